What follows belongs to an exercise in optimizing a design on an open flow for small area and few clock cycles per item; a production flow would make more cautious choices.
At most, simulation tests tie the RTL to the original design; equivalence was not proved.
The runs stand in the order in which they began. Some may have run side by side, so a run need not build on the results above it, and the first need not be the original design.
Some runs may be left out. An edit can pass the tests and still lose a function that they never use.
The RTL of runs 1 to 4, 7 to 9, 11 to 13, 15, 17, 27 and 33 was laid out without a check of its function.

## flow/run.sh

```bash
#!/bin/bash
# synth_recipe.tcl (not shown) runs the flow's synth.tcl, then flattens the netlist and writes it again
# the make line also repeats each setting of config.mk as NAME=value (left out here)
make -C /OpenROAD-flow-scripts/flow DESIGN_CONFIG=/design/flow/config.mk WORK_HOME=/design/flow/orfs CLKGATE_MAP_FILE= SYNTH_SCRIPT=/design/flow/synth_recipe.tcl finish
```

## flow/config.mk

```make
export PLATFORM = sky130hd
export DESIGN_NAME = heading_yaw_slew_limiter
export DESIGN_NICKNAME = heading_yaw_slew_limiter
export VERILOG_FILES = /design/flow/design.v
export SDC_FILE = /design/flow/constraint.sdc
export NUM_CORES = 4
export LEC_CHECK = 0
export CAP_MARGIN = 20
export CORE_MARGIN = 2
export CORE_UTILIZATION = 40
export SLEW_MARGIN = 20
```

## flow/constraint.sdc

```tcl
create_clock -name core_clock -period 14.0 [get_ports {clk}]
set_input_delay 2.8000 -clock core_clock [delete_from_list [all_inputs] [get_ports {clk}]]
set_output_delay 2.8000 -clock core_clock [all_outputs]
set_load 0.01 [all_outputs]
```

## flow/design.v

```verilog
`timescale 1ns / 1ps
package hysl_pkg;
    localparam int CORDIC_STEPS = 16;
    localparam int ANGLE_WIDTH  = 16;
    localparam int ANG_FRAC  = ANGLE_WIDTH - 3;
    localparam int TAB_SHIFT = 30 - ANG_FRAC;
    localparam int XW        = 27;
    localparam int ZW        = ANGLE_WIDTH + 1;
    localparam int RW        = ANGLE_WIDTH + 4;
    localparam int RND_SHIFT = (ANG_FRAC >= 13) ? (ANG_FRAC - 13) : 0;
    localparam int UP_SHIFT  = (ANG_FRAC < 13) ? (13 - ANG_FRAC) : 0;
    localparam longint RND_HALF = (RND_SHIFT > 0) ? (64'sd1 <<< (RND_SHIFT - 1)) : 0;
    localparam int YAW_PI     = 25736;
    localparam int YAW_TWO_PI = 51472;
    localparam int CFG_IDX_W = 3;
    localparam int CFG_DATA_W = 32;
    typedef enum logic [CFG_IDX_W-1:0] {
        CFG_HOVER_HEIGHT = 3'd0,
        CFG_YAW_STEP_MAX = 3'd1,
        CFG_YAW_RATE_MAX = 3'd2,
        CFG_INV_TICK     = 3'd3,
        CFG_SPEED_SQ_MIN = 3'd4
    } cfg_idx_t;
    function automatic logic signed [63:0] ATAN_TAB(input integer i);
        case (i)
            0: ATAN_TAB = 64'sd843314857;
            1: ATAN_TAB = 64'sd497837829;
            2: ATAN_TAB = 64'sd263043837;
            3: ATAN_TAB = 64'sd133525159;
            4: ATAN_TAB = 64'sd67021687;
            5: ATAN_TAB = 64'sd33543516;
            6: ATAN_TAB = 64'sd16775851;
            7: ATAN_TAB = 64'sd8388437;
            8: ATAN_TAB = 64'sd4194283;
            9: ATAN_TAB = 64'sd2097149;
            10: ATAN_TAB = 64'sd1048576;
            11: ATAN_TAB = 64'sd524288;
            12: ATAN_TAB = 64'sd262144;
            13: ATAN_TAB = 64'sd131072;
            14: ATAN_TAB = 64'sd65536;
            15: ATAN_TAB = 64'sd32768;
            16: ATAN_TAB = 64'sd16384;
            17: ATAN_TAB = 64'sd8192;
            18: ATAN_TAB = 64'sd4096;
            19: ATAN_TAB = 64'sd2048;
            20: ATAN_TAB = 64'sd1024;
            21: ATAN_TAB = 64'sd512;
            22: ATAN_TAB = 64'sd256;
            23: ATAN_TAB = 64'sd128;
            default: ATAN_TAB = 64'sd0;
        endcase
    endfunction
    typedef struct packed {
        logic [30:0] hover_height;
        logic [14:0] yaw_step_max;
        logic [14:0] yaw_rate_max;
        logic [15:0] inv_tick;
        logic [31:0] speed_sq_min;
    } cfg_t;
    typedef struct packed {
        logic [31:0] pos_x;
        logic [31:0] pos_y;
        logic [15:0] aim;
        logic        slow;
    } item_t;
    function automatic logic signed [ZW-1:0] tab_angle(input logic signed [63:0] t);
        logic signed [63:0] r;
        r = (t + (64'sd1 <<< (TAB_SHIFT - 1))) >>> TAB_SHIFT;
        tab_angle = r[ZW-1:0];
    endfunction
endpackage
`timescale 1ns / 1ps
module hysl_queue (
    input  logic            clk,
    input  logic            rst_n,
    input  logic            wr_valid,
    output logic            wr_ready,
    input  hysl_pkg::item_t wr_data,
    output logic            rd_valid,
    input  logic            rd_ready,
    output hysl_pkg::item_t rd_data
);
    logic [80:0]           mem_reg [0:3];
    logic [1:0]  wp_reg;
    logic [1:0]  rp_reg;
    logic [2:0]  cnt_reg;
    logic [2:0]  cnt_next;
    logic        push;
    logic        pop;
    assign wr_ready = cnt_reg != 3'd4;
    assign rd_valid = cnt_reg != 3'd0;
    assign rd_data  = mem_reg[rp_reg];
    assign push     = wr_valid && wr_ready;
    assign pop      = rd_valid && rd_ready;
    assign cnt_next = cnt_reg + 3'(push) - 3'(pop);
    always_ff @(posedge clk or negedge rst_n)
    begin
        if (!rst_n)
        begin
            wp_reg  <= '0;
            rp_reg  <= '0;
            cnt_reg <= '0;
        end
        else
        begin
            if (push)
                wp_reg <= wp_reg + 2'd1;
            if (pop)
                rp_reg <= rp_reg + 2'd1;
            cnt_reg <= cnt_next;
        end
    end
    always_ff @(posedge clk)
    begin
        if (push)
            mem_reg[wp_reg] <= wr_data;
    end
endmodule
`timescale 1ns / 1ps
module hysl_front (
    input  logic                 clk,
    input  logic                 rst_n,
    input  hysl_pkg::cfg_t       cfg,
    input  logic                 point_valid,
    output logic                 point_ready,
    input  logic signed [31:0]   point_pos_x,
    input  logic signed [31:0]   point_pos_y,
    input  logic signed [15:0]   point_vel_x,
    input  logic signed [15:0]   point_vel_y,
    output logic                 fr_valid,
    input  logic                 fr_ready,
    output hysl_pkg::item_t      fr_data
);
    localparam int N = hysl_pkg::CORDIC_STEPS;
    logic               en;
    logic [N+1:0]       v_reg;
    logic signed [31:0]             px_reg  [0:N];
    logic signed [31:0]             py_reg  [0:N];
    logic signed [hysl_pkg::XW-1:0] cx_reg  [0:N];
    logic signed [hysl_pkg::XW-1:0] cy_reg  [0:N];
    logic signed [hysl_pkg::ZW-1:0] cz_reg  [0:N];
    logic                           sl_reg  [0:N];
    logic signed [31:0]             px_next [0:N];
    logic signed [31:0]             py_next [0:N];
    logic signed [hysl_pkg::XW-1:0] cx_next [0:N];
    logic signed [hysl_pkg::XW-1:0] cy_next [0:N];
    logic signed [hysl_pkg::ZW-1:0] cz_next [0:N];
    logic                           sl_next [0:N];
    logic [30:0]        sqx_reg;
    logic [30:0]        sqy_reg;
    logic signed [31:0] sqx_next;
    logic signed [31:0] sqy_next;
    hysl_pkg::item_t    item_reg;
    hysl_pkg::item_t    item_next;
    logic signed [hysl_pkg::RW-1:0] zx;
    logic signed [hysl_pkg::RW-1:0] zr;
    localparam logic signed [hysl_pkg::ZW-1:0] ANG0     = hysl_pkg::tab_angle(2 * hysl_pkg::ATAN_TAB(0));
    localparam logic signed [hysl_pkg::RW-1:0] R_HALF   = hysl_pkg::RND_HALF;
    localparam logic signed [hysl_pkg::RW-1:0] R_PI     = hysl_pkg::YAW_PI;
    localparam logic signed [hysl_pkg::RW-1:0] R_TWO_PI = hysl_pkg::YAW_TWO_PI;
    assign en          = !v_reg[N+1] || fr_ready;
    assign point_ready = en;
    assign fr_valid    = v_reg[N+1];
    assign fr_data     = item_reg;
    always_comb
    begin
        logic signed [hysl_pkg::XW-1:0] x0;
        logic signed [hysl_pkg::XW-1:0] y0;
        x0 = {{(hysl_pkg::XW-24){point_vel_x[15]}}, point_vel_x, 8'd0};
        y0 = {{(hysl_pkg::XW-24){point_vel_y[15]}}, point_vel_y, 8'd0};
        px_next[0] = point_pos_x;
        py_next[0] = point_pos_y;
        sl_next[0] = 1'b0;
        cx_next[0] = x0;
        cy_next[0] = y0;
        cz_next[0] = '0;
        if (x0 < 0)
        begin
            if (y0 >= 0)
            begin
                cx_next[0] = y0;
                cy_next[0] = -x0;
                cz_next[0] = ANG0;
            end
            else
            begin
                cx_next[0] = -y0;
                cy_next[0] = x0;
                cz_next[0] = -ANG0;
            end
        end
        sqx_next = point_vel_x * point_vel_x;
        sqy_next = point_vel_y * point_vel_y;
    end
    for (genvar k = 1; k <= N; k++)
    begin : g_step
        localparam logic signed [hysl_pkg::ZW-1:0] ANG = hysl_pkg::tab_angle(hysl_pkg::ATAN_TAB(k-1));
        always_comb
        begin
            logic signed [hysl_pkg::XW-1:0] dx;
            logic signed [hysl_pkg::XW-1:0] dy;
            dx = cy_reg[k-1] >>> (k - 1);
            dy = cx_reg[k-1] >>> (k - 1);
            px_next[k] = px_reg[k-1];
            py_next[k] = py_reg[k-1];
            sl_next[k] = sl_reg[k-1];
            if (cy_reg[k-1] > 0)
            begin
                cx_next[k] = cx_reg[k-1] + dx;
                cy_next[k] = cy_reg[k-1] - dy;
                cz_next[k] = cz_reg[k-1] + ANG;
            end
            else
            begin
                cx_next[k] = cx_reg[k-1] - dx;
                cy_next[k] = cy_reg[k-1] + dy;
                cz_next[k] = cz_reg[k-1] - ANG;
            end
            if (k == 1)
                sl_next[k] = ({1'b0, sqx_reg} + {1'b0, sqy_reg}) <= cfg.speed_sq_min;
        end
    end
    always_comb
    begin
        zx = {{(hysl_pkg::RW-hysl_pkg::ZW){cz_reg[N][hysl_pkg::ZW-1]}}, cz_reg[N]};
        if (hysl_pkg::ANG_FRAC >= 13)
            zr = (zx + R_HALF) >>> hysl_pkg::RND_SHIFT;
        else
            zr = zx <<< hysl_pkg::UP_SHIFT;
        if (zr > R_PI)
            zr = zr - R_TWO_PI;
        else if (zr <= -R_PI)
            zr = zr + R_TWO_PI;
        item_next.pos_x = px_reg[N];
        item_next.pos_y = py_reg[N];
        item_next.slow  = sl_reg[N];
        item_next.aim   = zr[15:0];
    end
    always_ff @(posedge clk or negedge rst_n)
    begin
        if (!rst_n)
            v_reg <= '0;
        else if (en)
            v_reg <= {v_reg[N:0], point_valid};
    end
    always_ff @(posedge clk)
    begin
        if (en)
        begin
            for (int k = 0; k <= N; k++)
            begin
                px_reg[k] <= px_next[k];
                py_reg[k] <= py_next[k];
                cx_reg[k] <= cx_next[k];
                cy_reg[k] <= cy_next[k];
                cz_reg[k] <= cz_next[k];
                sl_reg[k] <= sl_next[k];
            end
            sqx_reg  <= sqx_next[30:0];
            sqy_reg  <= sqy_next[30:0];
            item_reg <= item_next;
        end
    end
endmodule
`timescale 1ns / 1ps
module hysl_back (
    input  logic            clk,
    input  logic            rst_n,
    input  hysl_pkg::cfg_t  cfg,
    input  logic            q_valid,
    output logic            q_ready,
    input  hysl_pkg::item_t q_data,
    output logic               cmd_valid,
    input  logic               cmd_ready,
    output logic signed [31:0] cmd_x,
    output logic signed [31:0] cmd_y,
    output logic        [30:0] cmd_z,
    output logic signed [15:0] cmd_yaw,
    output logic signed [15:0] cmd_yaw_rate
);
    logic               out_valid_reg;
    logic signed [15:0] held_yaw_reg;
    logic signed [15:0] held_yaw_next;
    logic signed [15:0] held_rate_reg;
    logic signed [15:0] held_rate_next;
    logic signed [31:0] x_reg;
    logic signed [31:0] y_reg;
    logic        [30:0] z_reg;
    logic               take;
    logic signed [17:0] c;
    logic signed [17:0] a;
    logic signed [17:0] d;
    logic signed [17:0] s;
    logic signed [17:0] yaw;
    logic signed [16:0] inv;
    logic signed [34:0] prod;
    logic signed [34:0] rnd;
    logic signed [25:0] rate;
    logic signed [25:0] rmax;
    logic signed [25:0] sum;
    logic signed [25:0] avg;
    logic               stepped;
    assign take    = q_valid && (!out_valid_reg || cmd_ready);
    assign q_ready = take;
    always_comb
    begin
        c    = 18'(held_yaw_reg);
        a    = q_data.slow ? c : 18'($signed(q_data.aim));
        d    = a - c;
        s    = 18'($signed({1'b0, cfg.yaw_step_max}));
        rmax = 26'($signed({1'b0, cfg.yaw_rate_max}));
        inv  = $signed({1'b0, cfg.inv_tick});
        prod = d * inv;
        rnd  = prod + 35'sd512;
        stepped = 1'b0;
        yaw  = a;
        priority if (d > 18'sd25736)
        begin
            if (d - 18'sd51472 < -s)
            begin
                yaw = c - s;
                stepped = 1'b1;
            end
            rate = -rmax;
        end
        else if (d < -18'sd25736)
        begin
            if (d + 18'sd51472 > s)
            begin
                yaw = c + s;
                stepped = 1'b1;
            end
            rate = rmax;
        end
        else if (d < -s)
        begin
            yaw = c - s;
            stepped = 1'b1;
            rate = -rmax;
        end
        else if (d > s)
        begin
            yaw = c + s;
            stepped = 1'b1;
            rate = rmax;
        end
        else
        begin
            rate = 26'(rnd >>> 10);
        end
        if (stepped)
        begin
            if (yaw > 18'sd25736)
                yaw = yaw - 18'sd51472;
            else if (yaw <= -18'sd25736)
                yaw = yaw + 18'sd51472;
        end
        sum = 26'(held_rate_reg) + rate;
        avg = sum >>> 1;
        held_yaw_next = yaw[15:0];
        if (avg > 26'sd32767)
            held_rate_next = 16'sh7FFF;
        else if (avg < -26'sd32768)
            held_rate_next = 16'sh8000;
        else
            held_rate_next = avg[15:0];
    end
    always_ff @(posedge clk or negedge rst_n)
    begin
        if (!rst_n)
        begin
            out_valid_reg <= 1'b0;
            held_yaw_reg  <= '0;
            held_rate_reg <= '0;
        end
        else
        begin
            if (take)
            begin
                out_valid_reg <= 1'b1;
                held_yaw_reg  <= held_yaw_next;
                held_rate_reg <= held_rate_next;
            end
            else if (cmd_ready)
                out_valid_reg <= 1'b0;
        end
    end
    always_ff @(posedge clk)
    begin
        if (take)
        begin
            x_reg <= q_data.pos_x;
            y_reg <= q_data.pos_y;
            z_reg <= cfg.hover_height;
        end
    end
    assign cmd_valid        = out_valid_reg;
    assign cmd_x        = x_reg;
    assign cmd_y        = y_reg;
    assign cmd_z        = z_reg;
    assign cmd_yaw      = held_yaw_reg;
    assign cmd_yaw_rate = held_rate_reg;
endmodule
`timescale 1ns / 1ps
module heading_yaw_slew_limiter (
    input  logic                               clk,
    input  logic                               rst_n,
    input  logic                               cfg_we,
    input  logic [hysl_pkg::CFG_IDX_W-1:0]     cfg_index,
    input  logic [hysl_pkg::CFG_DATA_W-1:0]    cfg_data,
    input  logic                               point_valid,
    output logic                               point_ready,
    input  logic signed [31:0]                 point_pos_x,
    input  logic signed [31:0]                 point_pos_y,
    input  logic signed [15:0]                 point_vel_x,
    input  logic signed [15:0]                 point_vel_y,
    output logic                               cmd_valid,
    input  logic                               cmd_ready,
    output logic signed [31:0]                 cmd_x,
    output logic signed [31:0]                 cmd_y,
    output logic        [30:0]                 cmd_z,
    output logic signed [15:0]                 cmd_yaw,
    output logic signed [15:0]                 cmd_yaw_rate
);
    hysl_pkg::cfg_t  cfg_reg;
    logic  fr_valid;
    logic  fr_ready;
    hysl_pkg::item_t fr_data;
    logic  q_valid;
    logic  q_ready;
    hysl_pkg::item_t q_data;
    always_ff @(posedge clk or negedge rst_n)
    begin
        if (!rst_n)
        begin
            cfg_reg.hover_height <= 31'd52429;
            cfg_reg.yaw_step_max <= 15'd257;
            cfg_reg.yaw_rate_max <= 15'd3217;
            cfg_reg.inv_tick     <= 16'd12800;
            cfg_reg.speed_sq_min <= 32'd655;
        end
        else if (cfg_we)
        begin
            unique case (cfg_index)
                hysl_pkg::CFG_HOVER_HEIGHT: cfg_reg.hover_height <= cfg_data[30:0];
                hysl_pkg::CFG_YAW_STEP_MAX: cfg_reg.yaw_step_max <= cfg_data[14:0];
                hysl_pkg::CFG_YAW_RATE_MAX: cfg_reg.yaw_rate_max <= cfg_data[14:0];
                hysl_pkg::CFG_INV_TICK:     cfg_reg.inv_tick     <= cfg_data[15:0];
                hysl_pkg::CFG_SPEED_SQ_MIN: cfg_reg.speed_sq_min <= cfg_data;
                default:          ;
            endcase
        end
    end
    hysl_front u_front (
        .clk      (clk),
        .rst_n    (rst_n),
        .cfg      (cfg_reg),
        .point_valid (point_valid),
        .point_ready (point_ready),
        .point_pos_x (point_pos_x),
        .point_pos_y (point_pos_y),
        .point_vel_x (point_vel_x),
        .point_vel_y (point_vel_y),
        .fr_valid (fr_valid),
        .fr_ready (fr_ready),
        .fr_data  (fr_data)
    );
    hysl_queue u_queue (
        .clk      (clk),
        .rst_n    (rst_n),
        .wr_valid (fr_valid),
        .wr_ready (fr_ready),
        .wr_data  (fr_data),
        .rd_valid (q_valid),
        .rd_ready (q_ready),
        .rd_data  (q_data)
    );
    hysl_back u_back (
        .clk     (clk),
        .rst_n   (rst_n),
        .cfg     (cfg_reg),
        .q_valid (q_valid),
        .q_ready (q_ready),
        .q_data  (q_data),
        .cmd_valid        (cmd_valid),
        .cmd_ready        (cmd_ready),
        .cmd_x            (cmd_x),
        .cmd_y            (cmd_y),
        .cmd_z            (cmd_z),
        .cmd_yaw          (cmd_yaw),
        .cmd_yaw_rate     (cmd_yaw_rate)
    );
endmodule
```

==> metrics.csv, run 1 <==
metric,value,unit
synth-seq-area-share,48.6,%
grt_antenna_before_repair,12,
area_growth,11.8,%
layout.nets,16900,
fp.coreArea,0.424,mm²
slowest_delay,0.70,ns
first_global_vias,105000,
grt_overflow,0,
cts_buffer_depth,4,
critPathSlowestCell,mux4_2,
syn_area_per_cell,12.0,µm²
place.gp.congestion,0.884,
wl_per_cell,18.4,µm
yosys_register_bits,2789,
vias,104000,
drc,0,
period_share,95.2,%
viasPerCell,5.07,
netlist_area,0.171,mm²
max_slew.worst_pin.slew,1.14,ns
die_x,657,µm
io_buffers,264,
setup_viol,0,
yosysWarnings,16,
syn_inst,14300,
boundaryPins,265,
maxCapViolations,0,
crit_path_end_kind,flip-flop,
clock-skew-final,0.0832,ns
drive_gt1_share,6.30,%
status,"complete, no violations",
critPathMaxFanout,15,
drt_iter0_markers,6478,
hold_viol_final,0,
rsz0062_at_grt,false,
timing.final.crit_period,13.33,ns
hold_slack,0.346,ns
hpwl,288000,µm
cp.required,14.75,ns
synthTopCellsByArea,"edfxtp_1 (46%), ha_1 (9.8%), fa_1 (9.3%)",
numCtsBuffers,309,
path_clk_slew,0.06,ns
hold_class,reg2reg,
clock_latency,0.93,ns
layout.cells.non_filler,20600,
antenna_left,0,
htree_levels,5,
root_buffer,clkbuf_16,
fin_setup_tns,0,ns
clock_sinks,2789,
wl,380000,µm
use_met2,30.8,%
fmax,75.0,MHz
relSlewSlack,23.7,%
grt_pass1_wl,595000,µm
synthArstFlopShare,5.99,%
detail_route.first_pass.iterations,6,
initial_core_util,40.2,%
dp.cells,20000,
synth_flop_cell,edfxtp_1,
fillers,38700,
synth_edf_count,2622,
cts_tree,done,
yosysTopAreaCell,edfxtp_1,
maxSlewViolCount,0,
final_util,44.9,%
synthDominantCellAreaShare,46.1,%
met3_usage,1.92,%
grt_max_degree,208,
crit_arrival,14.07,ns
critPathKind,reg2reg,
grt.busiest_layer,met2,
rows,239,
path_common_cell,fa_1,
ys_types,102,
die-area,0.432,mm²
grt_use_met1,21.9,%
worst_setup_path_start_kind,flip-flop,
die_h,657,µm
track_usage,17.4,%
ctsHoldBuffers,0,
[cell usage after synthesis, drive strengths merged (47+ instances only)]
library cell  instances
a211oi               90
a21boi               54
a21o                255
a21oi               807
a31oi                56
and2                263
and3                 87
clkbuf              281
dfrtp               142
edfxtp             2622
fa                  791
ha                 1341
inv                1569
mux2                103
mux2i                67
mux4                 80
nand2               820
nand2b               92
nand3               196
nand4                52
nor2                892
nor2b                87
nor3                274
nor4                 73
o2111ai              55
o21a                107
o21ai               605
o21bai              230
o31ai               109
o41ai                73
or3                  96
or4                  47
xnor2               997
xor2                399
[logic make-up (layout without fill, tap and decap cells)]
family                   count (synthesis)  count (layout)  synth area share [%]
AND/OR/NAND/NOR                       3065            3065                  8.49
flip-flops                            2789            2789                  48.6
AO/OA/AOI/OAI                         2721            2721                  10.2
adder cells (fa/ha/maj)               2132            2132                  19.1
buffers and inverters                 1913            2571                  4.24
XOR/XNOR                              1397            1397                  7.18
multiplexers                           250             250                  2.13
other                                    1              14               0.00220
[path summary, 6_finish.rpt]
path                                             from                       to  slack [ns]  cells after the start
max in group asynchronous                       rst_n              cfg_reg[23]       10.62                      2
worst min register to register  u_front.px_reg[16][0]     u_front.item_reg[49]        0.35                      0
worst min-delay path            u_front.px_reg[16][0]     u_front.item_reg[49]        0.35                      0
worst max-delay path                u_queue.rp_reg[0]  u_back.held_rate_reg[8]        0.67                     44
min in group asynchronous                       rst_n              cfg_reg[82]        1.89                      1
worst max register to register      u_queue.rp_reg[0]  u_back.held_rate_reg[8]        0.67                     44
[worst max-delay path, delay by kind of cell (launching register included)]
kind            cells  cell delay (ns)
buf+inv             7             0.94
compound gates     12             2.71
xor+xnor            2             0.33
simple gates       12             3.24
fa+ha+maj           9             4.31
flops               1             0.56
mux                 2             1.03
[routing by layer]
| layer | vias up | share of wire (%) |
|---|---|---|
| li1 | 51500 | - |
| met1 | 50600 | 43 |
| met2 | 1708 | 50 |
| met3 | 621 | 3.5 |
| met4 | 2 | 3.7 |
| met5 | - | 0.0034 |
[layout make-up]
type,instances,area (µm²),area share (%)
antenna,10,25.0,0.0131
multi-input combinational,9569,80700,42.3
sequential,2789,83000,43.5
timing repair buffer,421,3880,2.03
tap,5663,7090,3.71
clock buffer,396,8290,4.34
inverter,1586,5960,3.13
clock inverter,168,1890,0.989
[placed cells by master, fill, tap and decap left out, types with 228 or more instances in the layout]
cell,netlist,final
nor3_1,274,273
nand2_1,820,820
nor2_1,890,888
edfxtp_1,2622,2622
a21o_1,255,255
and2_1,262,258
clkdlybuf4s50_1,0,261
fa_1,791,791
ha_1,1341,1341
o21ai_0,594,594
xnor2_1,996,989
a21oi_1,803,802
o21bai_1,230,228
inv_1,1566,1564
xor2_1,399,398
clkbuf_16,0,314
[repair_timing]
action	in CTS	in global routing
setup buffers	0	4
setup endpoints to repair	0	15
resized for setup	0	4
[through the flow]
stage,setup slack [ns],instance area [µm²]
after CTS,0.326,191000
after global placement,0.484,180000
after global routing,0.00871,191000
final,0.675,191000
after detailed placement,0.368,180000
after floorplan,-20.77,171000
Power of run 1 is not shown: default switching activity piles up to over one toggle a cycle in this logic, so the estimate is an artifact.
==> run 2: too many edits to list; what changed since run 1 <==
flow/design.v: 493 -> 2667 lines; modules unchanged: 0
  hysl_add: new, 34 lines
  hysl_front: edited, 145 -> 1431 lines, shown in part
  hysl_back: edited, 138 -> 1095 lines, not shown
  heading_yaw_slew_limiter: edited, 89 -> 91 lines, not shown
  removed: hysl_queue
  code outside the modules changed too, not shown
==> module hysl_add as of run 2 <==
module hysl_add #(
    parameter int W = 8
) (
    input  logic [W-1:0] a,
    input  logic [W-1:0] b,
    input  logic         ci,
    output logic [W-1:0] y
);
    localparam int L = $clog2(W + 1);
    logic [W:0] g [0:L];
    logic [W:0] p [0:L];
    assign g[0][0]   = ci;
    assign p[0][0]   = 1'b0;
    assign g[0][W:1] = a & b;
    assign p[0][W:1] = a ^ b;
    for (genvar l = 0; l < L; l++)
    begin : g_lvl
        for (genvar i = 0; i <= W; i++)
        begin : g_bit
            if ((i >> l) % 2 == 1)
            begin : g_op
                localparam int J = ((i >> l) << l) - 1;
                assign g[l+1][i] = g[l][i] | (p[l][i] & g[l][J]);
                assign p[l+1][i] = p[l][i] & p[l][J];
            end
            else
            begin : g_pass
                assign g[l+1][i] = g[l][i];
                assign p[l+1][i] = p[l][i];
            end
        end
    end
    assign y = p[0][W:1] ^ g[L][W-1:0];
endmodule
==> module hysl_front, changes in run 2, first 42 of 1560 lines <==
@@ -1,145 +1,1431 @@
 module hysl_front (
-    input  logic                 clk,
-    input  logic                 rst_n,
-    input  hysl_pkg::cfg_t       cfg,
-    input  logic                 point_valid,
-    output logic                 point_ready,
-    input  logic signed [31:0]   point_pos_x,
-    input  logic signed [31:0]   point_pos_y,
-    input  logic signed [15:0]   point_vel_x,
-    input  logic signed [15:0]   point_vel_y,
-    output logic                 fr_valid,
-    input  logic                 fr_ready,
-    output hysl_pkg::item_t      fr_data
+    input  logic               clk,
+    input  logic               rst_n,
+    input  logic               en,
+    input  logic        [31:0] speed_sq_min,
+    input  logic               point_valid,
+    input  logic        [31:0] point_pos_x,
+    input  logic        [31:0] point_pos_y,
+    input  logic        [15:0] point_vel_x,
+    input  logic        [15:0] point_vel_y,
+    output logic               fr_valid,
+    output logic        [31:0] fr_pos_x,
+    output logic        [31:0] fr_pos_y,
+    output logic               fr_slow,
+    output logic        [15:0] fr_aim
 );
-    localparam int N = hysl_pkg::CORDIC_STEPS;
-    logic               en;
-    logic [N+1:0]       v_reg;
-    logic signed [31:0]             px_reg  [0:N];
-    logic signed [31:0]             py_reg  [0:N];
-    logic signed [hysl_pkg::XW-1:0] cx_reg  [0:N];
-    logic signed [hysl_pkg::XW-1:0] cy_reg  [0:N];
-    logic signed [hysl_pkg::ZW-1:0] cz_reg  [0:N];
-    logic                           sl_reg  [0:N];
-    logic signed [31:0]             px_next [0:N];
-    logic signed [31:0]             py_next [0:N];
-    logic signed [hysl_pkg::XW-1:0] cx_next [0:N];
-    logic signed [hysl_pkg::XW-1:0] cy_next [0:N];
==> metrics.csv, run 2 <==
metric,value,unit
die_x,396,µm
path_common_cell,a21o_1,
wl_per_cell,17.7,µm
worst_setup_path_start_kind,flip-flop,
antenna_left,0,
reg2reg_to,u_front.aim_rz[12],
timing.rr.start,u_front.u_r8[1],
wl,174000,µm
rows,143,
detail_route.first_pass.iterations,5,
ys_types,109,
synth_xor_area_share,12.3,%
cts_tree,done,
mostFrequentLayoutCell,buf_4,
synth-adder-area-share,30.2,%
relSlewSlack,27.7,%
grt_antenna_before_repair,3,
maxSlewViolCount,0,
synth.most_common_cell,inv_1,
layout.nets,9055,
fmax,54.3,MHz
stdcell_area,0.0791,mm²
fp.coreArea,0.152,mm²
final_cell_mix,"buf_4 (1107), inv_1 (773), ha_1 (632)",
slowest_delay,0.56,ns
grt_overflow,0,
synth_edf_count,369,
path_clk_slew,0.06,ns
violations,setup timing,
drt_iter0_markers,2554,
hold_viol_final,0,
cp.required,14.41,ns
fillers,13800,
timing.final.crit_period,18.43,ns
grt_pass1_wl,277000,µm
place.gp.congestion,0.909,
seq_area,0.0150,mm²
r2r_slack,-4.43,ns
max_slew.worst_pin.slew,1.08,ns
clock_latency,0.70,ns
synth_flop_cell,edfxtp_1,
vias,49600,
multi_input_area,0.0448,mm²
area_growth,28.6,%
setup_viol,19,
drc,0,
status,failed layout checks,
numCtsBuffers,61,
syn_area_per_cell,9.53,µm²
hpwl,139000,µm
synth-compound-area-share,11.5,%
boundaryPins,265,
io_buffers,264,
htree_levels,2,
drive_gt1_share,22.2,%
grt_max_degree,72,
worstRegToRegCells,99,
synthMuxAreaShare,2.21,%
initial_core_util,40.4,%
synthTopCellsByArea,"edfxtp_1 (18%), fa_1 (17%), ha_1 (13%)",
maxCapViolations,0,
netlist_area,0.0615,mm²
synthArstFlopShare,27.4,%
synth-seq-area-share,24.5,%
critPathSlowestCell,or4_4,
clock-skew-final,0.0366,ns
cts_buffer_depth,3,
root_buffer,clkbuf_16,
min_from,u_front.px_rz[30],
period_share,132,%
synthSimpleGateAreaFrac,13.2,%
hold_class,reg2reg,
track_usage,22.0,%
crit_arrival,18.84,ns
rsz0062_at_grt,true,
worst_slack,-4.43,ns
holdPathStages,0,
viasPerCell,5.05,
synthDominantCellAreaShare,18.0,%
first_global_vias,51100,
placed_area,0.0741,mm²
synth.top_cells.by_count,"inv_1 (780), ha_1 (639), xnor2_1 (591), nor2_1 (559), fa_1 (526)",
synth_comb_area_leader,adder cells,
die_h,396,µm
die-area,0.157,mm²
clock_sinks,529,
yosysWarnings,48,
syn_inst,6450,
yosysTopAreaCell,edfxtp_1,
yosys_register_bits,529,
critPathMaxFanout,9,
crit_path_end_kind,flip-flop,
critPathKind,reg2reg,
worstHoldEndpoint,u_back.x_reg[30],
-- run 2: changes by cell type in the layout (fill, tap and decap cells not counted), sizes merged, moves of 189 or more --
cell	delta
a21oi	-524
o21bai	-189
ha	-702
clkbuf	-318
fa	-265
o21ai	-356
xnor2	-404
nor2	-332
buf	+991
edfxtp	-2253
inv	-798
nand2	-449
-- run 2: what timing repair did --
item,4_1_cts,5_1_grt
hold buffers,0,0
pin swaps,143,131
setup endpoints to repair,31,44
setup buffers,123,76
resized for setup,151,154
gates cloned,1,3
-- run 2: worst max path at each step --
stage                              end            start  cells past startpoint  slack (ns)
floorplan           u_front.aim_rz[12]  u_front.u_r8[0]                    103       -4.64
global placement    u_front.aim_rz[12]  u_front.u_r8[0]                     99       -4.88
detailed placement  u_front.aim_rz[12]  u_front.u_r8[0]                     99       -5.25
CTS                  u_front.aim_rz[7]  u_front.u_r8[1]                     98       -4.46
global route        u_front.aim_rz[12]  u_front.u_r8[1]                    101       -5.41
finish              u_front.aim_rz[12]  u_front.u_r8[1]                     99       -4.43
-- run 2: per-stage QoR --
step | TNS (ns) | hold WS [ns] | std cells | utilization, % | worst slack [ns]
after floorplan | -57.61 | 0.400 | 6466 | - | -4.64
after global placement | -68.93 | 0.400 | 9552 | 48.7 | -4.88
after detailed placement | -75.33 | 0.405 | 9552 | 48.7 | -5.25
after CTS | -59.15 | 0.416 | 9767 | 51.1 | -4.46
after global routing | -82.17 | 0.420 | 9832 | 51.9 | -5.41
final | -58.79 | 0.414 | 9833 | 51.9 | -4.43
-- run 2: layer usage --
| layer | up-vias | part of all wire (%) | GRT usage [%] |
|---|---|---|---|
| li1 | 24200 | - | - |
| met1 | 24300 | 45 | 29.7 |
| met2 | 947 | 48 | 37.5 |
| met3 | 205 | 3.8 | 2.08 |
| met4 | 0 | 2.7 | 5.91 |
| met5 | - | 0 | 0 |
-- run 2: kinds of logic (layout without fill, tap and decap cells) --
kind of cell	after synthesis	after routing
XOR/XNOR	858	858
AND/OR/NAND/NOR	1689	1689
AO/OA/AOI/OAI	1095	1095
other	2	19
flip-flops	529	529
buffers and inverters	983	2319
adder cells (fa/ha/maj)	1170	1170
multiplexers	124	124
-- run 2: area by class of cell --
| type | count | share of cell area [%] |
|---|---|---|
| Sequential cell | 529 | 19.0 |
| Clock buffer | 76 | 2.07 |
| Inverter | 792 | 3.80 |
| Multi-Input combinational cell | 4954 | 56.7 |
| Clock inverter | 35 | 0.510 |
| Antenna cell | 1 | 0.00317 |
| Timing Repair Buffer | 1416 | 14.7 |
| Tap cell | 2030 | 3.21 |
-- run 2: critical path: cells and delay by family (launching register included) --
kind / cells / cell delay [ns]
adder cells (fa/ha/maj): 9 / 2.53
multiplexers: 2 / 0.48
flip-flops: 1 / 0.36
XOR/XNOR: 13 / 1.99
AO/OA/AOI/OAI: 50 / 8.77
AND/OR/NAND/NOR: 17 / 2.96
buffers and inverters: 8 / 1.06
Power of run 2 is left out for the same reason.
==> run 3: changes to the inputs <==
--- a/flow/design.v
+++ b/flow/design.v
@@ -639,26 +639,25 @@
     logic c_7;
     logic [19:0] xs_7;
     logic [19:0] u_7;
+    logic [24:0] cx_r7;
+    logic d02_r7;
+    logic d03_r7;
+    logic d04_r7;
+    logic d05_r7;
+    logic d06_r7;
+    logic d07_r7;
+    logic [31:0] px_r7;
+    logic [31:0] py_r7;
+    logic sl_r7;
+    logic [19:0] u_r7;
+    logic vl_r7;
+    logic [1:0] zc_r7;
     logic d8;
     logic [24:0] us_8;
     logic [24:0] cx_8;
     logic c_8;
     logic [18:0] xs_8;
     logic [18:0] u_8;
-    logic [24:0] cx_r8;
-    logic d02_r8;
-    logic d03_r8;
-    logic d04_r8;
-    logic d05_r8;
-    logic d06_r8;
-    logic d07_r8;
-    logic d08_r8;
-    logic [31:0] px_r8;
-    logic [31:0] py_r8;
-    logic sl_r8;
-    logic [18:0] u_r8;
-    logic vl_r8;
-    logic [1:0] zc_r8;
     logic d9;
     logic [24:0] us_9;
     logic [24:0] cx_9;
@@ -677,6 +676,23 @@
     logic c_11;
     logic [15:0] xs_11;
     logic [15:0] u_11;
+    logic [24:0] cx_r11;
+    logic d02_r11;
+    logic d03_r11;
+    logic d04_r11;
+    logic d05_r11;
+    logic d06_r11;
+    logic d07_r11;
+    logic d08_r11;
+    logic d09_r11;
+    logic d10_r11;
+    logic d11_r11;
+    logic [31:0] px_r11;
+    logic [31:0] py_r11;
+    logic sl_r11;
+    logic [15:0] u_r11;
+    logic vl_r11;
+    logic [1:0] zc_r11;
     logic d12;
     logic [24:0] us_12;
     logic [24:0] cx_12;
@@ -1291,18 +1307,18 @@
     hysl_add #(25) u_cx_7 (.a(cx_6), .b(us_7 ^ {25{!d7}}), .ci(!(d7 ^ c_7)), .y(cx_7));
     assign xs_7 = {1'd0, cx_6[24:6]};
     hysl_add #(20) u_u_7 (.a(u_6[19:0]), .b(xs_7 ^ {20{d7}}), .ci(d7), .y(u_7));
-    assign d8 = !u_7[19];
-    assign us_8 = {{12{u_7[19]}}, u_7[19:7]};
-    assign c_8 = &u_7[6:0];
-    hysl_add #(25) u_cx_8 (.a(cx_7), .b(us_8 ^ {25{!d8}}), .ci(!(d8 ^ c_8)), .y(cx_8));
-    assign xs_8 = {1'd0, cx_7[24:7]};
-    hysl_add #(19) u_u_8 (.a(u_7[18:0]), .b(xs_8 ^ {19{d8}}), .ci(d8), .y(u_8));
-    assign d9 = !u_r8[18];
-    assign us_9 = {{14{u_r8[18]}}, u_r8[18:8]};
-    assign c_9 = &u_r8[7:0];
-    hysl_add #(25) u_cx_9 (.a(cx_r8), .b(us_9 ^ {25{!d9}}), .ci(!(d9 ^ c_9)), .y(cx_9));
-    assign xs_9 = {1'd0, cx_r8[24:8]};
-    hysl_add #(18) u_u_9 (.a(u_r8[17:0]), .b(xs_9 ^ {18{d9}}), .ci(d9), .y(u_9));
+    assign d8 = !u_r7[19];
+    assign us_8 = {{12{u_r7[19]}}, u_r7[19:7]};
+    assign c_8 = &u_r7[6:0];
+    hysl_add #(25) u_cx_8 (.a(cx_r7), .b(us_8 ^ {25{!d8}}), .ci(!(d8 ^ c_8)), .y(cx_8));
+    assign xs_8 = {1'd0, cx_r7[24:7]};
+    hysl_add #(19) u_u_8 (.a(u_r7[18:0]), .b(xs_8 ^ {19{d8}}), .ci(d8), .y(u_8));
+    assign d9 = !u_8[18];
+    assign us_9 = {{14{u_8[18]}}, u_8[18:8]};
+    assign c_9 = &u_8[7:0];
+    hysl_add #(25) u_cx_9 (.a(cx_8), .b(us_9 ^ {25{!d9}}), .ci(!(d9 ^ c_9)), .y(cx_9));
+    assign xs_9 = {1'd0, cx_8[24:8]};
+    hysl_add #(18) u_u_9 (.a(u_8[17:0]), .b(xs_9 ^ {18{d9}}), .ci(d9), .y(u_9));
     assign d10 = !u_9[17];
     assign us_10 = {{16{u_9[17]}}, u_9[17:9]};
     assign c_10 = &u_9[8:0];
@@ -1315,12 +1331,12 @@
     hysl_add #(25) u_cx_11 (.a(cx_10), .b(us_11 ^ {25{!d11}}), .ci(!(d11 ^ c_11)), .y(cx_11));
     assign xs_11 = {1'd0, cx_10[24:10]};
     hysl_add #(16) u_u_11 (.a(u_10[15:0]), .b(xs_11 ^ {16{d11}}), .ci(d11), .y(u_11));
-    assign d12 = !u_11[15];
-    assign us_12 = {{20{u_11[15]}}, u_11[15:11]};
-    assign c_12 = &u_11[10:0];
-    hysl_add #(25) u_cx_12 (.a(cx_11), .b(us_12 ^ {25{!d12}}), .ci(!(d12 ^ c_12)), .y(cx_12));
-    assign xs_12 = {1'd0, cx_11[24:11]};
-    hysl_add #(15) u_u_12 (.a(u_11[14:0]), .b(xs_12 ^ {15{d12}}), .ci(d12), .y(u_12));
+    assign d12 = !u_r11[15];
+    assign us_12 = {{20{u_r11[15]}}, u_r11[15:11]};
+    assign c_12 = &u_r11[10:0];
+    hysl_add #(25) u_cx_12 (.a(cx_r11), .b(us_12 ^ {25{!d12}}), .ci(!(d12 ^ c_12)), .y(cx_12));
+    assign xs_12 = {1'd0, cx_r11[24:11]};
+    hysl_add #(15) u_u_12 (.a(u_r11[14:0]), .b(xs_12 ^ {15{d12}}), .ci(d12), .y(u_12));
     assign d13 = !u_12[14];
     assign us_13 = {{22{u_12[14]}}, u_12[14:12]};
     assign c_13 = &u_12[11:0];
@@ -1333,7 +1349,7 @@
     assign d15 = !u_14[12];
     always_comb
     begin
-        unique case ({zc_r8, d02_r8, d03_r8, d04_r8, d05_r8})
+        unique case ({zc_r11, d02_r11, d03_r11, d04_r11, d05_r11})
             6'd0: e_tab = 16'hfa7b;
             6'd1: e_tab = 16'hfe79;
             6'd2: e_tab = 16'h0271;
@@ -1407,18 +1423,18 @@
     assign zt_4 = e_tab[2] & d13;
     assign zt_5 = e_tab[3] ^ d12;
     assign zt_6 = e_tab[3] & d12;
-    assign zt_7 = e_tab[4] ^ d11;
-    assign zt_8 = e_tab[4] & d11;
-    assign zt_9 = e_tab[5] ^ d10;
-    assign zt_10 = e_tab[5] & d10;
-    assign zt_11 = e_tab[6] ^ d9;
-    assign zt_12 = e_tab[6] & d9;
-    assign zt_13 = e_tab[7] ^ d08_r8;
-    assign zt_14 = e_tab[7] & d08_r8;
-    assign zt_15 = e_tab[8] ^ d07_r8;
-    assign zt_16 = e_tab[8] & d07_r8;
-    assign zt_17 = e_tab[9] ^ d06_r8;
-    assign zt_18 = e_tab[9] & d06_r8;
+    assign zt_7 = e_tab[4] ^ d11_r11;
+    assign zt_8 = e_tab[4] & d11_r11;
+    assign zt_9 = e_tab[5] ^ d10_r11;
+    assign zt_10 = e_tab[5] & d10_r11;
+    assign zt_11 = e_tab[6] ^ d09_r11;
+    assign zt_12 = e_tab[6] & d09_r11;
+    assign zt_13 = e_tab[7] ^ d08_r11;
+    assign zt_14 = e_tab[7] & d08_r11;
+    assign zt_15 = e_tab[8] ^ d07_r11;
+    assign zt_16 = e_tab[8] & d07_r11;
+    assign zt_17 = e_tab[9] ^ d06_r11;
+    assign zt_18 = e_tab[9] & d06_r11;
     assign z_a = {e_tab[15], e_tab[14], e_tab[13], e_tab[12], e_tab[11], e_tab[10], zt_17, zt_15, zt_13, zt_11, zt_9, zt_7, zt_5, zt_3, zt_1, e_tab[0]};
     assign z_b = {1'b0, 1'b0, 1'b0, 1'b0, 1'b0, zt_18, zt_16, zt_14, zt_12, zt_10, zt_8, zt_6, zt_4, zt_2, 1'b0, 1'b0};
     hysl_add #(16) u_z (.a(z_a), .b(z_b), .ci(1'b0), .y(z_s));
@@ -1430,14 +1446,16 @@
         if (!rst_n)
         begin
             vl_r3 <= 1'b0;
-            vl_r8 <= 1'b0;
+            vl_r7 <= 1'b0;
+            vl_r11 <= 1'b0;
             vl_rz <= 1'b0;
         end
         else if (en)
         begin
             vl_r3 <= point_valid;
-            vl_r8 <= vl_r3;
-            vl_rz <= vl_r8;
+            vl_r7 <= vl_r3;
+            vl_r11 <= vl_r7;
+            vl_rz <= vl_r11;
         end
     end
     always_ff @(posedge clk)
@@ -1452,23 +1470,38 @@
             sl_r3 <= slow_0;
             u_r3 <= u_3;
             zc_r3 <= zc;
-            cx_r8 <= cx_8;
-            d02_r8 <= d02_r3;
-            d03_r8 <= d03_r3;
-            d04_r8 <= d4;
-            d05_r8 <= d5;
-            d06_r8 <= d6;
-            d07_r8 <= d7;
-            d08_r8 <= d8;
-            px_r8 <= px_r3;
-            py_r8 <= py_r3;
-            sl_r8 <= sl_r3;
-            u_r8 <= u_8;
-            zc_r8 <= zc_r3;
+            cx_r7 <= cx_7;
+            d02_r7 <= d02_r3;
+            d03_r7 <= d03_r3;
+            d04_r7 <= d4;
+            d05_r7 <= d5;
+            d06_r7 <= d6;
+            d07_r7 <= d7;
+            px_r7 <= px_r3;
+            py_r7 <= py_r3;
+            sl_r7 <= sl_r3;
+            u_r7 <= u_7;
+            zc_r7 <= zc_r3;
+            cx_r11 <= cx_11;
+            d02_r11 <= d02_r7;
+            d03_r11 <= d03_r7;
+            d04_r11 <= d04_r7;
+            d05_r11 <= d05_r7;
+            d06_r11 <= d06_r7;
+            d07_r11 <= d07_r7;
+            d08_r11 <= d8;
+            d09_r11 <= d9;
+            d10_r11 <= d10;
+            d11_r11 <= d11;
+            px_r11 <= px_r7;
+            py_r11 <= py_r7;
+            sl_r11 <= sl_r7;
+            u_r11 <= u_11;
+            zc_r11 <= zc_r7;
             aim_rz <= aim_0;
-            px_rz <= px_r8;
-            py_rz <= py_r8;
-            sl_rz <= sl_r8;
+            px_rz <= px_r11;
+            py_rz <= py_r11;
+            sl_rz <= sl_r11;
         end
     end
     assign fr_valid = vl_rz;
==> metrics.csv, run 3 <==
metric,value,unit
io_buffers,264,
holdPathStages,0,
clock_sinks,648,
hpwl,140000,µm
final_cell_mix,"inv_1 (804), ha_1 (641), xnor2_1 (628)",
max_slew.worst_pin.slew,1.06,ns
antenna_left,0,
numCtsBuffers,78,
cts_tree,done,
clock_latency,0.72,ns
multi_input_area,0.0445,mm²
reg2reg_to,u_front.cx_r7[18],
yosys_register_bits,648,
fp.coreArea,0.165,mm²
syn_area_per_cell,9.87,µm²
synth.top_cells.by_count,"inv_1 (806), ha_1 (641), xnor2_1 (632), fa_1 (526), nor2_1 (488)",
yosysTopAreaCell,edfxtp_1,
grt_overflow,0,
maxSlewViolCount,0,
drive_gt1_share,6.30,%
final_util,45.4,%
die_x,412,µm
slowest_delay,0.49,ns
relSlewSlack,29.2,%
worst_setup_path_start_kind,input pin,
cts_buffer_depth,3,
yosysWarnings,48,
initial_core_util,40.4,%
stdcell_area,0.0750,mm²
placed_area,0.0723,mm²
drc,0,
worstRegToRegCells,48,
status,"complete, no violations",
crit_arrival,13.49,ns
r2r_slack,1.05,ns
hold_class,reg2reg,
vias,49000,
detail_route.first_pass.iterations,6,
boundaryPins,265,
rsz0062_at_grt,false,
drt_iter0_markers,3118,
maxCapViolations,0,
layout.nets,8321,
grt_antenna_before_repair,9,
crit_path_end_kind,flip-flop,
clock-skew-final,0.0203,ns
setup_viol,0,
wl_per_cell,19.0,µm
ys_types,111,
area_growth,12.4,%
critPathKind,in2reg,
hold_viol_final,0,
hold_slack,0.408,ns
syn_inst,6760,
wl,176000,µm
viasPerCell,5.29,
critPathMaxFanout,14,
grt_pass1_wl,279000,µm
critPathSlowestCell,nor4b_2,
first_global_vias,49800,
dp_worst_setup_slack,-0.224,ns
die-area,0.170,mm²
synthArstFlopShare,22.5,%
synth-seq-area-share,27.9,%
root_buffer,clkbuf_16,
synthDominantCellAreaShare,21.9,%
timing.rr.start,u_front.u_r3[22],
netlist_area,0.0667,mm²
cp.required,14.47,ns
period_share,93.0,%
fillers,15600,
path_clk_slew,0.06,ns
worstHoldEndpoint,u_front.d02_r7,
die_h,412,µm
synth_edf_count,487,
ctsHoldBuffers,0,
rows,149,
worst_slack,0.979,ns
synth_flop_cell,edfxtp_1,
place.gp.congestion,0.911,
synth.most_common_cell,inv_1,
grt_max_degree,120,
min_from,u_front.d02_r3,
mostFrequentLayoutCell,inv_1,
synthTopCellsByArea,"edfxtp_1 (22%), fa_1 (16%), ha_1 (12%)",
timing.final.crit_period,13.02,ns
seq_area,0.0186,mm²
track_usage,20.8,%
htree_levels,3,
fmax,76.8,MHz
## run 3: worst max path at each step
stage | slack (ns) | end | startpoint | depth (start not counted)
global route | 0.09 | u_front.cx_r7[18] | u_front.u_r3[22] | 47
finish | 0.98 | u_front.u_r3[22] | point_vel_y[15] | 45
detailed placement | -0.22 | u_front.u_r3[22] | point_vel_y[15] | 45
floorplan | 0.03 | u_front.cx_r3[23] | point_vel_x[15] | 48
CTS | 0.49 | u_front.cx_r7[18] | u_front.u_r3[22] | 46
global placement | 0.03 | u_front.u_r3[22] | point_vel_y[15] | 45
## run 3: timing repair
action	CTS	global route
gates resized for setup	0	4
setup endpoints to repair	0	19
setup buffers	0	4
## run 3: through the flow
| step | setup TNS [ns] | instances |
|---|---|---|
| final | 0 | 9271 |
| after global routing | 0 | 9269 |
| after CTS | 0 | 9265 |
| after detailed placement | -0.492 | 9123 |
| after global placement | 0 | 9123 |
| after floorplan | 0 | 6775 |
## run 3: cell families (layout without fill, tap and decap cells)
group	Yosys count	in the layout	share of synthesized area, %
buffers and inverters	1026	1331	5.79
adders and majority gates	1170	1170	27.8
xor gates and xnor gates	915	915	12.1
and+or+nand+nor	1704	1704	12.6
DFF	648	648	27.9
AOI/OAI and AO/OA	1159	1159	11.5
other	2	19	0.0113
muxes	136	136	2.26
## run 3: final cells by class
cell class                 count  area share (%)
multi-input combinational   5101            59.3
sequential                   648            24.8
timing repair buffer         371            4.64
inverter                     818            4.10
tap                         2189            3.65
clock buffer                  99            2.79
clock inverter                43           0.717
antenna                        2         0.00667
## run 3: layer usage
layer / routed length, µm / GRT usage (%) / vias to the layer above
met3: 9570 / 2.82 / 270
met5: 42 / 0 / -
li1: - / - / 23400
met1: 78000 / 27.9 / 24100
met4: 4930 / 6.47 / 6
met2: 83700 / 34.7 / 1150
## run 3: worst max-delay path, delay by kind of cell
| family | cells | cell delay (ns) |
|---|---|---|
| compound gates | 25 | 5.53 |
| xor+xnor | 2 | 0.29 |
| fa+ha+maj | 5 | 1.45 |
| buf+inv | 6 | 1.36 |
| mux | 2 | 0.82 |
| simple gates | 5 | 1.24 |
Power of run 3 is left out for the same reason.
==> run 4: changes to the inputs <==
==> flow/design.v: back to that of run 2 <==
==> flow/flow/run.sh (new file) <==
#!/bin/bash
# Own layout flow: the standard synthesis, then the combinational logic
# between the registers re-mapped by ABC for delay (registers untouched: same
# instances, names and cell types), then the standard layout from that
# netlist. Each tool's output goes to a log file of its own in this folder.
set -euo pipefail
WORK=$(pwd)
FLOW_DIR=$WORK/flow
RES=$WORK/orfs/results/$FLOW_PLATFORM/heading_yaw_slew_limiter/base
LIB=$FLOW_HOME/platforms/$FLOW_PLATFORM/lib/sky130_fd_sc_hd__tt_025C_1v80.lib
YOSYS=$FLOW_HOME/../tools/install/yosys/bin/yosys
[[ -x $YOSYS ]] || YOSYS=$(command -v yosys)

bash standard.sh synth > $WORK/flow_1_synth.log 2>&1
cp $RES/1_2_yosys.v $WORK/standard_netlist.v

# 2. re-map the logic between the registers for delay
SEQ=$(grep -oE 'cell *\("?sky130_fd_sc_hd__[a-z0-9_]*' $LIB | sed 's/cell *("*//' \
      | grep -E '__(df|dl|edf|sdf|sed|sdl|lpflow|einv|ebuf|conb|tap|fill|decap|diode|probe|clkdly|dlygate)' \
      | sort -u | tr '\n' ' ')
DONT=$(grep -oE 'cell *\("?sky130_fd_sc_hd__[a-z0-9_]*' $LIB | sed 's/cell *("*//' \
      | grep -E '__(lpflow|probe)' | sort -u | sed 's/^/-dont_use /' | tr '\n' ' ')
DELAY=$(cat $FLOW_DIR/abc_delay_ps)
sed "s/@D@/$DELAY/g" $FLOW_DIR/resyn.abc > $WORK/resyn.abc
$YOSYS -l $WORK/flow_2_resyn.log -p "
read_liberty -ignore_miss_func $LIB;
blackbox $SEQ;
read_verilog $WORK/standard_netlist.v;
hierarchy -top $FLOW_TOP;
flatten;
opt_clean;
abc -liberty $LIB $DONT -script $WORK/resyn.abc;
splitnets;
opt_clean -purge;
hilomap -singleton -hicell sky130_fd_sc_hd__conb_1 HI -locell sky130_fd_sc_hd__conb_1 LO;
insbuf -buf sky130_fd_sc_hd__buf_4 A X;
write_verilog -noexpr -noattr -nohex -nodec $WORK/resyn_netlist.v;
tee -o $WORK/resyn_stat.txt stat -liberty $LIB
" > /dev/null
cp $WORK/resyn_netlist.v $RES/1_2_yosys.v
touch $RES/1_2_yosys.v

# 3. the standard layout from the re-mapped netlist
bash standard.sh > $WORK/flow_3_layout.log 2>&1
==> flow/flow/abc_delay_ps (new file) <==
8000
==> flow/flow/resyn.abc (new file) <==
strash
dch
map -D @D@
topo
buffer
upsize -D @D@
dnsize -D @D@
==> flow/standard.sh (new file) <==
#!/bin/bash
# synth_recipe.tcl (not shown) runs the flow's synth.tcl, then flattens the netlist and writes it again
# the make line also repeats each setting of config.mk as NAME=value (left out here)
make -C /OpenROAD-flow-scripts/flow DESIGN_CONFIG=/design/flow/config.mk WORK_HOME=/design/flow/orfs CLKGATE_MAP_FILE= SYNTH_SCRIPT=/design/flow/synth_recipe.tcl "${@:-finish}"
removed: flow/run.sh
==> metrics.csv, run 4 <==
metric,value,unit
critPathMaxFanout,12,
ctsHoldBuffers,0,
io_buffers,264,
cts_tree,done,
worst_slack,0.454,ns
relSlewSlack,26.4,%
setup_viol,0,
first_global_vias,64400,
hold_viol_final,0,
maxSlewViolCount,0,
worst_setup_path_start_kind,flip-flop,
rows,149,
place.gp.congestion,0.978,
die_x,411,µm
track_usage,25.1,%
hpwl,177000,µm
wl,223000,µm
crit_arrival,13.96,ns
clock_sinks,529,
htree_levels,2,
grt_max_degree,65,
critPathSlowestCell,xor2_1,
slowest_delay,0.52,ns
initial_core_util,40.2,%
die-area,0.169,mm²
grt_overflow,0,
path_clk_slew,0.07,ns
dp_worst_setup_slack,-0.126,ns
drive_gt1_share,8.38,%
path_common_cell,nand2_1,
vias,70200,
mostFrequentLayoutCell,nand2_1,
maxCapViolations,0,
hold_class,reg2reg,
grt_antenna_before_repair,1,
drt_iter0_markers,5157,
syn_area_per_cell,6.09,µm²
boundaryPins,265,
timing.final.crit_period,13.55,ns
status,"complete, no violations",
antenna_left,0,
placed_area,0.0722,mm²
hold_slack,0.393,ns
syn_inst,10900,
cts_buffer_depth,3,
viasPerCell,5.18,
die_h,411,µm
cp.required,14.41,ns
layout.nets,11500,
final_cell_mix,"nand2_1 (2265), nor2_1 (2008), inv_1 (1709)",
final_util,46.6,%
root_buffer,clkbuf_16,
area_growth,15.7,%
grt_pass1_wl,343000,µm
max_slew.worst_pin.slew,1.09,ns
fmax,73.8,MHz
wl_per_cell,16.4,µm
detail_route.first_pass.iterations,9,
period_share,96.8,%
clock_latency,0.68,ns
fp.coreArea,0.165,mm²
clock-skew-final,0.0658,ns
crit_path_end_kind,flip-flop,
stdcell_area,0.0766,mm²
netlist_area,0.0662,mm²
drc,0,
yosysWarnings,48,
numCtsBuffers,56,
critPathKind,reg2reg,
rsz0062_at_grt,true,
## run 4: critical path: cells and delay by family (launching register included)
| kind | cells | cell delay (ns) |
|---|---|---|
| simple gates | 39 | 5.79 |
| compound gates | 25 | 4.75 |
| xor+xnor | 2 | 0.71 |
| buf+inv | 9 | 1.53 |
| flops | 1 | 0.41 |
## run 4: cell type report
cell class              instances  area (µm²)
clock inverters                42         445
fillers                     17000       88000
inverters                    1743        6570
repair buffers                614        5500
clock buffers                  62        1470
diodes                          1        2.50
well taps                    2189        2740
flip-flops and latches        529       15000
multi-input cells            8384       44900
## run 4: per-stage QoR
step           instances  TNS, ns
2_1_floorplan      10900        0
3_3_place_gp       13300        0
3_5_place_dp       13300   -0.729
4_1_cts            13400        0
5_1_grt            13600    -3.02
6_report           13600        0
## run 4: routing by layer
layer	part of all wire (%)	vias up	GRT usage (%)
li1	-	35800	-
met1	44	32100	32.4
met2	47	1913	43.1
met3	5.6	387	2.75
met4	3.8	0	8.86
met5	0	-	0
## run 4: path summary, 6_finish.rpt
path | start | end | cells after the start | slack (ns)
max in group asynchronous | rst_n | u_back.held_yaw_reg[1] | 3 | 10.00
min in group asynchronous | rst_n | u_front.vl_rz | 1 | 2.04
min | u_front.sl_r3 | u_front.sl_r8 | 0 | 0.39
max | u_front.u_r8[18] | u_front.aim_rz[12] | 75 | 0.45
min reg2reg | u_front.sl_r3 | u_front.sl_r8 | 0 | 0.39
max reg2reg | u_front.u_r8[18] | u_front.aim_rz[12] | 75 | 0.45
## run 4: timing repair
action / in CTS / in global routing
resized for setup: 0 / 312
pin swaps: 0 / 101
endpoints found under the setup margin: 11 / 48
cloned: 0 / 9
setup buffers: 4 / 115
Power of run 4 is left out for the same reason.
==> run 5: changes to the inputs <==
--- a/flow/design.v
+++ b/flow/design.v
@@ -19,7 +19,14 @@
     input  logic         ci,
     output logic [W-1:0] y
 );
-    localparam int L = $clog2(W + 1);
+    function automatic integer levels(input integer n);
+        integer r;
+        r = 0;
+        while ((1 << r) < n)
+            r = r + 1;
+        levels = r;
+    endfunction
+    localparam int L = levels(W + 1);
     logic [W:0] g [0:L];
     logic [W:0] p [0:L];
     assign g[0][0]   = ci;
@@ -639,26 +646,25 @@
     logic c_7;
     logic [19:0] xs_7;
     logic [19:0] u_7;
+    logic [24:0] cx_r7;
+    logic d02_r7;
+    logic d03_r7;
+    logic d04_r7;
+    logic d05_r7;
+    logic d06_r7;
+    logic d07_r7;
+    logic [31:0] px_r7;
+    logic [31:0] py_r7;
+    logic sl_r7;
+    logic [19:0] u_r7;
+    logic vl_r7;
+    logic [1:0] zc_r7;
     logic d8;
     logic [24:0] us_8;
     logic [24:0] cx_8;
     logic c_8;
     logic [18:0] xs_8;
     logic [18:0] u_8;
-    logic [24:0] cx_r8;
-    logic d02_r8;
-    logic d03_r8;
-    logic d04_r8;
-    logic d05_r8;
-    logic d06_r8;
-    logic d07_r8;
-    logic d08_r8;
-    logic [31:0] px_r8;
-    logic [31:0] py_r8;
-    logic sl_r8;
-    logic [18:0] u_r8;
-    logic vl_r8;
-    logic [1:0] zc_r8;
     logic d9;
     logic [24:0] us_9;
     logic [24:0] cx_9;
@@ -677,6 +683,23 @@
     logic c_11;
     logic [15:0] xs_11;
     logic [15:0] u_11;
+    logic [24:0] cx_r11;
+    logic d02_r11;
+    logic d03_r11;
+    logic d04_r11;
+    logic d05_r11;
+    logic d06_r11;
+    logic d07_r11;
+    logic d08_r11;
+    logic d09_r11;
+    logic d10_r11;
+    logic d11_r11;
+    logic [31:0] px_r11;
+    logic [31:0] py_r11;
+    logic sl_r11;
+    logic [15:0] u_r11;
+    logic vl_r11;
+    logic [1:0] zc_r11;
     logic d12;
     logic [24:0] us_12;
     logic [24:0] cx_12;
@@ -1291,18 +1314,18 @@
     hysl_add #(25) u_cx_7 (.a(cx_6), .b(us_7 ^ {25{!d7}}), .ci(!(d7 ^ c_7)), .y(cx_7));
     assign xs_7 = {1'd0, cx_6[24:6]};
     hysl_add #(20) u_u_7 (.a(u_6[19:0]), .b(xs_7 ^ {20{d7}}), .ci(d7), .y(u_7));
-    assign d8 = !u_7[19];
-    assign us_8 = {{12{u_7[19]}}, u_7[19:7]};
-    assign c_8 = &u_7[6:0];
-    hysl_add #(25) u_cx_8 (.a(cx_7), .b(us_8 ^ {25{!d8}}), .ci(!(d8 ^ c_8)), .y(cx_8));
-    assign xs_8 = {1'd0, cx_7[24:7]};
-    hysl_add #(19) u_u_8 (.a(u_7[18:0]), .b(xs_8 ^ {19{d8}}), .ci(d8), .y(u_8));
-    assign d9 = !u_r8[18];
-    assign us_9 = {{14{u_r8[18]}}, u_r8[18:8]};
-    assign c_9 = &u_r8[7:0];
-    hysl_add #(25) u_cx_9 (.a(cx_r8), .b(us_9 ^ {25{!d9}}), .ci(!(d9 ^ c_9)), .y(cx_9));
-    assign xs_9 = {1'd0, cx_r8[24:8]};
-    hysl_add #(18) u_u_9 (.a(u_r8[17:0]), .b(xs_9 ^ {18{d9}}), .ci(d9), .y(u_9));
+    assign d8 = !u_r7[19];
+    assign us_8 = {{12{u_r7[19]}}, u_r7[19:7]};
+    assign c_8 = &u_r7[6:0];
+    hysl_add #(25) u_cx_8 (.a(cx_r7), .b(us_8 ^ {25{!d8}}), .ci(!(d8 ^ c_8)), .y(cx_8));
+    assign xs_8 = {1'd0, cx_r7[24:7]};
+    hysl_add #(19) u_u_8 (.a(u_r7[18:0]), .b(xs_8 ^ {19{d8}}), .ci(d8), .y(u_8));
+    assign d9 = !u_8[18];
+    assign us_9 = {{14{u_8[18]}}, u_8[18:8]};
+    assign c_9 = &u_8[7:0];
+    hysl_add #(25) u_cx_9 (.a(cx_8), .b(us_9 ^ {25{!d9}}), .ci(!(d9 ^ c_9)), .y(cx_9));
+    assign xs_9 = {1'd0, cx_8[24:8]};
+    hysl_add #(18) u_u_9 (.a(u_8[17:0]), .b(xs_9 ^ {18{d9}}), .ci(d9), .y(u_9));
     assign d10 = !u_9[17];
     assign us_10 = {{16{u_9[17]}}, u_9[17:9]};
     assign c_10 = &u_9[8:0];
@@ -1315,12 +1338,12 @@
     hysl_add #(25) u_cx_11 (.a(cx_10), .b(us_11 ^ {25{!d11}}), .ci(!(d11 ^ c_11)), .y(cx_11));
     assign xs_11 = {1'd0, cx_10[24:10]};
     hysl_add #(16) u_u_11 (.a(u_10[15:0]), .b(xs_11 ^ {16{d11}}), .ci(d11), .y(u_11));
-    assign d12 = !u_11[15];
-    assign us_12 = {{20{u_11[15]}}, u_11[15:11]};
-    assign c_12 = &u_11[10:0];
-    hysl_add #(25) u_cx_12 (.a(cx_11), .b(us_12 ^ {25{!d12}}), .ci(!(d12 ^ c_12)), .y(cx_12));
-    assign xs_12 = {1'd0, cx_11[24:11]};
-    hysl_add #(15) u_u_12 (.a(u_11[14:0]), .b(xs_12 ^ {15{d12}}), .ci(d12), .y(u_12));
+    assign d12 = !u_r11[15];
+    assign us_12 = {{20{u_r11[15]}}, u_r11[15:11]};
+    assign c_12 = &u_r11[10:0];
+    hysl_add #(25) u_cx_12 (.a(cx_r11), .b(us_12 ^ {25{!d12}}), .ci(!(d12 ^ c_12)), .y(cx_12));
+    assign xs_12 = {1'd0, cx_r11[24:11]};
+    hysl_add #(15) u_u_12 (.a(u_r11[14:0]), .b(xs_12 ^ {15{d12}}), .ci(d12), .y(u_12));
     assign d13 = !u_12[14];
     assign us_13 = {{22{u_12[14]}}, u_12[14:12]};
     assign c_13 = &u_12[11:0];
@@ -1333,7 +1356,7 @@
     assign d15 = !u_14[12];
     always_comb
     begin
-        unique case ({zc_r8, d02_r8, d03_r8, d04_r8, d05_r8})
+        unique case ({zc_r11, d02_r11, d03_r11, d04_r11, d05_r11})
             6'd0: e_tab = 16'hfa7b;
             6'd1: e_tab = 16'hfe79;
             6'd2: e_tab = 16'h0271;
@@ -1407,18 +1430,18 @@
     assign zt_4 = e_tab[2] & d13;
     assign zt_5 = e_tab[3] ^ d12;
     assign zt_6 = e_tab[3] & d12;
-    assign zt_7 = e_tab[4] ^ d11;
-    assign zt_8 = e_tab[4] & d11;
-    assign zt_9 = e_tab[5] ^ d10;
-    assign zt_10 = e_tab[5] & d10;
-    assign zt_11 = e_tab[6] ^ d9;
-    assign zt_12 = e_tab[6] & d9;
-    assign zt_13 = e_tab[7] ^ d08_r8;
-    assign zt_14 = e_tab[7] & d08_r8;
-    assign zt_15 = e_tab[8] ^ d07_r8;
-    assign zt_16 = e_tab[8] & d07_r8;
-    assign zt_17 = e_tab[9] ^ d06_r8;
-    assign zt_18 = e_tab[9] & d06_r8;
+    assign zt_7 = e_tab[4] ^ d11_r11;
+    assign zt_8 = e_tab[4] & d11_r11;
+    assign zt_9 = e_tab[5] ^ d10_r11;
+    assign zt_10 = e_tab[5] & d10_r11;
+    assign zt_11 = e_tab[6] ^ d09_r11;
+    assign zt_12 = e_tab[6] & d09_r11;
+    assign zt_13 = e_tab[7] ^ d08_r11;
+    assign zt_14 = e_tab[7] & d08_r11;
+    assign zt_15 = e_tab[8] ^ d07_r11;
+    assign zt_16 = e_tab[8] & d07_r11;
+    assign zt_17 = e_tab[9] ^ d06_r11;
+    assign zt_18 = e_tab[9] & d06_r11;
     assign z_a = {e_tab[15], e_tab[14], e_tab[13], e_tab[12], e_tab[11], e_tab[10], zt_17, zt_15, zt_13, zt_11, zt_9, zt_7, zt_5, zt_3, zt_1, e_tab[0]};
     assign z_b = {1'b0, 1'b0, 1'b0, 1'b0, 1'b0, zt_18, zt_16, zt_14, zt_12, zt_10, zt_8, zt_6, zt_4, zt_2, 1'b0, 1'b0};
     hysl_add #(16) u_z (.a(z_a), .b(z_b), .ci(1'b0), .y(z_s));
@@ -1430,14 +1453,16 @@
         if (!rst_n)
         begin
             vl_r3 <= 1'b0;
-            vl_r8 <= 1'b0;
+            vl_r7 <= 1'b0;
+            vl_r11 <= 1'b0;
             vl_rz <= 1'b0;
         end
         else if (en)
         begin
             vl_r3 <= point_valid;
-            vl_r8 <= vl_r3;
-            vl_rz <= vl_r8;
+            vl_r7 <= vl_r3;
+            vl_r11 <= vl_r7;
+            vl_rz <= vl_r11;
         end
     end
     always_ff @(posedge clk)
@@ -1452,23 +1477,38 @@
             sl_r3 <= slow_0;
             u_r3 <= u_3;
             zc_r3 <= zc;
-            cx_r8 <= cx_8;
-            d02_r8 <= d02_r3;
-            d03_r8 <= d03_r3;
-            d04_r8 <= d4;
-            d05_r8 <= d5;
-            d06_r8 <= d6;
-            d07_r8 <= d7;
-            d08_r8 <= d8;
-            px_r8 <= px_r3;
-            py_r8 <= py_r3;
-            sl_r8 <= sl_r3;
-            u_r8 <= u_8;
-            zc_r8 <= zc_r3;
+            cx_r7 <= cx_7;
+            d02_r7 <= d02_r3;
+            d03_r7 <= d03_r3;
+            d04_r7 <= d4;
+            d05_r7 <= d5;
+            d06_r7 <= d6;
+            d07_r7 <= d7;
+            px_r7 <= px_r3;
+            py_r7 <= py_r3;
+            sl_r7 <= sl_r3;
+            u_r7 <= u_7;
+            zc_r7 <= zc_r3;
+            cx_r11 <= cx_11;
+            d02_r11 <= d02_r7;
+            d03_r11 <= d03_r7;
+            d04_r11 <= d04_r7;
+            d05_r11 <= d05_r7;
+            d06_r11 <= d06_r7;
+            d07_r11 <= d07_r7;
+            d08_r11 <= d8;
+            d09_r11 <= d9;
+            d10_r11 <= d10;
+            d11_r11 <= d11;
+            px_r11 <= px_r7;
+            py_r11 <= py_r7;
+            sl_r11 <= sl_r7;
+            u_r11 <= u_11;
+            zc_r11 <= zc_r7;
             aim_rz <= aim_0;
-            px_rz <= px_r8;
-            py_rz <= py_r8;
-            sl_rz <= sl_r8;
+            px_rz <= px_r11;
+            py_rz <= py_r11;
+            sl_rz <= sl_r11;
         end
     end
     assign fr_valid = vl_rz;
==> flow/run.sh (new file) <==
#!/bin/bash
# synth_recipe.tcl (not shown) runs the flow's synth.tcl, then flattens the netlist and writes it again
# the make line also repeats each setting of config.mk as NAME=value (left out here)
make -C /OpenROAD-flow-scripts/flow DESIGN_CONFIG=/design/flow/config.mk WORK_HOME=/design/flow/orfs CLKGATE_MAP_FILE= SYNTH_SCRIPT=/design/flow/synth_recipe.tcl finish
removed: flow/flow/run.sh
removed: flow/flow/abc_delay_ps
removed: flow/flow/resyn.abc
removed: flow/standard.sh
==> metrics.csv, run 5 <==
metric,value,unit
ctsHoldBuffers,0,
layout.nets,8321,
min_from,u_front.d02_r3,
area_growth,12.4,%
critPathLaunch,point_vel_y[15],
critPathMaxFanout,14,
initial_core_util,40.4,%
hold_class,reg2reg,
die-area,0.170,mm²
syn_area_per_cell,9.87,µm²
slowest_delay,0.49,ns
synthTopCellsByArea,"edfxtp_1 (22%), fa_1 (16%), ha_1 (12%)",
timing.rr.start,u_front.u_r3[22],
htree_levels,3,
wl,176000,µm
synth-seq-area-share,27.9,%
drt_iter0_markers,3118,
setup_viol,0,
boundaryPins,265,
hold_viol_final,0,
synth.most_common_cell,inv_1,
synth_edf_count,487,
rows,149,
clock-skew-final,0.0203,ns
die_h,412,µm
viasPerCell,5.29,
hpwl,140000,µm
antenna_left,0,
yosys_register_bits,648,
stdcell_area,0.0750,mm²
timing.final.crit_period,13.02,ns
grt_max_degree,120,
io_buffers,264,
yosysWarnings,48,
drc,0,
cts_buffer_depth,3,
dp.cells,9123,
final_cell_mix,"inv_1 (804), ha_1 (641), xnor2_1 (628)",
final_util,45.4,%
synthDominantCellAreaShare,21.9,%
relSlewSlack,29.2,%
max_slew.worst_pin.slew,1.06,ns
crit_arrival,13.49,ns
syn_inst,6760,
clock_latency,0.72,ns
fp.coreArea,0.165,mm²
fmax,76.8,MHz
wl_per_cell,19.0,µm
maxSlewViolCount,0,
netlist_area,0.0667,mm²
path_clk_slew,0.06,ns
rsz0062_at_grt,false,
critPathSlowestCell,nor4b_2,
worst_setup_path_start_kind,input pin,
drive_gt1_share,6.30,%
period_share,93.0,%
worst-path-buf-inv,6,
first_global_vias,49800,
cp.required,14.47,ns
track_usage,20.8,%
place.gp.congestion,0.911,
synth.top_cells.by_count,"inv_1 (806), ha_1 (641), xnor2_1 (632), fa_1 (526), nor2_1 (488)",
grt_overflow,0,
yosysTopAreaCell,edfxtp_1,
critPathKind,in2reg,
vias,49000,
synthArstFlopShare,22.5,%
hold_slack,0.408,ns
crit_path_end_kind,flip-flop,
placed_area,0.0723,mm²
root_buffer,clkbuf_16,
synth_flop_cell,edfxtp_1,
grt_pass1_wl,279000,µm
grt_antenna_before_repair,9,
status,"complete, no violations",
fillers,15600,
clock_sinks,648,
cts_tree,done,
crit_family,compound AO/OA/AOI/OAI gates,
die_x,412,µm
mostFrequentLayoutCell,inv_1,
ys_types,111,
detail_route.first_pass.iterations,6,
layout.cells.non_filler,9271,
numCtsBuffers,78,
maxCapViolations,0,
run 5: area by class of cell:
type                    count  area (µm²)  share of cell area, %
clock inverters            43         538                  0.717
repair buffers            371        3480                   4.64
inverters                 818        3080                   4.10
clock buffers              99        2090                   2.79
multi-input cells        5101       44500                   59.3
flip-flops and latches    648       18600                   24.8
diodes                      2        5.00                0.00667
well taps                2189        2740                   3.65
run 5: through the flow:
stage	TNS [ns]	worst slack (ns)
after floorplan	0	0.0289
after global placement	0	0.0311
after detailed placement	-0.492	-0.224
after CTS	0	0.486
after global routing	0	0.0936
final	0	0.979
run 5: timing repair:
item                       in CTS  in global routing
setup buffers                   0                  4
hold endpoints to repair        0                  0
setup endpoints to repair       0                 19
resized for setup               0                  4
run 5: cell families after synthesis:
| family | share of synthesized area, % |
|---|---|
| compound gates | 11.5 |
| flops | 27.9 |
| other cells | 0.0113 |
| xor+xnor | 12.1 |
| fa+ha+maj | 27.8 |
| buf+inv | 5.79 |
| mux | 2.26 |
| simple gates | 12.6 |
run 5: layer usage:
layer,GRT usage [%],vias to the layer above,wire [µm]
li1,-,23400,-
met1,27.9,24100,78000
met2,34.7,1150,83700
met3,2.82,270,9570
met4,6.47,6,4930
met5,0,-,42
run 5: final timing paths:
path	slack, ns	end	depth (start not counted)
max	0.98	u_front.u_r3[22]	45
min	0.41	u_front.d02_r7	0
max reg2reg	1.05	u_front.cx_r7[18]	48
min reg2reg	0.41	u_front.d02_r7	0
max in group asynchronous	10.02	hover_height_reg[8]	3
min in group asynchronous	1.95	hover_height_reg[20]	1
run 5: worst reg2reg max path: cells and delay by family, from the launching register on:
family | cells | cell delay (ns)
flip-flops | 1 | 0.42
AND/OR/NAND/NOR | 16 | 4.06
AO/OA/AOI/OAI | 16 | 4.33
buffers and inverters | 4 | 0.80
XOR/XNOR | 7 | 1.26
adder cells (fa/ha/maj) | 5 | 1.79
Testbench counts for the RTL of run 5, summed over its fixed seeds: cycles 12,040, items 12,000.
Power of run 5 is left out for the same reason.
==> run 6: changes to the inputs <==
--- a/flow/design.v
+++ b/flow/design.v
@@ -613,21 +613,22 @@
     logic c_3;
     logic [22:0] xs_3;
     logic [22:0] u_3;
-    logic [24:0] cx_r3;
-    logic d02_r3;
-    logic d03_r3;
-    logic [31:0] px_r3;
-    logic [31:0] py_r3;
-    logic sl_r3;
-    logic [22:0] u_r3;
-    logic vl_r3;
-    logic [1:0] zc_r3;
     logic d4;
     logic [24:0] us_4;
     logic [24:0] cx_4;
     logic c_4;
     logic [21:0] xs_4;
     logic [21:0] u_4;
+    logic [24:0] cx_r4;
+    logic d02_r4;
+    logic d03_r4;
+    logic d04_r4;
+    logic [31:0] px_r4;
+    logic [31:0] py_r4;
+    logic sl_r4;
+    logic [21:0] u_r4;
+    logic vl_r4;
+    logic [1:0] zc_r4;
     logic d5;
     logic [24:0] us_5;
     logic [24:0] cx_5;
@@ -646,19 +647,6 @@
     logic c_7;
     logic [19:0] xs_7;
     logic [19:0] u_7;
-    logic [24:0] cx_r7;
-    logic d02_r7;
-    logic d03_r7;
-    logic d04_r7;
-    logic d05_r7;
-    logic d06_r7;
-    logic d07_r7;
-    logic [31:0] px_r7;
-    logic [31:0] py_r7;
-    logic sl_r7;
-    logic [19:0] u_r7;
-    logic vl_r7;
-    logic [1:0] zc_r7;
     logic d8;
     logic [24:0] us_8;
     logic [24:0] cx_8;
@@ -671,6 +659,21 @@
     logic c_9;
     logic [17:0] xs_9;
     logic [17:0] u_9;
+    logic [24:0] cx_r9;
+    logic d02_r9;
+    logic d03_r9;
+    logic d04_r9;
+    logic d05_r9;
+    logic d06_r9;
+    logic d07_r9;
+    logic d08_r9;
+    logic d09_r9;
+    logic [31:0] px_r9;
+    logic [31:0] py_r9;
+    logic sl_r9;
+    logic [17:0] u_r9;
+    logic vl_r9;
+    logic [1:0] zc_r9;
     logic d10;
     logic [24:0] us_10;
     logic [24:0] cx_10;
@@ -683,23 +686,6 @@
     logic c_11;
     logic [15:0] xs_11;
     logic [15:0] u_11;
-    logic [24:0] cx_r11;
-    logic d02_r11;
-    logic d03_r11;
-    logic d04_r11;
-    logic d05_r11;
-    logic d06_r11;
-    logic d07_r11;
-    logic d08_r11;
-    logic d09_r11;
-    logic d10_r11;
-    logic d11_r11;
-    logic [31:0] px_r11;
-    logic [31:0] py_r11;
-    logic sl_r11;
-    logic [15:0] u_r11;
-    logic vl_r11;
-    logic [1:0] zc_r11;
     logic d12;
     logic [24:0] us_12;
     logic [24:0] cx_12;
@@ -1290,18 +1276,18 @@
     hysl_add #(25) u_cx_3 (.a(cx_2), .b(us_3 ^ {25{!d3}}), .ci(!(d3 ^ c_3)), .y(cx_3));
     assign xs_3 = cx_2[24:2];
     hysl_add #(23) u_u_3 (.a(u_2[22:0]), .b(xs_3 ^ {23{d3}}), .ci(d3), .y(u_3));
-    assign d4 = !u_r3[22];
-    assign us_4 = {{5{u_r3[22]}}, u_r3[22:3]};
-    assign c_4 = &u_r3[2:0];
-    hysl_add #(25) u_cx_4 (.a(cx_r3), .b(us_4 ^ {25{!d4}}), .ci(!(d4 ^ c_4)), .y(cx_4));
-    assign xs_4 = cx_r3[24:3];
-    hysl_add #(22) u_u_4 (.a(u_r3[21:0]), .b(xs_4 ^ {22{d4}}), .ci(d4), .y(u_4));
-    assign d5 = !u_4[21];
-    assign us_5 = {{7{u_4[21]}}, u_4[21:4]};
-    assign c_5 = &u_4[3:0];
-    hysl_add #(25) u_cx_5 (.a(cx_4), .b(us_5 ^ {25{!d5}}), .ci(!(d5 ^ c_5)), .y(cx_5));
-    assign xs_5 = {1'd0, cx_4[24:4]};
-    hysl_add #(22) u_u_5 (.a(u_4[21:0]), .b(xs_5 ^ {22{d5}}), .ci(d5), .y(u_5));
+    assign d4 = !u_3[22];
+    assign us_4 = {{5{u_3[22]}}, u_3[22:3]};
+    assign c_4 = &u_3[2:0];
+    hysl_add #(25) u_cx_4 (.a(cx_3), .b(us_4 ^ {25{!d4}}), .ci(!(d4 ^ c_4)), .y(cx_4));
+    assign xs_4 = cx_3[24:3];
+    hysl_add #(22) u_u_4 (.a(u_3[21:0]), .b(xs_4 ^ {22{d4}}), .ci(d4), .y(u_4));
+    assign d5 = !u_r4[21];
+    assign us_5 = {{7{u_r4[21]}}, u_r4[21:4]};
+    assign c_5 = &u_r4[3:0];
+    hysl_add #(25) u_cx_5 (.a(cx_r4), .b(us_5 ^ {25{!d5}}), .ci(!(d5 ^ c_5)), .y(cx_5));
+    assign xs_5 = {1'd0, cx_r4[24:4]};
+    hysl_add #(22) u_u_5 (.a(u_r4[21:0]), .b(xs_5 ^ {22{d5}}), .ci(d5), .y(u_5));
     assign d6 = !u_5[21];
     assign us_6 = {{8{u_5[21]}}, u_5[21:5]};
     assign c_6 = &u_5[4:0];
@@ -1314,36 +1300,36 @@
     hysl_add #(25) u_cx_7 (.a(cx_6), .b(us_7 ^ {25{!d7}}), .ci(!(d7 ^ c_7)), .y(cx_7));
     assign xs_7 = {1'd0, cx_6[24:6]};
     hysl_add #(20) u_u_7 (.a(u_6[19:0]), .b(xs_7 ^ {20{d7}}), .ci(d7), .y(u_7));
-    assign d8 = !u_r7[19];
-    assign us_8 = {{12{u_r7[19]}}, u_r7[19:7]};
-    assign c_8 = &u_r7[6:0];
-    hysl_add #(25) u_cx_8 (.a(cx_r7), .b(us_8 ^ {25{!d8}}), .ci(!(d8 ^ c_8)), .y(cx_8));
-    assign xs_8 = {1'd0, cx_r7[24:7]};
-    hysl_add #(19) u_u_8 (.a(u_r7[18:0]), .b(xs_8 ^ {19{d8}}), .ci(d8), .y(u_8));
+    assign d8 = !u_7[19];
+    assign us_8 = {{12{u_7[19]}}, u_7[19:7]};
+    assign c_8 = &u_7[6:0];
+    hysl_add #(25) u_cx_8 (.a(cx_7), .b(us_8 ^ {25{!d8}}), .ci(!(d8 ^ c_8)), .y(cx_8));
+    assign xs_8 = {1'd0, cx_7[24:7]};
+    hysl_add #(19) u_u_8 (.a(u_7[18:0]), .b(xs_8 ^ {19{d8}}), .ci(d8), .y(u_8));
     assign d9 = !u_8[18];
     assign us_9 = {{14{u_8[18]}}, u_8[18:8]};
     assign c_9 = &u_8[7:0];
     hysl_add #(25) u_cx_9 (.a(cx_8), .b(us_9 ^ {25{!d9}}), .ci(!(d9 ^ c_9)), .y(cx_9));
     assign xs_9 = {1'd0, cx_8[24:8]};
     hysl_add #(18) u_u_9 (.a(u_8[17:0]), .b(xs_9 ^ {18{d9}}), .ci(d9), .y(u_9));
-    assign d10 = !u_9[17];
-    assign us_10 = {{16{u_9[17]}}, u_9[17:9]};
-    assign c_10 = &u_9[8:0];
-    hysl_add #(25) u_cx_10 (.a(cx_9), .b(us_10 ^ {25{!d10}}), .ci(!(d10 ^ c_10)), .y(cx_10));
-    assign xs_10 = {1'd0, cx_9[24:9]};
-    hysl_add #(17) u_u_10 (.a(u_9[16:0]), .b(xs_10 ^ {17{d10}}), .ci(d10), .y(u_10));
+    assign d10 = !u_r9[17];
+    assign us_10 = {{16{u_r9[17]}}, u_r9[17:9]};
+    assign c_10 = &u_r9[8:0];
+    hysl_add #(25) u_cx_10 (.a(cx_r9), .b(us_10 ^ {25{!d10}}), .ci(!(d10 ^ c_10)), .y(cx_10));
+    assign xs_10 = {1'd0, cx_r9[24:9]};
+    hysl_add #(17) u_u_10 (.a(u_r9[16:0]), .b(xs_10 ^ {17{d10}}), .ci(d10), .y(u_10));
     assign d11 = !u_10[16];
     assign us_11 = {{18{u_10[16]}}, u_10[16:10]};
     assign c_11 = &u_10[9:0];
     hysl_add #(25) u_cx_11 (.a(cx_10), .b(us_11 ^ {25{!d11}}), .ci(!(d11 ^ c_11)), .y(cx_11));
     assign xs_11 = {1'd0, cx_10[24:10]};
     hysl_add #(16) u_u_11 (.a(u_10[15:0]), .b(xs_11 ^ {16{d11}}), .ci(d11), .y(u_11));
-    assign d12 = !u_r11[15];
-    assign us_12 = {{20{u_r11[15]}}, u_r11[15:11]};
-    assign c_12 = &u_r11[10:0];
-    hysl_add #(25) u_cx_12 (.a(cx_r11), .b(us_12 ^ {25{!d12}}), .ci(!(d12 ^ c_12)), .y(cx_12));
-    assign xs_12 = {1'd0, cx_r11[24:11]};
-    hysl_add #(15) u_u_12 (.a(u_r11[14:0]), .b(xs_12 ^ {15{d12}}), .ci(d12), .y(u_12));
+    assign d12 = !u_11[15];
+    assign us_12 = {{20{u_11[15]}}, u_11[15:11]};
+    assign c_12 = &u_11[10:0];
+    hysl_add #(25) u_cx_12 (.a(cx_11), .b(us_12 ^ {25{!d12}}), .ci(!(d12 ^ c_12)), .y(cx_12));
+    assign xs_12 = {1'd0, cx_11[24:11]};
+    hysl_add #(15) u_u_12 (.a(u_11[14:0]), .b(xs_12 ^ {15{d12}}), .ci(d12), .y(u_12));
     assign d13 = !u_12[14];
     assign us_13 = {{22{u_12[14]}}, u_12[14:12]};
     assign c_13 = &u_12[11:0];
@@ -1356,7 +1342,7 @@
     assign d15 = !u_14[12];
     always_comb
     begin
-        unique case ({zc_r11, d02_r11, d03_r11, d04_r11, d05_r11})
+        unique case ({zc_r9, d02_r9, d03_r9, d04_r9, d05_r9})
             6'd0: e_tab = 16'hfa7b;
             6'd1: e_tab = 16'hfe79;
             6'd2: e_tab = 16'h0271;
@@ -1430,18 +1416,18 @@
     assign zt_4 = e_tab[2] & d13;
     assign zt_5 = e_tab[3] ^ d12;
     assign zt_6 = e_tab[3] & d12;
-    assign zt_7 = e_tab[4] ^ d11_r11;
-    assign zt_8 = e_tab[4] & d11_r11;
-    assign zt_9 = e_tab[5] ^ d10_r11;
-    assign zt_10 = e_tab[5] & d10_r11;
-    assign zt_11 = e_tab[6] ^ d09_r11;
-    assign zt_12 = e_tab[6] & d09_r11;
-    assign zt_13 = e_tab[7] ^ d08_r11;
-    assign zt_14 = e_tab[7] & d08_r11;
-    assign zt_15 = e_tab[8] ^ d07_r11;
-    assign zt_16 = e_tab[8] & d07_r11;
-    assign zt_17 = e_tab[9] ^ d06_r11;
-    assign zt_18 = e_tab[9] & d06_r11;
+    assign zt_7 = e_tab[4] ^ d11;
+    assign zt_8 = e_tab[4] & d11;
+    assign zt_9 = e_tab[5] ^ d10;
+    assign zt_10 = e_tab[5] & d10;
+    assign zt_11 = e_tab[6] ^ d09_r9;
+    assign zt_12 = e_tab[6] & d09_r9;
+    assign zt_13 = e_tab[7] ^ d08_r9;
+    assign zt_14 = e_tab[7] & d08_r9;
+    assign zt_15 = e_tab[8] ^ d07_r9;
+    assign zt_16 = e_tab[8] & d07_r9;
+    assign zt_17 = e_tab[9] ^ d06_r9;
+    assign zt_18 = e_tab[9] & d06_r9;
     assign z_a = {e_tab[15], e_tab[14], e_tab[13], e_tab[12], e_tab[11], e_tab[10], zt_17, zt_15, zt_13, zt_11, zt_9, zt_7, zt_5, zt_3, zt_1, e_tab[0]};
     assign z_b = {1'b0, 1'b0, 1'b0, 1'b0, 1'b0, zt_18, zt_16, zt_14, zt_12, zt_10, zt_8, zt_6, zt_4, zt_2, 1'b0, 1'b0};
     hysl_add #(16) u_z (.a(z_a), .b(z_b), .ci(1'b0), .y(z_s));
@@ -1452,63 +1438,48 @@
     begin
         if (!rst_n)
         begin
-            vl_r3 <= 1'b0;
-            vl_r7 <= 1'b0;
-            vl_r11 <= 1'b0;
+            vl_r4 <= 1'b0;
+            vl_r9 <= 1'b0;
             vl_rz <= 1'b0;
         end
         else if (en)
         begin
-            vl_r3 <= point_valid;
-            vl_r7 <= vl_r3;
-            vl_r11 <= vl_r7;
-            vl_rz <= vl_r11;
+            vl_r4 <= point_valid;
+            vl_r9 <= vl_r4;
+            vl_rz <= vl_r9;
         end
     end
     always_ff @(posedge clk)
     begin
         if (en)
         begin
-            cx_r3 <= cx_3;
-            d02_r3 <= d2;
-            d03_r3 <= d3;
-            px_r3 <= point_pos_x;
-            py_r3 <= point_pos_y;
-            sl_r3 <= slow_0;
-            u_r3 <= u_3;
-            zc_r3 <= zc;
-            cx_r7 <= cx_7;
-            d02_r7 <= d02_r3;
-            d03_r7 <= d03_r3;
-            d04_r7 <= d4;
-            d05_r7 <= d5;
-            d06_r7 <= d6;
-            d07_r7 <= d7;
-            px_r7 <= px_r3;
-            py_r7 <= py_r3;
-            sl_r7 <= sl_r3;
-            u_r7 <= u_7;
-            zc_r7 <= zc_r3;
-            cx_r11 <= cx_11;
-            d02_r11 <= d02_r7;
-            d03_r11 <= d03_r7;
-            d04_r11 <= d04_r7;
-            d05_r11 <= d05_r7;
-            d06_r11 <= d06_r7;
-            d07_r11 <= d07_r7;
-            d08_r11 <= d8;
-            d09_r11 <= d9;
-            d10_r11 <= d10;
-            d11_r11 <= d11;
-            px_r11 <= px_r7;
-            py_r11 <= py_r7;
-            sl_r11 <= sl_r7;
-            u_r11 <= u_11;
-            zc_r11 <= zc_r7;
+            cx_r4 <= cx_4;
+            d02_r4 <= d2;
+            d03_r4 <= d3;
+            d04_r4 <= d4;
+            px_r4 <= point_pos_x;
+            py_r4 <= point_pos_y;
+            sl_r4 <= slow_0;
+            u_r4 <= u_4;
+            zc_r4 <= zc;
+            cx_r9 <= cx_9;
+            d02_r9 <= d02_r4;
+            d03_r9 <= d03_r4;
+            d04_r9 <= d04_r4;
+            d05_r9 <= d5;
+            d06_r9 <= d6;
+            d07_r9 <= d7;
+            d08_r9 <= d8;
+            d09_r9 <= d9;
+            px_r9 <= px_r4;
+            py_r9 <= py_r4;
+            sl_r9 <= sl_r4;
+            u_r9 <= u_9;
+            zc_r9 <= zc_r4;
             aim_rz <= aim_0;
-            px_rz <= px_r11;
-            py_rz <= py_r11;
-            sl_rz <= sl_r11;
+            px_rz <= px_r9;
+            py_rz <= py_r9;
+            sl_rz <= sl_r9;
         end
     end
     assign fr_valid = vl_rz;
==> flow/flow/run.sh (new file) <==
#!/bin/bash
# Own layout flow: the standard synthesis, then the combinational logic
# between the registers re-mapped by ABC for delay (registers untouched: same
# instances, names and cell types), then the standard layout from that
# netlist. Each tool's output goes to a log file of its own in this folder.
set -euo pipefail
WORK=$(pwd)
FLOW_DIR=$WORK/flow
RES=$WORK/orfs/results/$FLOW_PLATFORM/heading_yaw_slew_limiter/base
LIB=$FLOW_HOME/platforms/$FLOW_PLATFORM/lib/sky130_fd_sc_hd__tt_025C_1v80.lib
YOSYS=$FLOW_HOME/../tools/install/yosys/bin/yosys
[[ -x $YOSYS ]] || YOSYS=$(command -v yosys)

bash standard.sh synth > $WORK/flow_1_synth.log 2>&1
cp $RES/1_2_yosys.v $WORK/standard_netlist.v

# 2. re-map the logic between the registers for delay
SEQ=$(grep -oE 'cell *\("?sky130_fd_sc_hd__[a-z0-9_]*' $LIB | sed 's/cell *("*//' \
      | grep -E '__(df|dl|edf|sdf|sed|sdl|lpflow|einv|ebuf|conb|tap|fill|decap|diode|probe|clkdly|dlygate)' \
      | sort -u | tr '\n' ' ')
DONT=$(grep -oE 'cell *\("?sky130_fd_sc_hd__[a-z0-9_]*' $LIB | sed 's/cell *("*//' \
      | grep -E '__(lpflow|probe)' | sort -u | sed 's/^/-dont_use /' | tr '\n' ' ')
DELAY=$(cat $FLOW_DIR/abc_delay_ps)
sed "s/@D@/$DELAY/g" $FLOW_DIR/resyn.abc > $WORK/resyn.abc
$YOSYS -l $WORK/flow_2_resyn.log -p "
read_liberty -ignore_miss_func $LIB;
blackbox $SEQ;
read_verilog $WORK/standard_netlist.v;
hierarchy -top $FLOW_TOP;
flatten;
opt_clean;
abc -liberty $LIB $DONT -script $WORK/resyn.abc;
splitnets;
opt_clean -purge;
hilomap -singleton -hicell sky130_fd_sc_hd__conb_1 HI -locell sky130_fd_sc_hd__conb_1 LO;
insbuf -buf sky130_fd_sc_hd__buf_4 A X;
write_verilog -noexpr -noattr -nohex -nodec $WORK/resyn_netlist.v;
tee -o $WORK/resyn_stat.txt stat -liberty $LIB
" > /dev/null
cp $WORK/resyn_netlist.v $RES/1_2_yosys.v
touch $RES/1_2_yosys.v

# 3. the standard layout from the re-mapped netlist
bash standard.sh > $WORK/flow_3_layout.log 2>&1
==> flow/flow/abc_delay_ps (new file) <==
10000
==> flow/flow/resyn.abc (new file) <==
strash
dch
map -D @D@
topo
buffer
upsize -D @D@
dnsize -D @D@
==> flow/standard.sh (new file) <==
#!/bin/bash
# synth_recipe.tcl (not shown) runs the flow's synth.tcl, then flattens the netlist and writes it again
# the make line also repeats each setting of config.mk as NAME=value (left out here)
make -C /OpenROAD-flow-scripts/flow DESIGN_CONFIG=/design/flow/config.mk WORK_HOME=/design/flow/orfs CLKGATE_MAP_FILE= SYNTH_SCRIPT=/design/flow/synth_recipe.tcl "${@:-finish}"
removed: flow/run.sh
==> metrics.csv, run 6 <==
metric,value,unit
status,"complete, no violations",
syn_inst,9997,
grt_antenna_before_repair,3,
fin_setup_tns,0,ns
area_growth,21.7,%
grt_max_degree,92,
io_buffers,264,
setup.worst_path.end,u_front.cx_r4[23],
critPathLaunch,point_vel_y[3],
boundaryPins,265,
critPathKind,in2reg,
worst_setup_path_start_kind,input pin,
slowest_delay,0.27,ns
layout.nets,11100,
path_clk_slew,0.06,ns
vias,64000,
r2r_slack,1.00,ns
hold_viol_final,0,
critPathMaxFanout,6,
die-area,0.160,mm²
netlist_area,0.0625,mm²
period_share,98.0,%
numCtsBuffers,67,
reg2reg_to,u_front.aim_rz[5],
grt_pass1_wl,317000,µm
final_cell_mix,"nor2_1 (2180), nand2_1 (1819), inv_1 (1733)",
rows,145,
holdPathStages,0,
relSlewSlack,24.2,%
hold_class,reg2reg,
worstRegToRegCells,95,
clock-skew-final,0.0455,ns
wl_per_cell,15.8,µm
hpwl,168000,µm
critPathSlowestCell,a32o_2,
crit_arrival,14.15,ns
die_h,399,µm
timing.final.crit_period,13.72,ns
timing.rr.start,u_front.u_r9[17],
stdcell_area,0.0761,mm²
fmax,72.9,MHz
first_global_vias,59100,
rsz0062_at_grt,true,
wl,206000,µm
root_buffer,clkbuf_16,
drive_gt1_share,13.5,%
clock_latency,0.69,ns
grt_overflow,0,
maxSlewViolCount,0,
syn_area_per_cell,6.26,µm²
drc,0,
yosysWarnings,48,
fp.coreArea,0.156,mm²
cp.required,14.43,ns
setup_viol,0,
drt_iter0_markers,4295,
mostFrequentLayoutCell,nor2_1,
htree_levels,3,
hold_slack,0.402,ns
track_usage,25.1,%
placed_area,0.0723,mm²
antenna_left,0,
die_x,399,µm
clock_sinks,535,
cts_buffer_depth,3,
layout.cells.non_filler,13100,
viasPerCell,4.90,
detail_route.first_pass.iterations,6,
dp.cells,12900,
max_slew.worst_pin.slew,1.13,ns
place.gp.congestion,0.957,
cts_tree,done,
initial_core_util,40.2,%
maxCapViolations,0,
path_common_cell,nand2_2,
crit_path_end_kind,flip-flop,
## run 6: cell types whose count changed in the layout (fill, tap and decap cells not counted), sizes merged, moves of 120 or more
| cell | before | now |
|---|---|---|
| a21o | 133 | 13 |
| a21oi | 314 | 609 |
| and2 | 212 | 85 |
| buf | 109 | 809 |
| fa | 526 | 0 |
| ha | 641 | 0 |
| inv | 814 | 1775 |
| nand2 | 380 | 1884 |
| nor2 | 488 | 2256 |
| o21ai | 214 | 463 |
| xnor2 | 637 | 332 |
| xor2 | 276 | 834 |
## run 6: cell type report
type,instances,area (µm²)
Timing Repair Buffer,1072,8870
Tap cell,2058,2570
Fill cell,15900,79500
Sequential cell,535,15200
Clock buffer,86,1820
Inverter,1781,6720
Multi-Input combinational cell,7496,40500
Clock inverter,36,407
Antenna cell,1,2.50
## run 6: routing by layer
metal	wire, µm	track usage, %
met2	98600	43.9
met1	90100	32.0
met3	10700	2.80
met4	6810	8.04
met5	27	0
## run 6: critical path, delay by kind of cell
kind	cells	cell delay, ns
compound gates	35	5.13
simple gates	43	4.42
buf+inv	3	0.32
xor+xnor	6	1.19
fa+ha+maj	1	0.25
## run 6: through the flow
| step | setup WS [ns] | utilization, % |
|---|---|---|
| after global routing | -0.675 | 48.9 |
| after detailed placement | -1.09 | 46.4 |
| after CTS | 0.00185 | 47.9 |
| after floorplan | 0.479 | - |
| final | 0.277 | 48.9 |
| after global placement | -1.08 | 46.4 |
## run 6: worst min-delay path by stage
stage                                    to  slack (ns)               from
after floorplan             u_back.x_reg[0]        0.40   u_front.px_rz[0]
after global placement     u_front.py_rz[1]        0.40   u_front.py_r9[1]
after detailed placement   u_back.x_reg[29]        0.40  u_front.px_rz[29]
after CTS                 u_front.px_rz[13]        0.41  u_front.px_r9[13]
after global routing       u_back.x_reg[15]        0.42  u_front.px_rz[15]
final                     u_front.px_rz[13]        0.40  u_front.px_r9[13]
## run 6: repair_timing
item	in CTS	in global routing
gates resized for setup	7	246
hold buffers	0	0
setup buffers	1	67
endpoints found under the setup margin	9	62
gates cloned	0	1
pin swaps	2	127
Testbench counts for the RTL of run 6, summed over its fixed seeds: cycles 12,032, items 12,000.
Power of run 6 is left out for the same reason.
==> run 7: changes to the inputs <==
--- a/flow/design.v
+++ b/flow/design.v
@@ -613,22 +613,21 @@
     logic c_3;
     logic [22:0] xs_3;
     logic [22:0] u_3;
+    logic [24:0] cx_r3;
+    logic d02_r3;
+    logic d03_r3;
+    logic [31:0] px_r3;
+    logic [31:0] py_r3;
+    logic sl_r3;
+    logic [22:0] u_r3;
+    logic vl_r3;
+    logic [1:0] zc_r3;
     logic d4;
     logic [24:0] us_4;
     logic [24:0] cx_4;
     logic c_4;
     logic [21:0] xs_4;
     logic [21:0] u_4;
-    logic [24:0] cx_r4;
-    logic d02_r4;
-    logic d03_r4;
-    logic d04_r4;
-    logic [31:0] px_r4;
-    logic [31:0] py_r4;
-    logic sl_r4;
-    logic [21:0] u_r4;
-    logic vl_r4;
-    logic [1:0] zc_r4;
     logic d5;
     logic [24:0] us_5;
     logic [24:0] cx_5;
@@ -647,6 +646,19 @@
     logic c_7;
     logic [19:0] xs_7;
     logic [19:0] u_7;
+    logic [24:0] cx_r7;
+    logic d02_r7;
+    logic d03_r7;
+    logic d04_r7;
+    logic d05_r7;
+    logic d06_r7;
+    logic d07_r7;
+    logic [31:0] px_r7;
+    logic [31:0] py_r7;
+    logic sl_r7;
+    logic [19:0] u_r7;
+    logic vl_r7;
+    logic [1:0] zc_r7;
     logic d8;
     logic [24:0] us_8;
     logic [24:0] cx_8;
@@ -659,21 +671,6 @@
     logic c_9;
     logic [17:0] xs_9;
     logic [17:0] u_9;
-    logic [24:0] cx_r9;
-    logic d02_r9;
-    logic d03_r9;
-    logic d04_r9;
-    logic d05_r9;
-    logic d06_r9;
-    logic d07_r9;
-    logic d08_r9;
-    logic d09_r9;
-    logic [31:0] px_r9;
-    logic [31:0] py_r9;
-    logic sl_r9;
-    logic [17:0] u_r9;
-    logic vl_r9;
-    logic [1:0] zc_r9;
     logic d10;
     logic [24:0] us_10;
     logic [24:0] cx_10;
@@ -686,6 +683,23 @@
     logic c_11;
     logic [15:0] xs_11;
     logic [15:0] u_11;
+    logic [24:0] cx_r11;
+    logic d02_r11;
+    logic d03_r11;
+    logic d04_r11;
+    logic d05_r11;
+    logic d06_r11;
+    logic d07_r11;
+    logic d08_r11;
+    logic d09_r11;
+    logic d10_r11;
+    logic d11_r11;
+    logic [31:0] px_r11;
+    logic [31:0] py_r11;
+    logic sl_r11;
+    logic [15:0] u_r11;
+    logic vl_r11;
+    logic [1:0] zc_r11;
     logic d12;
     logic [24:0] us_12;
     logic [24:0] cx_12;
@@ -1276,18 +1290,18 @@
     hysl_add #(25) u_cx_3 (.a(cx_2), .b(us_3 ^ {25{!d3}}), .ci(!(d3 ^ c_3)), .y(cx_3));
     assign xs_3 = cx_2[24:2];
     hysl_add #(23) u_u_3 (.a(u_2[22:0]), .b(xs_3 ^ {23{d3}}), .ci(d3), .y(u_3));
-    assign d4 = !u_3[22];
-    assign us_4 = {{5{u_3[22]}}, u_3[22:3]};
-    assign c_4 = &u_3[2:0];
-    hysl_add #(25) u_cx_4 (.a(cx_3), .b(us_4 ^ {25{!d4}}), .ci(!(d4 ^ c_4)), .y(cx_4));
-    assign xs_4 = cx_3[24:3];
-    hysl_add #(22) u_u_4 (.a(u_3[21:0]), .b(xs_4 ^ {22{d4}}), .ci(d4), .y(u_4));
-    assign d5 = !u_r4[21];
-    assign us_5 = {{7{u_r4[21]}}, u_r4[21:4]};
-    assign c_5 = &u_r4[3:0];
-    hysl_add #(25) u_cx_5 (.a(cx_r4), .b(us_5 ^ {25{!d5}}), .ci(!(d5 ^ c_5)), .y(cx_5));
-    assign xs_5 = {1'd0, cx_r4[24:4]};
-    hysl_add #(22) u_u_5 (.a(u_r4[21:0]), .b(xs_5 ^ {22{d5}}), .ci(d5), .y(u_5));
+    assign d4 = !u_r3[22];
+    assign us_4 = {{5{u_r3[22]}}, u_r3[22:3]};
+    assign c_4 = &u_r3[2:0];
+    hysl_add #(25) u_cx_4 (.a(cx_r3), .b(us_4 ^ {25{!d4}}), .ci(!(d4 ^ c_4)), .y(cx_4));
+    assign xs_4 = cx_r3[24:3];
+    hysl_add #(22) u_u_4 (.a(u_r3[21:0]), .b(xs_4 ^ {22{d4}}), .ci(d4), .y(u_4));
+    assign d5 = !u_4[21];
+    assign us_5 = {{7{u_4[21]}}, u_4[21:4]};
+    assign c_5 = &u_4[3:0];
+    hysl_add #(25) u_cx_5 (.a(cx_4), .b(us_5 ^ {25{!d5}}), .ci(!(d5 ^ c_5)), .y(cx_5));
+    assign xs_5 = {1'd0, cx_4[24:4]};
+    hysl_add #(22) u_u_5 (.a(u_4[21:0]), .b(xs_5 ^ {22{d5}}), .ci(d5), .y(u_5));
     assign d6 = !u_5[21];
     assign us_6 = {{8{u_5[21]}}, u_5[21:5]};
     assign c_6 = &u_5[4:0];
@@ -1300,36 +1314,36 @@
     hysl_add #(25) u_cx_7 (.a(cx_6), .b(us_7 ^ {25{!d7}}), .ci(!(d7 ^ c_7)), .y(cx_7));
     assign xs_7 = {1'd0, cx_6[24:6]};
     hysl_add #(20) u_u_7 (.a(u_6[19:0]), .b(xs_7 ^ {20{d7}}), .ci(d7), .y(u_7));
-    assign d8 = !u_7[19];
-    assign us_8 = {{12{u_7[19]}}, u_7[19:7]};
-    assign c_8 = &u_7[6:0];
-    hysl_add #(25) u_cx_8 (.a(cx_7), .b(us_8 ^ {25{!d8}}), .ci(!(d8 ^ c_8)), .y(cx_8));
-    assign xs_8 = {1'd0, cx_7[24:7]};
-    hysl_add #(19) u_u_8 (.a(u_7[18:0]), .b(xs_8 ^ {19{d8}}), .ci(d8), .y(u_8));
+    assign d8 = !u_r7[19];
+    assign us_8 = {{12{u_r7[19]}}, u_r7[19:7]};
+    assign c_8 = &u_r7[6:0];
+    hysl_add #(25) u_cx_8 (.a(cx_r7), .b(us_8 ^ {25{!d8}}), .ci(!(d8 ^ c_8)), .y(cx_8));
+    assign xs_8 = {1'd0, cx_r7[24:7]};
+    hysl_add #(19) u_u_8 (.a(u_r7[18:0]), .b(xs_8 ^ {19{d8}}), .ci(d8), .y(u_8));
     assign d9 = !u_8[18];
     assign us_9 = {{14{u_8[18]}}, u_8[18:8]};
     assign c_9 = &u_8[7:0];
     hysl_add #(25) u_cx_9 (.a(cx_8), .b(us_9 ^ {25{!d9}}), .ci(!(d9 ^ c_9)), .y(cx_9));
     assign xs_9 = {1'd0, cx_8[24:8]};
     hysl_add #(18) u_u_9 (.a(u_8[17:0]), .b(xs_9 ^ {18{d9}}), .ci(d9), .y(u_9));
-    assign d10 = !u_r9[17];
-    assign us_10 = {{16{u_r9[17]}}, u_r9[17:9]};
-    assign c_10 = &u_r9[8:0];
-    hysl_add #(25) u_cx_10 (.a(cx_r9), .b(us_10 ^ {25{!d10}}), .ci(!(d10 ^ c_10)), .y(cx_10));
-    assign xs_10 = {1'd0, cx_r9[24:9]};
-    hysl_add #(17) u_u_10 (.a(u_r9[16:0]), .b(xs_10 ^ {17{d10}}), .ci(d10), .y(u_10));
+    assign d10 = !u_9[17];
+    assign us_10 = {{16{u_9[17]}}, u_9[17:9]};
+    assign c_10 = &u_9[8:0];
+    hysl_add #(25) u_cx_10 (.a(cx_9), .b(us_10 ^ {25{!d10}}), .ci(!(d10 ^ c_10)), .y(cx_10));
+    assign xs_10 = {1'd0, cx_9[24:9]};
+    hysl_add #(17) u_u_10 (.a(u_9[16:0]), .b(xs_10 ^ {17{d10}}), .ci(d10), .y(u_10));
     assign d11 = !u_10[16];
     assign us_11 = {{18{u_10[16]}}, u_10[16:10]};
     assign c_11 = &u_10[9:0];
     hysl_add #(25) u_cx_11 (.a(cx_10), .b(us_11 ^ {25{!d11}}), .ci(!(d11 ^ c_11)), .y(cx_11));
     assign xs_11 = {1'd0, cx_10[24:10]};
     hysl_add #(16) u_u_11 (.a(u_10[15:0]), .b(xs_11 ^ {16{d11}}), .ci(d11), .y(u_11));
-    assign d12 = !u_11[15];
-    assign us_12 = {{20{u_11[15]}}, u_11[15:11]};
-    assign c_12 = &u_11[10:0];
-    hysl_add #(25) u_cx_12 (.a(cx_11), .b(us_12 ^ {25{!d12}}), .ci(!(d12 ^ c_12)), .y(cx_12));
-    assign xs_12 = {1'd0, cx_11[24:11]};
-    hysl_add #(15) u_u_12 (.a(u_11[14:0]), .b(xs_12 ^ {15{d12}}), .ci(d12), .y(u_12));
+    assign d12 = !u_r11[15];
+    assign us_12 = {{20{u_r11[15]}}, u_r11[15:11]};
+    assign c_12 = &u_r11[10:0];
+    hysl_add #(25) u_cx_12 (.a(cx_r11), .b(us_12 ^ {25{!d12}}), .ci(!(d12 ^ c_12)), .y(cx_12));
+    assign xs_12 = {1'd0, cx_r11[24:11]};
+    hysl_add #(15) u_u_12 (.a(u_r11[14:0]), .b(xs_12 ^ {15{d12}}), .ci(d12), .y(u_12));
     assign d13 = !u_12[14];
     assign us_13 = {{22{u_12[14]}}, u_12[14:12]};
     assign c_13 = &u_12[11:0];
@@ -1342,7 +1356,7 @@
     assign d15 = !u_14[12];
     always_comb
     begin
-        unique case ({zc_r9, d02_r9, d03_r9, d04_r9, d05_r9})
+        unique case ({zc_r11, d02_r11, d03_r11, d04_r11, d05_r11})
             6'd0: e_tab = 16'hfa7b;
             6'd1: e_tab = 16'hfe79;
             6'd2: e_tab = 16'h0271;
@@ -1416,18 +1430,18 @@
     assign zt_4 = e_tab[2] & d13;
     assign zt_5 = e_tab[3] ^ d12;
     assign zt_6 = e_tab[3] & d12;
-    assign zt_7 = e_tab[4] ^ d11;
-    assign zt_8 = e_tab[4] & d11;
-    assign zt_9 = e_tab[5] ^ d10;
-    assign zt_10 = e_tab[5] & d10;
-    assign zt_11 = e_tab[6] ^ d09_r9;
-    assign zt_12 = e_tab[6] & d09_r9;
-    assign zt_13 = e_tab[7] ^ d08_r9;
-    assign zt_14 = e_tab[7] & d08_r9;
-    assign zt_15 = e_tab[8] ^ d07_r9;
-    assign zt_16 = e_tab[8] & d07_r9;
-    assign zt_17 = e_tab[9] ^ d06_r9;
-    assign zt_18 = e_tab[9] & d06_r9;
+    assign zt_7 = e_tab[4] ^ d11_r11;
+    assign zt_8 = e_tab[4] & d11_r11;
+    assign zt_9 = e_tab[5] ^ d10_r11;
+    assign zt_10 = e_tab[5] & d10_r11;
+    assign zt_11 = e_tab[6] ^ d09_r11;
+    assign zt_12 = e_tab[6] & d09_r11;
+    assign zt_13 = e_tab[7] ^ d08_r11;
+    assign zt_14 = e_tab[7] & d08_r11;
+    assign zt_15 = e_tab[8] ^ d07_r11;
+    assign zt_16 = e_tab[8] & d07_r11;
+    assign zt_17 = e_tab[9] ^ d06_r11;
+    assign zt_18 = e_tab[9] & d06_r11;
     assign z_a = {e_tab[15], e_tab[14], e_tab[13], e_tab[12], e_tab[11], e_tab[10], zt_17, zt_15, zt_13, zt_11, zt_9, zt_7, zt_5, zt_3, zt_1, e_tab[0]};
     assign z_b = {1'b0, 1'b0, 1'b0, 1'b0, 1'b0, zt_18, zt_16, zt_14, zt_12, zt_10, zt_8, zt_6, zt_4, zt_2, 1'b0, 1'b0};
     hysl_add #(16) u_z (.a(z_a), .b(z_b), .ci(1'b0), .y(z_s));
@@ -1438,48 +1452,63 @@
     begin
         if (!rst_n)
         begin
-            vl_r4 <= 1'b0;
-            vl_r9 <= 1'b0;
+            vl_r3 <= 1'b0;
+            vl_r7 <= 1'b0;
+            vl_r11 <= 1'b0;
             vl_rz <= 1'b0;
         end
         else if (en)
         begin
-            vl_r4 <= point_valid;
-            vl_r9 <= vl_r4;
-            vl_rz <= vl_r9;
+            vl_r3 <= point_valid;
+            vl_r7 <= vl_r3;
+            vl_r11 <= vl_r7;
+            vl_rz <= vl_r11;
         end
     end
     always_ff @(posedge clk)
     begin
         if (en)
         begin
-            cx_r4 <= cx_4;
-            d02_r4 <= d2;
-            d03_r4 <= d3;
-            d04_r4 <= d4;
-            px_r4 <= point_pos_x;
-            py_r4 <= point_pos_y;
-            sl_r4 <= slow_0;
-            u_r4 <= u_4;
-            zc_r4 <= zc;
-            cx_r9 <= cx_9;
-            d02_r9 <= d02_r4;
-            d03_r9 <= d03_r4;
-            d04_r9 <= d04_r4;
-            d05_r9 <= d5;
-            d06_r9 <= d6;
-            d07_r9 <= d7;
-            d08_r9 <= d8;
-            d09_r9 <= d9;
-            px_r9 <= px_r4;
-            py_r9 <= py_r4;
-            sl_r9 <= sl_r4;
-            u_r9 <= u_9;
-            zc_r9 <= zc_r4;
+            cx_r3 <= cx_3;
+            d02_r3 <= d2;
+            d03_r3 <= d3;
+            px_r3 <= point_pos_x;
+            py_r3 <= point_pos_y;
+            sl_r3 <= slow_0;
+            u_r3 <= u_3;
+            zc_r3 <= zc;
+            cx_r7 <= cx_7;
+            d02_r7 <= d02_r3;
+            d03_r7 <= d03_r3;
+            d04_r7 <= d4;
+            d05_r7 <= d5;
+            d06_r7 <= d6;
+            d07_r7 <= d7;
+            px_r7 <= px_r3;
+            py_r7 <= py_r3;
+            sl_r7 <= sl_r3;
+            u_r7 <= u_7;
+            zc_r7 <= zc_r3;
+            cx_r11 <= cx_11;
+            d02_r11 <= d02_r7;
+            d03_r11 <= d03_r7;
+            d04_r11 <= d04_r7;
+            d05_r11 <= d05_r7;
+            d06_r11 <= d06_r7;
+            d07_r11 <= d07_r7;
+            d08_r11 <= d8;
+            d09_r11 <= d9;
+            d10_r11 <= d10;
+            d11_r11 <= d11;
+            px_r11 <= px_r7;
+            py_r11 <= py_r7;
+            sl_r11 <= sl_r7;
+            u_r11 <= u_11;
+            zc_r11 <= zc_r7;
             aim_rz <= aim_0;
-            px_rz <= px_r9;
-            py_rz <= py_r9;
-            sl_rz <= sl_r9;
+            px_rz <= px_r11;
+            py_rz <= py_r11;
+            sl_rz <= sl_r11;
         end
     end
     assign fr_valid = vl_rz;
@@ -1516,30 +1545,18 @@
     logic        [15:0] a;
     logic        [16:0] d;
     logic        [15:0] dm;
-    logic        [18:0] d19;
-    logic        [18:0] s19;
-    logic        [18:0] sw19;
-    logic        [18:0] t_gt_pi;
-    logic        [18:0] t_lt_npi;
-    logic        [18:0] t_b1;
-    logic        [18:0] t_b2;
-    logic        [18:0] t_b3;
-    logic        [18:0] t_b4;
     logic               gt_pi;
     logic               lt_npi;
-    logic               b1;
-    logic               b2;
-    logic               b3;
-    logic               b4;
-    logic               stepped;
+    logic        [16:0] kw;
+    logic        [16:0] e;
     logic               neg;
+    logic        [17:0] t;
+    logic               stepped;
     logic               lim;
-    logic signed [17:0] cm;
-    logic signed [17:0] cp;
-    logic        [15:0] cms;
-    logic        [15:0] cps;
-    logic signed [16:0] hm;
-    logic signed [16:0] hp;
+    logic        [17:0] ys;
+    logic        [17:0] kys;
+    logic        [17:0] yw;
+    logic        [16:0] rs;
     logic        [31:0] acc_a;
     logic        [31:0] acc_b;
     logic        [31:0] acc;
@@ -1550,66 +1567,18 @@
     assign a   = in_slow ? held_yaw_reg : in_aim;
     hysl_add #(17) u_d (.a({a[15], a}), .b(~{held_yaw_reg[15], held_yaw_reg}), .ci(1'b1), .y(d));
     assign dm  = d[15:0];
-    assign d19  = {{2{d[16]}}, d};
-    assign s19  = {4'd0, yaw_step_max};
-    assign sw19 = s19 - 19'd51472;
-    hysl_add #(19) u_gt_pi  (.a(19'd25736), .b(~d19), .ci(1'b1), .y(t_gt_pi));
-    hysl_add #(19) u_lt_npi (.a(d19), .b(19'd25736), .ci(1'b0), .y(t_lt_npi));
-    hysl_add #(19) u_b1     (.a(d19), .b(sw19), .ci(1'b0), .y(t_b1));
-    hysl_add #(19) u_b2     (.a(sw19), .b(~d19), .ci(1'b1), .y(t_b2));
-    hysl_add #(19) u_b3     (.a(d19), .b(s19), .ci(1'b0), .y(t_b3));
-    hysl_add #(19) u_b4     (.a(s19), .b(~d19), .ci(1'b1), .y(t_b4));
-    assign gt_pi  = t_gt_pi[18];
-    assign lt_npi = t_lt_npi[18];
-    assign b1     = t_b1[18];
-    assign b2     = t_b2[18];
-    assign b3     = t_b3[18];
-    assign b4     = t_b4[18];
-    always_comb
-    begin
-        lim     = 1'b1;
-        stepped = 1'b0;
-        neg     = 1'b0;
-        if (gt_pi)
-        begin
-            stepped = b1;
-            neg     = 1'b1;
-        end
-        else if (lt_npi)
-        begin
-            stepped = b2;
-            neg     = 1'b0;
-        end
-        else if (b3)
-        begin
-            stepped = 1'b1;
-            neg     = 1'b1;
-        end
-        else if (b4)
-        begin
-            stepped = 1'b1;
-            neg     = 1'b0;
-        end
-        else
-            lim = 1'b0;
-    end
-    always_comb
-    begin
-        cm = 18'($signed(held_yaw_reg)) - 18'($signed({1'b0, yaw_step_max}));
-        cp = 18'($signed(held_yaw_reg)) + 18'($signed({1'b0, yaw_step_max}));
-        if (cm > 18'sd25736)
-            cm = cm - 18'sd51472;
-        else if (cm <= -18'sd25736)
-            cm = cm + 18'sd51472;
-        if (cp > 18'sd25736)
-            cp = cp - 18'sd51472;
-        else if (cp <= -18'sd25736)
-            cp = cp + 18'sd51472;
-        cms = cm[15:0];
-        cps = cp[15:0];
-        hm = (17'($signed(held_rate_reg)) - 17'($signed({1'b0, yaw_rate_max}))) >>> 1;
-        hp = (17'($signed(held_rate_reg)) + 17'($signed({1'b0, yaw_rate_max}))) >>> 1;
-    end
+    assign gt_pi  = $signed(d) > 17'sd25736;
+    assign lt_npi = $signed(d) < -17'sd25736;
+    assign kw     = gt_pi ? -17'sd51472 : (lt_npi ? 17'sd51472 : 17'sd0);
+    hysl_add #(17) u_e (.a(d), .b(kw), .ci(1'b0), .y(e));
+    assign neg    = e[16];
+    hysl_add #(18) u_t (.a({3'd0, yaw_step_max}), .b({e[16], e} ^ {18{!neg}}), .ci(!neg), .y(t));
+    assign stepped = t[17];
+    assign lim     = gt_pi || lt_npi || stepped;
+    hysl_add #(18) u_ys (.a({{2{held_yaw_reg[15]}}, held_yaw_reg}), .b({3'd0, yaw_step_max} ^ {18{neg}}), .ci(neg), .y(ys));
+    assign kys = ($signed(ys) > 18'sd25736) ? -18'sd51472 : (($signed(ys) <= -18'sd25736) ? 18'sd51472 : 18'sd0);
+    hysl_add #(18) u_yw (.a(ys), .b(kys), .ci(1'b0), .y(yw));
+    hysl_add #(17) u_rs (.a({held_rate_reg[15], held_rate_reg}), .b({2'd0, yaw_rate_max} ^ {17{neg}}), .ci(neg), .y(rs));
     logic mt_1;
     logic mt_2;
     logic mt_3;
@@ -2549,8 +2518,8 @@
             avg_mul = 16'h8000;
         else
             avg_mul = 16'h7FFF;
-        yaw_next  = stepped ? (neg ? cms : cps) : a;
-        rate_next = lim ? (neg ? hm[15:0] : hp[15:0]) : avg_mul;
+        yaw_next  = stepped ? yw[15:0] : a;
+        rate_next = lim ? rs[16:1] : avg_mul;
     end
     always_ff @(posedge clk or negedge rst_n)
     begin
==> flow/run.sh (new file) <==
#!/bin/bash
# synth_recipe.tcl (not shown) runs the flow's synth.tcl, then flattens the netlist and writes it again
# the make line also repeats each setting of config.mk as NAME=value (left out here)
make -C /OpenROAD-flow-scripts/flow DESIGN_CONFIG=/design/flow/config.mk WORK_HOME=/design/flow/orfs CLKGATE_MAP_FILE= SYNTH_SCRIPT=/design/flow/synth_recipe.tcl finish
--- a/flow/config.mk
+++ b/flow/config.mk
@@ -5,6 +5,7 @@
 export SDC_FILE = /design/flow/constraint.sdc
 export NUM_CORES = 4
 export LEC_CHECK = 0
+export ABC_AREA = 1
 export CAP_MARGIN = 20
 export CORE_MARGIN = 2
 export CORE_UTILIZATION = 40
removed: flow/flow/run.sh
removed: flow/flow/abc_delay_ps
removed: flow/flow/resyn.abc
removed: flow/standard.sh
==> metrics.csv, run 7 <==
metric,value,unit
ys_types,73,
worst-path-buf-inv,7,
cts_tree,done,
boundaryPins,265,
setup_viol,0,
critPathKind,in2reg,
syn_area_per_cell,8.87,µm²
wl,156000,µm
antenna_left,0,
hold_class,reg2reg,
synthTopCellsByArea,"edfxtp_1 (23%), fa_1 (17%), ha_1 (12%)",
critPathSlowestCell,clkdlybuf4s50_1,
detail_route.first_pass.iterations,5,
die_h,402,µm
max_slew.worst_pin.slew,1.07,ns
netlist_area,0.0633,mm²
yosys_register_bits,648,
worst_setup_path_start_kind,input pin,
fmax,77.4,MHz
place.gp.congestion,0.902,
clock_sinks,648,
cts_buffer_depth,3,
mostFrequentLayoutCell,inv_1,
critPathMaxFanout,53,
path_clk_slew,0.06,ns
drc,0,
numCtsBuffers,73,
root_buffer,clkbuf_16,
final_cell_mix,"inv_1 (1356), nand2_1 (1252), ha_1 (601)",
io_buffers,264,
rows,145,
grt_antenna_before_repair,3,
grt_max_degree,174,
crit_path_end_kind,flip-flop,
clock-skew-final,0.0408,ns
wl_per_cell,16.3,µm
syn_inst,7136,
layout.nets,8692,
die-area,0.161,mm²
drt_iter0_markers,2670,
hold_viol_final,0,
viasPerCell,4.86,
status,"complete, no violations",
timing.final.crit_period,12.92,ns
timing.rr.start,u_front.sl_rz,
min_from,u_front.px_r3[13],
grt_pass1_wl,252000,µm
holdPathStages,0,
crit_arrival,13.32,ns
grt_overflow,0,
synth_flop_cell,edfxtp_1,
slowest_delay,0.93,ns
synth.most_common_cell,inv_1,
reg2reg_to,u_back.held_yaw_reg[15],
worstHoldEndpoint,u_front.px_r7[13],
fin_setup_tns,0,ns
period_share,92.3,%
relSlewSlack,28.5,%
maxCapViolations,0,
htree_levels,3,
die_x,402,µm
fp.coreArea,0.157,mm²
synth.top_cells.by_count,"inv_1 (1357), nand2_1 (1254), ha_1 (601), nor2_1 (568), fa_1 (534)",
synth-seq-area-share,29.4,%
first_global_vias,47200,
synth_edf_count,487,
synthDominantCellAreaShare,23.1,%
worstRegToRegCells,73,
synthArstFlopShare,22.5,%
maxSlewViolCount,0,
rsz0062_at_grt,false,
path_common_cell,nand2_1,
clock_latency,0.70,ns
crit_family,compound AO/OA/AOI/OAI gates,
initial_core_util,40.4,%
drive_gt1_share,5.57,%
area_growth,12.6,%
yosysTopAreaCell,edfxtp_1,
hpwl,127000,µm
r2r_slack,1.40,ns
yosysWarnings,48,
track_usage,19.5,%
cp.required,14.41,ns
vias,46300,
==> run 7: repair_timing <==
| action | CTS | global route |
|---|---|---|
| gates resized for setup | 0 | 3 |
| endpoints found under the setup margin | 0 | 14 |
| endpoints found under the hold margin | 0 | 0 |
| hold buffers | 0 | 0 |
| setup buffers | 0 | 17 |
==> run 7: final cells by class <==
| class | instances | area (µm²) |
|---|---|---|
| fill | 15200 | 85500 |
| clock buffer | 93 | 1970 |
| timing repair buffer | 346 | 3330 |
| multi-input combinational | 4955 | 38900 |
| clock inverter | 43 | 592 |
| tap | 2058 | 2570 |
| inverter | 1397 | 5250 |
| antenna | 1 | 2.50 |
| sequential | 648 | 18600 |
==> run 7: logic make-up after synthesis <==
family,after synthesis,synth area share (%)
simple gates,2277,15.1
flops,648,29.4
compound gates,765,6.85
mux,2,0.0316
fa+ha+maj,1135,28.8
other cells,2,0.0119
xor+xnor,758,10.6
buf+inv,1549,9.24
==> run 7: how the worst max path moves through the flow <==
stage | start | end | cells past startpoint
floorplan | point_vel_y[15] | u_front.cx_r3[23] | 75
global placement | point_vel_y[6] | u_front.u_r3[22] | 61
detailed placement | point_vel_y[15] | u_front.u_r3[22] | 62
CTS | u_front.sl_rz | u_back.held_yaw_reg[15] | 73
global route | point_vel_y[15] | u_front.u_r3[22] | 62
finish | point_vel_y[15] | u_front.u_r3[22] | 62
==> run 7: worst register-to-register path, delay by kind of cell (launching register included) <==
kind	cells	cell delay, ns
AO/OA/AOI/OAI	18	3.42
XOR/XNOR	1	0.28
adder cells (fa/ha/maj)	7	2.66
buffers and inverters	9	1.06
flip-flops	1	0.43
AND/OR/NAND/NOR	38	4.69
==> run 7: per-layer routing <==
layer | global-route usage, % | routed length (µm)
met2 | 33.7 | 76000
met4 | 5.78 | 4400
met5 | 0 | 13
met1 | 25.4 | 68200
met3 | 2.64 | 7110
==> run 7: stage by stage <==
| step | cell area, µm² | hold slack (ns) | setup slack [ns] | utilization (%) | cells |
|---|---|---|---|---|---|
| after floorplan | 63400 | 0.400 | 1.31 | - | 7152 |
| after global placement | 68500 | 0.400 | 0.776 | 43.7 | 9386 |
| after detailed placement | 68500 | 0.405 | 0.511 | 43.7 | 9386 |
| after CTS | 71100 | 0.417 | 0.763 | 45.3 | 9522 |
| after global routing | 71300 | 0.416 | 0.00848 | 45.5 | 9540 |
| final | 71300 | 0.413 | 1.08 | 45.5 | 9541 |
Power of run 7 is left out for the same reason.
==> run 8: changes to the inputs <==
--- a/flow/config.mk
+++ b/flow/config.mk
@@ -5,7 +5,6 @@
 export SDC_FILE = /design/flow/constraint.sdc
 export NUM_CORES = 4
 export LEC_CHECK = 0
-export ABC_AREA = 1
 export CAP_MARGIN = 20
 export CORE_MARGIN = 2
 export CORE_UTILIZATION = 40
==> metrics.csv, run 8 <==
metric,value,unit
synthArstFlopShare,22.5,%
path_clk_slew,0.06,ns
stdcell_area,0.0721,mm²
synth_flop_cell,edfxtp_1,
first_global_vias,45600,
root_buffer,clkbuf_16,
setup_viol,0,
layout.nets,7879,
cts_buffer_depth,3,
yosysTopAreaCell,edfxtp_1,
ys_types,110,
yosysWarnings,48,
wl,157000,µm
grt_overflow,0,
min_from,u_front.zc_r3[0],
r2r_slack,0.65,ns
numCtsBuffers,73,
wl_per_cell,18.0,µm
drive_gt1_share,7.69,%
critPathSlowestCell,fa_2,
synth.most_common_cell,inv_1,
die_x,403,µm
synth.top_cells.by_count,"inv_1 (710), xnor2_1 (606), ha_1 (601), fa_1 (534), edfxtp_1 (487)",
critPathLaunch,u_front.sl_rz,
grt_pass1_wl,250000,µm
path_common_cell,a21o_1,
clock-skew-final,0.0426,ns
period_share,95.4,%
max_slew.worst_pin.slew,1.05,ns
fp.coreArea,0.158,mm²
vias,44500,
layout.cells.non_filler,8741,
fillers,14900,
maxCapViolations,0,
io_buffers,264,
synth-seq-area-share,29.3,%
timing.rr.start,u_front.sl_rz,
status,"complete, no violations",
syn_area_per_cell,10.2,µm²
timing.final.crit_period,13.35,ns
hpwl,125000,µm
die_h,403,µm
final_cell_mix,"inv_1 (708), ha_1 (601), xnor2_1 (600)",
clock_sinks,648,
boundaryPins,265,
seq_area,0.0186,mm²
critPathKind,reg2reg,
dp.cells,8589,
viasPerCell,5.09,
die-area,0.162,mm²
area_growth,13.4,%
syn_inst,6262,
fmax,74.9,MHz
place.gp.congestion,0.908,
cts_tree,done,
relSlewSlack,30.2,%
ctsHoldBuffers,0,
drt_iter0_markers,2519,
crit_path_end_kind,flip-flop,
worst_setup_path_start_kind,flip-flop,
slowest_delay,0.58,ns
rows,146,
hold_class,reg2reg,
grt_max_degree,178,
htree_levels,3,
crit_arrival,13.94,ns
detail_route.first_pass.iterations,7,
grt_antenna_before_repair,2,
cp.required,14.59,ns
synthDominantCellAreaShare,23.0,%
multi_input_area,0.0420,mm²
drc,0,
hold_viol_final,0,
clock_latency,0.72,ns
yosys_register_bits,648,
maxSlewViolCount,0,
placed_area,0.0694,mm²
critPathMaxFanout,6,
mostFrequentLayoutCell,inv_1,
track_usage,19.4,%
netlist_area,0.0636,mm²
worstRegToRegCells,63,
initial_core_util,40.2,%
holdPathStages,0,
synthTopCellsByArea,"edfxtp_1 (23%), fa_1 (17%), ha_1 (12%)",
antenna_left,0,
synth_edf_count,487,
run 8: kinds of logic (layout without fill, tap and decap cells):
kind of cell	count (synthesis)	in the layout	synth area share, %
flops	648	648	29.3
compound gates	926	926	9.57
other cells	2	59	0.0118
xor+xnor	896	896	12.4
fa+ha+maj	1142	1142	28.7
simple gates	1589	1589	12.1
mux	143	143	2.48
buf+inv	916	1266	5.42
run 8: final timing paths:
check	to
setup reg to reg	u_back.held_yaw_reg[15]
min in group asynchronous	hover_height_reg[27]
hold reg to reg	u_front.zc_r7[0]
setup / recovery	u_back.held_yaw_reg[15]
hold / removal	u_front.zc_r7[0]
max in group asynchronous	u_front.vl_r3
run 8: repair_timing:
| item | CTS | global route |
|---|---|---|
| gates cloned | 0 | 0 |
| pin swaps | 0 | 11 |
| setup endpoints to repair | 1 | 21 |
| gates resized for setup | 0 | 35 |
| setup buffers | 3 | 13 |
run 8: cell type report:
| class | count | share of cell area (%) |
|---|---|---|
| Antenna cell | 1 | 0.00347 |
| Clock buffer | 87 | 2.63 |
| Clock inverter | 48 | 0.689 |
| Inverter | 721 | 3.77 |
| Multi-Input combinational cell | 4754 | 58.3 |
| Sequential cell | 648 | 25.8 |
| Tap cell | 2072 | 3.59 |
| Timing Repair Buffer | 410 | 5.23 |
run 8: layer usage:
layer | up-vias | GRT usage [%] | share of wire, % | routed length, µm
li1 | 21700 | - | - | -
met1 | 21700 | 25.4 | 44 | 69400
met2 | 873 | 33.0 | 48 | 75800
met3 | 254 | 2.66 | 4.4 | 6980
met4 | 2 | 6.72 | 3.3 | 5180
met5 | - | 0 | 0.0064 | 10
run 8: worst max-delay path: cells and delay by family (launching register included):
kind                     cells  cell delay [ns]
AO/OA/AOI/OAI               32             5.93
buffers and inverters        2             0.31
adder cells (fa/ha/maj)      8             2.84
multiplexers                 1             0.35
AND/OR/NAND/NOR             17             2.99
flip-flops                   1             0.40
XOR/XNOR                     3             0.42
run 8: metrics by stage:
stage	setup TNS (ns)	hold slack, ns	util, %	setup slack, ns
finish	0	0.408	45.6	0.645
global route	-0.106	0.420	45.6	-0.0843
CTS	0	0.404	45.4	0.0490
detailed placement	-0.0162	0.405	43.9	-0.0162
global placement	0	0.400	43.9	0.309
floorplan	-0.0720	0.400	-	-0.0720
Power of run 8 is left out for the same reason.
--- run 9: outline of the changes from run 8 ---
flow/design.v: 2647 -> 2542 lines; modules unchanged: 2
  hysl_add: edited, 41 -> 85 lines, not shown
  hysl_front: edited, 1464 -> 1315 lines, shown in part
==> module hysl_front, changes in run 9, first 41 of 1361 lines <==
@@ -486,66 +486,6 @@
     logic sq_450;
     logic sq_451;
     logic sq_452;
-    logic sq_453;
-    logic sq_454;
-    logic sq_455;
-    logic sq_456;
-    logic sq_457;
-    logic sq_458;
-    logic sq_459;
-    logic sq_460;
-    logic sq_461;
-    logic sq_462;
-    logic sq_463;
-    logic sq_464;
-    logic sq_465;
-    logic sq_466;
-    logic sq_467;
-    logic sq_468;
-    logic sq_469;
-    logic sq_470;
-    logic sq_471;
-    logic sq_472;
-    logic sq_473;
-    logic sq_474;
-    logic sq_475;
-    logic sq_476;
-    logic sq_477;
-    logic sq_478;
-    logic sq_479;
-    logic sq_480;
-    logic sq_481;
-    logic sq_482;
-    logic sq_483;
-    logic sq_484;
-    logic sq_485;
-    logic sq_486;
-    logic sq_487;
-    logic sq_488;
-    logic sq_489;
removed: flow/run.sh
==> flow/flow/run.sh (new file) <==
#!/bin/bash
# Own layout flow: the standard synthesis, then the combinational logic
# between the registers re-mapped by ABC for delay (registers untouched: same
# instances, names and cell types), then the standard layout from that
# netlist. Each tool's output goes to a log file of its own in this folder.
set -euo pipefail
WORK=$(pwd)
FLOW_DIR=$WORK/flow
RES=$WORK/orfs/results/$FLOW_PLATFORM/heading_yaw_slew_limiter/base
LIB=$FLOW_HOME/platforms/$FLOW_PLATFORM/lib/sky130_fd_sc_hd__tt_025C_1v80.lib
YOSYS=$FLOW_HOME/../tools/install/yosys/bin/yosys
[[ -x $YOSYS ]] || YOSYS=$(command -v yosys)

bash standard.sh synth > $WORK/flow_1_synth.log 2>&1
cp $RES/1_2_yosys.v $WORK/standard_netlist.v

# 2. re-map the logic between the registers for delay (cells named in
#    keep_cells, e.g. the full adders of the carry-save trees, are kept)
SEQ=$(grep -oE 'cell *\("?sky130_fd_sc_hd__[a-z0-9_]*' $LIB | sed 's/cell *("*//' \
      | grep -E "__($(cat $FLOW_DIR/keep_cells)df|dl|edf|sdf|sed|sdl|lpflow|einv|ebuf|conb|tap|fill|decap|diode|probe|clkdly|dlygate)" \
      | sort -u | tr '\n' ' ')
DONT=$(grep -oE 'cell *\("?sky130_fd_sc_hd__[a-z0-9_]*' $LIB | sed 's/cell *("*//' \
      | grep -E '__(lpflow|probe)' | sort -u | sed 's/^/-dont_use /' | tr '\n' ' ')
DELAY=$(cat $FLOW_DIR/abc_delay_ps)
sed "s/@D@/$DELAY/g" $FLOW_DIR/resyn.abc > $WORK/resyn.abc
$YOSYS -l $WORK/flow_2_resyn.log -p "
read_liberty -ignore_miss_func $LIB;
blackbox $SEQ;
read_verilog $WORK/standard_netlist.v;
hierarchy -top $FLOW_TOP;
flatten;
opt_clean;
abc -liberty $LIB $DONT -script $WORK/resyn.abc;
splitnets;
opt_clean -purge;
hilomap -singleton -hicell sky130_fd_sc_hd__conb_1 HI -locell sky130_fd_sc_hd__conb_1 LO;
insbuf -buf sky130_fd_sc_hd__buf_4 A X;
write_verilog -noexpr -noattr -nohex -nodec $WORK/resyn_netlist.v;
tee -o $WORK/resyn_stat.txt stat -liberty $LIB
" > /dev/null
cp $WORK/resyn_netlist.v $RES/1_2_yosys.v
touch $RES/1_2_yosys.v

# 3. the standard layout from the re-mapped netlist (ports buffered as the
#    standard flow does, with the buffer cell named in port_buffer if any)
if [[ -s $FLOW_DIR/port_buffer ]]; then
  export BUFFER_PORTS_ARGS="-buffer_cell $(cat $FLOW_DIR/port_buffer)"
fi
bash standard.sh > $WORK/flow_3_layout.log 2>&1
==> flow/flow/abc_delay_ps (new file) <==
10000
==> flow/flow/keep_cells (new file) <==
fa_|
==> flow/flow/port_buffer (new file) <==
sky130_fd_sc_hd__buf_1
==> flow/flow/resyn.abc (new file) <==
strash
dch
map -D @D@
topo
buffer
upsize -D @D@
dnsize -D @D@
==> flow/standard.sh (new file) <==
#!/bin/bash
# synth_recipe.tcl (not shown) runs the flow's synth.tcl, then flattens the netlist and writes it again
# the make line also repeats each setting of config.mk as NAME=value (left out here)
make -C /OpenROAD-flow-scripts/flow DESIGN_CONFIG=/design/flow/config.mk WORK_HOME=/design/flow/orfs CLKGATE_MAP_FILE= SYNTH_SCRIPT=/design/flow/synth_recipe.tcl "${@:-finish}"
==> metrics.csv, run 9 <==
metric,value,unit
status,failed layout checks,
violations,setup timing,
grt_antenna_before_repair,0,
syn_inst,7340,
die-area,0.144,mm²
root_buffer,clkbuf_16,
boundaryPins,265,
clock_sinks,535,
diodes,0,
clock_latency,0.68,ns
worst_setup_path_start_kind,flip-flop,
antenna_left,0,
fin_setup_tns,-27.10,ns
yosysWarnings,57,
hold_viol_final,0,
path_clk_slew,0.06,ns
place.gp.congestion,0.919,
critPathKind,reg2reg,
r2r_slack,-1.53,ns
drt_iter0_markers,3453,
htree_levels,2,
final_cell_mix,"nor2_1 (1329), inv_1 (1268), buf_4 (1226)",
numCtsBuffers,58,
fmax,64.4,MHz
grt_max_degree,186,
die_x,379,µm
maxSlewViolCount,0,
cp.required,14.40,ns
wl,167000,µm
grt_pass1_wl,262000,µm
setup_viol,30,
mostFrequentLayoutCell,nor2_1,
slowest_delay,0.42,ns
drc,0,
netlist_area,0.0563,mm²
relSlewSlack,16.5,%
die_h,379,µm
timing.final.crit_period,15.53,ns
met3_usage,2.60,%
dp_worst_setup_slack,-1.99,ns
critPathSlowestCell,edfxtp_1,
fp.coreArea,0.140,mm²
layout.nets,9416,
detail_route.first_pass.iterations,8,
grt.busiest_layer,met2,
first_global_vias,51000,
viasPerCell,4.84,
critPathMaxFanout,6,
initial_core_util,40.3,%
crit_arrival,15.93,ns
cts_tree,done,
hold_slack,0.414,ns
ctsHoldBuffers,0,
grt_overflow,0,
area_growth,29.6,%
hold_class,reg2reg,
period_share,111,%
rsz0062_at_grt,true,
vias,51700,
io_buffers,264,
track_usage,22.7,%
drive_gt1_share,22.9,%
grt_use_met1,29.3,%
max_slew.worst_pin.slew,1.25,ns
clock-skew-final,0.0458,ns
wl_per_cell,15.6,µm
worst_slack,-1.53,ns
rows,137,
maxCapViolations,0,
crit_path_end_kind,flip-flop,
use_met2,39.4,%
hpwl,128000,µm
cts_buffer_depth,3,
path_common_cell,o21ai_2,
syn_area_per_cell,7.67,µm²
[run 9: path summary, 6_finish.rpt]
check                                  startpoint                endpoint  depth (start not counted)
worst min register to register  u_front.px_r9[11]       u_front.px_rz[11]                          0
worst max-delay path             u_front.u_r9[17]       u_front.aim_rz[7]                        114
min in group asynchronous                   rst_n    speed_sq_min_reg[22]                          1
worst max register to register   u_front.u_r9[17]       u_front.aim_rz[7]                        114
max in group asynchronous                   rst_n  u_back.held_yaw_reg[7]                          3
worst min-delay path            u_front.px_r9[11]       u_front.px_rz[11]                          0
[run 9: layout make-up]
type	count	area, µm²
clock inverters	37	403
clock buffers	71	1540
inverters	1321	4990
repair buffers	1566	11200
multi-input cells	5292	37300
flip-flops and latches	535	15200
fillers	13000	66600
well taps	1876	2350
[run 9: critical path: cells and delay by family (launching register included)]
| kind | cells | cell delay, ns |
|---|---|---|
| buf+inv | 19 | 1.76 |
| flops | 1 | 0.42 |
| xor+xnor | 10 | 1.73 |
| simple gates | 48 | 5.75 |
| compound gates | 32 | 3.98 |
| fa+ha+maj | 5 | 1.66 |
[run 9: what timing repair did]
action,4_1_cts,5_1_grt
pin swaps,74,225
setup endpoints to repair,32,78
setup buffers,341,111
gates cloned,0,1
resized for setup,164,382
[run 9: stage by stage]
step / instance area [µm²] / instances / utilization [%]
after floorplan: 56700 / 7340 / -
after global placement: 65800 / 10200 / 47.2
after detailed placement: 65800 / 10200 / 47.2
after CTS: 71000 / 10600 / 50.9
after global routing: 72900 / 10700 / 52.3
final: 72900 / 10700 / 52.3
[run 9: metal layers]
layer,vias to the layer above,wire length [µm],part of all wire [%]
met5,-,0,0
met4,0,6070,3.6
met3,351,9140,5.5
met2,1434,82100,49
met1,24400,69900,42
li1,25500,-,-
Power of run 9 is left out for the same reason.
==> run 10: changes to the inputs <==
--- a/flow/design.v
+++ b/flow/design.v
@@ -597,22 +597,21 @@
     logic c_3;
     logic [22:0] xs_3;
     logic [22:0] u_3;
+    logic [24:0] cx_r3;
+    logic d02_r3;
+    logic d03_r3;
+    logic [31:0] px_r3;
+    logic [31:0] py_r3;
+    logic sl_r3;
+    logic [22:0] u_r3;
+    logic vl_r3;
+    logic [1:0] zc_r3;
     logic d4;
     logic [24:0] us_4;
     logic [24:0] cx_4;
     logic c_4;
     logic [21:0] xs_4;
     logic [21:0] u_4;
-    logic [24:0] cx_r4;
-    logic d02_r4;
-    logic d03_r4;
-    logic d04_r4;
-    logic [31:0] px_r4;
-    logic [31:0] py_r4;
-    logic sl_r4;
-    logic [21:0] u_r4;
-    logic vl_r4;
-    logic [1:0] zc_r4;
     logic d5;
     logic [24:0] us_5;
     logic [24:0] cx_5;
@@ -631,6 +630,19 @@
     logic c_7;
     logic [19:0] xs_7;
     logic [19:0] u_7;
+    logic [24:0] cx_r7;
+    logic d02_r7;
+    logic d03_r7;
+    logic d04_r7;
+    logic d05_r7;
+    logic d06_r7;
+    logic d07_r7;
+    logic [31:0] px_r7;
+    logic [31:0] py_r7;
+    logic sl_r7;
+    logic [19:0] u_r7;
+    logic vl_r7;
+    logic [1:0] zc_r7;
     logic d8;
     logic [24:0] us_8;
     logic [24:0] cx_8;
@@ -643,21 +655,6 @@
     logic c_9;
     logic [17:0] xs_9;
     logic [17:0] u_9;
-    logic [24:0] cx_r9;
-    logic d02_r9;
-    logic d03_r9;
-    logic d04_r9;
-    logic d05_r9;
-    logic d06_r9;
-    logic d07_r9;
-    logic d08_r9;
-    logic d09_r9;
-    logic [31:0] px_r9;
-    logic [31:0] py_r9;
-    logic sl_r9;
-    logic [17:0] u_r9;
-    logic vl_r9;
-    logic [1:0] zc_r9;
     logic d10;
     logic [24:0] us_10;
     logic [24:0] cx_10;
@@ -670,6 +667,23 @@
     logic c_11;
     logic [15:0] xs_11;
     logic [15:0] u_11;
+    logic [24:0] cx_r11;
+    logic d02_r11;
+    logic d03_r11;
+    logic d04_r11;
+    logic d05_r11;
+    logic d06_r11;
+    logic d07_r11;
+    logic d08_r11;
+    logic d09_r11;
+    logic d10_r11;
+    logic d11_r11;
+    logic [31:0] px_r11;
+    logic [31:0] py_r11;
+    logic sl_r11;
+    logic [15:0] u_r11;
+    logic vl_r11;
+    logic [1:0] zc_r11;
     logic d12;
     logic [24:0] us_12;
     logic [24:0] cx_12;
@@ -1200,18 +1214,18 @@
     hysl_add #(25, 0) u_cx_3 (.a(cx_2), .b(us_3 ^ {25{!d3}}), .ci(!(d3 ^ c_3)), .y(cx_3));
     assign xs_3 = cx_2[24:2];
     hysl_add #(23, 0) u_u_3 (.a(u_2[22:0]), .b(xs_3 ^ {23{d3}}), .ci(d3), .y(u_3));
-    assign d4 = !u_3[22];
-    assign us_4 = {{5{u_3[22]}}, u_3[22:3]};
-    assign c_4 = &u_3[2:0];
-    hysl_add #(25, 0) u_cx_4 (.a(cx_3), .b(us_4 ^ {25{!d4}}), .ci(!(d4 ^ c_4)), .y(cx_4));
-    assign xs_4 = cx_3[24:3];
-    hysl_add #(22, 0) u_u_4 (.a(u_3[21:0]), .b(xs_4 ^ {22{d4}}), .ci(d4), .y(u_4));
-    assign d5 = !u_r4[21];
-    assign us_5 = {{7{u_r4[21]}}, u_r4[21:4]};
-    assign c_5 = &u_r4[3:0];
-    hysl_add #(25, 0) u_cx_5 (.a(cx_r4), .b(us_5 ^ {25{!d5}}), .ci(!(d5 ^ c_5)), .y(cx_5));
-    assign xs_5 = {1'd0, cx_r4[24:4]};
-    hysl_add #(22, 0) u_u_5 (.a(u_r4[21:0]), .b(xs_5 ^ {22{d5}}), .ci(d5), .y(u_5));
+    assign d4 = !u_r3[22];
+    assign us_4 = {{5{u_r3[22]}}, u_r3[22:3]};
+    assign c_4 = &u_r3[2:0];
+    hysl_add #(25, 0) u_cx_4 (.a(cx_r3), .b(us_4 ^ {25{!d4}}), .ci(!(d4 ^ c_4)), .y(cx_4));
+    assign xs_4 = cx_r3[24:3];
+    hysl_add #(22, 0) u_u_4 (.a(u_r3[21:0]), .b(xs_4 ^ {22{d4}}), .ci(d4), .y(u_4));
+    assign d5 = !u_4[21];
+    assign us_5 = {{7{u_4[21]}}, u_4[21:4]};
+    assign c_5 = &u_4[3:0];
+    hysl_add #(25, 0) u_cx_5 (.a(cx_4), .b(us_5 ^ {25{!d5}}), .ci(!(d5 ^ c_5)), .y(cx_5));
+    assign xs_5 = {1'd0, cx_4[24:4]};
+    hysl_add #(22, 0) u_u_5 (.a(u_4[21:0]), .b(xs_5 ^ {22{d5}}), .ci(d5), .y(u_5));
     assign d6 = !u_5[21];
     assign us_6 = {{8{u_5[21]}}, u_5[21:5]};
     assign c_6 = &u_5[4:0];
@@ -1224,36 +1238,36 @@
     hysl_add #(25, 0) u_cx_7 (.a(cx_6), .b(us_7 ^ {25{!d7}}), .ci(!(d7 ^ c_7)), .y(cx_7));
     assign xs_7 = {1'd0, cx_6[24:6]};
     hysl_add #(20, 0) u_u_7 (.a(u_6[19:0]), .b(xs_7 ^ {20{d7}}), .ci(d7), .y(u_7));
-    assign d8 = !u_7[19];
-    assign us_8 = {{12{u_7[19]}}, u_7[19:7]};
-    assign c_8 = &u_7[6:0];
-    hysl_add #(25, 0) u_cx_8 (.a(cx_7), .b(us_8 ^ {25{!d8}}), .ci(!(d8 ^ c_8)), .y(cx_8));
-    assign xs_8 = {1'd0, cx_7[24:7]};
-    hysl_add #(19, 0) u_u_8 (.a(u_7[18:0]), .b(xs_8 ^ {19{d8}}), .ci(d8), .y(u_8));
+    assign d8 = !u_r7[19];
+    assign us_8 = {{12{u_r7[19]}}, u_r7[19:7]};
+    assign c_8 = &u_r7[6:0];
+    hysl_add #(25, 0) u_cx_8 (.a(cx_r7), .b(us_8 ^ {25{!d8}}), .ci(!(d8 ^ c_8)), .y(cx_8));
+    assign xs_8 = {1'd0, cx_r7[24:7]};
+    hysl_add #(19, 0) u_u_8 (.a(u_r7[18:0]), .b(xs_8 ^ {19{d8}}), .ci(d8), .y(u_8));
     assign d9 = !u_8[18];
     assign us_9 = {{14{u_8[18]}}, u_8[18:8]};
     assign c_9 = &u_8[7:0];
     hysl_add #(25, 0) u_cx_9 (.a(cx_8), .b(us_9 ^ {25{!d9}}), .ci(!(d9 ^ c_9)), .y(cx_9));
     assign xs_9 = {1'd0, cx_8[24:8]};
     hysl_add #(18, 0) u_u_9 (.a(u_8[17:0]), .b(xs_9 ^ {18{d9}}), .ci(d9), .y(u_9));
-    assign d10 = !u_r9[17];
-    assign us_10 = {{16{u_r9[17]}}, u_r9[17:9]};
-    assign c_10 = &u_r9[8:0];
-    hysl_add #(25, 0) u_cx_10 (.a(cx_r9), .b(us_10 ^ {25{!d10}}), .ci(!(d10 ^ c_10)), .y(cx_10));
-    assign xs_10 = {1'd0, cx_r9[24:9]};
-    hysl_add #(17, 0) u_u_10 (.a(u_r9[16:0]), .b(xs_10 ^ {17{d10}}), .ci(d10), .y(u_10));
+    assign d10 = !u_9[17];
+    assign us_10 = {{16{u_9[17]}}, u_9[17:9]};
+    assign c_10 = &u_9[8:0];
+    hysl_add #(25, 0) u_cx_10 (.a(cx_9), .b(us_10 ^ {25{!d10}}), .ci(!(d10 ^ c_10)), .y(cx_10));
+    assign xs_10 = {1'd0, cx_9[24:9]};
+    hysl_add #(17, 0) u_u_10 (.a(u_9[16:0]), .b(xs_10 ^ {17{d10}}), .ci(d10), .y(u_10));
     assign d11 = !u_10[16];
     assign us_11 = {{18{u_10[16]}}, u_10[16:10]};
     assign c_11 = &u_10[9:0];
     hysl_add #(25, 0) u_cx_11 (.a(cx_10), .b(us_11 ^ {25{!d11}}), .ci(!(d11 ^ c_11)), .y(cx_11));
     assign xs_11 = {1'd0, cx_10[24:10]};
     hysl_add #(16, 0) u_u_11 (.a(u_10[15:0]), .b(xs_11 ^ {16{d11}}), .ci(d11), .y(u_11));
-    assign d12 = !u_11[15];
-    assign us_12 = {{20{u_11[15]}}, u_11[15:11]};
-    assign c_12 = &u_11[10:0];
-    hysl_add #(25, 0) u_cx_12 (.a(cx_11), .b(us_12 ^ {25{!d12}}), .ci(!(d12 ^ c_12)), .y(cx_12));
-    assign xs_12 = {1'd0, cx_11[24:11]};
-    hysl_add #(15, 0) u_u_12 (.a(u_11[14:0]), .b(xs_12 ^ {15{d12}}), .ci(d12), .y(u_12));
+    assign d12 = !u_r11[15];
+    assign us_12 = {{20{u_r11[15]}}, u_r11[15:11]};
+    assign c_12 = &u_r11[10:0];
+    hysl_add #(25, 0) u_cx_12 (.a(cx_r11), .b(us_12 ^ {25{!d12}}), .ci(!(d12 ^ c_12)), .y(cx_12));
+    assign xs_12 = {1'd0, cx_r11[24:11]};
+    hysl_add #(15, 0) u_u_12 (.a(u_r11[14:0]), .b(xs_12 ^ {15{d12}}), .ci(d12), .y(u_12));
     assign d13 = !u_12[14];
     assign us_13 = {{22{u_12[14]}}, u_12[14:12]};
     assign c_13 = &u_12[11:0];
@@ -1266,7 +1280,7 @@
     assign d15 = !u_14[12];
     always_comb
     begin
-        unique case ({zc_r9, d02_r9, d03_r9, d04_r9, d05_r9})
+        unique case ({zc_r11, d02_r11, d03_r11, d04_r11, d05_r11})
             6'd0: e_tab = 16'hfa7b;
             6'd1: e_tab = 16'hfe79;
             6'd2: e_tab = 16'h0271;
@@ -1340,18 +1354,18 @@
     assign zt_4 = e_tab[2] & d13;
     assign zt_5 = e_tab[3] ^ d12;
     assign zt_6 = e_tab[3] & d12;
-    assign zt_7 = e_tab[4] ^ d11;
-    assign zt_8 = e_tab[4] & d11;
-    assign zt_9 = e_tab[5] ^ d10;
-    assign zt_10 = e_tab[5] & d10;
-    assign zt_11 = e_tab[6] ^ d09_r9;
-    assign zt_12 = e_tab[6] & d09_r9;
-    assign zt_13 = e_tab[7] ^ d08_r9;
-    assign zt_14 = e_tab[7] & d08_r9;
-    assign zt_15 = e_tab[8] ^ d07_r9;
-    assign zt_16 = e_tab[8] & d07_r9;
-    assign zt_17 = e_tab[9] ^ d06_r9;
-    assign zt_18 = e_tab[9] & d06_r9;
+    assign zt_7 = e_tab[4] ^ d11_r11;
+    assign zt_8 = e_tab[4] & d11_r11;
+    assign zt_9 = e_tab[5] ^ d10_r11;
+    assign zt_10 = e_tab[5] & d10_r11;
+    assign zt_11 = e_tab[6] ^ d09_r11;
+    assign zt_12 = e_tab[6] & d09_r11;
+    assign zt_13 = e_tab[7] ^ d08_r11;
+    assign zt_14 = e_tab[7] & d08_r11;
+    assign zt_15 = e_tab[8] ^ d07_r11;
+    assign zt_16 = e_tab[8] & d07_r11;
+    assign zt_17 = e_tab[9] ^ d06_r11;
+    assign zt_18 = e_tab[9] & d06_r11;
     assign z_a = {e_tab[15], e_tab[14], e_tab[13], e_tab[12], e_tab[11], e_tab[10], zt_17, zt_15, zt_13, zt_11, zt_9, zt_7, zt_5, zt_3, zt_1, e_tab[0]};
     assign z_b = {1'b0, 1'b0, 1'b0, 1'b0, 1'b0, zt_18, zt_16, zt_14, zt_12, zt_10, zt_8, zt_6, zt_4, zt_2, 1'b0, 1'b0};
     hysl_add #(16) u_z (.a(z_a), .b(z_b), .ci(1'b0), .y(z_s));
@@ -1362,48 +1376,63 @@
     begin
         if (!rst_n)
         begin
-            vl_r4 <= 1'b0;
-            vl_r9 <= 1'b0;
+            vl_r3 <= 1'b0;
+            vl_r7 <= 1'b0;
+            vl_r11 <= 1'b0;
             vl_rz <= 1'b0;
         end
         else if (en)
         begin
-            vl_r4 <= point_valid;
-            vl_r9 <= vl_r4;
-            vl_rz <= vl_r9;
+            vl_r3 <= point_valid;
+            vl_r7 <= vl_r3;
+            vl_r11 <= vl_r7;
+            vl_rz <= vl_r11;
         end
     end
     always_ff @(posedge clk)
     begin
         if (en)
         begin
-            cx_r4 <= cx_4;
-            d02_r4 <= d2;
-            d03_r4 <= d3;
-            d04_r4 <= d4;
-            px_r4 <= point_pos_x;
-            py_r4 <= point_pos_y;
-            sl_r4 <= slow_0;
-            u_r4 <= u_4;
-            zc_r4 <= zc;
-            cx_r9 <= cx_9;
-            d02_r9 <= d02_r4;
-            d03_r9 <= d03_r4;
-            d04_r9 <= d04_r4;
-            d05_r9 <= d5;
-            d06_r9 <= d6;
-            d07_r9 <= d7;
-            d08_r9 <= d8;
-            d09_r9 <= d9;
-            px_r9 <= px_r4;
-            py_r9 <= py_r4;
-            sl_r9 <= sl_r4;
-            u_r9 <= u_9;
-            zc_r9 <= zc_r4;
+            cx_r3 <= cx_3;
+            d02_r3 <= d2;
+            d03_r3 <= d3;
+            px_r3 <= point_pos_x;
+            py_r3 <= point_pos_y;
+            sl_r3 <= slow_0;
+            u_r3 <= u_3;
+            zc_r3 <= zc;
+            cx_r7 <= cx_7;
+            d02_r7 <= d02_r3;
+            d03_r7 <= d03_r3;
+            d04_r7 <= d4;
+            d05_r7 <= d5;
+            d06_r7 <= d6;
+            d07_r7 <= d7;
+            px_r7 <= px_r3;
+            py_r7 <= py_r3;
+            sl_r7 <= sl_r3;
+            u_r7 <= u_7;
+            zc_r7 <= zc_r3;
+            cx_r11 <= cx_11;
+            d02_r11 <= d02_r7;
+            d03_r11 <= d03_r7;
+            d04_r11 <= d04_r7;
+            d05_r11 <= d05_r7;
+            d06_r11 <= d06_r7;
+            d07_r11 <= d07_r7;
+            d08_r11 <= d8;
+            d09_r11 <= d9;
+            d10_r11 <= d10;
+            d11_r11 <= d11;
+            px_r11 <= px_r7;
+            py_r11 <= py_r7;
+            sl_r11 <= sl_r7;
+            u_r11 <= u_11;
+            zc_r11 <= zc_r7;
             aim_rz <= aim_0;
-            px_rz <= px_r9;
-            py_rz <= py_r9;
-            sl_rz <= sl_r9;
+            px_rz <= px_r11;
+            py_rz <= py_r11;
+            sl_rz <= sl_r11;
         end
     end
     assign fr_valid = vl_rz;
@@ -1431,11 +1460,8 @@
     output logic        [15:0] cmd_yaw,
     output logic        [15:0] cmd_yaw_rate
 );
-    logic               out_valid_reg;
     logic        [15:0] held_yaw_reg;
     logic        [15:0] held_rate_reg;
-    logic        [31:0] x_reg;
-    logic        [31:0] y_reg;
     logic        [15:0] inv;
     logic        [15:0] a;
     logic        [16:0] d;
@@ -1466,7 +1492,7 @@
     assign lt_npi = $signed(d) < -17'sd25736;
     assign kw     = gt_pi ? -17'sd51472 : (lt_npi ? 17'sd51472 : 17'sd0);
     hysl_add #(17) u_e (.a(d), .b(kw), .ci(1'b0), .y(e));
-    assign neg    = e[16];
+    assign neg    = gt_pi || (d[16] && !lt_npi);
     hysl_add #(18) u_t (.a({3'd0, yaw_step_max}), .b({e[16], e} ^ {18{!neg}}), .ci(!neg), .y(t));
     assign stepped = t[17];
     assign lim     = gt_pi || lt_npi || stepped;
@@ -2420,33 +2446,20 @@
     begin
         if (!rst_n)
         begin
-            out_valid_reg <= 1'b0;
             held_yaw_reg  <= '0;
             held_rate_reg <= '0;
         end
-        else if (en)
-        begin
-            out_valid_reg <= in_valid;
-            if (in_valid)
-            begin
-                held_yaw_reg  <= yaw_next;
-                held_rate_reg <= rate_next;
-            end
-        end
-    end
-    always_ff @(posedge clk)
-    begin
-        if (en && in_valid)
+        else if (en && in_valid)
         begin
-            x_reg <= in_pos_x;
-            y_reg <= in_pos_y;
+            held_yaw_reg  <= yaw_next;
+            held_rate_reg <= rate_next;
         end
     end
-    assign cmd_valid    = out_valid_reg;
-    assign cmd_x        = x_reg;
-    assign cmd_y        = y_reg;
-    assign cmd_yaw      = held_yaw_reg;
-    assign cmd_yaw_rate = held_rate_reg;
+    assign cmd_valid    = in_valid;
+    assign cmd_x        = in_pos_x;
+    assign cmd_y        = in_pos_y;
+    assign cmd_yaw      = yaw_next;
+    assign cmd_yaw_rate = rate_next;
 endmodule
 `timescale 1ns / 1ps
 module heading_yaw_slew_limiter (
==> flow/run.sh (new file) <==
#!/bin/bash
# synth_recipe.tcl (not shown) runs the flow's synth.tcl, then flattens the netlist and writes it again
# the make line also repeats each setting of config.mk as NAME=value (left out here)
make -C /OpenROAD-flow-scripts/flow DESIGN_CONFIG=/design/flow/config.mk WORK_HOME=/design/flow/orfs CLKGATE_MAP_FILE= SYNTH_SCRIPT=/design/flow/synth_recipe.tcl finish
--- a/flow/config.mk
+++ b/flow/config.mk
@@ -5,6 +5,7 @@
 export SDC_FILE = /design/flow/constraint.sdc
 export NUM_CORES = 4
 export LEC_CHECK = 0
+export ABC_AREA = 1
 export CAP_MARGIN = 20
 export CORE_MARGIN = 2
 export CORE_UTILIZATION = 40
removed: flow/flow/run.sh
removed: flow/flow/abc_delay_ps
removed: flow/flow/keep_cells
removed: flow/flow/port_buffer
removed: flow/flow/resyn.abc
removed: flow/standard.sh
==> metrics.csv, run 10 <==
metric,value,unit
status,"complete, no violations",
rows,143,
synthDominantCellAreaShare,20.7,%
hold_slack,0.414,ns
die_h,395,µm
numCtsBuffers,68,
grt_overflow,0,
track_usage,20.1,%
clock_sinks,583,
setup_viol,0,
setup.worst_path.end,cmd_yaw_rate[10],
synth_edf_count,423,
crit_family,adder cells,
initial_core_util,40.3,%
synth_flop_cell,edfxtp_1,
area_growth,12.6,%
first_global_vias,46900,
hold_viol_final,0,
crit_arrival,10.52,ns
clock_latency,0.67,ns
wl_per_cell,16.5,µm
htree_levels,3,
critPathMaxFanout,28,
grt_antenna_before_repair,4,
drc,0,
fp.coreArea,0.152,mm²
layout.nets,8647,
place.gp.congestion,0.928,
yosysTopAreaCell,edfxtp_1,
grt_max_degree,90,
timing.rr.start,u_front.u_r7[19],
worst_setup_path_start_kind,flip-flop,
slowest_delay,0.59,ns
mostFrequentLayoutCell,inv_1,
antenna_left,0,
cp_num_cells,39,
synthTopCellsByArea,"edfxtp_1 (21%), fa_1 (17%), ha_1 (12%)",
drt_iter0_markers,2749,
dp_worst_setup_slack,0.521,ns
relSlewSlack,29.0,%
ctsHoldBuffers,0,
critPathSlowestCell,clkdlybuf4s50_1,
die-area,0.156,mm²
worst_slack,0.679,ns
synth.most_common_cell,inv_1,
ys_types,75,
worstRegToRegCells,69,
crit_path_end_kind,output port,
syn_inst,7123,
reg2reg_to,u_front.cx_r11[24],
timing.final.crit_period,13.32,ns
yosys_register_bits,583,
clock-skew-final,0.0184,ns
syn_area_per_cell,8.60,µm²
synth-seq-area-share,27.2,%
period_share,95.1,%
wl,156000,µm
yosysWarnings,57,
maxCapViolations,0,
maxSlewViolCount,0,
detail_route.first_pass.iterations,5,
boundaryPins,265,
r2r_slack,1.54,ns
final_cell_mix,"inv_1 (1363), nand2_1 (1318), ha_1 (601)",
cts_buffer_depth,3,
fmax,75.1,MHz
root_buffer,clkbuf_16,
path_clk_slew,0.06,ns
hpwl,127000,µm
io_buffers,264,
drive_gt1_share,5.70,%
die_x,395,µm
critPathKind,reg2out,
max_slew.worst_pin.slew,1.07,ns
critPathLaunch,u_front.sl_rz,
netlist_area,0.0612,mm²
grt_pass1_wl,252000,µm
viasPerCell,4.86,
synthArstFlopShare,24.9,%
worst-path-buf-inv,9,
cp.required,11.20,ns
hold_class,reg2reg,
synth.top_cells.by_count,"inv_1 (1367), nand2_1 (1320), ha_1 (601), nor2_1 (562), fa_1 (510)",
vias,46100,
cts_tree,done,
[run 10: what timing repair did]
action / CTS / global route
pin swaps: 0 / 2
setup endpoints to repair: 8 / 27
hold endpoints to repair: 0 / 0
setup buffers: 0 / 11
gates resized for setup: 4 / 32
[run 10: layout make-up]
class	count	area [µm²]
well taps	2030	2540
clock inverters	31	435
flip-flops and latches	583	16700
repair buffers	361	3410
fillers	14800	83000
multi-input cells	4981	38800
clock buffers	89	1840
diodes	1	2.50
inverters	1405	5290
[run 10: cell families (layout without fill, tap and decap cells)]
kind of cell	Yosys count	in the layout	synth area share, %
DFF	583	583	27.2
AOI/OAI and AO/OA	750	750	7.01
buffers and inverters	1559	1886	9.67
and+or+nand+nor	2357	2357	16.2
other	2	3	0.0123
xor gates and xnor gates	759	759	10.9
muxes	2	2	0.0327
adders and majority gates	1111	1111	29.0
[run 10: how the worst min path moves through the flow]
stage,from,endpoint,slack [ns],cells after the start
CTS,u_front.py_r11[13],u_front.py_rz[13],0.41,0
detailed placement,u_front.px_r7[25],u_front.px_r11[25],0.40,0
floorplan,u_front.d02_r3,u_front.d02_r7,0.40,0
finish,u_front.py_r7[26],u_front.py_r11[26],0.41,0
global placement,u_front.px_r7[5],u_front.px_r11[5],0.40,0
global route,u_front.py_r11[23],u_front.py_rz[23],0.42,0
[run 10: routing by layer]
metal	global-route usage, %	share of wire, %
met1	26.5	44
met2	34.6	49
met3	2.29	4.4
met4	6.07	2.8
met5	0	0
[run 10: through the flow]
stage	area (µm²)	utilization, %	TNS (ns)	cells
final	68900	45.4	0	9481
after global routing	68900	45.4	-0.0213	9480
after CTS	68700	45.2	0	9469
after detailed placement	66400	43.7	0	9349
after global placement	66400	43.7	0	9349
after floorplan	61200	-	0	7123
[run 10: worst reg2reg max path, delay by kind of cell, from the launching register on]
kind / cells / cell delay [ns]
flops: 1 / 0.97
compound gates: 13 / 2.52
fa+ha+maj: 6 / 1.63
buf+inv: 7 / 1.10
xor+xnor: 4 / 0.80
simple gates: 39 / 5.14
Testbench counts for the RTL of run 10, summed over its fixed seeds: cycles 12,032, items 12,000.
Power of run 10 is left out for the same reason.
==> run 11: changes to the inputs <==
--- a/flow/design.v
+++ b/flow/design.v
@@ -597,21 +597,22 @@
     logic c_3;
     logic [22:0] xs_3;
     logic [22:0] u_3;
-    logic [24:0] cx_r3;
-    logic d02_r3;
-    logic d03_r3;
-    logic [31:0] px_r3;
-    logic [31:0] py_r3;
-    logic sl_r3;
-    logic [22:0] u_r3;
-    logic vl_r3;
-    logic [1:0] zc_r3;
     logic d4;
     logic [24:0] us_4;
     logic [24:0] cx_4;
     logic c_4;
     logic [21:0] xs_4;
     logic [21:0] u_4;
+    logic [24:0] cx_r4;
+    logic d02_r4;
+    logic d03_r4;
+    logic d04_r4;
+    logic [31:0] px_r4;
+    logic [31:0] py_r4;
+    logic sl_r4;
+    logic [21:0] u_r4;
+    logic vl_r4;
+    logic [1:0] zc_r4;
     logic d5;
     logic [24:0] us_5;
     logic [24:0] cx_5;
@@ -630,19 +631,6 @@
     logic c_7;
     logic [19:0] xs_7;
     logic [19:0] u_7;
-    logic [24:0] cx_r7;
-    logic d02_r7;
-    logic d03_r7;
-    logic d04_r7;
-    logic d05_r7;
-    logic d06_r7;
-    logic d07_r7;
-    logic [31:0] px_r7;
-    logic [31:0] py_r7;
-    logic sl_r7;
-    logic [19:0] u_r7;
-    logic vl_r7;
-    logic [1:0] zc_r7;
     logic d8;
     logic [24:0] us_8;
     logic [24:0] cx_8;
@@ -655,6 +643,21 @@
     logic c_9;
     logic [17:0] xs_9;
     logic [17:0] u_9;
+    logic [24:0] cx_r9;
+    logic d02_r9;
+    logic d03_r9;
+    logic d04_r9;
+    logic d05_r9;
+    logic d06_r9;
+    logic d07_r9;
+    logic d08_r9;
+    logic d09_r9;
+    logic [31:0] px_r9;
+    logic [31:0] py_r9;
+    logic sl_r9;
+    logic [17:0] u_r9;
+    logic vl_r9;
+    logic [1:0] zc_r9;
     logic d10;
     logic [24:0] us_10;
     logic [24:0] cx_10;
@@ -667,23 +670,6 @@
     logic c_11;
     logic [15:0] xs_11;
     logic [15:0] u_11;
-    logic [24:0] cx_r11;
-    logic d02_r11;
-    logic d03_r11;
-    logic d04_r11;
-    logic d05_r11;
-    logic d06_r11;
-    logic d07_r11;
-    logic d08_r11;
-    logic d09_r11;
-    logic d10_r11;
-    logic d11_r11;
-    logic [31:0] px_r11;
-    logic [31:0] py_r11;
-    logic sl_r11;
-    logic [15:0] u_r11;
-    logic vl_r11;
-    logic [1:0] zc_r11;
     logic d12;
     logic [24:0] us_12;
     logic [24:0] cx_12;
@@ -701,30 +687,16 @@
     logic [12:0] u_14;
     logic d15;
     logic [15:0] e_tab;
-    logic zt_1;
-    logic zt_2;
-    logic zt_3;
-    logic zt_4;
-    logic zt_5;
-    logic zt_6;
-    logic zt_7;
-    logic zt_8;
-    logic zt_9;
-    logic zt_10;
-    logic zt_11;
-    logic zt_12;
-    logic zt_13;
-    logic zt_14;
-    logic zt_15;
-    logic zt_16;
-    logic zt_17;
-    logic zt_18;
-    logic [15:0] z_a;
-    logic [15:0] z_b;
-    logic [15:0] z_s;
-    logic [15:0] aim_0;
+    logic [15:0] e9;
+    logic [15:0] e9m;
+    logic [15:0] e9p;
+    logic [16:0] dhi;
+    logic [16:0] dlo;
+    logic [6:0] g;
     logic z_hi;
     logic z_lo;
+    logic [15:0] zbase;
+    logic [15:0] aim_0;
     logic [15:0] aim_rz;
     logic [31:0] px_rz;
     logic [31:0] py_rz;
@@ -1214,18 +1186,18 @@
     hysl_add #(25, 0) u_cx_3 (.a(cx_2), .b(us_3 ^ {25{!d3}}), .ci(!(d3 ^ c_3)), .y(cx_3));
     assign xs_3 = cx_2[24:2];
     hysl_add #(23, 0) u_u_3 (.a(u_2[22:0]), .b(xs_3 ^ {23{d3}}), .ci(d3), .y(u_3));
-    assign d4 = !u_r3[22];
-    assign us_4 = {{5{u_r3[22]}}, u_r3[22:3]};
-    assign c_4 = &u_r3[2:0];
-    hysl_add #(25, 0) u_cx_4 (.a(cx_r3), .b(us_4 ^ {25{!d4}}), .ci(!(d4 ^ c_4)), .y(cx_4));
-    assign xs_4 = cx_r3[24:3];
-    hysl_add #(22, 0) u_u_4 (.a(u_r3[21:0]), .b(xs_4 ^ {22{d4}}), .ci(d4), .y(u_4));
-    assign d5 = !u_4[21];
-    assign us_5 = {{7{u_4[21]}}, u_4[21:4]};
-    assign c_5 = &u_4[3:0];
-    hysl_add #(25, 0) u_cx_5 (.a(cx_4), .b(us_5 ^ {25{!d5}}), .ci(!(d5 ^ c_5)), .y(cx_5));
-    assign xs_5 = {1'd0, cx_4[24:4]};
-    hysl_add #(22, 0) u_u_5 (.a(u_4[21:0]), .b(xs_5 ^ {22{d5}}), .ci(d5), .y(u_5));
+    assign d4 = !u_3[22];
+    assign us_4 = {{5{u_3[22]}}, u_3[22:3]};
+    assign c_4 = &u_3[2:0];
+    hysl_add #(25, 0) u_cx_4 (.a(cx_3), .b(us_4 ^ {25{!d4}}), .ci(!(d4 ^ c_4)), .y(cx_4));
+    assign xs_4 = cx_3[24:3];
+    hysl_add #(22, 0) u_u_4 (.a(u_3[21:0]), .b(xs_4 ^ {22{d4}}), .ci(d4), .y(u_4));
+    assign d5 = !u_r4[21];
+    assign us_5 = {{7{u_r4[21]}}, u_r4[21:4]};
+    assign c_5 = &u_r4[3:0];
+    hysl_add #(25, 0) u_cx_5 (.a(cx_r4), .b(us_5 ^ {25{!d5}}), .ci(!(d5 ^ c_5)), .y(cx_5));
+    assign xs_5 = {1'd0, cx_r4[24:4]};
+    hysl_add #(22, 0) u_u_5 (.a(u_r4[21:0]), .b(xs_5 ^ {22{d5}}), .ci(d5), .y(u_5));
     assign d6 = !u_5[21];
     assign us_6 = {{8{u_5[21]}}, u_5[21:5]};
     assign c_6 = &u_5[4:0];
@@ -1238,36 +1210,36 @@
     hysl_add #(25, 0) u_cx_7 (.a(cx_6), .b(us_7 ^ {25{!d7}}), .ci(!(d7 ^ c_7)), .y(cx_7));
     assign xs_7 = {1'd0, cx_6[24:6]};
     hysl_add #(20, 0) u_u_7 (.a(u_6[19:0]), .b(xs_7 ^ {20{d7}}), .ci(d7), .y(u_7));
-    assign d8 = !u_r7[19];
-    assign us_8 = {{12{u_r7[19]}}, u_r7[19:7]};
-    assign c_8 = &u_r7[6:0];
-    hysl_add #(25, 0) u_cx_8 (.a(cx_r7), .b(us_8 ^ {25{!d8}}), .ci(!(d8 ^ c_8)), .y(cx_8));
-    assign xs_8 = {1'd0, cx_r7[24:7]};
-    hysl_add #(19, 0) u_u_8 (.a(u_r7[18:0]), .b(xs_8 ^ {19{d8}}), .ci(d8), .y(u_8));
+    assign d8 = !u_7[19];
+    assign us_8 = {{12{u_7[19]}}, u_7[19:7]};
+    assign c_8 = &u_7[6:0];
+    hysl_add #(25, 0) u_cx_8 (.a(cx_7), .b(us_8 ^ {25{!d8}}), .ci(!(d8 ^ c_8)), .y(cx_8));
+    assign xs_8 = {1'd0, cx_7[24:7]};
+    hysl_add #(19, 0) u_u_8 (.a(u_7[18:0]), .b(xs_8 ^ {19{d8}}), .ci(d8), .y(u_8));
     assign d9 = !u_8[18];
     assign us_9 = {{14{u_8[18]}}, u_8[18:8]};
     assign c_9 = &u_8[7:0];
     hysl_add #(25, 0) u_cx_9 (.a(cx_8), .b(us_9 ^ {25{!d9}}), .ci(!(d9 ^ c_9)), .y(cx_9));
     assign xs_9 = {1'd0, cx_8[24:8]};
     hysl_add #(18, 0) u_u_9 (.a(u_8[17:0]), .b(xs_9 ^ {18{d9}}), .ci(d9), .y(u_9));
-    assign d10 = !u_9[17];
-    assign us_10 = {{16{u_9[17]}}, u_9[17:9]};
-    assign c_10 = &u_9[8:0];
-    hysl_add #(25, 0) u_cx_10 (.a(cx_9), .b(us_10 ^ {25{!d10}}), .ci(!(d10 ^ c_10)), .y(cx_10));
-    assign xs_10 = {1'd0, cx_9[24:9]};
-    hysl_add #(17, 0) u_u_10 (.a(u_9[16:0]), .b(xs_10 ^ {17{d10}}), .ci(d10), .y(u_10));
+    assign d10 = !u_r9[17];
+    assign us_10 = {{16{u_r9[17]}}, u_r9[17:9]};
+    assign c_10 = &u_r9[8:0];
+    hysl_add #(25, 0) u_cx_10 (.a(cx_r9), .b(us_10 ^ {25{!d10}}), .ci(!(d10 ^ c_10)), .y(cx_10));
+    assign xs_10 = {1'd0, cx_r9[24:9]};
+    hysl_add #(17, 0) u_u_10 (.a(u_r9[16:0]), .b(xs_10 ^ {17{d10}}), .ci(d10), .y(u_10));
     assign d11 = !u_10[16];
     assign us_11 = {{18{u_10[16]}}, u_10[16:10]};
     assign c_11 = &u_10[9:0];
     hysl_add #(25, 0) u_cx_11 (.a(cx_10), .b(us_11 ^ {25{!d11}}), .ci(!(d11 ^ c_11)), .y(cx_11));
     assign xs_11 = {1'd0, cx_10[24:10]};
     hysl_add #(16, 0) u_u_11 (.a(u_10[15:0]), .b(xs_11 ^ {16{d11}}), .ci(d11), .y(u_11));
-    assign d12 = !u_r11[15];
-    assign us_12 = {{20{u_r11[15]}}, u_r11[15:11]};
-    assign c_12 = &u_r11[10:0];
-    hysl_add #(25, 0) u_cx_12 (.a(cx_r11), .b(us_12 ^ {25{!d12}}), .ci(!(d12 ^ c_12)), .y(cx_12));
-    assign xs_12 = {1'd0, cx_r11[24:11]};
-    hysl_add #(15, 0) u_u_12 (.a(u_r11[14:0]), .b(xs_12 ^ {15{d12}}), .ci(d12), .y(u_12));
+    assign d12 = !u_11[15];
+    assign us_12 = {{20{u_11[15]}}, u_11[15:11]};
+    assign c_12 = &u_11[10:0];
+    hysl_add #(25, 0) u_cx_12 (.a(cx_11), .b(us_12 ^ {25{!d12}}), .ci(!(d12 ^ c_12)), .y(cx_12));
+    assign xs_12 = {1'd0, cx_11[24:11]};
+    hysl_add #(15, 0) u_u_12 (.a(u_11[14:0]), .b(xs_12 ^ {15{d12}}), .ci(d12), .y(u_12));
     assign d13 = !u_12[14];
     assign us_13 = {{22{u_12[14]}}, u_12[14:12]};
     assign c_13 = &u_12[11:0];
@@ -1280,7 +1252,7 @@
     assign d15 = !u_14[12];
     always_comb
     begin
-        unique case ({zc_r11, d02_r11, d03_r11, d04_r11, d05_r11})
+        unique case ({zc_r9, d02_r9, d03_r9, d04_r9, d05_r9})
             6'd0: e_tab = 16'hfa7b;
             6'd1: e_tab = 16'hfe79;
             6'd2: e_tab = 16'h0271;
@@ -1348,91 +1320,62 @@
             default: e_tab = 16'h0000;
         endcase
     end
-    assign zt_1 = e_tab[1] ^ d14 ^ d15;
-    assign zt_2 = (e_tab[1] & d14) | (e_tab[1] & d15) | (d14 & d15);
-    assign zt_3 = e_tab[2] ^ d13;
-    assign zt_4 = e_tab[2] & d13;
-    assign zt_5 = e_tab[3] ^ d12;
-    assign zt_6 = e_tab[3] & d12;
-    assign zt_7 = e_tab[4] ^ d11_r11;
-    assign zt_8 = e_tab[4] & d11_r11;
-    assign zt_9 = e_tab[5] ^ d10_r11;
-    assign zt_10 = e_tab[5] & d10_r11;
-    assign zt_11 = e_tab[6] ^ d09_r11;
-    assign zt_12 = e_tab[6] & d09_r11;
-    assign zt_13 = e_tab[7] ^ d08_r11;
-    assign zt_14 = e_tab[7] & d08_r11;
-    assign zt_15 = e_tab[8] ^ d07_r11;
-    assign zt_16 = e_tab[8] & d07_r11;
-    assign zt_17 = e_tab[9] ^ d06_r11;
-    assign zt_18 = e_tab[9] & d06_r11;
-    assign z_a = {e_tab[15], e_tab[14], e_tab[13], e_tab[12], e_tab[11], e_tab[10], zt_17, zt_15, zt_13, zt_11, zt_9, zt_7, zt_5, zt_3, zt_1, e_tab[0]};
-    assign z_b = {1'b0, 1'b0, 1'b0, 1'b0, 1'b0, zt_18, zt_16, zt_14, zt_12, zt_10, zt_8, zt_6, zt_4, zt_2, 1'b0, 1'b0};
-    hysl_add #(16) u_z (.a(z_a), .b(z_b), .ci(1'b0), .y(z_s));
-    assign z_hi = $signed(z_s) > 16'sd25736;
-    assign z_lo = $signed(z_s) <= -16'sd25736;
-    assign aim_0 = z_hi ? z_s - 16'd51472 : (z_lo ? z_s + 16'd51472 : z_s);
+    hysl_add #(16) u_e9 (.a(e_tab), .b({6'd0, d06_r9, d07_r9, d08_r9, d09_r9, 6'd0}), .ci(1'b0), .y(e9));
+    assign e9m = e9 - 16'd51472;
+    assign e9p = e9 + 16'd51472;
+    assign dhi = 17'sd25737 - {e9[15], e9};
+    assign dlo = -17'sd25736 - {e9[15], e9};
+    assign g = {1'b0, d10, d11, d12, d13, d14, 1'b0} + {5'd0, d15, 1'b0};
+    assign z_hi = $signed(dhi) <= 17'sd0 || ($signed(dhi) <= 17'sd64 && g >= dhi[6:0]);
+    assign z_lo = $signed(dlo) >= 17'sd64 || ($signed(dlo) >= 17'sd0 && g <= dlo[6:0]);
+    assign zbase = z_hi ? e9m : (z_lo ? e9p : e9);
+    hysl_add #(16) u_z (.a(zbase), .b({9'd0, g}), .ci(1'b0), .y(aim_0));
     always_ff @(posedge clk or negedge rst_n)
     begin
         if (!rst_n)
         begin
-            vl_r3 <= 1'b0;
-            vl_r7 <= 1'b0;
-            vl_r11 <= 1'b0;
+            vl_r4 <= 1'b0;
+            vl_r9 <= 1'b0;
             vl_rz <= 1'b0;
         end
         else if (en)
         begin
-            vl_r3 <= point_valid;
-            vl_r7 <= vl_r3;
-            vl_r11 <= vl_r7;
-            vl_rz <= vl_r11;
+            vl_r4 <= point_valid;
+            vl_r9 <= vl_r4;
+            vl_rz <= vl_r9;
         end
     end
     always_ff @(posedge clk)
     begin
         if (en)
         begin
-            cx_r3 <= cx_3;
-            d02_r3 <= d2;
-            d03_r3 <= d3;
-            px_r3 <= point_pos_x;
-            py_r3 <= point_pos_y;
-            sl_r3 <= slow_0;
-            u_r3 <= u_3;
-            zc_r3 <= zc;
-            cx_r7 <= cx_7;
-            d02_r7 <= d02_r3;
-            d03_r7 <= d03_r3;
-            d04_r7 <= d4;
-            d05_r7 <= d5;
-            d06_r7 <= d6;
-            d07_r7 <= d7;
-            px_r7 <= px_r3;
-            py_r7 <= py_r3;
-            sl_r7 <= sl_r3;
-            u_r7 <= u_7;
-            zc_r7 <= zc_r3;
-            cx_r11 <= cx_11;
-            d02_r11 <= d02_r7;
-            d03_r11 <= d03_r7;
-            d04_r11 <= d04_r7;
-            d05_r11 <= d05_r7;
-            d06_r11 <= d06_r7;
-            d07_r11 <= d07_r7;
-            d08_r11 <= d8;
-            d09_r11 <= d9;
-            d10_r11 <= d10;
-            d11_r11 <= d11;
-            px_r11 <= px_r7;
-            py_r11 <= py_r7;
-            sl_r11 <= sl_r7;
-            u_r11 <= u_11;
-            zc_r11 <= zc_r7;
+            cx_r4 <= cx_4;
+            d02_r4 <= d2;
+            d03_r4 <= d3;
+            d04_r4 <= d4;
+            px_r4 <= point_pos_x;
+            py_r4 <= point_pos_y;
+            sl_r4 <= slow_0;
+            u_r4 <= u_4;
+            zc_r4 <= zc;
+            cx_r9 <= cx_9;
+            d02_r9 <= d02_r4;
+            d03_r9 <= d03_r4;
+            d04_r9 <= d04_r4;
+            d05_r9 <= d5;
+            d06_r9 <= d6;
+            d07_r9 <= d7;
+            d08_r9 <= d8;
+            d09_r9 <= d9;
+            px_r9 <= px_r4;
+            py_r9 <= py_r4;
+            sl_r9 <= sl_r4;
+            u_r9 <= u_9;
+            zc_r9 <= zc_r4;
             aim_rz <= aim_0;
-            px_rz <= px_r11;
-            py_rz <= py_r11;
-            sl_rz <= sl_r11;
+            px_rz <= px_r9;
+            py_rz <= py_r9;
+            sl_rz <= sl_r9;
         end
     end
     assign fr_valid = vl_rz;
==> flow/flow/run.sh (new file) <==
#!/bin/bash
# Own layout flow: the standard synthesis, then the combinational logic
# between the registers re-mapped by ABC for delay (registers untouched: same
# instances, names and cell types; the full adders of the carry-save trees are
# kept as they are), then the standard layout from that netlist. Each
# tool's output goes to a log file of its own in this folder.
set -euo pipefail
WORK=$(pwd)
FLOW_DIR=$WORK/flow
RES=$WORK/orfs/results/$FLOW_PLATFORM/heading_yaw_slew_limiter/base
LIB=$FLOW_HOME/platforms/$FLOW_PLATFORM/lib/sky130_fd_sc_hd__tt_025C_1v80.lib
YOSYS=$FLOW_HOME/../tools/install/yosys/bin/yosys
[[ -x $YOSYS ]] || YOSYS=$(command -v yosys)

bash standard.sh synth > $WORK/flow_1_synth.log 2>&1
cp $RES/1_2_yosys.v $WORK/standard_netlist.v

# 2. re-map the logic between the registers for delay
python3 $FLOW_DIR/keepfa.py $WORK/standard_netlist.v $WORK/marked_netlist.v \
    $WORK/keep_stub.v 2 > $WORK/flow_2_keepfa.log 2>&1
SEQ=$(grep -oE 'cell *\("?sky130_fd_sc_hd__[a-z0-9_]*' $LIB | sed 's/cell *("*//' \
      | grep -E '__(df|dl|edf|sdf|sed|sdl|lpflow|einv|ebuf|conb|tap|fill|decap|diode|probe|clkdly|dlygate)' \
      | sort -u | tr '\n' ' ')
DONT=$(grep -oE 'cell *\("?sky130_fd_sc_hd__[a-z0-9_]*' $LIB | sed 's/cell *("*//' \
      | grep -E '__(lpflow|probe)' | sort -u | sed 's/^/-dont_use /' | tr '\n' ' ')
DELAY=$(cat $FLOW_DIR/abc_delay_ps)
sed "s/@D@/$DELAY/g" $FLOW_DIR/resyn.abc > $WORK/resyn.abc
$YOSYS -l $WORK/flow_3_resyn.log -p "
read_liberty -ignore_miss_func $LIB;
blackbox $SEQ;
read_verilog -lib $WORK/keep_stub.v;
read_verilog $WORK/marked_netlist.v;
hierarchy -top $FLOW_TOP;
flatten;
opt_clean;
abc -liberty $LIB $DONT -script $WORK/resyn.abc;
splitnets;
opt_clean -purge;
hilomap -singleton -hicell sky130_fd_sc_hd__conb_1 HI -locell sky130_fd_sc_hd__conb_1 LO;
insbuf -buf sky130_fd_sc_hd__buf_4 A X;
write_verilog -noexpr -noattr -nohex -nodec $WORK/resyn_marked.v;
tee -o $WORK/resyn_stat.txt stat -liberty $LIB
" > /dev/null
sed 's/hyslkeep_//' $WORK/resyn_marked.v > $WORK/resyn_netlist.v
cp $WORK/resyn_netlist.v $RES/1_2_yosys.v
touch $RES/1_2_yosys.v

# 3. the standard layout from the re-mapped netlist (ports buffered as the
#    standard flow does, with the buffer cell named in port_buffer if any)
if [[ -s $FLOW_DIR/port_buffer ]]; then
  export BUFFER_PORTS_ARGS="-buffer_cell $(cat $FLOW_DIR/port_buffer)"
fi
bash standard.sh > $WORK/flow_4_layout.log 2>&1
==> flow/flow/abc_delay_ps (new file) <==
10000
==> flow/flow/keepfa.py (new file) <==
#!/usr/bin/env python3
"""Marks the full adders of carry-save trees in a netlist so that the logic
re-mapping keeps them: an fa cell is kept when its carry output drives at most
MAXFO loads. Kept cells get the type prefix hyslkeep_ (removed afterwards).
usage: keepfa.py in.v out.v stub.v [MAXFO]"""
import re, sys, collections
src, dst, stub = sys.argv[1:4]
maxfo = int(sys.argv[4]) if len(sys.argv) > 4 else 2
txt = open(src).read()
inst_re = re.compile(r'^(\s*)(sky130_fd_sc_hd__\w+)\s+(\S+)\s*\((.*?)\);', re.S | re.M)
conn_re = re.compile(r'\.(\w+)\(\s*([^()]*?)\s*\)')
use = collections.Counter()
insts = []
for m in inst_re.finditer(txt):
    conns = conn_re.findall(m.group(4))
    insts.append((m, conns))
    for pin, net in conns:
        use[net] += 1
kept = set()
types = set()
for m, conns in insts:
    if re.match(r'sky130_fd_sc_hd__fa_\d+$', m.group(2)):
        d = dict(conns)
        if use[d.get('COUT', '')] - 1 <= maxfo:
            kept.add(m.start(2))
            types.add(m.group(2))
out = []
last = 0
for pos in sorted(kept):
    out.append(txt[last:pos]); out.append('hyslkeep_'); last = pos
out.append(txt[last:])
open(dst, 'w').write(''.join(out))
with open(stub, 'w') as f:
    for t in sorted(types):
        f.write(f"module hyslkeep_{t}(A, B, CIN, COUT, SUM);\n  input A, B, CIN;\n  output COUT, SUM;\nendmodule\n")
print(f"kept {len(kept)} of {sum(1 for m, c in insts if m.group(2).startswith('sky130_fd_sc_hd__fa_'))} full adders")
==> flow/flow/port_buffer (new file) <==
sky130_fd_sc_hd__buf_1
==> flow/flow/resyn.abc (new file) <==
strash
dch
map -D @D@
topo
buffer
upsize -D @D@
dnsize -D @D@
==> flow/standard.sh (new file) <==
#!/bin/bash
# synth_recipe.tcl (not shown) runs the flow's synth.tcl, then flattens the netlist and writes it again
# the make line also repeats each setting of config.mk as NAME=value (left out here)
make -C /OpenROAD-flow-scripts/flow DESIGN_CONFIG=/design/flow/config.mk WORK_HOME=/design/flow/orfs CLKGATE_MAP_FILE= SYNTH_SCRIPT=/design/flow/synth_recipe.tcl "${@:-finish}"
--- a/flow/config.mk
+++ b/flow/config.mk
@@ -5,7 +5,6 @@
 export SDC_FILE = /design/flow/constraint.sdc
 export NUM_CORES = 4
 export LEC_CHECK = 0
-export ABC_AREA = 1
 export CAP_MARGIN = 20
 export CORE_MARGIN = 2
 export CORE_UTILIZATION = 40
removed: flow/run.sh
==> metrics.csv, run 11 <==
metric,value,unit
htree_levels,2,
syn_inst,7564,
worst_slack,-0.447,ns
maxSlewViolCount,0,
violations,setup timing,
crit_path_end_kind,flip-flop,
grt_max_degree,83,
rsz0062_at_grt,true,
relSlewSlack,32.0,%
die-area,0.144,mm²
hold_class,reg2reg,
fmax,69.2,MHz
setup_viol,11,
track_usage,23.6,%
hpwl,140000,µm
wl_per_cell,16.5,µm
grt_antenna_before_repair,1,
placed_area,0.0645,mm²
numCtsBuffers,54,
syn_area_per_cell,7.44,µm²
area_growth,27.6,%
max_slew.worst_pin.slew,1.02,ns
wl,175000,µm
final_util,51.4,%
critPathKind,reg2reg,
viasPerCell,4.96,
maxCapViolations,0,
grt_overflow,0,
critPathSlowestCell,fa_1,
final_cell_mix,"nand2_1 (1303), nor2_1 (1253), inv_1 (1232)",
crit_arrival,14.86,ns
detail_route.first_pass.iterations,6,
cp.required,14.42,ns
multi_input_area,0.0402,mm²
clock_sinks,470,
die_x,379,µm
vias,52800,
fillers,13400,
rows,137,
critPathMaxFanout,8,
place.gp.congestion,0.965,
stdcell_area,0.0717,mm²
root_buffer,clkbuf_16,
clock-skew-final,0.0997,ns
antenna_left,0,
ctsHoldBuffers,0,
cts_buffer_depth,3,
die_h,379,µm
layout.nets,9357,
fin_setup_tns,-3.71,ns
seq_area,0.0133,mm²
boundaryPins,265,
slowest_delay,0.50,ns
path_common_cell,a21oi_2,
grt_pass1_wl,270000,µm
cts_tree,done,
io_buffers,264,
drt_iter0_markers,3469,
initial_core_util,40.3,%
netlist_area,0.0562,mm²
path_clk_slew,0.06,ns
fp.coreArea,0.140,mm²
period_share,103,%
worst_setup_path_start_kind,flip-flop,
mostFrequentLayoutCell,nand2_1,
clock_latency,0.70,ns
first_global_vias,51100,
drc,0,
yosysWarnings,57,
status,failed layout checks,
timing.final.crit_period,14.45,ns
drive_gt1_share,23.2,%
hold_viol_final,0,
-- run 11: final timing paths --
path                       slack, ns         startpoint  cells after the start                     end
hold / removal                  0.39  u_front.py_r9[21]                      0       u_front.py_rz[21]
min in group asynchronous       2.06              rst_n                      1    speed_sq_min_reg[27]
max in group asynchronous       9.84              rst_n                      3  u_back.held_yaw_reg[7]
setup / recovery               -0.45   u_front.u_r9[17]                    104      u_front.aim_rz[13]
setup reg to reg               -0.45   u_front.u_r9[17]                    104      u_front.aim_rz[13]
hold reg to reg                 0.39  u_front.py_r9[21]                      0       u_front.py_rz[21]
-- run 11: through the flow --
| step | hold slack, ns | setup slack [ns] | instances |
|---|---|---|---|
| 2_1_floorplan | 0.400 | -0.491 | 7564 |
| 3_3_place_gp | 0.400 | -0.291 | 10300 |
| 3_5_place_dp | 0.405 | -0.671 | 10300 |
| 4_1_cts | 0.385 | -0.264 | 10500 |
| 5_1_grt | 0.400 | -1.55 | 10600 |
| 6_report | 0.393 | -0.447 | 10600 |
-- run 11: per-layer routing --
layer	track usage (%)	vias to the layer above	part of all wire, %
li1	-	25800	-
met3	2.11	246	4.9
met5	0	-	0
met2	40.9	1267	49
met1	31.7	25400	44
met4	5.77	0	2.5
-- run 11: final cells by class --
class | count | share of cell area [%]
inverters | 1311 | 6.94
repair buffers | 1268 | 12.7
multi-input cells | 5618 | 56.0
diodes | 2 | 0.00698
clock inverters | 39 | 0.638
flip-flops and latches | 470 | 18.5
clock buffers | 62 | 1.95
well taps | 1876 | 3.27
-- run 11: critical path, delay by kind of cell, from the launching register on --
family,cells,cell delay [ns]
xor gates and xnor gates,6,1.07
DFF,1,0.38
AOI/OAI and AO/OA,29,3.99
adders and majority gates,3,1.24
and+or+nand+nor,58,6.55
buffers and inverters,8,1.04
-- run 11: repair_timing --
item | in CTS | in global routing
cloned | 1 | 4
setup buffers | 69 | 189
setup endpoints to repair | 41 | 94
resized for setup | 117 | 682
pin swaps | 63 | 311
Power of run 11 is left out for the same reason.
==> run 12: changes to the inputs <==
--- a/flow/design.v
+++ b/flow/design.v
@@ -597,22 +597,21 @@
     logic c_3;
     logic [22:0] xs_3;
     logic [22:0] u_3;
+    logic [24:0] cx_r3;
+    logic d02_r3;
+    logic d03_r3;
+    logic [31:0] px_r3;
+    logic [31:0] py_r3;
+    logic sl_r3;
+    logic [22:0] u_r3;
+    logic vl_r3;
+    logic [1:0] zc_r3;
     logic d4;
     logic [24:0] us_4;
     logic [24:0] cx_4;
     logic c_4;
     logic [21:0] xs_4;
     logic [21:0] u_4;
-    logic [24:0] cx_r4;
-    logic d02_r4;
-    logic d03_r4;
-    logic d04_r4;
-    logic [31:0] px_r4;
-    logic [31:0] py_r4;
-    logic sl_r4;
-    logic [21:0] u_r4;
-    logic vl_r4;
-    logic [1:0] zc_r4;
     logic d5;
     logic [24:0] us_5;
     logic [24:0] cx_5;
@@ -631,6 +630,19 @@
     logic c_7;
     logic [19:0] xs_7;
     logic [19:0] u_7;
+    logic [24:0] cx_r7;
+    logic d02_r7;
+    logic d03_r7;
+    logic d04_r7;
+    logic d05_r7;
+    logic d06_r7;
+    logic d07_r7;
+    logic [31:0] px_r7;
+    logic [31:0] py_r7;
+    logic sl_r7;
+    logic [19:0] u_r7;
+    logic vl_r7;
+    logic [1:0] zc_r7;
     logic d8;
     logic [24:0] us_8;
     logic [24:0] cx_8;
@@ -643,21 +655,6 @@
     logic c_9;
     logic [17:0] xs_9;
     logic [17:0] u_9;
-    logic [24:0] cx_r9;
-    logic d02_r9;
-    logic d03_r9;
-    logic d04_r9;
-    logic d05_r9;
-    logic d06_r9;
-    logic d07_r9;
-    logic d08_r9;
-    logic d09_r9;
-    logic [31:0] px_r9;
-    logic [31:0] py_r9;
-    logic sl_r9;
-    logic [17:0] u_r9;
-    logic vl_r9;
-    logic [1:0] zc_r9;
     logic d10;
     logic [24:0] us_10;
     logic [24:0] cx_10;
@@ -670,6 +667,23 @@
     logic c_11;
     logic [15:0] xs_11;
     logic [15:0] u_11;
+    logic [24:0] cx_r11;
+    logic d02_r11;
+    logic d03_r11;
+    logic d04_r11;
+    logic d05_r11;
+    logic d06_r11;
+    logic d07_r11;
+    logic d08_r11;
+    logic d09_r11;
+    logic d10_r11;
+    logic d11_r11;
+    logic [31:0] px_r11;
+    logic [31:0] py_r11;
+    logic sl_r11;
+    logic [15:0] u_r11;
+    logic vl_r11;
+    logic [1:0] zc_r11;
     logic d12;
     logic [24:0] us_12;
     logic [24:0] cx_12;
@@ -1186,18 +1200,18 @@
     hysl_add #(25, 0) u_cx_3 (.a(cx_2), .b(us_3 ^ {25{!d3}}), .ci(!(d3 ^ c_3)), .y(cx_3));
     assign xs_3 = cx_2[24:2];
     hysl_add #(23, 0) u_u_3 (.a(u_2[22:0]), .b(xs_3 ^ {23{d3}}), .ci(d3), .y(u_3));
-    assign d4 = !u_3[22];
-    assign us_4 = {{5{u_3[22]}}, u_3[22:3]};
-    assign c_4 = &u_3[2:0];
-    hysl_add #(25, 0) u_cx_4 (.a(cx_3), .b(us_4 ^ {25{!d4}}), .ci(!(d4 ^ c_4)), .y(cx_4));
-    assign xs_4 = cx_3[24:3];
-    hysl_add #(22, 0) u_u_4 (.a(u_3[21:0]), .b(xs_4 ^ {22{d4}}), .ci(d4), .y(u_4));
-    assign d5 = !u_r4[21];
-    assign us_5 = {{7{u_r4[21]}}, u_r4[21:4]};
-    assign c_5 = &u_r4[3:0];
-    hysl_add #(25, 0) u_cx_5 (.a(cx_r4), .b(us_5 ^ {25{!d5}}), .ci(!(d5 ^ c_5)), .y(cx_5));
-    assign xs_5 = {1'd0, cx_r4[24:4]};
-    hysl_add #(22, 0) u_u_5 (.a(u_r4[21:0]), .b(xs_5 ^ {22{d5}}), .ci(d5), .y(u_5));
+    assign d4 = !u_r3[22];
+    assign us_4 = {{5{u_r3[22]}}, u_r3[22:3]};
+    assign c_4 = &u_r3[2:0];
+    hysl_add #(25, 0) u_cx_4 (.a(cx_r3), .b(us_4 ^ {25{!d4}}), .ci(!(d4 ^ c_4)), .y(cx_4));
+    assign xs_4 = cx_r3[24:3];
+    hysl_add #(22, 0) u_u_4 (.a(u_r3[21:0]), .b(xs_4 ^ {22{d4}}), .ci(d4), .y(u_4));
+    assign d5 = !u_4[21];
+    assign us_5 = {{7{u_4[21]}}, u_4[21:4]};
+    assign c_5 = &u_4[3:0];
+    hysl_add #(25, 0) u_cx_5 (.a(cx_4), .b(us_5 ^ {25{!d5}}), .ci(!(d5 ^ c_5)), .y(cx_5));
+    assign xs_5 = {1'd0, cx_4[24:4]};
+    hysl_add #(22, 0) u_u_5 (.a(u_4[21:0]), .b(xs_5 ^ {22{d5}}), .ci(d5), .y(u_5));
     assign d6 = !u_5[21];
     assign us_6 = {{8{u_5[21]}}, u_5[21:5]};
     assign c_6 = &u_5[4:0];
@@ -1210,36 +1224,36 @@
     hysl_add #(25, 0) u_cx_7 (.a(cx_6), .b(us_7 ^ {25{!d7}}), .ci(!(d7 ^ c_7)), .y(cx_7));
     assign xs_7 = {1'd0, cx_6[24:6]};
     hysl_add #(20, 0) u_u_7 (.a(u_6[19:0]), .b(xs_7 ^ {20{d7}}), .ci(d7), .y(u_7));
-    assign d8 = !u_7[19];
-    assign us_8 = {{12{u_7[19]}}, u_7[19:7]};
-    assign c_8 = &u_7[6:0];
-    hysl_add #(25, 0) u_cx_8 (.a(cx_7), .b(us_8 ^ {25{!d8}}), .ci(!(d8 ^ c_8)), .y(cx_8));
-    assign xs_8 = {1'd0, cx_7[24:7]};
-    hysl_add #(19, 0) u_u_8 (.a(u_7[18:0]), .b(xs_8 ^ {19{d8}}), .ci(d8), .y(u_8));
+    assign d8 = !u_r7[19];
+    assign us_8 = {{12{u_r7[19]}}, u_r7[19:7]};
+    assign c_8 = &u_r7[6:0];
+    hysl_add #(25, 0) u_cx_8 (.a(cx_r7), .b(us_8 ^ {25{!d8}}), .ci(!(d8 ^ c_8)), .y(cx_8));
+    assign xs_8 = {1'd0, cx_r7[24:7]};
+    hysl_add #(19, 0) u_u_8 (.a(u_r7[18:0]), .b(xs_8 ^ {19{d8}}), .ci(d8), .y(u_8));
     assign d9 = !u_8[18];
     assign us_9 = {{14{u_8[18]}}, u_8[18:8]};
     assign c_9 = &u_8[7:0];
     hysl_add #(25, 0) u_cx_9 (.a(cx_8), .b(us_9 ^ {25{!d9}}), .ci(!(d9 ^ c_9)), .y(cx_9));
     assign xs_9 = {1'd0, cx_8[24:8]};
     hysl_add #(18, 0) u_u_9 (.a(u_8[17:0]), .b(xs_9 ^ {18{d9}}), .ci(d9), .y(u_9));
-    assign d10 = !u_r9[17];
-    assign us_10 = {{16{u_r9[17]}}, u_r9[17:9]};
-    assign c_10 = &u_r9[8:0];
-    hysl_add #(25, 0) u_cx_10 (.a(cx_r9), .b(us_10 ^ {25{!d10}}), .ci(!(d10 ^ c_10)), .y(cx_10));
-    assign xs_10 = {1'd0, cx_r9[24:9]};
-    hysl_add #(17, 0) u_u_10 (.a(u_r9[16:0]), .b(xs_10 ^ {17{d10}}), .ci(d10), .y(u_10));
+    assign d10 = !u_9[17];
+    assign us_10 = {{16{u_9[17]}}, u_9[17:9]};
+    assign c_10 = &u_9[8:0];
+    hysl_add #(25, 0) u_cx_10 (.a(cx_9), .b(us_10 ^ {25{!d10}}), .ci(!(d10 ^ c_10)), .y(cx_10));
+    assign xs_10 = {1'd0, cx_9[24:9]};
+    hysl_add #(17, 0) u_u_10 (.a(u_9[16:0]), .b(xs_10 ^ {17{d10}}), .ci(d10), .y(u_10));
     assign d11 = !u_10[16];
     assign us_11 = {{18{u_10[16]}}, u_10[16:10]};
     assign c_11 = &u_10[9:0];
     hysl_add #(25, 0) u_cx_11 (.a(cx_10), .b(us_11 ^ {25{!d11}}), .ci(!(d11 ^ c_11)), .y(cx_11));
     assign xs_11 = {1'd0, cx_10[24:10]};
     hysl_add #(16, 0) u_u_11 (.a(u_10[15:0]), .b(xs_11 ^ {16{d11}}), .ci(d11), .y(u_11));
-    assign d12 = !u_11[15];
-    assign us_12 = {{20{u_11[15]}}, u_11[15:11]};
-    assign c_12 = &u_11[10:0];
-    hysl_add #(25, 0) u_cx_12 (.a(cx_11), .b(us_12 ^ {25{!d12}}), .ci(!(d12 ^ c_12)), .y(cx_12));
-    assign xs_12 = {1'd0, cx_11[24:11]};
-    hysl_add #(15, 0) u_u_12 (.a(u_11[14:0]), .b(xs_12 ^ {15{d12}}), .ci(d12), .y(u_12));
+    assign d12 = !u_r11[15];
+    assign us_12 = {{20{u_r11[15]}}, u_r11[15:11]};
+    assign c_12 = &u_r11[10:0];
+    hysl_add #(25, 0) u_cx_12 (.a(cx_r11), .b(us_12 ^ {25{!d12}}), .ci(!(d12 ^ c_12)), .y(cx_12));
+    assign xs_12 = {1'd0, cx_r11[24:11]};
+    hysl_add #(15, 0) u_u_12 (.a(u_r11[14:0]), .b(xs_12 ^ {15{d12}}), .ci(d12), .y(u_12));
     assign d13 = !u_12[14];
     assign us_13 = {{22{u_12[14]}}, u_12[14:12]};
     assign c_13 = &u_12[11:0];
@@ -1252,7 +1266,7 @@
     assign d15 = !u_14[12];
     always_comb
     begin
-        unique case ({zc_r9, d02_r9, d03_r9, d04_r9, d05_r9})
+        unique case ({zc_r11, d02_r11, d03_r11, d04_r11, d05_r11})
             6'd0: e_tab = 16'hfa7b;
             6'd1: e_tab = 16'hfe79;
             6'd2: e_tab = 16'h0271;
@@ -1320,12 +1334,12 @@
             default: e_tab = 16'h0000;
         endcase
     end
-    hysl_add #(16) u_e9 (.a(e_tab), .b({6'd0, d06_r9, d07_r9, d08_r9, d09_r9, 6'd0}), .ci(1'b0), .y(e9));
+    hysl_add #(16) u_e9 (.a(e_tab), .b({6'd0, d06_r11, d07_r11, d08_r11, d09_r11, 6'd0}), .ci(1'b0), .y(e9));
     assign e9m = e9 - 16'd51472;
     assign e9p = e9 + 16'd51472;
     assign dhi = 17'sd25737 - {e9[15], e9};
     assign dlo = -17'sd25736 - {e9[15], e9};
-    assign g = {1'b0, d10, d11, d12, d13, d14, 1'b0} + {5'd0, d15, 1'b0};
+    assign g = {1'b0, d10_r11, d11_r11, d12, d13, d14, 1'b0} + {5'd0, d15, 1'b0};
     assign z_hi = $signed(dhi) <= 17'sd0 || ($signed(dhi) <= 17'sd64 && g >= dhi[6:0]);
     assign z_lo = $signed(dlo) >= 17'sd64 || ($signed(dlo) >= 17'sd0 && g <= dlo[6:0]);
     assign zbase = z_hi ? e9m : (z_lo ? e9p : e9);
@@ -1334,48 +1348,63 @@
     begin
         if (!rst_n)
         begin
-            vl_r4 <= 1'b0;
-            vl_r9 <= 1'b0;
+            vl_r3 <= 1'b0;
+            vl_r7 <= 1'b0;
+            vl_r11 <= 1'b0;
             vl_rz <= 1'b0;
         end
         else if (en)
         begin
-            vl_r4 <= point_valid;
-            vl_r9 <= vl_r4;
-            vl_rz <= vl_r9;
+            vl_r3 <= point_valid;
+            vl_r7 <= vl_r3;
+            vl_r11 <= vl_r7;
+            vl_rz <= vl_r11;
         end
     end
     always_ff @(posedge clk)
     begin
         if (en)
         begin
-            cx_r4 <= cx_4;
-            d02_r4 <= d2;
-            d03_r4 <= d3;
-            d04_r4 <= d4;
-            px_r4 <= point_pos_x;
-            py_r4 <= point_pos_y;
-            sl_r4 <= slow_0;
-            u_r4 <= u_4;
-            zc_r4 <= zc;
-            cx_r9 <= cx_9;
-            d02_r9 <= d02_r4;
-            d03_r9 <= d03_r4;
-            d04_r9 <= d04_r4;
-            d05_r9 <= d5;
-            d06_r9 <= d6;
-            d07_r9 <= d7;
-            d08_r9 <= d8;
-            d09_r9 <= d9;
-            px_r9 <= px_r4;
-            py_r9 <= py_r4;
-            sl_r9 <= sl_r4;
-            u_r9 <= u_9;
-            zc_r9 <= zc_r4;
+            cx_r3 <= cx_3;
+            d02_r3 <= d2;
+            d03_r3 <= d3;
+            px_r3 <= point_pos_x;
+            py_r3 <= point_pos_y;
+            sl_r3 <= slow_0;
+            u_r3 <= u_3;
+            zc_r3 <= zc;
+            cx_r7 <= cx_7;
+            d02_r7 <= d02_r3;
+            d03_r7 <= d03_r3;
+            d04_r7 <= d4;
+            d05_r7 <= d5;
+            d06_r7 <= d6;
+            d07_r7 <= d7;
+            px_r7 <= px_r3;
+            py_r7 <= py_r3;
+            sl_r7 <= sl_r3;
+            u_r7 <= u_7;
+            zc_r7 <= zc_r3;
+            cx_r11 <= cx_11;
+            d02_r11 <= d02_r7;
+            d03_r11 <= d03_r7;
+            d04_r11 <= d04_r7;
+            d05_r11 <= d05_r7;
+            d06_r11 <= d06_r7;
+            d07_r11 <= d07_r7;
+            d08_r11 <= d8;
+            d09_r11 <= d9;
+            d10_r11 <= d10;
+            d11_r11 <= d11;
+            px_r11 <= px_r7;
+            py_r11 <= py_r7;
+            sl_r11 <= sl_r7;
+            u_r11 <= u_11;
+            zc_r11 <= zc_r7;
             aim_rz <= aim_0;
-            px_rz <= px_r9;
-            py_rz <= py_r9;
-            sl_rz <= sl_r9;
+            px_rz <= px_r11;
+            py_rz <= py_r11;
+            sl_rz <= sl_r11;
         end
     end
     assign fr_valid = vl_rz;
==> flow/run.sh (new file) <==
#!/bin/bash
# synth_recipe.tcl (not shown) runs the flow's synth.tcl, then flattens the netlist and writes it again
# the make line also repeats each setting of config.mk as NAME=value (left out here)
make -C /OpenROAD-flow-scripts/flow DESIGN_CONFIG=/design/flow/config.mk WORK_HOME=/design/flow/orfs CLKGATE_MAP_FILE= SYNTH_SCRIPT=/design/flow/synth_recipe.tcl finish
--- a/flow/config.mk
+++ b/flow/config.mk
@@ -5,7 +5,10 @@
 export SDC_FILE = /design/flow/constraint.sdc
 export NUM_CORES = 4
 export LEC_CHECK = 0
+export ABC_AREA = 1
 export CAP_MARGIN = 20
 export CORE_MARGIN = 2
-export CORE_UTILIZATION = 40
+export CORE_UTILIZATION = 50
+export CTS_CLUSTER_DIAMETER = 60
+export CTS_CLUSTER_SIZE = 30
 export SLEW_MARGIN = 20
removed: flow/flow/run.sh
removed: flow/flow/abc_delay_ps
removed: flow/flow/keepfa.py
removed: flow/flow/port_buffer
removed: flow/flow/resyn.abc
removed: flow/standard.sh
==> metrics.csv, run 12 <==
metric,value,unit
status,"complete, no violations",
relSlewSlack,17.3,%
critPathKind,reg2out,
fp.coreArea,0.122,mm²
worst_setup_path_start_kind,flip-flop,
critPathMaxFanout,16,
clock_sinks,583,
initial_core_util,50.5,%
setup_viol,0,
timing.final.crit_period,13.34,ns
wl,157000,µm
reg2reg_to,u_front.cx_r11[24],
worst-path-buf-inv,8,
slowest_delay,0.58,ns
syn_area_per_cell,8.59,µm²
grt_pass1_wl,251000,µm
cts_tree,done,
maxCapViolations,0,
boundaryPins,265,
htree_levels,3,
period_share,95.3,%
grt_max_degree,173,
timing.rr.start,u_front.u_r7[19],
synthTopCellsByArea,"edfxtp_1 (21%), fa_1 (17%), ha_1 (12%)",
synth.most_common_cell,nand2_1,
die_x,355,µm
synthDominantCellAreaShare,20.6,%
io_buffers,264,
die_h,355,µm
dp_worst_setup_slack,0.564,ns
synth_flop_cell,edfxtp_1,
hold_class,reg2reg,
maxSlewViolCount,0,
drive_gt1_share,6.28,%
antenna_left,0,
rows,128,
area_growth,11.5,%
clock_latency,0.69,ns
crit_family,compound AO/OA/AOI/OAI gates,
grt_antenna_before_repair,7,
yosysTopAreaCell,edfxtp_1,
r2r_slack,1.80,ns
yosysWarnings,57,
vias,46400,
worstHoldEndpoint,u_front.py_r7[4],
die-area,0.126,mm²
final_cell_mix,"nand2_1 (1322), inv_1 (1299), ha_1 (611)",
syn_inst,7186,
netlist_area,0.0617,mm²
grt_overflow,0,
fillers,11200,
path_clk_slew,0.08,ns
viasPerCell,5.09,
min_from,u_front.py_r3[4],
place.gp.congestion,0.936,
first_global_vias,46700,
wl_per_cell,17.1,µm
layout.nets,8702,
mostFrequentLayoutCell,nand2_1,
synthArstFlopShare,24.9,%
crit_path_end_kind,output port,
holdPathStages,0,
worst_slack,0.663,ns
clock-skew-final,0.0456,ns
root_buffer,clkbuf_16,
max_slew.worst_pin.slew,1.24,ns
synth.top_cells.by_count,"nand2_1 (1325), inv_1 (1304), ha_1 (611), nor2_1 (575), fa_1 (509)",
worstRegToRegCells,71,
hpwl,126000,µm
track_usage,25.2,%
synth_edf_count,423,
cp.required,11.20,ns
fmax,75.0,MHz
numCtsBuffers,66,
ys_types,86,
drc,0,
synth-seq-area-share,27.0,%
crit_arrival,10.54,ns
hold_viol_final,0,
critPathSlowestCell,fa_1,
drt_iter0_markers,2817,
cts_buffer_depth,3,
yosys_register_bits,583,
detail_route.first_pass.iterations,5,
## run 12: cell types whose count changed in the layout (fill, tap and decap cells not counted), sizes merged, moves of 62 or more
cell           previous run  this run
ha                        0       611
nor2                   1375       593
clkdlybuf4s50             0       263
buf                    1259        82
xnor2                   202       264
edfxtp                  311       423
## run 12: per-layer routing
metal  wire length (µm)  vias up  GRT usage, %
li1                   -    23100             -
met5                  0        -             0
met1              70300    22100          34.5
met4               3770        0          7.06
met3               8360      224          3.02
met2              74100     1033          42.0
## run 12: cell families (layout without fill, tap and decap cells)
family / after synthesis / after routing / share of synthesized area (%)
and+or+nand+nor: 2443 / 2443 / 16.8
muxes: 1 / 1 / 0.0162
xor gates and xnor gates: 767 / 767 / 11.0
AOI/OAI and AO/OA: 767 / 767 / 7.01
adders and majority gates: 1120 / 1120 / 28.9
DFF: 583 / 583 / 27.0
other: 2 / 5 / 0.0122
buffers and inverters: 1503 / 1815 / 9.25
## run 12: worst register-to-register path: cells and delay by family, from the launching register on
kind,cells,cell delay [ns]
compound gates,12,1.92
buf+inv,5,0.93
simple gates,45,6.03
flops,1,0.57
xor+xnor,3,0.83
fa+ha+maj,6,1.68
## run 12: area by class of cell
cell class,count,area (µm²),share of cell area (%)
diodes,2,5.00,0.00727
clock buffers,68,1680,2.44
clock inverters,53,654,0.951
inverters,1347,5080,7.37
multi-input cells,5101,39400,57.3
flip-flops and latches,583,16700,24.2
well taps,1625,2030,2.95
repair buffers,345,3270,4.75
repair inverters,2,15.0,0.0218
## run 12: how the worst max path moves through the flow
stage,start,end,slack (ns),cells after the start
6_report,u_front.sl_rz,cmd_yaw[15],0.66,51
4_1_cts,u_front.sl_rz,cmd_yaw[15],0.1,49
3_3_place_gp,u_front.sl_rz,cmd_yaw[15],0.87,49
3_5_place_dp,u_front.sl_rz,cmd_yaw[15],0.56,49
2_1_floorplan,point_vel_y[15],u_front.u_r3[22],1.75,65
5_1_grt,u_front.sl_rz,cmd_yaw[15],-0.02,48
## run 12: repair_timing
action                                  in CTS  in global routing
pin swaps                                    0                  1
hold buffers                                 0                  0
endpoints found under the setup margin       2                 15
cloned                                       1                  1
resized for setup                            3                 16
setup buffers                                0                  8
## run 12: through the flow
step                      setup TNS, ns  cells  utilization (%)  instance area [µm²]  hold slack, ns
final                                 0   9126             56.3                68800           0.404
after global routing            -0.0160   9124             56.3                68800           0.409
after CTS                             0   9114             56.2                68700           0.400
after detailed placement              0   8992             54.3                66400           0.405
after global placement                0   8992             54.3                66400           0.400
after floorplan                       0   7187                -                61800           0.400
Power of run 12 is left out for the same reason.
==> run 13: changes to the inputs <==
==> flow/design.v: back to that of run 11 <==
==> flow/flow/run.sh (new file) <==
#!/bin/bash
# Own layout flow: the standard synthesis, then the combinational logic
# between the registers re-mapped by ABC for delay (registers untouched: same
# instances, names and cell types; the full adders of the carry-save trees are
# kept as they are), then the standard layout from that netlist. Each
# tool's output goes to a log file of its own in this folder.
set -euo pipefail
WORK=$(pwd)
FLOW_DIR=$WORK/flow
RES=$WORK/orfs/results/$FLOW_PLATFORM/heading_yaw_slew_limiter/base
LIB=$FLOW_HOME/platforms/$FLOW_PLATFORM/lib/sky130_fd_sc_hd__tt_025C_1v80.lib
YOSYS=$FLOW_HOME/../tools/install/yosys/bin/yosys
[[ -x $YOSYS ]] || YOSYS=$(command -v yosys)

bash standard.sh synth > $WORK/flow_1_synth.log 2>&1
cp $RES/1_2_yosys.v $WORK/standard_netlist.v

# 2. re-map the logic between the registers for delay
python3 $FLOW_DIR/keepfa.py $WORK/standard_netlist.v $WORK/marked_netlist.v \
    $WORK/keep_stub.v 2 > $WORK/flow_2_keepfa.log 2>&1
SEQ=$(grep -oE 'cell *\("?sky130_fd_sc_hd__[a-z0-9_]*' $LIB | sed 's/cell *("*//' \
      | grep -E '__(df|dl|edf|sdf|sed|sdl|lpflow|einv|ebuf|conb|tap|fill|decap|diode|probe|clkdly|dlygate)' \
      | sort -u | tr '\n' ' ')
DONT=$(grep -oE 'cell *\("?sky130_fd_sc_hd__[a-z0-9_]*' $LIB | sed 's/cell *("*//' \
      | grep -E '__(lpflow|probe)' | sort -u | sed 's/^/-dont_use /' | tr '\n' ' ')
DELAY=$(cat $FLOW_DIR/abc_delay_ps)
sed "s/@D@/$DELAY/g" $FLOW_DIR/resyn.abc > $WORK/resyn.abc
$YOSYS -l $WORK/flow_3_resyn.log -p "
read_liberty -ignore_miss_func $LIB;
blackbox $SEQ;
read_verilog -lib $WORK/keep_stub.v;
read_verilog $WORK/marked_netlist.v;
hierarchy -top $FLOW_TOP;
flatten;
opt_clean;
abc -liberty $LIB $DONT -script $WORK/resyn.abc;
splitnets;
opt_clean -purge;
hilomap -singleton -hicell sky130_fd_sc_hd__conb_1 HI -locell sky130_fd_sc_hd__conb_1 LO;
insbuf -buf sky130_fd_sc_hd__buf_4 A X;
write_verilog -noexpr -noattr -nohex -nodec $WORK/resyn_marked.v;
tee -o $WORK/resyn_stat.txt stat -liberty $LIB
" > /dev/null
sed 's/hyslkeep_//' $WORK/resyn_marked.v > $WORK/resyn_netlist.v
cp $WORK/resyn_netlist.v $RES/1_2_yosys.v
touch $RES/1_2_yosys.v

# 3. the standard layout from the re-mapped netlist (ports buffered as the
#    standard flow does, with the buffer cell named in port_buffer if any)
if [[ -s $FLOW_DIR/port_buffer ]]; then
  export BUFFER_PORTS_ARGS="-buffer_cell $(cat $FLOW_DIR/port_buffer)"
fi
bash standard.sh > $WORK/flow_4_layout.log 2>&1
==> flow/flow/abc_delay_ps (new file) <==
10000
==> flow/flow/keepfa.py (new file) <==
#!/usr/bin/env python3
"""Marks the full adders of carry-save trees in a netlist so that the logic
re-mapping keeps them: an fa cell is kept when its carry output drives at most
MAXFO loads. Kept cells get the type prefix hyslkeep_ (removed afterwards).
usage: keepfa.py in.v out.v stub.v [MAXFO]"""
import re, sys, collections
src, dst, stub = sys.argv[1:4]
maxfo = int(sys.argv[4]) if len(sys.argv) > 4 else 2
txt = open(src).read()
inst_re = re.compile(r'^(\s*)(sky130_fd_sc_hd__\w+)\s+(\S+)\s*\((.*?)\);', re.S | re.M)
conn_re = re.compile(r'\.(\w+)\(\s*([^()]*?)\s*\)')
use = collections.Counter()
insts = []
for m in inst_re.finditer(txt):
    conns = conn_re.findall(m.group(4))
    insts.append((m, conns))
    for pin, net in conns:
        use[net] += 1
kept = set()
types = set()
for m, conns in insts:
    if re.match(r'sky130_fd_sc_hd__fa_\d+$', m.group(2)):
        d = dict(conns)
        if use[d.get('COUT', '')] - 1 <= maxfo:
            kept.add(m.start(2))
            types.add(m.group(2))
out = []
last = 0
for pos in sorted(kept):
    out.append(txt[last:pos]); out.append('hyslkeep_'); last = pos
out.append(txt[last:])
open(dst, 'w').write(''.join(out))
with open(stub, 'w') as f:
    for t in sorted(types):
        f.write(f"module hyslkeep_{t}(A, B, CIN, COUT, SUM);\n  input A, B, CIN;\n  output COUT, SUM;\nendmodule\n")
print(f"kept {len(kept)} of {sum(1 for m, c in insts if m.group(2).startswith('sky130_fd_sc_hd__fa_'))} full adders")
==> flow/flow/port_buffer (new file) <==
sky130_fd_sc_hd__buf_1
==> flow/flow/resyn.abc (new file) <==
strash
dch
map -D @D@
topo
buffer
upsize -D @D@
dnsize -D @D@
==> flow/standard.sh (new file) <==
#!/bin/bash
# synth_recipe.tcl (not shown) runs the flow's synth.tcl, then flattens the netlist and writes it again
# the make line also repeats each setting of config.mk as NAME=value (left out here)
make -C /OpenROAD-flow-scripts/flow DESIGN_CONFIG=/design/flow/config.mk WORK_HOME=/design/flow/orfs CLKGATE_MAP_FILE= SYNTH_SCRIPT=/design/flow/synth_recipe.tcl "${@:-finish}"
==> flow/config.mk (replaced) <==
export PLATFORM = sky130hd
export DESIGN_NAME = heading_yaw_slew_limiter
export DESIGN_NICKNAME = heading_yaw_slew_limiter
export VERILOG_FILES = /design/flow/design.v
export SDC_FILE = /design/flow/constraint.sdc
export NUM_CORES = 4
export LEC_CHECK = 0
export CAP_MARGIN = 20
export CORE_MARGIN = 2
export CORE_UTILIZATION = 40
export GPL_TIMING_DRIVEN = 0
export SLEW_MARGIN = 20
removed: flow/run.sh
==> metrics.csv, run 13 <==
metric,value,unit
wl,179000,µm
clock_sinks,470,
routedLengthMet1,75600,µm
diodes,0,
antenna_left,0,
grt_pass1_wl,272000,µm
hpwl,138000,µm
crit_path_end_kind,flip-flop,
critPathKind,reg2reg,
relSlewSlack,35.7,%
fp.coreArea,0.140,mm²
maxSlewViolCount,0,
cts_tree,done,
crit_family,simple AND/OR/NAND/NOR gates,
drc,0,
grt_antenna_before_repair,2,
track_usage,23.9,%
violations,setup timing,
root_buffer,clkbuf_16,
fmax,64.5,MHz
rsz0062_at_grt,true,
status,failed layout checks,
critPathSlowestCell,edfxtp_1,
period_share,111,%
io_buffers,264,
clock-skew-final,0.0581,ns
boundaryPins,265,
final_cell_mix,"nand2_1 (1263), nor2_1 (1213), inv_1 (1213)",
initial_core_util,40.3,%
worst_setup_path_start_kind,flip-flop,
maxCapViolations,0,
numCtsBuffers,53,
drt_iter0_markers,3609,
first_global_vias,50600,
mostFrequentLayoutCell,nand2_1,
cts_buffer_depth,3,
critPathMaxFanout,7,
rows,137,
viasPerCell,5.05,
area_growth,26.4,%
path_clk_slew,0.06,ns
seq_area,0.0133,mm²
syn_area_per_cell,7.44,µm²
slowest_delay,0.47,ns
top_layer_used,met5,
dr_wl_met3,10300,µm
fillers,13400,
htree_levels,2,
hold_viol_final,0,
netlist_area,0.0562,mm²
dp_worst_setup_slack,-3.14,ns
final_util,50.9,%
worst-path-buf-inv,11,
clock_latency,0.66,ns
detail_route.first_pass.iterations,8,
routed-wl-met2,87500,µm
syn_inst,7564,
hold_class,reg2reg,
grt_max_degree,114,
grt_overflow,0,
cp.required,14.39,ns
die_h,379,µm
crit_arrival,15.90,ns
vias,52500,
max_slew.worst_pin.slew,0.964,ns
die-area,0.144,mm²
layout.nets,9110,
drive_gt1_share,22.0,%
worst_slack,-1.51,ns
wl_per_cell,17.2,µm
place.gp.congestion,0.925,
path_common_cell,nand2_2,
timing.final.crit_period,15.51,ns
die_x,379,µm
multi_input_area,0.0414,mm²
yosysWarnings,57,
setup_viol,17,
==> run 13: cell types whose count changed in the layout (fill, tap and decap cells not counted), sizes merged, moves of 50 or more <==
cell / before / now
buf: 82 / 925
nor2: 593 / 1374
xnor2: 264 / 202
edfxtp: 423 / 311
inv: 1347 / 1297
ha: 611 / 0
o21ai: 344 / 401
clkbuf: 68 / 171
clkdlybuf4s50: 263 / 0
nand2: 1398 / 1458
==> run 13: metrics by stage <==
step           setup TNS (ns)  instances  instance area, µm²  hold slack, ns
3_5_place_dp          -198.84       9719               60000           0.405
5_1_grt                -49.35      10400               71100           0.421
2_1_floorplan           -3.65       7564               56400           0.400
3_3_place_gp          -279.78       9704               59700           0.400
6_report               -17.08      10400               71100           0.413
4_1_cts                -15.71      10200               66600           0.405
==> run 13: worst paths after layout <==
check                                 start              endpoint  slack [ns]  cells past startpoint
setup / recovery           u_front.u_r9[17]    u_front.aim_rz[12]       -1.51                    104
hold / removal             u_front.px_r9[5]      u_front.px_rz[5]        0.41                      0
min in group asynchronous             rst_n  speed_sq_min_reg[26]        2.09                      1
hold reg to reg            u_front.px_r9[5]      u_front.px_rz[5]        0.41                      0
setup reg to reg           u_front.u_r9[17]    u_front.aim_rz[12]       -1.51                    104
max in group asynchronous             rst_n   yaw_step_max_reg[0]       10.61                      5
==> run 13: area by class of cell <==
cell class	count	area share [%]
repair buffers	860	8.53
repair inverters	1	0.00704
well taps	1876	3.30
clock inverters	26	0.475
inverters	1311	7.11
clock buffers	74	2.05
flip-flops and latches	470	18.7
plain buffers	162	1.66
multi-input cells	5617	58.2
==> run 13: timing repair <==
action                                  in CTS  in global routing
endpoints found under the setup margin     123                105
pin swaps                                  241                418
hold buffers                                 0                  0
resized for setup                          474                721
cloned                                       1                  3
endpoints found under the hold margin        0                  0
setup buffers                              364                226
==> run 13: metal layers <==
metal / global-route usage (%) / vias to the layer above
met5: 0 / -
met3: 2.65 / 280
li1: - / 25300
met1: 31.8 / 25400
met4: 6.13 / 2
met2: 41.4 / 1489
Power of run 13 is left out for the same reason.
==> run 14: changes to the inputs <==
==> flow/design.v: back to that of run 10 <==
==> flow/flow/run.sh (replaced) <==
#!/bin/bash
# Own layout flow: the standard synthesis and layout, unchanged except
# that the port buffers (every input and output port still gets one, as the
# standard flow does) use the buffer cell named in port_buffer. The layout's
# output goes to a log file in this folder.
set -euo pipefail
WORK=$(pwd)
export BUFFER_PORTS_ARGS="-buffer_cell $(cat $WORK/flow/port_buffer)"
bash standard.sh > $WORK/flow_layout.log 2>&1
--- a/flow/config.mk
+++ b/flow/config.mk
@@ -5,8 +5,8 @@
 export SDC_FILE = /design/flow/constraint.sdc
 export NUM_CORES = 4
 export LEC_CHECK = 0
+export ABC_AREA = 1
 export CAP_MARGIN = 20
 export CORE_MARGIN = 2
 export CORE_UTILIZATION = 40
-export GPL_TIMING_DRIVEN = 0
 export SLEW_MARGIN = 20
removed: flow/flow/abc_delay_ps
removed: flow/flow/keepfa.py
removed: flow/flow/resyn.abc
==> metrics.csv, run 14 <==
metric,value,unit
synth.top_cells.by_count,"inv_1 (1367), nand2_1 (1320), ha_1 (601), nor2_1 (562), fa_1 (510)",
layout.nets,8635,
grt_max_degree,164,
place.gp.congestion,0.930,
timing.rr.start,u_front.u_r3[22],
crit_arrival,10.37,ns
fmax,75.9,MHz
reg2reg_to,u_front.cx_r7[24],
boundaryPins,265,
worst_setup_path_start_kind,flip-flop,
ctsHoldBuffers,0,
cp.required,11.20,ns
syn_inst,7123,
critPathLaunch,u_front.sl_rz,
track_usage,19.7,%
synthDominantCellAreaShare,20.7,%
syn_area_per_cell,8.60,µm²
yosysTopAreaCell,edfxtp_1,
synth.most_common_cell,inv_1,
drive_gt1_share,5.45,%
worstHoldEndpoint,u_front.py_rz[24],
die-area,0.156,mm²
crit_path_end_kind,output port,
grt_antenna_before_repair,4,
synth-seq-area-share,27.2,%
hpwl,125000,µm
cts_tree,done,
numCtsBuffers,67,
wl,154000,µm
relSlewSlack,29.3,%
worstRegToRegCells,75,
status,"complete, no violations",
hold_viol_final,0,
htree_levels,3,
root_buffer,clkbuf_16,
die_x,395,µm
holdPathStages,0,
wl_per_cell,16.2,µm
mostFrequentLayoutCell,inv_1,
clock-skew-final,0.0464,ns
critPathSlowestCell,a21oi_1,
stdcell_area,0.0670,mm²
die_h,395,µm
yosysWarnings,57,
synthTopCellsByArea,"edfxtp_1 (21%), fa_1 (17%), ha_1 (12%)",
netlist_area,0.0612,mm²
maxCapViolations,0,
rows,143,
layout.cells.non_filler,9469,
synth_flop_cell,edfxtp_1,
maxSlewViolCount,0,
grt_pass1_wl,246000,µm
path_clk_slew,0.06,ns
antenna_left,0,
yosys_register_bits,583,
drc,0,
critPathKind,reg2out,
critPathMaxFanout,10,
area_growth,9.48,%
clock_sinks,583,
r2r_slack,1.47,ns
setup_viol,0,
final_cell_mix,"inv_1 (1366), nand2_1 (1319), ha_1 (601)",
synth_edf_count,423,
detail_route.first_pass.iterations,5,
drt_iter0_markers,2841,
ys_types,75,
max_slew.worst_pin.slew,1.06,ns
grt_overflow,0,
path_common_cell,fa_1,
hold_class,reg2reg,
initial_core_util,40.3,%
slowest_delay,0.57,ns
first_global_vias,46400,
cts_buffer_depth,3,
timing.final.crit_period,13.17,ns
vias,45900,
clock_latency,0.71,ns
viasPerCell,4.85,
min_from,u_front.py_r11[24],
hold_slack,0.406,ns
placed_area,0.0647,mm²
synthArstFlopShare,24.9,%
fillers,14900,
period_share,94.1,%
io_buffers,264,
dp.cells,9335,
fp.coreArea,0.152,mm²
[run 14: worst max path at each step]
stage,slack (ns),depth (start not counted),endpoint
2_1_floorplan,1.09,72,u_front.cx_r3[24]
3_5_place_dp,0.84,51,cmd_yaw[15]
6_report,0.83,38,cmd_yaw_rate[10]
4_1_cts,0.07,51,cmd_yaw[15]
5_1_grt,-0.01,56,cmd_yaw[15]
3_3_place_gp,1.05,52,cmd_yaw[15]
[run 14: critical path, delay by kind of cell, from the launching register on]
kind	cells	cell delay, ns
and+or+nand+nor	12	2.00
AOI/OAI and AO/OA	7	1.86
DFF	1	0.44
buffers and inverters	9	1.07
xor gates and xnor gates	1	0.24
adders and majority gates	9	4.09
[run 14: metal layers]
layer	track usage, %	part of all wire, %
met1	25.5	44
met2	33.9	48
met3	2.32	4.4
met4	6.86	3.3
met5	0	0.0085
[run 14: cells by family (layout without fill, tap and decap cells)]
kind of cell / count (synthesis) / in the layout / share of synthesized area (%)
AO/OA/AOI/OAI: 750 / 750 / 7.01
XOR/XNOR: 759 / 759 / 10.9
buffers and inverters: 1559 / 1874 / 9.67
other: 2 / 3 / 0.0123
AND/OR/NAND/NOR: 2357 / 2357 / 16.2
multiplexers: 2 / 2 / 0.0327
flip-flops: 583 / 583 / 27.2
adder cells (fa/ha/maj): 1111 / 1111 / 29.0
[run 14: metrics by stage]
step	setup WS (ns)	setup TNS, ns	util [%]
detailed placement	0.836	0	42.6
finish	0.829	0	44.1
global placement	1.05	0	42.6
floorplan	1.09	0	-
CTS	0.0651	0	44.0
global route	-0.0114	-0.0114	44.1
[run 14: layout make-up]
type                    count  area [µm²]  share of cell area, %
clock inverters            38         402                  0.599
well taps                2030        2540                   3.79
inverters                1405        5290                   7.89
diodes                      1        2.50                0.00373
repair buffers            349        1660                   2.47
repair inverters            1        7.51                 0.0112
multi-input cells        4981       38700                   57.7
clock buffers              81        1790                   2.67
flip-flops and latches    583       16700                   24.9
[run 14: timing repair]
item,in CTS,in global routing
endpoints found under the hold margin,0,0
setup buffers,0,13
setup endpoints to repair,0,28
gates resized for setup,0,8
Testbench counts for the RTL of run 14, summed over its fixed seeds: cycles 12,032, items 12,000.
Power of run 14 is left out for the same reason.
==> run 15: changes to the inputs <==
--- a/flow/design.v
+++ b/flow/design.v
@@ -1205,78 +1205,78 @@
     assign d2 = !u_1[24];
     assign us_2 = {{1{u_1[24]}}, u_1[24:1]};
     assign c_2 = &u_1[0:0];
-    hysl_add #(25, 0) u_cx_2 (.a(cx_1), .b(us_2 ^ {25{!d2}}), .ci(!(d2 ^ c_2)), .y(cx_2));
+    hysl_add #(25, 1) u_cx_2 (.a(cx_1), .b(us_2 ^ {25{!d2}}), .ci(!(d2 ^ c_2)), .y(cx_2));
     assign xs_2 = cx_1[24:1];
-    hysl_add #(24, 0) u_u_2 (.a(u_1[23:0]), .b(xs_2 ^ {24{d2}}), .ci(d2), .y(u_2));
+    hysl_add #(24, 1) u_u_2 (.a(u_1[23:0]), .b(xs_2 ^ {24{d2}}), .ci(d2), .y(u_2));
     assign d3 = !u_2[23];
     assign us_3 = {{3{u_2[23]}}, u_2[23:2]};
     assign c_3 = &u_2[1:0];
-    hysl_add #(25, 0) u_cx_3 (.a(cx_2), .b(us_3 ^ {25{!d3}}), .ci(!(d3 ^ c_3)), .y(cx_3));
+    hysl_add #(25, 1) u_cx_3 (.a(cx_2), .b(us_3 ^ {25{!d3}}), .ci(!(d3 ^ c_3)), .y(cx_3));
     assign xs_3 = cx_2[24:2];
-    hysl_add #(23, 0) u_u_3 (.a(u_2[22:0]), .b(xs_3 ^ {23{d3}}), .ci(d3), .y(u_3));
+    hysl_add #(23, 1) u_u_3 (.a(u_2[22:0]), .b(xs_3 ^ {23{d3}}), .ci(d3), .y(u_3));
     assign d4 = !u_r3[22];
     assign us_4 = {{5{u_r3[22]}}, u_r3[22:3]};
     assign c_4 = &u_r3[2:0];
-    hysl_add #(25, 0) u_cx_4 (.a(cx_r3), .b(us_4 ^ {25{!d4}}), .ci(!(d4 ^ c_4)), .y(cx_4));
+    hysl_add #(25, 1) u_cx_4 (.a(cx_r3), .b(us_4 ^ {25{!d4}}), .ci(!(d4 ^ c_4)), .y(cx_4));
     assign xs_4 = cx_r3[24:3];
-    hysl_add #(22, 0) u_u_4 (.a(u_r3[21:0]), .b(xs_4 ^ {22{d4}}), .ci(d4), .y(u_4));
+    hysl_add #(22, 1) u_u_4 (.a(u_r3[21:0]), .b(xs_4 ^ {22{d4}}), .ci(d4), .y(u_4));
     assign d5 = !u_4[21];
     assign us_5 = {{7{u_4[21]}}, u_4[21:4]};
     assign c_5 = &u_4[3:0];
-    hysl_add #(25, 0) u_cx_5 (.a(cx_4), .b(us_5 ^ {25{!d5}}), .ci(!(d5 ^ c_5)), .y(cx_5));
+    hysl_add #(25, 1) u_cx_5 (.a(cx_4), .b(us_5 ^ {25{!d5}}), .ci(!(d5 ^ c_5)), .y(cx_5));
     assign xs_5 = {1'd0, cx_4[24:4]};
-    hysl_add #(22, 0) u_u_5 (.a(u_4[21:0]), .b(xs_5 ^ {22{d5}}), .ci(d5), .y(u_5));
+    hysl_add #(22, 1) u_u_5 (.a(u_4[21:0]), .b(xs_5 ^ {22{d5}}), .ci(d5), .y(u_5));
     assign d6 = !u_5[21];
     assign us_6 = {{8{u_5[21]}}, u_5[21:5]};
     assign c_6 = &u_5[4:0];
-    hysl_add #(25, 0) u_cx_6 (.a(cx_5), .b(us_6 ^ {25{!d6}}), .ci(!(d6 ^ c_6)), .y(cx_6));
+    hysl_add #(25, 1) u_cx_6 (.a(cx_5), .b(us_6 ^ {25{!d6}}), .ci(!(d6 ^ c_6)), .y(cx_6));
     assign xs_6 = {1'd0, cx_5[24:5]};
-    hysl_add #(21, 0) u_u_6 (.a(u_5[20:0]), .b(xs_6 ^ {21{d6}}), .ci(d6), .y(u_6));
+    hysl_add #(21, 1) u_u_6 (.a(u_5[20:0]), .b(xs_6 ^ {21{d6}}), .ci(d6), .y(u_6));
     assign d7 = !u_6[20];
     assign us_7 = {{10{u_6[20]}}, u_6[20:6]};
     assign c_7 = &u_6[5:0];
-    hysl_add #(25, 0) u_cx_7 (.a(cx_6), .b(us_7 ^ {25{!d7}}), .ci(!(d7 ^ c_7)), .y(cx_7));
+    hysl_add #(25, 1) u_cx_7 (.a(cx_6), .b(us_7 ^ {25{!d7}}), .ci(!(d7 ^ c_7)), .y(cx_7));
     assign xs_7 = {1'd0, cx_6[24:6]};
-    hysl_add #(20, 0) u_u_7 (.a(u_6[19:0]), .b(xs_7 ^ {20{d7}}), .ci(d7), .y(u_7));
+    hysl_add #(20, 1) u_u_7 (.a(u_6[19:0]), .b(xs_7 ^ {20{d7}}), .ci(d7), .y(u_7));
     assign d8 = !u_r7[19];
     assign us_8 = {{12{u_r7[19]}}, u_r7[19:7]};
     assign c_8 = &u_r7[6:0];
-    hysl_add #(25, 0) u_cx_8 (.a(cx_r7), .b(us_8 ^ {25{!d8}}), .ci(!(d8 ^ c_8)), .y(cx_8));
+    hysl_add #(25, 1) u_cx_8 (.a(cx_r7), .b(us_8 ^ {25{!d8}}), .ci(!(d8 ^ c_8)), .y(cx_8));
     assign xs_8 = {1'd0, cx_r7[24:7]};
-    hysl_add #(19, 0) u_u_8 (.a(u_r7[18:0]), .b(xs_8 ^ {19{d8}}), .ci(d8), .y(u_8));
+    hysl_add #(19, 1) u_u_8 (.a(u_r7[18:0]), .b(xs_8 ^ {19{d8}}), .ci(d8), .y(u_8));
     assign d9 = !u_8[18];
     assign us_9 = {{14{u_8[18]}}, u_8[18:8]};
     assign c_9 = &u_8[7:0];
-    hysl_add #(25, 0) u_cx_9 (.a(cx_8), .b(us_9 ^ {25{!d9}}), .ci(!(d9 ^ c_9)), .y(cx_9));
+    hysl_add #(25, 1) u_cx_9 (.a(cx_8), .b(us_9 ^ {25{!d9}}), .ci(!(d9 ^ c_9)), .y(cx_9));
     assign xs_9 = {1'd0, cx_8[24:8]};
-    hysl_add #(18, 0) u_u_9 (.a(u_8[17:0]), .b(xs_9 ^ {18{d9}}), .ci(d9), .y(u_9));
+    hysl_add #(18, 1) u_u_9 (.a(u_8[17:0]), .b(xs_9 ^ {18{d9}}), .ci(d9), .y(u_9));
     assign d10 = !u_9[17];
     assign us_10 = {{16{u_9[17]}}, u_9[17:9]};
     assign c_10 = &u_9[8:0];
-    hysl_add #(25, 0) u_cx_10 (.a(cx_9), .b(us_10 ^ {25{!d10}}), .ci(!(d10 ^ c_10)), .y(cx_10));
+    hysl_add #(25, 1) u_cx_10 (.a(cx_9), .b(us_10 ^ {25{!d10}}), .ci(!(d10 ^ c_10)), .y(cx_10));
     assign xs_10 = {1'd0, cx_9[24:9]};
-    hysl_add #(17, 0) u_u_10 (.a(u_9[16:0]), .b(xs_10 ^ {17{d10}}), .ci(d10), .y(u_10));
+    hysl_add #(17, 1) u_u_10 (.a(u_9[16:0]), .b(xs_10 ^ {17{d10}}), .ci(d10), .y(u_10));
     assign d11 = !u_10[16];
     assign us_11 = {{18{u_10[16]}}, u_10[16:10]};
     assign c_11 = &u_10[9:0];
-    hysl_add #(25, 0) u_cx_11 (.a(cx_10), .b(us_11 ^ {25{!d11}}), .ci(!(d11 ^ c_11)), .y(cx_11));
+    hysl_add #(25, 1) u_cx_11 (.a(cx_10), .b(us_11 ^ {25{!d11}}), .ci(!(d11 ^ c_11)), .y(cx_11));
     assign xs_11 = {1'd0, cx_10[24:10]};
-    hysl_add #(16, 0) u_u_11 (.a(u_10[15:0]), .b(xs_11 ^ {16{d11}}), .ci(d11), .y(u_11));
+    hysl_add #(16, 1) u_u_11 (.a(u_10[15:0]), .b(xs_11 ^ {16{d11}}), .ci(d11), .y(u_11));
     assign d12 = !u_r11[15];
     assign us_12 = {{20{u_r11[15]}}, u_r11[15:11]};
     assign c_12 = &u_r11[10:0];
-    hysl_add #(25, 0) u_cx_12 (.a(cx_r11), .b(us_12 ^ {25{!d12}}), .ci(!(d12 ^ c_12)), .y(cx_12));
+    hysl_add #(25, 1) u_cx_12 (.a(cx_r11), .b(us_12 ^ {25{!d12}}), .ci(!(d12 ^ c_12)), .y(cx_12));
     assign xs_12 = {1'd0, cx_r11[24:11]};
-    hysl_add #(15, 0) u_u_12 (.a(u_r11[14:0]), .b(xs_12 ^ {15{d12}}), .ci(d12), .y(u_12));
+    hysl_add #(15, 1) u_u_12 (.a(u_r11[14:0]), .b(xs_12 ^ {15{d12}}), .ci(d12), .y(u_12));
     assign d13 = !u_12[14];
     assign us_13 = {{22{u_12[14]}}, u_12[14:12]};
     assign c_13 = &u_12[11:0];
-    hysl_add #(25, 0) u_cx_13 (.a(cx_12), .b(us_13 ^ {25{!d13}}), .ci(!(d13 ^ c_13)), .y(cx_13));
+    hysl_add #(25, 1) u_cx_13 (.a(cx_12), .b(us_13 ^ {25{!d13}}), .ci(!(d13 ^ c_13)), .y(cx_13));
     assign xs_13 = {1'd0, cx_12[24:12]};
-    hysl_add #(14, 0) u_u_13 (.a(u_12[13:0]), .b(xs_13 ^ {14{d13}}), .ci(d13), .y(u_13));
+    hysl_add #(14, 1) u_u_13 (.a(u_12[13:0]), .b(xs_13 ^ {14{d13}}), .ci(d13), .y(u_13));
     assign d14 = !u_13[13];
     assign xs_14 = {1'd0, cx_13[24:13]};
-    hysl_add #(13, 0) u_u_14 (.a(u_13[12:0]), .b(xs_14 ^ {13{d14}}), .ci(d14), .y(u_14));
+    hysl_add #(13, 1) u_u_14 (.a(u_13[12:0]), .b(xs_14 ^ {13{d14}}), .ci(d14), .y(u_14));
     assign d15 = !u_14[12];
     always_comb
     begin
==> metrics.csv, run 15 <==
metric,value,unit
root_buffer,clkbuf_16,
fin_setup_tns,0,ns
netlist_area,0.0605,mm²
grt_pass1_wl,237000,µm
slowest_delay,0.73,ns
grt_overflow,0,
hpwl,121000,µm
clock_sinks,583,
ys_types,80,
period_share,94.3,%
cts_tree,done,
yosysWarnings,96,
layout.nets,8183,
yosys_register_bits,583,
synth-seq-area-share,27.5,%
relSlewSlack,25.3,%
synth_edf_count,423,
detail_route.first_pass.iterations,6,
maxCapViolations,0,
max_slew.worst_pin.slew,1.11,ns
dp_worst_setup_slack,0.735,ns
synthDominantCellAreaShare,21.0,%
wl_per_cell,16.8,µm
rsz0062_at_grt,false,
critPathMaxFanout,12,
fmax,75.7,MHz
grt_max_degree,205,
synthTopCellsByArea,"edfxtp_1 (21%), fa_1 (20%), ha_1 (13%)",
fp.coreArea,0.150,mm²
first_global_vias,44100,
viasPerCell,4.89,
wl,149000,µm
yosysTopAreaCell,edfxtp_1,
htree_levels,3,
antenna_left,0,
fillers,14600,
synthArstFlopShare,24.9,%
crit_family,adder cells,
rows,142,
area_growth,9.82,%
initial_core_util,40.3,%
place.gp.congestion,0.901,
worst_setup_path_start_kind,flip-flop,
critPathKind,reg2out,
hold_viol_final,0,
drive_gt1_share,5.05,%
path_clk_slew,0.06,ns
die_h,393,µm
hold_class,reg2reg,
synth.top_cells.by_count,"inv_1 (1225), nand2_1 (940), ha_1 (653), fa_1 (603), nor2_1 (533)",
die_x,393,µm
vias,43300,
boundaryPins,265,
track_usage,19.5,%
numCtsBuffers,71,
final_cell_mix,"inv_1 (1221), nand2_1 (937), ha_1 (653)",
multi_input_area,0.0386,mm²
critPathSlowestCell,clkinv_1,
grt_antenna_before_repair,2,
io_buffers,264,
status,"complete, no violations",
syn_area_per_cell,9.28,µm²
clock_latency,0.70,ns
cts_buffer_depth,3,
crit_path_end_kind,output port,
crit_arrival,10.40,ns
die-area,0.154,mm²
worst_slack,0.798,ns
diodes,0,
timing.final.crit_period,13.20,ns
cp.required,11.20,ns
clock-skew-final,0.0406,ns
mostFrequentLayoutCell,inv_1,
drc,0,
synth.most_common_cell,inv_1,
syn_inst,6521,
synth_flop_cell,edfxtp_1,
setup_viol,0,
maxSlewViolCount,0,
seq_area,0.0167,mm²
drt_iter0_markers,2487,
worst-path-buf-inv,4,
==> run 15: logic make-up after synthesis <==
kind of cell	after synthesis	share of synthesized area (%)
muxes	2	0.0331
adders and majority gates	1256	33.4
AOI/OAI and AO/OA	728	7.13
and+or+nand+nor	1813	12.4
DFF	583	27.5
xor gates and xnor gates	732	10.6
buffers and inverters	1405	8.82
other	2	0.0124
==> run 15: metrics by stage <==
stage	cells	area (µm²)	utilization, %	hold WS, ns
2_1_floorplan	6521	60500	-	0.400
3_3_place_gp	8722	64000	42.6	0.400
3_5_place_dp	8722	64000	42.6	0.405
4_1_cts	8851	66300	44.2	0.398
5_1_grt	8863	66500	44.3	0.417
6_report	8863	66500	44.3	0.401
==> run 15: worst paths after layout <==
check	from	end	slack, ns	depth (start not counted)
setup / recovery	u_front.sl_rz	cmd_yaw_rate[12]	0.80	31
max in group asynchronous	rst_n	u_front.vl_r3	9.87	3
setup reg to reg	u_front.u_r3[22]	u_front.cx_r7[24]	1.26	69
min in group asynchronous	rst_n	hover_height_reg[20]	2.08	1
hold reg to reg	u_front.px_r7[16]	u_front.px_r11[16]	0.40	0
hold / removal	u_front.px_r7[16]	u_front.px_r11[16]	0.40	0
==> run 15: repair_timing <==
action,CTS,global route
gates resized for setup,0,12
setup buffers,0,11
endpoints found under the hold margin,0,0
hold buffers,0,0
setup endpoints to repair,0,27
==> run 15: area by class of cell <==
| cell class | count | area share (%) |
|---|---|---|
| Timing Repair inverter | 1 | 0.00753 |
| Clock inverter | 42 | 0.676 |
| Multi-Input combinational cell | 4533 | 58.1 |
| Tap cell | 2016 | 3.79 |
| Clock buffer | 87 | 2.81 |
| Timing Repair Buffer | 349 | 2.49 |
| Inverter | 1252 | 7.10 |
| Sequential cell | 583 | 25.1 |
==> run 15: layer usage <==
layer / GRT usage [%] / vias to the layer above / part of all wire, %
met5: 0 / - / 0.0054
met4: 6.64 / 2 / 3.3
met3: 2.74 / 234 / 4.6
met2: 33.4 / 906 / 49
met1: 25.1 / 21000 / 43
li1: - / 21100 / -
Power of run 15 is left out for the same reason.
==> run 16: changes to the inputs <==
==> flow/design.v: back to that of run 10 <==
--- a/flow/config.mk
+++ b/flow/config.mk
@@ -6,7 +6,7 @@
 export NUM_CORES = 4
 export LEC_CHECK = 0
 export ABC_AREA = 1
-export CAP_MARGIN = 20
+export CAP_MARGIN = 10
 export CORE_MARGIN = 2
-export CORE_UTILIZATION = 40
-export SLEW_MARGIN = 20
+export CORE_UTILIZATION = 55
+export SLEW_MARGIN = 10
==> metrics.csv, run 16 <==
metric,value,unit
status,"complete, no violations",
crit_path_end_kind,output port,
drc,0,
vias,45600,
maxSlewViolCount,0,
fmax,75.2,MHz
netlist_area,0.0612,mm²
initial_core_util,55.4,%
antenna_left,0,
path_common_cell,nand2_1,
ctsHoldBuffers,0,
timing.rr.start,u_front.u_r3[22],
hold_slack,0.416,ns
yosys_register_bits,583,
clock_sinks,583,
area_growth,8.18,%
cp.required,11.20,ns
diodes,0,
cts_tree,done,
clock-skew-final,0.0209,ns
rows,122,
hold_class,reg2reg,
syn_area_per_cell,8.60,µm²
synth-seq-area-share,27.2,%
synth.most_common_cell,inv_1,
yosysTopAreaCell,edfxtp_1,
cts_buffer_depth,3,
wl_per_cell,16.6,µm
cp_num_cells,38,
first_global_vias,45200,
reg2reg_to,u_front.cx_r7[22],
grt_max_degree,78,
ys_types,75,
timing.final.crit_period,13.30,ns
drive_gt1_share,5.03,%
die_h,338,µm
synth_flop_cell,edfxtp_1,
io_buffers,264,
worst-path-buf-inv,7,
synthDominantCellAreaShare,20.7,%
path_clk_slew,0.06,ns
root_buffer,clkbuf_16,
critPathLaunch,u_front.sl_rz,
fp.coreArea,0.111,mm²
crit_arrival,10.50,ns
worstRegToRegCells,70,
place.gp.congestion,0.923,
die-area,0.114,mm²
worst_setup_path_start_kind,flip-flop,
die_x,338,µm
final_util,59.9,%
critPathSlowestCell,a21oi_1,
critPathKind,reg2out,
syn_inst,7123,
synthTopCellsByArea,"edfxtp_1 (21%), fa_1 (17%), ha_1 (12%)",
synthArstFlopShare,24.9,%
grt_pass1_wl,238000,µm
grt_overflow,0,
synth.top_cells.by_count,"inv_1 (1367), nand2_1 (1320), ha_1 (601), nor2_1 (562), fa_1 (510)",
detail_route.first_pass.iterations,6,
met3_usage,2.97,%
mostFrequentLayoutCell,inv_1,
drt_iter0_markers,2906,
track_usage,26.4,%
use_met2,44.7,%
boundaryPins,265,
wl,148000,µm
fin_setup_tns,0,ns
yosysWarnings,57,
r2r_slack,1.38,ns
grt_use_met1,36.3,%
period_share,95.0,%
max_slew.worst_pin.slew,1.11,ns
viasPerCell,5.12,
grt_antenna_before_repair,2,
grt.busiest_layer,met2,
synth_edf_count,423,
critPathMaxFanout,14,
dp.cells,8775,
maxCapViolations,0,
htree_levels,3,
numCtsBuffers,66,
setup.worst_path.end,cmd_yaw_rate[1],
final_cell_mix,"inv_1 (1366), nand2_1 (1318), ha_1 (601)",
layout.cells.non_filler,8902,
clock_latency,0.65,ns
hpwl,121000,µm
layout.nets,8608,
hold_viol_final,0,
relSlewSlack,26.0,%
slowest_delay,0.62,ns
crit_family,adder cells,
setup_viol,0,
## run 16: cell count changes in the layout (fill, tap and decap cells not counted), moves of 36 or more
cell	before	now
nand2_1	937	1318
ha_1	653	601
inv_1	1221	1366
a21oi_1	204	252
nand3_1	138	184
fa_1	603	510
xor2_1	445	481
## run 16: worst min-delay path by stage
stage          depth (start not counted)  slack, ns           endpoint         startpoint
6_report                               0       0.42   u_front.px_rz[4]  u_front.px_r11[4]
5_1_grt                                0       0.42  u_front.px_r7[27]  u_front.px_r3[27]
2_1_floorplan                          0       0.40     u_front.d02_r7     u_front.d02_r3
4_1_cts                                0       0.41  u_front.py_r7[26]  u_front.py_r3[26]
3_3_place_gp                           0       0.40   u_front.py_r7[1]   u_front.py_r3[1]
3_5_place_dp                           0       0.40    u_front.d07_r11     u_front.d07_r7
## run 16: timing repair
action	in CTS	in global routing
setup endpoints to repair	1	28
resized for setup	1	11
gates cloned	0	1
setup buffers	0	5
pin swaps	0	1
## run 16: layer usage
metal,up-vias,share of wire (%)
met1,21700,45
li1,22800,-
met2,972,48
met4,0,2.0
met3,182,4.9
met5,-,0
## run 16: cell families (layout without fill, tap and decap cells)
group | Yosys count | after routing | share of synthesized area, %
buf+inv | 1559 | 1850 | 9.67
mux | 2 | 2 | 0.0327
fa+ha+maj | 1111 | 1111 | 29.0
other cells | 2 | 2 | 0.0123
simple gates | 2357 | 2357 | 16.2
flops | 583 | 583 | 27.2
xor+xnor | 759 | 759 | 10.9
compound gates | 750 | 750 | 7.01
## run 16: metrics by stage
step / cell area, µm² / worst slack, ns
final: 66200 / 0.699
after detailed placement: 63900 / 0.640
after floorplan: 61200 / 1.09
after global routing: 66200 / -0.0365
after CTS: 66100 / 0.0179
after global placement: 63900 / 0.964
## run 16: area by class of cell
cell class | instances | area (µm²)
Timing Repair inverter | 1 | 7.51
Inverter | 1405 | 5290
Sequential cell | 583 | 16700
Multi-Input combinational cell | 4981 | 38700
Clock buffer | 84 | 1790
Timing Repair Buffer | 323 | 1460
Clock inverter | 37 | 473
Fill cell | 10100 | 44300
Tap cell | 1488 | 1860
Testbench counts for the RTL of run 16, summed over its fixed seeds: cycles 12,032, items 12,000.
Power of run 16 is left out for the same reason.
==> run 17: changes to the inputs <==
==> flow/design.v: back to that of run 15 <==
==> metrics.csv, run 17 <==
metric,value,unit
status,"complete, no violations",
grt_use_met1,36.3,%
viasPerCell,5.23,
setup_viol,0,
met3_usage,3.84,%
io_buffers,264,
root_buffer,clkbuf_16,
boundaryPins,265,
reg2reg_to,u_front.cx_r7[24],
crit_path_end_kind,output port,
layout.nets,8161,
final_util,60.1,%
yosys_register_bits,583,
critPathSlowestCell,inv_1,
timing.rr.start,u_front.u_r3[22],
cts_buffer_depth,3,
worst_setup_path_start_kind,flip-flop,
wl,145000,µm
use_met2,43.2,%
syn_inst,6521,
hpwl,117000,µm
yosysTopAreaCell,edfxtp_1,
syn_area_per_cell,9.28,µm²
synth.most_common_cell,inv_1,
synth_flop_cell,edfxtp_1,
drc,0,
clock_sinks,583,
final_cell_mix,"inv_1 (1223), nand2_1 (936), ha_1 (653)",
grt_pass1_wl,233000,µm
maxCapViolations,0,
antenna_left,0,
synthArstFlopShare,24.9,%
synth_edf_count,423,
track_usage,26.2,%
drive_gt1_share,4.74,%
mostFrequentLayoutCell,inv_1,
ys_types,80,
yosysWarnings,96,
dp.cells,8109,
layout.cells.non_filler,8235,
path_common_cell,nand2_1,
maxSlewViolCount,0,
initial_core_util,55.5,%
drt_iter0_markers,2527,
ctsHoldBuffers,0,
die_h,336,µm
synthTopCellsByArea,"edfxtp_1 (21%), fa_1 (20%), ha_1 (13%)",
place.gp.congestion,0.910,
grt.busiest_layer,met2,
grt_overflow,0,
first_global_vias,43400,
path_clk_slew,0.06,ns
wl_per_cell,17.6,µm
clock-skew-final,0.0424,ns
die-area,0.113,mm²
critPathMaxFanout,12,
die_x,336,µm
hold_viol_final,0,
r2r_slack,1.24,ns
fin_setup_tns,0,ns
synthDominantCellAreaShare,21.0,%
slowest_delay,0.63,ns
vias,43100,
area_growth,8.16,%
rows,121,
max_slew.worst_pin.slew,1.08,ns
crit_arrival,10.54,ns
critPathKind,reg2out,
fp.coreArea,0.109,mm²
diodes,0,
fmax,75.0,MHz
timing.final.crit_period,13.34,ns
detail_route.first_pass.iterations,6,
fillers,9658,
holdPathStages,0,
grt_antenna_before_repair,2,
grt_max_degree,85,
clock_latency,0.66,ns
worstRegToRegCells,69,
hold_class,reg2reg,
period_share,95.3,%
min_from,u_front.py_r3[0],
cp.required,11.20,ns
numCtsBuffers,67,
relSlewSlack,27.7,%
rsz0062_at_grt,false,
worstHoldEndpoint,u_front.py_r7[0],
htree_levels,3,
netlist_area,0.0605,mm²
synth.top_cells.by_count,"inv_1 (1225), nand2_1 (940), ha_1 (653), fa_1 (603), nor2_1 (533)",
synth-seq-area-share,27.5,%
cts_tree,done,
## run 17: cell types whose count changed after synthesis, sizes merged, moves of 49 or more
cell / before / now
nand2: 1372 / 967
nand3: 194 / 145
fa: 510 / 603
a21oi: 258 / 208
ha: 601 / 653
inv: 1384 / 1235
## run 17: cells by family after synthesis
| logic type | share of synthesized area [%] |
|---|---|
| buffers and inverters | 8.82 |
| adders and majority gates | 33.4 |
| muxes | 0.0331 |
| other | 0.0124 |
| AOI/OAI and AO/OA | 7.13 |
| xor gates and xnor gates | 10.6 |
| DFF | 27.5 |
| and+or+nand+nor | 12.4 |
## run 17: through the flow
stage | setup slack (ns) | area, µm² | hold slack [ns]
3_5_place_dp | 0.449 | 63200 | 0.405
2_1_floorplan | 1.84 | 60500 | 0.400
6_report | 0.660 | 65500 | 0.410
5_1_grt | 0.0456 | 65500 | 0.421
3_3_place_gp | 0.890 | 63200 | 0.400
4_1_cts | 0.0593 | 65400 | 0.414
## run 17: how the worst max path moves through the flow
stage	startpoint	to	slack [ns]	cells after the start
4_1_cts	u_front.sl_rz	cmd_yaw[15]	0.06	51
3_3_place_gp	u_front.sl_rz	cmd_yaw[15]	0.89	52
3_5_place_dp	u_front.sl_rz	cmd_yaw[15]	0.45	51
6_report	u_front.sl_rz	cmd_yaw_rate[12]	0.66	36
2_1_floorplan	point_vel_y[15]	u_front.u_r3[22]	1.84	66
5_1_grt	u_front.u_r3[22]	u_front.cx_r7[24]	0.05	70
## run 17: area by class of cell
class	instances	area (µm²)	area share, %
flip-flops and latches	583	16700	25.4
multi-input cells	4533	38600	58.9
well taps	1414	1770	2.70
repair buffers	331	1500	2.29
clock buffers	81	1790	2.73
inverters	1252	4710	7.20
repair inverters	1	7.51	0.0115
clock inverters	40	439	0.671
## run 17: critical path, delay by kind of cell, from the launching register on
| family | cells | cell delay, ns |
|---|---|---|
| fa+ha+maj | 8 | 3.75 |
| compound gates | 10 | 2.16 |
| xor+xnor | 1 | 0.44 |
| buf+inv | 5 | 1.27 |
| flops | 1 | 0.59 |
| simple gates | 12 | 1.65 |
## run 17: repair_timing
| action | 4_1_cts | 5_1_grt |
|---|---|---|
| pin swaps | 0 | 1 |
| setup buffers | 0 | 4 |
| resized for setup | 2 | 10 |
| gates cloned | 0 | 1 |
| setup endpoints to repair | 2 | 25 |
## run 17: routing by layer
layer	vias to the layer above	wire length, µm
li1	21100	-
met1	20800	65600
met2	971	67900
met3	223	7570
met4	2	3840
met5	-	13
Power of run 17 is left out for the same reason.
==> run 18: changes to the inputs <==
--- a/flow/design.v
+++ b/flow/design.v
@@ -13,7 +13,7 @@
 `timescale 1ns / 1ps
 module hysl_add #(
     parameter int W = 8,
-    parameter int KIND = 0
+    parameter int KIND = 1
 ) (
     input  logic [W-1:0] a,
     input  logic [W-1:0] b,
@@ -1486,7 +1486,7 @@
     logic        [15:0] rate_next;
     assign inv = inv_tick;
     assign a   = in_slow ? held_yaw_reg : in_aim;
-    hysl_add #(17) u_d (.a({a[15], a}), .b(~{held_yaw_reg[15], held_yaw_reg}), .ci(1'b1), .y(d));
+    hysl_add #(17, 0) u_d (.a({a[15], a}), .b(~{held_yaw_reg[15], held_yaw_reg}), .ci(1'b1), .y(d));
     assign dm  = d[15:0];
     assign gt_pi  = $signed(d) > 17'sd25736;
     assign lt_npi = $signed(d) < -17'sd25736;
@@ -2430,7 +2430,7 @@
     assign mt_464 = mt_405 & mt_404;
     assign acc_a = {mt_406, mt_463, mt_461, mt_459, mt_457, mt_455, mt_453, mt_451, mt_449, mt_447, mt_445, mt_443, mt_441, mt_439, mt_437, mt_435, mt_433, mt_431, mt_429, mt_427, mt_425, mt_423, mt_421, mt_419, mt_417, mt_415, mt_413, mt_411, mt_409, mt_407, (dm[0] & inv[1]), (dm[0] & inv[0])};
     assign acc_b = {mt_464, mt_462, mt_460, mt_458, mt_456, mt_454, mt_452, mt_450, mt_448, mt_446, mt_444, mt_442, mt_440, mt_438, mt_436, mt_434, mt_432, mt_430, mt_428, mt_426, mt_424, mt_422, mt_420, mt_418, mt_416, mt_414, mt_412, mt_410, mt_408, 1'b0, (dm[1] & inv[0]), 1'b0};
-    hysl_add #(32) u_acc (.a(acc_a), .b(acc_b), .ci(1'b0), .y(acc));
+    hysl_add #(32, 0) u_acc (.a(acc_a), .b(acc_b), .ci(1'b0), .y(acc));
     always_comb
     begin
         if (acc[31:26] == 6'b000000 || acc[31:26] == 6'b111111)
==> metrics.csv, run 18 <==
metric,value,unit
status,"complete, no violations",
worst_setup_path_start_kind,flip-flop,
grt_overflow,0,
clock-skew-final,0.0253,ns
period_share,94.3,%
vias,42600,
rsz0062_at_grt,false,
die_x,336,µm
die_h,336,µm
maxSlewViolCount,0,
hold_slack,0.409,ns
synth.top_cells.by_count,"inv_1 (1210), nand2_1 (946), ha_1 (662), fa_1 (627), nor2_1 (442)",
worst-path-buf-inv,11,
cts_buffer_depth,3,
netlist_area,0.0608,mm²
initial_core_util,55.6,%
clock_latency,0.65,ns
yosysWarnings,111,
critPathKind,reg2out,
crit_arrival,10.40,ns
fmax,75.8,MHz
critPathMaxFanout,15,
root_buffer,clkbuf_16,
synthTopCellsByArea,"edfxtp_1 (21%), fa_1 (21%), ha_1 (14%)",
drt_iter0_markers,2415,
rows,121,
layout.nets,8114,
numCtsBuffers,66,
slowest_delay,0.56,ns
timing.rr.start,u_front.u_r7[19],
critPathLaunch,u_front.sl_rz,
min_from,u_front.px_r11[18],
cts_tree,done,
fin_setup_tns,0,ns
max_slew.worst_pin.slew,1.09,ns
synth.most_common_cell,inv_1,
synthDominantCellAreaShare,20.9,%
place.gp.congestion,0.916,
crit_path_end_kind,output port,
synth-seq-area-share,27.4,%
cp.required,11.20,ns
synthArstFlopShare,24.9,%
timing.final.crit_period,13.20,ns
wl,142000,µm
viasPerCell,5.18,
io_buffers,264,
dp_worst_setup_slack,1.02,ns
ctsHoldBuffers,0,
detail_route.first_pass.iterations,6,
hold_viol_final,0,
die-area,0.113,mm²
track_usage,25.6,%
grt_max_degree,85,
synth_edf_count,423,
hpwl,115000,µm
antenna_left,0,
mostFrequentLayoutCell,inv_1,
htree_levels,3,
syn_area_per_cell,9.42,µm²
path_clk_slew,0.06,ns
syn_inst,6455,
critPathSlowestCell,fa_1,
drc,0,
boundaryPins,265,
crit_family,adder cells,
fp.coreArea,0.109,mm²
area_growth,7.91,%
hold_class,reg2reg,
synth_flop_cell,edfxtp_1,
grt_pass1_wl,229000,µm
yosys_register_bits,583,
relSlewSlack,27.3,%
path_common_cell,inv_1,
worst_slack,0.803,ns
drive_gt1_share,4.84,%
yosysTopAreaCell,edfxtp_1,
setup_viol,0,
ys_types,75,
final_cell_mix,"inv_1 (1207), nand2_1 (943), ha_1 (662)",
clock_sinks,583,
maxCapViolations,0,
first_global_vias,43200,
grt_antenna_before_repair,0,
wl_per_cell,17.3,µm
==> run 18: cell count changes after synthesis, moves of 12 or more <==
cell | previous run | this run
o21ai_2 | 5 | 19
o21ai_0 | 274 | 247
fa_1 | 603 | 627
inv_1 | 1225 | 1210
nand2_2 | 25 | 37
nor2_1 | 533 | 442
a31oi_1 | 29 | 46
xor2_1 | 446 | 424
==> run 18: routing by layer <==
metal  vias up  share of wire [%]  track usage [%]
met5         -                  0                0
met4         0                2.2             5.74
met3       194                4.9             3.72
met2       930                 48             43.3
met1     20600                 45             35.0
li1      20900                  -                -
==> run 18: cells by family (layout without fill, tap and decap cells) <==
group / Yosys count / after routing / synth area share [%]
flip-flops: 583 / 583 / 27.4
buffers and inverters: 1398 / 1684 / 8.79
AND/OR/NAND/NOR: 1766 / 1766 / 12.3
AO/OA/AOI/OAI: 698 / 698 / 6.89
other: 2 / 3 / 0.0124
XOR/XNOR: 718 / 718 / 10.3
multiplexers: 1 / 1 / 0.0165
adder cells (fa/ha/maj): 1289 / 1289 / 34.3
==> run 18: worst register-to-register path: cells and delay by family (launching register included) <==
family | cells | cell delay, ns
compound gates | 15 | 2.99
simple gates | 27 | 4.39
xor+xnor | 5 | 1.05
fa+ha+maj | 8 | 2.55
buf+inv | 10 | 0.88
flops | 1 | 0.65
==> run 18: repair_timing <==
action,CTS,global route
gates resized for setup,0,9
endpoints found under the setup margin,0,7
setup buffers,0,2
==> run 18: final cells by class <==
type / count / area, µm²
clock inverters: 35 / 380
fillers: 9760 / 43700
diodes: 1 / 2.50
multi-input cells: 4474 / 38800
inverters: 1243 / 4680
repair buffers: 321 / 1430
flip-flops and latches: 583 / 16700
clock buffers: 85 / 1780
well taps: 1476 / 1850
==> run 18: final timing paths <==
check / to / slack (ns) / cells after the start
worst max-delay path: cmd_yaw_rate[14] / 0.80 / 40
worst min-delay path: u_front.px_rz[18] / 0.41 / 0
worst max register to register: u_front.cx_r11[24] / 1.25 / 65
worst min register to register: u_front.px_rz[18] / 0.41 / 0
max in group asynchronous: u_back.held_yaw_reg[10] / 9.87 / 3
min in group asynchronous: hover_height_reg[28] / 2.18 / 1
==> run 18: stage by stage <==
stage | cells | area (µm²) | util [%]
6_report | 8218 | 65600 | 60.0
5_1_grt | 8217 | 65600 | 60.0
4_1_cts | 8215 | 65600 | 60.0
3_5_place_dp | 8095 | 63400 | 58.0
3_3_place_gp | 8095 | 63400 | 58.0
2_1_floorplan | 6455 | 60800 | -
Testbench counts for the RTL of run 18, summed over its fixed seeds: cycles 12,032, items 12,000.
Power of run 18 is left out for the same reason.
==> run 19: changes to the inputs <==
--- a/flow/config.mk
+++ b/flow/config.mk
@@ -9,4 +9,5 @@
 export CAP_MARGIN = 10
 export CORE_MARGIN = 2
 export CORE_UTILIZATION = 55
+export CTS_BUF_LIST = sky130_fd_sc_hd__clkbuf_8
 export SLEW_MARGIN = 10
==> metrics.csv, run 19 <==
metric,value,unit
status,"complete, no violations",
grt_pass1_wl,229000,µm
synth_xor_area_share,10.3,%
synth_flop_cell,edfxtp_1,
hpwl,115000,µm
rows,121,
fmax,75.9,MHz
synth_comb_area_leader,adder cells,
mostFrequentLayoutCell,inv_1,
hold_viol_final,0,
area_growth,7.98,%
max_slew.worst_pin.slew,1.05,ns
drive_gt1_share,5.42,%
die_h,336,µm
synth.most_common_cell,inv_1,
crit_path_end_kind,output port,
synth.top_cells.by_count,"inv_1 (1210), nand2_1 (946), ha_1 (662), fa_1 (627), nor2_1 (442)",
synth-compound-area-share,6.89,%
fillers,9837,
cts_tree,done,
syn_inst,6455,
clock-skew-final,0.0362,ns
dr_wl_met3,7520,µm
antenna_left,0,
synth-adder-area-share,34.3,%
die-area,0.113,mm²
synthArstFlopShare,24.9,%
htree_levels,3,
yosys_register_bits,583,
numCtsBuffers,100,
crit_arrival,10.38,ns
grt_antenna_before_repair,2,
die_x,336,µm
maxCapViolations,0,
layout.cells.non_filler,8289,
clock_latency,0.81,ns
ys_types,75,
synthSimpleGateAreaFrac,12.3,%
grt_overflow,0,
maxSlewViolCount,0,
netlist_area,0.0608,mm²
boundaryPins,265,
initial_core_util,55.6,%
dp_worst_setup_slack,1.02,ns
wl_per_cell,17.1,µm
yosysWarnings,111,
dp.cells,8095,
critPathSlowestCell,fa_1,
stdcell_area,0.0656,mm²
slowest_delay,1.01,ns
root_buffer,clkbuf_8,
first_global_vias,43300,
placed_area,0.0634,mm²
grt_max_degree,85,
io_buffers,264,
detail_route.first_pass.iterations,6,
synthMuxAreaShare,0.0165,%
layout.nets,8148,
fin_setup_tns,0,ns
synth_edf_count,423,
cp.required,11.20,ns
period_share,94.1,%
path_clk_slew,0.06,ns
routed-wl-met2,67900,µm
setup_viol,0,
synthDominantCellAreaShare,20.9,%
synthTopCellsByArea,"edfxtp_1 (21%), fa_1 (21%), ha_1 (14%)",
vias,42700,
clock_sinks,583,
routedLengthMet1,63600,µm
final_cell_mix,"inv_1 (1238), nand2_1 (942), ha_1 (662)",
syn_area_per_cell,9.42,µm²
drt_iter0_markers,2328,
timing.final.crit_period,13.18,ns
viasPerCell,5.15,
relSlewSlack,29.8,%
top_layer_used,met4,
wl,142000,µm
cts_buffer_depth,3,
fp.coreArea,0.109,mm²
critPathKind,reg2out,
critPathMaxFanout,13,
worst_slack,0.822,ns
yosysTopAreaCell,edfxtp_1,
worst_setup_path_start_kind,flip-flop,
synth-seq-area-share,27.4,%
track_usage,25.6,%
hold_class,reg2reg,
drc,0,
place.gp.congestion,0.916,
-- run 19: cell count changes in the layout (fill, tap and decap cells not counted), moves of 3 or more --
cell,before,now
clkbuf_8,4,106
bufinv_16,4,12
clkinv_8,4,0
inv_1,1207,1238
clkinv_2,8,11
clkinv_1,35,46
clkbuf_1,14,0
inv_12,0,4
clkbuf_16,67,0
-- run 19: cell families after synthesis --
group / after synthesis
and+or+nand+nor: 1766
buffers and inverters: 1398
DFF: 583
adders and majority gates: 1289
other: 2
muxes: 1
AOI/OAI and AO/OA: 698
xor gates and xnor gates: 718
-- run 19: repair_timing --
item	CTS	global route
setup buffers	0	2
endpoints found under the setup margin	0	22
hold buffers	0	0
gates resized for setup	0	10
-- run 19: final timing paths --
check	slack, ns	startpoint	cells past startpoint	endpoint
max	0.82	u_front.sl_rz	41	cmd_yaw_rate[14]
min	0.40	u_front.sl_r3	0	u_front.sl_r7
max reg2reg	1.28	u_front.u_r7[19]	65	u_front.cx_r11[24]
min reg2reg	0.40	u_front.sl_r3	0	u_front.sl_r7
max in group asynchronous	10.03	rst_n	3	u_back.held_yaw_reg[14]
min in group asynchronous	2.03	rst_n	1	hover_height_reg[20]
-- run 19: worst max-delay path, delay by kind of cell, from the launching register on --
kind	cells	cell delay (ns)
AO/OA/AOI/OAI	8	1.87
adder cells (fa/ha/maj)	9	4.59
buffers and inverters	9	1.10
flip-flops	1	0.42
AND/OR/NAND/NOR	15	1.59
-- run 19: area by class of cell --
cell class | instances | area (µm²) | share of cell area (%)
multi-input combinational | 4474 | 38800 | 59.1
sequential | 583 | 16700 | 25.4
inverter | 1243 | 4680 | 7.13
tap | 1476 | 1850 | 2.81
clock buffer | 106 | 1460 | 2.22
timing repair buffer | 321 | 1430 | 2.17
clock inverter | 84 | 741 | 1.13
antenna | 2 | 5.00 | 0.00762
-- run 19: metal layers --
metal / global-route usage, % / vias up
met1: 35.0 / 20600
met5: 0 / -
met2: 43.2 / 964
li1: - / 21000
met3: 3.99 / 188
met4: 5.82 / 0
-- run 19: metrics by stage --
step / hold slack, ns / utilization [%]
finish: 0.397 / 60.1
global route: 0.411 / 60.1
CTS: 0.391 / 60.0
detailed placement: 0.405 / 58.0
global placement: 0.400 / 58.0
floorplan: 0.400 / -
Power of run 19 is left out for the same reason.
==> run 20: changes to the inputs <==
==> flow/flow/run.sh (replaced) <==
#!/bin/bash
# Own layout flow: the standard synthesis; then invpush.py cancels
# inverters around the full-adder cells of that netlist (a full adder is
# self-dual, so a cell can take its inputs and give its outputs in the other
# polarity); registers and all other cells stay as synthesized. Then the standard flow's
# standard layout from that netlist, with every port buffered as the standard
# flow does, by the buffer cell named in port_buffer. Each step's output goes
# to a log file of its own in this folder.
set -euo pipefail
WORK=$(pwd)
FLOW_DIR=$WORK/flow
RES=$WORK/orfs/results/$FLOW_PLATFORM/heading_yaw_slew_limiter/base

bash standard.sh synth > $WORK/flow_1_synth.log 2>&1
cp $RES/1_2_yosys.v $WORK/standard_netlist.v
python3 $FLOW_DIR/invpush.py $WORK/standard_netlist.v $WORK/invpush_netlist.v > $WORK/flow_2_invpush.log 2>&1
cp $WORK/invpush_netlist.v $RES/1_2_yosys.v
touch $RES/1_2_yosys.v

export BUFFER_PORTS_ARGS="-buffer_cell $(cat $FLOW_DIR/port_buffer)"
bash standard.sh > $WORK/flow_3_layout.log 2>&1
==> flow/flow/invpush.py (new file) <==
#!/usr/bin/env python3
"""Cancels inverters around the full adders of a mapped sky130 netlist.

A full adder is self-dual: fa(~a, ~b, ~c) = (~sum, ~cout). For each fa cell
the pass weighs flipping it (taking its inputs from the other polarity and
giving its outputs the other polarity) and flips it when that removes more
inverters than it adds. Registers and every other cell are left as they are.
usage: invpush.py in.v out.v"""
import re, sys, collections

src, dst = sys.argv[1], sys.argv[2]
txt = open(src).read()
mod = re.search(r'^module\s+(\w+)\s*\((.*?)\);', txt, re.S | re.M)
ports = set(p.strip() for p in mod.group(2).split(','))
inst_re = re.compile(r'^(\s*)(sky130_fd_sc_hd__\w+)\s+(\S+)\s*\((.*?)\);\n', re.S | re.M)
conn_re = re.compile(r'\.(\w+)\(\s*([^()]*?)\s*\)')
OUTS = {'X', 'Y', 'Q', 'Q_N', 'SUM', 'COUT', 'HI', 'LO'}

cells = {}      # name -> [type, {pin: net}]
order = []
first = None
for m in inst_re.finditer(txt):
    if first is None:
        first = m.start()
    cells[m.group(3)] = [m.group(2), dict(conn_re.findall(m.group(4)))]
    order.append(m.group(3))
last = max(m.end() for m in inst_re.finditer(txt))
head, tail = txt[:first], txt[last:]

def base(net):
    n = net.strip()
    if n.startswith('\\'):
        n = n.split()[0][1:]
    return re.sub(r'\[\d+\]$', '', n)

def is_port(net):
    return base(net) in ports or base(net).lstrip('\\') in ports

def is_inv(t):
    return re.match(r'sky130_fd_sc_hd__(inv|clkinv)_\d+$', t) is not None

driver = {}
loads = collections.defaultdict(set)   # net -> {(cell, pin)}
def index():
    driver.clear(); loads.clear()
    for n, (t, c) in cells.items():
        for p, net in c.items():
            if p in OUTS:
                driver[net] = n
            else:
                loads[net].add((n, p))
index()

newnet_id = [0]
def newnet():
    newnet_id[0] += 1
    return f'_invpush_{newnet_id[0]}_'
added_nets = []
inv_id = [0]

def inv_of(net):
    """an existing inverter whose input is net, if any"""
    for (c, p) in loads.get(net, ()):
        if is_inv(cells[c][0]) and p == 'A':
            return c
    return None

def flip_gain(f):
    t, c = cells[f]
    gain = 0
    for p in ('A', 'B', 'CIN'):
        n = c[p]
        d = driver.get(n)
        if d and is_inv(cells[d][0]):
            if len(loads[n]) == 1:
                gain += 1                      # the input inverter goes
        elif inv_of(n) is None:
            gain -= 1                          # an inverter must be added
    for p in ('SUM', 'COUT'):
        o = c[p]
        if is_port(o):
            return -99
        invl = [x for x in loads[o] if is_inv(cells[x[0]][0]) and not is_port(cells[x[0]][1]['Y'])]
        gain += len(invl)
        if len(loads[o]) > len(invl):
            gain -= 1
    return gain

def add_inv(a, y):
    inv_id[0] += 1
    name = f'_invpush_inv_{inv_id[0]}_'
    cells[name] = ['sky130_fd_sc_hd__inv_1', {'A': a, 'Y': y}]
    order.append(name)
    driver[y] = name
    loads[a].add((name, 'A'))
    return name

def replace_net(old, new):
    for (c, p) in list(loads[old]):
        cells[c][1][p] = new
        loads[new].add((c, p))
    loads[old] = set()

def delete(c):
    t, conns = cells.pop(c)
    for p, n in conns.items():
        if p in OUTS:
            driver.pop(n, None)
        else:
            loads[n].discard((c, p))
    order.remove(c)

def flip(f):
    t, c = cells[f]
    for p in ('A', 'B', 'CIN'):
        n = c[p]
        d = driver.get(n)
        loads[n].discard((f, p))
        if d and is_inv(cells[d][0]):
            src_net = cells[d][1]['A']
            c[p] = src_net
            loads[src_net].add((f, p))
            if not loads[n]:
                delete(d)
        else:
            i = inv_of(n)
            if i is None:
                y = newnet(); added_nets.append(y)
                add_inv(n, y)
            else:
                y = cells[i][1]['Y']
            c[p] = y
            loads[y].add((f, p))
    for p in ('SUM', 'COUT'):
        o = c[p]
        o2 = newnet(); added_nets.append(o2)
        c[p] = o2
        driver[o2] = f
        driver.pop(o, None)
        for (x, xp) in list(loads[o]):
            if is_inv(cells[x][0]) and not is_port(cells[x][1]['Y']):
                y = cells[x][1]['Y']
                delete(x)
                replace_net(y, o2)
        if loads[o]:
            add_inv(o2, o)

before = sum(1 for n in cells if is_inv(cells[n][0]))
changed = True
rounds = 0
while changed and rounds < 20:
    changed = False
    rounds += 1
    for f in [n for n in order if re.match(r'sky130_fd_sc_hd__fa_\d+$', cells[n][0])]:
        if f in cells and flip_gain(f) > 0:
            flip(f)
            changed = True
after = sum(1 for n in cells if is_inv(cells[n][0]))

out = [head]
decl = ''.join(f'  wire {n};\n' for n in added_nets)
out[0] = head + decl
for n in order:
    t, c = cells[n]
    body = ',\n'.join(f'    .{p}({net}' + (' )' if net.startswith('\\') else ')') for p, net in c.items())
    out.append(f'  {t} {n} (\n{body}\n  );\n')
out.append(tail)
open(dst, 'w').write(''.join(out))
print(f'inverters {before} -> {after} in {rounds} rounds')
--- a/flow/config.mk
+++ b/flow/config.mk
@@ -9,5 +9,4 @@
 export CAP_MARGIN = 10
 export CORE_MARGIN = 2
 export CORE_UTILIZATION = 55
-export CTS_BUF_LIST = sky130_fd_sc_hd__clkbuf_8
 export SLEW_MARGIN = 10
==> metrics.csv, run 20 <==
metric,value,unit
fin_setup_tns,0,ns
numCtsBuffers,68,
detail_route.first_pass.iterations,5,
fp.coreArea,0.107,mm²
r2r_slack,1.52,ns
clock-skew-final,0.0506,ns
io_buffers,264,
holdPathStages,0,
die-area,0.111,mm²
critPathSlowestCell,fa_1,
timing.final.crit_period,13.11,ns
clock_latency,0.66,ns
placed_area,0.0623,mm²
layout.nets,7847,
initial_core_util,55.7,%
dp_worst_setup_slack,0.824,ns
fillers,9439,
stdcell_area,0.0645,mm²
hold_class,reg2reg,
grt_antenna_before_repair,0,
fmax,76.3,MHz
place.gp.congestion,0.931,
worst_slack,0.886,ns
maxSlewViolCount,0,
rsz0062_at_grt,false,
period_share,93.7,%
track_usage,26.0,%
yosysWarnings,111,
hold_viol_final,0,
path_clk_slew,0.05,ns
grt_overflow,0,
antenna_left,0,
grt_max_degree,196,
die_x,334,µm
vias,41500,
drive_gt1_share,5.11,%
cts_tree,done,
reg2reg_to,u_front.cx_r11[24],
worst_setup_path_start_kind,flip-flop,
syn_area_per_cell,9.67,µm²
htree_levels,3,
rows,120,
crit_path_end_kind,output port,
wl_per_cell,18.0,µm
grt_pass1_wl,228000,µm
critPathKind,reg2out,
worstRegToRegCells,67,
crit_arrival,10.31,ns
worstHoldEndpoint,u_front.zc_r7[0],
viasPerCell,5.27,
drc,0,
hpwl,114000,µm
die_h,334,µm
root_buffer,clkbuf_16,
drt_iter0_markers,2428,
area_growth,7.99,%
ctsHoldBuffers,0,
cts_buffer_depth,3,
wl,142000,µm
slowest_delay,0.50,ns
mostFrequentLayoutCell,nand2_1,
min_from,u_front.zc_r3[0],
netlist_area,0.0598,mm²
relSlewSlack,25.3,%
timing.rr.start,u_front.u_r7[19],
critPathLaunch,u_front.sl_rz,
multi_input_area,0.0388,mm²
boundaryPins,265,
setup_viol,0,
max_slew.worst_pin.slew,1.12,ns
first_global_vias,42200,
seq_area,0.0167,mm²
clock_sinks,583,
final_cell_mix,"nand2_1 (944), inv_1 (934), ha_1 (662)",
critPathMaxFanout,16,
cp.required,11.20,ns
status,"complete, no violations",
maxCapViolations,0,
path_common_cell,nand2_1,
syn_inst,6181,
## run 20: changes by cell type in the layout (fill, tap and decap cells not counted), sizes merged
cell | before | now
inv | 1253 | 950
diode | 2 | 1
clkbuf | 107 | 90
bufinv | 12 | 2
clkinv | 59 | 47
buf | 320 | 324
## run 20: cell type report
type | count | area share (%)
diodes | 1 | 0.00388
flip-flops and latches | 583 | 25.8
clock buffers | 88 | 2.80
multi-input cells | 4474 | 60.2
inverters | 969 | 5.66
clock inverters | 33 | 0.556
well taps | 1403 | 2.72
repair buffers | 326 | 2.28
## run 20: how the worst max path moves through the flow
| stage | endpoint | depth (start not counted) | slack (ns) |
|---|---|---|---|
| after floorplan | u_front.u_r3[22] | 55 | 2.08 |
| after detailed placement | u_front.u_r3[22] | 56 | 0.82 |
| after CTS | cmd_yaw[13] | 47 | 0.20 |
| after global routing | cmd_yaw[15] | 52 | 0.03 |
| after global placement | u_front.u_r3[22] | 57 | 0.97 |
| final | cmd_yaw[13] | 50 | 0.89 |
## run 20: critical path, delay by kind of cell (launching register included)
| family | cells | cell delay (ns) |
|---|---|---|
| compound gates | 14 | 2.68 |
| simple gates | 20 | 2.61 |
| fa+ha+maj | 6 | 2.32 |
| buf+inv | 9 | 1.42 |
| flops | 1 | 0.42 |
| xor+xnor | 1 | 0.21 |
## run 20: stage by stage
stage / utilization (%) / hold slack, ns / std cells
after floorplan: - / 0.400 / 6181
after global placement: 58.1 / 0.400 / 7752
after detailed placement: 58.1 / 0.405 / 7752
after CTS: 60.1 / 0.389 / 7873
after global routing: 60.1 / 0.402 / 7876
final: 60.1 / 0.396 / 7877
## run 20: routing by layer
metal  track usage [%]  routed length, µm  share of wire [%]  vias to the layer above
met5                 0                  0                  0                        -
met4              6.58               3250                2.3                        0
met3              4.11               7840                5.5                      186
met2              42.9              66200                 47                      972
met1              35.9              64600                 46                    20000
li1                  -                  -                  -                    20400
## run 20: timing repair
action                                  4_1_cts  5_1_grt
endpoints found under the setup margin        0        6
resized for setup                             0        6
setup buffers                                 0        3
Power of run 20 is left out for the same reason.
==> run 21: changes to the inputs <==
==> flow/flow/run.sh (replaced) <==
#!/bin/bash
# Own layout flow: the standard synthesis; then invpush.py cancels
# inverters around the full-adder cells of that netlist (a full adder is
# self-dual, so a cell can take its inputs and give its outputs in the other
# polarity), and a gate whose only load is an inverter becomes its complement
# gate; registers stay as synthesized. Then the standard flow's
# standard layout from that netlist, with every port buffered as the standard
# flow does, by the buffer cell named in port_buffer. Each step's output goes
# to a log file of its own in this folder.
set -euo pipefail
WORK=$(pwd)
FLOW_DIR=$WORK/flow
RES=$WORK/orfs/results/$FLOW_PLATFORM/heading_yaw_slew_limiter/base
LIB=$FLOW_HOME/platforms/$FLOW_PLATFORM/lib/sky130_fd_sc_hd__tt_025C_1v80.lib

bash standard.sh synth > $WORK/flow_1_synth.log 2>&1
cp $RES/1_2_yosys.v $WORK/standard_netlist.v
python3 $FLOW_DIR/invpush.py $WORK/standard_netlist.v $WORK/invpush_netlist.v $LIB > $WORK/flow_2_invpush.log 2>&1
cp $WORK/invpush_netlist.v $RES/1_2_yosys.v
touch $RES/1_2_yosys.v

export BUFFER_PORTS_ARGS="-buffer_cell $(cat $FLOW_DIR/port_buffer)"
bash standard.sh > $WORK/flow_3_layout.log 2>&1
--- a/flow/flow/invpush.py
+++ b/flow/flow/invpush.py
@@ -5,7 +5,9 @@
 the pass weighs flipping it (taking its inputs from the other polarity and
 giving its outputs the other polarity) and flips it when that removes more
 inverters than it adds. Registers and every other cell are left as they are.
-usage: invpush.py in.v out.v"""
+usage: invpush.py in.v out.v [liberty]
+With the liberty, a gate whose only load is an inverter becomes its
+complement gate when that is smaller."""
 import re, sys, collections
 
 src, dst = sys.argv[1], sys.argv[2]
@@ -145,6 +147,57 @@
         if loads[o]:
             add_inv(o2, o)
 
+AREA = {}
+lib = sys.argv[3] if len(sys.argv) > 3 else None
+if lib:
+    ltxt = open(lib).read()
+    for m in re.finditer(r'cell\s*\(\s*"?(sky130_fd_sc_hd__\w+)"?\s*\)\s*\{.*?area\s*:\s*([0-9.]+)', ltxt, re.S):
+        AREA[m.group(1)] = float(m.group(2))
+PAIRS = {}
+for a, b in [('xor2', 'xnor2'), ('xor3', 'xnor3'), ('and2', 'nand2'), ('or2', 'nor2'),
+             ('and3', 'nand3'), ('or3', 'nor3'), ('and4', 'nand4'), ('or4', 'nor4'),
+             ('a21o', 'a21oi'), ('o21a', 'o21ai'), ('a22o', 'a22oi'), ('o22a', 'o22ai'),
+             ('a211o', 'a211oi'), ('o211a', 'o211ai'), ('a31o', 'a31oi'), ('o31a', 'o31ai'),
+             ('a32o', 'a32oi'), ('o32a', 'o32ai'), ('a2bb2o', 'a2bb2oi'), ('o2bb2a', 'o2bb2ai'),
+             ('a221o', 'a221oi'), ('o221a', 'o221ai'), ('a311o', 'a311oi'), ('o311a', 'o311ai'),
+             ('a2111o', 'a2111oi'), ('o2111a', 'o2111ai'), ('mux2', 'mux2i'), ('a41o', 'a41oi'),
+             ('o41a', 'o41ai'), ('a21bo', 'a21boi'), ('o21ba', 'o21bai')]:
+    PAIRS[a] = (b, 'X', 'Y')
+    PAIRS[b] = (a, 'Y', 'X')
+
+def merge_pass():
+    """a gate whose only load is an inverter becomes its complement gate"""
+    n_merged = 0
+    for g in list(order):
+        if g not in cells:
+            continue
+        t, c = cells[g]
+        m = re.match(r'sky130_fd_sc_hd__(\w+?)_(\d+)$', t)
+        if not m or m.group(1) not in PAIRS:
+            continue
+        comp, outp, newp = PAIRS[m.group(1)]
+        if outp not in c:
+            continue
+        o = c[outp]
+        if is_port(o) or len(loads[o]) != 1:
+            continue
+        (x, xp), = loads[o]
+        if not is_inv(cells[x][0]) or is_port(cells[x][1]['Y']):
+            continue
+        nt = f'sky130_fd_sc_hd__{comp}_1'
+        if nt not in AREA:
+            continue
+        if AREA[nt] > AREA.get(t, 0) + AREA.get(cells[x][0], 0) - 0.01:
+            continue
+        y = cells[x][1]['Y']
+        delete(x)
+        del c[outp]
+        c[newp] = y
+        cells[g][0] = nt
+        driver[y] = g
+        n_merged += 1
+    return n_merged
+
 before = sum(1 for n in cells if is_inv(cells[n][0]))
 changed = True
 rounds = 0
@@ -155,6 +208,7 @@
         if f in cells and flip_gain(f) > 0:
             flip(f)
             changed = True
+merged = merge_pass() if AREA else 0
 after = sum(1 for n in cells if is_inv(cells[n][0]))
 
 out = [head]
@@ -166,4 +220,4 @@
     out.append(f'  {t} {n} (\n{body}\n  );\n')
 out.append(tail)
 open(dst, 'w').write(''.join(out))
-print(f'inverters {before} -> {after} in {rounds} rounds')
+print(f'inverters {before} -> {after} in {rounds} rounds, {merged} gates merged with their inverter')
==> metrics.csv, run 21 <==
metric,value,unit
status,"complete, no violations",
final_cell_mix,"nand2_1 (858), inv_1 (765), ha_1 (662)",
track_usage,25.7,%
drive_gt1_share,5.39,%
layout.nets,7681,
worst_setup_path_start_kind,flip-flop,
grt_overflow,0,
place.gp.congestion,0.913,
fp.coreArea,0.107,mm²
vias,41100,
grt_pass1_wl,226000,µm
syn_area_per_cell,9.89,µm²
r2r_slack,1.67,ns
netlist_area,0.0594,mm²
critPathKind,reg2out,
drc,0,
cts_tree,done,
drt_iter0_markers,2344,
max_slew.worst_pin.slew,1.22,ns
maxCapViolations,0,
wl_per_cell,18.2,µm
yosysWarnings,111,
clock-skew-final,0.0304,ns
hold_viol_final,0,
reg2reg_to,u_front.cx_r11[24],
critPathMaxFanout,15,
die_h,333,µm
first_global_vias,42000,
cp.required,11.20,ns
period_share,94.5,%
diodes,0,
path_common_cell,fa_1,
path_clk_slew,0.06,ns
crit_path_end_kind,output port,
critPathSlowestCell,fa_1,
numCtsBuffers,66,
grt_antenna_before_repair,1,
grt_max_degree,90,
wl,140000,µm
ctsHoldBuffers,0,
critPathLaunch,u_front.sl_rz,
die-area,0.111,mm²
io_buffers,264,
slowest_delay,0.92,ns
crit_arrival,10.43,ns
antenna_left,0,
holdPathStages,0,
hold_class,reg2reg,
clock_sinks,583,
setup.worst_path.end,cmd_yaw_rate[8],
hpwl,113000,µm
relSlewSlack,18.5,%
timing.rr.start,u_front.u_r7[19],
rows,120,
maxSlewViolCount,0,
fmax,75.6,MHz
initial_core_util,55.5,%
cts_buffer_depth,3,
die_x,333,µm
setup_viol,0,
fin_setup_tns,0,ns
mostFrequentLayoutCell,nand2_1,
htree_levels,3,
detail_route.first_pass.iterations,6,
area_growth,7.99,%
clock_latency,0.64,ns
viasPerCell,5.33,
timing.final.crit_period,13.23,ns
root_buffer,clkbuf_16,
boundaryPins,265,
rsz0062_at_grt,false,
worstRegToRegCells,62,
syn_inst,6011,
==> run 21: worst max-delay path, delay by kind of cell, from the launching register on <==
family	cells	cell delay, ns
DFF	1	0.50
AOI/OAI and AO/OA	8	1.86
adders and majority gates	9	4.47
buffers and inverters	8	1.33
xor gates and xnor gates	1	0.18
and+or+nand+nor	12	1.46
==> run 21: final cells by class <==
type	count	area [µm²]
clock buffers	87	1830
clock inverters	32	274
fillers	9438	43000
inverters	799	3010
multi-input cells	4474	39200
flip-flops and latches	583	16700
well taps	1403	1760
repair buffers	331	1500
repair inverters	1	7.51
==> run 21: how the worst min path moves through the flow <==
| stage | startpoint | end |
|---|---|---|
| floorplan | u_front.d02_r3 | u_front.d02_r7 |
| global placement | u_front.px_r3[15] | u_front.px_r7[15] |
| detailed placement | u_front.d07_r7 | u_front.d07_r11 |
| CTS | u_front.py_r7[12] | u_front.py_r11[12] |
| global route | u_front.py_r7[12] | u_front.py_r11[12] |
| finish | u_front.py_r7[12] | u_front.py_r11[12] |
==> run 21: per-stage QoR <==
| stage | cell area [µm²] | setup WS, ns | cells | utilization (%) | hold slack [ns] |
|---|---|---|---|---|---|
| 2_1_floorplan | 59400 | 2.10 | 6011 | - | 0.400 |
| 3_3_place_gp | 62100 | 1.07 | 7589 | 57.9 | 0.400 |
| 3_5_place_dp | 62100 | 0.855 | 7589 | 57.9 | 0.405 |
| 4_1_cts | 64200 | 0.181 | 7708 | 59.8 | 0.399 |
| 5_1_grt | 64200 | 0.0355 | 7710 | 59.9 | 0.406 |
| 6_report | 64200 | 0.770 | 7710 | 59.9 | 0.406 |
==> run 21: per-layer routing <==
metal | GRT usage, % | vias up | part of all wire [%]
met2 | 42.7 | 958 | 47
met5 | 0 | - | 0
met3 | 3.77 | 211 | 5.1
met1 | 35.6 | 19900 | 45
li1 | - | 20000 | -
met4 | 6.48 | 0 | 2.6
==> run 21: what timing repair did <==
item,CTS,global route
endpoints found under the setup margin,0,21
resized for setup,0,10
setup buffers,0,1
Power of run 21 is left out for the same reason.
==> run 22: changes to the inputs <==
==> flow/flow/run.sh (replaced) <==
#!/bin/bash
# Own layout flow: the standard synthesis, then three netlist passes on the
# logic between the registers (registers stay exactly as synthesized: same
# instances, names and cell types), then the standard layout:
#  1. invpush.py: a full adder is self-dual, so a full-adder cell may take its
#     inputs and give its outputs in the other polarity when that cancels
#     inverters; a gate whose only load is an inverter becomes its complement.
#  2. ABC (the standard flow's area script) re-maps the remaining logic, with
#     the full/half-adder cells and the registers kept as they are.
#  3. invpush.py again.
# Every port is buffered as the standard flow does, with the buffer cell named
# in port_buffer. Each step's output goes to a log file of its own here.
set -euo pipefail
WORK=$(pwd)
FLOW_DIR=$WORK/flow
RES=$WORK/orfs/results/$FLOW_PLATFORM/heading_yaw_slew_limiter/base
LIB=$FLOW_HOME/platforms/$FLOW_PLATFORM/lib/sky130_fd_sc_hd__tt_025C_1v80.lib
YOSYS=$FLOW_HOME/../tools/install/yosys/bin/yosys
[[ -x $YOSYS ]] || YOSYS=$(command -v yosys)

bash standard.sh synth > $WORK/flow_1_synth.log 2>&1
cp $RES/1_2_yosys.v $WORK/standard_netlist.v

python3 $FLOW_DIR/invpush.py $WORK/standard_netlist.v $WORK/pass1_netlist.v $LIB > $WORK/flow_2_invpush.log 2>&1

KEEP=$(grep -oE 'cell *\("?sky130_fd_sc_hd__[a-z0-9_]*' $LIB | sed 's/cell *("*//' \
      | grep -E '__(fa_|ha_|df|dl|edf|sdf|sed|sdl|lpflow|einv|ebuf|conb|tap|fill|decap|diode|probe|clkdly|dlygate)' \
      | sort -u | tr '\n' ' ')
DONT=$(grep -oE 'cell *\("?sky130_fd_sc_hd__[a-z0-9_]*' $LIB | sed 's/cell *("*//' \
      | grep -E '__(lpflow|probe)' | sort -u | sed 's/^/-dont_use /' | tr '\n' ' ')
$YOSYS -l $WORK/flow_3_abc.log -p "
read_liberty -ignore_miss_func $LIB;
blackbox $KEEP;
read_verilog $WORK/pass1_netlist.v;
hierarchy -top $FLOW_TOP;
flatten;
opt_clean;
abc -liberty $LIB $DONT -script $FLOW_HOME/scripts/abc_area.script;
splitnets;
opt_clean -purge;
hilomap -singleton -hicell sky130_fd_sc_hd__conb_1 HI -locell sky130_fd_sc_hd__conb_1 LO;
insbuf -buf sky130_fd_sc_hd__buf_4 A X;
write_verilog -noexpr -noattr -nohex -nodec $WORK/pass2_netlist.v;
tee -o $WORK/pass2_stat.txt stat -liberty $LIB
" > /dev/null

python3 $FLOW_DIR/invpush.py $WORK/pass2_netlist.v $WORK/pass3_netlist.v $LIB > $WORK/flow_4_invpush.log 2>&1
cp $WORK/pass3_netlist.v $RES/1_2_yosys.v
touch $RES/1_2_yosys.v

export BUFFER_PORTS_ARGS="-buffer_cell $(cat $FLOW_DIR/port_buffer)"
bash standard.sh > $WORK/flow_5_layout.log 2>&1
==> metrics.csv, run 22 <==
metric,value,unit
status,did not finish,
haltStage,global routing (5_1_grt),
error,"[ERROR RSZ-0074] Failed to build tree from global routes for pin '_11891_/COUT' and net '_invpush_10_' at grid (141450, 196650): found route to 1 pins, expected 2",
yosysWarnings,111,
htree_levels,3,
io_buffers,264,
ctsHoldBuffers,0,
syn_inst,5919,
hpwl,121000,µm
netlist_area,0.0588,mm²
syn_area_per_cell,9.93,µm²
numCtsBuffers,68,
dp.cells,7808,
initial_core_util,55.6,%
cts_buffer_depth,3,
rows,119,
place.gp.congestion,0.925,
die_x,331,µm
die_h,331,µm
boundaryPins,265,
root_buffer,clkbuf_16,
grt_max_degree,152,
## run 22: worst max path at each step
| stage | startpoint | endpoint | slack (ns) |
|---|---|---|---|
| global placement | point_vel_y[14] | cmd_yaw_rate[3] | -0.25 |
| detailed placement | point_vel_y[14] | cmd_yaw_rate[3] | -0.42 |
| floorplan | u_front.u_r7[19] | cmd_yaw_rate[12] | -0.23 |
| CTS | u_front.u_r7[19] | cmd_yaw_rate[0] | -0.36 |
## run 22: stage by stage
step	setup TNS [ns]	cell area [µm²]	util (%)	setup slack, ns
CTS	-5.16	67600	63.9	-0.361
detailed placement	-5.20	63800	60.4	-0.421
global placement	-2.54	63800	60.4	-0.245
floorplan	-2.60	59000	-	-0.226
## run 22: what timing repair did
action,4_1_cts
pin swaps,69
resized for setup,112
setup buffers,132
setup endpoints to repair,18
gates cloned,0
==> run 23: changes to the inputs <==
--- a/flow/flow/invpush.py
+++ b/flow/flow/invpush.py
@@ -53,10 +53,15 @@
                 loads[net].add((n, p))
 index()
 
+# a name prefix that no net or cell of the netlist uses yet
+run = 0
+while f'_invpush{run}_' in txt:
+    run += 1
+PFX = f'_invpush{run}_'
 newnet_id = [0]
 def newnet():
     newnet_id[0] += 1
-    return f'_invpush_{newnet_id[0]}_'
+    return f'{PFX}{newnet_id[0]}_'
 added_nets = []
 inv_id = [0]
 
@@ -90,7 +95,7 @@
 
 def add_inv(a, y):
     inv_id[0] += 1
-    name = f'_invpush_inv_{inv_id[0]}_'
+    name = f'{PFX}inv_{inv_id[0]}_'
     cells[name] = ['sky130_fd_sc_hd__inv_1', {'A': a, 'Y': y}]
     order.append(name)
     driver[y] = name
==> metrics.csv, run 23 <==
metric,value,unit
setup_viol,0,
status,"complete, no violations",
area_growth,8.41,%
htree_levels,3,
cts_buffer_depth,3,
drt_iter0_markers,2490,
die_h,331,µm
worst_setup_path_start_kind,flip-flop,
die_x,331,µm
rsz0062_at_grt,false,
critPathMaxFanout,13,
syn_inst,5925,
die-area,0.110,mm²
path_common_cell,nand2_1,
first_global_vias,42200,
use_met2,42.2,%
max_slew.worst_pin.slew,1.18,ns
numCtsBuffers,68,
fmax,76.4,MHz
track_usage,25.8,%
ctsHoldBuffers,0,
vias,41100,
viasPerCell,5.37,
crit_path_end_kind,output port,
critPathSlowestCell,fa_1,
diodes,0,
drive_gt1_share,4.62,%
detail_route.first_pass.iterations,6,
path_clk_slew,0.06,ns
wl_per_cell,18.2,µm
mostFrequentLayoutCell,nand2_1,
grt_antenna_before_repair,3,
initial_core_util,55.3,%
clock_latency,0.67,ns
cts_tree,done,
final_cell_mix,"nand2_1 (887), inv_1 (720), ha_1 (662)",
boundaryPins,265,
clock-skew-final,0.0319,ns
grt.busiest_layer,met2,
relSlewSlack,21.1,%
grt_use_met1,35.2,%
clock_sinks,583,
critPathKind,reg2out,
hpwl,112000,µm
fp.coreArea,0.107,mm²
met3_usage,4.36,%
period_share,93.5,%
grt_max_degree,84,
layout.nets,7622,
rows,120,
grt_pass1_wl,224000,µm
place.gp.congestion,0.917,
cp.required,11.20,ns
antenna_left,0,
grt_overflow,0,
drc,0,
hold_class,reg2reg,
timing.final.crit_period,13.10,ns
hold_viol_final,0,
maxSlewViolCount,0,
netlist_area,0.0589,mm²
maxCapViolations,0,
wl,139000,µm
root_buffer,clkbuf_16,
io_buffers,264,
crit_arrival,10.30,ns
syn_area_per_cell,9.94,µm²
fin_setup_tns,0,ns
yosysWarnings,111,
slowest_delay,0.53,ns
run 23: what timing repair did:
action | in CTS | in global routing
setup buffers | 0 | 4
gates resized for setup | 0 | 5
setup endpoints to repair | 0 | 22
run 23: through the flow:
stage	setup slack [ns]	instances	utilization, %	hold slack (ns)	area (µm²)
floorplan	2.14	5925	-	0.400	58900
global placement	1.26	7526	57.7	0.400	61600
detailed placement	0.959	7526	57.7	0.405	61600
CTS	0.333	7648	59.9	0.415	63800
global route	0.0283	7652	59.9	0.420	63900
finish	0.904	7652	59.9	0.414	63900
run 23: critical path: cells and delay by family, from the launching register on:
family,cells,cell delay [ns]
fa+ha+maj,8,3.68
simple gates,20,2.28
compound gates,9,1.45
buf+inv,8,1.41
flops,1,0.49
xor+xnor,2,0.31
run 23: layout make-up:
class / instances / area (µm²)
timing repair buffer: 337 / 1540
sequential: 583 / 16700
multi-input combinational: 4462 / 38800
clock inverter: 41 / 503
clock buffer: 81 / 1770
inverter: 745 / 2800
tap: 1403 / 1760
fill: 9392 / 42700
run 23: worst paths after layout:
| path | slack (ns) | cells after the start | from | to |
|---|---|---|---|---|
| worst max-delay path | 0.90 | 47 | u_front.sl_rz | cmd_yaw_rate[1] |
| max in group asynchronous | 9.82 | 3 | rst_n | u_back.held_yaw_reg[1] |
| worst min-delay path | 0.41 | 0 | u_front.px_r11[31] | u_front.px_rz[31] |
| min in group asynchronous | 2.11 | 1 | rst_n | hover_height_reg[22] |
| worst max register to register | 1.44 | 66 | u_front.u_r7[19] | u_front.cx_r11[24] |
| worst min register to register | 0.41 | 0 | u_front.px_r11[31] | u_front.px_rz[31] |
run 23: layer usage:
layer | vias up | routed length (µm)
met5 | - | 12
met4 | 2 | 4760
met3 | 252 | 7700
met2 | 1052 | 64700
met1 | 19900 | 62100
li1 | 19900 | -
Power of run 23 is left out for the same reason.
==> run 24: changes to the inputs <==
==> flow/flow/run.sh (replaced) <==
#!/bin/bash
# Own layout flow: the standard synthesis, then three netlist passes on the
# logic between the registers (registers stay exactly as synthesized: same
# instances, names and cell types), then the standard layout:
#  1. invpush.py: a full adder is self-dual, so a full-adder cell may take its
#     inputs and give its outputs in the other polarity when that cancels
#     inverters; a gate whose only load is an inverter becomes its complement.
#  2. ABC (the standard flow's area script) re-maps all the logic except the
#     registers and the full adders of the carry-save trees that feed only the
#     slow flag or the rate (keepcsa.py marks them); the CORDIC adders come out
#     of it faster than as half/full-adder cells.
#  3. invpush.py again.
# Every port is buffered as the standard flow does, with the buffer cell named
# in port_buffer. Each step's output goes to a log file of its own here.
set -euo pipefail
WORK=$(pwd)
FLOW_DIR=$WORK/flow
RES=$WORK/orfs/results/$FLOW_PLATFORM/heading_yaw_slew_limiter/base
LIB=$FLOW_HOME/platforms/$FLOW_PLATFORM/lib/sky130_fd_sc_hd__tt_025C_1v80.lib
YOSYS=$FLOW_HOME/../tools/install/yosys/bin/yosys
[[ -x $YOSYS ]] || YOSYS=$(command -v yosys)

bash standard.sh synth > $WORK/flow_1_synth.log 2>&1
cp $RES/1_2_yosys.v $WORK/standard_netlist.v

python3 $FLOW_DIR/invpush.py $WORK/standard_netlist.v $WORK/pass1_netlist.v $LIB > $WORK/flow_2_invpush.log 2>&1
python3 $FLOW_DIR/keepcsa.py $WORK/pass1_netlist.v $WORK/pass1_marked.v $WORK/keep_stub.v > $WORK/flow_3_keepcsa.log 2>&1

SEQ=$(grep -oE 'cell *\("?sky130_fd_sc_hd__[a-z0-9_]*' $LIB | sed 's/cell *("*//' \
      | grep -E '__(df|dl|edf|sdf|sed|sdl|lpflow|einv|ebuf|conb|tap|fill|decap|diode|probe|clkdly|dlygate)' \
      | sort -u | tr '\n' ' ')
DONT=$(grep -oE 'cell *\("?sky130_fd_sc_hd__[a-z0-9_]*' $LIB | sed 's/cell *("*//' \
      | grep -E '__(lpflow|probe)' | sort -u | sed 's/^/-dont_use /' | tr '\n' ' ')
$YOSYS -l $WORK/flow_4_abc.log -p "
read_liberty -ignore_miss_func $LIB;
blackbox $SEQ;
read_verilog -lib $WORK/keep_stub.v;
read_verilog $WORK/pass1_marked.v;
hierarchy -top $FLOW_TOP;
flatten;
opt_clean;
abc -liberty $LIB $DONT -script $FLOW_HOME/scripts/abc_area.script;
splitnets;
opt_clean -purge;
hilomap -singleton -hicell sky130_fd_sc_hd__conb_1 HI -locell sky130_fd_sc_hd__conb_1 LO;
insbuf -buf sky130_fd_sc_hd__buf_4 A X;
write_verilog -noexpr -noattr -nohex -nodec $WORK/pass2_marked.v;
tee -o $WORK/pass2_stat.txt stat -liberty $LIB
" > /dev/null
sed 's/hyslkeep_//' $WORK/pass2_marked.v > $WORK/pass2_netlist.v

python3 $FLOW_DIR/invpush.py $WORK/pass2_netlist.v $WORK/pass3_netlist.v $LIB > $WORK/flow_5_invpush.log 2>&1
cp $WORK/pass3_netlist.v $RES/1_2_yosys.v
touch $RES/1_2_yosys.v

export BUFFER_PORTS_ARGS="-buffer_cell $(cat $FLOW_DIR/port_buffer)"
bash standard.sh > $WORK/flow_6_layout.log 2>&1
==> flow/flow/keepcsa.py (new file) <==
#!/usr/bin/env python3
"""Marks the full-adder cells of the carry-save trees that feed only the slow
flag or the rate (the squares and the rate product), so that a re-mapping of
the logic keeps them: their type gets the prefix hyslkeep_ (removed after).
usage: keepcsa.py in.v out.v stub.v"""
import re, sys, collections
src, dst, stub = sys.argv[1:4]
txt = open(src).read()
inst_re = re.compile(r'^(\s*)(sky130_fd_sc_hd__\w+)\s+(\S+)\s*\((.*?)\);', re.S | re.M)
conn_re = re.compile(r'\.(\w+)\(\s*([^()]*?)\s*\)')
OUTS = {'X', 'Y', 'Q', 'Q_N', 'SUM', 'COUT', 'HI', 'LO'}
SEQ = re.compile(r'sky130_fd_sc_hd__(df|edf|sdf|dl)')
cells = []
loads = collections.defaultdict(list)
for m in inst_re.finditer(txt):
    c = dict(conn_re.findall(m.group(4)))
    cells.append((m, c))
    for p, n in c.items():
        if p not in OUTS:
            loads[n].append(len(cells) - 1)
def klass(name):
    if 'sl_r' in name:
        return 1
    if 'held_rate' in name:
        return 2
    return 4
memo = {}
def reach(net, depth=0):
    if net in memo:
        return memo[net]
    memo[net] = 0
    r = 0
    if re.match(r'\\?cmd_yaw_rate', net.strip()):
        r |= 2
    elif re.match(r'\\?(cmd_|point_ready)', net.strip()):
        r |= 4
    for ci in loads.get(net, ()):
        m, c = cells[ci]
        if SEQ.match(m.group(2)):
            r |= klass(m.group(3))
        else:
            for p, n in c.items():
                if p in OUTS:
                    r |= reach(n, depth + 1)
    memo[net] = r
    return r
sys.setrecursionlimit(100000)
kept = []
types = set()
nfa = 0
for m, c in cells:
    if re.match(r'sky130_fd_sc_hd__fa_\d+$', m.group(2)):
        nfa += 1
        r = reach(c['SUM']) | reach(c['COUT'])
        if r and not (r & 4):
            kept.append(m.start(2))
            types.add(m.group(2))
out, last = [], 0
for pos in sorted(kept):
    out.append(txt[last:pos]); out.append('hyslkeep_'); last = pos
out.append(txt[last:])
open(dst, 'w').write(''.join(out))
with open(stub, 'w') as f:
    for t in sorted(types):
        f.write(f"module hyslkeep_{t}(A, B, CIN, COUT, SUM);\n  input A, B, CIN;\n  output COUT, SUM;\nendmodule\n")
print(f"kept {len(kept)} of {nfa} full adders")
==> metrics.csv, run 24 <==
metric,value,unit
cts_tree,done,
area_growth,7.58,%
yosysWarnings,111,
dp_worst_setup_slack,1.15,ns
timing.final.crit_period,13.20,ns
first_global_vias,49500,
drc,0,
crit_family,adder cells,
clock_sinks,583,
slowest_delay,0.58,ns
setup_viol,0,
rsz0062_at_grt,false,
maxSlewViolCount,0,
worst_slack,0.804,ns
drive_gt1_share,8.49,%
crit_arrival,10.40,ns
r2r_slack,4.13,ns
min_from,u_front.d07_r7,
relSlewSlack,28.5,%
grt_pass1_wl,258000,µm
period_share,94.3,%
fmax,75.8,MHz
routedLengthMet1,72700,µm
root_buffer,clkbuf_16,
boundaryPins,265,
path_common_cell,nand2_1,
drt_iter0_markers,3349,
diodes,0,
hold_class,reg2reg,
hold_slack,0.410,ns
routed-wl-met2,74300,µm
detail_route.first_pass.iterations,6,
setup.worst_path.end,cmd_yaw_rate[0],
ctsHoldBuffers,0,
critPathLaunch,u_front.sl_rz,
fin_setup_tns,0,ns
die_h,337,µm
maxCapViolations,0,
layout.nets,8967,
reg2reg_to,u_back.held_rate_reg[6],
max_slew.worst_pin.slew,1.07,ns
critPathKind,reg2out,
critPathMaxFanout,11,
io_buffers,264,
htree_levels,3,
initial_core_util,55.3,%
worst_setup_path_start_kind,flip-flop,
die_x,337,µm
final_cell_mix,"nand2_1 (2333), inv_1 (981), nor2_1 (934)",
grt_antenna_before_repair,0,
grt_max_degree,82,
fp.coreArea,0.111,mm²
die-area,0.114,mm²
critPathSlowestCell,fa_1,
dr_wl_met3,9520,µm
clock_latency,0.66,ns
cp.required,11.20,ns
clock-skew-final,0.0302,ns
syn_inst,8198,
timing.rr.start,u_front.sl_rz,
worst-path-buf-inv,14,
cp_num_cells,59,
wl,161000,µm
netlist_area,0.0611,mm²
viasPerCell,5.25,
cts_buffer_depth,3,
numCtsBuffers,68,
syn_area_per_cell,7.46,µm²
hold_viol_final,0,
top_layer_used,met4,
holdPathStages,0,
mostFrequentLayoutCell,nand2_1,
place.gp.congestion,0.964,
status,"complete, no violations",
wl_per_cell,16.1,µm
grt_overflow,0,
path_clk_slew,0.06,ns
track_usage,28.3,%
hpwl,129000,µm
vias,52300,
worstRegToRegCells,57,
crit_path_end_kind,output port,
rows,122,
antenna_left,0,
==> run 24: cell count changes in the layout (fill, tap and decap cells not counted), sizes merged, moves of 38 or more <==
cell / previous run / this run
nand3: 186 / 614
nor2: 398 / 980
ha: 662 / 0
inv: 734 / 1039
o21ai: 281 / 387
or2: 53 / 147
xnor2: 290 / 223
nand3b: 4 / 42
a21oi: 203 / 141
xor2: 432 / 485
nand2: 900 / 2539
fa: 627 / 414
==> run 24: layout make-up <==
class                      count  area [µm²]
clock buffer                  85        1880
clock inverter                40         533
fill                       10400       44700
inverter                    1037        3950
multi-input combinational   6411       39500
sequential                   583       16700
tap                         1488        1860
timing repair buffer         316        1400
==> run 24: worst register-to-register path, delay by kind of cell, from the launching register on <==
family	cells	cell delay, ns
xor+xnor	1	0.17
fa+ha+maj	7	3.36
simple gates	24	2.33
compound gates	14	2.04
flops	1	0.54
buf+inv	11	1.30
==> run 24: timing repair <==
item | CTS | global route
gates resized for setup | 0 | 8
setup endpoints to repair | 0 | 16
hold endpoints to repair | 0 | 0
setup buffers | 0 | 4
==> run 24: how the worst min path moves through the flow <==
| stage | endpoint | slack [ns] |
|---|---|---|
| finish | u_front.d07_r11 | 0.41 |
| floorplan | u_front.d02_r7 | 0.40 |
| global route | u_front.py_rz[6] | 0.41 |
| detailed placement | u_front.px_r11[31] | 0.40 |
| global placement | u_front.px_r11[13] | 0.40 |
| CTS | u_front.py_r11[9] | 0.41 |
==> run 24: routing by layer <==
| layer | global-route usage (%) | up-vias |
|---|---|---|
| li1 | - | 26300 |
| met1 | 38.9 | 24500 |
| met2 | 46.6 | 1302 |
| met3 | 4.49 | 255 |
| met4 | 7.42 | 0 |
| met5 | 0 | - |
==> run 24: stage by stage <==
stage	instances	util (%)	instance area, µm²
4_1_cts	9956	59.5	65700
3_5_place_dp	9831	57.3	63300
2_1_floorplan	8201	-	61200
3_3_place_gp	9831	57.3	63300
6_report	9960	59.5	65800
5_1_grt	9960	59.5	65800
Power of run 24 is left out for the same reason.
==> run 25: changes to the inputs <==
--- a/flow/design.v
+++ b/flow/design.v
@@ -597,21 +597,22 @@
     logic c_3;
     logic [22:0] xs_3;
     logic [22:0] u_3;
-    logic [24:0] cx_r3;
-    logic d02_r3;
-    logic d03_r3;
-    logic [31:0] px_r3;
-    logic [31:0] py_r3;
-    logic sl_r3;
-    logic [22:0] u_r3;
-    logic vl_r3;
-    logic [1:0] zc_r3;
     logic d4;
     logic [24:0] us_4;
     logic [24:0] cx_4;
     logic c_4;
     logic [21:0] xs_4;
     logic [21:0] u_4;
+    logic [24:0] cx_r4;
+    logic d02_r4;
+    logic d03_r4;
+    logic d04_r4;
+    logic [31:0] px_r4;
+    logic [31:0] py_r4;
+    logic sl_r4;
+    logic [21:0] u_r4;
+    logic vl_r4;
+    logic [1:0] zc_r4;
     logic d5;
     logic [24:0] us_5;
     logic [24:0] cx_5;
@@ -630,19 +631,6 @@
     logic c_7;
     logic [19:0] xs_7;
     logic [19:0] u_7;
-    logic [24:0] cx_r7;
-    logic d02_r7;
-    logic d03_r7;
-    logic d04_r7;
-    logic d05_r7;
-    logic d06_r7;
-    logic d07_r7;
-    logic [31:0] px_r7;
-    logic [31:0] py_r7;
-    logic sl_r7;
-    logic [19:0] u_r7;
-    logic vl_r7;
-    logic [1:0] zc_r7;
     logic d8;
     logic [24:0] us_8;
     logic [24:0] cx_8;
@@ -655,6 +643,21 @@
     logic c_9;
     logic [17:0] xs_9;
     logic [17:0] u_9;
+    logic [24:0] cx_r9;
+    logic d02_r9;
+    logic d03_r9;
+    logic d04_r9;
+    logic d05_r9;
+    logic d06_r9;
+    logic d07_r9;
+    logic d08_r9;
+    logic d09_r9;
+    logic [31:0] px_r9;
+    logic [31:0] py_r9;
+    logic sl_r9;
+    logic [17:0] u_r9;
+    logic vl_r9;
+    logic [1:0] zc_r9;
     logic d10;
     logic [24:0] us_10;
     logic [24:0] cx_10;
@@ -667,23 +670,6 @@
     logic c_11;
     logic [15:0] xs_11;
     logic [15:0] u_11;
-    logic [24:0] cx_r11;
-    logic d02_r11;
-    logic d03_r11;
-    logic d04_r11;
-    logic d05_r11;
-    logic d06_r11;
-    logic d07_r11;
-    logic d08_r11;
-    logic d09_r11;
-    logic d10_r11;
-    logic d11_r11;
-    logic [31:0] px_r11;
-    logic [31:0] py_r11;
-    logic sl_r11;
-    logic [15:0] u_r11;
-    logic vl_r11;
-    logic [1:0] zc_r11;
     logic d12;
     logic [24:0] us_12;
     logic [24:0] cx_12;
@@ -701,30 +687,16 @@
     logic [12:0] u_14;
     logic d15;
     logic [15:0] e_tab;
-    logic zt_1;
-    logic zt_2;
-    logic zt_3;
-    logic zt_4;
-    logic zt_5;
-    logic zt_6;
-    logic zt_7;
-    logic zt_8;
-    logic zt_9;
-    logic zt_10;
-    logic zt_11;
-    logic zt_12;
-    logic zt_13;
-    logic zt_14;
-    logic zt_15;
-    logic zt_16;
-    logic zt_17;
-    logic zt_18;
-    logic [15:0] z_a;
-    logic [15:0] z_b;
-    logic [15:0] z_s;
-    logic [15:0] aim_0;
+    logic [15:0] e9;
+    logic [15:0] e9m;
+    logic [15:0] e9p;
+    logic [16:0] dhi;
+    logic [16:0] dlo;
+    logic [6:0] g;
     logic z_hi;
     logic z_lo;
+    logic [15:0] zbase;
+    logic [15:0] aim_0;
     logic [15:0] aim_rz;
     logic [31:0] px_rz;
     logic [31:0] py_rz;
@@ -1214,18 +1186,18 @@
     hysl_add #(25, 1) u_cx_3 (.a(cx_2), .b(us_3 ^ {25{!d3}}), .ci(!(d3 ^ c_3)), .y(cx_3));
     assign xs_3 = cx_2[24:2];
     hysl_add #(23, 1) u_u_3 (.a(u_2[22:0]), .b(xs_3 ^ {23{d3}}), .ci(d3), .y(u_3));
-    assign d4 = !u_r3[22];
-    assign us_4 = {{5{u_r3[22]}}, u_r3[22:3]};
-    assign c_4 = &u_r3[2:0];
-    hysl_add #(25, 1) u_cx_4 (.a(cx_r3), .b(us_4 ^ {25{!d4}}), .ci(!(d4 ^ c_4)), .y(cx_4));
-    assign xs_4 = cx_r3[24:3];
-    hysl_add #(22, 1) u_u_4 (.a(u_r3[21:0]), .b(xs_4 ^ {22{d4}}), .ci(d4), .y(u_4));
-    assign d5 = !u_4[21];
-    assign us_5 = {{7{u_4[21]}}, u_4[21:4]};
-    assign c_5 = &u_4[3:0];
-    hysl_add #(25, 1) u_cx_5 (.a(cx_4), .b(us_5 ^ {25{!d5}}), .ci(!(d5 ^ c_5)), .y(cx_5));
-    assign xs_5 = {1'd0, cx_4[24:4]};
-    hysl_add #(22, 1) u_u_5 (.a(u_4[21:0]), .b(xs_5 ^ {22{d5}}), .ci(d5), .y(u_5));
+    assign d4 = !u_3[22];
+    assign us_4 = {{5{u_3[22]}}, u_3[22:3]};
+    assign c_4 = &u_3[2:0];
+    hysl_add #(25, 1) u_cx_4 (.a(cx_3), .b(us_4 ^ {25{!d4}}), .ci(!(d4 ^ c_4)), .y(cx_4));
+    assign xs_4 = cx_3[24:3];
+    hysl_add #(22, 1) u_u_4 (.a(u_3[21:0]), .b(xs_4 ^ {22{d4}}), .ci(d4), .y(u_4));
+    assign d5 = !u_r4[21];
+    assign us_5 = {{7{u_r4[21]}}, u_r4[21:4]};
+    assign c_5 = &u_r4[3:0];
+    hysl_add #(25, 1) u_cx_5 (.a(cx_r4), .b(us_5 ^ {25{!d5}}), .ci(!(d5 ^ c_5)), .y(cx_5));
+    assign xs_5 = {1'd0, cx_r4[24:4]};
+    hysl_add #(22, 1) u_u_5 (.a(u_r4[21:0]), .b(xs_5 ^ {22{d5}}), .ci(d5), .y(u_5));
     assign d6 = !u_5[21];
     assign us_6 = {{8{u_5[21]}}, u_5[21:5]};
     assign c_6 = &u_5[4:0];
@@ -1238,36 +1210,36 @@
     hysl_add #(25, 1) u_cx_7 (.a(cx_6), .b(us_7 ^ {25{!d7}}), .ci(!(d7 ^ c_7)), .y(cx_7));
     assign xs_7 = {1'd0, cx_6[24:6]};
     hysl_add #(20, 1) u_u_7 (.a(u_6[19:0]), .b(xs_7 ^ {20{d7}}), .ci(d7), .y(u_7));
-    assign d8 = !u_r7[19];
-    assign us_8 = {{12{u_r7[19]}}, u_r7[19:7]};
-    assign c_8 = &u_r7[6:0];
-    hysl_add #(25, 1) u_cx_8 (.a(cx_r7), .b(us_8 ^ {25{!d8}}), .ci(!(d8 ^ c_8)), .y(cx_8));
-    assign xs_8 = {1'd0, cx_r7[24:7]};
-    hysl_add #(19, 1) u_u_8 (.a(u_r7[18:0]), .b(xs_8 ^ {19{d8}}), .ci(d8), .y(u_8));
+    assign d8 = !u_7[19];
+    assign us_8 = {{12{u_7[19]}}, u_7[19:7]};
+    assign c_8 = &u_7[6:0];
+    hysl_add #(25, 1) u_cx_8 (.a(cx_7), .b(us_8 ^ {25{!d8}}), .ci(!(d8 ^ c_8)), .y(cx_8));
+    assign xs_8 = {1'd0, cx_7[24:7]};
+    hysl_add #(19, 1) u_u_8 (.a(u_7[18:0]), .b(xs_8 ^ {19{d8}}), .ci(d8), .y(u_8));
     assign d9 = !u_8[18];
     assign us_9 = {{14{u_8[18]}}, u_8[18:8]};
     assign c_9 = &u_8[7:0];
     hysl_add #(25, 1) u_cx_9 (.a(cx_8), .b(us_9 ^ {25{!d9}}), .ci(!(d9 ^ c_9)), .y(cx_9));
     assign xs_9 = {1'd0, cx_8[24:8]};
     hysl_add #(18, 1) u_u_9 (.a(u_8[17:0]), .b(xs_9 ^ {18{d9}}), .ci(d9), .y(u_9));
-    assign d10 = !u_9[17];
-    assign us_10 = {{16{u_9[17]}}, u_9[17:9]};
-    assign c_10 = &u_9[8:0];
-    hysl_add #(25, 1) u_cx_10 (.a(cx_9), .b(us_10 ^ {25{!d10}}), .ci(!(d10 ^ c_10)), .y(cx_10));
-    assign xs_10 = {1'd0, cx_9[24:9]};
-    hysl_add #(17, 1) u_u_10 (.a(u_9[16:0]), .b(xs_10 ^ {17{d10}}), .ci(d10), .y(u_10));
+    assign d10 = !u_r9[17];
+    assign us_10 = {{16{u_r9[17]}}, u_r9[17:9]};
+    assign c_10 = &u_r9[8:0];
+    hysl_add #(25, 1) u_cx_10 (.a(cx_r9), .b(us_10 ^ {25{!d10}}), .ci(!(d10 ^ c_10)), .y(cx_10));
+    assign xs_10 = {1'd0, cx_r9[24:9]};
+    hysl_add #(17, 1) u_u_10 (.a(u_r9[16:0]), .b(xs_10 ^ {17{d10}}), .ci(d10), .y(u_10));
     assign d11 = !u_10[16];
     assign us_11 = {{18{u_10[16]}}, u_10[16:10]};
     assign c_11 = &u_10[9:0];
     hysl_add #(25, 1) u_cx_11 (.a(cx_10), .b(us_11 ^ {25{!d11}}), .ci(!(d11 ^ c_11)), .y(cx_11));
     assign xs_11 = {1'd0, cx_10[24:10]};
     hysl_add #(16, 1) u_u_11 (.a(u_10[15:0]), .b(xs_11 ^ {16{d11}}), .ci(d11), .y(u_11));
-    assign d12 = !u_r11[15];
-    assign us_12 = {{20{u_r11[15]}}, u_r11[15:11]};
-    assign c_12 = &u_r11[10:0];
-    hysl_add #(25, 1) u_cx_12 (.a(cx_r11), .b(us_12 ^ {25{!d12}}), .ci(!(d12 ^ c_12)), .y(cx_12));
-    assign xs_12 = {1'd0, cx_r11[24:11]};
-    hysl_add #(15, 1) u_u_12 (.a(u_r11[14:0]), .b(xs_12 ^ {15{d12}}), .ci(d12), .y(u_12));
+    assign d12 = !u_11[15];
+    assign us_12 = {{20{u_11[15]}}, u_11[15:11]};
+    assign c_12 = &u_11[10:0];
+    hysl_add #(25, 1) u_cx_12 (.a(cx_11), .b(us_12 ^ {25{!d12}}), .ci(!(d12 ^ c_12)), .y(cx_12));
+    assign xs_12 = {1'd0, cx_11[24:11]};
+    hysl_add #(15, 1) u_u_12 (.a(u_11[14:0]), .b(xs_12 ^ {15{d12}}), .ci(d12), .y(u_12));
     assign d13 = !u_12[14];
     assign us_13 = {{22{u_12[14]}}, u_12[14:12]};
     assign c_13 = &u_12[11:0];
@@ -1280,7 +1252,7 @@
     assign d15 = !u_14[12];
     always_comb
     begin
-        unique case ({zc_r11, d02_r11, d03_r11, d04_r11, d05_r11})
+        unique case ({zc_r9, d02_r9, d03_r9, d04_r9, d05_r9})
             6'd0: e_tab = 16'hfa7b;
             6'd1: e_tab = 16'hfe79;
             6'd2: e_tab = 16'h0271;
@@ -1348,91 +1320,62 @@
             default: e_tab = 16'h0000;
         endcase
     end
-    assign zt_1 = e_tab[1] ^ d14 ^ d15;
-    assign zt_2 = (e_tab[1] & d14) | (e_tab[1] & d15) | (d14 & d15);
-    assign zt_3 = e_tab[2] ^ d13;
-    assign zt_4 = e_tab[2] & d13;
-    assign zt_5 = e_tab[3] ^ d12;
-    assign zt_6 = e_tab[3] & d12;
-    assign zt_7 = e_tab[4] ^ d11_r11;
-    assign zt_8 = e_tab[4] & d11_r11;
-    assign zt_9 = e_tab[5] ^ d10_r11;
-    assign zt_10 = e_tab[5] & d10_r11;
-    assign zt_11 = e_tab[6] ^ d09_r11;
-    assign zt_12 = e_tab[6] & d09_r11;
-    assign zt_13 = e_tab[7] ^ d08_r11;
-    assign zt_14 = e_tab[7] & d08_r11;
-    assign zt_15 = e_tab[8] ^ d07_r11;
-    assign zt_16 = e_tab[8] & d07_r11;
-    assign zt_17 = e_tab[9] ^ d06_r11;
-    assign zt_18 = e_tab[9] & d06_r11;
-    assign z_a = {e_tab[15], e_tab[14], e_tab[13], e_tab[12], e_tab[11], e_tab[10], zt_17, zt_15, zt_13, zt_11, zt_9, zt_7, zt_5, zt_3, zt_1, e_tab[0]};
-    assign z_b = {1'b0, 1'b0, 1'b0, 1'b0, 1'b0, zt_18, zt_16, zt_14, zt_12, zt_10, zt_8, zt_6, zt_4, zt_2, 1'b0, 1'b0};
-    hysl_add #(16) u_z (.a(z_a), .b(z_b), .ci(1'b0), .y(z_s));
-    assign z_hi = $signed(z_s) > 16'sd25736;
-    assign z_lo = $signed(z_s) <= -16'sd25736;
-    assign aim_0 = z_hi ? z_s - 16'd51472 : (z_lo ? z_s + 16'd51472 : z_s);
+    hysl_add #(16) u_e9 (.a(e_tab), .b({6'd0, d06_r9, d07_r9, d08_r9, d09_r9, 6'd0}), .ci(1'b0), .y(e9));
+    assign e9m = e9 - 16'd51472;
+    assign e9p = e9 + 16'd51472;
+    assign dhi = 17'sd25737 - {e9[15], e9};
+    assign dlo = -17'sd25736 - {e9[15], e9};
+    assign g = {1'b0, d10, d11, d12, d13, d14, 1'b0} + {5'd0, d15, 1'b0};
+    assign z_hi = $signed(dhi) <= 17'sd0 || ($signed(dhi) <= 17'sd64 && g >= dhi[6:0]);
+    assign z_lo = $signed(dlo) >= 17'sd64 || ($signed(dlo) >= 17'sd0 && g <= dlo[6:0]);
+    assign zbase = z_hi ? e9m : (z_lo ? e9p : e9);
+    hysl_add #(16) u_z (.a(zbase), .b({9'd0, g}), .ci(1'b0), .y(aim_0));
     always_ff @(posedge clk or negedge rst_n)
     begin
         if (!rst_n)
         begin
-            vl_r3 <= 1'b0;
-            vl_r7 <= 1'b0;
-            vl_r11 <= 1'b0;
+            vl_r4 <= 1'b0;
+            vl_r9 <= 1'b0;
             vl_rz <= 1'b0;
         end
         else if (en)
         begin
-            vl_r3 <= point_valid;
-            vl_r7 <= vl_r3;
-            vl_r11 <= vl_r7;
-            vl_rz <= vl_r11;
+            vl_r4 <= point_valid;
+            vl_r9 <= vl_r4;
+            vl_rz <= vl_r9;
         end
     end
     always_ff @(posedge clk)
     begin
         if (en)
         begin
-            cx_r3 <= cx_3;
-            d02_r3 <= d2;
-            d03_r3 <= d3;
-            px_r3 <= point_pos_x;
-            py_r3 <= point_pos_y;
-            sl_r3 <= slow_0;
-            u_r3 <= u_3;
-            zc_r3 <= zc;
-            cx_r7 <= cx_7;
-            d02_r7 <= d02_r3;
-            d03_r7 <= d03_r3;
-            d04_r7 <= d4;
-            d05_r7 <= d5;
-            d06_r7 <= d6;
-            d07_r7 <= d7;
-            px_r7 <= px_r3;
-            py_r7 <= py_r3;
-            sl_r7 <= sl_r3;
-            u_r7 <= u_7;
-            zc_r7 <= zc_r3;
-            cx_r11 <= cx_11;
-            d02_r11 <= d02_r7;
-            d03_r11 <= d03_r7;
-            d04_r11 <= d04_r7;
-            d05_r11 <= d05_r7;
-            d06_r11 <= d06_r7;
-            d07_r11 <= d07_r7;
-            d08_r11 <= d8;
-            d09_r11 <= d9;
-            d10_r11 <= d10;
-            d11_r11 <= d11;
-            px_r11 <= px_r7;
-            py_r11 <= py_r7;
-            sl_r11 <= sl_r7;
-            u_r11 <= u_11;
-            zc_r11 <= zc_r7;
+            cx_r4 <= cx_4;
+            d02_r4 <= d2;
+            d03_r4 <= d3;
+            d04_r4 <= d4;
+            px_r4 <= point_pos_x;
+            py_r4 <= point_pos_y;
+            sl_r4 <= slow_0;
+            u_r4 <= u_4;
+            zc_r4 <= zc;
+            cx_r9 <= cx_9;
+            d02_r9 <= d02_r4;
+            d03_r9 <= d03_r4;
+            d04_r9 <= d04_r4;
+            d05_r9 <= d5;
+            d06_r9 <= d6;
+            d07_r9 <= d7;
+            d08_r9 <= d8;
+            d09_r9 <= d9;
+            px_r9 <= px_r4;
+            py_r9 <= py_r4;
+            sl_r9 <= sl_r4;
+            u_r9 <= u_9;
+            zc_r9 <= zc_r4;
             aim_rz <= aim_0;
-            px_rz <= px_r11;
-            py_rz <= py_r11;
-            sl_rz <= sl_r11;
+            px_rz <= px_r9;
+            py_rz <= py_r9;
+            sl_rz <= sl_r9;
         end
     end
     assign fr_valid = vl_rz;
==> metrics.csv, run 25 <==
metric,value,unit
final_cell_mix,"nand2_1 (2219), nor2_1 (972), inv_1 (950)",
grt_overflow,0,
relSlewSlack,26.7,%
critPathKind,reg2out,
cts_tree,done,
netlist_area,0.0568,mm²
numCtsBuffers,53,
syn_area_per_cell,7.16,µm²
grt_pass1_wl,256000,µm
cp.required,11.20,ns
rows,117,
wl,160000,µm
cts_buffer_depth,3,
fp.coreArea,0.102,mm²
wl_per_cell,16.7,µm
hpwl,132000,µm
vias,50900,
maxSlewViolCount,0,
first_global_vias,48300,
maxCapViolations,0,
drt_iter0_markers,3460,
layout.nets,8739,
fmax,75.4,MHz
hold_viol_final,0,
place.gp.congestion,0.940,
drive_gt1_share,8.14,%
path_common_cell,nand2_1,
io_buffers,264,
max_slew.worst_pin.slew,1.10,ns
initial_core_util,55.6,%
crit_path_end_kind,output port,
die_h,325,µm
setup_viol,0,
drc,0,
status,"complete, no violations",
period_share,94.7,%
clock_latency,0.66,ns
timing.final.crit_period,13.26,ns
clock-skew-final,0.0503,ns
layout.cells.non_filler,9604,
dp.cells,9484,
hold_class,reg2reg,
final_util,60.2,%
die-area,0.106,mm²
slowest_delay,0.55,ns
viasPerCell,5.30,
clock_sinks,470,
mostFrequentLayoutCell,nand2_1,
critPathSlowestCell,fa_1,
path_clk_slew,0.07,ns
grt_max_degree,169,
die_x,325,µm
crit_arrival,10.46,ns
boundaryPins,265,
track_usage,30.0,%
htree_levels,2,
yosysWarnings,111,
worst_setup_path_start_kind,flip-flop,
detail_route.first_pass.iterations,8,
antenna_left,0,
root_buffer,clkbuf_16,
critPathMaxFanout,12,
area_growth,8.21,%
syn_inst,7928,
grt_antenna_before_repair,4,
[run 25: critical path: cells and delay by family, from the launching register on]
family | cells | cell delay, ns
AO/OA/AOI/OAI | 14 | 1.93
XOR/XNOR | 1 | 0.21
adder cells (fa/ha/maj) | 5 | 2.53
buffers and inverters | 11 | 1.33
flip-flops | 1 | 0.50
AND/OR/NAND/NOR | 31 | 3.29
[run 25: path summary, 6_finish.rpt]
check | to | slack, ns | startpoint | cells past startpoint
hold / removal | u_front.px_rz[6] | 0.41 | u_front.px_r9[6] | 0
setup reg to reg | u_front.cx_r9[22] | 1.41 | u_front.u_r4[21] | 90
max in group asynchronous | u_back.held_yaw_reg[11] | 9.85 | rst_n | 3
hold reg to reg | u_front.px_rz[6] | 0.41 | u_front.px_r9[6] | 0
setup / recovery | cmd_yaw_rate[2] | 0.74 | u_front.sl_rz | 62
min in group asynchronous | speed_sq_min_reg[25] | 2.10 | rst_n | 1
[run 25: routing by layer]
layer | track usage [%] | part of all wire (%)
met1 | 40.0 | 43
met2 | 50.7 | 47
met3 | 4.01 | 6.0
met4 | 9.28 | 3.3
met5 | 0 | 0
[run 25: what timing repair did]
action                                 CTS  global route
setup buffers                            1            17
endpoints found under the hold margin    0             0
hold buffers                             0             0
pin swaps                                0            33
setup endpoints to repair               14            43
gates resized for setup                  7            88
[run 25: layout make-up]
class	count	area, µm²
fill	9710	40600
clock buffer	68	1440
timing repair buffer	376	1880
antenna	3	7.51
multi-input combinational	6285	38900
clock inverter	31	389
sequential	470	13300
tap	1368	1710
inverter	1003	3790
[run 25: metrics by stage]
step	hold slack, ns	setup TNS (ns)	setup WS [ns]	instance area, µm²
3_5_place_dp	0.405	0	0.472	59200
6_report	0.414	0	0.744	61400
5_1_grt	0.421	-0.404	-0.0548	61400
4_1_cts	0.416	0	0.0297	61000
3_3_place_gp	0.400	0	0.642	59200
2_1_floorplan	0.400	0	1.15	56800
Testbench counts for the RTL of run 25, summed over its fixed seeds: cycles 12,024, items 12,000.
Power of run 25 is left out for the same reason.
==> run 26: changes to the inputs <==
--- a/flow/flow/run.sh
+++ b/flow/flow/run.sh
@@ -5,7 +5,8 @@
 #  1. invpush.py: a full adder is self-dual, so a full-adder cell may take its
 #     inputs and give its outputs in the other polarity when that cancels
 #     inverters; a gate whose only load is an inverter becomes its complement.
-#  2. ABC (the standard flow's area script) re-maps all the logic except the
+#  2. ABC (remap.abc: the standard flow's area script with more restructuring)
+#     re-maps all the logic except the
 #     registers and the full adders of the carry-save trees that feed only the
 #     slow flag or the rate (keepcsa.py marks them); the CORDIC adders come out
 #     of it faster than as half/full-adder cells.
@@ -39,7 +40,7 @@
 hierarchy -top $FLOW_TOP;
 flatten;
 opt_clean;
-abc -liberty $LIB $DONT -script $FLOW_HOME/scripts/abc_area.script;
+abc -liberty $LIB $DONT -script $FLOW_DIR/remap.abc;
 splitnets;
 opt_clean -purge;
 hilomap -singleton -hicell sky130_fd_sc_hd__conb_1 HI -locell sky130_fd_sc_hd__conb_1 LO;
==> flow/flow/remap.abc (new file) <==
strash
dc2
dch -f
map -B 0.9
topo
stime -c
buffer -c
upsize -c
dnsize -c
==> metrics.csv, run 26 <==
metric,value,unit
worstRegToRegCells,98,
cts_buffer_depth,3,
drc,0,
timing.final.crit_period,13.77,ns
grt_overflow,0,
area_growth,11.1,%
routed-wl-met2,69800,µm
max_slew.worst_pin.slew,1.09,ns
layout.cells.non_filler,8807,
placed_area,0.0564,mm²
cp.required,11.20,ns
detail_route.first_pass.iterations,6,
maxSlewViolCount,0,
drive_gt1_share,13.4,%
top_layer_used,met4,
slowest_delay,0.60,ns
min_from,u_front.py_r9[20],
reg2reg_to,u_front.aim_rz[14],
timing.rr.start,u_front.cx_r9[11],
status,"complete, no violations",
crit_arrival,10.97,ns
path_clk_slew,0.06,ns
r2r_slack,1.53,ns
worstHoldEndpoint,u_front.py_rz[20],
layout.nets,8034,
netlist_area,0.0534,mm²
seq_area,0.0133,mm²
path_common_cell,nand2_2,
stdcell_area,0.0594,mm²
viasPerCell,5.22,
syn_area_per_cell,7.52,µm²
critPathMaxFanout,6,
rows,114,
wl_per_cell,16.7,µm
maxCapViolations,0,
root_buffer,clkbuf_16,
htree_levels,2,
die_x,316,µm
final_cell_mix,"nand2_1 (2121), inv_1 (719), nor2_1 (629)",
setup_viol,0,
cts_tree,done,
dp.cells,8648,
place.gp.congestion,0.932,
grt_pass1_wl,230000,µm
clock_sinks,470,
worst_setup_path_start_kind,flip-flop,
boundaryPins,265,
initial_core_util,55.3,%
final_util,61.5,%
rsz0062_at_grt,true,
vias,46000,
first_global_vias,43000,
grt_antenna_before_repair,2,
syn_inst,7103,
clock_latency,0.67,ns
wl,147000,µm
critPathSlowestCell,fa_2,
clock-skew-final,0.0674,ns
hold_class,reg2reg,
dr_wl_met3,9090,µm
grt_max_degree,73,
hold_viol_final,0,
crit_path_end_kind,output port,
yosysWarnings,111,
period_share,98.3,%
numCtsBuffers,53,
fillers,8987,
die-area,0.0997,mm²
mostFrequentLayoutCell,nand2_1,
fmax,72.6,MHz
holdPathStages,0,
die_h,316,µm
io_buffers,264,
routedLengthMet1,64600,µm
track_usage,29.3,%
fp.coreArea,0.0966,mm²
drt_iter0_markers,3214,
critPathKind,reg2out,
antenna_left,0,
fin_setup_tns,0,ns
relSlewSlack,27.1,%
hpwl,121000,µm
multi_input_area,0.0371,mm²
## run 26: through the flow
stage	worst slack, ns	hold slack, ns
after floorplan	0.574	0.400
final	0.233	0.408
after global routing	-0.371	0.414
after CTS	0.000673	0.411
after global placement	0.00848	0.400
after detailed placement	-0.224	0.405
## run 26: critical path: cells and delay by family (launching register included)
kind,cells,cell delay (ns)
XOR/XNOR,1,0.20
flip-flops,1,0.51
AO/OA/AOI/OAI,17,2.29
adder cells (fa/ha/maj),5,2.51
buffers and inverters,8,1.15
AND/OR/NAND/NOR,34,3.62
## run 26: worst max-delay path by stage
| stage | startpoint | to | slack, ns |
|---|---|---|---|
| 2_1_floorplan | point_vel_y[1] | u_front.cx_r4[23] | 0.57 |
| 3_3_place_gp | point_vel_y[15] | u_front.cx_r4[23] | 0.008 |
| 3_5_place_dp | point_vel_y[15] | u_front.cx_r4[23] | -0.22 |
| 4_1_cts | u_front.sl_rz | cmd_yaw_rate[2] | 0.0007 |
| 5_1_grt | u_front.sl_rz | cmd_yaw_rate[10] | -0.37 |
| 6_report | u_front.sl_rz | cmd_yaw_rate[11] | 0.23 |
## run 26: layout make-up
type,instances,area share [%]
multi-input cells,5705,62.5
repair buffers,484,4.59
clock inverters,37,0.634
flip-flops and latches,470,22.4
clock buffers,63,2.33
well taps,1276,2.69
inverters,770,4.94
diodes,2,0.00843
## run 26: what timing repair did
item / 4_1_cts / 5_1_grt
hold buffers: 0 / 0
endpoints found under the setup margin: 19 / 64
setup buffers: 8 / 49
pin swaps: 9 / 88
gates resized for setup: 26 / 210
## run 26: per-layer routing
layer	vias up	track usage [%]
met5	-	0
met4	0	7.16
met3	228	4.17
met2	1236	49.8
met1	21500	39.5
li1	23000	-
Power of run 26 is left out for the same reason.
==> run 27: changes to the inputs <==
--- a/flow/design.v
+++ b/flow/design.v
@@ -597,22 +597,21 @@
     logic c_3;
     logic [22:0] xs_3;
     logic [22:0] u_3;
+    logic [24:0] cx_r3;
+    logic d02_r3;
+    logic d03_r3;
+    logic [31:0] px_r3;
+    logic [31:0] py_r3;
+    logic sl_r3;
+    logic [22:0] u_r3;
+    logic vl_r3;
+    logic [1:0] zc_r3;
     logic d4;
     logic [24:0] us_4;
     logic [24:0] cx_4;
     logic c_4;
     logic [21:0] xs_4;
     logic [21:0] u_4;
-    logic [24:0] cx_r4;
-    logic d02_r4;
-    logic d03_r4;
-    logic d04_r4;
-    logic [31:0] px_r4;
-    logic [31:0] py_r4;
-    logic sl_r4;
-    logic [21:0] u_r4;
-    logic vl_r4;
-    logic [1:0] zc_r4;
     logic d5;
     logic [24:0] us_5;
     logic [24:0] cx_5;
@@ -637,27 +636,26 @@
     logic c_8;
     logic [18:0] xs_8;
     logic [18:0] u_8;
+    logic [24:0] cx_r8;
+    logic d02_r8;
+    logic d03_r8;
+    logic d04_r8;
+    logic d05_r8;
+    logic d06_r8;
+    logic d07_r8;
+    logic d08_r8;
+    logic [31:0] px_r8;
+    logic [31:0] py_r8;
+    logic sl_r8;
+    logic [18:0] u_r8;
+    logic vl_r8;
+    logic [1:0] zc_r8;
     logic d9;
     logic [24:0] us_9;
     logic [24:0] cx_9;
     logic c_9;
     logic [17:0] xs_9;
     logic [17:0] u_9;
-    logic [24:0] cx_r9;
-    logic d02_r9;
-    logic d03_r9;
-    logic d04_r9;
-    logic d05_r9;
-    logic d06_r9;
-    logic d07_r9;
-    logic d08_r9;
-    logic d09_r9;
-    logic [31:0] px_r9;
-    logic [31:0] py_r9;
-    logic sl_r9;
-    logic [17:0] u_r9;
-    logic vl_r9;
-    logic [1:0] zc_r9;
     logic d10;
     logic [24:0] us_10;
     logic [24:0] cx_10;
@@ -1186,18 +1184,18 @@
     hysl_add #(25, 1) u_cx_3 (.a(cx_2), .b(us_3 ^ {25{!d3}}), .ci(!(d3 ^ c_3)), .y(cx_3));
     assign xs_3 = cx_2[24:2];
     hysl_add #(23, 1) u_u_3 (.a(u_2[22:0]), .b(xs_3 ^ {23{d3}}), .ci(d3), .y(u_3));
-    assign d4 = !u_3[22];
-    assign us_4 = {{5{u_3[22]}}, u_3[22:3]};
-    assign c_4 = &u_3[2:0];
-    hysl_add #(25, 1) u_cx_4 (.a(cx_3), .b(us_4 ^ {25{!d4}}), .ci(!(d4 ^ c_4)), .y(cx_4));
-    assign xs_4 = cx_3[24:3];
-    hysl_add #(22, 1) u_u_4 (.a(u_3[21:0]), .b(xs_4 ^ {22{d4}}), .ci(d4), .y(u_4));
-    assign d5 = !u_r4[21];
-    assign us_5 = {{7{u_r4[21]}}, u_r4[21:4]};
-    assign c_5 = &u_r4[3:0];
-    hysl_add #(25, 1) u_cx_5 (.a(cx_r4), .b(us_5 ^ {25{!d5}}), .ci(!(d5 ^ c_5)), .y(cx_5));
-    assign xs_5 = {1'd0, cx_r4[24:4]};
-    hysl_add #(22, 1) u_u_5 (.a(u_r4[21:0]), .b(xs_5 ^ {22{d5}}), .ci(d5), .y(u_5));
+    assign d4 = !u_r3[22];
+    assign us_4 = {{5{u_r3[22]}}, u_r3[22:3]};
+    assign c_4 = &u_r3[2:0];
+    hysl_add #(25, 1) u_cx_4 (.a(cx_r3), .b(us_4 ^ {25{!d4}}), .ci(!(d4 ^ c_4)), .y(cx_4));
+    assign xs_4 = cx_r3[24:3];
+    hysl_add #(22, 1) u_u_4 (.a(u_r3[21:0]), .b(xs_4 ^ {22{d4}}), .ci(d4), .y(u_4));
+    assign d5 = !u_4[21];
+    assign us_5 = {{7{u_4[21]}}, u_4[21:4]};
+    assign c_5 = &u_4[3:0];
+    hysl_add #(25, 1) u_cx_5 (.a(cx_4), .b(us_5 ^ {25{!d5}}), .ci(!(d5 ^ c_5)), .y(cx_5));
+    assign xs_5 = {1'd0, cx_4[24:4]};
+    hysl_add #(22, 1) u_u_5 (.a(u_4[21:0]), .b(xs_5 ^ {22{d5}}), .ci(d5), .y(u_5));
     assign d6 = !u_5[21];
     assign us_6 = {{8{u_5[21]}}, u_5[21:5]};
     assign c_6 = &u_5[4:0];
@@ -1216,18 +1214,18 @@
     hysl_add #(25, 1) u_cx_8 (.a(cx_7), .b(us_8 ^ {25{!d8}}), .ci(!(d8 ^ c_8)), .y(cx_8));
     assign xs_8 = {1'd0, cx_7[24:7]};
     hysl_add #(19, 1) u_u_8 (.a(u_7[18:0]), .b(xs_8 ^ {19{d8}}), .ci(d8), .y(u_8));
-    assign d9 = !u_8[18];
-    assign us_9 = {{14{u_8[18]}}, u_8[18:8]};
-    assign c_9 = &u_8[7:0];
-    hysl_add #(25, 1) u_cx_9 (.a(cx_8), .b(us_9 ^ {25{!d9}}), .ci(!(d9 ^ c_9)), .y(cx_9));
-    assign xs_9 = {1'd0, cx_8[24:8]};
-    hysl_add #(18, 1) u_u_9 (.a(u_8[17:0]), .b(xs_9 ^ {18{d9}}), .ci(d9), .y(u_9));
-    assign d10 = !u_r9[17];
-    assign us_10 = {{16{u_r9[17]}}, u_r9[17:9]};
-    assign c_10 = &u_r9[8:0];
-    hysl_add #(25, 1) u_cx_10 (.a(cx_r9), .b(us_10 ^ {25{!d10}}), .ci(!(d10 ^ c_10)), .y(cx_10));
-    assign xs_10 = {1'd0, cx_r9[24:9]};
-    hysl_add #(17, 1) u_u_10 (.a(u_r9[16:0]), .b(xs_10 ^ {17{d10}}), .ci(d10), .y(u_10));
+    assign d9 = !u_r8[18];
+    assign us_9 = {{14{u_r8[18]}}, u_r8[18:8]};
+    assign c_9 = &u_r8[7:0];
+    hysl_add #(25, 1) u_cx_9 (.a(cx_r8), .b(us_9 ^ {25{!d9}}), .ci(!(d9 ^ c_9)), .y(cx_9));
+    assign xs_9 = {1'd0, cx_r8[24:8]};
+    hysl_add #(18, 1) u_u_9 (.a(u_r8[17:0]), .b(xs_9 ^ {18{d9}}), .ci(d9), .y(u_9));
+    assign d10 = !u_9[17];
+    assign us_10 = {{16{u_9[17]}}, u_9[17:9]};
+    assign c_10 = &u_9[8:0];
+    hysl_add #(25, 1) u_cx_10 (.a(cx_9), .b(us_10 ^ {25{!d10}}), .ci(!(d10 ^ c_10)), .y(cx_10));
+    assign xs_10 = {1'd0, cx_9[24:9]};
+    hysl_add #(17, 1) u_u_10 (.a(u_9[16:0]), .b(xs_10 ^ {17{d10}}), .ci(d10), .y(u_10));
     assign d11 = !u_10[16];
     assign us_11 = {{18{u_10[16]}}, u_10[16:10]};
     assign c_11 = &u_10[9:0];
@@ -1252,7 +1250,7 @@
     assign d15 = !u_14[12];
     always_comb
     begin
-        unique case ({zc_r9, d02_r9, d03_r9, d04_r9, d05_r9})
+        unique case ({zc_r8, d02_r8, d03_r8, d04_r8, d05_r8})
             6'd0: e_tab = 16'hfa7b;
             6'd1: e_tab = 16'hfe79;
             6'd2: e_tab = 16'h0271;
@@ -1320,7 +1318,7 @@
             default: e_tab = 16'h0000;
         endcase
     end
-    hysl_add #(16) u_e9 (.a(e_tab), .b({6'd0, d06_r9, d07_r9, d08_r9, d09_r9, 6'd0}), .ci(1'b0), .y(e9));
+    hysl_add #(16) u_e9 (.a(e_tab), .b({6'd0, d06_r8, d07_r8, d08_r8, d9, 6'd0}), .ci(1'b0), .y(e9));
     assign e9m = e9 - 16'd51472;
     assign e9p = e9 + 16'd51472;
     assign dhi = 17'sd25737 - {e9[15], e9};
@@ -1334,48 +1332,46 @@
     begin
         if (!rst_n)
         begin
-            vl_r4 <= 1'b0;
-            vl_r9 <= 1'b0;
+            vl_r3 <= 1'b0;
+            vl_r8 <= 1'b0;
             vl_rz <= 1'b0;
         end
         else if (en)
         begin
-            vl_r4 <= point_valid;
-            vl_r9 <= vl_r4;
-            vl_rz <= vl_r9;
+            vl_r3 <= point_valid;
+            vl_r8 <= vl_r3;
+            vl_rz <= vl_r8;
         end
     end
     always_ff @(posedge clk)
     begin
         if (en)
         begin
-            cx_r4 <= cx_4;
-            d02_r4 <= d2;
-            d03_r4 <= d3;
-            d04_r4 <= d4;
-            px_r4 <= point_pos_x;
-            py_r4 <= point_pos_y;
-            sl_r4 <= slow_0;
-            u_r4 <= u_4;
-            zc_r4 <= zc;
-            cx_r9 <= cx_9;
-            d02_r9 <= d02_r4;
-            d03_r9 <= d03_r4;
-            d04_r9 <= d04_r4;
-            d05_r9 <= d5;
-            d06_r9 <= d6;
-            d07_r9 <= d7;
-            d08_r9 <= d8;
-            d09_r9 <= d9;
-            px_r9 <= px_r4;
-            py_r9 <= py_r4;
-            sl_r9 <= sl_r4;
-            u_r9 <= u_9;
-            zc_r9 <= zc_r4;
+            cx_r3 <= cx_3;
+            d02_r3 <= d2;
+            d03_r3 <= d3;
+            px_r3 <= point_pos_x;
+            py_r3 <= point_pos_y;
+            sl_r3 <= slow_0;
+            u_r3 <= u_3;
+            zc_r3 <= zc;
+            cx_r8 <= cx_8;
+            d02_r8 <= d02_r3;
+            d03_r8 <= d03_r3;
+            d04_r8 <= d4;
+            d05_r8 <= d5;
+            d06_r8 <= d6;
+            d07_r8 <= d7;
+            d08_r8 <= d8;
+            px_r8 <= px_r3;
+            py_r8 <= py_r3;
+            sl_r8 <= sl_r3;
+            u_r8 <= u_8;
+            zc_r8 <= zc_r3;
             aim_rz <= aim_0;
-            px_rz <= px_r9;
-            py_rz <= py_r9;
-            sl_rz <= sl_r9;
+            px_rz <= px_r8;
+            py_rz <= py_r8;
+            sl_rz <= sl_r8;
         end
     end
     assign fr_valid = vl_rz;
==> metrics.csv, run 27 <==
metric,value,unit
status,"complete, no violations",
critPathSlowestCell,a21boi_0,
critPathKind,reg2reg,
syn_area_per_cell,7.60,µm²
maxCapViolations,0,
mostFrequentLayoutCell,nand2_1,
layout.nets,8137,
die_x,317,µm
clock-skew-final,0.0757,ns
die_h,317,µm
crit_path_end_kind,flip-flop,
final_cell_mix,"nand2_1 (2038), inv_1 (728), nor2_1 (592)",
period_share,96.6,%
ctsHoldBuffers,0,
hold_viol_final,0,
drive_gt1_share,18.0,%
grt_overflow,0,
setup_viol,0,
boundaryPins,265,
numCtsBuffers,53,
path_clk_slew,0.06,ns
netlist_area,0.0537,mm²
antenna_left,0,
clock_latency,0.67,ns
htree_levels,2,
initial_core_util,55.6,%
detail_route.first_pass.iterations,8,
path_common_cell,nand2_4,
crit_arrival,13.93,ns
drc,0,
max_slew.worst_pin.slew,1.20,ns
grt_antenna_before_repair,2,
worst_setup_path_start_kind,flip-flop,
syn_inst,7072,
first_global_vias,42700,
io_buffers,264,
vias,46800,
rows,114,
fin_setup_tns,0,ns
maxSlewViolCount,0,
layout.cells.non_filler,8911,
place.gp.congestion,0.939,
wl_per_cell,17.0,µm
grt_pass1_wl,229000,µm
cp.required,14.41,ns
dp.cells,8564,
hold_class,reg2reg,
area_growth,16.3,%
hpwl,118000,µm
grt_max_degree,173,
drt_iter0_markers,3272,
fmax,73.9,MHz
yosysWarnings,111,
cts_buffer_depth,3,
cts_tree,done,
die-area,0.100,mm²
track_usage,28.9,%
fp.coreArea,0.0967,mm²
root_buffer,clkbuf_16,
timing.final.crit_period,13.53,ns
critPathMaxFanout,8,
final_util,64.6,%
viasPerCell,5.25,
clock_sinks,464,
wl,151000,µm
slowest_delay,0.54,ns
hold_slack,0.381,ns
rsz0062_at_grt,true,
relSlewSlack,19.7,%
[run 27: critical path, delay by kind of cell (launching register included)]
kind                      cells  cell delay [ns]
and+or+nand+nor              83             9.32
buffers and inverters         8             0.93
xor gates and xnor gates      8             1.28
DFF                           1             0.46
AOI/OAI and AO/OA             5             1.23
[run 27: layout make-up]
class                      instances  area [µm²]
multi-input combinational       5668       39200
antenna                            3        7.51
clock buffer                      58        1350
clock inverter                    42         368
fill                            8524       34200
timing repair buffer             616        3910
sequential                       464       13100
tap                             1276        1600
inverter                         784        3000
[run 27: stage by stage]
step	setup slack [ns]	cell area [µm²]
2_1_floorplan	0.888	53800
3_3_place_gp	0.172	56300
3_5_place_dp	-0.187	56300
4_1_cts	0.00977	58100
5_1_grt	-0.548	62500
6_report	0.473	62500
[run 27: layer usage]
layer | routed length, µm | vias to the layer above | GRT usage, % | part of all wire, %
met5 | 0 | - | 0 | 0
met4 | 3930 | 0 | 6.79 | 2.6
met3 | 8730 | 206 | 3.68 | 5.8
met2 | 73600 | 1322 | 49.2 | 49
met1 | 65000 | 22100 | 39.4 | 43
li1 | - | 23200 | - | -
[run 27: worst paths after layout]
check | startpoint | endpoint | slack [ns] | depth (start not counted)
setup / recovery | u_front.u_r8[18] | u_front.aim_rz[15] | 0.47 | 104
hold / removal | u_front.py_r3[14] | u_front.py_r8[14] | 0.38 | 0
setup reg to reg | u_front.u_r8[18] | u_front.aim_rz[15] | 0.47 | 104
hold reg to reg | u_front.py_r3[14] | u_front.py_r8[14] | 0.38 | 0
max in group asynchronous | rst_n | u_back.held_yaw_reg[3] | 10.92 | 2
min in group asynchronous | rst_n | speed_sq_min_reg[26] | 2.18 | 2
[run 27: timing repair]
item / in CTS / in global routing
endpoints found under the hold margin: 0 / 0
setup buffers: 8 / 226
setup endpoints to repair: 20 / 74
gates resized for setup: 18 / 540
gates cloned: 1 / 9
pin swaps: 4 / 256
Power of run 27 is left out for the same reason.
==> run 28: changes to the inputs <==
==> flow/design.v: back to that of run 25 <==
--- a/flow/config.mk
+++ b/flow/config.mk
@@ -8,5 +8,5 @@
 export ABC_AREA = 1
 export CAP_MARGIN = 10
 export CORE_MARGIN = 2
-export CORE_UTILIZATION = 55
+export CORE_UTILIZATION = 65
 export SLEW_MARGIN = 10
==> metrics.csv, run 28 <==
metric,value,unit
die-area,0.0845,mm²
grt_overflow,0,
grt_max_degree,164,
numCtsBuffers,52,
wl,146000,µm
multi_input_area,0.0372,mm²
fin_setup_tns,0,ns
maxSlewViolCount,0,
detail_route.first_pass.iterations,6,
maxCapViolations,0,
worst_slack,0.300,ns
dp_worst_setup_slack,-0.321,ns
die_h,291,µm
fmax,73.0,MHz
ctsHoldBuffers,0,
grt_antenna_before_repair,2,
cts_buffer_depth,3,
drt_iter0_markers,3483,
drc,0,
clock_latency,0.65,ns
drive_gt1_share,13.7,%
setup_viol,0,
first_global_vias,45500,
grt_pass1_wl,233000,µm
clock_sinks,470,
max_slew.worst_pin.slew,1.12,ns
root_buffer,clkbuf_16,
vias,47400,
cp.required,11.20,ns
timing.final.crit_period,13.70,ns
io_buffers,264,
critPathKind,reg2out,
worst_setup_path_start_kind,flip-flop,
viasPerCell,5.50,
mostFrequentLayoutCell,nand2_1,
fp.coreArea,0.0817,mm²
period_share,97.9,%
place.gp.congestion,0.969,
path_common_cell,nand2_2,
dp.cells,8432,
syn_inst,7103,
critPathSlowestCell,fa_1,
hold_slack,0.409,ns
layout.nets,8048,
netlist_area,0.0534,mm²
yosysWarnings,111,
status,"complete, no violations",
wl_per_cell,17.0,µm
clock-skew-final,0.0506,ns
relSlewSlack,25.5,%
initial_core_util,65.4,%
cts_tree,done,
die_x,291,µm
seq_area,0.0133,mm²
area_growth,11.2,%
syn_area_per_cell,7.52,µm²
critPathMaxFanout,6,
fillers,6677,
rows,105,
crit_path_end_kind,output port,
antenna_left,0,
crit_arrival,10.90,ns
boundaryPins,265,
hold_viol_final,0,
final_cell_mix,"nand2_1 (2114), inv_1 (712), nor2_1 (631)",
hpwl,117000,µm
slowest_delay,0.57,ns
htree_levels,2,
hold_class,reg2reg,
path_clk_slew,0.07,ns
layout.cells.non_filler,8613,
track_usage,34.2,%
-- run 28: path summary, 6_finish.rpt --
kind                                   start              endpoint  slack [ns]  cells past startpoint
max reg2reg                 u_front.u_r4[21]      u_front.u_r9[17]        1.53                     99
min in group asynchronous              rst_n  hover_height_reg[27]        2.07                      1
min                        u_front.px_r9[28]     u_front.px_rz[28]        0.41                      0
max                            u_front.sl_rz      cmd_yaw_rate[14]        0.30                     67
max in group asynchronous              rst_n         u_front.vl_rz        9.93                      3
min reg2reg                u_front.px_r9[28]     u_front.px_rz[28]        0.41                      0
-- run 28: metal layers --
layer  part of all wire (%)  track usage [%]  wire length, µm
met1                     40             44.6            59300
met2                     48             58.6            70600
met5                 0.0075                0               11
met3                    7.7             5.22            11200
met4                    3.6             11.1             5340
-- run 28: final cells by class --
cell class	count	share of cell area, %
Clock buffer	65	2.37
Timing Repair Buffer	495	4.81
Sequential cell	470	22.3
Antenna cell	1	0.00421
Multi-Input combinational cell	5709	62.7
Tap cell	1070	2.25
Inverter	770	4.95
Clock inverter	33	0.623
-- run 28: worst max-delay path: cells and delay by family (launching register included) --
kind	cells	cell delay (ns)
AO/OA/AOI/OAI	17	2.31
buffers and inverters	8	1.00
XOR/XNOR	1	0.19
AND/OR/NAND/NOR	36	3.77
adder cells (fa/ha/maj)	5	2.48
flip-flops	1	0.50
-- run 28: per-stage QoR --
| step | util (%) | cell area, µm² |
|---|---|---|
| 2_1_floorplan | - | 53400 |
| 3_3_place_gp | 68.6 | 56000 |
| 3_5_place_dp | 68.6 | 56000 |
| 4_1_cts | 71.0 | 58000 |
| 5_1_grt | 72.7 | 59400 |
| 6_report | 72.7 | 59400 |
-- run 28: timing repair --
item / in CTS / in global routing
endpoints found under the setup margin: 18 / 73
pin swaps: 6 / 103
gates cloned: 1 / 3
gates resized for setup: 28 / 237
setup buffers: 7 / 70
Testbench counts for the RTL of run 28, summed over its fixed seeds: cycles 12,024, items 12,000.
Power of run 28 is left out for the same reason.
==> run 29: too many edits to list; what changed since run 28 <==
flow/design.v: 2498 -> 2334 lines; modules unchanged: 3
  hysl_back: edited, 1019 -> 855 lines, shown in part
==> module hysl_back, changes in run 29, first 79 of 1162 lines <==
@@ -56,6 +56,42 @@
     assign kys = ($signed(ys) > 18'sd25736) ? -18'sd51472 : (($signed(ys) <= -18'sd25736) ? 18'sd51472 : 18'sd0);
     hysl_add #(18) u_yw (.a(ys), .b(kys), .ci(1'b0), .y(yw));
     hysl_add #(17) u_rs (.a({held_rate_reg[15], held_rate_reg}), .b({2'd0, yaw_rate_max} ^ {17{neg}}), .ci(neg), .y(rs));
+    logic bneg_0;
+    logic bone_0;
+    logic btwo_0;
+    logic [16:0] bpp_0;
+    logic bneg_1;
+    logic bone_1;
+    logic btwo_1;
+    logic [16:0] bpp_1;
+    logic bneg_2;
+    logic bone_2;
+    logic btwo_2;
+    logic [16:0] bpp_2;
+    logic bneg_3;
+    logic bone_3;
+    logic btwo_3;
+    logic [16:0] bpp_3;
+    logic bneg_4;
+    logic bone_4;
+    logic btwo_4;
+    logic [16:0] bpp_4;
+    logic bneg_5;
+    logic bone_5;
+    logic btwo_5;
+    logic [16:0] bpp_5;
+    logic bneg_6;
+    logic bone_6;
+    logic btwo_6;
+    logic [16:0] bpp_6;
+    logic bneg_7;
+    logic bone_7;
+    logic btwo_7;
+    logic [16:0] bpp_7;
+    logic bneg_8;
+    logic bone_8;
+    logic btwo_8;
+    logic [16:0] bpp_8;
     logic mt_1;
     logic mt_2;
     logic mt_3;
@@ -330,662 +366,462 @@
     logic mt_272;
     logic mt_273;
     logic mt_274;
-    logic mt_275;
-    logic mt_276;
-    logic mt_277;
-    logic mt_278;
-    logic mt_279;
-    logic mt_280;
-    logic mt_281;
-    logic mt_282;
-    logic mt_283;
-    logic mt_284;
-    logic mt_285;
-    logic mt_286;
-    logic mt_287;
-    logic mt_288;
-    logic mt_289;
-    logic mt_290;
-    logic mt_291;
-    logic mt_292;
-    logic mt_293;
-    logic mt_294;
-    logic mt_295;
-    logic mt_296;
-    logic mt_297;
-    logic mt_298;
-    logic mt_299;
-    logic mt_300;
-    logic mt_301;
-    logic mt_302;
-    logic mt_303;
-    logic mt_304;
-    logic mt_305;
-    logic mt_306;
--- a/flow/config.mk
+++ b/flow/config.mk
@@ -8,5 +8,5 @@
 export ABC_AREA = 1
 export CAP_MARGIN = 10
 export CORE_MARGIN = 2
-export CORE_UTILIZATION = 65
+export CORE_UTILIZATION = 55
 export SLEW_MARGIN = 10
==> metrics.csv, run 29 <==
metric,value,unit
die_h,315,µm
maxCapViolations,0,
slowest_delay,0.55,ns
clock_sinks,470,
timing.final.crit_period,13.29,ns
antenna_left,0,
htree_levels,2,
io_buffers,264,
die-area,0.0993,mm²
critPathKind,reg2out,
wl,147000,µm
clock-skew-final,0.0361,ns
ctsHoldBuffers,0,
fillers,9019,
rows,114,
die_x,315,µm
grt_overflow,0,
grt_max_degree,90,
fmax,75.2,MHz
area_growth,11.7,%
status,"complete, no violations",
drc,0,
grt_pass1_wl,228000,µm
period_share,95.0,%
crit_family,adder cells,
drive_gt1_share,14.1,%
clock_latency,0.68,ns
grt_antenna_before_repair,1,
max_slew.worst_pin.slew,1.16,ns
drt_iter0_markers,3172,
hpwl,119000,µm
cp.required,11.20,ns
syn_inst,7065,
crit_arrival,10.49,ns
viasPerCell,5.23,
numCtsBuffers,53,
critPathMaxFanout,15,
layout.nets,7964,
track_usage,29.0,%
path_common_cell,nand2_1,
wl_per_cell,16.6,µm
detail_route.first_pass.iterations,6,
syn_area_per_cell,7.53,µm²
path_clk_slew,0.07,ns
root_buffer,clkbuf_16,
critPathSlowestCell,fa_1,
place.gp.congestion,0.951,
initial_core_util,55.3,%
worst-path-buf-inv,7,
hold_viol_final,0,
hold_class,reg2reg,
netlist_area,0.0532,mm²
cts_buffer_depth,3,
maxSlewViolCount,0,
final_cell_mix,"nand2_1 (2161), inv_1 (662), xor2_1 (579)",
cts_tree,done,
vias,46300,
crit_path_end_kind,output port,
fp.coreArea,0.0963,mm²
fin_setup_tns,0,ns
yosysWarnings,111,
r2r_slack,1.26,ns
setup_viol,0,
mostFrequentLayoutCell,nand2_1,
boundaryPins,265,
relSlewSlack,22.2,%
worst_setup_path_start_kind,flip-flop,
first_global_vias,43000,
## run 29: timing repair
| item | CTS | global route |
|---|---|---|
| gates cloned | 0 | 3 |
| gates resized for setup | 0 | 103 |
| setup buffers | 3 | 45 |
| endpoints found under the setup margin | 1 | 56 |
| pin swaps | 0 | 38 |
## run 29: area by class of cell
type / count / area, µm² / area share (%)
Multi-Input combinational cell: 5706 / 36700 / 61.8
Sequential cell: 470 / 13300 / 22.3
Timing Repair Buffer: 557 / 3230 / 5.43
Inverter: 726 / 2760 / 4.65
Tap cell: 1276 / 1600 / 2.69
Clock buffer: 70 / 1490 / 2.51
Clock inverter: 30 / 339 / 0.570
Antenna cell: 5 / 12.5 / 0.0210
## run 29: layer usage
layer  track usage, %  routed length [µm]  vias to the layer above
li1                 -                   -                    23300
met1             40.0               66400                    21600
met2             48.7               69500                     1099
met3             2.87                7030                      176
met4             7.40                3640                        0
met5                0                   0                        -
## run 29: worst paths after layout
path                                       start  cells past startpoint                       to
min in group asynchronous                  rst_n                      1  u_back.held_rate_reg[1]
worst max register to register  u_front.u_r4[21]                    100         u_front.u_r9[17]
worst max-delay path               u_front.sl_rz                     52          cmd_yaw_rate[2]
worst min register to register  u_front.px_r4[8]                      0         u_front.px_r9[8]
max in group asynchronous                  rst_n                      2     yaw_step_max_reg[12]
worst min-delay path            u_front.px_r4[8]                      0         u_front.px_r9[8]
## run 29: metrics by stage
step / instances / area (µm²) / setup WS, ns / util (%) / hold WS, ns
final: 8840 / 59400 / 0.706 / 61.7 / 0.402
after global routing: 8836 / 59400 / -0.133 / 61.7 / 0.399
after CTS: 8787 / 58600 / 0.297 / 60.9 / 0.401
after detailed placement: 8684 / 56800 / -0.340 / 59.0 / 0.405
after global placement: 8684 / 56800 / -0.134 / 59.0 / 0.400
after floorplan: 7066 / 53200 / 0.372 / - / 0.400
## run 29: worst register-to-register path, delay by kind of cell (launching register included)
kind,cells,cell delay (ns)
AND/OR/NAND/NOR,83,9.35
flip-flops,1,0.40
XOR/XNOR,4,0.85
buffers and inverters,3,0.50
AO/OA/AOI/OAI,10,1.43
Testbench counts for the RTL of run 29, summed over its fixed seeds: cycles 12,024, items 12,000.
Power of run 29 is left out for the same reason.
==> run 30: changes to the inputs <==
--- a/flow/flow/run.sh
+++ b/flow/flow/run.sh
@@ -5,7 +5,8 @@
 #  1. invpush.py: a full adder is self-dual, so a full-adder cell may take its
 #     inputs and give its outputs in the other polarity when that cancels
 #     inverters; a gate whose only load is an inverter becomes its complement.
-#  2. ABC (remap.abc: the standard flow's area script with more restructuring)
+#  2. ABC (remap.abc: the standard flow's area script with more restructuring,
+#     run twice)
 #     re-maps all the logic except the
 #     registers and the full adders of the carry-save trees that feed only the
 #     slow flag or the rate (keepcsa.py marks them); the CORDIC adders come out
==> flow/flow/remap.abc (replaced) <==
strash
dc2
dch -f
map -B 0.9
topo
stime -c
buffer -c
upsize -c
dnsize -c
strash
dch
map -B 0.9
topo
stime -c
buffer -c
upsize -c
dnsize -c
==> metrics.csv, run 30 <==
metric,value,unit
critPathLaunch,point_vel_y[0],
grt_antenna_before_repair,5,
path_clk_slew,0.06,ns
path_common_cell,nand2_1,
hold_viol_final,0,
root_buffer,clkbuf_16,
die-area,0.0982,mm²
timing.final.crit_period,13.42,ns
drive_gt1_share,13.4,%
syn_area_per_cell,7.45,µm²
vias,46200,
grt_pass1_wl,231000,µm
setup_viol,0,
cts_buffer_depth,3,
fp.coreArea,0.0949,mm²
rows,113,
yosysWarnings,111,
layout.nets,7929,
die_h,313,µm
critPathKind,in2reg,
track_usage,29.3,%
max_slew.worst_pin.slew,1.07,ns
critPathSlowestCell,or3_4,
timing.rr.start,u_front.u_r4[21],
htree_levels,2,
initial_core_util,55.5,%
antenna_left,0,
crit_arrival,13.79,ns
detail_route.first_pass.iterations,5,
clock_sinks,470,
placed_area,0.0560,mm²
period_share,95.8,%
hold_class,reg2reg,
r2r_slack,1.33,ns
clock_latency,0.65,ns
worst_setup_path_start_kind,input pin,
maxCapViolations,0,
viasPerCell,5.25,
die_x,313,µm
boundaryPins,265,
reg2reg_to,u_front.u_r9[16],
stdcell_area,0.0587,mm²
slowest_delay,0.38,ns
netlist_area,0.0526,mm²
maxSlewViolCount,0,
place.gp.congestion,0.968,
syn_inst,7063,
fmax,74.5,MHz
cts_tree,done,
dp.cells,8641,
drc,0,
clock-skew-final,0.0323,ns
numCtsBuffers,53,
wl,145000,µm
area_growth,11.5,%
wl_per_cell,16.5,µm
grt_overflow,0,
relSlewSlack,28.0,%
worstRegToRegCells,106,
mostFrequentLayoutCell,nand2_1,
first_global_vias,43300,
io_buffers,264,
layout.cells.non_filler,8789,
final_cell_mix,"nand2_1 (2155), inv_1 (740), xor2_1 (584)",
cp.required,14.37,ns
crit_path_end_kind,flip-flop,
status,"complete, no violations",
drt_iter0_markers,3412,
grt_max_degree,150,
critPathMaxFanout,6,
hpwl,117000,µm
setup.worst_path.end,u_front.cx_r4[23],
## run 30: area by class of cell
class	instances	area [µm²]
Fill cell	9003	36200
Multi-Input combinational cell	5650	36100
Sequential cell	470	13300
Timing Repair Buffer	526	3040
Inverter	778	2940
Tap cell	1265	1580
Clock buffer	69	1490
Clock inverter	30	254
Antenna cell	1	2.50
## run 30: timing repair
action                     4_1_cts  5_1_grt
setup endpoints to repair       19       73
setup buffers                    2       44
gates resized for setup          8      169
hold buffers                     0        0
pin swaps                        0       65
cloned                           0        2
## run 30: stage by stage
| step | worst slack (ns) | setup TNS [ns] | hold slack [ns] | util, % |
|---|---|---|---|---|
| 2_1_floorplan | 0.668 | 0 | 0.400 | - |
| 3_3_place_gp | 0.0464 | 0 | 0.400 | 59.0 |
| 3_5_place_dp | -0.210 | -0.709 | 0.405 | 59.0 |
| 4_1_cts | 0.0108 | 0 | 0.394 | 60.9 |
| 5_1_grt | -0.191 | -1.37 | 0.421 | 61.9 |
| 6_report | 0.583 | 0 | 0.389 | 61.9 |
## run 30: worst min-delay path by stage
stage	cells after the start	endpoint	from	slack (ns)
after floorplan	0	u_front.px_r9[0]	u_front.px_r4[0]	0.40
after global placement	0	u_front.px_r9[25]	u_front.px_r4[25]	0.40
after detailed placement	0	u_front.px_r9[3]	u_front.px_r4[3]	0.40
after CTS	0	u_front.py_rz[2]	u_front.py_r9[2]	0.39
after global routing	0	u_front.px_rz[15]	u_front.px_r9[15]	0.42
final	0	u_front.px_rz[19]	u_front.px_r9[19]	0.39
## run 30: routing by layer
| layer | GRT usage [%] | wire length [µm] | share of wire, % | vias up |
|---|---|---|---|---|
| met5 | 0 | 14 | 0.0097 | - |
| met4 | 7.18 | 3800 | 2.6 | 2 |
| met3 | 3.33 | 9380 | 6.5 | 203 |
| met2 | 48.7 | 67500 | 47 | 1318 |
| met1 | 41.0 | 64200 | 44 | 21400 |
| li1 | - | - | - | 23200 |
## run 30: worst max-delay path: cells and delay by family
| kind | cells | cell delay, ns |
|---|---|---|
| and+or+nand+nor | 73 | 8.59 |
| xor gates and xnor gates | 4 | 0.53 |
| buffers and inverters | 8 | 0.71 |
| AOI/OAI and AO/OA | 9 | 1.10 |
Power of run 30 is left out for the same reason.
==> run 31: changes to the inputs <==
--- a/flow/config.mk
+++ b/flow/config.mk
@@ -9,4 +9,5 @@
 export CAP_MARGIN = 10
 export CORE_MARGIN = 2
 export CORE_UTILIZATION = 55
+export GPL_TIMING_DRIVEN = 0
 export SLEW_MARGIN = 10
==> metrics.csv, run 31 <==
metric,value,unit
critPathKind,in2reg,
ctsHoldBuffers,0,
maxCapViolations,0,
io_buffers,264,
wl_per_cell,16.7,µm
rsz0062_at_grt,true,
numCtsBuffers,53,
track_usage,29.6,%
die-area,0.0982,mm²
syn_inst,7063,
syn_area_per_cell,7.45,µm²
fin_setup_tns,0,ns
seq_area,0.0133,mm²
grt_max_degree,107,
viasPerCell,5.29,
final_cell_mix,"nand2_1 (2123), inv_1 (727), xor2_1 (581)",
dp.cells,8606,
critPathSlowestCell,or3_4,
clock-skew-final,0.0564,ns
status,"complete, no violations",
grt_antenna_before_repair,11,
initial_core_util,55.5,%
crit_arrival,14.13,ns
die_x,313,µm
timing.final.crit_period,13.71,ns
cts_buffer_depth,3,
crit_path_end_kind,flip-flop,
min_from,u_front.py_r9[24],
vias,46700,
relSlewSlack,28.6,%
timing.rr.start,u_front.u_r4[21],
fillers,8827,
setup_viol,0,
drc,0,
worst_setup_path_start_kind,input pin,
path_common_cell,nand2_2,
multi_input_area,0.0365,mm²
boundaryPins,265,
drive_gt1_share,13.7,%
drt_iter0_markers,3439,
hpwl,119000,µm
fp.coreArea,0.0949,mm²
first_global_vias,44200,
cp.required,14.42,ns
critPathLaunch,point_vel_y[15],
max_slew.worst_pin.slew,1.07,ns
yosysWarnings,111,
clock_sinks,470,
netlist_area,0.0526,mm²
maxSlewViolCount,0,
detail_route.first_pass.iterations,5,
clock_latency,0.71,ns
path_clk_slew,0.06,ns
grt_overflow,0,
htree_levels,2,
mostFrequentLayoutCell,nand2_1,
hold_viol_final,0,
wl,148000,µm
place.gp.congestion,0.976,
die_h,313,µm
layout.nets,7956,
rows,113,
cts_tree,done,
slowest_delay,0.41,ns
layout.cells.non_filler,8821,
area_growth,12.7,%
root_buffer,clkbuf_16,
grt_pass1_wl,233000,µm
fmax,72.9,MHz
critPathMaxFanout,16,
antenna_left,0,
hold_class,reg2reg,
period_share,97.9,%
## run 31: routing by layer
layer  wire (µm)  global-route usage (%)  vias up
li1            -                       -    23300
met1       65500                    40.8    21900
met2       68600                    48.7     1287
met3        9240                    4.16      238
met4        4210                    8.65        2
met5           8                       0        -
## run 31: critical path, delay by kind of cell
kind                      cells  cell delay [ns]
and+or+nand+nor              71             9.01
AOI/OAI and AO/OA             9             1.09
buffers and inverters         6             0.63
xor gates and xnor gates      4             0.56
## run 31: path summary, 6_finish.rpt
path | end | slack, ns | cells past startpoint
max in group asynchronous | yaw_step_max_reg[8] | 10.85 | 4
min in group asynchronous | u_front.vl_r4 | 2.03 | 1
setup reg to reg | u_front.u_r9[16] | 1.22 | 108
hold / removal | u_front.py_rz[24] | 0.38 | 0
hold reg to reg | u_front.py_rz[24] | 0.38 | 0
setup / recovery | u_front.cx_r4[23] | 0.29 | 90
## run 31: final cells by class
class	count	area share (%)
diodes	5	0.0211
inverters	778	5.02
repair buffers	387	3.73
clock inverters	28	0.599
plain buffers	167	1.72
well taps	1265	2.67
multi-input cells	5649	61.5
flip-flops and latches	470	22.4
clock buffers	72	2.41
## run 31: stage by stage
| step | worst slack [ns] | utilization (%) | hold slack, ns | area (µm²) |
|---|---|---|---|---|
| 3_3_place_gp | -2.38 | 58.2 | 0.400 | 55200 |
| 5_1_grt | -0.420 | 62.5 | 0.401 | 59300 |
| 2_1_floorplan | 0.668 | - | 0.400 | 52700 |
| 3_5_place_dp | -2.61 | 58.5 | 0.405 | 55500 |
| 6_report | 0.291 | 62.5 | 0.383 | 59300 |
| 4_1_cts | 0.00509 | 61.0 | 0.382 | 57900 |
## run 31: timing repair
| action | CTS | global route |
|---|---|---|
| resized for setup | 125 | 250 |
| endpoints found under the setup margin | 57 | 56 |
| setup buffers | 26 | 84 |
| pin swaps | 20 | 102 |
| gates cloned | 0 | 1 |
Power of run 31 is left out for the same reason.
==> run 32: changes to the inputs <==
--- a/flow/config.mk
+++ b/flow/config.mk
@@ -9,5 +9,6 @@
 export CAP_MARGIN = 10
 export CORE_MARGIN = 2
 export CORE_UTILIZATION = 55
-export GPL_TIMING_DRIVEN = 0
+export CTS_CLUSTER_DIAMETER = 75
+export CTS_CLUSTER_SIZE = 30
 export SLEW_MARGIN = 10
==> metrics.csv, run 32 <==
metric,value,unit
root_buffer,clkbuf_16,
wl,144000,µm
crit_arrival,13.74,ns
boundaryPins,265,
fp.coreArea,0.0949,mm²
vias,46000,
slowest_delay,0.40,ns
worstHoldEndpoint,u_front.py_r9[29],
multi_input_area,0.0361,mm²
drt_iter0_markers,3583,
period_share,95.3,%
relSlewSlack,29.6,%
htree_levels,1,
grt_overflow,0,
max_slew.worst_pin.slew,1.05,ns
stdcell_area,0.0581,mm²
worstRegToRegCells,106,
clock_latency,0.65,ns
fillers,9064,
cp.required,14.40,ns
holdPathStages,0,
cts_buffer_depth,3,
mostFrequentLayoutCell,nand2_1,
first_global_vias,42900,
hold_viol_final,0,
initial_core_util,55.5,%
yosysWarnings,111,
crit_path_end_kind,flip-flop,
track_usage,28.9,%
syn_area_per_cell,7.45,µm²
io_buffers,264,
path_common_cell,nand2_1,
final_cell_mix,"nand2_1 (2161), inv_1 (742), xor2_1 (585)",
detail_route.first_pass.iterations,5,
setup_viol,0,
critPathMaxFanout,6,
path_clk_slew,0.11,ns
ctsHoldBuffers,0,
drc,0,
clock-skew-final,0.0238,ns
worst_setup_path_start_kind,input pin,
syn_inst,7063,
critPathSlowestCell,or3_1,
cts_tree,done,
timing.final.crit_period,13.34,ns
grt_pass1_wl,229000,µm
rows,113,
min_from,u_front.py_r4[29],
die_x,313,µm
area_growth,10.3,%
placed_area,0.0560,mm²
fmax,74.9,MHz
hold_class,reg2reg,
viasPerCell,5.26,
critPathKind,in2reg,
antenna_left,0,
drive_gt1_share,12.9,%
grt_max_degree,150,
seq_area,0.0133,mm²
grt_antenna_before_repair,4,
die-area,0.0982,mm²
status,"complete, no violations",
maxSlewViolCount,0,
hpwl,117000,µm
place.gp.congestion,0.968,
numCtsBuffers,31,
maxCapViolations,0,
hold_slack,0.417,ns
timing.rr.start,u_front.u_r4[21],
wl_per_cell,16.4,µm
r2r_slack,1.34,ns
reg2reg_to,u_front.u_r9[16],
die_h,313,µm
netlist_area,0.0526,mm²
clock_sinks,470,
layout.nets,7913,
[run 32: cell types whose count changed in the layout (fill, tap and decap cells not counted), sizes merged]
cell / delta
buf: +72
diode: -4
clkbuf: -134
bufinv: -5
clkinv: -2
clkinvlp: -10
nand2: +2
inv: +13
[run 32: worst max-delay path: cells and delay by family]
family	cells	cell delay, ns
buffers and inverters	9	0.85
and+or+nand+nor	74	8.77
xor gates and xnor gates	5	0.60
AOI/OAI and AO/OA	5	0.67
[run 32: layer usage]
metal | vias up | share of wire (%) | global-route usage [%]
met5 | - | 0 | 0
met4 | 0 | 2.6 | 6.40
met3 | 189 | 6.0 | 3.07
met2 | 1229 | 46 | 48.1
met1 | 21400 | 45 | 40.7
li1 | 23200 | - | -
[run 32: what timing repair did]
item,in CTS,in global routing
gates cloned,0,3
pin swaps,0,48
setup buffers,2,49
resized for setup,7,151
endpoints found under the setup margin,19,73
[run 32: worst max path at each step]
stage / startpoint / end / slack (ns) / cells after the start
final: point_vel_y[0] / u_front.cx_r4[23] / 0.66 / 93
after global placement: point_vel_y[11] / u_front.u_r4[21] / 0.05 / 104
after global routing: point_vel_y[0] / u_front.cx_r4[23] / -0.22 / 98
after CTS: u_front.sl_rz / cmd_yaw_rate[2] / 0.004 / 56
after floorplan: point_vel_x[1] / u_front.cx_r4[23] / 0.67 / 90
after detailed placement: point_vel_y[11] / u_front.u_r4[21] / -0.21 / 105
[run 32: through the flow]
step	setup WS, ns	TNS (ns)	cells	util, %
6_report	0.656	0	8753	61.2
5_1_grt	-0.220	-1.66	8752	61.2
4_1_cts	0.00420	0	8700	60.2
3_5_place_dp	-0.210	-0.709	8641	59.0
3_3_place_gp	0.0464	0	8641	59.0
2_1_floorplan	0.668	0	7065	-
[run 32: cell type report]
type / instances / share of cell area, %
inverter: 778 / 5.06
clock buffer: 33 / 1.35
tap: 1265 / 2.72
clock inverter: 24 / 0.610
multi-input combinational: 5651 / 62.1
timing repair buffer: 531 / 5.28
sequential: 470 / 22.9
antenna: 1 / 0.00431
Power of run 32 is left out for the same reason.
==> run 33: changes to the inputs <==
--- a/flow/design.v
+++ b/flow/design.v
@@ -687,16 +687,30 @@
     logic [12:0] u_14;
     logic d15;
     logic [15:0] e_tab;
-    logic [15:0] e9;
-    logic [15:0] e9m;
-    logic [15:0] e9p;
-    logic [16:0] dhi;
-    logic [16:0] dlo;
-    logic [6:0] g;
+    logic zt_1;
+    logic zt_2;
+    logic zt_3;
+    logic zt_4;
+    logic zt_5;
+    logic zt_6;
+    logic zt_7;
+    logic zt_8;
+    logic zt_9;
+    logic zt_10;
+    logic zt_11;
+    logic zt_12;
+    logic zt_13;
+    logic zt_14;
+    logic zt_15;
+    logic zt_16;
+    logic zt_17;
+    logic zt_18;
+    logic [15:0] z_a;
+    logic [15:0] z_b;
+    logic [15:0] z_s;
+    logic [15:0] aim_0;
     logic z_hi;
     logic z_lo;
-    logic [15:0] zbase;
-    logic [15:0] aim_0;
     logic [15:0] aim_rz;
     logic [31:0] px_rz;
     logic [31:0] py_rz;
@@ -1320,16 +1334,30 @@
             default: e_tab = 16'h0000;
         endcase
     end
-    hysl_add #(16) u_e9 (.a(e_tab), .b({6'd0, d06_r9, d07_r9, d08_r9, d09_r9, 6'd0}), .ci(1'b0), .y(e9));
-    assign e9m = e9 - 16'd51472;
-    assign e9p = e9 + 16'd51472;
-    assign dhi = 17'sd25737 - {e9[15], e9};
-    assign dlo = -17'sd25736 - {e9[15], e9};
-    assign g = {1'b0, d10, d11, d12, d13, d14, 1'b0} + {5'd0, d15, 1'b0};
-    assign z_hi = $signed(dhi) <= 17'sd0 || ($signed(dhi) <= 17'sd64 && g >= dhi[6:0]);
-    assign z_lo = $signed(dlo) >= 17'sd64 || ($signed(dlo) >= 17'sd0 && g <= dlo[6:0]);
-    assign zbase = z_hi ? e9m : (z_lo ? e9p : e9);
-    hysl_add #(16) u_z (.a(zbase), .b({9'd0, g}), .ci(1'b0), .y(aim_0));
+    assign zt_1 = e_tab[1] ^ d14 ^ d15;
+    assign zt_2 = (e_tab[1] & d14) | (e_tab[1] & d15) | (d14 & d15);
+    assign zt_3 = e_tab[2] ^ d13;
+    assign zt_4 = e_tab[2] & d13;
+    assign zt_5 = e_tab[3] ^ d12;
+    assign zt_6 = e_tab[3] & d12;
+    assign zt_7 = e_tab[4] ^ d11;
+    assign zt_8 = e_tab[4] & d11;
+    assign zt_9 = e_tab[5] ^ d10;
+    assign zt_10 = e_tab[5] & d10;
+    assign zt_11 = e_tab[6] ^ d09_r9;
+    assign zt_12 = e_tab[6] & d09_r9;
+    assign zt_13 = e_tab[7] ^ d08_r9;
+    assign zt_14 = e_tab[7] & d08_r9;
+    assign zt_15 = e_tab[8] ^ d07_r9;
+    assign zt_16 = e_tab[8] & d07_r9;
+    assign zt_17 = e_tab[9] ^ d06_r9;
+    assign zt_18 = e_tab[9] & d06_r9;
+    assign z_a = {e_tab[15], e_tab[14], e_tab[13], e_tab[12], e_tab[11], e_tab[10], zt_17, zt_15, zt_13, zt_11, zt_9, zt_7, zt_5, zt_3, zt_1, e_tab[0]};
+    assign z_b = {1'b0, 1'b0, 1'b0, 1'b0, 1'b0, zt_18, zt_16, zt_14, zt_12, zt_10, zt_8, zt_6, zt_4, zt_2, 1'b0, 1'b0};
+    hysl_add #(16) u_z (.a(z_a), .b(z_b), .ci(1'b0), .y(z_s));
+    assign z_hi = $signed(z_s) > 16'sd25736;
+    assign z_lo = $signed(z_s) <= -16'sd25736;
+    assign aim_0 = z_hi ? z_s - 16'd51472 : (z_lo ? z_s + 16'd51472 : z_s);
     always_ff @(posedge clk or negedge rst_n)
     begin
         if (!rst_n)
==> metrics.csv, run 33 <==
metric,value,unit
status,"complete, no violations",
grt_max_degree,72,
period_share,96.6,%
wl_per_cell,16.4,µm
detail_route.first_pass.iterations,6,
io_buffers,264,
hpwl,115000,µm
stdcell_area,0.0581,mm²
numCtsBuffers,30,
path_clk_slew,0.11,ns
cp.required,11.20,ns
yosysWarnings,111,
drive_gt1_share,15.7,%
area_growth,10.6,%
placed_area,0.0556,mm²
track_usage,28.4,%
layout.nets,7766,
rows,113,
setup_viol,0,
max_slew.worst_pin.slew,1.14,ns
hold_class,reg2reg,
viasPerCell,5.24,
clock_latency,0.68,ns
rsz0062_at_grt,true,
relSlewSlack,23.7,%
vias,45100,
hold_slack,0.419,ns
hold_viol_final,0,
worstRegToRegCells,98,
syn_area_per_cell,7.57,µm²
clock-skew-final,0.0342,ns
cts_buffer_depth,3,
die_h,313,µm
fp.coreArea,0.0949,mm²
grt_antenna_before_repair,3,
critPathSlowestCell,fa_1,
clock_sinks,470,
die_x,313,µm
worst-path-buf-inv,13,
slowest_delay,0.54,ns
worstHoldEndpoint,u_front.py_r9[4],
maxSlewViolCount,0,
drt_iter0_markers,3017,
netlist_area,0.0525,mm²
drc,0,
maxCapViolations,0,
boundaryPins,265,
htree_levels,1,
holdPathStages,0,
antenna_left,0,
timing.final.crit_period,13.52,ns
min_from,u_front.py_r4[4],
grt_pass1_wl,224000,µm
fillers,8825,
critPathMaxFanout,14,
place.gp.congestion,0.957,
crit_path_end_kind,output port,
cts_tree,done,
timing.rr.start,u_front.u_r9[17],
final_cell_mix,"nand2_1 (2037), inv_1 (685), xor2_1 (564)",
fmax,73.9,MHz
die-area,0.0980,mm²
grt_overflow,0,
worst_setup_path_start_kind,flip-flop,
ctsHoldBuffers,0,
first_global_vias,42700,
crit_arrival,10.72,ns
r2r_slack,1.51,ns
initial_core_util,55.4,%
critPathKind,reg2out,
wl,141000,µm
crit_family,simple AND/OR/NAND/NOR gates,
reg2reg_to,u_front.aim_rz[8],
mostFrequentLayoutCell,nand2_1,
syn_inst,6937,
path_common_cell,nand2_1,
root_buffer,clkbuf_16,
==> run 33: worst max-delay path by stage <==
stage | from | endpoint | slack (ns) | depth (start not counted)
final | u_front.sl_rz | cmd_yaw_rate[8] | 0.48 | 62
after global routing | point_vel_y[15] | u_front.u_r4[21] | -0.24 | 102
after CTS | u_front.sl_rz | cmd_yaw_rate[6] | 0.03 | 69
after detailed placement | point_vel_y[15] | u_front.cx_r4[23] | -0.20 | 102
after global placement | point_vel_y[15] | u_front.cx_r4[23] | -0.02 | 101
after floorplan | point_vel_y[1] | u_front.cx_r4[23] | 0.51 | 100
==> run 33: what timing repair did <==
item                       CTS  global route
setup buffers                5            46
cloned                       0             2
setup endpoints to repair   18            62
gates resized for setup     36           203
pin swaps                    4           110
==> run 33: worst register-to-register path, delay by kind of cell, from the launching register on <==
kind                   cells  cell delay [ns]
buffers and inverters      7             0.70
XOR/XNOR                   7             1.35
AND/OR/NAND/NOR           80             9.18
AO/OA/AOI/OAI              4             0.59
flip-flops                 1             0.41
==> run 33: final cells by class <==
| class | count | area, µm² | area share, % |
|---|---|---|---|
| clock inverters | 23 | 430 | 0.741 |
| flip-flops and latches | 470 | 13300 | 22.9 |
| clock buffers | 33 | 783 | 1.35 |
| well taps | 1265 | 1580 | 2.73 |
| inverters | 733 | 2850 | 4.91 |
| diodes | 1 | 2.50 | 0.00431 |
| repair buffers | 512 | 2940 | 5.06 |
| multi-input cells | 5569 | 36200 | 62.4 |
==> run 33: stage by stage <==
step	std cells	util (%)	setup WS, ns	setup TNS [ns]
after global placement	8496	58.6	-0.0218	-0.0218
after detailed placement	8496	58.6	-0.197	-1.07
final	8606	61.2	0.476	0
after floorplan	6939	-	0.510	0
after global routing	8605	61.2	-0.240	-3.84
after CTS	8557	60.1	0.0266	0
==> run 33: per-layer routing <==
layer	part of all wire, %	global-route usage, %	vias to the layer above	wire, µm
met5	0.0071	0	-	10
met4	2.8	7.18	2	3910
met3	5.5	3.24	201	7820
met2	47	47.8	1075	66500
met1	45	39.2	21100	63200
li1	-	-	22700	-
Power of run 33 is left out for the same reason.
==> run 34: changes to the inputs <==
==> flow/design.v: back to that of run 29 <==
--- a/flow/config.mk
+++ b/flow/config.mk
@@ -9,6 +9,6 @@
 export CAP_MARGIN = 10
 export CORE_MARGIN = 2
 export CORE_UTILIZATION = 55
-export CTS_CLUSTER_DIAMETER = 75
+export CTS_CLUSTER_DIAMETER = 90
 export CTS_CLUSTER_SIZE = 30
 export SLEW_MARGIN = 10
==> metrics.csv, run 34 <==
metric,value,unit
grt_antenna_before_repair,4,
clock_latency,0.64,ns
die_h,313,µm
initial_core_util,55.5,%
drt_iter0_markers,3525,
syn_area_per_cell,7.45,µm²
ctsHoldBuffers,0,
place.gp.congestion,0.968,
wl,144000,µm
hold_class,reg2reg,
root_buffer,clkbuf_16,
layout.cells.non_filler,8733,
critPathMaxFanout,6,
grt_overflow,0,
final_cell_mix,"nand2_1 (2160), inv_1 (742), xor2_1 (585)",
setup_viol,0,
grt_pass1_wl,228000,µm
cp.required,14.39,ns
track_usage,28.9,%
netlist_area,0.0526,mm²
rows,113,
maxSlewViolCount,0,
viasPerCell,5.25,
drive_gt1_share,12.7,%
htree_levels,1,
relSlewSlack,27.3,%
fp.coreArea,0.0949,mm²
vias,45800,
wl_per_cell,16.4,µm
cts_buffer_depth,3,
period_share,95.1,%
fmax,75.1,MHz
path_common_cell,nand2_1,
hold_slack,0.402,ns
detail_route.first_pass.iterations,5,
fillers,9070,
crit_family,simple AND/OR/NAND/NOR gates,
die_x,313,µm
path_clk_slew,0.11,ns
layout.nets,7897,
boundaryPins,265,
rsz0062_at_grt,true,
cts_tree,done,
worst_setup_path_start_kind,input pin,
crit_arrival,13.70,ns
io_buffers,264,
drc,0,
clock_sinks,470,
dp.cells,8641,
antenna_left,0,
placed_area,0.0560,mm²
grt_max_degree,150,
clock-skew-final,0.0356,ns
critPathKind,in2reg,
worst-path-buf-inv,9,
timing.final.crit_period,13.31,ns
slowest_delay,0.39,ns
numCtsBuffers,26,
syn_inst,7063,
hold_viol_final,0,
mostFrequentLayoutCell,nand2_1,
stdcell_area,0.0579,mm²
yosysWarnings,111,
crit_path_end_kind,flip-flop,
hpwl,117000,µm
critPathSlowestCell,or3_4,
max_slew.worst_pin.slew,1.08,ns
maxCapViolations,0,
area_growth,9.91,%
first_global_vias,43000,
die-area,0.0982,mm²
status,"complete, no violations",
-- run 34: worst register-to-register path, delay by kind of cell (launching register included) --
kind	cells	cell delay, ns
XOR/XNOR	4	0.78
AND/OR/NAND/NOR	89	9.78
AO/OA/AOI/OAI	8	0.89
buffers and inverters	5	0.61
flip-flops	1	0.42
-- run 34: worst paths after layout --
kind                                  startpoint                      end  slack [ns]  depth (start not counted)
worst max-delay path              point_vel_y[0]        u_front.cx_r4[23]        0.69                         93
worst min-delay path            u_front.py_r9[7]         u_front.py_rz[7]        0.40                          0
worst max register to register  u_front.u_r4[21]         u_front.u_r9[16]        1.31                        106
worst min register to register  u_front.py_r9[7]         u_front.py_rz[7]        0.40                          0
max in group asynchronous                  rst_n  u_back.held_rate_reg[4]        9.85                          3
min in group asynchronous                  rst_n     speed_sq_min_reg[24]        2.18                          1
-- run 34: what timing repair did --
action | CTS | global route
cloned | 0 | 3
pin swaps | 0 | 46
gates resized for setup | 7 | 158
setup buffers | 2 | 38
setup endpoints to repair | 19 | 73
-- run 34: layer usage --
| layer | up-vias | track usage (%) | routed length (µm) |
|---|---|---|---|
| li1 | 23100 | - | - |
| met1 | 21400 | 40.8 | 64700 |
| met2 | 1195 | 48.1 | 66900 |
| met3 | 181 | 3.00 | 8390 |
| met4 | 0 | 6.09 | 3580 |
| met5 | - | 0 | 0 |
-- run 34: cell type report --
class	count	area [µm²]	share of cell area [%]
timing repair buffer	520	2990	5.17
multi-input combinational	5651	36100	62.4
antenna	1	2.50	0.00432
inverter	778	2940	5.08
sequential	470	13300	22.9
tap	1265	1580	2.74
clock buffer	34	733	1.27
clock inverter	14	243	0.419
-- run 34: metrics by stage --
step	worst slack [ns]	setup TNS, ns	util, %
after floorplan	0.668	0	-
after global placement	0.0464	0	59.0
after detailed placement	-0.210	-0.709	59.0
after CTS	0.0223	0	60.1
after global routing	-0.220	-1.55	61.0
final	0.689	0	61.0
Testbench counts for the RTL of run 34, summed over its fixed seeds: cycles 12,024, items 12,000.
Power of run 34 is left out for the same reason.

re-timing with driven ports:
No port has a modelled driver above. Below, the same layouts with a new extraction and two added sets of constraints. Step 1 sets driving cells, clkbuf_16 on the clock port and buf_2 on the other inputs (assumed; they add their load-dependent delay and slew). Step 2 adds t to the input delays and takes it off the output delays; t is the mean of the earliest and latest rising clock arrival at the registers after step 1. Input paths then give back, and output paths get back, about the clock's delay inside the block. a / b / c = ideal ports / drivers / drivers and shift; a / b = the first two.
| run | t, ns | setup WS [ns] | worst setup path at the end | worst slew at a driven data input, ns |
|---|---|---|---|---|
| run 1 | 0.990 | 0.675 / 0.675 / 0.675 | register to register | 0.11 |
| run 2 | 0.756 | -4.429 / -4.429 / -4.429 | register to register | 0.07 |
| run 3 | 0.780 | 0.979 / 1.034 / 0.254 | input to register | 0.06 |
| run 4 | 0.732 | 0.454 / 0.454 / 0.454 | register to register | 0.06 |
| run 5 | 0.780 | 0.979 / 1.034 / 0.254 | input to register | 0.06 |
| run 6 | 0.750 | 0.277 / 0.330 / -0.420 | input to register | 0.08 |
| run 7 | 0.752 | 1.083 / 1.137 / 0.385 | input to register | 0.07 |
| run 8 | 0.770 | 0.645 / 0.645 / 0.063 | input to register | 0.06 |
| run 9 | 0.729 | -1.527 / -1.527 / -1.633 | input to register | 0.06 |
| run 10 | 0.737 | 0.679 / 0.601 / 0.642 | input to register | 0.13 |
| run 11 | 0.721 | -0.447 / -0.447 / -0.447 | register to register | 0.15 |
| run 12 | 0.741 | 0.663 / 0.586 / 0.828 | input to register | 0.07 |
| run 13 | 0.709 | -1.509 / -1.509 / -1.509 | register to register | 0.15 |
| run 14 | 0.752 | 0.829 / 0.757 / 0.935 | input to register | 0.06 |
| run 15 | 0.746 | 0.798 / 0.724 / 0.571 | input to register | 0.07 |
| run 16 | 0.706 | 0.699 / 0.625 / 0.885 | input to register | 0.06 |
| run 17 | 0.714 | 0.660 / 0.586 / 0.693 | input to register | 0.05 |
| run 18 | 0.713 | 0.803 / 0.730 / 1.143 | input to register | 0.05 |
| run 19 | 0.859 | 0.822 / 0.753 / 1.150 | input to register | 0.05 |
| run 20 | 0.702 | 0.886 / 0.817 / 0.800 | input to register | 0.07 |
| run 21 | 0.699 | 0.770 / 0.698 / 0.832 | input to register | 0.11 |
| run 23 | 0.724 | 0.904 / 0.835 / 0.876 | input to register | 0.05 |
| run 24 | 0.714 | 0.804 / 0.735 / 1.449 | register to output | 0.05 |
| run 25 | 0.711 | 0.744 / 0.670 / 0.621 | input to register | 0.16 |
| run 26 | 0.700 | 0.233 / 0.166 / 0.046 | input to register | 0.07 |
| run 27 | 0.712 | 0.473 / 0.473 / 0.347 | input to register | 0.13 |
| run 28 | 0.688 | 0.300 / 0.229 / -0.069 | input to register | 0.08 |
| run 29 | 0.734 | 0.706 / 0.632 / 0.107 | input to register | 0.14 |
| run 30 | 0.708 | 0.583 / 0.637 / -0.071 | input to register | 0.10 |
| run 31 | 0.744 | 0.291 / 0.280 / -0.463 | input to register | 0.13 |
| run 32 | 0.708 | 0.656 / 0.703 / -0.001 | input to register | 0.11 |
| run 33 | 0.728 | 0.476 / 0.402 / -0.139 | input to register | 0.06 |
| run 34 | 0.692 | 0.689 / 0.736 / 0.045 | input to register | 0.11 |
With both steps, setup timing fails in 6 of these runs, where it was met with ideal ports. The setup slack of run 31, which loses most, moves by -0.011 ns with the drivers and by -0.754 ns with both steps.
